This design comes from an exercise in tuning for small area, a short achievable clock period and few clock cycles per item on the open sky130 flow, not from production work. At most, simulation tests tie the RTL to the original design; equivalence was not proved. The runs stand in the order in which they began. Some may have run side by side, so a run need not build on the results above it, and the first need not be the original design. Some runs may be left out. An edit can pass the tests and still lose a function that they never use. Only the layout flow was run in runs 3 to 14, 16, 17, 20, 28, 29 and 31; the RTL was not checked for function there.

==> flow/design.v <==
`default_nettype none
package bch_pkg;
	localparam int GF_M      = 10;     
	localparam int CODE_N    = 1023;   
	localparam int BEAT_W    = 64;     
	localparam int BEATS     = 16;     
	localparam int CHIEN_PAR = 4;      
	localparam int T_MAX     = 2;      
	typedef logic [GF_M-1:0]            gf_t;    
	typedef logic [GF_M-1:0]            loc_t;   
	typedef logic [$clog2(T_MAX+1)-1:0] deg_t;   
	localparam loc_t END_LOC    = loc_t'(CODE_N);           
	localparam gf_t  GF_POLY_LO = gf_t'(10'b00_0000_1001);  
	function automatic gf_t gf_xtime(input gf_t a);
		gf_xtime = {a[GF_M-2:0], 1'b0} ^ (a[GF_M-1] ? GF_POLY_LO : gf_t'(0));
	endfunction
	function automatic gf_t gf_mul(input gf_t a, input gf_t b);
		gf_t acc;
		gf_t sh;
		acc = '0;
		sh  = a;
		for (int i = 0; i < GF_M; i++) begin
			if (b[i])
				acc = acc ^ sh;   
			sh = gf_xtime(sh);
		end
		gf_mul = acc;
	endfunction
	function automatic gf_t gf_alpha_pow(input int e);
		gf_t r;
		int  n;
		r = gf_t'(1);
		n = e % CODE_N;
		if (n < 0)
			n = n + CODE_N;
		for (int i = 0; i < n; i++)
			r = gf_xtime(r);
		gf_alpha_pow = r;
	endfunction
endpackage
`default_nettype wire
`default_nettype none
module bch_control (
	input  logic i_clk,
	input  logic i_arst_n,
	input  logic i_set,         
	input  logic i_word_done,   
	output logic o_ready,
	output logic o_beat_wen,
	output logic o_beat_first
);
	typedef enum logic [1:0] {
		ST_IDLE,
		ST_LOAD,
		ST_BUSY
	} state_t;
	state_t state;
	logic [$clog2(bch_pkg::BEATS)-1:0] beat_cnt;
	always_ff @(posedge i_clk or negedge i_arst_n) begin
		if (!i_arst_n) begin
			state    <= ST_IDLE;
			beat_cnt <= '0;
		end else begin
			case (state)
				ST_IDLE: begin
					if (i_set) begin   
						state    <= ST_LOAD;
						beat_cnt <= '0;
					end
				end
				ST_LOAD: begin
					beat_cnt <= beat_cnt + 1'b1;
					if (&beat_cnt)   
						state <= ST_BUSY;
				end
				ST_BUSY: begin
					if (i_word_done)
						state <= ST_IDLE;
				end
				default: state <= ST_IDLE;
			endcase
		end
	end
	assign o_ready      = (state == ST_IDLE);
	assign o_beat_wen   = (state == ST_LOAD);
	assign o_beat_first = (state == ST_LOAD) && (beat_cnt == '0);   
endmodule
`default_nettype wire
`default_nettype none
module syndrome (
	input  logic                       i_clk,
	input  logic                       i_arst_n,
	input  logic                       i_beat_wen,
	input  logic                       i_beat_first,
	input  logic [bch_pkg::BEAT_W-1:0] i_data,
	output bch_pkg::gf_t               o_s1,
	output bch_pkg::gf_t               o_s3,
	output logic                       o_valid
);
	logic [bch_pkg::BEAT_W-1:0]         data_q;   
	logic [bch_pkg::BEAT_W-1:0]         data_m;
	logic [$clog2(bch_pkg::BEATS)-1:0]  beat_cnt;
	logic [$clog2(bch_pkg::BEATS)-1:0]  beat_idx;
	logic                               last_beat;
	bch_pkg::gf_t                       term1 [bch_pkg::BEAT_W];
	bch_pkg::gf_t                       term3 [bch_pkg::BEAT_W];
	bch_pkg::gf_t                       sum1;
	bch_pkg::gf_t                       sum3;
	bch_pkg::gf_t                       pw1;       
	bch_pkg::gf_t                       pw3;       
	bch_pkg::gf_t                       pw1_cur;
	bch_pkg::gf_t                       pw3_cur;
	bch_pkg::gf_t                       s1_acc;
	bch_pkg::gf_t                       s3_acc;
	always_ff @(posedge i_clk) begin
		data_q <= i_data;
	end
	assign beat_idx  = i_beat_first ? '0 : beat_cnt;
	assign last_beat = &beat_idx;
	assign data_m    = last_beat ? {1'b0, data_q[bch_pkg::BEAT_W-2:0]} : data_q;   
	for (genvar j = 0; j < bch_pkg::BEAT_W; j++) begin : g_bit
		assign term1[j] = data_m[j] ? bch_pkg::gf_alpha_pow(j) : '0;
		assign term3[j] = data_m[j] ? bch_pkg::gf_alpha_pow(3 * j) : '0;
	end
	always_comb begin
		sum1 = '0;
		sum3 = '0;
		for (int j = 0; j < bch_pkg::BEAT_W; j++) begin
			sum1 = sum1 ^ term1[j];
			sum3 = sum3 ^ term3[j];
		end
	end
	assign pw1_cur = i_beat_first ? bch_pkg::gf_t'(1) : pw1;
	assign pw3_cur = i_beat_first ? bch_pkg::gf_t'(1) : pw3;
	always_ff @(posedge i_clk) begin
		if (i_beat_wen) begin
			s1_acc <= (i_beat_first ? '0 : s1_acc) ^ bch_pkg::gf_mul(sum1, pw1_cur);
			s3_acc <= (i_beat_first ? '0 : s3_acc) ^ bch_pkg::gf_mul(sum3, pw3_cur);
			pw1    <= bch_pkg::gf_mul(pw1_cur, bch_pkg::gf_alpha_pow(bch_pkg::BEAT_W));
			pw3    <= bch_pkg::gf_mul(pw3_cur, bch_pkg::gf_alpha_pow(3 * bch_pkg::BEAT_W));
		end
	end
	always_ff @(posedge i_clk or negedge i_arst_n) begin
		if (!i_arst_n) begin
			beat_cnt <= '0;
			o_valid  <= 1'b0;
		end else begin
			if (i_beat_wen)
				beat_cnt <= beat_idx + 1'b1;
			o_valid <= i_beat_wen && last_beat;   
		end
	end
	assign o_s1 = s1_acc;
	assign o_s3 = s3_acc;
endmodule
`default_nettype wire
`default_nettype none
module ibm (
	input  logic          i_clk,
	input  logic          i_arst_n,
	input  bch_pkg::gf_t  i_s1,
	input  bch_pkg::gf_t  i_s3,
	input  logic          i_valid,
	output bch_pkg::gf_t  o_lambda0,
	output bch_pkg::gf_t  o_lambda1,
	output bch_pkg::gf_t  o_lambda2,
	output bch_pkg::deg_t o_degree,
	output logic          o_ok,
	output logic          o_valid
);
	bch_pkg::gf_t  s1_sq_n;
	bch_pkg::gf_t  s1_q;
	bch_pkg::gf_t  s3_q;
	bch_pkg::gf_t  s1_sq;    
	bch_pkg::gf_t  s1_cu;    
	bch_pkg::gf_t  lam2_n;
	bch_pkg::deg_t degree_n;
	logic          s1_zero;
	logic          step1;
	assign s1_sq_n = bch_pkg::gf_mul(i_s1, i_s1);
	always_ff @(posedge i_clk) begin
		if (i_valid) begin
			s1_q  <= i_s1;
			s3_q  <= i_s3;
			s1_sq <= s1_sq_n;
			s1_cu <= bch_pkg::gf_mul(s1_sq_n, i_s1);
		end
	end
	assign lam2_n  = s3_q ^ s1_cu;
	assign s1_zero = (s1_q == '0);
	always_comb begin
		if (s1_zero && (s3_q == '0))
			degree_n = bch_pkg::deg_t'(0);   
		else if (!s1_zero && (lam2_n == '0))
			degree_n = bch_pkg::deg_t'(1);   
		else
			degree_n = bch_pkg::deg_t'(2);
	end
	always_ff @(posedge i_clk) begin
		if (step1) begin
			o_lambda0 <= s1_q;
			o_lambda1 <= s1_sq;
			o_lambda2 <= lam2_n;
			o_degree  <= degree_n;
			o_ok      <= !(s1_zero && (s3_q != '0));   
		end
	end
	always_ff @(posedge i_clk or negedge i_arst_n) begin
		if (!i_arst_n) begin
			step1   <= 1'b0;
			o_valid <= 1'b0;
		end else begin
			step1   <= i_valid;
			o_valid <= step1;
		end
	end
endmodule
`default_nettype wire
`default_nettype none
module chien_search (
	input  logic                          i_clk,
	input  logic                          i_arst_n,
	input  bch_pkg::gf_t                  i_lambda0,
	input  bch_pkg::gf_t                  i_lambda1,
	input  bch_pkg::gf_t                  i_lambda2,
	input  bch_pkg::deg_t                 i_degree,
	input  logic                          i_ok,
	input  logic                          i_valid,
	output logic                          o_root_hit,
	output logic [bch_pkg::CHIEN_PAR-1:0] o_root_mask,
	output bch_pkg::loc_t                 o_base_loc,
	output logic                          o_done,
	output logic                          o_ok
);
	logic [bch_pkg::GF_M-$clog2(bch_pkg::CHIEN_PAR)-1:0] cyc;   
	logic                          active;
	bch_pkg::gf_t                  t0;        
	bch_pkg::gf_t                  t1;        
	bch_pkg::gf_t                  t2;        
	bch_pkg::deg_t                 deg_q;
	logic                          ok_q;
	logic                          eval_en;
	logic [2:0]                    root_cnt;
	logic [2:0]                    hit_cnt;
	logic [bch_pkg::CHIEN_PAR-1:0] lane_hit;
	bch_pkg::gf_t                  lane_val [bch_pkg::CHIEN_PAR];
	assign o_base_loc = {cyc, {$clog2(bch_pkg::CHIEN_PAR){1'b0}}};
	assign eval_en    = active && ok_q && (deg_q != '0);   
	for (genvar i = 0; i < bch_pkg::CHIEN_PAR; i++) begin : g_lane
		assign lane_val[i] = t0
			^ bch_pkg::gf_mul(t1, bch_pkg::gf_alpha_pow(-i))
			^ bch_pkg::gf_mul(t2, bch_pkg::gf_alpha_pow(-2 * i));
		assign lane_hit[i] = eval_en && (lane_val[i] == '0)
			&& ((o_base_loc + bch_pkg::loc_t'(i)) != bch_pkg::END_LOC);   
	end
	assign hit_cnt     = 3'($countones(lane_hit));
	assign o_root_hit  = |lane_hit;
	assign o_root_mask = lane_hit;
	assign o_done      = active && (&cyc);
	assign o_ok        = ok_q && ((root_cnt + hit_cnt) == {1'b0, deg_q});
	always_ff @(posedge i_clk) begin
		if (i_valid) begin
			t0    <= i_lambda0;
			t1    <= i_lambda1;
			t2    <= i_lambda2;
			deg_q <= i_degree;
			ok_q  <= i_ok;
		end else if (active) begin
			t1 <= bch_pkg::gf_mul(t1, bch_pkg::gf_alpha_pow(-bch_pkg::CHIEN_PAR));
			t2 <= bch_pkg::gf_mul(t2, bch_pkg::gf_alpha_pow(-2 * bch_pkg::CHIEN_PAR));
		end
	end
	always_ff @(posedge i_clk or negedge i_arst_n) begin
		if (!i_arst_n) begin
			active   <= 1'b0;
			cyc      <= '0;
			root_cnt <= '0;
		end else if (i_valid) begin
			active   <= 1'b1;
			cyc      <= '0;
			root_cnt <= '0;
		end else if (active) begin
			cyc      <= cyc + 1'b1;
			root_cnt <= root_cnt + hit_cnt;
			if (&cyc)
				active <= 1'b0;   
		end
	end
endmodule
`default_nettype wire
`default_nettype none
module output_selector (
	input  logic                          i_clk,
	input  logic                          i_arst_n,
	input  logic                          i_root_hit,
	input  logic [bch_pkg::CHIEN_PAR-1:0] i_root_mask,
	input  bch_pkg::loc_t                 i_base_loc,
	input  logic                          i_done,
	input  logic                          i_ok,
	output bch_pkg::loc_t                 o_data,
	output logic                          o_finish,
	output logic                          o_word_done
);
	bch_pkg::loc_t loc_buf [bch_pkg::T_MAX];   
	bch_pkg::loc_t buf_n   [bch_pkg::T_MAX];
	logic [1:0]    wr_cnt;
	logic [1:0]    cnt_n;
	logic [1:0]    n_emit;     
	logic [1:0]    rd_idx;
	logic          emitting;
	always_comb begin
		for (int i = 0; i < bch_pkg::T_MAX; i++)
			buf_n[i] = loc_buf[i];
		cnt_n = wr_cnt;
		if (i_root_hit) begin
			for (int i = 0; i < bch_pkg::CHIEN_PAR; i++) begin
				if (i_root_mask[i] && (cnt_n != 2'(bch_pkg::T_MAX))) begin   
					buf_n[cnt_n[0]] = i_base_loc + bch_pkg::loc_t'(i);
					cnt_n           = cnt_n + 1'b1;
				end
			end
		end
	end
	always_ff @(posedge i_clk) begin
		for (int i = 0; i < bch_pkg::T_MAX; i++)
			loc_buf[i] <= buf_n[i];
	end
	assign o_finish    = emitting;
	assign o_data      = (rd_idx < n_emit) ? loc_buf[rd_idx[0]] : bch_pkg::END_LOC;
	assign o_word_done = emitting && (rd_idx == n_emit);
	always_ff @(posedge i_clk or negedge i_arst_n) begin
		if (!i_arst_n) begin
			wr_cnt   <= '0;
			n_emit   <= '0;
			rd_idx   <= '0;
			emitting <= 1'b0;
		end else begin
			wr_cnt <= o_word_done ? '0 : cnt_n;
			if (i_done) begin
				emitting <= 1'b1;
				rd_idx   <= '0;
				n_emit   <= i_ok ? cnt_n : '0;   
			end else if (o_word_done) begin
				emitting <= 1'b0;
			end else if (emitting) begin
				rd_idx <= rd_idx + 1'b1;
			end
		end
	end
endmodule
`default_nettype wire
`default_nettype none
module bch (
	input  logic                       i_clk,
	input  logic                       i_arst_n,
	input  logic                       i_set,     
	input  logic [bch_pkg::BEAT_W-1:0] i_data,    
	output logic                       o_ready,
	output logic                       o_finish,
	output bch_pkg::loc_t              o_data
);
	logic                          beat_wen;
	logic                          beat_first;
	logic                          word_done;
	bch_pkg::gf_t                  s1;
	bch_pkg::gf_t                  s3;
	logic                          syn_valid;
	bch_pkg::gf_t                  lambda0;
	bch_pkg::gf_t                  lambda1;
	bch_pkg::gf_t                  lambda2;
	bch_pkg::deg_t                 degree;
	logic                          loc_ok;
	logic                          loc_valid;
	logic                          root_hit;
	logic [bch_pkg::CHIEN_PAR-1:0] root_mask;
	bch_pkg::loc_t                 base_loc;
	logic                          search_done;
	logic                          search_ok;
	bch_control u_control (
		.i_clk(i_clk),                  
		.i_arst_n(i_arst_n),            
		.i_set(i_set),                  
		.i_word_done(word_done),        
		.o_ready(o_ready),              
		.o_beat_wen(beat_wen),          
		.o_beat_first(beat_first)       
	);
	syndrome u_syndrome (
		.i_clk(i_clk),
		.i_arst_n(i_arst_n),
		.i_beat_wen(beat_wen),
		.i_beat_first(beat_first),
		.i_data(i_data),                
		.o_s1(s1),                      
		.o_s3(s3),                      
		.o_valid(syn_valid)
	);
	ibm u_ibm (
		.i_clk(i_clk),
		.i_arst_n(i_arst_n),
		.i_s1(s1),
		.i_s3(s3),
		.i_valid(syn_valid),
		.o_lambda0(lambda0),            
		.o_lambda1(lambda1),            
		.o_lambda2(lambda2),            
		.o_degree(degree),              
		.o_ok(loc_ok),
		.o_valid(loc_valid)
	);
	chien_search u_chien_search (
		.i_clk(i_clk),
		.i_arst_n(i_arst_n),
		.i_lambda0(lambda0),
		.i_lambda1(lambda1),
		.i_lambda2(lambda2),
		.i_degree(degree),
		.i_ok(loc_ok),
		.i_valid(loc_valid),
		.o_root_hit(root_hit),
		.o_root_mask(root_mask),        
		.o_base_loc(base_loc),          
		.o_done(search_done),
		.o_ok(search_ok)
	);
	output_selector u_output_selector (
		.i_clk(i_clk),
		.i_arst_n(i_arst_n),
		.i_root_hit(root_hit),
		.i_root_mask(root_mask),
		.i_base_loc(base_loc),
		.i_done(search_done),
		.i_ok(search_ok),
		.o_data(o_data),                
		.o_finish(o_finish),
		.o_word_done(word_done)
	);
endmodule
`default_nettype wire
==> flow/run.sh <==
#!/bin/bash
# synth_recipe.tcl (not shown) runs the flow's synth.tcl, then flattens the netlist and writes it again
# the make line also repeats each setting of config.mk as NAME=value (left out here)
make -C /OpenROAD-flow-scripts/flow DESIGN_CONFIG=/design/flow/config.mk WORK_HOME=/design/flow/orfs CLKGATE_MAP_FILE= SYNTH_SCRIPT=/design/flow/synth_recipe.tcl finish
==> flow/config.mk <==
export PLATFORM = sky130hd
export DESIGN_NAME = bch
export DESIGN_NICKNAME = bch
export VERILOG_FILES = /design/flow/design.v
export SDC_FILE = /design/flow/constraint.sdc
export NUM_CORES = 4
export LEC_CHECK = 0
export CAP_MARGIN = 20
export CORE_MARGIN = 2
export CORE_UTILIZATION = 40
export SLEW_MARGIN = 20
==> flow/constraint.sdc <==
create_clock -name core_clock -period 6.5 [get_ports {i_clk}]
set_input_delay 1.3000 -clock core_clock [delete_from_list [all_inputs] [get_ports {i_clk}]]
set_output_delay 1.3000 -clock core_clock [all_outputs]
set_load 0.01 [all_outputs]
==> run notes, run 1 <==
Of the cells placed in the final design, the portion with a size suffix greater than 1 is 6.84%. Global routing used 18.8% of the available tracks across all layers. In this run the remaining antenna-violating nets after routing total 0.

The number of hold buffers added after cts is 0. Dividing the detail-routed wire length by the instance count gives 18.4 um. The first detailed-routing pass took 5 iterations.

The cell at the root of the clock tree is clkbuf_16. The area of the placeable core is 46800 sq um. The die width was 222 um. The tools report the setup violation total in the final timing report as 0. Entering global routing, the biggest net connects 66 pins.

The worst endpoint data arrival time came out at 5.59 ns. In this run, distinct cell masters in the synthesized netlist total 76. The CTS H-tree depth is 1. The largest total area in the synthesized netlist belongs to edfxtp_1. Counting the fill cells in the layout gives 4401.

Counting flops with a built-in enable in the synthesized netlist gives 166. Sequential-to-total area share from yosys stat: 37.2%. Clock tree synthesis inserted a total of 27 buffers. The setup path with the least slack is of type reg2reg. After clock tree synthesis, the repair step resized 0 gates.

The flip-flop count of the largest register, all copies and words added was 64. Synthesis produced a netlist with a net count of 1964. Measured in cells, the most critical reg-to-reg path has a length of 19. For the worst setup path, the data required time is 6.80 ns. In the final routing, the length of wire on met1 measures 21300 um.

In the final layout, the multi-input gates occupy 11300 sq um. The last weighted congestion value of the routability-driven placer is 0.917, and the routed wire length is 46400 um. In this run the critical register-to-register path is launched from u_chien_search.t2[0].

The overall via count from detail_route came out at 12900. Registers take 7070 sq um. The async set-or-reset flop fraction in the synthesized netlist is 12.2%.

Using the TritonRoute via totals, the vias-per-cell ratio works out to 5.14. For the via count of the first global-routing pass, the log shows 12800. The worst setup path is launched from a register.

Post-detailed-placement half-perimeter wirelength: 34000 um. The tools report the number of instances in the synthesized netlist as 1879. The run finished with no timing, DRC or antenna violations.

In the final layout, the registers with the most flip-flops are u_syndrome.data_q x64, u_output_selector.loc_buf x20. TritonCTS built the clock tree. Sorting the synthesized cells by area gives the leading types as edfxtp_1, xnor2_1, xnor3_1.

The tools report the number of placement rows as 79. The logs give 189 MHz for the highest attainable clock frequency and 0 for the detailed-route DRC error count. The number of setup buffers added after CTS is 0. The clock edge transition at the registers on the reported setup and hold paths works out to 0.07 ns. Routed signal wires occupy layers up through met4. The tools report the number of clock sinks as 262. Beginning of the worst hold path: u_ibm.o_degree[0]. STA classifies the critical path endpoint as a register.

Global routing finished with a remaining overflow of 0. The run gives 0.0227 ns as the worst clock skew. Dominant register cell in the synthesized netlist: edfxtp_1.

During synthesis, Yosys emitted a total of 10 warnings. By count the netlist is led by xnor2_1, nand2_1, edfxtp_1. The worst-skew pair later-pin latency was 0.57 ns; the largest fanout on the critical path was 9.

The worst register-to-register path ends at u_output_selector.loc_buf[1][9]. Along the worst hold path, the cell count comes to 0. Final worst-path cycle share: 81.3%. Setup repair after global routing left no endpoint under its margin. The logs give 0 for the max-capacitance violation count and 2220 um for the total met3 wirelength after detailed routing. The aggregate negative setup slack came out at 0 ns.

After detailed routing, the met2 layer carries 21900 um of wire. The largest register by flop count was u_syndrome.data_q. The worst register-to-register path has a setup slack of 1.22 ns. For this configuration, the core starts out at a cell density of 40.6%. In this run the count of I/O pins placed on the die edge is 79. The number of failing hold endpoints at the final stage is 0, and the number of inserted diodes is 0. The post-synthesis sequential element count works out to 262. The worst hold path terminates at u_chien_search.deg_q[0]. Number of antenna violations at the first check in global routing: 0. The pin slew with the least headroom to its limit was 1.04 ns; the height of the die was 222 um.

In the final design database the tool counted 1978 nets. The worst relative slew slack came out at 30.8%. Averaged over all synthesized cells, the footprint is 10.1 sq um. The violation count after the first detailed-route iteration is 1008.

Yosys instantiated no cell more often than xnor2_1. The clock period minus worst slack works out to 5.28 ns. Number of max-slew violations in the final report: 0. The tools report the netlist area before placement as 19000 sq um. The clock passes through at most 3 buffers. Wire length of the first global-routing pass: 73700 um. The number of buffers inserted by port buffering came out at 78. After synthesis, the largest area contributor takes up 26.2% of total cell area.

The die covers 49300 sq um. The class of the most critical hold timing path was reg2reg. Compared with the post-synthesis result, the final layout area differs by 11.5%.
==> routing by layer <==
| metal | up-vias | track usage (%) |
|---|---|---|
| met2 | 313 | 31.5 |
| li1 | 6312 | - |
| met1 | 6266 | 26.0 |
| met5 | - | 0 |
| met4 | 0 | 4.27 |
| met3 | 55 | 2.46 |
==> cells in the final DEF (no fill, tap or decap), types with 39 or more instances in the layout <==
master,instances
edfxtp_1,166
o21ai_0,59
dfxtp_1,64
clkdlybuf4s50_1,78
nor2_1,125
nand2_1,256
inv_1,39
a21oi_1,54
xnor3_1,69
xnor2_1,420
nand3_1,55
xor2_1,146
==> kinds of logic (layout without fill, tap and decap cells) <==
| family | after synthesis | count (layout) | synth area share, % |
|---|---|---|---|
| simple gates | 529 | 529 | 12.1 |
| fa+ha+maj | 20 | 20 | 1.37 |
| xor+xnor | 656 | 656 | 36.4 |
| mux | 52 | 52 | 2.97 |
| buf+inv | 159 | 194 | 3.27 |
| compound gates | 201 | 201 | 6.68 |
| flops | 262 | 262 | 37.2 |
==> area by class of cell <==
type | instances | area share [%]
clock inverters | 7 | 0.254
repair buffers | 102 | 4.54
inverters | 42 | 0.744
well taps | 607 | 3.59
clock buffers | 43 | 4.01
flip-flops and latches | 262 | 33.4
multi-input cells | 1458 | 53.5
==> critical path, stage by stage, from the launching register on <==
cell and delay (ns):
edfxtp_1 0.54, xor2_1 0.23, xnor2_1 0.22, nand4_1 0.14, nor4_2 0.63, xnor2_1 0.21, ha_1 0.25, nor2_1 0.25
xnor2_1 0.22, inv_1 0.18, ha_1 0.27, nand4b_1 0.27, nor2b_1 0.21, a21oi_1 0.18, ha_1 0.20, inv_1 0.06
nand2_1 0.09, o21ai_1 0.11, a21oi_2 0.41, mux2_2 0.39
==> per-stage QoR <==
stage | hold WS (ns) | setup slack [ns] | cell area (sq um) | cells | utilization [%]
global route | 0.426 | 0.624 | 21200 | 2521 | 45.3
global placement | 0.404 | 1.44 | 20300 | 2471 | 43.3
finish | 0.420 | 1.22 | 21200 | 2521 | 45.3
CTS | 0.419 | 1.23 | 21200 | 2521 | 45.3
floorplan | 0.400 | 0.357 | 19000 | 1879 | -
detailed placement | 0.405 | 1.24 | 20300 | 2471 | 43.4
==> worst max path at each step <==
stage / endpoint / startpoint / slack [ns]
after floorplan: u_syndrome.s3_acc[5] / u_control.state[0] / 0.36
after CTS: u_output_selector.loc_buf[1][9] / u_chien_search.t2[0] / 1.23
after detailed placement: u_output_selector.loc_buf[1][9] / u_chien_search.active / 1.24
final: u_output_selector.loc_buf[1][9] / u_chien_search.t2[0] / 1.22
after global routing: u_output_selector.loc_buf[1][9] / u_chien_search.t2[0] / 0.62
after global placement: u_output_selector.loc_buf[1][3] / u_chien_search.t1[2] / 1.44
Testbench counts, summed over its fixed seeds: cycles 53,452, items 192.
Power of run 1 is not shown: default switching activity piles up to over one toggle a cycle in this logic, so the estimate is an artifact.
==> run 2: changes to the inputs <==
==> flow/design.v (replaced) <==
`default_nettype none
module bch (
	input  logic        i_clk,
	input  logic        i_arst_n,
	input  logic        i_set,
	input  logic [63:0] i_data,
	output logic        o_ready,
	output logic        o_finish,
	output logic [9:0]  o_data
);
	function automatic [9:0] qsolve(input [9:0] x);
		qsolve[0] = 1'b0;
		qsolve[1] = x[2] ^ x[4] ^ x[7];
		qsolve[2] = x[3] ^ x[4] ^ x[6] ^ x[7];
		qsolve[3] = x[1] ^ x[2] ^ x[4] ^ x[6] ^ x[9];
		qsolve[4] = x[3] ^ x[6] ^ x[7] ^ x[8] ^ x[9];
		qsolve[5] = x[0] ^ x[3] ^ x[6] ^ x[7] ^ x[9];
		qsolve[6] = x[7] ^ x[9];
		qsolve[7] = x[8] ^ x[9];
		qsolve[8] = x[6] ^ x[7] ^ x[9];
		qsolve[9] = x[8];
	endfunction
	function automatic [4:0] t_inv32(input [4:0] x);
		t_inv32[0] = 32'hbd89b432 >> x;
		t_inv32[1] = 32'hba357164 >> x;
		t_inv32[2] = 32'h4c98f3e8 >> x;
		t_inv32[3] = 32'h8a7ba4d8 >> x;
		t_inv32[4] = 32'hed3a0d2c >> x;
	endfunction
	function automatic [4:0] t_l31(input [4:0] x);
		t_l31[0] = 32'h1afb9244 >> x;
		t_l31[1] = 32'hb7903954 >> x;
		t_l31[2] = 32'h2dd584d8 >> x;
		t_l31[3] = 32'ha37162ac >> x;
		t_l31[4] = 32'h7a6628f0 >> x;
	endfunction
	function automatic [5:0] t_l33(input [4:0] x);
		t_l33[0] = 32'h69555995 >> x;
		t_l33[1] = 32'hf0c300ff >> x;
		t_l33[2] = 32'h63be30a6 >> x;
		t_l33[3] = 32'h5e952365 >> x;
		t_l33[4] = 32'h56651daa >> x;
		t_l33[5] = 32'h8000 >> x;
	endfunction
	function automatic [5:0] t_n3(input [5:0] x);
		t_n3[0] = 64'h1552aa554 >> x;
		t_n3[1] = 64'h199b33666 >> x;
		t_n3[2] = 64'hb49692d2 >> x;
		t_n3[3] = 64'h738e71ce >> x;
		t_n3[4] = 64'hf81f03e >> x;
		t_n3[5] = 64'h0 >> x;
	endfunction
	function automatic [4:0] t_k(input [5:0] x);
		t_k[0] = 64'h1c8a0144e >> x;
		t_k[1] = 64'ha9303254 >> x;
		t_k[2] = 64'h27249390 >> x;
		t_k[3] = 64'h430fc308 >> x;
		t_k[4] = 64'h15807806a >> x;
	endfunction
	function automatic [4:0] t_t33(input [5:0] x);
		t_t33[0] = 64'h150d653d4 >> x;
		t_t33[1] = 64'h1a18fc616 >> x;
		t_t33[2] = 64'h1c4b8748e >> x;
		t_t33[3] = 64'h1972313a6 >> x;
		t_t33[4] = 64'hbd1862f4 >> x;
	endfunction
	function automatic [4:0] t_gh(input [4:0] x);
		t_gh[0] = 32'ha3be4c2d >> x;
		t_gh[1] = 32'hb51df26 >> x;
		t_gh[2] = 32'h6a3be4c2 >> x;
		t_gh[3] = 32'h30b51df2 >> x;
		t_gh[4] = 32'h7c985a8e >> x;
	endfunction
	function automatic [9:0] t_a(input [4:0] x);
		t_a[0] = 32'h4ccccccc >> x;
		t_a[1] = 32'h70f0f0f0 >> x;
		t_a[2] = 32'h7f00ff00 >> x;
		t_a[3] = 32'h7fff0000 >> x;
		t_a[4] = 32'h2aaaaaaa >> x;
		t_a[5] = 32'h4ccccccc >> x;
		t_a[6] = 32'h70f0f0f0 >> x;
		t_a[7] = 32'h7f00ff00 >> x;
		t_a[8] = 32'h7fff0000 >> x;
		t_a[9] = 32'h2aaaaaaa >> x;
	endfunction
	function automatic [9:0] t_b(input [5:0] x);
		t_b[0] = 64'h199999998 >> x;
		t_b[1] = 64'h1e1e1e1e0 >> x;
		t_b[2] = 64'h1fe01fe00 >> x;
		t_b[3] = 64'h1fffe0000 >> x;
		t_b[4] = 64'haaaaaaaa >> x;
		t_b[5] = 64'h66666666 >> x;
		t_b[6] = 64'h1e1e1e1e >> x;
		t_b[7] = 64'h1fe01fe >> x;
		t_b[8] = 64'h1fffe >> x;
		t_b[9] = 64'h155555554 >> x;
	endfunction
	function automatic [4:0] m32(input [4:0] a, input [4:0] b);
		logic [8:0] p;
		p = '0;
		for (int i = 0; i < 5; i++)
			if (b[i])
				p = p ^ (9'(a) << i);
		for (int i = 8; i >= 5; i--)
			if (p[i])
				p = p ^ (9'b100101 << (i - 5));
		m32 = p[4:0];
	endfunction
	function automatic [4:0] sq32(input [4:0] a);
		sq32 = m32(a, a);
	endfunction
	function automatic [4:0] add31(input [4:0] x, input [4:0] y);
		logic [5:0] s;
		s = {1'b0, x} + {1'b0, y};
		add31 = s[4:0] + {4'd0, s[5]};
	endfunction
	function automatic [5:0] add33(input [5:0] x, input [5:0] y);
		logic [6:0] s;
		s = {1'b0, x} + {1'b0, y};
		add33 = (s >= 7'd33) ? 6'(s - 7'd33) : s[5:0];
	endfunction
	function automatic [9:0] add1023(input [9:0] x, input [9:0] y);
		logic [10:0] s;
		s = {1'b0, x} + {1'b0, y} + 11'd1;
		add1023 = s[10] ? s[9:0] : 10'(s - 11'd1);
	endfunction
	logic       busy;
	logic [3:0] cnt;
	logic       start;
	logic       last;
	logic       fin;
	assign o_ready = !busy;
	assign start   = i_set && !busy;
	assign last    = busy && (cnt == 4'd15);
	always_ff @(posedge i_clk or negedge i_arst_n) begin
		if (!i_arst_n) begin
			busy <= 1'b0;
			cnt  <= '0;
			fin  <= 1'b0;
		end else begin
			fin <= last;
			if (start) begin
				busy <= 1'b1;
				cnt  <= 4'd1;
			end else if (busy) begin
				cnt <= cnt + 1'b1;
				if (last)
					busy <= 1'b0;
			end
		end
	end
	logic [63:0] dm;
	logic [9:0]  acc1;
	logic [9:0]  acc3;
	logic [9:0]  fb1;
	logic [9:0]  fb3;
	assign dm  = {i_data[63] && !last, i_data[62:0]};   
	assign fb1 = start ? 10'd0 : acc1;
	assign fb3 = start ? 10'd0 : acc3;
	logic [333:0] sx;
	assign sx[0] = dm[5] ^ dm[53];
	assign sx[1] = dm[34] ^ dm[52];
	assign sx[2] = dm[33] ^ dm[46];
	assign sx[3] = dm[7] ^ dm[60];
	assign sx[4] = dm[27] ^ dm[29];
	assign sx[5] = dm[54] ^ dm[57];
	assign sx[6] = dm[17] ^ dm[58];
	assign sx[7] = dm[10] ^ dm[37];
	assign sx[8] = dm[31] ^ dm[62];
	assign sx[9] = dm[0] ^ dm[20];
	assign sx[10] = dm[14] ^ dm[55];
	assign sx[11] = dm[11] ^ dm[48];
	assign sx[12] = dm[1] ^ dm[56];
	assign sx[13] = dm[23] ^ sx[0];
	assign sx[14] = dm[15] ^ sx[3];
	assign sx[15] = dm[12] ^ dm[38];
	assign sx[16] = dm[36] ^ dm[45];
	assign sx[17] = dm[24] ^ dm[61];
	assign sx[18] = dm[9] ^ dm[18];
	assign sx[19] = dm[49] ^ dm[51];
	assign sx[20] = dm[35] ^ dm[59];
	assign sx[21] = dm[4] ^ sx[8];
	assign sx[22] = dm[6] ^ sx[6];
	assign sx[23] = dm[3] ^ sx[7];
	assign sx[24] = dm[21] ^ sx[2];
	assign sx[25] = sx[1] ^ sx[4];
	assign sx[26] = dm[13] ^ sx[5];
	assign sx[27] = dm[47] ^ sx[12];
	assign sx[28] = fb3[7] ^ dm[43];
	assign sx[29] = dm[16] ^ dm[26];
	assign sx[30] = dm[42] ^ sx[10];
	assign sx[31] = sx[9] ^ sx[11];
	assign sx[32] = dm[40] ^ sx[18];
	assign sx[33] = sx[13] ^ sx[20];
	assign sx[34] = sx[14] ^ sx[15];
	assign sx[35] = fb3[4] ^ fb3[5];
	assign sx[36] = fb3[8] ^ dm[22];
	assign sx[37] = dm[19] ^ dm[44];
	assign sx[38] = dm[2] ^ dm[50];
	assign sx[39] = fb3[9] ^ sx[17];
	assign sx[40] = sx[19] ^ sx[25];
	assign sx[41] = fb1[4] ^ dm[28];
	assign sx[42] = fb1[7] ^ dm[43];
	assign sx[43] = dm[30] ^ dm[32];
	assign sx[44] = fb3[6] ^ dm[39];
	assign sx[45] = fb3[3] ^ sx[28];
	assign sx[46] = dm[48] ^ sx[21];
	assign sx[47] = sx[16] ^ sx[27];
	assign sx[48] = sx[23] ^ sx[29];
	assign sx[49] = sx[16] ^ sx[24];
	assign sx[50] = dm[20] ^ sx[26];
	assign sx[51] = sx[31] ^ sx[34];
	assign sx[52] = dm[25] ^ dm[47];
	assign sx[53] = fb1[5] ^ dm[53];
	assign sx[54] = dm[22] ^ dm[41];
	assign sx[55] = fb1[1] ^ dm[18];
	assign sx[56] = dm[32] ^ dm[56];
	assign sx[57] = fb3[2] ^ dm[34];
	assign sx[58] = dm[8] ^ sx[36];
	assign sx[59] = fb1[3] ^ sx[1];
	assign sx[60] = fb1[6] ^ sx[41];
	assign sx[61] = sx[19] ^ sx[35];
	assign sx[62] = dm[33] ^ sx[11];
	assign sx[63] = dm[40] ^ sx[0];
	assign sx[64] = sx[4] ^ sx[32];
	assign sx[65] = dm[3] ^ sx[22];
	assign sx[66] = fb3[0] ^ sx[39];
	assign sx[67] = sx[9] ^ sx[33];
	assign sx[68] = dm[59] ^ sx[46];
	assign sx[69] = dm[29] ^ sx[33];
	assign sx[70] = fb1[9] ^ sx[40];
	assign sx[71] = dm[0] ^ dm[28];
	assign sx[72] = dm[25] ^ dm[54];
	assign sx[73] = fb1[4] ^ dm[8];
	assign sx[74] = fb1[0] ^ dm[61];
	assign sx[75] = fb1[3] ^ dm[12];
	assign sx[76] = dm[14] ^ dm[15];
	assign sx[77] = fb3[1] ^ dm[17];
	assign sx[78] = fb3[8] ^ dm[44];
	assign sx[79] = dm[19] ^ dm[46];
	assign sx[80] = fb1[2] ^ dm[30];
	assign sx[81] = dm[42] ^ dm[63];
	assign sx[82] = dm[26] ^ dm[39];
	assign sx[83] = dm[16] ^ dm[24];
	assign sx[84] = fb3[9] ^ dm[51];
	assign sx[85] = fb1[2] ^ dm[7];
	assign sx[86] = dm[58] ^ sx[38];
	assign sx[87] = sx[2] ^ sx[17];
	assign sx[88] = sx[37] ^ sx[81];
	assign sx[89] = sx[6] ^ sx[12];
	assign sx[90] = sx[8] ^ sx[43];
	assign sx[91] = dm[11] ^ sx[10];
	assign sx[92] = fb1[8] ^ sx[55];
	assign sx[93] = dm[60] ^ sx[54];
	assign sx[94] = dm[2] ^ sx[52];
	assign sx[95] = sx[42] ^ sx[74];
	assign sx[96] = sx[15] ^ sx[53];
	assign sx[97] = sx[35] ^ sx[84];
	assign sx[98] = sx[38] ^ sx[76];
	assign sx[99] = sx[2] ^ sx[28];
	assign sx[100] = sx[5] ^ sx[37];
	assign sx[101] = sx[14] ^ sx[88];
	assign sx[102] = sx[22] ^ sx[57];
	assign sx[103] = dm[1] ^ sx[25];
	assign sx[104] = sx[60] ^ sx[92];
	assign sx[105] = sx[27] ^ sx[30];
	assign sx[106] = dm[9] ^ sx[63];
	assign sx[107] = sx[26] ^ sx[45];
	assign sx[108] = dm[13] ^ sx[89];
	assign sx[109] = dm[4] ^ sx[30];
	assign sx[110] = sx[30] ^ sx[79];
	assign sx[111] = dm[26] ^ sx[61];
	assign sx[112] = sx[13] ^ sx[32];
	assign sx[113] = sx[39] ^ sx[58];
	assign sx[114] = dm[5] ^ sx[24];
	assign sx[115] = sx[59] ^ sx[87];
	assign sx[116] = sx[62] ^ sx[95];
	assign sx[117] = dm[45] ^ sx[21];
	assign sx[118] = sx[48] ^ sx[93];
	assign sx[119] = sx[34] ^ sx[112];
	assign sx[120] = dm[38] ^ sx[50];
	assign sx[121] = sx[47] ^ sx[91];
	assign sx[122] = sx[56] ^ sx[64];
	assign sx[123] = dm[14] ^ sx[65];
	assign sx[124] = sx[66] ^ sx[102];
	assign sx[125] = sx[49] ^ sx[73];
	assign sx[126] = dm[35] ^ sx[50];
	assign sx[127] = sx[31] ^ sx[49];
	assign sx[128] = dm[41] ^ sx[51];
	assign sx[129] = sx[42] ^ sx[70];
	assign sx[130] = sx[69] ^ sx[104];
	assign sx[131] = dm[57] ^ sx[68];
	assign sx[132] = sx[67] ^ sx[122];
	assign sx[133] = sx[51] ^ sx[82];
	assign sx[134] = dm[0] ^ dm[16];
	assign sx[135] = dm[36] ^ sx[72];
	assign sx[136] = sx[75] ^ sx[134];
	assign sx[137] = sx[13] ^ sx[24];
	assign sx[138] = sx[60] ^ sx[90];
	assign sx[139] = sx[135] ^ sx[136];
	assign sx[140] = sx[101] ^ sx[137];
	assign sx[141] = sx[138] ^ sx[139];
	assign sx[142] = sx[70] ^ sx[123];
	assign sx[143] = sx[140] ^ sx[141];
	assign sx[144] = sx[142] ^ sx[143];
	assign sx[145] = dm[49] ^ dm[52];
	assign sx[146] = sx[41] ^ sx[145];
	assign sx[147] = sx[22] ^ sx[146];
	assign sx[148] = sx[105] ^ sx[116];
	assign sx[149] = sx[147] ^ sx[119];
	assign sx[150] = sx[126] ^ sx[148];
	assign sx[151] = sx[149] ^ sx[150];
	assign sx[152] = fb1[0] ^ fb1[9];
	assign sx[153] = dm[2] ^ dm[22];
	assign sx[154] = dm[31] ^ sx[43];
	assign sx[155] = sx[152] ^ sx[153];
	assign sx[156] = sx[14] ^ sx[23];
	assign sx[157] = sx[26] ^ sx[154];
	assign sx[158] = sx[155] ^ sx[115];
	assign sx[159] = sx[156] ^ sx[157];
	assign sx[160] = sx[121] ^ sx[158];
	assign sx[161] = sx[159] ^ sx[130];
	assign sx[162] = sx[160] ^ sx[161];
	assign sx[163] = fb1[4] ^ dm[10];
	assign sx[164] = dm[50] ^ sx[55];
	assign sx[165] = sx[80] ^ sx[163];
	assign sx[166] = sx[100] ^ sx[164];
	assign sx[167] = sx[165] ^ sx[114];
	assign sx[168] = sx[117] ^ sx[166];
	assign sx[169] = sx[167] ^ sx[168];
	assign sx[170] = sx[129] ^ sx[133];
	assign sx[171] = sx[169] ^ sx[170];
	assign sx[172] = fb1[8] ^ dm[37];
	assign sx[173] = sx[3] ^ sx[29];
	assign sx[174] = sx[53] ^ sx[80];
	assign sx[175] = sx[172] ^ sx[22];
	assign sx[176] = sx[173] ^ sx[174];
	assign sx[177] = sx[47] ^ sx[115];
	assign sx[178] = sx[175] ^ sx[176];
	assign sx[179] = sx[68] ^ sx[120];
	assign sx[180] = sx[177] ^ sx[178];
	assign sx[181] = sx[179] ^ sx[180];
	assign sx[182] = dm[3] ^ dm[52];
	assign sx[183] = sx[182] ^ sx[108];
	assign sx[184] = sx[110] ^ sx[183];
	assign sx[185] = sx[130] ^ sx[133];
	assign sx[186] = sx[184] ^ sx[185];
	assign sx[187] = dm[37] ^ dm[39];
	assign sx[188] = sx[18] ^ sx[38];
	assign sx[189] = sx[54] ^ sx[71];
	assign sx[190] = sx[72] ^ sx[85];
	assign sx[191] = sx[187] ^ sx[96];
	assign sx[192] = sx[188] ^ sx[189];
	assign sx[193] = sx[190] ^ sx[65];
	assign sx[194] = sx[191] ^ sx[192];
	assign sx[195] = sx[121] ^ sx[193];
	assign sx[196] = sx[194] ^ sx[129];
	assign sx[197] = sx[195] ^ sx[196];
	assign sx[198] = fb1[1] ^ dm[27];
	assign sx[199] = sx[198] ^ sx[32];
	assign sx[200] = sx[59] ^ sx[96];
	assign sx[201] = sx[98] ^ sx[48];
	assign sx[202] = sx[108] ^ sx[199];
	assign sx[203] = sx[200] ^ sx[125];
	assign sx[204] = sx[201] ^ sx[202];
	assign sx[205] = sx[131] ^ sx[203];
	assign sx[206] = sx[204] ^ sx[205];
	assign sx[207] = fb1[6] ^ dm[25];
	assign sx[208] = dm[51] ^ dm[52];
	assign sx[209] = sx[7] ^ sx[10];
	assign sx[210] = sx[83] ^ sx[85];
	assign sx[211] = sx[207] ^ sx[208];
	assign sx[212] = sx[86] ^ sx[100];
	assign sx[213] = sx[209] ^ sx[210];
	assign sx[214] = sx[211] ^ sx[212];
	assign sx[215] = sx[213] ^ sx[125];
	assign sx[216] = sx[214] ^ sx[132];
	assign sx[217] = sx[215] ^ sx[216];
	assign sx[218] = fb1[5] ^ dm[8];
	assign sx[219] = dm[13] ^ dm[17];
	assign sx[220] = sx[56] ^ sx[75];
	assign sx[221] = sx[218] ^ sx[219];
	assign sx[222] = sx[220] ^ sx[221];
	assign sx[223] = sx[40] ^ sx[106];
	assign sx[224] = sx[109] ^ sx[116];
	assign sx[225] = sx[222] ^ sx[118];
	assign sx[226] = sx[223] ^ sx[224];
	assign sx[227] = sx[225] ^ sx[226];
	assign sx[228] = dm[30] ^ dm[54];
	assign sx[229] = dm[62] ^ sx[77];
	assign sx[230] = sx[228] ^ sx[23];
	assign sx[231] = sx[27] ^ sx[58];
	assign sx[232] = sx[99] ^ sx[229];
	assign sx[233] = sx[40] ^ sx[101];
	assign sx[234] = sx[230] ^ sx[231];
	assign sx[235] = sx[232] ^ sx[67];
	assign sx[236] = sx[233] ^ sx[234];
	assign sx[237] = sx[235] ^ sx[236];
	assign sx[238] = dm[46] ^ sx[0];
	assign sx[239] = sx[43] ^ sx[78];
	assign sx[240] = sx[21] ^ sx[238];
	assign sx[241] = sx[239] ^ sx[47];
	assign sx[242] = sx[48] ^ sx[64];
	assign sx[243] = sx[240] ^ sx[124];
	assign sx[244] = sx[241] ^ sx[242];
	assign sx[245] = sx[128] ^ sx[243];
	assign sx[246] = sx[244] ^ sx[245];
	assign sx[247] = fb3[5] ^ dm[21];
	assign sx[248] = dm[37] ^ dm[50];
	assign sx[249] = sx[52] ^ sx[247];
	assign sx[250] = sx[248] ^ sx[63];
	assign sx[251] = sx[90] ^ sx[249];
	assign sx[252] = sx[103] ^ sx[107];
	assign sx[253] = sx[113] ^ sx[250];
	assign sx[254] = sx[251] ^ sx[252];
	assign sx[255] = sx[253] ^ sx[128];
	assign sx[256] = sx[254] ^ sx[255];
	assign sx[257] = dm[10] ^ dm[36];
	assign sx[258] = dm[58] ^ sx[1];
	assign sx[259] = sx[29] ^ sx[44];
	assign sx[260] = sx[257] ^ sx[61];
	assign sx[261] = sx[94] ^ sx[258];
	assign sx[262] = sx[259] ^ sx[110];
	assign sx[263] = sx[113] ^ sx[260];
	assign sx[264] = sx[261] ^ sx[119];
	assign sx[265] = sx[262] ^ sx[263];
	assign sx[266] = sx[131] ^ sx[264];
	assign sx[267] = sx[265] ^ sx[266];
	assign sx[268] = fb3[7] ^ dm[11];
	assign sx[269] = dm[28] ^ dm[53];
	assign sx[270] = dm[62] ^ sx[18];
	assign sx[271] = sx[37] ^ sx[44];
	assign sx[272] = sx[268] ^ sx[269];
	assign sx[273] = sx[86] ^ sx[270];
	assign sx[274] = sx[271] ^ sx[272];
	assign sx[275] = sx[66] ^ sx[103];
	assign sx[276] = sx[273] ^ sx[274];
	assign sx[277] = sx[118] ^ sx[126];
	assign sx[278] = sx[275] ^ sx[276];
	assign sx[279] = sx[277] ^ sx[278];
	assign sx[280] = fb3[2] ^ dm[7];
	assign sx[281] = dm[27] ^ sx[6];
	assign sx[282] = sx[36] ^ sx[44];
	assign sx[283] = sx[71] ^ sx[83];
	assign sx[284] = sx[280] ^ sx[45];
	assign sx[285] = sx[281] ^ sx[282];
	assign sx[286] = sx[283] ^ sx[46];
	assign sx[287] = sx[105] ^ sx[114];
	assign sx[288] = sx[284] ^ sx[285];
	assign sx[289] = sx[286] ^ sx[287];
	assign sx[290] = sx[288] ^ sx[289];
	assign sx[291] = dm[1] ^ dm[6];
	assign sx[292] = dm[24] ^ dm[27];
	assign sx[293] = dm[32] ^ dm[39];
	assign sx[294] = sx[3] ^ sx[20];
	assign sx[295] = sx[78] ^ sx[291];
	assign sx[296] = sx[292] ^ sx[293];
	assign sx[297] = sx[23] ^ sx[97];
	assign sx[298] = sx[294] ^ sx[295];
	assign sx[299] = sx[296] ^ sx[107];
	assign sx[300] = sx[109] ^ sx[297];
	assign sx[301] = sx[298] ^ sx[127];
	assign sx[302] = sx[299] ^ sx[300];
	assign sx[303] = sx[301] ^ sx[302];
	assign sx[304] = sx[5] ^ sx[45];
	assign sx[305] = sx[94] ^ sx[106];
	assign sx[306] = sx[111] ^ sx[304];
	assign sx[307] = sx[124] ^ sx[127];
	assign sx[308] = sx[305] ^ sx[306];
	assign sx[309] = sx[307] ^ sx[308];
	assign sx[310] = fb3[0] ^ fb3[3];
	assign sx[311] = fb3[6] ^ dm[21];
	assign sx[312] = dm[32] ^ dm[42];
	assign sx[313] = dm[45] ^ dm[60];
	assign sx[314] = sx[7] ^ sx[17];
	assign sx[315] = sx[36] ^ sx[77];
	assign sx[316] = sx[310] ^ sx[311];
	assign sx[317] = sx[312] ^ sx[313];
	assign sx[318] = sx[62] ^ sx[98];
	assign sx[319] = sx[314] ^ sx[315];
	assign sx[320] = sx[316] ^ sx[317];
	assign sx[321] = sx[111] ^ sx[318];
	assign sx[322] = sx[319] ^ sx[320];
	assign sx[323] = sx[69] ^ sx[120];
	assign sx[324] = sx[321] ^ sx[322];
	assign sx[325] = sx[323] ^ sx[324];
	assign sx[326] = fb3[1] ^ dm[12];
	assign sx[327] = sx[44] ^ sx[57];
	assign sx[328] = sx[326] ^ sx[97];
	assign sx[329] = sx[99] ^ sx[327];
	assign sx[330] = sx[117] ^ sx[328];
	assign sx[331] = sx[329] ^ sx[123];
	assign sx[332] = sx[330] ^ sx[132];
	assign sx[333] = sx[331] ^ sx[332];
	always_ff @(posedge i_clk) begin
		acc1[0] <= sx[144];
		acc1[1] <= sx[151];
		acc1[2] <= sx[162];
		acc1[3] <= sx[171];
		acc1[4] <= sx[181];
		acc1[5] <= sx[186];
		acc1[6] <= sx[197];
		acc1[7] <= sx[206];
		acc1[8] <= sx[217];
		acc1[9] <= sx[227];
		acc3[0] <= sx[237];
		acc3[1] <= sx[246];
		acc3[2] <= sx[256];
		acc3[3] <= sx[267];
		acc3[4] <= sx[279];
		acc3[5] <= sx[290];
		acc3[6] <= sx[303];
		acc3[7] <= sx[309];
		acc3[8] <= sx[325];
		acc3[9] <= sx[333];
	end
	logic [9:0] lin;      
	logic [9:0] lx;
	logic [4:0] la;
	logic [4:0] lb;
	logic [4:0] lnorm;
	logic [4:0] lt;
	logic       lbz;
	logic [4:0] lr31;
	logic [5:0] lr33;
	assign lx    = fin ? acc1 : lin;
	assign la    = lx[4:0];
	assign lb    = lx[9:5];
	assign lnorm = sq32(la) ^ m32(la, lb) ^ sq32(lb);
	assign lbz   = (lb == 5'd0);
	assign lt    = m32(la, t_inv32(lb));
	assign lr31  = t_l31(lnorm);
	assign lr33  = lbz ? 6'd0 : t_l33(lt);
	logic [5:0] st;       
	logic [4:0] r1_31;    
	logic [5:0] r1_33;
	logic [4:0] r_31;     
	logic [5:0] r_33;
	logic       s1z;      
	logic       s3z;      
	logic       single;
	logic       nosol;    
	logic [4:0] op31;
	logic [5:0] op33;
	logic       sgl_n;
	logic [4:0] ed;
	logic [4:0] es;
	logic [9:0] ex;
	logic [9:0] ec;
	logic [9:0] p;
	logic [9:0] p1;
	logic [9:0] od;
	logic       of;
	logic [1:0] ocnt;
	logic       lt_p;
	always_ff @(posedge i_clk or negedge i_arst_n) begin
		if (!i_arst_n) begin
			st <= '0;
		end else begin
			st <= {st[4:0], fin};
		end
	end
	assign op31 = st[0] ? ~add31(r1_31, {r1_31[3:0], r1_31[4]}) : r1_31;
	assign op33 = st[0] ? t_n3(r1_33) : r1_33;
	assign sgl_n = !s3z && ((r_31 == 5'd0) || (r_31 == 5'd31)) && (r_33 == 6'd0);
	assign ed    = add31(r_31, ~t_k(r_33));
	assign es    = t_gh(ed);
	assign ex    = s3z ? 10'd0 : (r_33 == 6'd0) ? {5'd0, es} : {es, m32(es, t_t33(r_33))};
	assign ec    = ex ^ 10'd1;
	assign p    = add1023(t_a(r_31), t_b(r_33));
	assign lt_p = (p < p1);
	always_ff @(posedge i_clk) begin
		if (fin) begin
			r1_31 <= lr31;
			r1_33 <= lr33;
			s1z   <= (acc1 == 10'd0);
			lin   <= acc3;
		end else if (st[1]) begin
			lin <= sgl_n ? 10'd1 : qsolve(ec);
		end else begin
			lin <= lin ^ 10'd1;
		end
		if (st[0])
			s3z <= (lin == 10'd0);
		if (st[1]) begin
			single <= sgl_n;
			nosol  <= ^(ec & 10'd288);
		end
		r_31 <= add31(lr31, op31);
		r_33 <= add33(lr33, op33);
		if (st[3] || (st[4] && !lt_p))
			p1 <= p;
	end
	assign o_finish = of;
	assign o_data   = od;
	always_ff @(posedge i_clk or negedge i_arst_n) begin
		if (!i_arst_n) begin
			of   <= 1'b0;
			ocnt <= '0;
		end else begin
			if (st[4]) begin
				of   <= 1'b1;
				ocnt <= (s1z || (!single && nosol)) ? 2'd0 : single ? 2'd1 : 2'd2;
			end else if (of) begin
				if (ocnt == 2'd0)
					of <= 1'b0;
				else
					ocnt <= ocnt - 1'b1;
			end
		end
	end
	always_ff @(posedge i_clk) begin
		if (st[4]) begin
			if (s1z || (!single && nosol))
				od <= 10'd1023;
			else if (!single && lt_p)
				od <= p;
			else
				od <= p1;
		end else if (ocnt == 2'd2) begin
			od <= p1;
		end else begin
			od <= 10'd1023;
		end
	end
endmodule
`default_nettype wire
--- a/flow/config.mk
+++ b/flow/config.mk
@@ -5,6 +5,7 @@
 export SDC_FILE = /design/flow/constraint.sdc
 export NUM_CORES = 4
 export LEC_CHECK = 0
+export ABC_AREA = 1
 export CAP_MARGIN = 20
 export CORE_MARGIN = 2
 export CORE_UTILIZATION = 40
==> run notes, run 2 <==
The biggest area consumer among synthesized cells is xor2_1 (was edfxtp_1). Startpoint kind of the worst setup timing path: a register (unchanged). The async set-or-reset flop fraction in the synthesized netlist works out to 15.6% (was 12.2%). Worst hold slack across all endpoints: 0.352 ns (was 0.420 ns). Sequential-to-total area share from yosys stat: 17.5% (was 37.2%).

The clock edge transition at the registers on the reported setup and hold paths was 0.07 ns (about the same). The run gives 12600 sq um (was 19000 sq um) as the netlist area before placement. The worst clock skew came out at 0.0103 ns (was 0.0227 ns). The run gives 79 (unchanged) as the I/O pin total. The launching point of the worst reg2reg path was fin (was u_chien_search.t2[0]). The max-capacitance violation count is 0 (unchanged), and the die width is 182 um (was 222 um).

The setup violation total in the final timing report is 0 (unchanged). The cell at the root of the clock tree was clkbuf_16 (unchanged). The most common library cell in the layout ignoring fill and taps was nand2_1 (was xnor2_1).

The run gives 43.0% (was 30.8%) as the worst relative slew slack. The tools report the detailed-route DRC error count as 0 (unchanged). The post-CTS setup buffer count was 0 (unchanged); the logic depth of the worst path, buffers included was 31 (was 19). The overall via count from detail_route came out at 11700 (was 12900). For the number of instances in the synthesized netlist, the log shows 1809 (was 1879). The area of the die is 33000 sq um (was 49300 sq um). The layout overhead on the synthesized area was 12.0% (was 11.5%). Setup repair after global routing left no endpoint under its margin. The logs give 6.09 ns (was 5.59 ns) for the worst endpoint data arrival time and 0.674 ns (was 1.22 ns) for the final critical-path setup slack. Number of synthesized flops with an enable pin: 34 (was 166). The net count after synthesis was 1973 (was 1964); the slack of the worst reg-to-reg path was 0.67 ns (was 1.22 ns). The largest fanout on the critical path was 13 (was 9); the area of placed instances was 13800 sq um (was 20300 sq um).

Cell family contributing the most delay on the critical path: simple AND/OR/NAND/NOR gates (unchanged). The aggregate negative setup slack was 0 ns (unchanged); the number of nets in the layout was 2043 (was 1978). The logs give 6.76 ns (was 6.80 ns) for the required time of the critical path and 90 (was 262) for the number of clock sinks.

The tools report the final standard cell area without fillers as 14100 sq um (was 21200 sq um). The average wire per cell in the routed design is 14.8 um (was 18.4 um), and the post-synthesis sequential element count is 90 (was 262). The dominant register cell in the synthesized netlist is dfxtp_1 (was edfxtp_1). The number of buffers and inverters on the critical path came out at 6 (was 2). The kind of capture point of the worst setup path was a register (unchanged). The endpoint of the worst-slack reg-to-reg timing path is r_33[4] (was u_output_selector.loc_buf[1][9]). The CTS buffer count was 9 (was 27); the worst reg2reg path depth was 31 (was 19). The class of the most critical hold timing path was reg2reg (unchanged). Cell type of the slowest stage on the worst timing path: dfrtp_2 (was nor4_2). Largest cells by area after synthesis: xor2_1, nand2_1, xnor2_1 (was edfxtp_1, xnor2_1, xnor3_1). The clock period minus worst slack came out at 5.83 ns (was 5.28 ns). The worst slack after detailed placement was 0.277 ns (was 1.24 ns); the number of warnings printed during yosys synthesis was 1 (was 10). Last weighted congestion value of the routability-driven placer: 0.938 (was 0.917).

The worst-skew pair later-pin latency came out at 0.35 ns (was 0.57 ns). The height of the die is 182 um (was 222 um), and the area of the placeable core is 31300 sq um (was 46800 sq um). The fraction of final layout cells sized beyond drive strength 1 was 4.03% (was 6.84%); the routed wire length was 33800 um (was 46400 um).

The tools report the capturing instance or port of the critical path as r_33[4] (was u_output_selector.loc_buf[1][9]). Ranking of synthesized cells by instance count: nand2_1, xor2_1, inv_1 (was xnor2_1, nand2_1, edfxtp_1). For the number of placement rows, the log shows 65 (was 79). Post-detailed-placement half-perimeter wirelength: 28500 um (was 34000 um). The flow ran to the end and the layout has no timing, DRC or antenna violations.

The biggest cell delay along the critical path is 0.52 ns (was 0.63 ns). The run gives 19 (was 66) as the maximum number of pins on one net before global-route repair. The number of library cell types mapped by synthesis was 60 (was 76).

The via count of the first global-routing pass is 11200 (was 12800). CTS H-tree depth: 3 (was 1). Largest buffer count on any clock path: 2 (was 3). Highest-count cells in the layout ignoring fill and taps: nand2_1, xor2_1, inv_1, xnor2_1, nand3_1 (was xnor2_1, nand2_1, edfxtp_1, xor2_1, nor2_1). The tools report the combined global-route utilization of all metal layers as 20.6% (was 18.8%). The origin of the worst setup path is fin (was u_chien_search.t2[0]). The critical path's most frequent cell was nand2_1.

The highest attainable clock frequency is 172 MHz (was 189 MHz), and the number of antenna violations at the first check in global routing is 0 (unchanged). The number of vias per cell was 5.11 (was 5.14). The number of instances resized during post-cts repair was 0 (unchanged); the final worst-path cycle share was 89.6% (was 81.3%).

Starting density of the core: 40.3% (was 40.6%). The tools report the number of max-slew violations in the final report as 0 (unchanged). For the number of failing hold endpoints at the final stage, the log shows 0 (unchanged). The number of buffers inserted by port buffering works out to 78 (unchanged). The library cell with the highest instance count after synthesis is nand2_1 (was xnor2_1). The tools report the number of nets with antenna violations after detailed routing as 0 (unchanged). The number of inserted diodes came out at 0 (unchanged). The run gives 714 (was 1008) as the violation count after the first detailed-route iteration. The first-pass detailed-route iteration total is 7 (was 5). The wire length of the first global-routing pass came out at 55500 um (was 73700 um). The pin slew with the least headroom to its limit is 0.852 ns (was 1.04 ns). The top-area cell type share of the netlist area was 18.2% (was 26.2%); the number of hold buffers added after cts was 0 (unchanged). Critical setup path kind: reg2reg (unchanged).

TritonCTS built the clock tree. The residual overflow from global routing is 0 (unchanged), and the mean instance size in the synthesized netlist is 6.97 sq um (was 10.1 sq um).
==> run 2: cell count changes in the layout (fill, tap and decap cells not counted), sizes merged, moves of 76 or more <==
cell and delta:
inv +172, nand3 +82, xnor2 -270, nand2 +180, xor2 +114, ha +76
edfxtp -132
==> run 2: worst min path at each step <==
stage	endpoint	slack [ns]	startpoint	cells after the start
CTS	st[3]	0.35	st[2]	0
floorplan	st[3]	0.33	st[2]	0
global route	st[3]	0.36	st[2]	0
finish	st[3]	0.35	st[2]	0
global placement	st[3]	0.33	st[2]	0
detailed placement	st[3]	0.34	st[2]	0
==> run 2: cell type report <==
class                           instances  area [sq um]
Timing Repair Buffer                   86           841
Inverter                              212           798
Clock inverter                          7          81.3
Tap cell                              402           503
Clock buffer                            9           225
Sequential cell                        90          2220
Fill cell                            3183         17200
Multi-Input combinational cell       1480          9470
==> run 2: kinds of logic (layout without fill, tap and decap cells) <==
logic type,after synthesis,count (layout),share of synthesized area [%]
AND/OR/NAND/NOR,749,749,25.2
XOR/XNOR,421,421,29.6
buffers and inverters,239,314,7.70
AO/OA/AOI/OAI,213,213,10.1
adder cells (fa/ha/maj),97,97,9.92
flip-flops,90,90,17.5
==> run 2: per-layer routing <==
layer / share of wire, % / track usage (%) / up-vias / wire [um]
met1: 46 / 26.8 / 5369 / 15500
li1: - / - / 5950 / -
met5: 0 / 0 / - / 0
met2: 47 / 35.7 / 308 / 16000
met3: 4.2 / 2.27 / 50 / 1430
met4: 2.4 / 6.08 / 0 / 827
==> run 2: metrics by stage <==
step / std cells / utilization, %
after floorplan: 1809 / -
after global placement: 2270 / 44.0
after detailed placement: 2270 / 44.0
after CTS: 2286 / 45.0
after global routing: 2286 / 45.1
final: 2286 / 45.1
Testbench counts for the RTL of run 2, summed over its fixed seeds: cycles 3,137, items 192.
Power of run 2 is left out for the same reason.
==> run 3: changes to the inputs <==
--- a/flow/design.v
+++ b/flow/design.v
@@ -34,6 +34,13 @@
 		t_l31[3] = 32'ha37162ac >> x;
 		t_l31[4] = 32'h7a6628f0 >> x;
 	endfunction
+	function automatic [4:0] t_l31m3(input [4:0] x);
+		t_l31m3[0] = 32'hb41365b4 >> x;
+		t_l31m3[1] = 32'h68e77418 >> x;
+		t_l31m3[2] = 32'h5f497224 >> x;
+		t_l31m3[3] = 32'h4e8a29dc >> x;
+		t_l31m3[4] = 32'h939957c >> x;
+	endfunction
 	function automatic [5:0] t_l33(input [4:0] x);
 		t_l33[0] = 32'h69555995 >> x;
 		t_l33[1] = 32'hf0c300ff >> x;
@@ -42,34 +49,34 @@
 		t_l33[4] = 32'h56651daa >> x;
 		t_l33[5] = 32'h8000 >> x;
 	endfunction
-	function automatic [5:0] t_n3(input [5:0] x);
-		t_n3[0] = 64'h1552aa554 >> x;
-		t_n3[1] = 64'h199b33666 >> x;
-		t_n3[2] = 64'hb49692d2 >> x;
-		t_n3[3] = 64'h738e71ce >> x;
-		t_n3[4] = 64'hf81f03e >> x;
-		t_n3[5] = 64'h0 >> x;
-	endfunction
-	function automatic [4:0] t_k(input [5:0] x);
-		t_k[0] = 64'h1c8a0144e >> x;
-		t_k[1] = 64'ha9303254 >> x;
-		t_k[2] = 64'h27249390 >> x;
-		t_k[3] = 64'h430fc308 >> x;
-		t_k[4] = 64'h15807806a >> x;
-	endfunction
-	function automatic [4:0] t_t33(input [5:0] x);
-		t_t33[0] = 64'h150d653d4 >> x;
-		t_t33[1] = 64'h1a18fc616 >> x;
-		t_t33[2] = 64'h1c4b8748e >> x;
-		t_t33[3] = 64'h1972313a6 >> x;
-		t_t33[4] = 64'hbd1862f4 >> x;
-	endfunction
-	function automatic [4:0] t_gh(input [4:0] x);
-		t_gh[0] = 32'ha3be4c2d >> x;
-		t_gh[1] = 32'hb51df26 >> x;
-		t_gh[2] = 32'h6a3be4c2 >> x;
-		t_gh[3] = 32'h30b51df2 >> x;
-		t_gh[4] = 32'h7c985a8e >> x;
+	function automatic [5:0] t_l33m3(input [4:0] x);
+		t_l33m3[0] = 32'h965a9a64 >> x;
+		t_l33m3[1] = 32'hcf33fcc0 >> x;
+		t_l33m3[2] = 32'h7a2e688c >> x;
+		t_l33m3[3] = 32'ha6d66bb8 >> x;
+		t_l33m3[4] = 32'h95996594 >> x;
+		t_l33m3[5] = 32'h0 >> x;
+	endfunction
+	function automatic [4:0] t_sq(input [4:0] x);
+		t_sq[0] = 32'ha3be4c2d >> x;
+		t_sq[1] = 32'hb51df26 >> x;
+		t_sq[2] = 32'h6a3be4c2 >> x;
+		t_sq[3] = 32'h30b51df2 >> x;
+		t_sq[4] = 32'h7c985a8e >> x;
+	endfunction
+	function automatic [4:0] t_ki(input [5:0] x);
+		t_ki[0] = 64'h1237cfb12 >> x;
+		t_ki[1] = 64'h13c2010f2 >> x;
+		t_ki[2] = 64'h1779327ba >> x;
+		t_ki[3] = 64'hc81b604c >> x;
+		t_ki[4] = 64'h18e9fe5c6 >> x;
+	endfunction
+	function automatic [4:0] t_kt(input [5:0] x);
+		t_kt[0] = 64'h1e7d8948d >> x;
+		t_kt[1] = 64'h1008794f0 >> x;
+		t_kt[2] = 64'h993dd5de >> x;
+		t_kt[3] = 64'hdb026320 >> x;
+		t_kt[4] = 64'hff2e363a >> x;
 	endfunction
 	function automatic [9:0] t_a(input [4:0] x);
 		t_a[0] = 32'h4ccccccc >> x;
@@ -126,11 +133,9 @@
 	endfunction
 	logic       busy;
 	logic [3:0] cnt;
-	logic       start;
 	logic       last;
 	logic       fin;
 	assign o_ready = !busy;
-	assign start   = i_set && !busy;
 	assign last    = busy && (cnt == 4'd15);
 	always_ff @(posedge i_clk or negedge i_arst_n) begin
 		if (!i_arst_n) begin
@@ -139,13 +144,12 @@
 			fin  <= 1'b0;
 		end else begin
 			fin <= last;
-			if (start) begin
-				busy <= 1'b1;
+			cnt <= cnt + 1'b1;
+			if (!busy) begin
 				cnt  <= 4'd1;
-			end else if (busy) begin
-				cnt <= cnt + 1'b1;
-				if (last)
-					busy <= 1'b0;
+				busy <= i_set;
+			end else if (last) begin
+				busy <= 1'b0;
 			end
 		end
 	end
@@ -155,8 +159,8 @@
 	logic [9:0]  fb1;
 	logic [9:0]  fb3;
 	assign dm  = {i_data[63] && !last, i_data[62:0]};   
-	assign fb1 = start ? 10'd0 : acc1;
-	assign fb3 = start ? 10'd0 : acc3;
+	assign fb1 = busy ? acc1 : 10'd0;
+	assign fb3 = busy ? acc3 : 10'd0;
 	logic [333:0] sx;
 	assign sx[0] = dm[5] ^ dm[53];
 	assign sx[1] = dm[34] ^ dm[52];
@@ -516,80 +520,86 @@
 	end
 	logic [9:0] lin;      
 	logic [9:0] lx;
-	logic [4:0] la;
-	logic [4:0] lb;
-	logic [4:0] lnorm;
-	logic [4:0] lt;
-	logic       lbz;
-	logic [4:0] lr31;
-	logic [5:0] lr33;
-	assign lx    = fin ? acc1 : lin;
-	assign la    = lx[4:0];
-	assign lb    = lx[9:5];
-	assign lnorm = sq32(la) ^ m32(la, lb) ^ sq32(lb);
-	assign lbz   = (lb == 5'd0);
-	assign lt    = m32(la, t_inv32(lb));
-	assign lr31  = t_l31(lnorm);
-	assign lr33  = lbz ? 6'd0 : t_l33(lt);
-	logic [5:0] st;       
+	logic [4:0] qt;       
+	logic [4:0] qn;       
+	logic       qbz;      
+	logic [4:0] raw31;
+	logic [5:0] raw33;
+	logic [4:0] m3_31;
+	logic [5:0] m3_33;
+	assign lx = fin ? acc1 : lin;
+	always_ff @(posedge i_clk) begin
+		qt  <= m32(lx[4:0], t_inv32(lx[9:5]));
+		qn  <= sq32(lx[4:0]) ^ m32(lx[4:0], lx[9:5]) ^ sq32(lx[9:5]);
+		qbz <= (lx[9:5] == 5'd0);
+	end
+	assign raw31 = t_l31(qn);
+	assign raw33 = qbz ? 6'd0 : t_l33(qt);
+	assign m3_31 = t_l31m3(qn);
+	assign m3_33 = qbz ? 6'd0 : t_l33m3(qt);
+	logic [7:0] st;       
 	logic [4:0] r1_31;    
 	logic [5:0] r1_33;
 	logic [4:0] r_31;     
 	logic [5:0] r_33;
+	logic [4:0] op31;
+	logic [5:0] op33;
 	logic       s1z;      
 	logic       s3z;      
 	logic       single;
 	logic       nosol;    
-	logic [4:0] op31;
-	logic [5:0] op33;
 	logic       sgl_n;
-	logic [4:0] ed;
-	logic [4:0] es;
+	logic [4:0] esq;
 	logic [9:0] ex;
-	logic [9:0] ec;
 	logic [9:0] p;
 	logic [9:0] p1;
 	logic [9:0] od;
 	logic       of;
 	logic [1:0] ocnt;
-	logic       lt_p;
+	logic       od_lt;
+	logic       empty;
 	always_ff @(posedge i_clk or negedge i_arst_n) begin
 		if (!i_arst_n) begin
 			st <= '0;
 		end else begin
-			st <= {st[4:0], fin};
+			st <= {st[6:0], fin};
 		end
 	end
-	assign op31 = st[0] ? ~add31(r1_31, {r1_31[3:0], r1_31[4]}) : r1_31;
-	assign op33 = st[0] ? t_n3(r1_33) : r1_33;
+	assign op31 = st[1] ? r_31 : r1_31;
+	assign op33 = st[1] ? r_33 : r1_33;
 	assign sgl_n = !s3z && ((r_31 == 5'd0) || (r_31 == 5'd31)) && (r_33 == 6'd0);
-	assign ed    = add31(r_31, ~t_k(r_33));
-	assign es    = t_gh(ed);
-	assign ex    = s3z ? 10'd0 : (r_33 == 6'd0) ? {5'd0, es} : {es, m32(es, t_t33(r_33))};
-	assign ec    = ex ^ 10'd1;
-	assign p    = add1023(t_a(r_31), t_b(r_33));
-	assign lt_p = (p < p1);
+	assign esq   = t_sq(r_31);
+	assign ex    = {m32(esq, t_ki(r_33)), m32(esq, t_kt(r_33))};
+	assign p     = add1023(t_a(r_31), t_b(r_33));
+	assign od_lt = (od < p1);
+	assign empty = s1z || (!single && nosol);
 	always_ff @(posedge i_clk) begin
 		if (fin) begin
-			r1_31 <= lr31;
-			r1_33 <= lr33;
-			s1z   <= (acc1 == 10'd0);
-			lin   <= acc3;
-		end else if (st[1]) begin
-			lin <= sgl_n ? 10'd1 : qsolve(ec);
+			s1z <= (acc1 == 10'd0);
+			lin <= acc3;
+		end else if (st[2]) begin
+			lin <= sgl_n ? 10'd1 : s3z ? 10'd32 : (qsolve(ex) ^ 10'd32);
 		end else begin
 			lin <= lin ^ 10'd1;
 		end
-		if (st[0])
-			s3z <= (lin == 10'd0);
-		if (st[1]) begin
+		if (st[0]) begin
+			s3z   <= (lin == 10'd0);
+			r1_31 <= raw31;
+			r1_33 <= raw33;
+		end
+		if (st[2]) begin
 			single <= sgl_n;
-			nosol  <= ^(ec & 10'd288);
+			nosol  <= !s3z && ^(ex & 10'd288);
+		end
+		if (st[0]) begin
+			r_31 <= m3_31;
+			r_33 <= m3_33;
+		end else begin
+			r_31 <= add31(raw31, op31);
+			r_33 <= add33(raw33, op33);
 		end
-		r_31 <= add31(lr31, op31);
-		r_33 <= add33(lr33, op33);
-		if (st[3] || (st[4] && !lt_p))
-			p1 <= p;
+		if (st[5] || (st[7] && !od_lt))
+			p1 <= st[5] ? p : od;
 	end
 	assign o_finish = of;
 	assign o_data   = od;
@@ -598,9 +608,9 @@
 			of   <= 1'b0;
 			ocnt <= '0;
 		end else begin
-			if (st[4]) begin
+			if (st[7]) begin
 				of   <= 1'b1;
-				ocnt <= (s1z || (!single && nosol)) ? 2'd0 : single ? 2'd1 : 2'd2;
+				ocnt <= empty ? 2'd0 : single ? 2'd1 : 2'd2;
 			end else if (of) begin
 				if (ocnt == 2'd0)
 					of <= 1'b0;
@@ -610,12 +620,12 @@
 		end
 	end
 	always_ff @(posedge i_clk) begin
-		if (st[4]) begin
-			if (s1z || (!single && nosol))
+		if (st[6]) begin
+			od <= p;
+		end else if (st[7]) begin
+			if (empty)
 				od <= 10'd1023;
-			else if (!single && lt_p)
-				od <= p;
-			else
+			else if (single || !od_lt)
 				od <= p1;
 		end else if (ocnt == 2'd2) begin
 			od <= p1;
==> run notes, run 3 <==
The run finished with no timing, DRC or antenna violations. Height of the die: 188 um (was 182 um). Most common library cell in the layout ignoring fill and taps: nand2_1 (unchanged). The net count after synthesis is 2065 (was 1973). The post-detailed-placement half-perimeter wirelength is 30100 um (was 28500 um), and the residual overflow from global routing is 0 (unchanged). The clock period minus worst slack was 4.39 ns (was 5.83 ns); the number of nets with antenna violations after detailed routing was 0 (unchanged). The number of failing hold endpoints at the final stage was 0 (unchanged); the worst reg2reg path depth was 25 (was 31). The run gives 33400 sq um (was 31300 sq um) as the area of the placeable core. The tools report the worst relative slew slack as 36.6% (was 43.0%). The endpoint of the worst-slack reg-to-reg timing path was od[6] (was r_33[4]). The logs give 16900 um (was 15500 um) for the routed length on met1 and 2113 (was 2043) for the number of nets in the layout.

The slack of the worst reg-to-reg path was 2.11 ns (was 0.67 ns); the async set-or-reset flop fraction in the synthesized netlist was 16.3% (was 15.6%). Class of the most critical hold timing path: reg2reg (unchanged). Largest cells by area after synthesis: xor2_1, nand2_1, edfxtp_1 (was xor2_1, nand2_1, xnor2_1).

I/O pin total: 79 (unchanged). The highest attainable clock frequency is 228 MHz (was 172 MHz). The tools report the origin of the worst setup path as r_33[0] (was fin). The tools report the number of warnings printed during yosys synthesis as 1 (unchanged). The top-area cell type share of the netlist area was 16.4% (was 18.2%); the wire length of the first global-routing pass was 59700 um (was 55500 um). Combined global-route utilization of all metal layers: 20.9% (was 20.6%).

Ranking of synthesized cells by instance count: nand2_1, xor2_1, inv_1 (unchanged). For the max-capacitance violation count, the log shows 0 (unchanged). Mean instance size in the synthesized netlist: 7.08 sq um (was 6.97 sq um).

The pin slew with the least headroom to its limit is 0.944 ns (was 0.852 ns), and the layout overhead on the synthesized area is 9.93% (was 12.0%). The tools report the detailed-route DRC error count as 0 (unchanged). The tools report the worst endpoint data arrival time as 4.52 ns (was 6.09 ns). The first-pass detailed-route iteration total came out at 6 (was 7). TritonCTS built the clock tree. The number of placement rows is 67 (was 65), and the aggregate negative setup slack is 0 ns (unchanged). The post-synthesis xor/xnor area fraction was 28.6% (was 29.6%); the violation count after the first detailed-route iteration was 805 (was 714). The dominant register cell in the synthesized netlist was edfxtp_1 (was dfxtp_1). The startpoint kind of the worst setup timing path is a register (unchanged). The multiplexer fraction of the synthesized cell area is 0% (unchanged). The combined area of the multi-input logic cells was 9880 sq um (was 9470 sq um).

Cell at the root of the clock tree: clkbuf_16 (unchanged). The kind of capture point of the worst setup path is a register (unchanged). The capturing instance or port of the critical path is od[6] (was r_33[4]). The number of max-slew violations in the final report was 0 (unchanged); the met2 wire length was 17600 um (was 16000 um). The die width is 188 um (was 182 um), and the area of the die is 35400 sq um (was 33000 sq um). Highest-count cells in the layout ignoring fill and taps: nand2_1, xor2_1, inv_1, xnor2_1, nor2_1 (was nand2_1, xor2_1, inv_1, xnor2_1, nand3_1).

The logs give 6.63 ns (was 6.76 ns) for the required time of the critical path and 36800 um (was 33800 um) for the routed wire length. The logs give 0 (unchanged) for the number of hold buffers added after cts and 44.6% (was 45.1%) for the final standard cell utilization of the core. Setup repair after global routing left no endpoint under its margin. The setup violation total in the final timing report was 0 (unchanged); the CTS H-tree depth was 3 (unchanged). The number of clock sinks is 104 (was 90). The run gives 0 (unchanged) as the number of inserted diodes. The CTS buffer count is 9 (unchanged). The combinational family with the most area after synthesis is XOR/XNOR gates (unchanged). For the total met3 wirelength after detailed routing, the log shows 1430 um (about the same).

The adder and majority cell fraction of the synthesized area was 7.73% (was 9.92%). The number of synthesized flops with an enable pin was 44 (was 34). The run gives 0.37 ns (was 0.35 ns) as the worst-skew pair later-pin latency. Fraction of final layout cells sized beyond drive strength 1: 6.91% (was 4.03%). The top metal layer carrying routed signals was met4 (unchanged).

The starting density of the core is 40.6% (was 40.3%), and the number of library cell types mapped by synthesis is 60 (unchanged). Post-synthesis share of cell area spent on and, or, nand and nor gates: 26.9% (was 25.2%). The netlist area before placement is 13600 sq um (was 12600 sq um).

The compound-cell area share of the yosys netlist was 9.70% (was 10.1%). The final worst-path cycle share was 67.6% (was 89.6%). The critical setup path kind is reg2reg (unchanged).

The last weighted congestion value of the routability-driven placer is 0.920 (was 0.938), and the worst clock skew is 0.0219 ns (was 0.0103 ns). The library cell with the highest instance count after synthesis is nand2_1 (unchanged). For the post-CTS setup buffer count, the log shows 0 (unchanged).

The number of vias per cell came out at 5.04 (was 5.11). The biggest area consumer among synthesized cells is xor2_1 (unchanged). The number of filler instances in the final layout is 3402 (was 3183), and the post-synthesis sequential element count is 104 (was 90).

The number of instances in the synthesized netlist is 1916 (was 1809), and the number of buffers inserted by port buffering is 78 (unchanged). The overall via count from detail_route came out at 12200 (was 11700). The largest buffer count on any clock path came out at 2 (unchanged).

The tools report the via count of the first global-routing pass as 11800 (was 11200). Number of instances resized during post-cts repair: 0 (unchanged). The clock edge transition at the registers on the reported setup and hold paths works out to 0.09 ns (was 0.07 ns). The average wire per cell in the routed design was 15.2 um (was 14.8 um).

The largest fanout on the critical path was 11 (was 13). The run gives 0 (unchanged) as the number of antenna violations at the first check in global routing. For the sequential-to-total area share from yosys stat, the log shows 19.2% (was 17.5%). The sequential cell area in the final layout is 2610 sq um (was 2220 sq um), and the maximum number of pins on one net before global-route repair is 32 (was 19).

Launching point of the worst reg2reg path: r_33[0] (was fin).
==> run 3: cells by family after synthesis <==
logic type | after synthesis
buffers and inverters | 248
flip-flops | 104
XOR/XNOR | 418
AO/OA/AOI/OAI | 221
AND/OR/NAND/NOR | 843
adder cells (fa/ha/maj) | 82
==> run 3: final cells by class <==
class                           count  share of cell area [%]
Timing Repair Buffer               82                    5.44
Clock buffer                       10                    1.54
Multi-Input combinational cell   1564                    66.3
Tap cell                          448                    3.76
Sequential cell                   104                    17.5
Clock inverter                      6                   0.369
Inverter                          203                    5.14
==> run 3: layer usage <==
| layer | GRT usage (%) | vias to the layer above |
|---|---|---|
| met4 | 6.94 | 0 |
| met2 | 35.4 | 286 |
| met3 | 1.89 | 56 |
| met5 | 0 | - |
| met1 | 27.8 | 5639 |
| li1 | - | 6190 |
==> run 3: critical path, stage by stage, from the launching register on <==
cell and delay, ns:
dfxtp_1 0.53, inv_1 0.22, ha_1 0.43, nand2_2 0.13, nand3_1 0.14, o21ai_0 0.11, o21ai_0 0.18, ha_1 0.17
inv_1 0.09, fa_1 0.43, nand2_1 0.09, nand3_1 0.10, nand2_1 0.08, nand2_1 0.04, a21oi_1 0.16, nor2_1 0.07
o21ai_0 0.20, nand2_1 0.16, nor2_1 0.17, nand3b_1 0.13, nor2_1 0.22, nand2_1 0.07, nand2_1 0.07, nand2_1 0.06
nand2_1 0.06, nand2_1 0.05
==> run 3: through the flow <==
stage          hold WS [ns]  instances  instance area [sq um]  setup WS (ns)
2_1_floorplan         0.331       1916                  13600           2.70
3_3_place_gp          0.333       2401                  14600           2.21
3_5_place_dp          0.336       2401                  14600           2.09
4_1_cts               0.356       2417                  14900           2.12
5_1_grt               0.367       2417                  14900           1.45
6_report              0.355       2417                  14900           2.11
==> run 3: worst min path at each step <==
stage,from,endpoint,slack [ns],depth (start not counted)
after floorplan,st[3],st[4],0.33,0
after global placement,st[3],st[4],0.33,0
after detailed placement,st[3],st[4],0.34,0
after CTS,st[3],st[4],0.36,0
after global routing,st[3],st[4],0.37,0
final,st[4],st[5],0.36,0
Power of run 3 is left out for the same reason.
==> run 4: changes to the inputs <==
--- a/flow/config.mk
+++ b/flow/config.mk
@@ -5,8 +5,9 @@
 export SDC_FILE = /design/flow/constraint.sdc
 export NUM_CORES = 4
 export LEC_CHECK = 0
-export ABC_AREA = 1
+export ABC_CLOCK_PERIOD_IN_PS = 3000
 export CAP_MARGIN = 20
 export CORE_MARGIN = 2
 export CORE_UTILIZATION = 40
+export SETUP_SLACK_MARGIN = 3.0
 export SLEW_MARGIN = 20
==> run notes, run 4 <==
The worst clock skew is 0.0141 ns (was 0.0219 ns), and the number of nets in the layout is 1785 (was 2113). Adder and majority cell fraction of the synthesized area: 8.27% (was 7.73%). The run gives 0 (unchanged) as the residual overflow from global routing. The multiplexer fraction of the synthesized cell area came out at 6.87% (was 0%). The tools report the origin of the worst setup path as r_33[2] (was r_33[0]). The logs give 35900 um (was 36800 um) for the routed wire length and 65 (was 67) for the number of placement rows. The CTS buffer count came out at 9 (unchanged).

The compound-cell area share of the yosys netlist came out at 13.4% (was 9.70%). The number of synthesized flops with an enable pin works out to 44 (unchanged). The number of nets with antenna violations after detailed routing came out at 0 (unchanged).

The tools report the number of max-slew violations in the final report as 0 (unchanged). The logs give 86 (was 60) for the number of library cell types mapped by synthesis and 0.353 ns (was 0.355 ns) for the worst hold slack across all endpoints. The final worst-path cycle share is 57.6% (was 67.6%), and the number of warnings printed during yosys synthesis is 1 (unchanged). The tools report the overall via count from detail_route as 10900 (was 12200). The number of failing hold endpoints at the final stage was 0 (unchanged); the number of inserted diodes was 0 (unchanged). The number of cells on the worst hold path was 0 (unchanged). The class of the most critical hold timing path is reg2reg (unchanged).

Pin slew with the least headroom to its limit: 1.02 ns (was 0.944 ns). The launching point of the worst reg2reg path is r_33[2] (was r_33[0]). The combined global-route utilization of all metal layers is 21.0% (was 20.9%). The startpoint kind of the worst setup timing path is a register (unchanged).

The run gives 5 (was 6) as the first-pass detailed-route iteration total. The max-capacitance violation count came out at 0 (unchanged). The clock period minus worst slack was 3.75 ns (was 4.39 ns); the area of the die was 33400 sq um (was 35400 sq um). The async set-or-reset flop fraction in the synthesized netlist works out to 16.3% (unchanged). The tools report the worst-skew pair later-pin latency as 0.37 ns (about the same).

The highest attainable clock frequency was 267 MHz (was 228 MHz); the CTS H-tree depth was 3 (unchanged). The setup violation total in the final timing report was 0 (unchanged); the post-synthesis sequential element count was 104 (unchanged). The average wire per cell in the routed design was 17.6 um (was 15.2 um); the worst endpoint data arrival time was 3.85 ns (was 4.52 ns). The number of filler instances in the final layout was 2889 (was 3402). For the via count of the first global-routing pass, the log shows 10700 (was 11800).

The I/O pin total came out at 79 (unchanged). The most common library cell in the layout ignoring fill and taps was xnor2_1 (was nand2_1). The tools report the violation count after the first detailed-route iteration as 621 (was 805).

The worst relative slew slack is 29.9% (was 36.6%). The layout overhead on the synthesized area was 27.3% (was 9.93%); the required time of the critical path was 6.60 ns (was 6.63 ns). The top-area cell type share of the netlist area came out at 24.4% (was 16.4%). The tools report the kind of capture point of the worst setup path as a register (unchanged). The combinational family with the most area after synthesis was XOR/XNOR gates (unchanged). The biggest area consumer among synthesized cells was xnor2_1 (was xor2_1).

Netlist area before placement: 12800 sq um (was 13600 sq um). The largest buffer count on any clock path came out at 2 (unchanged). The flow ran to the end and the layout has no timing, DRC or antenna violations. The number of instances in the synthesized netlist is 1490 (was 1916). The number of antenna violations at the first check in global routing was 0 (unchanged); the die width was 183 um (was 188 um). Starting density of the core: 40.5% (was 40.6%). For the wire length of the first global-routing pass, the log shows 56600 um (was 59700 um). The number of buffers inserted by port buffering was 78 (unchanged). Critical setup path kind: reg2reg (unchanged). For the net count after synthesis, the log shows 1639 (was 2065). TritonCTS built the clock tree. The maximum number of pins on one net before global-route repair was 31 (was 32).

The fraction of final layout cells sized beyond drive strength 1 is 22.9% (was 6.91%). Highest-count cells in the layout ignoring fill and taps: xnor2_1, nor2_1, nand2_1, buf_4, xor2_1 (was nand2_1, xor2_1, inv_1, xnor2_1, nor2_1). Worst reg2reg path depth: 18 (was 25). The last weighted congestion value of the routability-driven placer is 0.935 (was 0.920). The largest fanout on the critical path works out to 5 (was 11). For the number of clock sinks, the log shows 104 (unchanged). Setup repair after global routing could not meet its margin everywhere.

For the sequential-to-total area share from yosys stat, the log shows 20.4% (was 19.2%). The tools report the aggregate negative setup slack as 0 ns (unchanged). The dominant register cell in the synthesized netlist is edfxtp_1 (unchanged). The number of vias per cell works out to 5.32 (was 5.04).

The library cell with the highest instance count after synthesis is xnor2_1 (was nand2_1). The run gives 31600 sq um (was 33400 sq um) as the area of the placeable core. The height of the die came out at 183 um (was 188 um). The post-synthesis xor/xnor area fraction is 33.5% (was 28.6%). The post-synthesis share of cell area spent on and, or, nand and nor gates works out to 13.1% (was 26.9%). The detailed-route DRC error count is 0 (unchanged), and the mean instance size in the synthesized netlist is 8.59 sq um (was 7.08 sq um). The tools report the beginning of the worst hold path as st[4] (unchanged). Post-detailed-placement half-perimeter wirelength: 26100 um (was 30100 um). Largest cells by area after synthesis: xnor2_1, edfxtp_1, ha_1 (was xor2_1, nand2_1, edfxtp_1). The cell at the root of the clock tree was clkbuf_16 (unchanged). Ranking of synthesized cells by instance count: xnor2_1, nor2_1, nand2_1 (was nand2_1, xor2_1, inv_1).

The clock edge transition at the registers on the reported setup and hold paths was 0.08 ns (was 0.09 ns).
-- run 4: changes by cell type in the layout (fill, tap and decap cells not counted), sizes merged, moves of 12 or more --
cell,delta
nand3,-114
mux2,+32
a21o,+14
xor2,-164
nand2b,+21
mux4,+12
buf,+118
mux2i,+24
inv,-147
nand2,-402
xnor2,+211
o21ai,-50
a211oi,+13
-- run 4: cell families (layout without fill, tap and decap cells) --
kind of cell,Yosys count,count (layout)
flip-flops,104,104
adder cells (fa/ha/maj),83,83
multiplexers,68,68
buffers and inverters,134,285
AO/OA/AOI/OAI,263,263
XOR/XNOR,472,472
AND/OR/NAND/NOR,366,366
-- run 4: worst max-delay path, cell delays in order, from the launching register on --
cell	delay (ns)
dfxtp_4	0.37
buf_6	0.13
buf_4	0.13
nor4b_4	0.27
nand2b_4	0.20
o21ai_2	0.06
ha_2	0.20
buf_4	0.13
nor2b_1	0.11
o21ai_1	0.08
a21boi_0	0.27
o21ai_1	0.11
a21boi_0	0.20
o21a_1	0.15
nor2_2	0.05
xnor2_2	0.18
or4_4	0.54
xnor3_1	0.23
a21oi_1	0.06
-- run 4: layout make-up --
cell class / instances / area [sq um] / share of cell area (%)
flip-flops and latches: 104 / 2670 / 16.4
multi-input cells: 1252 / 10600 / 64.8
inverters: 64 / 283 / 1.74
clock buffers: 9 / 225 / 1.38
repair inverters: 1 / 5.00 / 0.0307
clock inverters: 7 / 87.6 / 0.538
repair buffers: 204 / 1950 / 12.0
well taps: 402 / 503 / 3.09
-- run 4: path summary, 6_finish.rpt --
check / endpoint / slack (ns)
max: p1[9] / 2.75
min: st[5] / 0.35
max reg2reg: p1[9] / 2.75
min reg2reg: st[5] / 0.35
max in group asynchronous: busy / 4.54
min in group asynchronous: st[7] / 1.42
-- run 4: what timing repair did --
item,in CTS,in global routing
setup buffers,84,24
endpoints found under the setup margin,44,51
pin swaps,58,46
gates cloned,3,2
gates resized for setup,150,89
hold buffers,0,0
-- run 4: per-layer routing --
| metal | track usage, % | wire length [um] | vias to the layer above |
|---|---|---|---|
| met1 | 27.1 | 15800 | 5186 |
| met2 | 37.1 | 17800 | 259 |
| li1 | - | - | 5350 |
| met5 | 0 | 0 | - |
| met4 | 6.08 | 1030 | 0 |
| met3 | 2.40 | 1310 | 67 |
-- run 4: through the flow --
step	instances	area, sq um	util (%)	setup WS [ns]
after floorplan	1490	13000	-	2.35
after global placement	1914	14000	44.2	1.98
after detailed placement	1914	14000	44.2	1.90
after CTS	2017	15600	49.5	2.78
after global routing	2043	16300	51.6	2.56
final	2043	16300	51.6	2.75
Power of run 4 is left out for the same reason.
==> run 5: changes to the inputs <==
--- a/flow/config.mk
+++ b/flow/config.mk
@@ -5,7 +5,7 @@
 export SDC_FILE = /design/flow/constraint.sdc
 export NUM_CORES = 4
 export LEC_CHECK = 0
-export ABC_CLOCK_PERIOD_IN_PS = 3000
+export ABC_AREA = 1
 export CAP_MARGIN = 20
 export CORE_MARGIN = 2
 export CORE_UTILIZATION = 40
==> run notes, run 5 <==
The tools report the worst endpoint data arrival time as 3.76 ns (was 3.85 ns). The maximum number of pins on one net before global-route repair was 32 (was 31); the final critical-path setup slack was 3.02 ns (was 2.75 ns). Beginning of the worst hold path: st[4] (unchanged). The sequential-to-total area share from yosys stat came out at 19.2% (was 20.4%).

The class of the most critical hold timing path is reg2reg (unchanged). Required time of the critical path: 6.78 ns (was 6.60 ns). The number of clock sinks was 104 (unchanged); the worst reg2reg path depth was 24 (was 18). Instance count after placement with tap cells included: 2400 (was 1914). The tools report the last weighted congestion value of the routability-driven placer as 0.939 (was 0.935). The number of nets in the layout was 2156 (was 1785).

The sequential cell area in the final layout is 2660 sq um (was 2670 sq um), and the die width is 188 um (was 183 um). The cell type of the slowest stage on the worst timing path was clkdlybuf4s50_1 (was or4_4). For the starting density of the core, the log shows 40.6% (was 40.5%).

The number of max-slew violations in the final report is 0 (unchanged). The endpoint of the worst-slack reg-to-reg timing path is od[2] (was p1[9]). Number of warnings printed during yosys synthesis: 1 (unchanged).

The startpoint kind of the worst setup timing path is an input pin (was a register). The residual overflow from global routing came out at 0 (unchanged). Number of vias per cell: 5.04 (was 5.32).

The number of instances in the synthesized netlist was 1916 (was 1490). The height of the die was 188 um (was 183 um); the via count of the first global-routing pass was 11700 (was 10700). Fraction of final layout cells sized beyond drive strength 1: 13.5% (was 22.9%). The tools report the routed wire length as 38200 um (was 35900 um). The combined global-route utilization of all metal layers is 21.2% (was 21.0%), and the clock edge transition at the registers on the reported setup and hold paths is 0.08 ns (about the same).

The first-pass detailed-route iteration total was 5 (unchanged). Critical setup path kind: in2reg (was reg2reg). The worst-skew pair later-pin latency was 0.36 ns (was 0.37 ns); the layout overhead on the synthesized area was 16.1% (was 27.3%). The tools report the CTS H-tree depth as 3 (unchanged). The biggest area consumer among synthesized cells is xor2_1 (was xnor2_1).

For the setup violation total in the final timing report, the log shows 0 (unchanged). The tools report the post-detailed-placement half-perimeter wirelength as 30500 um (was 26100 um). Library cell with the highest instance count after synthesis: nand2_1 (was xnor2_1). The run gives 41.1% (was 29.9%) as the worst relative slew slack. The worst clock skew came out at 0.0113 ns (was 0.0141 ns). The detailed-route DRC error count was 0 (unchanged). The logs give 0 ns (unchanged) for the aggregate negative setup slack and 0 (unchanged) for the number of inserted diodes. The run gives 0 (unchanged) as the number of nets with antenna violations after detailed routing. The number of synthesized flops with an enable pin was 44 (unchanged). For the netlist area before placement, the log shows 13600 sq um (was 12800 sq um). The run gives 0 (unchanged) as the number of failing hold endpoints at the final stage. The kind of capture point of the worst setup path was a register (unchanged).

The area of the die came out at 35400 sq um (was 33400 sq um). Setup repair after global routing could not meet its margin everywhere. The combined area of the multi-input logic cells was 10300 sq um (was 10600 sq um). The max-capacitance violation count came out at 0 (unchanged). Highest-count cells in the layout ignoring fill and taps: nand2_1, xor2_1, inv_1, xnor2_1, nand3_1 (was xnor2_1, nor2_1, nand2_1, buf_4, xor2_1). Number of buffers inserted by port buffering: 78 (unchanged). The flow ran to the end and the layout has no timing, DRC or antenna violations. For the largest buffer count on any clock path, the log shows 2 (unchanged). The violation count after the first detailed-route iteration is 836 (was 621). TritonCTS built the clock tree.

Critical path cell sequence: clkdlybuf4s50_1, or2_1, nand2_2, inv_2, or2_4, nand2_4, xor2_1, xor2_1, xor2_1, xor2_1, xor2_1 (was buf_6, buf_4, nor4b_4, nand2b_4, o21ai_2, ha_2, buf_4, nor2b_1, o21ai_1, a21boi_0, o21ai_1, a21boi_0, o21a_1, nor2_2, xnor2_2, or4_4, xnor3_1, a21oi_1). The largest fanout on the critical path works out to 4 (was 5). The tools report the origin of the worst setup path as i_data[53] (was r_33[2]). The overall via count from detail_route came out at 12400 (was 10900).

The dominant register cell in the synthesized netlist is edfxtp_1 (unchanged). The endpoint with the worst hold slack is st[5] (unchanged). The run gives 2460 (was 2043) as the post-layout instance count excluding filler cells.

The pin slew with the least headroom to its limit was 0.883 ns (was 1.02 ns). For the number of library cell types mapped by synthesis, the log shows 60 (was 86). The launching point of the worst reg2reg path was r_31[0] (was r_33[2]). Mean instance size in the synthesized netlist: 7.08 sq um (was 8.59 sq um). The run gives 3329 (was 2889) as the number of filler instances in the final layout.

The cell at the root of the clock tree is clkbuf_16 (unchanged). The async set-or-reset flop fraction in the synthesized netlist is 16.3% (unchanged), and the net count after synthesis is 2065 (was 1639). The number of antenna violations at the first check in global routing came out at 0 (unchanged). The top-area cell type share of the netlist area is 16.4% (was 24.4%).

The worst slack after detailed placement was 2.22 ns (was 1.90 ns). The run gives 3.19 ns (was 2.75 ns) as the slack of the worst reg-to-reg path. The most common library cell in the layout ignoring fill and taps was nand2_1 (was xnor2_1). The area of the placeable core was 33400 sq um (was 31600 sq um); the wire length of the first global-routing pass was 61000 um (was 56600 um). The highest attainable clock frequency is 288 MHz (was 267 MHz). The tools report the number of placement rows as 67 (was 65). The clock period minus worst slack was 3.48 ns (was 3.75 ns); the average wire per cell in the routed design was 15.5 um (was 17.6 um).

Largest cells by area after synthesis: xor2_1, nand2_1, edfxtp_1 (was xnor2_1, edfxtp_1, ha_1). Cell family contributing the most delay on the critical path: XOR/XNOR gates (was simple AND/OR/NAND/NOR gates). The tools report the I/O pin total as 79 (unchanged).

Ranking of synthesized cells by instance count: nand2_1, xor2_1, inv_1 (was xnor2_1, nor2_1, nand2_1). The biggest cell delay along the critical path was 0.53 ns (was 0.54 ns). The run gives 9 (unchanged) as the CTS buffer count. The final worst-path cycle share is 53.5% (was 57.6%). Critical path's most frequent cell: xor2_1. The post-synthesis sequential element count was 104 (unchanged); the number of cells on the worst hold path was 0 (unchanged).

Number of buffers and inverters on the critical path: 2 (was 3).
## run 5: metal layers
metal  global-route usage, %  vias up  wire length [um]
li1                        -     6276                 -
met1                    28.2     5786             17300
met2                    37.4      308             18800
met3                    1.72       39              1470
met4                    4.75        0               586
met5                       0        -                 0
## run 5: repair_timing
| action | in CTS | in global routing |
|---|---|---|
| setup buffers | 15 | 28 |
| gates resized for setup | 49 | 77 |
| setup endpoints to repair | 28 | 46 |
| pin swaps | 7 | 25 |
| hold buffers | 0 | 0 |
## run 5: layout make-up
cell class | count | share of cell area (%)
Clock inverter | 5 | 0.516
Multi-Input combinational cell | 1564 | 65.3
Inverter | 203 | 5.07
Timing Repair Buffer | 125 | 7.23
Tap cell | 448 | 3.56
Sequential cell | 104 | 16.9
Clock buffer | 11 | 1.48
## run 5: how the worst max path moves through the flow
stage / to / slack, ns / depth (start not counted)
detailed placement: od[6] / 2.22 / 23
global placement: od[6] / 2.31 / 23
global route: od[8] / 2.89 / 26
finish: acc3[3] / 3.02 / 11
CTS: od[6] / 3.01 / 26
floorplan: od[6] / 3.01 / 25
## run 5: kinds of logic after synthesis
| group | count (synthesis) | share of synthesized area [%] |
|---|---|---|
| xor gates and xnor gates | 418 | 28.6 |
| and+or+nand+nor | 843 | 26.9 |
| buffers and inverters | 248 | 7.92 |
| adders and majority gates | 82 | 7.73 |
| DFF | 104 | 19.2 |
| AOI/OAI and AO/OA | 221 | 9.70 |
## run 5: per-stage QoR
step	cell area [sq um]	util [%]	hold WS, ns
after floorplan	13600	-	0.331
after global placement	14600	43.8	0.336
after detailed placement	14600	43.8	0.343
after CTS	15200	45.4	0.350
after global routing	15800	47.1	0.364
final	15800	47.1	0.347
Power of run 5 is left out for the same reason.
==> run 6: changes to the inputs <==
--- a/flow/design.v
+++ b/flow/design.v
@@ -117,19 +117,25 @@
 		sq32 = m32(a, a);
 	endfunction
 	function automatic [4:0] add31(input [4:0] x, input [4:0] y);
-		logic [5:0] s;
-		s = {1'b0, x} + {1'b0, y};
-		add31 = s[4:0] + {4'd0, s[5]};
+		logic [5:0] s0;
+		logic [5:0] s1;
+		s0 = {1'b0, x} + {1'b0, y};
+		s1 = {1'b0, x} + {1'b0, y} + 6'd1;
+		add31 = s1[5] ? s1[4:0] : s0[4:0];
 	endfunction
 	function automatic [5:0] add33(input [5:0] x, input [5:0] y);
-		logic [6:0] s;
-		s = {1'b0, x} + {1'b0, y};
-		add33 = (s >= 7'd33) ? 6'(s - 7'd33) : s[5:0];
+		logic [6:0] s0;
+		logic [7:0] s1;
+		s0 = {1'b0, x} + {1'b0, y};
+		s1 = {2'b0, x} + {2'b0, y} + 8'd95;   
+		add33 = s1[7] ? s1[5:0] : s0[5:0];
 	endfunction
 	function automatic [9:0] add1023(input [9:0] x, input [9:0] y);
-		logic [10:0] s;
-		s = {1'b0, x} + {1'b0, y} + 11'd1;
-		add1023 = s[10] ? s[9:0] : 10'(s - 11'd1);
+		logic [10:0] s0;
+		logic [10:0] s1;
+		s0 = {1'b0, x} + {1'b0, y};
+		s1 = {1'b0, x} + {1'b0, y} + 11'd1;
+		add1023 = s1[10] ? s1[9:0] : s0[9:0];
 	endfunction
 	logic       busy;
 	logic [3:0] cnt;
@@ -567,7 +573,7 @@
 	end
 	assign op31 = st[1] ? r_31 : r1_31;
 	assign op33 = st[1] ? r_33 : r1_33;
-	assign sgl_n = !s3z && ((r_31 == 5'd0) || (r_31 == 5'd31)) && (r_33 == 6'd0);
+	assign sgl_n = !s3z && (r_31 == 5'd0) && (r_33 == 6'd0);
 	assign esq   = t_sq(r_31);
 	assign ex    = {m32(esq, t_ki(r_33)), m32(esq, t_kt(r_33))};
 	assign p     = add1023(t_a(r_31), t_b(r_33));
--- a/flow/config.mk
+++ b/flow/config.mk
@@ -9,5 +9,5 @@
 export CAP_MARGIN = 20
 export CORE_MARGIN = 2
 export CORE_UTILIZATION = 40
-export SETUP_SLACK_MARGIN = 3.0
+export SETUP_SLACK_MARGIN = 3.6
 export SLEW_MARGIN = 20
==> run notes, run 6 <==
The aggregate negative setup slack is 0 ns (unchanged), and the layout overhead on the synthesized area is 36.6% (was 16.1%). The CTS H-tree depth was 3 (unchanged). The tools report the post-detailed-placement half-perimeter wirelength as 30400 um (was 30500 um).

Number of library cell types mapped by synthesis: 60 (unchanged). The logs give 34700 sq um (was 35400 sq um) for the area of the die and 0 (unchanged) for the number of nets with antenna violations after detailed routing. The I/O pin total is 79 (unchanged).

Number of vias per cell: 5.14 (was 5.04). TritonCTS built the clock tree. The worst relative slew slack is 40.9% (was 41.1%), and the number of filler instances in the final layout is 2908 (was 3329). Startpoint kind of the worst setup timing path: a register (was an input pin).

The pin slew with the least headroom to its limit came out at 0.887 ns (was 0.883 ns). The combined area of the multi-input logic cells is 11600 sq um (was 10300 sq um), and the fraction of final layout cells sized beyond drive strength 1 is 26.3% (was 13.5%). The tools report the number of placement rows as 66 (was 67). Number of failing hold endpoints at the final stage: 0 (unchanged). The tools report the required time of the critical path as 6.61 ns (was 6.78 ns). For the area of the placeable core, the log shows 32600 sq um (was 33400 sq um).

The critical setup path kind was reg2reg (was in2reg). The clock edge transition at the registers on the reported setup and hold paths came out at 0.08 ns (about the same). Ranking of synthesized cells by instance count: nand2_1, xor2_1, inv_1 (unchanged). The logs give 0 (unchanged) for the number of inserted diodes and 12600 (was 11700) for the via count of the first global-routing pass.

The number of buffers inserted by port buffering was 78 (unchanged). The largest buffer count on any clock path is 2 (unchanged), and the routed wire length is 43800 um (was 38200 um). The last weighted congestion value of the routability-driven placer was 0.949 (was 0.939).

The detailed-route DRC error count was 0 (unchanged); the combined global-route utilization of all metal layers was 23.9% (was 21.2%). The wire length of the first global-routing pass was 65200 um (was 61000 um); the final standard cell area without fillers was 18100 sq um (was 15800 sq um). Violation count after the first detailed-route iteration: 950 (was 836). The cell type of the slowest stage on the worst timing path was fa_2 (was clkdlybuf4s50_1). Library cell with the highest instance count after synthesis: nand2_1 (unchanged). The number of antenna violations at the first check in global routing is 0 (unchanged), and the post-synthesis sequential element count is 104 (unchanged).

The tools report the number of nets in the layout as 2285 (was 2156). The net count after synthesis came out at 2077 (was 2065). The residual overflow from global routing was 0 (unchanged); the biggest cell delay along the critical path was 0.38 ns (was 0.53 ns). The flow ran to the end and the layout has no timing, DRC or antenna violations.

The tools report the number of hold buffers added after cts as 0 (unchanged). The post-layout instance count excluding filler cells is 2577 (was 2460). The class of the most critical hold timing path was reg2reg (unchanged). The height of the die came out at 186 um (was 188 um).

Critical path cell sequence: inv_8, ha_4, nand2_4, nor2_4, nor2_4, a211oi_2, ha_2, inv_2, fa_2, nor3_2, nor2_2, o21ai_2, xnor2_2, nor2_2, nand3_2, xor2_4, buf_12, nand2_1, o21ai_1, nor2_1, nor2_1 (was clkdlybuf4s50_1, or2_1, nand2_2, inv_2, or2_4, nand2_4, xor2_1, xor2_1, xor2_1, xor2_1, xor2_1). For the worst endpoint data arrival time, the log shows 3.56 ns (was 3.76 ns). The worst-skew pair later-pin latency was 0.36 ns (about the same); the average wire per cell in the routed design was 17.0 um (was 15.5 um).

The cell at the root of the clock tree is clkbuf_16 (unchanged). Most common library cell in the layout ignoring fill and taps: nand2_1 (unchanged). The run gives 2403 (was 2400) as the instance count after placement with tap cells included. The logs give 40.7% (was 40.6%) for the starting density of the core and 1922 (was 1916) for the number of instances in the synthesized netlist. The setup violation total in the final timing report came out at 0 (unchanged). Top-area cell type share of the netlist area: 18.3% (was 16.4%).

The biggest area consumer among synthesized cells was xor2_1 (unchanged). The largest fanout on the critical path is 19 (was 4). The overall via count from detail_route came out at 13300 (was 12400).

For the number of clock sinks, the log shows 104 (unchanged). The die width came out at 186 um (was 188 um). The worst clock skew came out at 0.0102 ns (was 0.0113 ns). The async set-or-reset flop fraction in the synthesized netlist came out at 16.3% (unchanged).

Highest-count cells in the layout ignoring fill and taps: nand2_1, xor2_1, inv_1, buf_4, nand3_1 (was nand2_1, xor2_1, inv_1, xnor2_1, nand3_1). Kind of capture point of the worst setup path: a register (unchanged). The final worst-path cycle share was 53.0% (was 53.5%); the max-capacitance violation count was 0 (unchanged). The netlist area before placement was 13300 sq um (was 13600 sq um).

The run gives 0 (unchanged) as the number of max-slew violations in the final report. The clock period minus worst slack was 3.44 ns (was 3.48 ns); the mean instance size in the synthesized netlist was 6.91 sq um (was 7.08 sq um). First-pass detailed-route iteration total: 7 (was 5). Setup repair after global routing could not meet its margin everywhere.

The sequential-to-total area share from yosys stat was 19.6% (was 19.2%). The highest attainable clock frequency came out at 290 MHz (was 288 MHz). Sequential cell area in the final layout: 2680 sq um (was 2660 sq um).

Dominant register cell in the synthesized netlist: edfxtp_1 (unchanged). The CTS buffer count was 9 (unchanged). The number of warnings printed during yosys synthesis came out at 1 (unchanged). Number of synthesized flops with an enable pin: 44 (unchanged). The area of placed instances is 14700 sq um (was 14600 sq um). Maximum number of pins on one net before global-route repair: 24 (was 32). Largest cells by area after synthesis: xor2_1, nand2_1, edfxtp_1 (unchanged).
run 6: changes by cell type after synthesis, sizes merged, moves of 5 or more:
cell / delta
nand2: -10
xor2: +13
inv: +9
nor2: +5
nand3: -6
a22oi: -5
run 6: routing by layer:
layer	vias up	routed length, um	track usage, %
met5	-	0	0
met4	0	1830	8.19
met3	102	2150	2.38
met2	452	21900	42.9
met1	6262	17900	29.8
li1	6439	-	-
run 6: what timing repair did:
item | in CTS | in global routing
hold endpoints to repair | 0 | 0
setup buffers | 113 | 44
cloned | 1 | 0
pin swaps | 131 | 124
endpoints found under the setup margin | 70 | 71
resized for setup | 309 | 184
run 6: logic make-up after synthesis:
kind of cell / synth area share (%)
AO/OA/AOI/OAI: 9.19
flip-flops: 19.6
buffers and inverters: 7.84
XOR/XNOR: 28.5
AND/OR/NAND/NOR: 26.2
adder cells (fa/ha/maj): 8.57
run 6: final timing paths:
| path | start | end | slack (ns) | cells past startpoint |
|---|---|---|---|---|
| min in group asynchronous | i_arst_n | of | 1.42 | 1 |
| min reg2reg | st[4] | st[5] | 0.35 | 0 |
| max in group asynchronous | i_arst_n | fin | 4.46 | 1 |
| min | st[4] | st[5] | 0.35 | 0 |
| max reg2reg | r_33[0] | od[9] | 3.06 | 21 |
| max | r_33[0] | od[9] | 3.06 | 21 |
run 6: area by class of cell:
cell class                      count  area share (%)
Clock buffer                       10            1.26
Clock inverter                      6           0.248
Inverter                          213            4.82
Multi-Input combinational cell   1562            64.0
Sequential cell                   104            14.8
Tap cell                          442            3.05
Timing Repair Buffer              240            11.9
run 6: worst max-delay path, delay by kind of cell, from the launching register on:
kind	cells	cell delay [ns]
AND/OR/NAND/NOR	10	0.99
adder cells (fa/ha/maj)	3	0.76
AO/OA/AOI/OAI	3	0.49
flip-flops	1	0.37
XOR/XNOR	2	0.29
buffers and inverters	3	0.28
run 6: stage by stage:
| stage | hold slack [ns] | worst slack (ns) | utilization [%] |
|---|---|---|---|
| floorplan | 0.331 | 3.18 | - |
| global placement | 0.333 | 2.43 | 45.1 |
| detailed placement | 0.341 | 2.34 | 45.1 |
| CTS | 0.353 | 3.09 | 52.5 |
| global route | 0.368 | 2.81 | 55.6 |
| finish | 0.351 | 3.06 | 55.6 |
Power of run 6 is left out for the same reason.
==> run 7: changes to the inputs <==
--- a/flow/config.mk
+++ b/flow/config.mk
@@ -9,5 +9,5 @@
 export CAP_MARGIN = 20
 export CORE_MARGIN = 2
 export CORE_UTILIZATION = 40
-export SETUP_SLACK_MARGIN = 3.6
+export SETUP_SLACK_MARGIN = 3.2
 export SLEW_MARGIN = 20
==> run notes, run 7 <==
Combined global-route utilization of all metal layers: 22.3% (was 23.9%). The number of inserted diodes came out at 0 (unchanged). For the worst-skew pair later-pin latency, the log shows 0.36 ns (about the same).

The top-area cell type share of the netlist area is 18.3% (unchanged), and the logic depth of the worst path, buffers included is 20 (was 21). The number of nets with antenna violations after detailed routing is 0 (unchanged), and the I/O pin total is 79 (unchanged). The post-synthesis sequential element count is 104 (unchanged), and the number of max-slew violations in the final report is 0 (unchanged). The number of antenna violations at the first check in global routing is 0 (unchanged).

The average wire per cell in the routed design came out at 15.6 um (was 17.0 um). The run gives 0 (unchanged) as the detailed-route DRC error count. Setup repair after global routing could not meet its margin everywhere. The number of synthesized flops with an enable pin came out at 44 (unchanged). The library cell with the highest instance count after synthesis was nand2_1 (unchanged). The cell family contributing the most delay on the critical path was adder cells (was simple AND/OR/NAND/NOR gates). The clock period minus worst slack was 3.46 ns (was 3.44 ns).

Startpoint kind of the worst setup timing path: a register (unchanged). The pin slew with the least headroom to its limit was 0.879 ns (was 0.887 ns). The clock edge transition at the registers on the reported setup and hold paths was 0.07 ns (was 0.08 ns). The tools report the violation count after the first detailed-route iteration as 891 (was 950). Class of the most critical hold timing path: reg2reg (unchanged). The biggest area consumer among synthesized cells is xor2_1 (unchanged). The number of buffers inserted by port buffering was 78 (unchanged); the worst reg2reg path depth was 20 (was 21). The tools report the endpoint with the worst hold slack as st[5] (unchanged).

The highest attainable clock frequency came out at 289 MHz (was 290 MHz). The compound-cell area share of the yosys netlist is 9.19% (unchanged), and the max-capacitance violation count is 0 (unchanged). The logs give 34700 sq um (unchanged) for the area of the die and 1922 (unchanged) for the number of instances in the synthesized netlist.

Highest-count cells in the layout ignoring fill and taps: nand2_1, xor2_1, inv_1, nand3_1 (was nand2_1, xor2_1, inv_1, buf_4, nand3_1). The tools report the endpoint of the worst-slack reg-to-reg timing path as od[2] (was od[9]). The tools report the worst relative slew slack as 41.4% (was 40.9%). For the overall via count from detail_route, the log shows 12700 (was 13300).

The logs give 14600 sq um (was 14700 sq um) for the area of placed instances and 29800 um (was 30400 um) for the post-detailed-placement half-perimeter wirelength. Maximum number of pins on one net before global-route repair: 30 (was 24). The tools report the launching point of the worst reg2reg path as r_33[1] (was r_33[0]).

Critical path cell sequence: buf_4, ha_1, nor3_2, a211oi_2, ha_2, inv_2, fa_2, inv_2, ha_4, inv_4, nor3_4, nand2_2, nor2_2, nand3_2, xor2_4, buf_12, nand2_1, o21ai_2, nor2_1, nor2_1 (was inv_8, ha_4, nand2_4, nor2_4, nor2_4, a211oi_2, ha_2, inv_2, fa_2, nor3_2, nor2_2, o21ai_2, xnor2_2, nor2_2, nand3_2, xor2_4, buf_12, nand2_1, o21ai_1, nor2_1, nor2_1). The kind of capture point of the worst setup path was a register (unchanged). The run finished with no timing, DRC or antenna violations. The run gives 104 (unchanged) as the number of clock sinks. The adder and majority cell fraction of the synthesized area came out at 8.57% (unchanged). The number of warnings printed during yosys synthesis is 1 (unchanged), and the instance count after placement with tap cells included is 2402 (was 2403). Ranking of synthesized cells by instance count: nand2_1, xor2_1, inv_1 (unchanged). The largest buffer count on any clock path is 2 (unchanged), and the net count after synthesis is 2077 (unchanged). The dominant register cell in the synthesized netlist was edfxtp_1 (unchanged). The mean instance size in the synthesized netlist was 6.91 sq um (unchanged); the last weighted congestion value of the routability-driven placer was 0.891 (was 0.949). The required time of the critical path is 6.61 ns (about the same), and the worst clock skew is 0.0117 ns (was 0.0102 ns). The run gives 60 (unchanged) as the number of library cell types mapped by synthesis. Setup violation total in the final timing report: 0 (unchanged). The number of failing hold endpoints at the final stage was 0 (unchanged). The CTS H-tree depth was 3 (unchanged). The area of the placeable core is 32600 sq um (unchanged). The cell type of the slowest stage on the worst timing path is fa_2 (unchanged).

The multiplexer fraction of the synthesized cell area is 0% (unchanged). For the residual overflow from global routing, the log shows 0 (unchanged). The tools report the netlist area before placement as 13300 sq um (unchanged). The fraction of final layout cells sized beyond drive strength 1 is 18.6% (was 26.3%), and the largest fanout on the critical path is 13 (was 19).

Largest cells by area after synthesis: xor2_1, nand2_1, edfxtp_1 (unchanged). The number of hold buffers added after cts is 0 (unchanged). Number of vias per cell: 5.01 (was 5.14). The routed wire length was 39400 um (was 43800 um). The most common library cell in the layout ignoring fill and taps is nand2_1 (unchanged). The height of the die is 186 um (unchanged), and the number of nets in the layout is 2239 (was 2285). The number of placement rows is 66 (unchanged). TritonCTS built the clock tree. Sequential-to-total area share from yosys stat: 19.6% (unchanged).

The tools report the origin of the worst setup path as r_33[1] (was r_33[0]). The beginning of the worst hold path was st[4] (unchanged). The run gives 9 (unchanged) as the CTS buffer count.

Critical setup path kind: reg2reg (unchanged). The number of buffers and inverters on the critical path is 5 (was 3), and the slack of the worst reg-to-reg path is 3.04 ns (was 3.06 ns). The logs give 40.7% (unchanged) for the starting density of the core and 6 (was 7) for the first-pass detailed-route iteration total. The tools report the wire length of the first global-routing pass as 61200 um (was 65200 um). Combinational family with the most area after synthesis: XOR/XNOR gates (unchanged). The layout overhead on the synthesized area was 27.4% (was 36.6%); the async set-or-reset flop fraction in the synthesized netlist was 16.3% (unchanged).

The post-synthesis xor/xnor area fraction was 28.5% (unchanged). The number of cells on the worst hold path was 0 (unchanged); the post-synthesis share of cell area spent on and, or, nand and nor gates was 26.2% (unchanged). The biggest cell delay along the critical path was 0.47 ns (was 0.38 ns); the via count of the first global-routing pass was 11900 (was 12600).

The final standard cell area without fillers was 16900 sq um (was 18100 sq um). The tools report the cell at the root of the clock tree as clkbuf_16 (unchanged). The aggregate negative setup slack was 0 ns (unchanged); the final worst-path cycle share was 53.3% (was 53.0%). For the post-layout instance count excluding filler cells, the log shows 2531 (was 2577). The worst endpoint data arrival time is 3.57 ns (was 3.56 ns), and the die width is 186 um (unchanged).
## run 7: changes by cell type in the layout (fill, tap and decap cells not counted), sizes merged
cell,previous run,this run
buf,164,115
clkdlybuf4s50,21,70
dlygate4sd2,23,3
dlymetal6s2s,18,5
clkdlybuf4s15,5,0
clkbuf,18,14
inv,209,207
bufbuf,1,0
clkinv,3,2
## run 7: how the worst max path moves through the flow
stage                       end  slack [ns]
after floorplan           od[3]        3.18
after global placement    p1[1]        2.27
after detailed placement  p1[1]        2.21
after CTS                 p1[1]        3.10
after global routing      od[0]        2.87
final                     od[2]        3.04
## run 7: per-stage QoR
stage | worst slack [ns] | util, % | hold slack, ns
6_report | 3.04 | 51.9 | 0.347
5_1_grt | 2.87 | 51.9 | 0.365
4_1_cts | 3.10 | 48.7 | 0.339
3_5_place_dp | 2.21 | 44.6 | 0.336
3_3_place_gp | 2.27 | 44.6 | 0.333
2_1_floorplan | 3.18 | - | 0.331
## run 7: per-layer routing
| layer | track usage, % | wire length (um) | vias up |
|---|---|---|---|
| met5 | 0 | 0 | - |
| li1 | - | - | 6394 |
| met4 | 7.81 | 1340 | 0 |
| met1 | 28.6 | 17200 | 5880 |
| met2 | 38.9 | 19200 | 329 |
| met3 | 2.63 | 1680 | 78 |
## run 7: layout make-up
type / instances / area [sq um]
flip-flops and latches: 104 / 2680
multi-input cells: 1562 / 10800
inverters: 213 / 861
fillers: 3142 / 15700
repair buffers: 194 / 1720
clock inverters: 3 / 23.8
clock buffers: 13 / 282
well taps: 442 / 553
## run 7: kinds of logic after synthesis
kind of cell	count (synthesis)
DFF	104
xor gates and xnor gates	427
AOI/OAI and AO/OA	213
buffers and inverters	256
and+or+nand+nor	834
adders and majority gates	88
## run 7: what timing repair did
item,in CTS,in global routing
pin swaps,28,58
endpoints found under the hold margin,0,0
gates resized for setup,135,134
endpoints found under the setup margin,59,64
setup buffers,54,59
gates cloned,0,0
Power of run 7 is left out for the same reason.
==> run 8: changes to the inputs <==
--- a/flow/design.v
+++ b/flow/design.v
@@ -138,35 +138,49 @@
 		add1023 = s1[10] ? s1[9:0] : s0[9:0];
 	endfunction
 	logic       busy;
+	logic       rdy;
 	logic [3:0] cnt;
 	logic       last;
+	logic       last_q;
+	logic       busy_q;
 	logic       fin;
-	assign o_ready = !busy;
+	assign o_ready = rdy;
 	assign last    = busy && (cnt == 4'd15);
 	always_ff @(posedge i_clk or negedge i_arst_n) begin
 		if (!i_arst_n) begin
-			busy <= 1'b0;
-			cnt  <= '0;
-			fin  <= 1'b0;
+			busy   <= 1'b0;
+			rdy    <= 1'b1;
+			cnt    <= '0;
+			last_q <= 1'b0;
+			busy_q <= 1'b0;
+			fin    <= 1'b0;
 		end else begin
-			fin <= last;
-			cnt <= cnt + 1'b1;
+			last_q <= last;
+			busy_q <= busy;
+			fin    <= last_q;
+			cnt    <= cnt + 1'b1;
 			if (!busy) begin
 				cnt  <= 4'd1;
 				busy <= i_set;
+				rdy  <= !i_set;
 			end else if (last) begin
 				busy <= 1'b0;
+				rdy  <= 1'b1;
 			end
 		end
 	end
 	logic [63:0] dm;
+	logic [63:0] dq;
 	logic [9:0]  acc1;
 	logic [9:0]  acc3;
 	logic [9:0]  fb1;
 	logic [9:0]  fb3;
-	assign dm  = {i_data[63] && !last, i_data[62:0]};   
-	assign fb1 = busy ? acc1 : 10'd0;
-	assign fb3 = busy ? acc3 : 10'd0;
+	always_ff @(posedge i_clk) begin
+		dq <= {i_data[63] && !last, i_data[62:0]};   
+	end
+	assign dm  = dq;
+	assign fb1 = busy_q ? acc1 : 10'd0;
+	assign fb3 = busy_q ? acc3 : 10'd0;
 	logic [333:0] sx;
 	assign sx[0] = dm[5] ^ dm[53];
 	assign sx[1] = dm[34] ^ dm[52];
@@ -543,7 +557,7 @@
 	assign raw33 = qbz ? 6'd0 : t_l33(qt);
 	assign m3_31 = t_l31m3(qn);
 	assign m3_33 = qbz ? 6'd0 : t_l33m3(qt);
-	logic [7:0] st;       
+	logic [8:0] st;       
 	logic [4:0] r1_31;    
 	logic [5:0] r1_33;
 	logic [4:0] r_31;     
@@ -568,14 +582,20 @@
 		if (!i_arst_n) begin
 			st <= '0;
 		end else begin
-			st <= {st[6:0], fin};
+			st <= {st[7:0], fin};
 		end
 	end
 	assign op31 = st[1] ? r_31 : r1_31;
 	assign op33 = st[1] ? r_33 : r1_33;
 	assign sgl_n = !s3z && (r_31 == 5'd0) && (r_33 == 6'd0);
 	assign esq   = t_sq(r_31);
+	logic [9:0] exq;
+	logic       sglq;
 	assign ex    = {m32(esq, t_ki(r_33)), m32(esq, t_kt(r_33))};
+	always_ff @(posedge i_clk) begin
+		exq  <= ex;
+		sglq <= sgl_n;
+	end
 	assign p     = add1023(t_a(r_31), t_b(r_33));
 	assign od_lt = (od < p1);
 	assign empty = s1z || (!single && nosol);
@@ -583,8 +603,8 @@
 		if (fin) begin
 			s1z <= (acc1 == 10'd0);
 			lin <= acc3;
-		end else if (st[2]) begin
-			lin <= sgl_n ? 10'd1 : s3z ? 10'd32 : (qsolve(ex) ^ 10'd32);
+		end else if (st[3]) begin
+			lin <= sglq ? 10'd1 : s3z ? 10'd32 : (qsolve(exq) ^ 10'd32);
 		end else begin
 			lin <= lin ^ 10'd1;
 		end
@@ -593,9 +613,9 @@
 			r1_31 <= raw31;
 			r1_33 <= raw33;
 		end
-		if (st[2]) begin
-			single <= sgl_n;
-			nosol  <= !s3z && ^(ex & 10'd288);
+		if (st[3]) begin
+			single <= sglq;
+			nosol  <= !s3z && ^(exq & 10'd288);
 		end
 		if (st[0]) begin
 			r_31 <= m3_31;
@@ -604,8 +624,8 @@
 			r_31 <= add31(raw31, op31);
 			r_33 <= add33(raw33, op33);
 		end
-		if (st[5] || (st[7] && !od_lt))
-			p1 <= st[5] ? p : od;
+		if (st[6] || (st[8] && !od_lt))
+			p1 <= st[6] ? p : od;
 	end
 	assign o_finish = of;
 	assign o_data   = od;
@@ -614,7 +634,7 @@
 			of   <= 1'b0;
 			ocnt <= '0;
 		end else begin
-			if (st[7]) begin
+			if (st[8]) begin
 				of   <= 1'b1;
 				ocnt <= empty ? 2'd0 : single ? 2'd1 : 2'd2;
 			end else if (of) begin
@@ -626,9 +646,9 @@
 		end
 	end
 	always_ff @(posedge i_clk) begin
-		if (st[6]) begin
+		if (st[7]) begin
 			od <= p;
-		end else if (st[7]) begin
+		end else if (st[8]) begin
 			if (empty)
 				od <= 10'd1023;
 			else if (single || !od_lt)
--- a/flow/config.mk
+++ b/flow/config.mk
@@ -9,5 +9,5 @@
 export CAP_MARGIN = 20
 export CORE_MARGIN = 2
 export CORE_UTILIZATION = 40
-export SETUP_SLACK_MARGIN = 3.2
+export SETUP_SLACK_MARGIN = 3.6
 export SLEW_MARGIN = 20
==> run notes, run 8 <==
The run finished with no timing, DRC or antenna violations. The number of buffers and inverters on the critical path works out to 7 (was 5). The tools report the number of failing hold endpoints at the final stage as 0 (unchanged).

For the worst clock skew, the log shows 0.0189 ns (was 0.0117 ns). The number of placement rows came out at 73 (was 66). The flip-flop count of the largest register, all copies and words added is 64.

The number of buffers inserted by port buffering was 78 (unchanged). The tools report the via count of the first global-routing pass as 14200 (was 11900). The worst-skew pair later-pin latency is 0.47 ns (was 0.36 ns), and the first-pass detailed-route iteration total is 5 (was 6). The fraction of final layout cells sized beyond drive strength 1 is 14.5% (was 18.6%), and the routed length on met1 is 20700 um (was 17200 um). The sequential-to-total area share from yosys stat was 26.0% (was 19.6%); the pin slew with the least headroom to its limit was 0.998 ns (was 0.879 ns). The tools report the routed wire length as 46500 um (was 39400 um). The tools report the final standard cell utilization of the core as 48.7% (was 51.9%).

The CTS buffer count was 17 (was 9). The launching point of the worst reg2reg path is qt[1] (was r_33[1]). The worst relative slew slack came out at 33.0% (was 41.4%).

The origin of the worst setup path was qt[1] (was r_33[1]). The area of the die was 42200 sq um (was 34700 sq um). Dominant register cell in the synthesized netlist: dfxtp_1 (was edfxtp_1). The mean instance size in the synthesized netlist is 6.82 sq um (was 6.91 sq um). Highest-count cells in the layout ignoring fill and taps: nand2_1, inv_1, xor2_1, nand3_1, xnor2_1 (was nand2_1, xor2_1, inv_1, nand3_1). The class of the most critical hold timing path was reg2reg (unchanged). The clock period minus worst slack came out at 3.29 ns (was 3.46 ns). The async set-or-reset flop fraction in the synthesized netlist was 11.5% (was 16.3%); the height of the die was 205 um (was 186 um). Post-detailed-placement half-perimeter wirelength: 35300 um (was 29800 um). For the number of nets in the layout, the log shows 2666 (was 2239). Critical setup path kind: reg2reg (unchanged). The worst endpoint data arrival time came out at 3.68 ns (was 3.57 ns). The biggest cell delay along the critical path came out at 0.38 ns (was 0.47 ns).

Number of filler instances in the final layout: 3949 (was 3142). The tools report the required time of the critical path as 6.89 ns (was 6.61 ns). The number of instances in the synthesized netlist was 2377 (was 1922). The final worst-path cycle share was 50.6% (was 53.3%).

The final standard cell area without fillers is 19400 sq um (was 16900 sq um). TritonCTS built the clock tree. Library cell with the highest instance count after synthesis: nand2_1 (unchanged).

dq holds more flip-flops than any other register. For the number of hold buffers added after cts, the log shows 0 (unchanged). The logs give 0.948 (was 0.891) for the last weighted congestion value of the routability-driven placer and 55 (was 60) for the number of library cell types mapped by synthesis. Setup repair after global routing could not meet its margin everywhere. The aggregate negative setup slack came out at 0 ns (unchanged). Layout overhead on the synthesized area: 19.8% (was 27.4%). Die width: 205 um (was 186 um).

The tools report the combined area of the multi-input logic cells as 11200 sq um (was 10800 sq um). The clock edge transition at the registers on the reported setup and hold paths came out at 0.08 ns (was 0.07 ns). The max-capacitance violation count was 0 (unchanged); the met2 wire length was 23100 um (was 19200 um). The number of inserted diodes is 0 (unchanged), and the average wire per cell in the routed design is 15.2 um (was 15.6 um). The top-area cell type share of the netlist area was 18.0% (was 18.3%); the total met3 wirelength after detailed routing was 1620 um (was 1680 um). The largest fanout on the critical path is 6 (was 13), and the area of the placeable core is 39900 sq um (was 32600 sq um). The biggest area consumer among synthesized cells was nand2_1 (was xor2_1). For the number of clock sinks, the log shows 183 (was 104). Residual overflow from global routing: 0 (unchanged). Largest cells by area after synthesis: nand2_1, dfxtp_1, xor2_1 (was xor2_1, nand2_1, edfxtp_1). The cell family contributing the most delay on the critical path is adder cells (unchanged).

The logs give 4 (was 3) for the CTS H-tree depth and 0 (unchanged) for the number of antenna violations at the first check in global routing. The tools report the detailed-route DRC error count as 0 (unchanged). Kind of capture point of the worst setup path: a register (unchanged).

The tools report the maximum number of pins on one net before global-route repair as 32 (was 30). The cell at the root of the clock tree is clkbuf_16 (unchanged). The highest attainable clock frequency was 304 MHz (was 289 MHz); the net count after synthesis was 2530 (was 2077).

The largest buffer count on any clock path is 2 (unchanged), and the number of vias per cell is 4.96 (was 5.01). Overall via count from detail_route: 15100 (was 12700). The most numerous cell type found on the critical path is inv_2. Ranking of synthesized cells by instance count: nand2_1, inv_1, xor2_1 (was nand2_1, xor2_1, inv_1). For the wire length of the first global-routing pass, the log shows 73600 um (was 61200 um). Top metal layer carrying routed signals: met4 (unchanged). The number of warnings printed during yosys synthesis was 1 (unchanged); the number of nets with antenna violations after detailed routing was 0 (unchanged). The tools report the beginning of the worst hold path as st[4] (unchanged).

The combined global-route utilization of all metal layers was 22.0% (was 22.3%); the setup violation total in the final timing report was 0 (unchanged). The I/O pin total was 79 (unchanged); the violation count after the first detailed-route iteration was 924 (was 891). For the slack of the worst reg-to-reg path, the log shows 3.21 ns (was 3.04 ns). Most common library cell in the layout ignoring fill and taps: nand2_1 (unchanged). The number of synthesized flops with an enable pin came out at 44 (unchanged). Starting density of the core: 40.6% (was 40.7%).

The post-synthesis sequential element count was 183 (was 104). The sequential cell area in the final layout is 4280 sq um (was 2680 sq um), and the number of max-slew violations in the final report is 0 (unchanged). Critical path cell sequence: inv_8, ha_4, inv_2, a21oi_2, nand2_2, a21oi_2, nor3_2, inv_1, ha_2, inv_2, ha_4, inv_2, fa_2, nor2_4, nor2_1, o21bai_1, nand2_2, o21bai_4, buf_12, inv_2, nor2_2, a22o_1, a21o_1 (was buf_4, ha_1, nor3_2, a211oi_2, ha_2, inv_2, fa_2, inv_2, ha_4, inv_4, nor3_4, nand2_2, nor2_2, nand3_2, xor2_4, buf_12, nand2_1, o21ai_2, nor2_1, nor2_1). Cell type of the slowest stage on the worst timing path: dfxtp_4 (was fa_2). The startpoint kind of the worst setup timing path is a register (unchanged). Netlist area before placement: 16200 sq um (was 13300 sq um).

The area of placed instances was 17600 sq um (was 14600 sq um).
-- run 8: changes by cell type after synthesis, sizes merged, moves of 12 or more --
cell,before,now
dfxtp,43,118
inv,212,300
nand2,499,800
nand3,136,178
nand4,6,18
nor2,153,124
xor2,281,222
-- run 8: stage by stage --
| stage | hold slack (ns) | setup slack, ns | cells |
|---|---|---|---|
| global placement | 0.332 | 2.61 | 2933 |
| global route | 0.358 | 3.04 | 3051 |
| finish | 0.349 | 3.21 | 3051 |
| CTS | 0.350 | 3.28 | 3029 |
| detailed placement | 0.336 | 2.54 | 2933 |
| floorplan | 0.331 | 3.24 | 2377 |
-- run 8: timing repair --
item	in CTS	in global routing
cloned	1	0
setup endpoints to repair	36	38
pin swaps	45	33
resized for setup	120	83
setup buffers	63	22
-- run 8: logic make-up after synthesis --
| logic type | Yosys count | synth area share [%] |
|---|---|---|
| xor+xnor | 361 | 20.4 |
| buf+inv | 355 | 8.76 |
| simple gates | 1164 | 30.0 |
| flops | 183 | 26.0 |
| fa+ha+maj | 86 | 6.87 |
| compound gates | 228 | 8.06 |
-- run 8: cell type report --
type / count / area share (%)
clock buffer: 18 / 2.21
clock inverter: 14 / 0.721
inverter: 306 / 6.28
multi-input combinational: 1840 / 57.8
sequential: 183 / 22.0
tap: 525 / 3.38
timing repair buffer: 165 / 7.62
-- run 8: layer usage --
layer  global-route usage [%]  vias up
met5                        0        -
met4                     6.53        0
met3                     2.30       64
met2                     39.4      389
met1                     27.7     6969
li1                         -     7724
-- run 8: final timing paths --
path | to | depth (start not counted)
worst max-delay path | r_33[3] | 23
worst min-delay path | st[5] | 0
worst max register to register | r_33[3] | 23
worst min register to register | st[5] | 0
max in group asynchronous | st[1] | 1
min in group asynchronous | st[8] | 1
Power of run 8 is left out for the same reason.
==> run 9: changes to the inputs <==
--- a/flow/config.mk
+++ b/flow/config.mk
@@ -9,5 +9,5 @@
 export CAP_MARGIN = 20
 export CORE_MARGIN = 2
 export CORE_UTILIZATION = 40
-export SETUP_SLACK_MARGIN = 3.6
+export SETUP_SLACK_MARGIN = 4.0
 export SLEW_MARGIN = 20
==> run notes, run 9 <==
The run finished with no timing, DRC or antenna violations. Cell family contributing the most delay on the critical path: simple AND/OR/NAND/NOR gates (was adder cells). Most common library cell in the layout ignoring fill and taps: nand2_1 (unchanged). The post-synthesis sequential element count works out to 183 (unchanged). The logs give 0 (unchanged) for the residual overflow from global routing and 0 (unchanged) for the number of antenna violations at the first check in global routing. The beginning of the worst hold path is st[2] (was st[4]). The run gives 6.69 ns (was 6.89 ns) as the required time of the critical path. The post-synthesis xor/xnor area fraction was 20.4% (unchanged).

The cell type of the slowest stage on the worst timing path is ha_2 (was dfxtp_4). The number of vias per cell works out to 5.02 (was 4.96). The tools report the starting density of the core as 40.6% (unchanged).

The kind of capture point of the worst setup path was a register (unchanged). The logs give 32 (unchanged) for the maximum number of pins on one net before global-route repair and 3.12 ns (was 3.21 ns) for the slack of the worst reg-to-reg path. Setup repair after global routing could not meet its margin everywhere.

The number of max-slew violations in the final report was 0 (unchanged); the number of failing hold endpoints at the final stage was 0 (unchanged). The number of nets with antenna violations after detailed routing came out at 0 (unchanged). The async set-or-reset flop fraction in the synthesized netlist is 11.5% (unchanged), and the number of nets in the layout is 2714 (was 2666).

Number of synthesized flops with an enable pin: 44 (unchanged). The mean instance size in the synthesized netlist was 6.82 sq um (unchanged); the CTS buffer count was 17 (unchanged). The logs give 0 ns (unchanged) for the aggregate negative setup slack and 1 (unchanged) for the number of warnings printed during yosys synthesis. The cell at the root of the clock tree is clkbuf_16 (unchanged).

The tools report the final standard cell utilization of the core as 51.1% (was 48.7%). The run gives 183 (unchanged) as the number of clock sinks. The setup violation total in the final timing report was 0 (unchanged); the flip-flop count of the largest register, all copies and words added was 64 (unchanged). The tools report the CTS H-tree depth as 4 (unchanged). Ranking of synthesized cells by instance count: nand2_1, inv_1, xor2_1 (unchanged). Wire length of the first global-routing pass: 72200 um (was 73600 um). The adder and majority cell fraction of the synthesized area is 6.87% (unchanged), and the combined global-route utilization of all metal layers is 21.7% (was 22.0%). The worst reg2reg path depth was 19 (was 23); the violation count after the first detailed-route iteration was 969 (was 924). The top-area cell type share of the netlist area was 18.0% (unchanged); the detailed-route DRC error count was 0 (unchanged). The clock edge transition at the registers on the reported setup and hold paths works out to 0.08 ns (about the same).

The sequential cell area in the final layout is 4290 sq um (was 4280 sq um). The average wire per cell in the routed design is 15.4 um (was 15.2 um). The endpoint of the worst-slack reg-to-reg timing path was od[1] (was r_33[3]). Highest-count cells in the layout ignoring fill and taps: nand2_1, inv_1, xor2_1, nand3_1, xnor2_1 (unchanged). Worst clock skew: 0.0176 ns (was 0.0189 ns).

The number of cells on the worst hold path is 0 (unchanged). The last weighted congestion value of the routability-driven placer is 0.922 (was 0.948). The largest register by flop count is dq (unchanged). Startpoint kind of the worst setup timing path: a register (unchanged).

The number of library cell types mapped by synthesis is 55 (unchanged), and the number of filler instances in the final layout is 3882 (was 3949). The fraction of final layout cells sized beyond drive strength 1 was 19.2% (was 14.5%); the die width was 205 um (unchanged). The combinational family with the most area after synthesis was simple AND/OR/NAND/NOR gates (unchanged). The run gives 11700 sq um (was 11200 sq um) as the combined area of the multi-input logic cells. The pin slew with the least headroom to its limit was 0.952 ns (was 0.998 ns).

Compound-cell area share of the yosys netlist: 8.06% (unchanged). Critical path cell sequence: inv_4, nand2_1, o21ai_2, o21ai_0, ha_2, nand2_1, nor2_1, nand2_1, nand4_1, nand2_2, inv_1, nand2_4, nor2_4, nand2_2, nand2_4, buf_6, nand3b_1, nand3_1, o21ai_1 (was inv_8, ha_4, inv_2, a21oi_2, nand2_2, a21oi_2, nor3_2, inv_1, ha_2, inv_2, ha_4, inv_2, fa_2, nor2_4, nor2_1, o21bai_1, nand2_2, o21bai_4, buf_12, inv_2, nor2_2, a22o_1, a21o_1). The max-capacitance violation count came out at 0 (unchanged). The routed wire length is 47800 um (was 46500 um), and the height of the die is 205 um (unchanged). The final worst-path cycle share works out to 51.9% (was 50.6%). For the worst relative slew slack, the log shows 36.5% (was 33.0%). Overall via count from detail_route: 15600 (was 15100).

The via count of the first global-routing pass came out at 14500 (was 14200). The critical path's most frequent cell was nand2_1 (was inv_2). The critical setup path kind is reg2reg (unchanged). The number of hold buffers added after cts is 0 (unchanged), and the worst-skew pair later-pin latency is 0.46 ns (was 0.47 ns).

TritonCTS built the clock tree. The number of instances in the synthesized netlist is 2377 (unchanged). The class of the most critical hold timing path is reg2reg (unchanged).

The tools report the area of the die as 42200 sq um (unchanged). Library cell with the highest instance count after synthesis: nand2_1 (unchanged). The largest fanout on the critical path was 17 (was 6). Endpoint with the worst hold slack: st[3] (was st[5]). The biggest area consumer among synthesized cells is nand2_1 (unchanged). Number of buffers inserted by port buffering: 78 (unchanged). The post-synthesis share of cell area spent on and, or, nand and nor gates works out to 30.0% (unchanged). The I/O pin total is 79 (unchanged), and the sequential-to-total area share from yosys stat is 26.0% (unchanged).

Number of buffers and inverters on the critical path: 3 (was 7). The number of placement rows came out at 73 (unchanged). The highest attainable clock frequency was 296 MHz (was 304 MHz); the clock period minus worst slack was 3.38 ns (was 3.29 ns). The worst endpoint data arrival time is 3.56 ns (was 3.68 ns). The area of the placeable core is 39900 sq um (unchanged), and the net count after synthesis is 2530 (unchanged).

The largest buffer count on any clock path was 2 (unchanged). The logs give 16200 sq um (unchanged) for the netlist area before placement and 0 (unchanged) for the number of inserted diodes. The layout overhead on the synthesized area works out to 25.7% (was 19.8%). Dominant register cell in the synthesized netlist: dfxtp_1 (unchanged). The biggest cell delay along the critical path is 0.42 ns (was 0.38 ns).

The multiplexer fraction of the synthesized cell area works out to 0% (unchanged). Largest cells by area after synthesis: nand2_1, dfxtp_1, xor2_1 (unchanged). The first-pass detailed-route iteration total came out at 6 (was 5). Post-detailed-placement half-perimeter wirelength: 35600 um (was 35300 um). Launching point of the worst reg2reg path: r_33[2] (was qt[1]).
-- run 9: cell counts after synthesis --
No cell type changed its count.
-- run 9: metal layers --
layer,global-route usage [%],routed length (um)
met2,38.0,23500
met4,8.81,1660
met3,2.58,2290
met1,27.1,20300
met5,0,0
-- run 9: timing repair --
item / 4_1_cts / 5_1_grt
gates resized for setup: 134 / 203
setup buffers: 79 / 47
gates cloned: 1 / 7
setup endpoints to repair: 82 / 61
pin swaps: 39 / 78
-- run 9: logic make-up after synthesis --
kind of cell / after synthesis
buffers and inverters: 355
adders and majority gates: 86
xor gates and xnor gates: 361
DFF: 183
AOI/OAI and AO/OA: 228
and+or+nand+nor: 1164
-- run 9: cell type report --
cell class | count | share of cell area, %
inverter | 306 | 6.07
multi-input combinational | 1842 | 57.5
timing repair buffer | 209 | 9.14
clock inverter | 12 | 0.620
sequential | 183 | 21.0
tap | 525 | 3.22
clock buffer | 20 | 2.30
timing repair inverter | 2 | 0.0675
-- run 9: worst max path at each step --
stage / start / depth (start not counted) / slack [ns] / endpoint
finish: r_33[2] / 19 / 3.12 / od[1]
global route: r_33[0] / 22 / 2.94 / od[1]
CTS: r_33[3] / 23 / 3.24 / od[0]
detailed placement: r_33[2] / 23 / 2.65 / od[0]
global placement: r_33[2] / 23 / 2.70 / od[0]
floorplan: r_33[1] / 24 / 3.24 / od[6]
-- run 9: through the flow --
| step | instance area (sq um) | setup slack, ns | instances | hold slack (ns) |
|---|---|---|---|---|
| global placement | 17600 | 2.70 | 2933 | 0.332 |
| finish | 20400 | 3.12 | 3099 | 0.353 |
| CTS | 19100 | 3.24 | 3045 | 0.356 |
| detailed placement | 17600 | 2.65 | 2933 | 0.345 |
| global route | 20400 | 2.94 | 3099 | 0.372 |
| floorplan | 16400 | 3.24 | 2377 | 0.331 |
Power of run 9 is left out for the same reason.
==> run 10: changes to the inputs <==
--- a/flow/design.v
+++ b/flow/design.v
@@ -116,33 +116,403 @@
 	function automatic [4:0] sq32(input [4:0] a);
 		sq32 = m32(a, a);
 	endfunction
-	function automatic [4:0] add31(input [4:0] x, input [4:0] y);
-		logic [5:0] s0;
-		logic [5:0] s1;
-		s0 = {1'b0, x} + {1'b0, y};
-		s1 = {1'b0, x} + {1'b0, y} + 6'd1;
-		add31 = s1[5] ? s1[4:0] : s0[4:0];
+	function automatic [4:0] add31(input [4:0] a, input [4:0] b);
+		logic [4:0] kg0;
+		logic [4:0] kp0;
+		logic [4:0] kg1;
+		logic [4:0] kp1;
+		logic [4:0] kg2;
+		logic [4:0] kp2;
+		logic [4:0] kg3;
+		logic [4:0] kp3;
+		logic [4:0] h;
+		logic c;
+		kg0 = a & b;
+		kp0 = a ^ b;
+		h = kp0;
+		kg1[0] = kg0[0];
+		kp1[0] = kp0[0];
+		kg1[1] = kg0[1] | (kp0[1] & kg0[0]);
+		kp1[1] = kp0[1] & kp0[0];
+		kg1[2] = kg0[2] | (kp0[2] & kg0[1]);
+		kp1[2] = kp0[2] & kp0[1];
+		kg1[3] = kg0[3] | (kp0[3] & kg0[2]);
+		kp1[3] = kp0[3] & kp0[2];
+		kg1[4] = kg0[4] | (kp0[4] & kg0[3]);
+		kp1[4] = kp0[4] & kp0[3];
+		kg2[0] = kg1[0];
+		kp2[0] = kp1[0];
+		kg2[1] = kg1[1];
+		kp2[1] = kp1[1];
+		kg2[2] = kg1[2] | (kp1[2] & kg1[0]);
+		kp2[2] = kp1[2] & kp1[0];
+		kg2[3] = kg1[3] | (kp1[3] & kg1[1]);
+		kp2[3] = kp1[3] & kp1[1];
+		kg2[4] = kg1[4] | (kp1[4] & kg1[2]);
+		kp2[4] = kp1[4] & kp1[2];
+		kg3[0] = kg2[0];
+		kp3[0] = kp2[0];
+		kg3[1] = kg2[1];
+		kp3[1] = kp2[1];
+		kg3[2] = kg2[2];
+		kp3[2] = kp2[2];
+		kg3[3] = kg2[3];
+		kp3[3] = kp2[3];
+		kg3[4] = kg2[4] | (kp2[4] & kg2[0]);
+		kp3[4] = kp2[4] & kp2[0];
+		c = kg3[4] | kp3[4];
+		add31[0] = h[0] ^ c;
+		add31[1] = h[1] ^ (kg3[0] | (kp3[0] & c));
+		add31[2] = h[2] ^ (kg3[1] | (kp3[1] & c));
+		add31[3] = h[3] ^ (kg3[2] | (kp3[2] & c));
+		add31[4] = h[4] ^ (kg3[3] | (kp3[3] & c));
 	endfunction
-	function automatic [5:0] add33(input [5:0] x, input [5:0] y);
-		logic [6:0] s0;
-		logic [7:0] s1;
-		s0 = {1'b0, x} + {1'b0, y};
-		s1 = {2'b0, x} + {2'b0, y} + 8'd95;   
-		add33 = s1[7] ? s1[5:0] : s0[5:0];
+	function automatic [9:0] add1023(input [9:0] a, input [9:0] b);
+		logic [9:0] kg0;
+		logic [9:0] kp0;
+		logic [9:0] kg1;
+		logic [9:0] kp1;
+		logic [9:0] kg2;
+		logic [9:0] kp2;
+		logic [9:0] kg3;
+		logic [9:0] kp3;
+		logic [9:0] kg4;
+		logic [9:0] kp4;
+		logic [9:0] h;
+		logic c;
+		kg0 = a & b;
+		kp0 = a ^ b;
+		h = kp0;
+		kg1[0] = kg0[0];
+		kp1[0] = kp0[0];
+		kg1[1] = kg0[1] | (kp0[1] & kg0[0]);
+		kp1[1] = kp0[1] & kp0[0];
+		kg1[2] = kg0[2] | (kp0[2] & kg0[1]);
+		kp1[2] = kp0[2] & kp0[1];
+		kg1[3] = kg0[3] | (kp0[3] & kg0[2]);
+		kp1[3] = kp0[3] & kp0[2];
+		kg1[4] = kg0[4] | (kp0[4] & kg0[3]);
+		kp1[4] = kp0[4] & kp0[3];
+		kg1[5] = kg0[5] | (kp0[5] & kg0[4]);
+		kp1[5] = kp0[5] & kp0[4];
+		kg1[6] = kg0[6] | (kp0[6] & kg0[5]);
+		kp1[6] = kp0[6] & kp0[5];
+		kg1[7] = kg0[7] | (kp0[7] & kg0[6]);
+		kp1[7] = kp0[7] & kp0[6];
+		kg1[8] = kg0[8] | (kp0[8] & kg0[7]);
+		kp1[8] = kp0[8] & kp0[7];
+		kg1[9] = kg0[9] | (kp0[9] & kg0[8]);
+		kp1[9] = kp0[9] & kp0[8];
+		kg2[0] = kg1[0];
+		kp2[0] = kp1[0];
+		kg2[1] = kg1[1];
+		kp2[1] = kp1[1];
+		kg2[2] = kg1[2] | (kp1[2] & kg1[0]);
+		kp2[2] = kp1[2] & kp1[0];
+		kg2[3] = kg1[3] | (kp1[3] & kg1[1]);
+		kp2[3] = kp1[3] & kp1[1];
+		kg2[4] = kg1[4] | (kp1[4] & kg1[2]);
+		kp2[4] = kp1[4] & kp1[2];
+		kg2[5] = kg1[5] | (kp1[5] & kg1[3]);
+		kp2[5] = kp1[5] & kp1[3];
+		kg2[6] = kg1[6] | (kp1[6] & kg1[4]);
+		kp2[6] = kp1[6] & kp1[4];
+		kg2[7] = kg1[7] | (kp1[7] & kg1[5]);
+		kp2[7] = kp1[7] & kp1[5];
+		kg2[8] = kg1[8] | (kp1[8] & kg1[6]);
+		kp2[8] = kp1[8] & kp1[6];
+		kg2[9] = kg1[9] | (kp1[9] & kg1[7]);
+		kp2[9] = kp1[9] & kp1[7];
+		kg3[0] = kg2[0];
+		kp3[0] = kp2[0];
+		kg3[1] = kg2[1];
+		kp3[1] = kp2[1];
+		kg3[2] = kg2[2];
+		kp3[2] = kp2[2];
+		kg3[3] = kg2[3];
+		kp3[3] = kp2[3];
+		kg3[4] = kg2[4] | (kp2[4] & kg2[0]);
+		kp3[4] = kp2[4] & kp2[0];
+		kg3[5] = kg2[5] | (kp2[5] & kg2[1]);
+		kp3[5] = kp2[5] & kp2[1];
+		kg3[6] = kg2[6] | (kp2[6] & kg2[2]);
+		kp3[6] = kp2[6] & kp2[2];
+		kg3[7] = kg2[7] | (kp2[7] & kg2[3]);
+		kp3[7] = kp2[7] & kp2[3];
+		kg3[8] = kg2[8] | (kp2[8] & kg2[4]);
+		kp3[8] = kp2[8] & kp2[4];
+		kg3[9] = kg2[9] | (kp2[9] & kg2[5]);
+		kp3[9] = kp2[9] & kp2[5];
+		kg4[0] = kg3[0];
+		kp4[0] = kp3[0];
+		kg4[1] = kg3[1];
+		kp4[1] = kp3[1];
+		kg4[2] = kg3[2];
+		kp4[2] = kp3[2];
+		kg4[3] = kg3[3];
+		kp4[3] = kp3[3];
+		kg4[4] = kg3[4];
+		kp4[4] = kp3[4];
+		kg4[5] = kg3[5];
+		kp4[5] = kp3[5];
+		kg4[6] = kg3[6];
+		kp4[6] = kp3[6];
+		kg4[7] = kg3[7];
+		kp4[7] = kp3[7];
+		kg4[8] = kg3[8] | (kp3[8] & kg3[0]);
+		kp4[8] = kp3[8] & kp3[0];
+		kg4[9] = kg3[9] | (kp3[9] & kg3[1]);
+		kp4[9] = kp3[9] & kp3[1];
+		c = kg4[9] | kp4[9];
+		add1023[0] = h[0] ^ c;
+		add1023[1] = h[1] ^ (kg4[0] | (kp4[0] & c));
+		add1023[2] = h[2] ^ (kg4[1] | (kp4[1] & c));
+		add1023[3] = h[3] ^ (kg4[2] | (kp4[2] & c));
+		add1023[4] = h[4] ^ (kg4[3] | (kp4[3] & c));
+		add1023[5] = h[5] ^ (kg4[4] | (kp4[4] & c));
+		add1023[6] = h[6] ^ (kg4[5] | (kp4[5] & c));
+		add1023[7] = h[7] ^ (kg4[6] | (kp4[6] & c));
+		add1023[8] = h[8] ^ (kg4[7] | (kp4[7] & c));
+		add1023[9] = h[9] ^ (kg4[8] | (kp4[8] & c));
+	endfunction
+	function automatic lt10(input [9:0] a, input [9:0] bn);
+		logic [9:0] kg0;
+		logic [9:0] kp0;
+		logic [9:0] kg1;
+		logic [9:0] kp1;
+		logic [9:0] kg2;
+		logic [9:0] kp2;
+		logic [9:0] kg3;
+		logic [9:0] kp3;
+		logic [9:0] kg4;
+		logic [9:0] kp4;
+		logic [9:0] h;
+		logic [9:0] b;
+		logic c;
+		b = ~bn;
+		kg0 = a & b;
+		kp0 = a ^ b;
+		h = kp0;
+		kg1[0] = kg0[0];
+		kp1[0] = kp0[0];
+		kg1[1] = kg0[1] | (kp0[1] & kg0[0]);
+		kp1[1] = kp0[1] & kp0[0];
+		kg1[2] = kg0[2] | (kp0[2] & kg0[1]);
+		kp1[2] = kp0[2] & kp0[1];
+		kg1[3] = kg0[3] | (kp0[3] & kg0[2]);
+		kp1[3] = kp0[3] & kp0[2];
+		kg1[4] = kg0[4] | (kp0[4] & kg0[3]);
+		kp1[4] = kp0[4] & kp0[3];
+		kg1[5] = kg0[5] | (kp0[5] & kg0[4]);
+		kp1[5] = kp0[5] & kp0[4];
+		kg1[6] = kg0[6] | (kp0[6] & kg0[5]);
+		kp1[6] = kp0[6] & kp0[5];
+		kg1[7] = kg0[7] | (kp0[7] & kg0[6]);
+		kp1[7] = kp0[7] & kp0[6];
+		kg1[8] = kg0[8] | (kp0[8] & kg0[7]);
+		kp1[8] = kp0[8] & kp0[7];
+		kg1[9] = kg0[9] | (kp0[9] & kg0[8]);
+		kp1[9] = kp0[9] & kp0[8];
+		kg2[0] = kg1[0];
+		kp2[0] = kp1[0];
+		kg2[1] = kg1[1];
+		kp2[1] = kp1[1];
+		kg2[2] = kg1[2] | (kp1[2] & kg1[0]);
+		kp2[2] = kp1[2] & kp1[0];
+		kg2[3] = kg1[3] | (kp1[3] & kg1[1]);
+		kp2[3] = kp1[3] & kp1[1];
+		kg2[4] = kg1[4] | (kp1[4] & kg1[2]);
+		kp2[4] = kp1[4] & kp1[2];
+		kg2[5] = kg1[5] | (kp1[5] & kg1[3]);
+		kp2[5] = kp1[5] & kp1[3];
+		kg2[6] = kg1[6] | (kp1[6] & kg1[4]);
+		kp2[6] = kp1[6] & kp1[4];
+		kg2[7] = kg1[7] | (kp1[7] & kg1[5]);
+		kp2[7] = kp1[7] & kp1[5];
+		kg2[8] = kg1[8] | (kp1[8] & kg1[6]);
+		kp2[8] = kp1[8] & kp1[6];
+		kg2[9] = kg1[9] | (kp1[9] & kg1[7]);
+		kp2[9] = kp1[9] & kp1[7];
+		kg3[0] = kg2[0];
+		kp3[0] = kp2[0];
+		kg3[1] = kg2[1];
+		kp3[1] = kp2[1];
+		kg3[2] = kg2[2];
+		kp3[2] = kp2[2];
+		kg3[3] = kg2[3];
+		kp3[3] = kp2[3];
+		kg3[4] = kg2[4] | (kp2[4] & kg2[0]);
+		kp3[4] = kp2[4] & kp2[0];
+		kg3[5] = kg2[5] | (kp2[5] & kg2[1]);
+		kp3[5] = kp2[5] & kp2[1];
+		kg3[6] = kg2[6] | (kp2[6] & kg2[2]);
+		kp3[6] = kp2[6] & kp2[2];
+		kg3[7] = kg2[7] | (kp2[7] & kg2[3]);
+		kp3[7] = kp2[7] & kp2[3];
+		kg3[8] = kg2[8] | (kp2[8] & kg2[4]);
+		kp3[8] = kp2[8] & kp2[4];
+		kg3[9] = kg2[9] | (kp2[9] & kg2[5]);
+		kp3[9] = kp2[9] & kp2[5];
+		kg4[0] = kg3[0];
+		kp4[0] = kp3[0];
+		kg4[1] = kg3[1];
+		kp4[1] = kp3[1];
+		kg4[2] = kg3[2];
+		kp4[2] = kp3[2];
+		kg4[3] = kg3[3];
+		kp4[3] = kp3[3];
+		kg4[4] = kg3[4];
+		kp4[4] = kp3[4];
+		kg4[5] = kg3[5];
+		kp4[5] = kp3[5];
+		kg4[6] = kg3[6];
+		kp4[6] = kp3[6];
+		kg4[7] = kg3[7];
+		kp4[7] = kp3[7];
+		kg4[8] = kg3[8] | (kp3[8] & kg3[0]);
+		kp4[8] = kp3[8] & kp3[0];
+		kg4[9] = kg3[9] | (kp3[9] & kg3[1]);
+		kp4[9] = kp3[9] & kp3[1];
+		lt10 = !(kg4[9] | kp4[9]);
 	endfunction
-	function automatic [9:0] add1023(input [9:0] x, input [9:0] y);
-		logic [10:0] s0;
-		logic [10:0] s1;
-		s0 = {1'b0, x} + {1'b0, y};
-		s1 = {1'b0, x} + {1'b0, y} + 11'd1;
-		add1023 = s1[10] ? s1[9:0] : s0[9:0];
+	function automatic [6:0] a6(input [5:0] a, input [5:0] b);
+		logic [5:0] kg0;
+		logic [5:0] kp0;
+		logic [5:0] kg1;
+		logic [5:0] kp1;
+		logic [5:0] kg2;
+		logic [5:0] kp2;
+		logic [5:0] kg3;
+		logic [5:0] kp3;
+		logic [5:0] h;
+		logic c;
+		kg0 = a & b;
+		kp0 = a ^ b;
+		h = kp0;
+		kg1[0] = kg0[0];
+		kp1[0] = kp0[0];
+		kg1[1] = kg0[1] | (kp0[1] & kg0[0]);
+		kp1[1] = kp0[1] & kp0[0];
+		kg1[2] = kg0[2] | (kp0[2] & kg0[1]);
+		kp1[2] = kp0[2] & kp0[1];
+		kg1[3] = kg0[3] | (kp0[3] & kg0[2]);
+		kp1[3] = kp0[3] & kp0[2];
+		kg1[4] = kg0[4] | (kp0[4] & kg0[3]);
+		kp1[4] = kp0[4] & kp0[3];
+		kg1[5] = kg0[5] | (kp0[5] & kg0[4]);
+		kp1[5] = kp0[5] & kp0[4];
+		kg2[0] = kg1[0];
+		kp2[0] = kp1[0];
+		kg2[1] = kg1[1];
+		kp2[1] = kp1[1];
+		kg2[2] = kg1[2] | (kp1[2] & kg1[0]);
+		kp2[2] = kp1[2] & kp1[0];
+		kg2[3] = kg1[3] | (kp1[3] & kg1[1]);
+		kp2[3] = kp1[3] & kp1[1];
+		kg2[4] = kg1[4] | (kp1[4] & kg1[2]);
+		kp2[4] = kp1[4] & kp1[2];
+		kg2[5] = kg1[5] | (kp1[5] & kg1[3]);
+		kp2[5] = kp1[5] & kp1[3];
+		kg3[0] = kg2[0];
+		kp3[0] = kp2[0];
+		kg3[1] = kg2[1];
+		kp3[1] = kp2[1];
+		kg3[2] = kg2[2];
+		kp3[2] = kp2[2];
+		kg3[3] = kg2[3];
+		kp3[3] = kp2[3];
+		kg3[4] = kg2[4] | (kp2[4] & kg2[0]);
+		kp3[4] = kp2[4] & kp2[0];
+		kg3[5] = kg2[5] | (kp2[5] & kg2[1]);
+		kp3[5] = kp2[5] & kp2[1];
+		a6[0] = h[0];
+		a6[1] = h[1] ^ kg3[0];
+		a6[2] = h[2] ^ kg3[1];
+		a6[3] = h[3] ^ kg3[2];
+		a6[4] = h[4] ^ kg3[3];
+		a6[5] = h[5] ^ kg3[4];
+		a6[6] = kg3[5];
+	endfunction
+	function automatic [7:0] a7(input [6:0] a, input [6:0] b);
+		logic [6:0] kg0;
+		logic [6:0] kp0;
+		logic [6:0] kg1;
+		logic [6:0] kp1;
+		logic [6:0] kg2;
+		logic [6:0] kp2;
+		logic [6:0] kg3;
+		logic [6:0] kp3;
+		logic [6:0] h;
+		logic c;
+		kg0 = a & b;
+		kp0 = a ^ b;
+		h = kp0;
+		kg1[0] = kg0[0];
+		kp1[0] = kp0[0];
+		kg1[1] = kg0[1] | (kp0[1] & kg0[0]);
+		kp1[1] = kp0[1] & kp0[0];
+		kg1[2] = kg0[2] | (kp0[2] & kg0[1]);
+		kp1[2] = kp0[2] & kp0[1];
+		kg1[3] = kg0[3] | (kp0[3] & kg0[2]);
+		kp1[3] = kp0[3] & kp0[2];
+		kg1[4] = kg0[4] | (kp0[4] & kg0[3]);
+		kp1[4] = kp0[4] & kp0[3];
+		kg1[5] = kg0[5] | (kp0[5] & kg0[4]);
+		kp1[5] = kp0[5] & kp0[4];
+		kg1[6] = kg0[6] | (kp0[6] & kg0[5]);
+		kp1[6] = kp0[6] & kp0[5];
+		kg2[0] = kg1[0];
+		kp2[0] = kp1[0];
+		kg2[1] = kg1[1];
+		kp2[1] = kp1[1];
+		kg2[2] = kg1[2] | (kp1[2] & kg1[0]);
+		kp2[2] = kp1[2] & kp1[0];
+		kg2[3] = kg1[3] | (kp1[3] & kg1[1]);
+		kp2[3] = kp1[3] & kp1[1];
+		kg2[4] = kg1[4] | (kp1[4] & kg1[2]);
+		kp2[4] = kp1[4] & kp1[2];
+		kg2[5] = kg1[5] | (kp1[5] & kg1[3]);
+		kp2[5] = kp1[5] & kp1[3];
+		kg2[6] = kg1[6] | (kp1[6] & kg1[4]);
+		kp2[6] = kp1[6] & kp1[4];
+		kg3[0] = kg2[0];
+		kp3[0] = kp2[0];
+		kg3[1] = kg2[1];
+		kp3[1] = kp2[1];
+		kg3[2] = kg2[2];
+		kp3[2] = kp2[2];
+		kg3[3] = kg2[3];
+		kp3[3] = kp2[3];
+		kg3[4] = kg2[4] | (kp2[4] & kg2[0]);
+		kp3[4] = kp2[4] & kp2[0];
+		kg3[5] = kg2[5] | (kp2[5] & kg2[1]);
+		kp3[5] = kp2[5] & kp2[1];
+		kg3[6] = kg2[6] | (kp2[6] & kg2[2]);
+		kp3[6] = kp2[6] & kp2[2];
+		a7[0] = h[0];
+		a7[1] = h[1] ^ kg3[0];
+		a7[2] = h[2] ^ kg3[1];
+		a7[3] = h[3] ^ kg3[2];
+		a7[4] = h[4] ^ kg3[3];
+		a7[5] = h[5] ^ kg3[4];
+		a7[6] = h[6] ^ kg3[5];
+		a7[7] = kg3[6];
+	endfunction
+	function automatic [5:0] add33(input [5:0] x, input [5:0] y);
+		logic [5:0] sv;
+		logic [5:0] cv;
+		logic [6:0] s;
+		logic [7:0] t;
+		sv = x ^ y ^ 6'd31;
+		cv = (x & y) | ((x | y) & 6'd31);
+		s  = a6(x, y);
+		t  = a7({1'b0, sv}, {cv, 1'b0});   
+		add33 = t[6] ? t[5:0] : s[5:0];
 	endfunction
 	logic       busy;
 	logic       rdy;
 	logic [3:0] cnt;
 	logic       last;
-	logic       last_q;
-	logic       busy_q;
 	logic       fin;
 	assign o_ready = rdy;
 	assign last    = busy && (cnt == 4'd15);
@@ -151,13 +521,9 @@
 			busy   <= 1'b0;
 			rdy    <= 1'b1;
 			cnt    <= '0;
-			last_q <= 1'b0;
-			busy_q <= 1'b0;
 			fin    <= 1'b0;
 		end else begin
-			last_q <= last;
-			busy_q <= busy;
-			fin    <= last_q;
+			fin    <= last;
 			cnt    <= cnt + 1'b1;
 			if (!busy) begin
 				cnt  <= 4'd1;
@@ -170,17 +536,13 @@
 		end
 	end
 	logic [63:0] dm;
-	logic [63:0] dq;
 	logic [9:0]  acc1;
 	logic [9:0]  acc3;
 	logic [9:0]  fb1;
 	logic [9:0]  fb3;
-	always_ff @(posedge i_clk) begin
-		dq <= {i_data[63] && !last, i_data[62:0]};   
-	end
-	assign dm  = dq;
-	assign fb1 = busy_q ? acc1 : 10'd0;
-	assign fb3 = busy_q ? acc3 : 10'd0;
+	assign dm  = {i_data[63] && !last, i_data[62:0]};   
+	assign fb1 = busy ? acc1 : 10'd0;
+	assign fb3 = busy ? acc3 : 10'd0;
 	logic [333:0] sx;
 	assign sx[0] = dm[5] ^ dm[53];
 	assign sx[1] = dm[34] ^ dm[52];
@@ -597,7 +959,7 @@
 		sglq <= sgl_n;
 	end
 	assign p     = add1023(t_a(r_31), t_b(r_33));
-	assign od_lt = (od < p1);
+	assign od_lt = lt10(od, p1);
 	assign empty = s1z || (!single && nosol);
 	always_ff @(posedge i_clk) begin
 		if (fin) begin
--- a/flow/config.mk
+++ b/flow/config.mk
@@ -9,5 +9,5 @@
 export CAP_MARGIN = 20
 export CORE_MARGIN = 2
 export CORE_UTILIZATION = 40
-export SETUP_SLACK_MARGIN = 4.0
+export SETUP_SLACK_MARGIN = 3.0
 export SLEW_MARGIN = 20
==> run notes, run 10 <==
Setup repair after global routing left no endpoint under its margin. Height of the die: 195 um (was 205 um). The critical setup path kind is in2reg (was reg2reg).

The aggregate negative setup slack is 0 ns (unchanged), and the number of library cell types mapped by synthesis is 61 (was 55). The routed wire length was 44200 um (was 47800 um). Netlist area before placement: 14700 sq um (was 16200 sq um). Critical path cell sequence: clkdlybuf4s50_1, xnor2_1, xnor2_1, xor2_1, inv_1, nand2_1, nand2_1, nand3_1, nand2_1, nand2_1, nand2_1 (was inv_4, nand2_1, o21ai_2, o21ai_0, ha_2, nand2_1, nor2_1, nand2_1, nand4_1, nand2_2, inv_1, nand2_4, nor2_4, nand2_2, nand2_4, buf_6, nand3b_1, nand3_1, o21ai_1).

Dominant register cell in the synthesized netlist: dfxtp_1 (unchanged). The library cell with the highest instance count after synthesis is nand2_1 (unchanged). Cell at the root of the clock tree: clkbuf_16 (unchanged). The average wire per cell in the routed design is 15.5 um (was 15.4 um), and the area of the placeable core is 36300 sq um (was 39900 sq um). The logs give 2809 (was 2933) for the instance count after placement with tap cells included and 71500 um (was 72200 um) for the wire length of the first global-routing pass.

The via count of the first global-routing pass came out at 13800 (was 14500). The detailed-route DRC error count was 0 (unchanged); the post-synthesis sequential element count was 117 (was 183). Ranking of synthesized cells by instance count: nand2_1, inv_1, nand3_1 (was nand2_1, inv_1, xor2_1). The largest fanout on the critical path is 4 (was 17). Launching point of the worst reg2reg path: qn[0] (was r_33[2]). The die width came out at 195 um (was 205 um). The kind of capture point of the worst setup path was a register (unchanged). The number of failing hold endpoints at the final stage was 0 (unchanged); the clock period minus worst slack was 3.29 ns (was 3.38 ns). The pin slew with the least headroom to its limit is 0.903 ns (was 0.952 ns), and the violation count after the first detailed-route iteration is 1078 (was 969). The most common library cell in the layout ignoring fill and taps is nand2_1 (unchanged). Setup violation total in the final timing report: 0 (unchanged). TritonCTS built the clock tree. The number of antenna violations at the first check in global routing is 0 (unchanged), and the mean instance size in the synthesized netlist is 6.36 sq um (was 6.82 sq um). The number of synthesized flops with an enable pin was 44 (unchanged); the overall via count from detail_route was 14600 (was 15600).

The fraction of final layout cells sized beyond drive strength 1 was 6.77% (was 19.2%). Worst reg2reg path depth: 15 (was 19). The origin of the worst setup path is i_data[32] (was r_33[2]). The tools report the post-layout instance count excluding filler cells as 2861 (was 3099). The number of vias per cell works out to 5.09 (was 5.02). The run gives 19.6% (was 26.0%) as the sequential-to-total area share from yosys stat. The logs give 38200 sq um (was 42200 sq um) for the area of the die and 70 (was 73) for the number of placement rows. The worst relative slew slack is 39.6% (was 36.5%).

Async set-or-reset flop fraction in the synthesized netlist: 16.2% (was 11.5%). Capturing instance or port of the critical path: acc1[0] (was od[1]). The maximum number of pins on one net before global-route repair is 32 (unchanged).

For the net count after synthesis, the log shows 2455 (was 2530). The starting density of the core was 40.4% (was 40.6%). The CTS buffer count is 17 (unchanged). The biggest area consumer among synthesized cells is nand2_1 (unchanged). The top-area cell type share of the netlist area works out to 19.7% (was 18.0%). Largest cells by area after synthesis: nand2_1, xor2_1, edfxtp_1 (was nand2_1, dfxtp_1, xor2_1). The run finished with no timing, DRC or antenna violations. The run gives 35700 um (was 35600 um) as the post-detailed-placement half-perimeter wirelength. The endpoint of the worst-slack reg-to-reg timing path is r_31[0] (was od[1]).

The final worst-path cycle share is 50.6% (was 51.9%), and the worst endpoint data arrival time is 3.61 ns (was 3.56 ns). Worst-skew pair later-pin latency: 0.43 ns (was 0.46 ns). The number of clock sinks is 117 (was 183). The tools report the slack of the worst reg-to-reg path as 3.24 ns (was 3.12 ns).

The last weighted congestion value of the routability-driven placer came out at 0.957 (was 0.922). Residual overflow from global routing: 0 (unchanged). The tools report the number of warnings printed during yosys synthesis as 1 (unchanged). The class of the most critical hold timing path was reg2reg (unchanged).

The biggest cell delay along the critical path is 0.67 ns (was 0.42 ns), and the max-capacitance violation count is 0 (unchanged). The clock edge transition at the registers on the reported setup and hold paths came out at 0.06 ns (was 0.08 ns). Critical path's most frequent cell: nand2_1 (unchanged). Number of nets with antenna violations after detailed routing: 0 (unchanged).

The run gives 2 (unchanged) as the largest buffer count on any clock path. Highest-count cells in the layout ignoring fill and taps: nand2_1, inv_1, nand3_1, xor2_1, nor2_1 (was nand2_1, inv_1, xor2_1, nand3_1, xnor2_1). The combined global-route utilization of all metal layers was 23.2% (was 21.7%); the CTS H-tree depth was 4 (unchanged). The layout overhead on the synthesized area came out at 14.0% (was 25.7%). The number of instances in the synthesized netlist is 2307 (was 2377).

The tools report the worst clock skew as 0.0167 ns (was 0.0176 ns). The cell type of the slowest stage on the worst timing path was clkdlybuf4s50_1 (was ha_2). The number of buffers inserted by port buffering was 78 (unchanged); the number of nets in the layout was 2528 (was 2714).

The number of max-slew violations in the final report was 0 (unchanged); the required time of the critical path was 6.82 ns (was 6.69 ns). Highest attainable clock frequency: 304 MHz (was 296 MHz). The startpoint kind of the worst setup timing path is an input pin (was a register). The number of inserted diodes is 0 (unchanged).

The I/O pin total was 79 (unchanged); the first-pass detailed-route iteration total was 6 (unchanged).
## run 10: timing repair
action                     CTS  global route
hold buffers                 0             0
gates cloned                 0             1
pin swaps                    2            12
resized for setup           19            45
setup buffers                4            15
setup endpoints to repair   30            34
## run 10: critical path, delay by kind of cell
kind / cells / cell delay [ns]
XOR/XNOR: 3 / 1.21
buffers and inverters: 2 / 0.74
AND/OR/NAND/NOR: 6 / 0.36
## run 10: cell type report
cell class / count / area, sq um
Tap cell: 468 / 586
Sequential cell: 117 / 2910
Clock buffer: 18 / 450
Inverter: 298 / 1140
Clock inverter: 14 / 126
Fill cell: 3800 / 19600
Timing Repair Buffer: 100 / 946
Multi-Input combinational cell: 1846 / 10600
## run 10: cell families after synthesis
kind of cell | after synthesis | share of synthesized area [%]
flops | 117 | 19.6
xor+xnor | 321 | 20.0
buf+inv | 345 | 9.44
compound gates | 230 | 9.28
fa+ha+maj | 81 | 7.06
simple gates | 1213 | 34.6
## run 10: how the worst min path moves through the flow
stage	start	endpoint	slack, ns	cells after the start
6_report	st[5]	st[6]	0.34	0
5_1_grt	st[5]	st[6]	0.35	0
4_1_cts	st[5]	st[6]	0.34	0
3_5_place_dp	st[5]	st[6]	0.33	0
3_3_place_gp	st[4]	st[5]	0.33	0
2_1_floorplan	st[2]	st[3]	0.33	0
## run 10: stage by stage
stage	setup slack [ns]	cell area, sq um	utilization, %	hold slack (ns)
after floorplan	3.03	14700	-	0.331
after global placement	2.61	15800	43.5	0.332
after detailed placement	2.49	15800	43.5	0.335
after CTS	3.00	16500	45.3	0.344
after global routing	2.97	16700	46.0	0.352
final	3.21	16700	46.0	0.342
## run 10: layer usage
metal	up-vias	global-route usage (%)	part of all wire, %
li1	7455	-	-
met1	6660	30.1	45
met2	397	40.8	49
met3	51	2.19	4.5
met4	0	7.07	2.3
met5	-	0	0
Power of run 10 is not shown: the default activity estimate is doubtful for this run.
==> run 11: changes to the inputs <==
--- a/flow/config.mk
+++ b/flow/config.mk
@@ -8,6 +8,6 @@
 export ABC_AREA = 1
 export CAP_MARGIN = 20
 export CORE_MARGIN = 2
-export CORE_UTILIZATION = 40
+export CORE_UTILIZATION = 60
 export SETUP_SLACK_MARGIN = 3.0
 export SLEW_MARGIN = 20
==> run notes, run 11 <==
The number of synthesized flops with an enable pin was 44 (unchanged). The cell type of the slowest stage on the worst timing path is clkdlybuf4s50_1 (unchanged). The max-capacitance violation count came out at 0 (unchanged). The number of failing hold endpoints at the final stage is 0 (unchanged). Critical path cell sequence: clkdlybuf4s50_1, xor2_1, nand2_1, nand2_1, inv_1, nand2_1, nand2_1, xor2_1, xor2_1, inv_1, nand2_1, nand2_1 (was clkdlybuf4s50_1, xnor2_1, xnor2_1, xor2_1, inv_1, nand2_1, nand2_1, nand3_1, nand2_1, nand2_1, nand2_1). Most used routing layer in global routing: met2 (unchanged).

The layout overhead on the synthesized area works out to 13.1% (was 14.0%). The flow ran to the end and the layout has no timing, DRC or antenna violations. The number of antenna violations at the first check in global routing is 2 (was 0).

Largest buffer count on any clock path: 2 (unchanged). The cell family contributing the most delay on the critical path is buffers and inverters (was XOR/XNOR gates). The height of the die was 160 um (was 195 um). Largest cells by area after synthesis: nand2_1, xor2_1, edfxtp_1 (unchanged). Post-layout instance count excluding filler cells: 2715 (was 2861). The critical setup path kind was in2reg (unchanged). The most common library cell in the layout ignoring fill and taps is nand2_1 (unchanged).

The number of buffers and inverters on the critical path works out to 3 (was 2). Average wire per cell in the routed design: 15.7 um (was 15.5 um). The tools report the overall via count from detail_route as 15100 (was 14600).

The biggest cell delay along the critical path was 0.63 ns (was 0.67 ns); the number of buffers inserted by port buffering was 78 (unchanged). Ranking of synthesized cells by instance count: nand2_1, inv_1, nand3_1 (unchanged). The residual overflow from global routing was 0 (unchanged). For the highest attainable clock frequency, the log shows 296 MHz (was 304 MHz). The logs give 0 (unchanged) for the detailed-route DRC error count and 32 (unchanged) for the maximum number of pins on one net before global-route repair.

The worst hold slack across all endpoints is 0.341 ns (was 0.342 ns), and the mean instance size in the synthesized netlist is 6.36 sq um (unchanged). The run gives 6.80 ns (was 6.82 ns) as the required time of the critical path. The number of filler instances in the final layout is 2141 (was 3800), and the largest fanout on the critical path is 4 (unchanged). The sequential-to-total area share from yosys stat was 19.6% (unchanged); the global routing usage on met3 was 4.26% (was 2.19%).

The last weighted congestion value of the routability-driven placer came out at 1.02 (was 0.957). The clock edge transition at the registers on the reported setup and hold paths works out to 0.06 ns (about the same). The tools report the I/O pin total as 79 (unchanged). The library cell with the highest instance count after synthesis was nand2_1 (unchanged). The worst-skew pair later-pin latency was 0.41 ns (was 0.43 ns); the top-area cell type share of the netlist area was 19.7% (unchanged). The clock period minus worst slack came out at 3.38 ns (was 3.29 ns). The class of the most critical hold timing path was reg2reg (unchanged). The logs give 0 (unchanged) for the number of nets with antenna violations after detailed routing and 0 (unchanged) for the setup violation total in the final timing report. The biggest area consumer among synthesized cells is nand2_1 (unchanged). The async set-or-reset flop fraction in the synthesized netlist is 16.2% (unchanged).

The number of placement rows is 57 (was 70), and the fraction of final layout cells sized beyond drive strength 1 is 6.98% (was 6.77%). The number of instances in the synthesized netlist was 2307 (unchanged). Worst relative slew slack: 35.6% (was 39.6%).

The net count after synthesis came out at 2455 (unchanged). The via count of the first global-routing pass is 13800 (about the same), and the number of library cell types mapped by synthesis is 61 (unchanged). The startpoint kind of the worst setup timing path is an input pin (unchanged). TritonCTS built the clock tree.

The CTS buffer count is 17 (unchanged). The worst endpoint data arrival time was 3.68 ns (was 3.61 ns); the met1 capacity usage during global routing was 42.8% (was 30.1%). The violation count after the first detailed-route iteration was 1304 (was 1078); the pin slew with the least headroom to its limit was 0.966 ns (was 0.903 ns). Highest-count cells in the layout ignoring fill and taps: nand2_1, inv_1, nand3_1, xor2_1, nor2_1 (unchanged). Dominant register cell in the synthesized netlist: dfxtp_1 (unchanged). The run gives 24200 sq um (was 36300 sq um) as the area of the placeable core.

The critical path's most frequent cell was nand2_1 (unchanged). The post-synthesis sequential element count was 117 (unchanged). Setup repair after global routing left no endpoint under its margin. The final worst-path cycle share is 52.0% (was 50.6%), and the routed wire length is 42700 um (was 44200 um). The tools report the cell at the root of the clock tree as clkbuf_16 (unchanged).

The first-pass detailed-route iteration total was 6 (unchanged); the aggregate negative setup slack was 0 ns (unchanged). The met2 capacity usage during global routing came out at 55.1% (was 40.8%). Area of the die: 25700 sq um (was 38200 sq um).

The kind of capture point of the worst setup path was a register (unchanged). The logs give 4 (unchanged) for the CTS H-tree depth and 32.8% (was 23.2%) for the combined global-route utilization of all metal layers. The starting density of the core was 60.7% (was 40.4%). The number of warnings printed during yosys synthesis was 1 (unchanged); the post-detailed-placement half-perimeter wirelength was 33500 um (was 35700 um).

The number of nets in the layout was 2526 (was 2528). The number of max-slew violations in the final report was 0 (unchanged). The wire length of the first global-routing pass is 68500 um (was 71500 um).

The instance count after placement with tap cells included is 2664 (was 2809). The die width is 160 um (was 195 um), and the number of inserted diodes is 0 (unchanged). The run gives 14700 sq um (unchanged) as the netlist area before placement.

The worst clock skew was 0.0137 ns (was 0.0167 ns); the number of vias per cell was 5.55 (was 5.09). The number of clock sinks was 117 (unchanged).
## run 11: per-layer routing
metal | vias up | share of wire (%)
li1 | 7456 | -
met1 | 6840 | 42
met2 | 640 | 47
met3 | 121 | 7.3
met4 | 0 | 4.2
met5 | - | 0
## run 11: path summary, 6_finish.rpt
path                                start  endpoint  slack (ns)  cells after the start
max in group asynchronous        i_arst_n     st[4]        4.52                      1
worst max register to register      qt[0]   r_33[2]        3.14                     20
worst max-delay path            i_data[1]   acc3[1]        3.12                     12
worst min-delay path                st[4]     st[5]        0.34                      0
min in group asynchronous        i_arst_n     st[8]        1.40                      1
worst min register to register      st[4]     st[5]        0.34                      0
## run 11: area by class of cell
class	instances	area [sq um]	share of cell area, %
Clock buffer	22	474	2.86
Tap cell	324	405	2.44
Sequential cell	117	2910	17.5
Clock inverter	10	106	0.641
Multi-Input combinational cell	1846	10600	64.1
Inverter	298	1130	6.84
Timing Repair Buffer	98	931	5.61
## run 11: cells by family (layout without fill, tap and decap cells)
kind of cell / after synthesis / after routing / share of synthesized area, %
xor gates and xnor gates: 321 / 321 / 20.0
and+or+nand+nor: 1213 / 1214 / 34.6
AOI/OAI and AO/OA: 230 / 230 / 9.28
adders and majority gates: 81 / 81 / 7.06
buffers and inverters: 345 / 428 / 9.44
DFF: 117 / 117 / 19.6
## run 11: through the flow
step	worst slack [ns]	util, %	cell area, sq um
2_1_floorplan	3.03	-	14700
3_3_place_gp	2.65	64.6	15600
3_5_place_dp	2.52	64.6	15600
4_1_cts	3.00	67.2	16300
5_1_grt	2.90	68.6	16600
6_report	3.12	68.6	16600
## run 11: what timing repair did
action / 4_1_cts / 5_1_grt
pin swaps: 1 / 19
hold buffers: 0 / 0
endpoints found under the setup margin: 28 / 33
hold endpoints to repair: 0 / 0
resized for setup: 17 / 58
gates cloned: 0 / 1
setup buffers: 1 / 17
Power of run 11 is left out: the tool's default activity adds up to more than one toggle a clock period on the data nets, which glitch-free logic cannot reach.
==> run 12: changes to the inputs <==
==> flow/flow/run.sh (new file) <==
#!/bin/bash
# Standard layout, but the port buffers are sky130_fd_sc_hd__buf_4 instead of the delay
# buffer buffer_ports picks by default. Everything else is the standard flow's own flow (standard.sh).
set -euo pipefail
bash standard.sh "BUFFER_PORTS_ARGS=-buffer_cell sky130_fd_sc_hd__buf_4" finish > standard.log 2>&1
==> flow/standard.sh (new file) <==
#!/bin/bash
# synth_recipe.tcl (not shown) runs the flow's synth.tcl, then flattens the netlist and writes it again
# the make line also repeats each setting of config.mk as NAME=value (left out here)
make -C /OpenROAD-flow-scripts/flow DESIGN_CONFIG=/design/flow/config.mk WORK_HOME=/design/flow/orfs CLKGATE_MAP_FILE= SYNTH_SCRIPT=/design/flow/synth_recipe.tcl "${@:-finish}"
--- a/flow/config.mk
+++ b/flow/config.mk
@@ -8,6 +8,6 @@
 export ABC_AREA = 1
 export CAP_MARGIN = 20
 export CORE_MARGIN = 2
-export CORE_UTILIZATION = 60
-export SETUP_SLACK_MARGIN = 3.0
+export CORE_UTILIZATION = 40
+export SETUP_SLACK_MARGIN = 3.4
 export SLEW_MARGIN = 20
removed: flow/run.sh
==> run notes, run 12 <==
The net count after synthesis is 2455 (unchanged). Critical setup path kind: reg2reg (was in2reg). Origin of the worst setup path: qt[0] (was i_data[1]). The launching point of the worst reg2reg path was qt[0] (unchanged).

The mean instance size in the synthesized netlist works out to 6.36 sq um (unchanged). The number of antenna violations at the first check in global routing came out at 0 (was 2). For the CTS buffer count, the log shows 17 (unchanged). The number of filler instances in the final layout was 3680 (was 2141).

The cell type of the slowest stage on the worst timing path was dfxtp_4 (was clkdlybuf4s50_1). The pin slew with the least headroom to its limit was 0.896 ns (was 0.966 ns); the height of the die was 195 um (was 160 um). The biggest cell delay along the critical path came out at 0.37 ns (was 0.63 ns). Post-synthesis sequential element count: 117 (unchanged). The tools report the max-capacitance violation count as 0 (unchanged). The run gives 2 (unchanged) as the largest buffer count on any clock path. The cell at the root of the clock tree is clkbuf_16 (unchanged).

For the post-layout instance count excluding filler cells, the log shows 2888 (was 2715). The startpoint kind of the worst setup timing path was a register (was an input pin). The run finished with no timing, DRC or antenna violations.

The number of vias per cell is 5.16 (was 5.55), and the sequential cell area in the final layout is 2930 sq um (was 2910 sq um). Largest cells by area after synthesis: nand2_1, xor2_1, edfxtp_1 (unchanged). The I/O pin total is 79 (unchanged). The async set-or-reset flop fraction in the synthesized netlist was 16.2% (unchanged); the detailed-route DRC error count was 0 (unchanged).

Average wire per cell in the routed design: 15.9 um (was 15.7 um). The number of failing hold endpoints at the final stage was 0 (unchanged). The final standard cell utilization of the core came out at 47.1% (was 68.6%). Combined area of the multi-input logic cells: 10900 sq um (was 10600 sq um). Highest-count cells in the layout ignoring fill and taps: nand2_1, inv_1, nand3_1, xor2_1, nor2_1 (unchanged).

The clock edge transition at the registers on the reported setup and hold paths is 0.06 ns (about the same), and the number of hold buffers added after cts is 0 (unchanged). Dominant register cell in the synthesized netlist: dfxtp_1 (unchanged). The logs give 40.1% (was 35.6%) for the worst relative slew slack and 0.963 (was 1.02) for the last weighted congestion value of the routability-driven placer. Wire length of the first global-routing pass: 72600 um (was 68500 um). The tools report the overall via count from detail_route as 14900 (was 15100).

The sequential-to-total area share from yosys stat came out at 19.6% (unchanged). The run gives 0 ns (unchanged) as the aggregate negative setup slack. Combined global-route utilization of all metal layers: 23.9% (was 32.8%).

The logs give 0 (unchanged) for the number of inserted diodes and 1 (unchanged) for the number of warnings printed during yosys synthesis. The fraction of final layout cells sized beyond drive strength 1 is 13.9% (was 6.98%). The clock period minus worst slack was 3.06 ns (was 3.38 ns).

The number of nets in the layout is 2555 (was 2526). Setup repair after global routing could not meet its margin everywhere. The class of the most critical hold timing path was reg2reg (unchanged). Ranking of synthesized cells by instance count: nand2_1, inv_1, nand3_1 (unchanged). For the netlist area before placement, the log shows 14700 sq um (unchanged). The maximum number of pins on one net before global-route repair was 32 (unchanged). The biggest area consumer among synthesized cells was nand2_1 (unchanged). Critical path cell sequence: inv_6, ha_4, nand2_4, inv_4, nor2_4, inv_2, nor3_2, a2111oi_4, inv_1, ha_4, inv_4, ha_4, nand3_2, nand2_2, inv_2, o21bai_4, a21o_1, nand2_2, nand2_4, nand2_2, o211ai_1, o31ai_1 (was clkdlybuf4s50_1, xor2_1, nand2_1, nand2_1, inv_1, nand2_1, nand2_1, xor2_1, xor2_1, inv_1, nand2_1, nand2_1). The cell family contributing the most delay on the critical path is adder cells (was buffers and inverters).

The area of the placeable core is 36300 sq um (was 24200 sq um), and the number of nets with antenna violations after detailed routing is 0 (unchanged). Kind of capture point of the worst setup path: a register (unchanged). TritonCTS built the clock tree. The violation count after the first detailed-route iteration came out at 1265 (was 1304). The final worst-path cycle share was 47.0% (was 52.0%).

The number of placement rows was 70 (was 57). The tools report the first-pass detailed-route iteration total as 6 (unchanged). The number of instances in the synthesized netlist was 2307 (unchanged); the required time of the critical path was 6.80 ns (about the same). The top-area cell type share of the netlist area came out at 19.7% (unchanged).

The most common library cell in the layout ignoring fill and taps was nand2_1 (unchanged). The number of buffers and inverters on the critical path was 6 (was 3). The number of max-slew violations in the final report is 0 (unchanged), and the residual overflow from global routing is 0 (unchanged). Starting density of the core: 40.4% (was 60.7%). The post-detailed-placement half-perimeter wirelength came out at 36400 um (was 33500 um). Number of clock sinks: 117 (unchanged). The tools report the beginning of the worst hold path as st[5] (was st[4]). The run gives 2809 (was 2664) as the instance count after placement with tap cells included.

The library cell with the highest instance count after synthesis is nand2_1 (unchanged). The via count of the first global-routing pass was 13800 (about the same); the layout overhead on the synthesized area was 16.7% (was 13.1%). The number of buffers inserted by port buffering is 78 (unchanged).

The largest fanout on the critical path was 6 (was 4). The logs give 3.36 ns (was 3.68 ns) for the worst endpoint data arrival time and 4 (unchanged) for the CTS H-tree depth. The number of synthesized flops with an enable pin was 44 (unchanged); the setup violation total in the final timing report was 0 (unchanged). Highest attainable clock frequency: 327 MHz (was 296 MHz).

The number of library cell types mapped by synthesis was 61 (unchanged). Worst clock skew: 0.0118 ns (was 0.0137 ns). The die width is 195 um (was 160 um). Worst-skew pair later-pin latency: 0.43 ns (was 0.41 ns).

For the routed wire length, the log shows 46000 um (was 42700 um). Area of the die: 38200 sq um (was 25700 sq um).
==> run 12: cell counts after synthesis <==
Identical to the previous run, type by type.
==> run 12: final cells by class <==
class / instances / share of cell area (%)
clock buffer: 20 / 2.73
clock inverter: 12 / 0.680
inverter: 298 / 6.84
multi-input combinational: 1846 / 63.5
sequential: 117 / 17.1
tap: 468 / 3.42
timing repair buffer: 127 / 5.67
==> run 12: path summary, 6_finish.rpt <==
path	end	slack, ns	cells after the start
setup / recovery	r_33[2]	3.44	22
hold / removal	st[6]	0.35	0
setup reg to reg	r_33[2]	3.44	22
hold reg to reg	st[6]	0.35	0
max in group asynchronous	rdy	5.46	1
min in group asynchronous	st[3]	0.75	1
==> run 12: timing repair <==
action,4_1_cts,5_1_grt
resized for setup,65,99
setup buffers,24,22
pin swaps,24,38
hold endpoints to repair,0,0
gates cloned,1,0
setup endpoints to repair,31,35
==> run 12: logic make-up (layout without fill, tap and decap cells) <==
kind of cell,count (synthesis),count (layout),share of synthesized area (%)
buf+inv,345,457,9.44
simple gates,1213,1214,34.6
flops,117,117,19.6
compound gates,230,230,9.28
fa+ha+maj,81,81,7.06
xor+xnor,321,321,20.0
==> run 12: stage by stage <==
step / instance area, sq um / worst slack (ns) / hold slack (ns)
after detailed placement: 15700 / 2.73 / 0.336
final: 17100 / 3.44 / 0.348
after global placement: 15700 / 2.82 / 0.333
after CTS: 16600 / 3.36 / 0.351
after global routing: 17100 / 3.29 / 0.360
after floorplan: 14700 / 3.41 / 0.331
==> run 12: per-layer routing <==
metal / global-route usage [%] / wire length [um]
met1: 31.0 / 20000
met2: 40.8 / 21900
met3: 3.11 / 2620
met4: 8.26 / 1430
met5: 0 / 0
Power of run 12 is left out for the same reason.
==> run 13: changes to the inputs <==
--- a/flow/design.v
+++ b/flow/design.v
@@ -513,6 +513,8 @@
 	logic       rdy;
 	logic [3:0] cnt;
 	logic       last;
+	logic       last_q;
+	logic       busy_q;
 	logic       fin;
 	assign o_ready = rdy;
 	assign last    = busy && (cnt == 4'd15);
@@ -521,9 +523,13 @@
 			busy   <= 1'b0;
 			rdy    <= 1'b1;
 			cnt    <= '0;
+			last_q <= 1'b0;
+			busy_q <= 1'b0;
 			fin    <= 1'b0;
 		end else begin
-			fin    <= last;
+			last_q <= last;
+			busy_q <= busy;
+			fin    <= last_q;
 			cnt    <= cnt + 1'b1;
 			if (!busy) begin
 				cnt  <= 4'd1;
@@ -536,13 +542,17 @@
 		end
 	end
 	logic [63:0] dm;
+	logic [63:0] dq;
 	logic [9:0]  acc1;
 	logic [9:0]  acc3;
 	logic [9:0]  fb1;
 	logic [9:0]  fb3;
-	assign dm  = {i_data[63] && !last, i_data[62:0]};   
-	assign fb1 = busy ? acc1 : 10'd0;
-	assign fb3 = busy ? acc3 : 10'd0;
+	always_ff @(posedge i_clk) begin
+		dq <= {i_data[63] && !last, i_data[62:0]};   
+	end
+	assign dm  = dq;
+	assign fb1 = busy_q ? acc1 : 10'd0;
+	assign fb3 = busy_q ? acc3 : 10'd0;
 	logic [333:0] sx;
 	assign sx[0] = dm[5] ^ dm[53];
 	assign sx[1] = dm[34] ^ dm[52];
--- a/flow/config.mk
+++ b/flow/config.mk
@@ -9,5 +9,5 @@
 export CAP_MARGIN = 20
 export CORE_MARGIN = 2
 export CORE_UTILIZATION = 40
-export SETUP_SLACK_MARGIN = 3.4
+export SETUP_SLACK_MARGIN = 3.9
 export SLEW_MARGIN = 20
==> run notes, run 13 <==
The post-detailed-placement half-perimeter wirelength was 36100 um (was 36400 um); the pin slew with the least headroom to its limit was 0.803 ns (was 0.896 ns). For the worst slack after detailed placement, the log shows 2.93 ns (was 2.73 ns). The wire length of the first global-routing pass is 76000 um (was 72600 um). Setup repair after global routing could not meet its margin everywhere. For the max-capacitance violation count, the log shows 0 (unchanged).

The worst endpoint data arrival time was 3.50 ns (was 3.36 ns); the number of synthesized flops with an enable pin was 44 (unchanged). The fraction of final layout cells sized beyond drive strength 1 was 17.2% (was 13.9%); the maximum number of pins on one net before global-route repair was 30 (was 32). TritonCTS built the clock tree. The async set-or-reset flop fraction in the synthesized netlist works out to 11.5% (was 16.2%). The library cell with the highest instance count after synthesis is nand2_1 (unchanged). The number of antenna violations at the first check in global routing was 0 (unchanged); the die width was 205 um (was 195 um).

The tools report the via count of the first global-routing pass as 14700 (was 13800). The net count after synthesis is 2543 (was 2455). The overall via count from detail_route is 15500 (was 14900), and the combined global-route utilization of all metal layers is 22.7% (was 23.9%). Height of the die: 205 um (was 195 um). The run gives 73 (was 70) as the number of placement rows.

The worst reg2reg path depth is 23 (was 22), and the number of library cell types mapped by synthesis is 62 (was 61). The number of nets in the layout was 2690 (was 2555). The run gives 41800 sq um (was 38200 sq um) as the area of the die. The mean instance size in the synthesized netlist works out to 6.72 sq um (was 6.36 sq um). Endpoint with the worst hold slack: st[5] (was st[6]).

The number of clock sinks came out at 183 (was 117). The number of warnings printed during yosys synthesis was 1 (unchanged); the detailed-route DRC error count was 0 (unchanged). Largest cells by area after synthesis: nand2_1, dfxtp_1, xor2_1 (was nand2_1, xor2_1, edfxtp_1). The critical setup path kind was reg2reg (unchanged). The setup violation total in the final timing report is 0 (unchanged), and the average wire per cell in the routed design is 15.4 um (was 15.9 um). The logs give 0 (unchanged) for the number of nets with antenna violations after detailed routing and 3.34 ns (was 3.44 ns) for the final critical-path setup slack. The I/O pin total is 79 (unchanged). The final worst-path cycle share came out at 48.7% (was 47.0%). For the required time of the critical path, the log shows 6.83 ns (was 6.80 ns). The cell at the root of the clock tree was clkbuf_16 (unchanged).

The clock period minus worst slack works out to 3.16 ns (was 3.06 ns). Ranking of synthesized cells by instance count: nand2_1, inv_1, nand3_1 (unchanged). The number of inserted diodes is 0 (unchanged). Highest-count cells in the layout ignoring fill and taps: nand2_1, inv_1, nand3_1, xor2_1, buf_4 (was nand2_1, inv_1, nand3_1, xor2_1, nor2_1).

For the area of the placeable core, the log shows 39700 sq um (was 36300 sq um). The flow ran to the end and the layout has no timing, DRC or antenna violations. The largest fanout on the critical path was 5 (was 6); the clock edge transition at the registers on the reported setup and hold paths was 0.08 ns (was 0.06 ns). The tools report the violation count after the first detailed-route iteration as 1060 (was 1265). The class of the most critical hold timing path is reg2reg (unchanged). The tools report the beginning of the worst hold path as st[4] (was st[5]). Final standard cell utilization of the core: 48.8% (was 47.1%). The CTS buffer count was 17 (unchanged). The top-area cell type share of the netlist area was 17.9% (was 19.7%); the area of placed instances was 17300 sq um (was 15700 sq um). The tools report the aggregate negative setup slack as 0 ns (unchanged).

The layout overhead on the synthesized area was 20.4% (was 16.7%); the highest attainable clock frequency was 316 MHz (was 327 MHz). The startpoint kind of the worst setup timing path was a register (unchanged). The largest register by flop count was dq. The run gives 16100 sq um (was 14700 sq um) as the netlist area before placement.

The run gives 0 (unchanged) as the number of failing hold endpoints at the final stage. Residual overflow from global routing: 0 (unchanged). The sequential-to-total area share from yosys stat was 26.2% (was 19.6%). The run gives 0.47 ns (was 0.43 ns) as the worst-skew pair later-pin latency. The number of buffers inserted by port buffering is 78 (unchanged), and the number of vias per cell is 5.04 (was 5.16). The logs give 5 (was 6) for the first-pass detailed-route iteration total and 2 (unchanged) for the largest buffer count on any clock path. The tools report the kind of capture point of the worst setup path as a register (unchanged).

Biggest area consumer among synthesized cells: nand2_1 (unchanged). The number of instances in the synthesized netlist is 2395 (was 2307), and the starting density of the core is 40.5% (was 40.4%). The routed wire length was 47500 um (was 46000 um). Launching point of the worst reg2reg path: qt[0] (unchanged).

The worst clock skew is 0.0188 ns (was 0.0118 ns). The worst relative slew slack is 46.3% (was 40.1%). Number of max-slew violations in the final report: 0 (unchanged). The logs give 19400 sq um (was 17100 sq um) for the final standard cell area without fillers and 4 (unchanged) for the CTS H-tree depth. The slack of the worst reg-to-reg path is 3.34 ns (was 3.44 ns).

The endpoint of the worst-slack reg-to-reg timing path was r_33[4] (was r_33[2]). The last weighted congestion value of the routability-driven placer is 0.947 (was 0.963). Post-synthesis sequential element count: 183 (was 117). The most common library cell in the layout ignoring fill and taps is nand2_1 (unchanged). The dominant register cell in the synthesized netlist is dfxtp_1 (unchanged). The register with the most flip-flops in the layout has 64 of them.

The number of cells on the worst hold path is 0 (unchanged).
==> run 13: cell count changes after synthesis, moves of 5 or more <==
cell | before | now
nand3_1 | 202 | 225
o211ai_1 | 14 | 5
nor2_1 | 148 | 141
buf_2 | 17 | 12
xor2_1 | 197 | 203
a21oi_1 | 70 | 64
inv_1 | 290 | 303
dfxtp_1 | 54 | 118
nand3b_1 | 22 | 17
==> run 13: final cells by class <==
class                           instances  area, sq um
Clock buffer                           22          465
Clock inverter                          9          103
Fill cell                            3889        20400
Inverter                              314         1260
Multi-Input combinational cell       1850        11200
Sequential cell                       183         4270
Tap cell                              525          657
Timing Repair Buffer                  175         1410
Timing Repair inverter                  1         5.00
==> run 13: logic make-up (layout without fill, tap and decap cells) <==
family	Yosys count	count (layout)	synth area share [%]
simple gates	1218	1220	31.6
buf+inv	364	521	9.18
xor+xnor	327	327	18.6
compound gates	222	222	8.04
flops	183	183	26.2
fa+ha+maj	81	81	6.44
==> run 13: routing by layer <==
layer  part of all wire, %  GRT usage [%]
met1                    43           28.5
met2                    48           39.4
met3                   4.3           2.69
met4                   3.8           9.27
met5                     0              0
==> run 13: worst max-delay path by stage <==
| stage | start | to | slack [ns] |
|---|---|---|---|
| 3_5_place_dp | qt[2] | r_33[2] | 2.93 |
| 2_1_floorplan | qt[1] | r_33[0] | 3.49 |
| 5_1_grt | qt[0] | r_33[4] | 3.17 |
| 3_3_place_gp | qt[2] | r_33[0] | 3.00 |
| 6_report | qt[0] | r_33[4] | 3.34 |
| 4_1_cts | qt[1] | r_33[4] | 3.37 |
==> run 13: worst max-delay path: stages, from the launching register on <==
cell	delay, ns
dfxtp_4	0.37
inv_6	0.04
ha_4	0.30
nand2_4	0.05
inv_4	0.07
nor2_4	0.03
inv_2	0.06
nor3_4	0.04
a2111oi_4	0.36
inv_2	0.08
ha_4	0.29
inv_4	0.04
ha_4	0.25
nand3_2	0.07
nand2_2	0.08
inv_2	0.04
o21bai_1	0.14
nand2_1	0.07
nand2_1	0.09
inv_1	0.05
nand2_2	0.09
nand2_4	0.09
o211ai_1	0.19
o21ai_1	0.10
==> run 13: repair_timing <==
action	in CTS	in global routing
setup buffers	69	23
gates cloned	3	1
hold buffers	0	0
resized for setup	141	73
endpoints found under the setup margin	53	51
hold endpoints to repair	0	0
pin swaps	51	43
==> run 13: metrics by stage <==
stage	hold WS [ns]	std cells
2_1_floorplan	0.331	2395
3_3_place_gp	0.333	2952
3_5_place_dp	0.336	2952
4_1_cts	0.354	3055
5_1_grt	0.364	3079
6_report	0.351	3079
Power of run 13 is left out for the same reason.
==> run 14: changes to the inputs <==
--- a/flow/design.v
+++ b/flow/design.v
@@ -513,8 +513,6 @@
 	logic       rdy;
 	logic [3:0] cnt;
 	logic       last;
-	logic       last_q;
-	logic       busy_q;
 	logic       fin;
 	assign o_ready = rdy;
 	assign last    = busy && (cnt == 4'd15);
@@ -523,13 +521,9 @@
 			busy   <= 1'b0;
 			rdy    <= 1'b1;
 			cnt    <= '0;
-			last_q <= 1'b0;
-			busy_q <= 1'b0;
 			fin    <= 1'b0;
 		end else begin
-			last_q <= last;
-			busy_q <= busy;
-			fin    <= last_q;
+			fin    <= last;
 			cnt    <= cnt + 1'b1;
 			if (!busy) begin
 				cnt  <= 4'd1;
@@ -542,17 +536,13 @@
 		end
 	end
 	logic [63:0] dm;
-	logic [63:0] dq;
 	logic [9:0]  acc1;
 	logic [9:0]  acc3;
 	logic [9:0]  fb1;
 	logic [9:0]  fb3;
-	always_ff @(posedge i_clk) begin
-		dq <= {i_data[63] && !last, i_data[62:0]};   
-	end
-	assign dm  = dq;
-	assign fb1 = busy_q ? acc1 : 10'd0;
-	assign fb3 = busy_q ? acc3 : 10'd0;
+	assign dm  = {i_data[63] && !last, i_data[62:0]};   
+	assign fb1 = busy ? acc1 : 10'd0;
+	assign fb3 = busy ? acc3 : 10'd0;
 	logic [333:0] sx;
 	assign sx[0] = dm[5] ^ dm[53];
 	assign sx[1] = dm[34] ^ dm[52];
@@ -910,6 +900,9 @@
 		acc3[8] <= sx[325];
 		acc3[9] <= sx[333];
 	end
+	logic [8:0] st;       
+	logic [4:0] r_31;     
+	logic [5:0] r_33;
 	logic [9:0] lin;      
 	logic [9:0] lx;
 	logic [4:0] qt;       
@@ -920,20 +913,25 @@
 	logic [4:0] m3_31;
 	logic [5:0] m3_33;
 	assign lx = fin ? acc1 : lin;
+	logic [4:0] opa;
+	logic [4:0] op1b;
+	logic [4:0] op2b;
+	logic [4:0] esq;
+	assign esq  = t_sq(r_31);
+	assign opa  = st[2] ? esq : lx[4:0];
+	assign op1b = st[2] ? t_ki(r_33) : t_inv32(lx[9:5]);
+	assign op2b = st[2] ? t_kt(r_33) : lx[9:5];
 	always_ff @(posedge i_clk) begin
-		qt  <= m32(lx[4:0], t_inv32(lx[9:5]));
-		qn  <= sq32(lx[4:0]) ^ m32(lx[4:0], lx[9:5]) ^ sq32(lx[9:5]);
+		qt  <= m32(opa, op1b);
+		qn  <= m32(opa, op2b) ^ (st[2] ? 5'd0 : (sq32(lx[4:0]) ^ sq32(lx[9:5])));
 		qbz <= (lx[9:5] == 5'd0);
 	end
 	assign raw31 = t_l31(qn);
 	assign raw33 = qbz ? 6'd0 : t_l33(qt);
 	assign m3_31 = t_l31m3(qn);
 	assign m3_33 = qbz ? 6'd0 : t_l33m3(qt);
-	logic [8:0] st;       
 	logic [4:0] r1_31;    
 	logic [5:0] r1_33;
-	logic [4:0] r_31;     
-	logic [5:0] r_33;
 	logic [4:0] op31;
 	logic [5:0] op33;
 	logic       s1z;      
@@ -941,8 +939,6 @@
 	logic       single;
 	logic       nosol;    
 	logic       sgl_n;
-	logic [4:0] esq;
-	logic [9:0] ex;
 	logic [9:0] p;
 	logic [9:0] p1;
 	logic [9:0] od;
@@ -960,12 +956,10 @@
 	assign op31 = st[1] ? r_31 : r1_31;
 	assign op33 = st[1] ? r_33 : r1_33;
 	assign sgl_n = !s3z && (r_31 == 5'd0) && (r_33 == 6'd0);
-	assign esq   = t_sq(r_31);
 	logic [9:0] exq;
 	logic       sglq;
-	assign ex    = {m32(esq, t_ki(r_33)), m32(esq, t_kt(r_33))};
+	assign exq = {qt, qn};
 	always_ff @(posedge i_clk) begin
-		exq  <= ex;
 		sglq <= sgl_n;
 	end
 	assign p     = add1023(t_a(r_31), t_b(r_33));
--- a/flow/config.mk
+++ b/flow/config.mk
@@ -9,5 +9,5 @@
 export CAP_MARGIN = 20
 export CORE_MARGIN = 2
 export CORE_UTILIZATION = 40
-export SETUP_SLACK_MARGIN = 3.9
+export SETUP_SLACK_MARGIN = 3.4
 export SLEW_MARGIN = 20
==> run notes, run 14 <==
The flow ran to the end and the layout has no timing, DRC or antenna violations. Ranking of synthesized cells by instance count: nand2_1, inv_1, xor2_1 (was nand2_1, inv_1, nand3_1). The number of failing hold endpoints at the final stage was 0 (unchanged); the maximum number of pins on one net before global-route repair was 28 (was 30). The number of vias per cell is 5.11 (was 5.04). The area of placed instances came out at 14200 sq um (was 17300 sq um). The number of warnings printed during yosys synthesis was 1 (unchanged); the post-detailed-placement half-perimeter wirelength was 31500 um (was 36100 um). Setup repair after global routing could not meet its margin everywhere. The number of inserted diodes was 0 (unchanged); the max-capacitance violation count was 0 (unchanged).

The final worst-path cycle share came out at 49.2% (was 48.7%). The mean instance size in the synthesized netlist is 7.01 sq um (was 6.72 sq um), and the post-synthesis sequential element count is 107 (was 183). The library cell with the highest instance count after synthesis was nand2_1 (unchanged). The critical setup path kind was reg2reg (unchanged). The logs give 0 ns (unchanged) for the aggregate negative setup slack and 2 (unchanged) for the largest buffer count on any clock path. The final standard cell utilization of the core was 47.7% (was 48.8%).

The logs give 66 (was 73) for the number of placement rows and 2029 (was 2543) for the net count after synthesis. The first-pass detailed-route iteration total was 8 (was 5). Critical path's most frequent cell: a21oi_2. The setup violation total in the final timing report is 0 (unchanged), and the worst endpoint data arrival time is 3.45 ns (was 3.50 ns). The most common library cell in the layout ignoring fill and taps is nand2_1 (unchanged).

The routed wire length was 39800 um (was 47500 um); the number of nets with antenna violations after detailed routing was 0 (unchanged). The overall via count from detail_route was 12400 (was 15500); the number of buffers inserted by port buffering was 78 (unchanged). The number of library cell types mapped by synthesis was 59 (was 62).

The async set-or-reset flop fraction in the synthesized netlist was 17.8% (was 11.5%). The largest fanout on the critical path came out at 5 (unchanged). The run gives 0.00923 ns (was 0.0188 ns) as the worst clock skew. The violation count after the first detailed-route iteration is 1152 (was 1060), and the biggest cell delay along the critical path is 0.39 ns (was 0.37 ns). The logs give 6.75 ns (was 6.83 ns) for the required time of the critical path and 3 (was 4) for the CTS H-tree depth.

The tools report the number of max-slew violations in the final report as 0 (unchanged). Startpoint kind of the worst setup timing path: a register (unchanged). The number of instances in the synthesized netlist was 1877 (was 2395); the sequential-to-total area share from yosys stat was 20.3% (was 26.2%). The height of the die works out to 185 um (was 205 um).

The I/O pin total came out at 79 (unchanged). Largest cells by area after synthesis: nand2_1, xor2_1, edfxtp_1 (was nand2_1, dfxtp_1, xor2_1). The fraction of final layout cells sized beyond drive strength 1 was 18.4% (was 17.2%). The dominant register cell in the synthesized netlist is edfxtp_1 (was dfxtp_1). The worst-skew pair later-pin latency came out at 0.36 ns (was 0.47 ns). The tools report the CTS buffer count as 9 (was 17).

The netlist area before placement was 13200 sq um (was 16100 sq um); the clock edge transition at the registers on the reported setup and hold paths was 0.08 ns (about the same). The final standard cell area without fillers was 15500 sq um (was 19400 sq um); the average wire per cell in the routed design was 16.3 um (was 15.4 um). Area of the placeable core: 32500 sq um (was 39700 sq um).

The number of synthesized flops with an enable pin is 44 (unchanged), and the area of the die is 34400 sq um (was 41800 sq um). The number of clock sinks came out at 107 (was 183). The kind of capture point of the worst setup path is a register (unchanged). The die width was 185 um (was 205 um). The wire length of the first global-routing pass was 61500 um (was 76000 um). The run gives 11400 (was 14700) as the via count of the first global-routing pass.

Critical path cell sequence: inv_8, ha_4, nand2_4, o21ai_4, nor2_4, inv_1, a21oi_2, nor3_2, ha_1, inv_2, ha_4, a21oi_2, nand2_2, inv_2, o21bai_1, a21oi_2, xor2_2, o21ai_1, a32o_2 (was inv_6, ha_4, nand2_4, inv_4, nor2_4, inv_2, nor3_4, a2111oi_4, inv_2, ha_4, inv_4, ha_4, nand3_2, nand2_2, inv_2, o21bai_1, nand2_1, nand2_1, inv_1, nand2_2, nand2_4, o211ai_1, o21ai_1). The last weighted congestion value of the routability-driven placer was 0.989 (was 0.947); the top-area cell type share of the netlist area was 14.1% (was 17.9%). The class of the most critical hold timing path is reg2reg (unchanged). The biggest area consumer among synthesized cells was nand2_1 (unchanged). Highest attainable clock frequency: 313 MHz (was 316 MHz).

TritonCTS built the clock tree. Highest-count cells in the layout ignoring fill and taps: nand2_1, xor2_1, inv_1, buf_4, nand3_1 (was nand2_1, inv_1, nand3_1, xor2_1, buf_4). The detailed-route DRC error count is 0 (unchanged). The cell at the root of the clock tree was clkbuf_16 (unchanged). The run gives 2141 (was 2690) as the number of nets in the layout. Cell type of the slowest stage on the worst timing path: dfxtp_4 (unchanged). The layout overhead on the synthesized area came out at 17.6% (was 20.4%).

The combined global-route utilization of all metal layers is 23.0% (was 22.7%), and the starting density of the core is 40.6% (was 40.5%). Clock period minus worst slack: 3.20 ns (was 3.16 ns). The run gives 0 (unchanged) as the residual overflow from global routing. Pin slew with the least headroom to its limit: 1.06 ns (was 0.803 ns). The worst relative slew slack came out at 28.9% (was 46.3%).

The tools report the number of antenna violations at the first check in global routing as 2 (was 0).
[run 14: layout make-up]
class | count | area (sq um)
Fill cell | 3323 | 17000
Clock inverter | 7 | 67.6
Timing Repair Buffer | 141 | 1060
Clock buffer | 9 | 225
Sequential cell | 107 | 2740
Inverter | 226 | 918
Tap cell | 442 | 553
Multi-Input combinational cell | 1504 | 9920
[run 14: timing repair]
item,CTS,global route
setup endpoints to repair,33,41
hold buffers,0,0
gates resized for setup,87,86
pin swaps,22,34
hold endpoints to repair,0,0
cloned,0,1
setup buffers,40,22
[run 14: metal layers]
layer	vias to the layer above	track usage (%)	part of all wire, %
met4	0	5.05	1.6
met3	45	1.99	5.1
met1	5825	34.1	49
met5	-	0	0
li1	6183	-	-
met2	385	36.1	45
[run 14: stage by stage]
step | worst slack [ns] | hold slack, ns | instances
after CTS | 3.32 | 0.350 | 2413
after global routing | 3.14 | 0.344 | 2436
after detailed placement | 2.66 | 0.337 | 2357
after global placement | 2.66 | 0.335 | 2357
after floorplan | 3.41 | 0.331 | 1877
final | 3.30 | 0.341 | 2436
[run 14: final timing paths]
path,slack (ns),cells after the start,to,start
max,3.30,19,r_33[3],qt[0]
min,0.34,0,st[5],st[4]
max reg2reg,3.30,19,r_33[3],qt[0]
min reg2reg,0.34,0,st[5],st[4]
max in group asynchronous,5.36,1,rdy,i_arst_n
min in group asynchronous,0.84,1,of,i_arst_n
[run 14: cell families (layout without fill, tap and decap cells)]
| logic type | count (synthesis) | after routing | share of synthesized area, % |
|---|---|---|---|
| AND/OR/NAND/NOR | 819 | 820 | 26.0 |
| flip-flops | 107 | 107 | 20.3 |
| buffers and inverters | 267 | 383 | 8.14 |
| AO/OA/AOI/OAI | 231 | 231 | 10.1 |
| adder cells (fa/ha/maj) | 85 | 85 | 8.25 |
| XOR/XNOR | 368 | 368 | 27.1 |
[run 14: worst max-delay path, delay by kind of cell, from the launching register on]
kind	cells	cell delay [ns]
simple gates	4	0.39
buf+inv	4	0.25
compound gates	7	1.00
flops	1	0.39
fa+ha+maj	3	0.80
xor+xnor	1	0.25
Power of run 14 is left out for the same reason.
==> run 15: changes to the inputs <==
--- a/flow/design.v
+++ b/flow/design.v
@@ -34,13 +34,6 @@
 		t_l31[3] = 32'ha37162ac >> x;
 		t_l31[4] = 32'h7a6628f0 >> x;
 	endfunction
-	function automatic [4:0] t_l31m3(input [4:0] x);
-		t_l31m3[0] = 32'hb41365b4 >> x;
-		t_l31m3[1] = 32'h68e77418 >> x;
-		t_l31m3[2] = 32'h5f497224 >> x;
-		t_l31m3[3] = 32'h4e8a29dc >> x;
-		t_l31m3[4] = 32'h939957c >> x;
-	endfunction
 	function automatic [5:0] t_l33(input [4:0] x);
 		t_l33[0] = 32'h69555995 >> x;
 		t_l33[1] = 32'hf0c300ff >> x;
@@ -910,7 +903,6 @@
 	logic       qbz;      
 	logic [4:0] raw31;
 	logic [5:0] raw33;
-	logic [4:0] m3_31;
 	logic [5:0] m3_33;
 	assign lx = fin ? acc1 : lin;
 	logic [4:0] opa;
@@ -928,7 +920,6 @@
 	end
 	assign raw31 = t_l31(qn);
 	assign raw33 = qbz ? 6'd0 : t_l33(qt);
-	assign m3_31 = t_l31m3(qn);
 	assign m3_33 = qbz ? 6'd0 : t_l33m3(qt);
 	logic [4:0] r1_31;    
 	logic [5:0] r1_33;
@@ -953,7 +944,7 @@
 			st <= {st[7:0], fin};
 		end
 	end
-	assign op31 = st[1] ? r_31 : r1_31;
+	assign op31 = st[0] ? {raw31[3:0], raw31[4]} : st[1] ? ~r_31 : r1_31;
 	assign op33 = st[1] ? r_33 : r1_33;
 	assign sgl_n = !s3z && (r_31 == 5'd0) && (r_33 == 6'd0);
 	logic [9:0] exq;
@@ -983,13 +974,11 @@
 			single <= sglq;
 			nosol  <= !s3z && ^(exq & 10'd288);
 		end
-		if (st[0]) begin
-			r_31 <= m3_31;
+		r_31 <= add31(raw31, op31);
+		if (st[0])
 			r_33 <= m3_33;
-		end else begin
-			r_31 <= add31(raw31, op31);
+		else
 			r_33 <= add33(raw33, op33);
-		end
 		if (st[6] || (st[8] && !od_lt))
 			p1 <= st[6] ? p : od;
 	end
==> run notes, run 15 <==
The flow ran to the end and the layout has no timing, DRC or antenna violations. The worst endpoint data arrival time is 3.38 ns (was 3.45 ns). The average wire per cell in the routed design came out at 16.7 um (was 16.3 um).

The tools report the startpoint kind of the worst setup timing path as a register (unchanged). Fraction of final layout cells sized beyond drive strength 1: 16.7% (was 18.4%). The net count after synthesis was 2094 (was 2029).

The mean instance size in the synthesized netlist is 6.83 sq um (was 7.01 sq um), and the CTS buffer count is 9 (unchanged). The number of vias per cell was 5.09 (was 5.11). The detailed-route DRC error count was 0 (unchanged); the highest attainable clock frequency was 318 MHz (was 313 MHz). Area of the die: 34600 sq um (was 34400 sq um). The max-capacitance violation count is 0 (unchanged), and the slack of the worst reg-to-reg path is 3.36 ns (was 3.30 ns).

Number of max-slew violations in the final report: 0 (unchanged). The top-area cell type share of the netlist area was 16.7% (was 14.1%); the worst slack after detailed placement was 2.84 ns (was 2.66 ns). Sequential-to-total area share from yosys stat: 20.2% (was 20.3%). Largest cells by area after synthesis: nand2_1, xor2_1, edfxtp_1 (unchanged).

The worst clock skew is 0.0178 ns (was 0.00923 ns), and the overall via count from detail_route is 12700 (was 12400). The kind of capture point of the worst setup path is a register (unchanged). The worst reg2reg path depth works out to 21 (was 19). The cell at the root of the clock tree is clkbuf_16 (unchanged). The tools report the area of the placeable core as 32600 sq um (was 32500 sq um). The pin slew with the least headroom to its limit is 0.887 ns (was 1.06 ns). The run gives 24.2% (was 23.0%) as the combined global-route utilization of all metal layers. The number of buffers inserted by port buffering was 78 (unchanged); the worst relative slew slack was 40.6% (was 28.9%).

The tools report the number of instances in the synthesized netlist as 1943 (was 1877). The last weighted congestion value of the routability-driven placer was 1.02 (was 0.989). Height of the die: 186 um (was 185 um). The wire length of the first global-routing pass came out at 64900 um (was 61500 um). Highest-count cells in the layout ignoring fill and taps: nand2_1, xor2_1, inv_1, nand3_1, buf_4 (was nand2_1, xor2_1, inv_1, buf_4, nand3_1).

Ranking of synthesized cells by instance count: nand2_1, inv_1, xor2_1 (unchanged). The instance count after placement with tap cells included came out at 2425 (was 2357). Beginning of the worst hold path: st[5] (was st[4]). The tools report the largest buffer count on any clock path as 2 (unchanged). The number of antenna violations at the first check in global routing is 0 (was 2).

The clock edge transition at the registers on the reported setup and hold paths came out at 0.08 ns (about the same). Biggest area consumer among synthesized cells: nand2_1 (unchanged). The final standard cell utilization of the core came out at 47.3% (was 47.7%).

The post-synthesis sequential element count came out at 107 (unchanged). The number of clock sinks is 107 (unchanged). Final critical-path setup slack: 3.36 ns (was 3.30 ns). The tools report the origin of the worst setup path as qt[0] (unchanged). The netlist area before placement is 13300 sq um (was 13200 sq um).

Most common library cell in the layout ignoring fill and taps: nand2_1 (unchanged). For the via count of the first global-routing pass, the log shows 12200 (was 11400). The number of synthesized flops with an enable pin was 44 (unchanged). The starting density of the core was 40.7% (was 40.6%). Library cell with the highest instance count after synthesis: nand2_1 (unchanged).

The tools report the violation count after the first detailed-route iteration as 813 (was 1152). The number of library cell types mapped by synthesis was 55 (was 59). For the worst-skew pair later-pin latency, the log shows 0.36 ns (about the same). The async set-or-reset flop fraction in the synthesized netlist is 17.8% (unchanged), and the layout overhead on the synthesized area is 16.4% (was 17.6%). The class of the most critical hold timing path is reg2reg (unchanged). The required time of the critical path was 6.74 ns (was 6.75 ns); the routed wire length was 41600 um (was 39800 um). The endpoint of the worst-slack reg-to-reg timing path is r_33[2] (was r_33[3]).

TritonCTS built the clock tree. The CTS H-tree depth is 3 (unchanged), and the clock period minus worst slack is 3.14 ns (was 3.20 ns). Setup repair after global routing could not meet its margin everywhere. For the number of nets with antenna violations after detailed routing, the log shows 0 (unchanged).

The tools report the number of warnings printed during yosys synthesis as 1 (unchanged). The post-layout instance count excluding filler cells is 2485 (was 2436). The dominant register cell in the synthesized netlist is edfxtp_1 (unchanged).

The aggregate negative setup slack was 0 ns (unchanged). The I/O pin total is 79 (unchanged), and the first-pass detailed-route iteration total is 6 (was 8). The critical setup path kind was reg2reg (unchanged). The number of inserted diodes came out at 0 (unchanged). The number of placement rows is 66 (unchanged), and the final worst-path cycle share is 48.4% (was 49.2%). The launching point of the worst reg2reg path is qt[0] (unchanged). The die width came out at 186 um (was 185 um). The tools report the number of failing hold endpoints at the final stage as 0 (unchanged).

The maximum number of pins on one net before global-route repair is 32 (was 28). The residual overflow from global routing was 0 (unchanged). The capturing instance or port of the critical path is r_33[2] (was r_33[3]).

The post-detailed-placement half-perimeter wirelength was 33300 um (was 31500 um); the setup violation total in the final timing report was 0 (unchanged). The number of nets in the layout was 2189 (was 2141). The largest fanout on the critical path is 6 (was 5).
-- run 15: changes by cell type after synthesis, sizes merged, moves of 6 or more --
cell	delta
nor2	-9
inv	+8
xnor2	-21
nand3	+9
o21ai	-17
a21oi	-6
nand2	+97
-- run 15: critical path, cell delays in order, from the launching register on --
cell and delay (ns):
dfxtp_4 0.38, clkinvlp_4 0.12, ha_4 0.32, nand2_4 0.08, inv_4 0.08, nor2_4 0.04, nand2_4 0.09, a21oi_4 0.06
nor3_4 0.25, ha_4 0.26, inv_4 0.07, ha_4 0.20, a21oi_2 0.11, nand2_1 0.08, inv_1 0.07, o21bai_1 0.06
a21oi_1 0.16, nand2_1 0.11, nand2_4 0.14, inv_4 0.06, o211ai_1 0.20, o41ai_1 0.10
-- run 15: cell type report --
type	count	area, sq um
sequential	107	2730
clock inverter	5	45.0
fill	3279	17200
multi-input combinational	1560	9990
tap	442	553
clock buffer	11	243
inverter	235	920
timing repair buffer	125	962
-- run 15: kinds of logic (layout without fill, tap and decap cells) --
group,count (synthesis),count (layout),synth area share [%]
AOI/OAI and AO/OA,204,204,8.99
muxes,1,1,0.0755
adders and majority gates,84,84,8.10
buffers and inverters,277,376,8.39
DFF,107,107,20.2
and+or+nand+nor,925,926,29.1
xor gates and xnor gates,345,345,25.1
-- run 15: worst min path at each step --
| stage | cells after the start | slack [ns] | end |
|---|---|---|---|
| 2_1_floorplan | 0 | 0.33 | st[5] |
| 3_3_place_gp | 0 | 0.33 | st[6] |
| 3_5_place_dp | 0 | 0.34 | st[5] |
| 4_1_cts | 0 | 0.35 | st[5] |
| 5_1_grt | 0 | 0.36 | st[5] |
| 6_report | 0 | 0.35 | st[6] |
-- run 15: metal layers --
metal | vias to the layer above | global-route usage (%) | wire, um
li1 | 6330 | - | -
met1 | 5839 | 30.5 | 18200
met2 | 422 | 43.3 | 20200
met3 | 64 | 2.45 | 1960
met4 | 0 | 7.65 | 1240
met5 | - | 0 | 0
-- run 15: timing repair --
action                     4_1_cts  5_1_grt
setup endpoints to repair       35       43
cloned                           0        1
hold buffers                     0        0
gates resized for setup         59       99
pin swaps                       12       39
setup buffers                   16       27
-- run 15: stage by stage --
| step | hold slack, ns | cell area [sq um] |
|---|---|---|
| global placement | 0.334 | 14300 |
| CTS | 0.355 | 14900 |
| finish | 0.352 | 15400 |
| detailed placement | 0.337 | 14300 |
| global route | 0.362 | 15400 |
| floorplan | 0.331 | 13300 |
Testbench counts for the RTL of run 15, summed over its fixed seeds: cycles 3,169, items 192.
Power of run 15 is left out for the same reason.
==> run 16: changes to the inputs <==
--- a/flow/design.v
+++ b/flow/design.v
@@ -893,7 +893,7 @@
 		acc3[8] <= sx[325];
 		acc3[9] <= sx[333];
 	end
-	logic [8:0] st;       
+	logic [10:0] st;      
 	logic [4:0] r_31;     
 	logic [5:0] r_33;
 	logic [9:0] lin;      
@@ -910,17 +910,23 @@
 	logic [4:0] op2b;
 	logic [4:0] esq;
 	assign esq  = t_sq(r_31);
-	assign opa  = st[2] ? esq : lx[4:0];
-	assign op1b = st[2] ? t_ki(r_33) : t_inv32(lx[9:5]);
-	assign op2b = st[2] ? t_kt(r_33) : lx[9:5];
+	assign opa  = st[3] ? esq : lx[4:0];
+	assign op1b = st[3] ? t_ki(r_33) : t_inv32(lx[9:5]);
+	assign op2b = st[3] ? t_kt(r_33) : lx[9:5];
 	always_ff @(posedge i_clk) begin
 		qt  <= m32(opa, op1b);
-		qn  <= m32(opa, op2b) ^ (st[2] ? 5'd0 : (sq32(lx[4:0]) ^ sq32(lx[9:5])));
+		qn  <= m32(opa, op2b) ^ (st[3] ? 5'd0 : (sq32(lx[4:0]) ^ sq32(lx[9:5])));
 		qbz <= (lx[9:5] == 5'd0);
 	end
 	assign raw31 = t_l31(qn);
 	assign raw33 = qbz ? 6'd0 : t_l33(qt);
 	assign m3_33 = qbz ? 6'd0 : t_l33m3(qt);
+	logic [4:0] x31;
+	logic [5:0] x33;
+	always_ff @(posedge i_clk) begin
+		x31 <= raw31;
+		x33 <= st[0] ? m3_33 : raw33;
+	end
 	logic [4:0] r1_31;    
 	logic [5:0] r1_33;
 	logic [4:0] op31;
@@ -941,11 +947,11 @@
 		if (!i_arst_n) begin
 			st <= '0;
 		end else begin
-			st <= {st[7:0], fin};
+			st <= {st[9:0], fin};
 		end
 	end
-	assign op31 = st[0] ? {raw31[3:0], raw31[4]} : st[1] ? ~r_31 : r1_31;
-	assign op33 = st[1] ? r_33 : r1_33;
+	assign op31 = st[1] ? {x31[3:0], x31[4]} : st[2] ? ~r_31 : r1_31;
+	assign op33 = st[1] ? 6'd0 : st[2] ? r_33 : r1_33;
 	assign sgl_n = !s3z && (r_31 == 5'd0) && (r_33 == 6'd0);
 	logic [9:0] exq;
 	logic       sglq;
@@ -960,7 +966,7 @@
 		if (fin) begin
 			s1z <= (acc1 == 10'd0);
 			lin <= acc3;
-		end else if (st[3]) begin
+		end else if (st[4]) begin
 			lin <= sglq ? 10'd1 : s3z ? 10'd32 : (qsolve(exq) ^ 10'd32);
 		end else begin
 			lin <= lin ^ 10'd1;
@@ -970,17 +976,14 @@
 			r1_31 <= raw31;
 			r1_33 <= raw33;
 		end
-		if (st[3]) begin
+		if (st[4]) begin
 			single <= sglq;
 			nosol  <= !s3z && ^(exq & 10'd288);
 		end
-		r_31 <= add31(raw31, op31);
-		if (st[0])
-			r_33 <= m3_33;
-		else
-			r_33 <= add33(raw33, op33);
-		if (st[6] || (st[8] && !od_lt))
-			p1 <= st[6] ? p : od;
+		r_31 <= add31(x31, op31);
+		r_33 <= add33(x33, op33);
+		if (st[8] || (st[10] && !od_lt))
+			p1 <= st[8] ? p : od;
 	end
 	assign o_finish = of;
 	assign o_data   = od;
@@ -989,7 +992,7 @@
 			of   <= 1'b0;
 			ocnt <= '0;
 		end else begin
-			if (st[8]) begin
+			if (st[10]) begin
 				of   <= 1'b1;
 				ocnt <= empty ? 2'd0 : single ? 2'd1 : 2'd2;
 			end else if (of) begin
@@ -1001,9 +1004,9 @@
 		end
 	end
 	always_ff @(posedge i_clk) begin
-		if (st[7]) begin
+		if (st[9]) begin
 			od <= p;
-		end else if (st[8]) begin
+		end else if (st[10]) begin
 			if (empty)
 				od <= 10'd1023;
 			else if (single || !od_lt)
--- a/flow/config.mk
+++ b/flow/config.mk
@@ -9,5 +9,5 @@
 export CAP_MARGIN = 20
 export CORE_MARGIN = 2
 export CORE_UTILIZATION = 40
-export SETUP_SLACK_MARGIN = 3.4
+export SETUP_SLACK_MARGIN = 3.6
 export SLEW_MARGIN = 20
==> run notes, run 16 <==
Number of max-slew violations in the final report: 0 (unchanged). The run gives 0 (unchanged) as the number of inserted diodes. The tools report the detailed-route DRC error count as 0 (unchanged). The residual overflow from global routing is 0 (unchanged), and the worst-skew pair later-pin latency is 0.43 ns (was 0.36 ns). TritonCTS built the clock tree. The register with the most flip-flops in the layout has 11 of them. The final worst-path cycle share was 43.9% (was 48.4%). The top metal layer carrying routed signals is met4 (unchanged). For the first-pass detailed-route iteration total, the log shows 5 (was 6). For the violation count after the first detailed-route iteration, the log shows 900 (was 813).

The post-detailed-placement half-perimeter wirelength was 32300 um (was 33300 um). The pin slew with the least headroom to its limit was 0.831 ns (was 0.887 ns). The starting density of the core was 40.2% (was 40.7%); the number of placement rows was 67 (was 66). The run gives 35000 sq um (was 34600 sq um) as the area of the die. The wire length of the first global-routing pass was 63200 um (was 64900 um); the area of the placeable core was 33300 sq um (was 32600 sq um). Post-synthesis sequential element count: 120 (was 107). The overall via count from detail_route is 12300 (was 12700). The logs give 40500 um (was 41600 um) for the routed wire length and 13400 sq um (was 13300 sq um) for the netlist area before placement. The logs give 1886 (was 1943) for the number of instances in the synthesized netlist and 0 (unchanged) for the number of failing hold endpoints at the final stage.

Routed length on met1: 16900 um (was 18200 um). Combined global-route utilization of all metal layers: 22.8% (was 24.2%). Mean instance size in the synthesized netlist: 7.10 sq um (was 6.83 sq um).

The class of the most critical hold timing path is reg2reg (unchanged). The total met3 wirelength after detailed routing is 1730 um (was 1960 um), and the worst endpoint data arrival time is 3.18 ns (was 3.38 ns). The number of hold buffers added after cts came out at 0 (unchanged). Library cell with the highest instance count after synthesis: nand2_1 (unchanged).

Sequential cell area in the final layout: 2990 sq um (was 2730 sq um). Most common library cell in the layout ignoring fill and taps: nand2_1 (unchanged). The number of warnings printed during yosys synthesis was 1 (unchanged). The flow ran to the end and the layout has no timing, DRC or antenna violations. The tools report the combined area of the multi-input logic cells as 9830 sq um (was 9990 sq um). Setup repair after global routing could not meet its margin everywhere. Largest cells by area after synthesis: nand2_1, xor2_1, edfxtp_1 (unchanged).

The max-capacitance violation count was 0 (unchanged). The kind of capture point of the worst setup path is a register (unchanged). Last weighted congestion value of the routability-driven placer: 0.947 (was 1.02).

The clock edge transition at the registers on the reported setup and hold paths is 0.06 ns (was 0.08 ns). The fraction of final layout cells sized beyond drive strength 1 came out at 17.2% (was 16.7%). The logs give 31 (was 32) for the maximum number of pins on one net before global-route repair and 0 (unchanged) for the setup violation total in the final timing report. The tools report the number of nets in the layout as 2129 (was 2189). For the aggregate negative setup slack, the log shows 0 ns (unchanged). The average wire per cell in the routed design works out to 16.6 um (was 16.7 um). Number of vias per cell: 5.04 (was 5.09). The via count of the first global-routing pass is 11900 (was 12200). The die width is 187 um (was 186 um), and the net count after synthesis is 2037 (was 2094).

The I/O pin total was 79 (unchanged); the height of the die was 187 um (was 186 um). The startpoint kind of the worst setup timing path is an input pin (was a register). Top-area cell type share of the netlist area: 13.9% (was 16.7%). The dominant register cell in the synthesized netlist is dfxtp_1 (was edfxtp_1). The run gives 0 (unchanged) as the number of nets with antenna violations after detailed routing. The async set-or-reset flop fraction in the synthesized netlist works out to 17.5% (was 17.8%). The worst clock skew is 0.0139 ns (was 0.0178 ns). The required time of the critical path is 6.82 ns (was 6.74 ns). The layout overhead on the synthesized area is 17.8% (was 16.4%). The critical setup path kind was in2reg (was reg2reg).

The clock period minus worst slack came out at 2.85 ns (was 3.14 ns). The CTS buffer count came out at 17 (was 9). The run gives 350 MHz (was 318 MHz) as the highest attainable clock frequency. Largest buffer count on any clock path: 2 (unchanged).

For the number of library cell types mapped by synthesis, the log shows 57 (was 55). Highest-count cells in the layout ignoring fill and taps: nand2_1, xor2_1, inv_1, nand3_1, nor2_1 (was nand2_1, xor2_1, inv_1, nand3_1, buf_4). The met2 wire length is 20500 um (was 20200 um), and the number of buffers inserted by port buffering is 78 (unchanged). Biggest area consumer among synthesized cells: nand2_1 (unchanged). The slack of the worst reg-to-reg path was 3.65 ns (was 3.36 ns); the largest fanout on the critical path was 3 (was 6). The number of antenna violations at the first check in global routing is 0 (unchanged). The run gives 22.0% (was 20.2%) as the sequential-to-total area share from yosys stat. Ranking of synthesized cells by instance count: nand2_1, xor2_1, inv_1 (was nand2_1, inv_1, xor2_1). The tools report the cell at the root of the clock tree as clkbuf_16 (unchanged). The number of clock sinks was 120 (was 107).

The number of synthesized flops with an enable pin is 44 (unchanged), and the worst relative slew slack is 44.4% (was 40.6%). The number of filler instances in the final layout is 3371 (was 3279), and the CTS H-tree depth is 4 (was 3). Counting flops per register, the top entry is st.
## run 16: cell types whose count changed after synthesis, sizes merged, moves of 6 or more
cell,change
nand3,-12
nor2,+14
o22ai,-7
dfxtp,+11
nand2,-81
nor3,+6
a21oi,+14
xnor2,+11
inv,-20
clkbuf,+6
## run 16: worst max-delay path: stages
cell	delay [ns]
buf_4	0.13
or2_1	0.23
nand2_1	0.09
nand2_1	0.06
nand2_1	0.27
xnor2_1	0.18
xor2_1	0.36
xor2_2	0.17
or2_1	0.25
nand3b_1	0.09
nand2_1	0.05
## run 16: cell type report
type                    count  area share (%)
clock inverters             8           0.516
multi-input cells        1508            62.3
well taps                 448            3.55
flip-flops and latches    120            19.0
inverters                 216            5.36
clock buffers              24            3.46
repair buffers            115            5.79
## run 16: timing repair
action | 4_1_cts | 5_1_grt
gates resized for setup | 48 | 88
pin swaps | 7 | 20
setup buffers | 16 | 18
setup endpoints to repair | 40 | 55
hold endpoints to repair | 0 | 0
gates cloned | 0 | 2
## run 16: worst paths after layout
| path | from | to | depth (start not counted) |
|---|---|---|---|
| worst max-delay path | i_data[18] | acc1[7] | 11 |
| min in group asynchronous | i_arst_n | cnt[2] | 1 |
| worst min register to register | st[6] | st[7] | 0 |
| max in group asynchronous | i_arst_n | rdy | 1 |
| worst min-delay path | st[6] | st[7] | 0 |
| worst max register to register | r_33[0] | p1[7] | 23 |
## run 16: logic make-up (layout without fill, tap and decap cells)
kind of cell	count (synthesis)	count (layout)	synth area share, %
simple gates	851	852	27.3
buf+inv	259	363	7.84
fa+ha+maj	84	84	8.01
compound gates	214	214	9.25
mux	1	1	0.0747
flops	120	120	22.0
xor+xnor	357	357	25.5
## run 16: layer usage
metal	GRT usage, %	vias to the layer above
met5	0	-
met4	9.25	0
li1	-	6185
met3	2.59	69
met2	41.1	401
met1	27.5	5646
## run 16: per-stage QoR
step / utilization (%) / hold WS, ns / area [sq um] / instances / setup slack (ns)
after floorplan: - / 0.331 / 13400 / 1886 / 3.62
after global placement: 43.1 / 0.333 / 14300 / 2371 / 3.01
after detailed placement: 43.1 / 0.336 / 14300 / 2371 / 2.97
after CTS: 45.8 / 0.354 / 15300 / 2419 / 3.60
after global routing: 47.4 / 0.359 / 15800 / 2439 / 3.47
final: 47.4 / 0.350 / 15800 / 2439 / 3.65
Power of run 16 is not shown: the default activity estimate is doubtful for this run.
==> run 17: changes to the inputs <==
--- a/flow/config.mk
+++ b/flow/config.mk
@@ -9,5 +9,5 @@
 export CAP_MARGIN = 20
 export CORE_MARGIN = 2
 export CORE_UTILIZATION = 40
-export SETUP_SLACK_MARGIN = 3.6
+export SETUP_SLACK_MARGIN = 3.8
 export SLEW_MARGIN = 20
==> run notes, run 17 <==
The flow ran to the end and the layout has no timing, DRC or antenna violations. The multiplexer fraction of the synthesized cell area works out to 0.0747% (unchanged). The layout overhead on the synthesized area is 27.3% (was 17.8%). Overall via count from detail_route: 12700 (was 12300).

The number of warnings printed during yosys synthesis was 1 (unchanged); the last weighted congestion value of the routability-driven placer was 1.06 (was 0.947). The pin slew with the least headroom to its limit came out at 0.850 ns (was 0.831 ns). The area of the placeable core was 33300 sq um (unchanged). The logs give 0 (unchanged) for the residual overflow from global routing and 2.97 ns (was 3.18 ns) for the worst endpoint data arrival time.

The violation count after the first detailed-route iteration was 896 (was 900); the worst clock skew was 0.0144 ns (was 0.0139 ns). The post-layout instance count excluding filler cells is 2493 (was 2439), and the async set-or-reset flop fraction in the synthesized netlist is 17.5% (unchanged). The run gives 40.2% (unchanged) as the starting density of the core. For the number of hold buffers added after cts, the log shows 0 (unchanged). The compound-cell area share of the yosys netlist came out at 9.25% (unchanged). The max-capacitance violation count was 0 (unchanged). The tools report the cell at the root of the clock tree as clkbuf_16 (unchanged). The run gives 33000 um (was 32300 um) as the post-detailed-placement half-perimeter wirelength. The required time of the critical path came out at 6.66 ns (was 6.82 ns). Number of antenna violations at the first check in global routing: 0 (unchanged). The final worst-path cycle share works out to 43.2% (was 43.9%). The post-synthesis share of cell area spent on and, or, nand and nor gates is 27.3% (unchanged).

The worst-skew pair later-pin latency is 0.42 ns (was 0.43 ns), and the number of nets with antenna violations after detailed routing is 0 (unchanged). The number of failing hold endpoints at the final stage was 0 (unchanged); the largest buffer count on any clock path was 2 (unchanged). The post-synthesis xor/xnor area fraction was 25.5% (unchanged). The number of synthesized flops with an enable pin was 44 (unchanged); the highest attainable clock frequency was 356 MHz (was 350 MHz). Most common library cell in the layout ignoring fill and taps: nand2_1 (unchanged). The detailed-route DRC error count was 0 (unchanged). The logs give 23.5% (was 22.8%) for the combined global-route utilization of all metal layers and 28 (was 31) for the maximum number of pins on one net before global-route repair. The net count after synthesis came out at 2037 (unchanged).

The tools report the number of placement rows as 67 (unchanged). The tools report the via count of the first global-routing pass as 12500 (was 11900). Number of library cell types mapped by synthesis: 57 (unchanged). Setup repair after global routing could not meet its margin everywhere.

The area of the die is 35000 sq um (unchanged), and the first-pass detailed-route iteration total is 5 (unchanged). The number of instances in the synthesized netlist came out at 1886 (unchanged). Library cell with the highest instance count after synthesis: nand2_1 (unchanged). Sequential-to-total area share from yosys stat: 22.0% (unchanged).

The CTS H-tree depth came out at 4 (unchanged). Ranking of synthesized cells by instance count: nand2_1, xor2_1, inv_1 (unchanged). The largest register by flop count was st (unchanged). The number of inserted diodes was 0 (unchanged); the adder and majority cell fraction of the synthesized area was 8.01% (unchanged). The clock edge transition at the registers on the reported setup and hold paths is 0.06 ns (about the same), and the combined area of the multi-input logic cells is 10600 sq um (was 9830 sq um). The largest fanout on the critical path was 4 (was 3). The fraction of final layout cells sized beyond drive strength 1 works out to 24.8% (was 17.2%). Biggest area consumer among synthesized cells: nand2_1 (unchanged). The I/O pin total is 79 (unchanged), and the clock period minus worst slack is 2.81 ns (was 2.85 ns).

Startpoint kind of the worst setup timing path: a register (was an input pin). The wire length of the first global-routing pass came out at 65500 um (was 63200 um). The combinational family with the most area after synthesis is simple AND/OR/NAND/NOR gates (unchanged). The routed wire length is 42300 um (was 40500 um). Setup violation total in the final timing report: 0 (unchanged).

Largest cells by area after synthesis: nand2_1, xor2_1, edfxtp_1 (unchanged). The height of the die is 187 um (unchanged), and the number of nets in the layout is 2183 (was 2129). The class of the most critical hold timing path is reg2reg (unchanged). The number of filler instances in the final layout is 3229 (was 3371). The instance count after placement with tap cells included is 2372 (was 2371), and the average wire per cell in the routed design is 17.0 um (was 16.6 um). The CTS buffer count is 17 (unchanged), and the mean instance size in the synthesized netlist is 7.10 sq um (unchanged). Post-synthesis sequential element count: 120 (unchanged).

For the number of max-slew violations in the final report, the log shows 0 (unchanged). The number of vias per cell was 5.08 (was 5.04); the number of buffers inserted by port buffering was 78 (unchanged). TritonCTS built the clock tree. The critical setup path kind is reg2reg (was in2reg).

The dominant register cell in the synthesized netlist is dfxtp_1 (unchanged). The run gives 0 ns (unchanged) as the aggregate negative setup slack. Die width: 187 um (unchanged).

Highest-count cells in the layout ignoring fill and taps: nand2_1, xor2_1, inv_1, buf_4 (was nand2_1, xor2_1, inv_1, nand3_1, nor2_1). The kind of capture point of the worst setup path is a register (unchanged). The worst relative slew slack is 43.1% (was 44.4%), and the netlist area before placement is 13400 sq um (unchanged).

The sequential cell area in the final layout is 3000 sq um (was 2990 sq um). The flip-flop count of the largest register, all copies and words added came out at 11 (unchanged). For the number of clock sinks, the log shows 120 (unchanged). The top-area cell type share of the netlist area works out to 13.9% (unchanged).
-- run 17: changes by cell type in the layout (fill, tap and decap cells not counted), moves of 13 or more --
cell	previous run	this run
nand3_1	125	111
nand3_2	8	21
nand2_2	41	66
nand2_1	481	441
xor2_1	204	181
buf_4	110	160
xor2_2	25	39
nand2_4	12	26
-- run 17: critical path, cell delays in order, from the launching register on --
cell	delay, ns
dfxtp_4	0.39
inv_6	0.04
ha_4	0.16
nand2_4	0.09
nor2_4	0.06
nor2_4	0.18
inv_2	0.06
nand2_2	0.08
inv_2	0.04
ha_4	0.30
inv_4	0.04
o21ai_4	0.17
buf_4	0.14
inv_1	0.06
o21ai_0	0.30
a21oi_1	0.15
nand2_1	0.10
nand2_2	0.06
nand3_1	0.07
nand2_1	0.06
-- run 17: final timing paths --
kind                               start    end  slack, ns  depth (start not counted)
worst max-delay path             r_33[1]  od[8]       3.69                         19
worst min-delay path               st[6]  st[7]       0.35                          0
worst max register to register   r_33[1]  od[8]       3.69                         19
worst min register to register     st[6]  st[7]       0.35                          0
max in group asynchronous       i_arst_n    rdy       5.47                          1
min in group asynchronous       i_arst_n  st[5]       0.76                          1
-- run 17: final cells by class --
class	instances	area share [%]
Tap cell	448	3.29
Clock buffer	22	3.10
Inverter	216	5.10
Clock inverter	10	0.587
Sequential cell	120	17.6
Timing Repair Buffer	169	8.00
Multi-Input combinational cell	1508	62.3
-- run 17: cell families (layout without fill, tap and decap cells) --
family / count (synthesis) / in the layout
flip-flops: 120 / 120
adder cells (fa/ha/maj): 84 / 84
multiplexers: 1 / 1
AO/OA/AOI/OAI: 214 / 214
AND/OR/NAND/NOR: 851 / 852
buffers and inverters: 259 / 417
XOR/XNOR: 357 / 357
-- run 17: repair_timing --
item	in CTS	in global routing
resized for setup	129	143
setup buffers	48	37
gates cloned	2	2
setup endpoints to repair	55	71
endpoints found under the hold margin	0	0
pin swaps	36	60
-- run 17: stage by stage --
stage	util [%]	cell area (sq um)	hold WS, ns	worst slack, ns
4_1_cts	48.3	16100	0.357	3.78
6_report	51.2	17000	0.353	3.69
3_3_place_gp	43.6	14500	0.333	3.05
2_1_floorplan	-	13600	0.331	3.72
5_1_grt	51.2	17000	0.369	3.56
3_5_place_dp	43.6	14500	0.341	3.05
-- run 17: routing by layer --
layer / vias up / wire length [um] / track usage (%)
met5: - / 0 / 0
met4: 0 / 2210 / 11.5
met3: 111 / 1840 / 2.63
met2: 450 / 21200 / 42.4
met1: 5818 / 17100 / 27.7
li1: 6273 / - / -
Power of run 17 is not shown: the default activity estimate is doubtful for this run.
==> run 18: changes to the inputs <==
--- a/flow/design.v
+++ b/flow/design.v
@@ -536,364 +536,374 @@
 	assign dm  = {i_data[63] && !last, i_data[62:0]};   
 	assign fb1 = busy ? acc1 : 10'd0;
 	assign fb3 = busy ? acc3 : 10'd0;
-	logic [333:0] sx;
+	logic [343:0] sx;
 	assign sx[0] = dm[5] ^ dm[53];
 	assign sx[1] = dm[34] ^ dm[52];
-	assign sx[2] = dm[33] ^ dm[46];
-	assign sx[3] = dm[7] ^ dm[60];
-	assign sx[4] = dm[27] ^ dm[29];
-	assign sx[5] = dm[54] ^ dm[57];
-	assign sx[6] = dm[17] ^ dm[58];
-	assign sx[7] = dm[10] ^ dm[37];
-	assign sx[8] = dm[31] ^ dm[62];
-	assign sx[9] = dm[0] ^ dm[20];
-	assign sx[10] = dm[14] ^ dm[55];
-	assign sx[11] = dm[11] ^ dm[48];
-	assign sx[12] = dm[1] ^ dm[56];
-	assign sx[13] = dm[23] ^ sx[0];
-	assign sx[14] = dm[15] ^ sx[3];
-	assign sx[15] = dm[12] ^ dm[38];
+	assign sx[2] = dm[7] ^ dm[46];
+	assign sx[3] = dm[17] ^ dm[58];
+	assign sx[4] = dm[14] ^ dm[33];
+	assign sx[5] = dm[20] ^ dm[60];
+	assign sx[6] = dm[27] ^ dm[29];
+	assign sx[7] = dm[54] ^ dm[57];
+	assign sx[8] = dm[10] ^ dm[37];
+	assign sx[9] = dm[38] ^ dm[48];
+	assign sx[10] = dm[31] ^ dm[62];
+	assign sx[11] = dm[1] ^ dm[56];
+	assign sx[12] = dm[23] ^ sx[0];
+	assign sx[13] = dm[0] ^ dm[51];
+	assign sx[14] = dm[24] ^ dm[61];
+	assign sx[15] = dm[11] ^ dm[13];
 	assign sx[16] = dm[36] ^ dm[45];
-	assign sx[17] = dm[24] ^ dm[61];
-	assign sx[18] = dm[9] ^ dm[18];
-	assign sx[19] = dm[49] ^ dm[51];
-	assign sx[20] = dm[35] ^ dm[59];
-	assign sx[21] = dm[4] ^ sx[8];
-	assign sx[22] = dm[6] ^ sx[6];
-	assign sx[23] = dm[3] ^ sx[7];
-	assign sx[24] = dm[21] ^ sx[2];
-	assign sx[25] = sx[1] ^ sx[4];
-	assign sx[26] = dm[13] ^ sx[5];
-	assign sx[27] = dm[47] ^ sx[12];
-	assign sx[28] = fb3[7] ^ dm[43];
+	assign sx[17] = dm[12] ^ dm[15];
+	assign sx[18] = dm[9] ^ dm[40];
+	assign sx[19] = dm[35] ^ dm[59];
+	assign sx[20] = dm[3] ^ dm[18];
+	assign sx[21] = dm[4] ^ sx[10];
+	assign sx[22] = dm[32] ^ sx[4];
+	assign sx[23] = sx[5] ^ sx[9];
+	assign sx[24] = dm[6] ^ sx[3];
+	assign sx[25] = sx[1] ^ sx[6];
+	assign sx[26] = dm[47] ^ sx[11];
+	assign sx[27] = fb3[7] ^ dm[43];
+	assign sx[28] = dm[42] ^ dm[49];
 	assign sx[29] = dm[16] ^ dm[26];
-	assign sx[30] = dm[42] ^ sx[10];
-	assign sx[31] = sx[9] ^ sx[11];
-	assign sx[32] = dm[40] ^ sx[18];
-	assign sx[33] = sx[13] ^ sx[20];
-	assign sx[34] = sx[14] ^ sx[15];
-	assign sx[35] = fb3[4] ^ fb3[5];
+	assign sx[30] = sx[7] ^ sx[14];
+	assign sx[31] = dm[30] ^ sx[2];
+	assign sx[32] = sx[12] ^ sx[19];
+	assign sx[33] = fb3[5] ^ fb3[9];
+	assign sx[34] = fb3[3] ^ dm[21];
+	assign sx[35] = dm[28] ^ dm[55];
 	assign sx[36] = fb3[8] ^ dm[22];
-	assign sx[37] = dm[19] ^ dm[44];
-	assign sx[38] = dm[2] ^ dm[50];
-	assign sx[39] = fb3[9] ^ sx[17];
-	assign sx[40] = sx[19] ^ sx[25];
-	assign sx[41] = fb1[4] ^ dm[28];
-	assign sx[42] = fb1[7] ^ dm[43];
-	assign sx[43] = dm[30] ^ dm[32];
-	assign sx[44] = fb3[6] ^ dm[39];
-	assign sx[45] = fb3[3] ^ sx[28];
-	assign sx[46] = dm[48] ^ sx[21];
-	assign sx[47] = sx[16] ^ sx[27];
-	assign sx[48] = sx[23] ^ sx[29];
-	assign sx[49] = sx[16] ^ sx[24];
-	assign sx[50] = dm[20] ^ sx[26];
-	assign sx[51] = sx[31] ^ sx[34];
-	assign sx[52] = dm[25] ^ dm[47];
-	assign sx[53] = fb1[5] ^ dm[53];
-	assign sx[54] = dm[22] ^ dm[41];
-	assign sx[55] = fb1[1] ^ dm[18];
-	assign sx[56] = dm[32] ^ dm[56];
-	assign sx[57] = fb3[2] ^ dm[34];
-	assign sx[58] = dm[8] ^ sx[36];
-	assign sx[59] = fb1[3] ^ sx[1];
-	assign sx[60] = fb1[6] ^ sx[41];
-	assign sx[61] = sx[19] ^ sx[35];
-	assign sx[62] = dm[33] ^ sx[11];
-	assign sx[63] = dm[40] ^ sx[0];
-	assign sx[64] = sx[4] ^ sx[32];
-	assign sx[65] = dm[3] ^ sx[22];
-	assign sx[66] = fb3[0] ^ sx[39];
-	assign sx[67] = sx[9] ^ sx[33];
-	assign sx[68] = dm[59] ^ sx[46];
-	assign sx[69] = dm[29] ^ sx[33];
-	assign sx[70] = fb1[9] ^ sx[40];
-	assign sx[71] = dm[0] ^ dm[28];
-	assign sx[72] = dm[25] ^ dm[54];
-	assign sx[73] = fb1[4] ^ dm[8];
-	assign sx[74] = fb1[0] ^ dm[61];
-	assign sx[75] = fb1[3] ^ dm[12];
-	assign sx[76] = dm[14] ^ dm[15];
-	assign sx[77] = fb3[1] ^ dm[17];
-	assign sx[78] = fb3[8] ^ dm[44];
-	assign sx[79] = dm[19] ^ dm[46];
-	assign sx[80] = fb1[2] ^ dm[30];
-	assign sx[81] = dm[42] ^ dm[63];
-	assign sx[82] = dm[26] ^ dm[39];
-	assign sx[83] = dm[16] ^ dm[24];
-	assign sx[84] = fb3[9] ^ dm[51];
-	assign sx[85] = fb1[2] ^ dm[7];
-	assign sx[86] = dm[58] ^ sx[38];
-	assign sx[87] = sx[2] ^ sx[17];
-	assign sx[88] = sx[37] ^ sx[81];
-	assign sx[89] = sx[6] ^ sx[12];
-	assign sx[90] = sx[8] ^ sx[43];
-	assign sx[91] = dm[11] ^ sx[10];
-	assign sx[92] = fb1[8] ^ sx[55];
-	assign sx[93] = dm[60] ^ sx[54];
-	assign sx[94] = dm[2] ^ sx[52];
-	assign sx[95] = sx[42] ^ sx[74];
-	assign sx[96] = sx[15] ^ sx[53];
-	assign sx[97] = sx[35] ^ sx[84];
-	assign sx[98] = sx[38] ^ sx[76];
-	assign sx[99] = sx[2] ^ sx[28];
-	assign sx[100] = sx[5] ^ sx[37];
-	assign sx[101] = sx[14] ^ sx[88];
-	assign sx[102] = sx[22] ^ sx[57];
-	assign sx[103] = dm[1] ^ sx[25];
-	assign sx[104] = sx[60] ^ sx[92];
-	assign sx[105] = sx[27] ^ sx[30];
-	assign sx[106] = dm[9] ^ sx[63];
-	assign sx[107] = sx[26] ^ sx[45];
-	assign sx[108] = dm[13] ^ sx[89];
-	assign sx[109] = dm[4] ^ sx[30];
-	assign sx[110] = sx[30] ^ sx[79];
-	assign sx[111] = dm[26] ^ sx[61];
-	assign sx[112] = sx[13] ^ sx[32];
-	assign sx[113] = sx[39] ^ sx[58];
-	assign sx[114] = dm[5] ^ sx[24];
-	assign sx[115] = sx[59] ^ sx[87];
-	assign sx[116] = sx[62] ^ sx[95];
-	assign sx[117] = dm[45] ^ sx[21];
-	assign sx[118] = sx[48] ^ sx[93];
-	assign sx[119] = sx[34] ^ sx[112];
-	assign sx[120] = dm[38] ^ sx[50];
-	assign sx[121] = sx[47] ^ sx[91];
-	assign sx[122] = sx[56] ^ sx[64];
-	assign sx[123] = dm[14] ^ sx[65];
-	assign sx[124] = sx[66] ^ sx[102];
-	assign sx[125] = sx[49] ^ sx[73];
-	assign sx[126] = dm[35] ^ sx[50];
-	assign sx[127] = sx[31] ^ sx[49];
-	assign sx[128] = dm[41] ^ sx[51];
-	assign sx[129] = sx[42] ^ sx[70];
-	assign sx[130] = sx[69] ^ sx[104];
-	assign sx[131] = dm[57] ^ sx[68];
-	assign sx[132] = sx[67] ^ sx[122];
-	assign sx[133] = sx[51] ^ sx[82];
-	assign sx[134] = dm[0] ^ dm[16];
-	assign sx[135] = dm[36] ^ sx[72];
-	assign sx[136] = sx[75] ^ sx[134];
-	assign sx[137] = sx[13] ^ sx[24];
-	assign sx[138] = sx[60] ^ sx[90];
-	assign sx[139] = sx[135] ^ sx[136];
-	assign sx[140] = sx[101] ^ sx[137];
-	assign sx[141] = sx[138] ^ sx[139];
-	assign sx[142] = sx[70] ^ sx[123];
-	assign sx[143] = sx[140] ^ sx[141];
-	assign sx[144] = sx[142] ^ sx[143];
-	assign sx[145] = dm[49] ^ dm[52];
-	assign sx[146] = sx[41] ^ sx[145];
-	assign sx[147] = sx[22] ^ sx[146];
-	assign sx[148] = sx[105] ^ sx[116];
-	assign sx[149] = sx[147] ^ sx[119];
-	assign sx[150] = sx[126] ^ sx[148];
-	assign sx[151] = sx[149] ^ sx[150];
-	assign sx[152] = fb1[0] ^ fb1[9];
-	assign sx[153] = dm[2] ^ dm[22];
-	assign sx[154] = dm[31] ^ sx[43];
-	assign sx[155] = sx[152] ^ sx[153];
-	assign sx[156] = sx[14] ^ sx[23];
-	assign sx[157] = sx[26] ^ sx[154];
-	assign sx[158] = sx[155] ^ sx[115];
-	assign sx[159] = sx[156] ^ sx[157];
-	assign sx[160] = sx[121] ^ sx[158];
-	assign sx[161] = sx[159] ^ sx[130];
-	assign sx[162] = sx[160] ^ sx[161];
-	assign sx[163] = fb1[4] ^ dm[10];
-	assign sx[164] = dm[50] ^ sx[55];
-	assign sx[165] = sx[80] ^ sx[163];
-	assign sx[166] = sx[100] ^ sx[164];
-	assign sx[167] = sx[165] ^ sx[114];
-	assign sx[168] = sx[117] ^ sx[166];
-	assign sx[169] = sx[167] ^ sx[168];
-	assign sx[170] = sx[129] ^ sx[133];
-	assign sx[171] = sx[169] ^ sx[170];
-	assign sx[172] = fb1[8] ^ dm[37];
-	assign sx[173] = sx[3] ^ sx[29];
-	assign sx[174] = sx[53] ^ sx[80];
-	assign sx[175] = sx[172] ^ sx[22];
-	assign sx[176] = sx[173] ^ sx[174];
-	assign sx[177] = sx[47] ^ sx[115];
-	assign sx[178] = sx[175] ^ sx[176];
-	assign sx[179] = sx[68] ^ sx[120];
-	assign sx[180] = sx[177] ^ sx[178];
-	assign sx[181] = sx[179] ^ sx[180];
-	assign sx[182] = dm[3] ^ dm[52];
-	assign sx[183] = sx[182] ^ sx[108];
-	assign sx[184] = sx[110] ^ sx[183];
-	assign sx[185] = sx[130] ^ sx[133];
-	assign sx[186] = sx[184] ^ sx[185];
-	assign sx[187] = dm[37] ^ dm[39];
-	assign sx[188] = sx[18] ^ sx[38];
-	assign sx[189] = sx[54] ^ sx[71];
-	assign sx[190] = sx[72] ^ sx[85];
-	assign sx[191] = sx[187] ^ sx[96];
-	assign sx[192] = sx[188] ^ sx[189];
-	assign sx[193] = sx[190] ^ sx[65];
-	assign sx[194] = sx[191] ^ sx[192];
-	assign sx[195] = sx[121] ^ sx[193];
-	assign sx[196] = sx[194] ^ sx[129];
-	assign sx[197] = sx[195] ^ sx[196];
-	assign sx[198] = fb1[1] ^ dm[27];
-	assign sx[199] = sx[198] ^ sx[32];
-	assign sx[200] = sx[59] ^ sx[96];
-	assign sx[201] = sx[98] ^ sx[48];
-	assign sx[202] = sx[108] ^ sx[199];
-	assign sx[203] = sx[200] ^ sx[125];
-	assign sx[204] = sx[201] ^ sx[202];
-	assign sx[205] = sx[131] ^ sx[203];
-	assign sx[206] = sx[204] ^ sx[205];
-	assign sx[207] = fb1[6] ^ dm[25];
-	assign sx[208] = dm[51] ^ dm[52];
-	assign sx[209] = sx[7] ^ sx[10];
-	assign sx[210] = sx[83] ^ sx[85];
-	assign sx[211] = sx[207] ^ sx[208];
-	assign sx[212] = sx[86] ^ sx[100];
-	assign sx[213] = sx[209] ^ sx[210];
-	assign sx[214] = sx[211] ^ sx[212];
-	assign sx[215] = sx[213] ^ sx[125];
-	assign sx[216] = sx[214] ^ sx[132];
-	assign sx[217] = sx[215] ^ sx[216];
-	assign sx[218] = fb1[5] ^ dm[8];
-	assign sx[219] = dm[13] ^ dm[17];
-	assign sx[220] = sx[56] ^ sx[75];
+	assign sx[37] = dm[2] ^ dm[50];
+	assign sx[38] = dm[19] ^ dm[44];
+	assign sx[39] = sx[8] ^ sx[15];
+	assign sx[40] = fb1[4] ^ sx[17];
+	assign sx[41] = fb3[4] ^ sx[33];
+	assign sx[42] = fb3[6] ^ dm[39];
+	assign sx[43] = fb1[7] ^ dm[43];
+	assign sx[44] = dm[25] ^ sx[13];
+	assign sx[45] = sx[18] ^ sx[29];
+	assign sx[46] = sx[16] ^ sx[20];
+	assign sx[47] = sx[27] ^ sx[34];
+	assign sx[48] = dm[41] ^ sx[25];
+	assign sx[49] = sx[22] ^ sx[39];
+	assign sx[50] = sx[24] ^ sx[26];
+	assign sx[51] = fb1[3] ^ fb1[5];
+	assign sx[52] = fb3[2] ^ dm[34];
+	assign sx[53] = dm[8] ^ dm[55];
+	assign sx[54] = dm[11] ^ dm[49];
+	assign sx[55] = dm[59] ^ sx[1];
+	assign sx[56] = dm[42] ^ sx[2];
+	assign sx[57] = dm[51] ^ sx[28];
+	assign sx[58] = dm[20] ^ sx[18];
+	assign sx[59] = dm[53] ^ sx[37];
+	assign sx[60] = dm[21] ^ sx[38];
+	assign sx[61] = dm[18] ^ sx[7];
+	assign sx[62] = sx[21] ^ sx[23];
+	assign sx[63] = fb3[0] ^ sx[30];
+	assign sx[64] = fb1[1] ^ sx[40];
+	assign sx[65] = dm[48] ^ sx[47];
+	assign sx[66] = sx[25] ^ sx[31];
+	assign sx[67] = sx[21] ^ sx[42];
+	assign sx[68] = sx[15] ^ sx[23];
+	assign sx[69] = fb1[6] ^ sx[32];
+	assign sx[70] = fb3[1] ^ sx[32];
+	assign sx[71] = dm[22] ^ sx[48];
+	assign sx[72] = fb1[3] ^ fb1[9];
+	assign sx[73] = fb1[2] ^ fb1[9];
+	assign sx[74] = dm[12] ^ dm[56];
+	assign sx[75] = dm[46] ^ sx[41];
+	assign sx[76] = dm[15] ^ dm[17];
+	assign sx[77] = dm[3] ^ dm[54];
+	assign sx[78] = dm[16] ^ dm[24];
+	assign sx[79] = dm[60] ^ sx[72];
+	assign sx[80] = dm[26] ^ dm[29];
+	assign sx[81] = dm[2] ^ dm[47];
+	assign sx[82] = dm[0] ^ dm[32];
+	assign sx[83] = dm[7] ^ dm[37];
+	assign sx[84] = dm[39] ^ sx[73];
+	assign sx[85] = dm[26] ^ dm[33];
+	assign sx[86] = fb3[8] ^ dm[44];
+	assign sx[87] = dm[13] ^ sx[51];
+	assign sx[88] = fb1[0] ^ dm[61];
+	assign sx[89] = dm[14] ^ dm[19];
+	assign sx[90] = dm[3] ^ dm[4];
+	assign sx[91] = sx[2] ^ sx[53];
+	assign sx[92] = sx[0] ^ sx[52];
+	assign sx[93] = sx[3] ^ sx[4];
+	assign sx[94] = dm[25] ^ sx[36];
+	assign sx[95] = dm[62] ^ sx[38];
+	assign sx[96] = sx[54] ^ sx[85];
+	assign sx[97] = sx[5] ^ sx[13];
+	assign sx[98] = sx[43] ^ sx[84];
+	assign sx[99] = dm[57] ^ sx[9];
+	assign sx[100] = dm[0] ^ sx[35];
+	assign sx[101] = sx[14] ^ sx[17];
+	assign sx[102] = dm[63] ^ sx[28];
+	assign sx[103] = dm[8] ^ sx[8];
+	assign sx[104] = sx[36] ^ sx[76];
+	assign sx[105] = dm[45] ^ sx[13];
+	assign sx[106] = sx[6] ^ sx[8];
+	assign sx[107] = sx[43] ^ sx[88];
+	assign sx[108] = fb1[2] ^ sx[16];
+	assign sx[109] = sx[22] ^ sx[44];
+	assign sx[110] = dm[27] ^ sx[93];
+	assign sx[111] = dm[39] ^ sx[56];
+	assign sx[112] = dm[60] ^ sx[45];
+	assign sx[113] = sx[24] ^ sx[75];
+	assign sx[114] = sx[30] ^ sx[31];
+	assign sx[115] = sx[46] ^ sx[59];
+	assign sx[116] = sx[55] ^ sx[99];
+	assign sx[117] = dm[52] ^ sx[61];
+	assign sx[118] = sx[77] ^ sx[102];
+	assign sx[119] = sx[12] ^ sx[40];
+	assign sx[120] = dm[58] ^ sx[91];
+	assign sx[121] = sx[60] ^ sx[66];
+	assign sx[122] = sx[58] ^ sx[113];
+	assign sx[123] = sx[49] ^ sx[90];
+	assign sx[124] = sx[11] ^ sx[64];
+	assign sx[125] = sx[16] ^ sx[65];
+	assign sx[126] = sx[35] ^ sx[50];
+	assign sx[127] = fb1[8] ^ sx[114];
+	assign sx[128] = sx[50] ^ sx[62];
+	assign sx[129] = sx[57] ^ sx[112];
+	assign sx[130] = fb1[6] ^ dm[16];
+	assign sx[131] = dm[28] ^ dm[36];
+	assign sx[132] = sx[10] ^ sx[79];
+	assign sx[133] = sx[130] ^ sx[131];
+	assign sx[134] = sx[24] ^ sx[132];
+	assign sx[135] = sx[133] ^ sx[109];
+	assign sx[136] = sx[118] ^ sx[119];
+	assign sx[137] = sx[134] ^ sx[121];
+	assign sx[138] = sx[135] ^ sx[136];
+	assign sx[139] = sx[137] ^ sx[138];
+	assign sx[140] = dm[7] ^ dm[35];
+	assign sx[141] = sx[4] ^ sx[18];
+	assign sx[142] = sx[28] ^ sx[140];
+	assign sx[143] = sx[107] ^ sx[141];
+	assign sx[144] = sx[142] ^ sx[68];
+	assign sx[145] = sx[117] ^ sx[119];
+	assign sx[146] = sx[143] ^ sx[126];
+	assign sx[147] = sx[144] ^ sx[145];
+	assign sx[148] = sx[146] ^ sx[147];
+	assign sx[149] = fb1[0] ^ fb1[1];
+	assign sx[150] = fb1[4] ^ sx[149];
+	assign sx[151] = sx[150] ^ dm[2];
+	assign sx[152] = dm[15] ^ dm[22];
+	assign sx[153] = dm[29] ^ dm[31];
+	assign sx[154] = sx[1] ^ sx[35];
+	assign sx[155] = sx[79] ^ sx[151];
+	assign sx[156] = sx[152] ^ sx[153];
+	assign sx[157] = sx[26] ^ sx[46];
+	assign sx[158] = sx[154] ^ sx[155];
+	assign sx[159] = sx[156] ^ sx[49];
+	assign sx[160] = sx[157] ^ sx[158];
+	assign sx[161] = sx[69] ^ sx[127];
+	assign sx[162] = sx[159] ^ sx[160];
+	assign sx[163] = sx[161] ^ sx[162];
+	assign sx[164] = dm[5] ^ dm[10];
+	assign sx[165] = dm[50] ^ sx[164];
+	assign sx[166] = sx[61] ^ sx[96];
+	assign sx[167] = sx[98] ^ sx[105];
+	assign sx[168] = sx[165] ^ sx[62];
+	assign sx[169] = sx[64] ^ sx[166];
+	assign sx[170] = sx[167] ^ sx[121];
+	assign sx[171] = sx[168] ^ sx[169];
+	assign sx[172] = sx[170] ^ sx[171];
+	assign sx[173] = dm[33] ^ dm[37];
+	assign sx[174] = dm[53] ^ sx[29];
+	assign sx[175] = sx[87] ^ sx[173];
+	assign sx[176] = sx[55] ^ sx[108];
+	assign sx[177] = sx[174] ^ sx[175];
+	assign sx[178] = sx[176] ^ sx[177];
+	assign sx[179] = sx[127] ^ sx[128];
+	assign sx[180] = sx[178] ^ sx[179];
+	assign sx[181] = fb1[8] ^ dm[52];
+	assign sx[182] = sx[3] ^ sx[20];
+	assign sx[183] = sx[80] ^ sx[89];
+	assign sx[184] = sx[181] ^ sx[100];
+	assign sx[185] = sx[182] ^ sx[183];
+	assign sx[186] = sx[68] ^ sx[111];
+	assign sx[187] = sx[184] ^ sx[185];
+	assign sx[188] = sx[69] ^ sx[124];
+	assign sx[189] = sx[186] ^ sx[187];
+	assign sx[190] = sx[188] ^ sx[189];
+	assign sx[191] = fb1[5] ^ dm[9];
+	assign sx[192] = dm[12] ^ dm[14];
+	assign sx[193] = dm[38] ^ dm[54];
+	assign sx[194] = sx[54] ^ sx[83];
+	assign sx[195] = sx[191] ^ sx[192];
+	assign sx[196] = sx[193] ^ sx[44];
+	assign sx[197] = sx[98] ^ sx[194];
+	assign sx[198] = sx[195] ^ sx[115];
+	assign sx[199] = sx[196] ^ sx[197];
+	assign sx[200] = sx[71] ^ sx[126];
+	assign sx[201] = sx[198] ^ sx[199];
+	assign sx[202] = sx[200] ^ sx[201];
+	assign sx[203] = dm[21] ^ dm[46];
+	assign sx[204] = sx[87] ^ sx[203];
+	assign sx[205] = sx[21] ^ sx[45];
+	assign sx[206] = sx[103] ^ sx[204];
+	assign sx[207] = sx[110] ^ sx[115];
+	assign sx[208] = sx[116] ^ sx[205];
+	assign sx[209] = sx[206] ^ sx[124];
+	assign sx[210] = sx[207] ^ sx[208];
+	assign sx[211] = sx[209] ^ sx[210];
+	assign sx[212] = fb1[4] ^ dm[56];
+	assign sx[213] = sx[37] ^ sx[78];
+	assign sx[214] = sx[212] ^ sx[58];
+	assign sx[215] = sx[60] ^ sx[106];
+	assign sx[216] = sx[108] ^ sx[213];
+	assign sx[217] = sx[109] ^ sx[117];
+	assign sx[218] = sx[120] ^ sx[214];
+	assign sx[219] = sx[215] ^ sx[216];
+	assign sx[220] = sx[69] ^ sx[217];
 	assign sx[221] = sx[218] ^ sx[219];
 	assign sx[222] = sx[220] ^ sx[221];
-	assign sx[223] = sx[40] ^ sx[106];
-	assign sx[224] = sx[109] ^ sx[116];
-	assign sx[225] = sx[222] ^ sx[118];
-	assign sx[226] = sx[223] ^ sx[224];
-	assign sx[227] = sx[225] ^ sx[226];
-	assign sx[228] = dm[30] ^ dm[54];
-	assign sx[229] = dm[62] ^ sx[77];
-	assign sx[230] = sx[228] ^ sx[23];
-	assign sx[231] = sx[27] ^ sx[58];
-	assign sx[232] = sx[99] ^ sx[229];
-	assign sx[233] = sx[40] ^ sx[101];
-	assign sx[234] = sx[230] ^ sx[231];
-	assign sx[235] = sx[232] ^ sx[67];
-	assign sx[236] = sx[233] ^ sx[234];
-	assign sx[237] = sx[235] ^ sx[236];
-	assign sx[238] = dm[46] ^ sx[0];
-	assign sx[239] = sx[43] ^ sx[78];
-	assign sx[240] = sx[21] ^ sx[238];
-	assign sx[241] = sx[239] ^ sx[47];
-	assign sx[242] = sx[48] ^ sx[64];
-	assign sx[243] = sx[240] ^ sx[124];
-	assign sx[244] = sx[241] ^ sx[242];
-	assign sx[245] = sx[128] ^ sx[243];
-	assign sx[246] = sx[244] ^ sx[245];
-	assign sx[247] = fb3[5] ^ dm[21];
-	assign sx[248] = dm[37] ^ dm[50];
-	assign sx[249] = sx[52] ^ sx[247];
-	assign sx[250] = sx[248] ^ sx[63];
-	assign sx[251] = sx[90] ^ sx[249];
-	assign sx[252] = sx[103] ^ sx[107];
-	assign sx[253] = sx[113] ^ sx[250];
-	assign sx[254] = sx[251] ^ sx[252];
-	assign sx[255] = sx[253] ^ sx[128];
-	assign sx[256] = sx[254] ^ sx[255];
-	assign sx[257] = dm[10] ^ dm[36];
-	assign sx[258] = dm[58] ^ sx[1];
-	assign sx[259] = sx[29] ^ sx[44];
-	assign sx[260] = sx[257] ^ sx[61];
-	assign sx[261] = sx[94] ^ sx[258];
-	assign sx[262] = sx[259] ^ sx[110];
-	assign sx[263] = sx[113] ^ sx[260];
-	assign sx[264] = sx[261] ^ sx[119];
-	assign sx[265] = sx[262] ^ sx[263];
-	assign sx[266] = sx[131] ^ sx[264];
-	assign sx[267] = sx[265] ^ sx[266];
-	assign sx[268] = fb3[7] ^ dm[11];
-	assign sx[269] = dm[28] ^ dm[53];
-	assign sx[270] = dm[62] ^ sx[18];
-	assign sx[271] = sx[37] ^ sx[44];
-	assign sx[272] = sx[268] ^ sx[269];
-	assign sx[273] = sx[86] ^ sx[270];
-	assign sx[274] = sx[271] ^ sx[272];
-	assign sx[275] = sx[66] ^ sx[103];
-	assign sx[276] = sx[273] ^ sx[274];
-	assign sx[277] = sx[118] ^ sx[126];
-	assign sx[278] = sx[275] ^ sx[276];
-	assign sx[279] = sx[277] ^ sx[278];
-	assign sx[280] = fb3[2] ^ dm[7];
-	assign sx[281] = dm[27] ^ sx[6];
-	assign sx[282] = sx[36] ^ sx[44];
-	assign sx[283] = sx[71] ^ sx[83];
-	assign sx[284] = sx[280] ^ sx[45];
-	assign sx[285] = sx[281] ^ sx[282];
-	assign sx[286] = sx[283] ^ sx[46];
-	assign sx[287] = sx[105] ^ sx[114];
-	assign sx[288] = sx[284] ^ sx[285];
-	assign sx[289] = sx[286] ^ sx[287];
-	assign sx[290] = sx[288] ^ sx[289];
-	assign sx[291] = dm[1] ^ dm[6];
-	assign sx[292] = dm[24] ^ dm[27];
-	assign sx[293] = dm[32] ^ dm[39];
-	assign sx[294] = sx[3] ^ sx[20];
-	assign sx[295] = sx[78] ^ sx[291];
-	assign sx[296] = sx[292] ^ sx[293];
-	assign sx[297] = sx[23] ^ sx[97];
-	assign sx[298] = sx[294] ^ sx[295];
-	assign sx[299] = sx[296] ^ sx[107];
-	assign sx[300] = sx[109] ^ sx[297];
-	assign sx[301] = sx[298] ^ sx[127];
-	assign sx[302] = sx[299] ^ sx[300];
-	assign sx[303] = sx[301] ^ sx[302];
-	assign sx[304] = sx[5] ^ sx[45];
-	assign sx[305] = sx[94] ^ sx[106];
-	assign sx[306] = sx[111] ^ sx[304];
-	assign sx[307] = sx[124] ^ sx[127];
-	assign sx[308] = sx[305] ^ sx[306];
-	assign sx[309] = sx[307] ^ sx[308];
-	assign sx[310] = fb3[0] ^ fb3[3];
-	assign sx[311] = fb3[6] ^ dm[21];
-	assign sx[312] = dm[32] ^ dm[42];
-	assign sx[313] = dm[45] ^ dm[60];
-	assign sx[314] = sx[7] ^ sx[17];
-	assign sx[315] = sx[36] ^ sx[77];
-	assign sx[316] = sx[310] ^ sx[311];
-	assign sx[317] = sx[312] ^ sx[313];
-	assign sx[318] = sx[62] ^ sx[98];
-	assign sx[319] = sx[314] ^ sx[315];
-	assign sx[320] = sx[316] ^ sx[317];
-	assign sx[321] = sx[111] ^ sx[318];
-	assign sx[322] = sx[319] ^ sx[320];
-	assign sx[323] = sx[69] ^ sx[120];
-	assign sx[324] = sx[321] ^ sx[322];
-	assign sx[325] = sx[323] ^ sx[324];
-	assign sx[326] = fb3[1] ^ dm[12];
-	assign sx[327] = sx[44] ^ sx[57];
-	assign sx[328] = sx[326] ^ sx[97];
-	assign sx[329] = sx[99] ^ sx[327];
-	assign sx[330] = sx[117] ^ sx[328];
-	assign sx[331] = sx[329] ^ sx[123];
-	assign sx[332] = sx[330] ^ sx[132];
-	assign sx[333] = sx[331] ^ sx[332];
+	assign sx[223] = sx[51] ^ dm[17];
+	assign sx[224] = dm[48] ^ sx[0];
+	assign sx[225] = sx[53] ^ sx[74];
+	assign sx[226] = sx[223] ^ sx[107];
+	assign sx[227] = sx[224] ^ sx[225];
+	assign sx[228] = sx[226] ^ sx[227];
+	assign sx[229] = sx[71] ^ sx[123];
+	assign sx[230] = sx[129] ^ sx[228];
+	assign sx[231] = sx[229] ^ sx[230];
+	assign sx[232] = dm[33] ^ sx[27];
+	assign sx[233] = sx[26] ^ sx[95];
+	assign sx[234] = sx[97] ^ sx[103];
+	assign sx[235] = sx[104] ^ sx[232];
+	assign sx[236] = sx[66] ^ sx[118];
+	assign sx[237] = sx[233] ^ sx[234];
+	assign sx[238] = sx[235] ^ sx[70];
+	assign sx[239] = sx[236] ^ sx[237];
+	assign sx[240] = sx[238] ^ sx[239];
+	assign sx[241] = fb3[0] ^ fb3[9];
+	assign sx[242] = sx[241] ^ dm[11];
+	assign sx[243] = dm[41] ^ sx[82];
+	assign sx[244] = sx[86] ^ sx[242];
+	assign sx[245] = sx[31] ^ sx[45];
+	assign sx[246] = sx[46] ^ sx[92];
+	assign sx[247] = sx[101] ^ sx[106];
+	assign sx[248] = sx[243] ^ sx[244];
+	assign sx[249] = sx[245] ^ sx[246];
+	assign sx[250] = sx[247] ^ sx[248];
+	assign sx[251] = sx[128] ^ sx[249];
+	assign sx[252] = sx[250] ^ sx[251];
+	assign sx[253] = sx[33] ^ dm[1];
+	assign sx[254] = dm[8] ^ dm[30];
+	assign sx[255] = dm[40] ^ dm[47];
+	assign sx[256] = dm[50] ^ sx[0];
+	assign sx[257] = sx[10] ^ sx[17];
+	assign sx[258] = sx[82] ^ sx[83];
+	assign sx[259] = sx[253] ^ sx[254];
+	assign sx[260] = sx[255] ^ sx[30];
+	assign sx[261] = sx[47] ^ sx[94];
+	assign sx[262] = sx[256] ^ sx[257];
+	assign sx[263] = sx[258] ^ sx[259];
+	assign sx[264] = sx[48] ^ sx[68];
+	assign sx[265] = sx[260] ^ sx[261];
+	assign sx[266] = sx[262] ^ sx[263];
+	assign sx[267] = sx[264] ^ sx[265];
+	assign sx[268] = sx[266] ^ sx[267];
+	assign sx[269] = sx[41] ^ dm[10];
+	assign sx[270] = dm[18] ^ dm[36];
+	assign sx[271] = sx[81] ^ sx[89];
+	assign sx[272] = sx[269] ^ sx[270];
+	assign sx[273] = sx[12] ^ sx[94];
+	assign sx[274] = sx[101] ^ sx[271];
+	assign sx[275] = sx[272] ^ sx[67];
+	assign sx[276] = sx[116] ^ sx[120];
+	assign sx[277] = sx[273] ^ sx[274];
+	assign sx[278] = sx[129] ^ sx[275];
+	assign sx[279] = sx[276] ^ sx[277];
+	assign sx[280] = sx[278] ^ sx[279];
+	assign sx[281] = fb3[7] ^ fb3[9];
+	assign sx[282] = sx[281] ^ dm[1];
+	assign sx[283] = dm[9] ^ dm[28];
+	assign sx[284] = dm[35] ^ dm[58];
+	assign sx[285] = sx[5] ^ sx[20];
+	assign sx[286] = sx[29] ^ sx[42];
+	assign sx[287] = sx[282] ^ sx[283];
+	assign sx[288] = sx[284] ^ sx[39];
+	assign sx[289] = sx[59] ^ sx[95];
+	assign sx[290] = sx[285] ^ sx[286];
+	assign sx[291] = sx[287] ^ sx[63];
+	assign sx[292] = sx[288] ^ sx[289];
+	assign sx[293] = sx[290] ^ sx[71];
+	assign sx[294] = sx[291] ^ sx[292];
+	assign sx[295] = sx[293] ^ sx[294];
+	assign sx[296] = fb3[2] ^ dm[5];
+	assign sx[297] = sx[36] ^ sx[78];
+	assign sx[298] = sx[296] ^ sx[26];
+	assign sx[299] = sx[56] ^ sx[100];
+	assign sx[300] = sx[297] ^ sx[65];
+	assign sx[301] = sx[67] ^ sx[110];
+	assign sx[302] = sx[298] ^ sx[299];
+	assign sx[303] = sx[300] ^ sx[301];
+	assign sx[304] = sx[302] ^ sx[303];
+	assign sx[305] = sx[41] ^ dm[1];
+	assign sx[306] = dm[6] ^ dm[24];
+	assign sx[307] = dm[27] ^ dm[55];
+	assign sx[308] = sx[7] ^ sx[19];
+	assign sx[309] = sx[86] ^ sx[305];
+	assign sx[310] = sx[306] ^ sx[307];
+	assign sx[311] = sx[97] ^ sx[308];
+	assign sx[312] = sx[309] ^ sx[310];
+	assign sx[313] = sx[111] ^ sx[311];
+	assign sx[314] = sx[312] ^ sx[123];
+	assign sx[315] = sx[125] ^ sx[313];
+	assign sx[316] = sx[314] ^ sx[315];
+	assign sx[317] = sx[81] ^ sx[44];
+	assign sx[318] = sx[92] ^ sx[96];
+	assign sx[319] = sx[63] ^ sx[317];
+	assign sx[320] = sx[318] ^ sx[122];
+	assign sx[321] = sx[125] ^ sx[319];
+	assign sx[322] = sx[320] ^ sx[321];
+	assign sx[323] = fb3[4] ^ fb3[5];
+	assign sx[324] = fb3[6] ^ sx[323];
+	assign sx[325] = sx[324] ^ dm[45];
+	assign sx[326] = sx[34] ^ sx[37];
+	assign sx[327] = sx[80] ^ sx[325];
+	assign sx[328] = sx[23] ^ sx[57];
+	assign sx[329] = sx[104] ^ sx[326];
+	assign sx[330] = sx[327] ^ sx[49];
+	assign sx[331] = sx[63] ^ sx[328];
+	assign sx[332] = sx[329] ^ sx[70];
+	assign sx[333] = sx[330] ^ sx[331];
+	assign sx[334] = sx[332] ^ sx[333];
+	assign sx[335] = sx[6] ^ sx[20];
+	assign sx[336] = sx[27] ^ sx[52];
+	assign sx[337] = sx[74] ^ sx[22];
+	assign sx[338] = sx[105] ^ sx[335];
+	assign sx[339] = sx[336] ^ sx[67];
+	assign sx[340] = sx[337] ^ sx[338];
+	assign sx[341] = sx[70] ^ sx[122];
+	assign sx[342] = sx[339] ^ sx[340];
+	assign sx[343] = sx[341] ^ sx[342];
 	always_ff @(posedge i_clk) begin
-		acc1[0] <= sx[144];
-		acc1[1] <= sx[151];
-		acc1[2] <= sx[162];
-		acc1[3] <= sx[171];
-		acc1[4] <= sx[181];
-		acc1[5] <= sx[186];
-		acc1[6] <= sx[197];
-		acc1[7] <= sx[206];
-		acc1[8] <= sx[217];
-		acc1[9] <= sx[227];
-		acc3[0] <= sx[237];
-		acc3[1] <= sx[246];
-		acc3[2] <= sx[256];
-		acc3[3] <= sx[267];
-		acc3[4] <= sx[279];
-		acc3[5] <= sx[290];
-		acc3[6] <= sx[303];
-		acc3[7] <= sx[309];
-		acc3[8] <= sx[325];
-		acc3[9] <= sx[333];
+		acc1[0] <= sx[139];
+		acc1[1] <= sx[148];
+		acc1[2] <= sx[163];
+		acc1[3] <= sx[172];
+		acc1[4] <= sx[180];
+		acc1[5] <= sx[190];
+		acc1[6] <= sx[202];
+		acc1[7] <= sx[211];
+		acc1[8] <= sx[222];
+		acc1[9] <= sx[231];
+		acc3[0] <= sx[240];
+		acc3[1] <= sx[252];
+		acc3[2] <= sx[268];
+		acc3[3] <= sx[280];
+		acc3[4] <= sx[295];
+		acc3[5] <= sx[304];
+		acc3[6] <= sx[316];
+		acc3[7] <= sx[322];
+		acc3[8] <= sx[334];
+		acc3[9] <= sx[343];
 	end
-	logic [10:0] st;      
+	logic [11:0] st;      
 	logic [4:0] r_31;     
 	logic [5:0] r_33;
 	logic [9:0] lin;      
@@ -947,7 +957,7 @@
 		if (!i_arst_n) begin
 			st <= '0;
 		end else begin
-			st <= {st[9:0], fin};
+			st <= {st[10:0], fin};
 		end
 	end
 	assign op31 = st[1] ? {x31[3:0], x31[4]} : st[2] ? ~r_31 : r1_31;
@@ -959,7 +969,13 @@
 	always_ff @(posedge i_clk) begin
 		sglq <= sgl_n;
 	end
-	assign p     = add1023(t_a(r_31), t_b(r_33));
+	logic [4:0] c31;
+	logic [9:0] cb;
+	always_ff @(posedge i_clk) begin
+		c31 <= r_31;
+		cb  <= t_b(r_33);
+	end
+	assign p     = add1023(t_a(c31), cb);
 	assign od_lt = lt10(od, p1);
 	assign empty = s1z || (!single && nosol);
 	always_ff @(posedge i_clk) begin
@@ -982,8 +998,8 @@
 		end
 		r_31 <= add31(x31, op31);
 		r_33 <= add33(x33, op33);
-		if (st[8] || (st[10] && !od_lt))
-			p1 <= st[8] ? p : od;
+		if (st[9] || (st[11] && !od_lt))
+			p1 <= st[9] ? p : od;
 	end
 	assign o_finish = of;
 	assign o_data   = od;
@@ -992,7 +1008,7 @@
 			of   <= 1'b0;
 			ocnt <= '0;
 		end else begin
-			if (st[10]) begin
+			if (st[11]) begin
 				of   <= 1'b1;
 				ocnt <= empty ? 2'd0 : single ? 2'd1 : 2'd2;
 			end else if (of) begin
@@ -1004,9 +1020,9 @@
 		end
 	end
 	always_ff @(posedge i_clk) begin
-		if (st[9]) begin
+		if (st[10]) begin
 			od <= p;
-		end else if (st[10]) begin
+		end else if (st[11]) begin
 			if (empty)
 				od <= 10'd1023;
 			else if (single || !od_lt)
==> run notes, run 18 <==
The maximum number of pins on one net before global-route repair was 28 (unchanged). Beginning of the worst hold path: st[6] (unchanged). The biggest area consumer among synthesized cells was nand2_1 (unchanged).

The pin slew with the least headroom to its limit came out at 1.00 ns (was 0.850 ns). The logs give 0 (unchanged) for the max-capacitance violation count and 2160 (was 2183) for the number of nets in the layout. The number of warnings printed during yosys synthesis was 1 (unchanged). Library cell with the highest instance count after synthesis: nand2_1 (unchanged). The top metal layer carrying routed signals is met4 (unchanged). The combined global-route utilization of all metal layers is 22.5% (was 23.5%). The cell type of the slowest stage on the worst timing path was dfrtp_2 (was dfxtp_4). The flow ran to the end and the layout has no timing, DRC or antenna violations.

The async set-or-reset flop fraction in the synthesized netlist was 16.2% (was 17.5%). Top-area cell type share of the netlist area: 14.7% (was 13.9%). The logs give 2 (unchanged) for the largest buffer count on any clock path and 40.5% (was 40.2%) for the starting density of the core. The flip-flop count of the largest register, all copies and words added came out at 12 (was 11).

The class of the most critical hold timing path was reg2reg (unchanged). Highest attainable clock frequency: 376 MHz (was 356 MHz). The cell family contributing the most delay on the critical path was compound AO/OA/AOI/OAI gates (was simple AND/OR/NAND/NOR gates). The die width was 188 um (was 187 um). Critical path cell sequence: inv_2, nor2_2, nor3_2, inv_1, ha_4, inv_2, ha_4, a21oi_2, inv_2, a31oi_4, o21ai_2, a21oi_2, xor2_2, buf_4, nor2_2, a31oi_1 (was inv_6, ha_4, nand2_4, nor2_4, nor2_4, inv_2, nand2_2, inv_2, ha_4, inv_4, o21ai_4, buf_4, inv_1, o21ai_0, a21oi_1, nand2_1, nand2_2, nand3_1, nand2_1). Clock edge transition at the registers on the reported setup and hold paths: 0.07 ns (was 0.06 ns).

The number of synthesized flops with an enable pin came out at 44 (unchanged). The tools report the kind of capture point of the worst setup path as a register (unchanged). The CTS buffer count is 17 (unchanged), and the number of hold buffers added after cts is 0 (unchanged).

The layout overhead on the synthesized area works out to 20.5% (was 27.3%). Number of failing hold endpoints at the final stage: 0 (unchanged). The violation count after the first detailed-route iteration was 946 (was 896); the met2 wire length was 21000 um (was 21200 um).

The number of library cell types mapped by synthesis is 53 (was 57). The worst slack after detailed placement was 3.03 ns (was 3.05 ns). The routed length on met1 is 16900 um (was 17100 um). The wire length of the first global-routing pass was 62500 um (was 65500 um). The startpoint kind of the worst setup timing path was a register (unchanged). The post-synthesis sequential element count was 136 (was 120). The largest register by flop count is st (unchanged). The largest fanout on the critical path is 5 (was 4). The netlist area before placement was 13500 sq um (was 13400 sq um).

For the number of filler instances in the final layout, the log shows 3366 (was 3229). The post-detailed-placement half-perimeter wirelength came out at 32500 um (was 33000 um). For the number of inserted diodes, the log shows 0 (unchanged).

The area of the placeable core was 33400 sq um (was 33300 sq um). TritonCTS built the clock tree. The tools report the number of placement rows as 67 (unchanged). The fraction of final layout cells sized beyond drive strength 1 was 18.3% (was 24.8%); the number of buffers inserted by port buffering was 78 (unchanged). Number of max-slew violations in the final report: 0 (unchanged).

The mean instance size in the synthesized netlist is 7.10 sq um (about the same), and the worst clock skew is 0.0181 ns (was 0.0144 ns). The CTS H-tree depth came out at 4 (unchanged). The most common library cell in the layout ignoring fill and taps is nand2_1 (unchanged). The run gives 3.00 ns (was 2.97 ns) as the worst endpoint data arrival time. Ranking of synthesized cells by instance count: nand2_1, inv_1, xor2_1 (was nand2_1, xor2_1, inv_1).

For the first-pass detailed-route iteration total, the log shows 6 (was 5). The launching point of the worst reg2reg path was st[2] (was r_33[1]). Critical setup path kind: reg2reg (unchanged).

For the number of nets with antenna violations after detailed routing, the log shows 0 (unchanged). The tools report the number of clock sinks as 136 (was 120). The residual overflow from global routing was 0 (unchanged). The last weighted congestion value of the routability-driven placer is 1.03 (was 1.06), and the clock period minus worst slack is 2.66 ns (was 2.81 ns).

The area of the die was 35200 sq um (was 35000 sq um). The final worst-path cycle share is 40.9% (was 43.2%). The worst-skew pair later-pin latency was 0.43 ns (was 0.42 ns). The via count of the first global-routing pass came out at 11800 (was 12500). Cell at the root of the clock tree: clkbuf_16 (unchanged). Aggregate negative setup slack: 0 ns (unchanged).

For the I/O pin total, the log shows 79 (unchanged). The logs give 6.85 ns (was 6.66 ns) for the required time of the critical path and 0 (unchanged) for the detailed-route DRC error count. The height of the die works out to 188 um (was 187 um).

The number of vias per cell is 5.06 (was 5.08), and the average wire per cell in the routed design is 16.6 um (was 17.0 um). Largest cells by area after synthesis: nand2_1, xor2_1, dfxtp_1 (was nand2_1, xor2_1, edfxtp_1). The number of instances in the synthesized netlist was 1901 (was 1886). Setup repair after global routing could not meet its margin everywhere. Number of buffers and inverters on the critical path: 5 (was 6).

Origin of the worst setup path: st[2] (was r_33[1]). The critical path's most frequent cell was inv_2. The run gives 0 (unchanged) as the number of antenna violations at the first check in global routing.

The sequential-to-total area share from yosys stat came out at 24.3% (was 22.0%). The overall via count from detail_route was 12500 (was 12700). The setup violation total in the final timing report is 0 (unchanged).

Highest-count cells in the layout ignoring fill and taps: nand2_1, inv_1, xor2_1, xnor2_1, buf_4 (was nand2_1, xor2_1, inv_1, buf_4). The net count after synthesis came out at 2055 (was 2037). The dominant register cell in the synthesized netlist is dfxtp_1 (unchanged). The worst relative slew slack was 32.8% (was 43.1%). The tools report the total met3 wirelength after detailed routing as 1610 um (was 1840 um).

Routed wire length: 41000 um (was 42300 um). Biggest cell delay along the critical path: 0.45 ns (was 0.39 ns). The final critical-path setup slack was 3.84 ns (was 3.69 ns).
==> run 18: changes by cell type in the layout (fill, tap and decap cells not counted), moves of 9 or more <==
cell,before,now
nand2_2,66,41
nand2_1,441,492
nand2_4,26,6
dfxtp_1,42,53
nand3_2,21,6
xor2_4,11,2
nor2_1,111,99
xnor2_1,103,139
ha_1,64,73
o21ai_0,59,84
buf_4,160,120
xor2_2,39,21
==> run 18: kinds of logic (layout without fill, tap and decap cells) <==
family / Yosys count / after routing / share of synthesized area [%]
XOR/XNOR: 369 / 369 / 25.3
flip-flops: 136 / 136 / 24.3
AO/OA/AOI/OAI: 233 / 234 / 9.71
buffers and inverters: 252 / 368 / 7.46
AND/OR/NAND/NOR: 824 / 825 / 25.1
adder cells (fa/ha/maj): 87 / 87 / 8.23
==> run 18: routing by layer <==
layer  global-route usage, %  vias to the layer above
li1                        -                     6270
met1                    26.8                     5741
met2                    40.8                      391
met3                    2.70                       77
met4                    9.18                        0
met5                       0                        -
==> run 18: worst register-to-register path, stage by stage, from the launching register on <==
cell and delay [ns]:
dfrtp_2 0.45, inv_2 0.11, nor2_2 0.04, nor3_2 0.18, inv_1 0.10, ha_4 0.28
inv_2 0.04, ha_4 0.23, a21oi_2 0.14, inv_2 0.05, a31oi_4 0.16, o21ai_2 0.09
a21oi_2 0.21, xor2_2 0.20, buf_4 0.16, nor2_2 0.03, a31oi_1 0.12
==> run 18: what timing repair did <==
item | 4_1_cts | 5_1_grt
gates cloned | 0 | 3
endpoints found under the hold margin | 0 | 0
endpoints found under the setup margin | 53 | 57
setup buffers | 8 | 36
resized for setup | 54 | 150
pin swaps | 6 | 38
==> run 18: worst paths after layout <==
kind / to / slack [ns] / cells past startpoint
setup / recovery: r_33[5] / 3.84 / 16
min in group asynchronous: of / 0.76 / 1
hold / removal: st[7] / 0.35 / 0
setup reg to reg: r_33[5] / 3.84 / 16
hold reg to reg: st[7] / 0.35 / 0
max in group asynchronous: rdy / 5.45 / 1
==> run 18: layout make-up <==
class,instances,area (sq um),area share [%]
Multi-Input combinational cell,1515,10000,61.5
Sequential cell,136,3320,20.4
Clock inverter,13,105,0.646
Timing Repair Buffer,126,1010,6.20
Inverter,210,812,4.99
Tap cell,448,561,3.45
Clock buffer,19,454,2.79
==> run 18: metrics by stage <==
| stage | hold WS (ns) | utilization, % | area [sq um] | instances |
|---|---|---|---|---|
| 2_1_floorplan | 0.331 | - | 13600 | 1901 |
| 3_3_place_gp | 0.333 | 43.5 | 14500 | 2388 |
| 3_5_place_dp | 0.336 | 43.5 | 14500 | 2388 |
| 4_1_cts | 0.352 | 46.0 | 15400 | 2428 |
| 5_1_grt | 0.368 | 48.7 | 16300 | 2467 |
| 6_report | 0.348 | 48.7 | 16300 | 2467 |
Testbench counts for the RTL of run 18, summed over its fixed seeds: cycles 3,193, items 192.
Power of run 18 is not shown: the default activity estimate is doubtful for this run.
==> run 19: changes to the inputs <==
--- a/flow/config.mk
+++ b/flow/config.mk
@@ -5,7 +5,8 @@
 export SDC_FILE = /design/flow/constraint.sdc
 export NUM_CORES = 4
 export LEC_CHECK = 0
-export ABC_AREA = 1
+export ABC_AREA = 0
+export ABC_CLOCK_PERIOD_IN_PS = 2700
 export CAP_MARGIN = 20
 export CORE_MARGIN = 2
 export CORE_UTILIZATION = 40
==> run notes, run 19 <==
The clock edge transition at the registers on the reported setup and hold paths works out to 0.06 ns (was 0.07 ns). The tools report the slack of the worst reg-to-reg path as 3.61 ns (was 3.84 ns). The post-synthesis sequential element count was 136 (unchanged). The largest fanout on the critical path is 4 (was 5).

Highest-count cells in the layout ignoring fill and taps: xnor2_1, buf_4, nand2_1, nor2_1, xor2_1 (was nand2_1, inv_1, xor2_1, xnor2_1, buf_4). The layout overhead on the synthesized area works out to 28.9% (was 20.5%). The worst reg2reg path depth works out to 13 (was 16). Largest cells by area after synthesis: xnor2_1, dfxtp_1, edfxtp_1 (was nand2_1, xor2_1, dfxtp_1).

The combinational family with the most area after synthesis is XOR/XNOR gates (unchanged). The sequential-to-total area share from yosys stat came out at 25.4% (was 24.3%). The combined global-route utilization of all metal layers was 21.7% (was 22.5%). The top-area cell type share of the netlist area is 23.5% (was 14.7%), and the number of placement rows is 65 (was 67).

For the worst clock skew, the log shows 0.0115 ns (was 0.0181 ns). The last weighted congestion value of the routability-driven placer is 0.927 (was 1.03). The tools report the residual overflow from global routing as 0 (unchanged).

CTS buffer count: 17 (unchanged). TritonCTS built the clock tree. The worst-skew pair later-pin latency is 0.44 ns (was 0.43 ns), and the height of the die is 184 um (was 188 um). The library cell with the highest instance count after synthesis is xnor2_1 (was nand2_1). The post-synthesis share of cell area spent on and, or, nand and nor gates works out to 10.8% (was 25.1%).

For the worst endpoint data arrival time, the log shows 3.08 ns (was 3.00 ns). The flow ran to the end and the layout has no timing, DRC or antenna violations. Largest register by flop count: st (unchanged).

The compound-cell area share of the yosys netlist is 15.0% (was 9.71%), and the number of max-slew violations in the final report is 0 (unchanged). The run gives 10400 (was 11800) as the via count of the first global-routing pass. The tools report the endpoint with the worst hold slack as st[6] (was st[7]).

The number of filler instances in the final layout came out at 2811 (was 3366). The number of vias per cell is 5.41 (was 5.06). The overall via count from detail_route was 10700 (was 12500).

For the I/O pin total, the log shows 79 (unchanged). The clock period minus worst slack was 2.89 ns (was 2.66 ns); the highest attainable clock frequency was 346 MHz (was 376 MHz). For the area of the die, the log shows 33700 sq um (was 35200 sq um). The number of clock sinks was 136 (unchanged); the largest buffer count on any clock path was 2 (unchanged). Number of failing hold endpoints at the final stage: 0 (unchanged). The tools report the number of antenna violations at the first check in global routing as 0 (unchanged).

The mean instance size in the synthesized netlist was 8.95 sq um (was 7.10 sq um); the violation count after the first detailed-route iteration was 827 (was 946). The die width was 184 um (was 188 um). The max-capacitance violation count was 0 (unchanged). The beginning of the worst hold path was st[5] (was st[6]). CTS H-tree depth: 4 (unchanged). Cell at the root of the clock tree: clkbuf_16 (unchanged). The detailed-route DRC error count is 0 (unchanged). The tools report the net count after synthesis as 1596 (was 2055). The number of warnings printed during yosys synthesis was 1 (unchanged). Ranking of synthesized cells by instance count: xnor2_1, nand2_1, nor2_1 (was nand2_1, inv_1, xor2_1).

The routed wire length is 37500 um (was 41000 um), and the fraction of final layout cells sized beyond drive strength 1 is 28.3% (was 18.3%). The setup violation total in the final timing report was 0 (unchanged). The number of inserted diodes is 0 (unchanged), and the required time of the critical path is 6.69 ns (was 6.85 ns). The run gives 33.1% (was 32.8%) as the worst relative slew slack. The tools report the startpoint kind of the worst setup timing path as a register (unchanged). The number of instances in the synthesized netlist was 1442 (was 1901).

The wire length of the first global-routing pass is 57000 um (was 62500 um). The critical setup path kind is reg2reg (unchanged). Final worst-path cycle share: 44.5% (was 40.9%). The adder and majority cell fraction of the synthesized area was 8.61% (was 8.23%). The number of cells on the worst hold path was 0 (unchanged). Dominant register cell in the synthesized netlist: dfxtp_1 (unchanged).

Class of the most critical hold timing path: reg2reg (unchanged). The flip-flop count of the largest register, all copies and words added was 12 (unchanged); the maximum number of pins on one net before global-route repair was 33 (was 28). The area of the placeable core was 31600 sq um (was 33400 sq um); the number of nets in the layout was 1725 (was 2160). The multiplexer fraction of the synthesized cell area works out to 6.05% (was 0%). For the netlist area before placement, the log shows 12900 sq um (was 13500 sq um). The kind of capture point of the worst setup path was a register (unchanged). Pin slew with the least headroom to its limit: 1.00 ns (about the same).

Setup repair after global routing could not meet its margin everywhere. The biggest area consumer among synthesized cells was xnor2_1 (was nand2_1). Most common library cell in the layout ignoring fill and taps: xnor2_1 (was nand2_1). The post-detailed-placement half-perimeter wirelength is 27300 um (was 32500 um), and the number of library cell types mapped by synthesis is 91 (was 53).

The tools report the first-pass detailed-route iteration total as 5 (was 6). The average wire per cell in the routed design is 18.9 um (was 16.6 um), and the number of nets with antenna violations after detailed routing is 0 (unchanged). The async set-or-reset flop fraction in the synthesized netlist is 16.2% (unchanged).

Launching point of the worst reg2reg path: c31[3] (was st[2]). The logs give 0 (unchanged) for the number of hold buffers added after cts and 0 ns (unchanged) for the aggregate negative setup slack. The number of synthesized flops with an enable pin came out at 44 (unchanged). The post-synthesis xor/xnor area fraction came out at 29.6% (was 25.3%).

The endpoint of the worst-slack reg-to-reg timing path is p1[9] (was r_33[5]). The number of buffers inserted by port buffering is 78 (unchanged), and the starting density of the core is 40.8% (was 40.5%).
-- run 19: changes by cell type after synthesis, sizes merged, moves of 12 or more --
| cell | before | now |
|---|---|---|
| nand2 | 538 | 103 |
| mux2i | 0 | 36 |
| nand2b | 0 | 14 |
| mux2 | 0 | 16 |
| o21a | 3 | 18 |
| xnor2 | 162 | 346 |
| o21ai | 102 | 71 |
| nor2 | 116 | 98 |
| nand3 | 116 | 11 |
| clkbuf | 18 | 35 |
| xor2 | 207 | 87 |
| inv | 203 | 70 |
| a21o | 0 | 12 |
-- run 19: how the worst max path moves through the flow --
| stage | to | slack (ns) | start | cells past startpoint |
|---|---|---|---|---|
| final | p1[9] | 3.61 | c31[3] | 13 |
| after global routing | qt[0] | 3.54 | fin | 11 |
| after CTS | p1[9] | 3.65 | c31[3] | 13 |
| after detailed placement | r_33[1] | 2.97 | st[2] | 11 |
| after global placement | r_33[1] | 2.94 | st[2] | 11 |
| after floorplan | acc1[9] | 3.67 | i_data[33] | 8 |
-- run 19: critical path: stages, from the launching register on --
cell and delay [ns]:
dfxtp_4 0.35, and3_4 0.18, a21boi_4 0.17, ha_4 0.22, o21a_1 0.16, o211ai_1 0.17, a21o_1 0.18, a21oi_2 0.09
o41ai_4 0.24, buf_6 0.18, a41oi_4 0.13, o21ai_2 0.18, a22oi_2 0.12, mux2_4 0.28
-- run 19: cells by family after synthesis --
logic type | count (synthesis)
AOI/OAI and AO/OA | 289
xor gates and xnor gates | 434
muxes | 60
adders and majority gates | 87
DFF | 136
buffers and inverters | 136
and+or+nand+nor | 300
-- run 19: repair_timing --
| item | 4_1_cts | 5_1_grt |
|---|---|---|
| setup buffers | 50 | 38 |
| resized for setup | 128 | 119 |
| hold endpoints to repair | 0 | 0 |
| gates cloned | 2 | 2 |
| pin swaps | 60 | 83 |
| endpoints found under the setup margin | 69 | 76 |
-- run 19: area by class of cell --
| class | instances | area [sq um] | share of cell area [%] |
|---|---|---|---|
| Clock buffer | 18 | 429 | 2.58 |
| Clock inverter | 14 | 163 | 0.977 |
| Timing Repair Buffer | 171 | 1420 | 8.52 |
| Sequential cell | 136 | 3320 | 20.0 |
| Inverter | 71 | 289 | 1.74 |
| Multi-Input combinational cell | 1174 | 10500 | 63.2 |
| Tap cell | 402 | 503 | 3.02 |
-- run 19: routing by layer --
metal | track usage [%] | vias up | share of wire [%]
met1 | 29.2 | 5198 | 45
met3 | 2.48 | 61 | 4.2
li1 | - | 5179 | -
met5 | 0 | - | 0
met2 | 36.5 | 306 | 49
met4 | 6.69 | 0 | 2.2
-- run 19: per-stage QoR --
step,worst slack (ns),instance area (sq um),cells,util [%],hold slack [ns]
global placement,2.94,14000,1862,44.3,0.336
detailed placement,2.97,14000,1862,44.3,0.336
floorplan,3.67,13300,1442,-,0.329
CTS,3.65,15600,1946,49.4,0.354
global route,3.54,16600,1986,52.6,0.374
finish,3.61,16600,1986,52.6,0.351
Power of run 19 is not shown: the default activity estimate is doubtful for this run.
==> run 20: changes to the inputs <==
--- a/flow/design.v
+++ b/flow/design.v
@@ -506,7 +506,10 @@
 	logic       rdy;
 	logic [3:0] cnt;
 	logic       last;
+	logic       last_q;
+	logic       busy_q;
 	logic       fin;
+	logic       nfin;      
 	assign o_ready = rdy;
 	assign last    = busy && (cnt == 4'd15);
 	always_ff @(posedge i_clk or negedge i_arst_n) begin
@@ -514,9 +517,15 @@
 			busy   <= 1'b0;
 			rdy    <= 1'b1;
 			cnt    <= '0;
+			last_q <= 1'b0;
+			busy_q <= 1'b0;
 			fin    <= 1'b0;
+			nfin   <= 1'b1;
 		end else begin
-			fin    <= last;
+			last_q <= last;
+			busy_q <= busy;
+			fin    <= last_q;
+			nfin   <= !last_q;
 			cnt    <= cnt + 1'b1;
 			if (!busy) begin
 				cnt  <= 4'd1;
@@ -529,379 +538,394 @@
 		end
 	end
 	logic [63:0] dm;
+	logic [9:0]  bs1;
+	logic [9:0]  bs3;
 	logic [9:0]  acc1;
 	logic [9:0]  acc3;
 	logic [9:0]  fb1;
 	logic [9:0]  fb3;
 	assign dm  = {i_data[63] && !last, i_data[62:0]};   
-	assign fb1 = busy ? acc1 : 10'd0;
-	assign fb3 = busy ? acc3 : 10'd0;
-	logic [343:0] sx;
-	assign sx[0] = dm[5] ^ dm[53];
-	assign sx[1] = dm[34] ^ dm[52];
-	assign sx[2] = dm[7] ^ dm[46];
-	assign sx[3] = dm[17] ^ dm[58];
-	assign sx[4] = dm[14] ^ dm[33];
-	assign sx[5] = dm[20] ^ dm[60];
-	assign sx[6] = dm[27] ^ dm[29];
+	assign fb1 = busy_q ? acc1 : 10'd0;   
+	assign fb3 = busy_q ? acc3 : 10'd0;
+	logic [284:0] sx;
+	assign sx[0] = dm[52] ^ dm[53];
+	assign sx[1] = dm[5] ^ dm[29];
+	assign sx[2] = dm[7] ^ dm[60];
+	assign sx[3] = dm[33] ^ dm[46];
+	assign sx[4] = dm[0] ^ dm[27];
+	assign sx[5] = dm[17] ^ dm[58];
+	assign sx[6] = dm[34] ^ dm[62];
 	assign sx[7] = dm[54] ^ dm[57];
-	assign sx[8] = dm[10] ^ dm[37];
-	assign sx[9] = dm[38] ^ dm[48];
-	assign sx[10] = dm[31] ^ dm[62];
-	assign sx[11] = dm[1] ^ dm[56];
-	assign sx[12] = dm[23] ^ sx[0];
-	assign sx[13] = dm[0] ^ dm[51];
-	assign sx[14] = dm[24] ^ dm[61];
-	assign sx[15] = dm[11] ^ dm[13];
-	assign sx[16] = dm[36] ^ dm[45];
-	assign sx[17] = dm[12] ^ dm[15];
-	assign sx[18] = dm[9] ^ dm[40];
-	assign sx[19] = dm[35] ^ dm[59];
-	assign sx[20] = dm[3] ^ dm[18];
-	assign sx[21] = dm[4] ^ sx[10];
-	assign sx[22] = dm[32] ^ sx[4];
-	assign sx[23] = sx[5] ^ sx[9];
-	assign sx[24] = dm[6] ^ sx[3];
-	assign sx[25] = sx[1] ^ sx[6];
-	assign sx[26] = dm[47] ^ sx[11];
-	assign sx[27] = fb3[7] ^ dm[43];
-	assign sx[28] = dm[42] ^ dm[49];
-	assign sx[29] = dm[16] ^ dm[26];
-	assign sx[30] = sx[7] ^ sx[14];
-	assign sx[31] = dm[30] ^ sx[2];
-	assign sx[32] = sx[12] ^ sx[19];
-	assign sx[33] = fb3[5] ^ fb3[9];
-	assign sx[34] = fb3[3] ^ dm[21];
-	assign sx[35] = dm[28] ^ dm[55];
-	assign sx[36] = fb3[8] ^ dm[22];
-	assign sx[37] = dm[2] ^ dm[50];
-	assign sx[38] = dm[19] ^ dm[44];
-	assign sx[39] = sx[8] ^ sx[15];
-	assign sx[40] = fb1[4] ^ sx[17];
-	assign sx[41] = fb3[4] ^ sx[33];
-	assign sx[42] = fb3[6] ^ dm[39];
-	assign sx[43] = fb1[7] ^ dm[43];
-	assign sx[44] = dm[25] ^ sx[13];
-	assign sx[45] = sx[18] ^ sx[29];
-	assign sx[46] = sx[16] ^ sx[20];
-	assign sx[47] = sx[27] ^ sx[34];
-	assign sx[48] = dm[41] ^ sx[25];
-	assign sx[49] = sx[22] ^ sx[39];
-	assign sx[50] = sx[24] ^ sx[26];
-	assign sx[51] = fb1[3] ^ fb1[5];
-	assign sx[52] = fb3[2] ^ dm[34];
-	assign sx[53] = dm[8] ^ dm[55];
-	assign sx[54] = dm[11] ^ dm[49];
-	assign sx[55] = dm[59] ^ sx[1];
-	assign sx[56] = dm[42] ^ sx[2];
-	assign sx[57] = dm[51] ^ sx[28];
-	assign sx[58] = dm[20] ^ sx[18];
-	assign sx[59] = dm[53] ^ sx[37];
-	assign sx[60] = dm[21] ^ sx[38];
-	assign sx[61] = dm[18] ^ sx[7];
-	assign sx[62] = sx[21] ^ sx[23];
-	assign sx[63] = fb3[0] ^ sx[30];
-	assign sx[64] = fb1[1] ^ sx[40];
-	assign sx[65] = dm[48] ^ sx[47];
-	assign sx[66] = sx[25] ^ sx[31];
-	assign sx[67] = sx[21] ^ sx[42];
-	assign sx[68] = sx[15] ^ sx[23];
-	assign sx[69] = fb1[6] ^ sx[32];
-	assign sx[70] = fb3[1] ^ sx[32];
-	assign sx[71] = dm[22] ^ sx[48];
-	assign sx[72] = fb1[3] ^ fb1[9];
-	assign sx[73] = fb1[2] ^ fb1[9];
-	assign sx[74] = dm[12] ^ dm[56];
-	assign sx[75] = dm[46] ^ sx[41];
-	assign sx[76] = dm[15] ^ dm[17];
-	assign sx[77] = dm[3] ^ dm[54];
-	assign sx[78] = dm[16] ^ dm[24];
-	assign sx[79] = dm[60] ^ sx[72];
-	assign sx[80] = dm[26] ^ dm[29];
-	assign sx[81] = dm[2] ^ dm[47];
-	assign sx[82] = dm[0] ^ dm[32];
-	assign sx[83] = dm[7] ^ dm[37];
-	assign sx[84] = dm[39] ^ sx[73];
-	assign sx[85] = dm[26] ^ dm[33];
-	assign sx[86] = fb3[8] ^ dm[44];
-	assign sx[87] = dm[13] ^ sx[51];
-	assign sx[88] = fb1[0] ^ dm[61];
-	assign sx[89] = dm[14] ^ dm[19];
-	assign sx[90] = dm[3] ^ dm[4];
-	assign sx[91] = sx[2] ^ sx[53];
-	assign sx[92] = sx[0] ^ sx[52];
-	assign sx[93] = sx[3] ^ sx[4];
-	assign sx[94] = dm[25] ^ sx[36];
-	assign sx[95] = dm[62] ^ sx[38];
-	assign sx[96] = sx[54] ^ sx[85];
-	assign sx[97] = sx[5] ^ sx[13];
-	assign sx[98] = sx[43] ^ sx[84];
-	assign sx[99] = dm[57] ^ sx[9];
-	assign sx[100] = dm[0] ^ sx[35];
-	assign sx[101] = sx[14] ^ sx[17];
-	assign sx[102] = dm[63] ^ sx[28];
-	assign sx[103] = dm[8] ^ sx[8];
-	assign sx[104] = sx[36] ^ sx[76];
-	assign sx[105] = dm[45] ^ sx[13];
-	assign sx[106] = sx[6] ^ sx[8];
-	assign sx[107] = sx[43] ^ sx[88];
-	assign sx[108] = fb1[2] ^ sx[16];
-	assign sx[109] = sx[22] ^ sx[44];
-	assign sx[110] = dm[27] ^ sx[93];
-	assign sx[111] = dm[39] ^ sx[56];
-	assign sx[112] = dm[60] ^ sx[45];
-	assign sx[113] = sx[24] ^ sx[75];
-	assign sx[114] = sx[30] ^ sx[31];
-	assign sx[115] = sx[46] ^ sx[59];
-	assign sx[116] = sx[55] ^ sx[99];
-	assign sx[117] = dm[52] ^ sx[61];
-	assign sx[118] = sx[77] ^ sx[102];
-	assign sx[119] = sx[12] ^ sx[40];
-	assign sx[120] = dm[58] ^ sx[91];
-	assign sx[121] = sx[60] ^ sx[66];
-	assign sx[122] = sx[58] ^ sx[113];
-	assign sx[123] = sx[49] ^ sx[90];
-	assign sx[124] = sx[11] ^ sx[64];
-	assign sx[125] = sx[16] ^ sx[65];
-	assign sx[126] = sx[35] ^ sx[50];
-	assign sx[127] = fb1[8] ^ sx[114];
-	assign sx[128] = sx[50] ^ sx[62];
-	assign sx[129] = sx[57] ^ sx[112];
-	assign sx[130] = fb1[6] ^ dm[16];
-	assign sx[131] = dm[28] ^ dm[36];
-	assign sx[132] = sx[10] ^ sx[79];
-	assign sx[133] = sx[130] ^ sx[131];
-	assign sx[134] = sx[24] ^ sx[132];
-	assign sx[135] = sx[133] ^ sx[109];
-	assign sx[136] = sx[118] ^ sx[119];
-	assign sx[137] = sx[134] ^ sx[121];
-	assign sx[138] = sx[135] ^ sx[136];
-	assign sx[139] = sx[137] ^ sx[138];
-	assign sx[140] = dm[7] ^ dm[35];
-	assign sx[141] = sx[4] ^ sx[18];
-	assign sx[142] = sx[28] ^ sx[140];
-	assign sx[143] = sx[107] ^ sx[141];
-	assign sx[144] = sx[142] ^ sx[68];
-	assign sx[145] = sx[117] ^ sx[119];
-	assign sx[146] = sx[143] ^ sx[126];
-	assign sx[147] = sx[144] ^ sx[145];
-	assign sx[148] = sx[146] ^ sx[147];
-	assign sx[149] = fb1[0] ^ fb1[1];
-	assign sx[150] = fb1[4] ^ sx[149];
-	assign sx[151] = sx[150] ^ dm[2];
-	assign sx[152] = dm[15] ^ dm[22];
-	assign sx[153] = dm[29] ^ dm[31];
-	assign sx[154] = sx[1] ^ sx[35];
-	assign sx[155] = sx[79] ^ sx[151];
-	assign sx[156] = sx[152] ^ sx[153];
-	assign sx[157] = sx[26] ^ sx[46];
-	assign sx[158] = sx[154] ^ sx[155];
-	assign sx[159] = sx[156] ^ sx[49];
-	assign sx[160] = sx[157] ^ sx[158];
-	assign sx[161] = sx[69] ^ sx[127];
-	assign sx[162] = sx[159] ^ sx[160];
-	assign sx[163] = sx[161] ^ sx[162];
-	assign sx[164] = dm[5] ^ dm[10];
-	assign sx[165] = dm[50] ^ sx[164];
-	assign sx[166] = sx[61] ^ sx[96];
-	assign sx[167] = sx[98] ^ sx[105];
-	assign sx[168] = sx[165] ^ sx[62];
-	assign sx[169] = sx[64] ^ sx[166];
-	assign sx[170] = sx[167] ^ sx[121];
-	assign sx[171] = sx[168] ^ sx[169];
-	assign sx[172] = sx[170] ^ sx[171];
-	assign sx[173] = dm[33] ^ dm[37];
-	assign sx[174] = dm[53] ^ sx[29];
-	assign sx[175] = sx[87] ^ sx[173];
-	assign sx[176] = sx[55] ^ sx[108];
-	assign sx[177] = sx[174] ^ sx[175];
-	assign sx[178] = sx[176] ^ sx[177];
-	assign sx[179] = sx[127] ^ sx[128];
-	assign sx[180] = sx[178] ^ sx[179];
-	assign sx[181] = fb1[8] ^ dm[52];
-	assign sx[182] = sx[3] ^ sx[20];
-	assign sx[183] = sx[80] ^ sx[89];
-	assign sx[184] = sx[181] ^ sx[100];
-	assign sx[185] = sx[182] ^ sx[183];
-	assign sx[186] = sx[68] ^ sx[111];
-	assign sx[187] = sx[184] ^ sx[185];
-	assign sx[188] = sx[69] ^ sx[124];
+	assign sx[8] = dm[20] ^ dm[48];
+	assign sx[9] = dm[14] ^ dm[56];
+	assign sx[10] = dm[1] ^ dm[37];
+	assign sx[11] = dm[15] ^ sx[2];
+	assign sx[12] = dm[24] ^ dm[61];
+	assign sx[13] = dm[36] ^ dm[45];
+	assign sx[14] = dm[9] ^ dm[18];
+	assign sx[15] = dm[12] ^ dm[38];
+	assign sx[16] = dm[11] ^ dm[13];
+	assign sx[17] = dm[49] ^ dm[51];
+	assign sx[18] = dm[3] ^ sx[0];
+	assign sx[19] = dm[32] ^ sx[1];
+	assign sx[20] = dm[31] ^ sx[6];
+	assign sx[21] = dm[35] ^ dm[59];
+	assign sx[22] = dm[10] ^ dm[26];
+	assign sx[23] = dm[6] ^ sx[5];
+	assign sx[24] = dm[55] ^ sx[9];
+	assign sx[25] = dm[43] ^ sx[4];
+	assign sx[26] = sx[7] ^ sx[8];
+	assign sx[27] = dm[21] ^ sx[3];
+	assign sx[28] = dm[4] ^ dm[16];
+	assign sx[29] = dm[23] ^ dm[42];
+	assign sx[30] = dm[22] ^ dm[47];
+	assign sx[31] = sx[10] ^ sx[13];
+	assign sx[32] = dm[40] ^ sx[14];
+	assign sx[33] = dm[30] ^ sx[11];
+	assign sx[34] = dm[19] ^ dm[44];
+	assign sx[35] = dm[2] ^ dm[50];
+	assign sx[36] = sx[15] ^ sx[20];
+	assign sx[37] = dm[28] ^ sx[18];
+	assign sx[38] = dm[39] ^ sx[25];
+	assign sx[39] = sx[17] ^ sx[22];
+	assign sx[40] = sx[12] ^ sx[16];
+	assign sx[41] = dm[48] ^ sx[28];
+	assign sx[42] = dm[10] ^ sx[21];
+	assign sx[43] = dm[47] ^ sx[23];
+	assign sx[44] = sx[19] ^ sx[33];
+	assign sx[45] = dm[8] ^ dm[25];
+	assign sx[46] = dm[22] ^ dm[60];
+	assign sx[47] = dm[14] ^ sx[29];
+	assign sx[48] = sx[0] ^ sx[45];
+	assign sx[49] = dm[54] ^ sx[17];
+	assign sx[50] = dm[20] ^ sx[34];
+	assign sx[51] = dm[34] ^ sx[24];
+	assign sx[52] = dm[24] ^ sx[27];
+	assign sx[53] = dm[8] ^ sx[18];
+	assign sx[54] = dm[1] ^ sx[24];
+	assign sx[55] = dm[37] ^ sx[19];
+	assign sx[56] = dm[4] ^ sx[38];
+	assign sx[57] = sx[32] ^ sx[36];
+	assign sx[58] = sx[26] ^ sx[43];
+	assign sx[59] = dm[0] ^ dm[26];
+	assign sx[60] = dm[2] ^ dm[5];
+	assign sx[61] = dm[19] ^ dm[39];
+	assign sx[62] = dm[5] ^ dm[28];
+	assign sx[63] = dm[45] ^ dm[53];
+	assign sx[64] = dm[9] ^ dm[40];
+	assign sx[65] = dm[16] ^ dm[58];
+	assign sx[66] = dm[27] ^ dm[41];
+	assign sx[67] = dm[3] ^ dm[44];
+	assign sx[68] = dm[11] ^ dm[53];
+	assign sx[69] = dm[43] ^ dm[61];
+	assign sx[70] = dm[23] ^ dm[51];
+	assign sx[71] = dm[57] ^ dm[59];
+	assign sx[72] = dm[17] ^ dm[33];
+	assign sx[73] = dm[41] ^ sx[30];
+	assign sx[74] = dm[56] ^ sx[12];
+	assign sx[75] = sx[46] ^ sx[72];
+	assign sx[76] = sx[22] ^ sx[35];
+	assign sx[77] = sx[15] ^ sx[29];
+	assign sx[78] = sx[3] ^ sx[30];
+	assign sx[79] = sx[7] ^ sx[65];
+	assign sx[80] = sx[21] ^ sx[63];
+	assign sx[81] = dm[42] ^ sx[16];
+	assign sx[82] = dm[18] ^ sx[1];
+	assign sx[83] = dm[29] ^ sx[14];
+	assign sx[84] = dm[46] ^ sx[61];
+	assign sx[85] = dm[7] ^ sx[35];
+	assign sx[86] = sx[12] ^ sx[60];
+	assign sx[87] = sx[6] ^ sx[10];
+	assign sx[88] = sx[5] ^ sx[41];
+	assign sx[89] = dm[25] ^ sx[49];
+	assign sx[90] = sx[28] ^ sx[74];
+	assign sx[91] = sx[2] ^ sx[31];
+	assign sx[92] = sx[50] ^ sx[79];
+	assign sx[93] = dm[50] ^ sx[26];
+	assign sx[94] = sx[39] ^ sx[75];
+	assign sx[95] = dm[12] ^ sx[23];
+	assign sx[96] = sx[11] ^ sx[77];
+	assign sx[97] = dm[21] ^ sx[40];
+	assign sx[98] = sx[42] ^ sx[78];
+	assign sx[99] = sx[32] ^ sx[70];
+	assign sx[100] = sx[27] ^ sx[34];
+	assign sx[101] = dm[36] ^ sx[47];
+	assign sx[102] = sx[3] ^ sx[20];
+	assign sx[103] = sx[37] ^ sx[89];
+	assign sx[104] = sx[55] ^ sx[94];
+	assign sx[105] = sx[16] ^ sx[96];
+	assign sx[106] = sx[37] ^ sx[40];
+	assign sx[107] = sx[36] ^ sx[93];
+	assign sx[108] = sx[54] ^ sx[62];
+	assign sx[109] = sx[42] ^ sx[52];
+	assign sx[110] = sx[31] ^ sx[51];
+	assign sx[111] = dm[16] ^ dm[63];
+	assign sx[112] = sx[4] ^ sx[111];
+	assign sx[113] = sx[20] ^ sx[112];
+	assign sx[114] = sx[95] ^ sx[100];
+	assign sx[115] = sx[101] ^ sx[113];
+	assign sx[116] = sx[44] ^ sx[103];
+	assign sx[117] = sx[114] ^ sx[115];
+	assign sx[118] = sx[116] ^ sx[117];
+	assign sx[119] = dm[33] ^ dm[35];
+	assign sx[120] = dm[49] ^ sx[0];
+	assign sx[121] = sx[69] ^ sx[119];
+	assign sx[122] = sx[32] ^ sx[120];
+	assign sx[123] = sx[121] ^ sx[122];
+	assign sx[124] = sx[58] ^ sx[105];
+	assign sx[125] = sx[108] ^ sx[123];
+	assign sx[126] = sx[124] ^ sx[125];
+	assign sx[127] = dm[2] ^ dm[18];
+	assign sx[128] = dm[23] ^ dm[31];
+	assign sx[129] = sx[7] ^ sx[127];
+	assign sx[130] = sx[128] ^ sx[129];
+	assign sx[131] = sx[98] ^ sx[130];
+	assign sx[132] = sx[44] ^ sx[106];
+	assign sx[133] = sx[110] ^ sx[131];
+	assign sx[134] = sx[132] ^ sx[133];
+	assign sx[135] = dm[11] ^ dm[45];
+	assign sx[136] = dm[52] ^ sx[135];
+	assign sx[137] = sx[39] ^ sx[82];
+	assign sx[138] = sx[136] ^ sx[33];
+	assign sx[139] = sx[100] ^ sx[137];
+	assign sx[140] = sx[56] ^ sx[107];
+	assign sx[141] = sx[138] ^ sx[139];
+	assign sx[142] = sx[140] ^ sx[141];
+	assign sx[143] = dm[13] ^ dm[26];
+	assign sx[144] = dm[30] ^ dm[38];
+	assign sx[145] = dm[59] ^ sx[0];
+	assign sx[146] = sx[143] ^ sx[144];
+	assign sx[147] = sx[145] ^ sx[146];
+	assign sx[148] = sx[90] ^ sx[91];
+	assign sx[149] = sx[102] ^ sx[147];
+	assign sx[150] = sx[58] ^ sx[148];
+	assign sx[151] = sx[149] ^ sx[150];
+	assign sx[152] = sx[5] ^ sx[8];
+	assign sx[153] = sx[21] ^ sx[59];
+	assign sx[154] = sx[82] ^ sx[84];
+	assign sx[155] = sx[152] ^ sx[153];
+	assign sx[156] = sx[37] ^ sx[54];
+	assign sx[157] = sx[154] ^ sx[155];
+	assign sx[158] = sx[105] ^ sx[156];
+	assign sx[159] = sx[157] ^ sx[158];
+	assign sx[160] = dm[11] ^ sx[15];
+	assign sx[161] = sx[23] ^ sx[73];
+	assign sx[162] = sx[83] ^ sx[85];
+	assign sx[163] = sx[160] ^ sx[38];
+	assign sx[164] = sx[161] ^ sx[162];
+	assign sx[165] = sx[103] ^ sx[110];
+	assign sx[166] = sx[163] ^ sx[164];
+	assign sx[167] = sx[165] ^ sx[166];
+	assign sx[168] = dm[13] ^ dm[15];
+	assign sx[169] = dm[27] ^ sx[9];
+	assign sx[170] = sx[71] ^ sx[168];
+	assign sx[171] = sx[27] ^ sx[31];
+	assign sx[172] = sx[76] ^ sx[169];
+	assign sx[173] = sx[170] ^ sx[53];
+	assign sx[174] = sx[88] ^ sx[171];
+	assign sx[175] = sx[172] ^ sx[57];
+	assign sx[176] = sx[173] ^ sx[174];
+	assign sx[177] = sx[175] ^ sx[176];
+	assign sx[178] = sx[4] ^ sx[13];
+	assign sx[179] = sx[24] ^ sx[48];
+	assign sx[180] = sx[85] ^ sx[178];
+	assign sx[181] = sx[55] ^ sx[92];
+	assign sx[182] = sx[99] ^ sx[179];
+	assign sx[183] = sx[180] ^ sx[109];
+	assign sx[184] = sx[181] ^ sx[182];
+	assign sx[185] = sx[183] ^ sx[184];
+	assign sx[186] = dm[12] ^ sx[64];
+	assign sx[187] = sx[66] ^ sx[69];
+	assign sx[188] = sx[41] ^ sx[81];
 	assign sx[189] = sx[186] ^ sx[187];
-	assign sx[190] = sx[188] ^ sx[189];
-	assign sx[191] = fb1[5] ^ dm[9];
-	assign sx[192] = dm[12] ^ dm[14];
-	assign sx[193] = dm[38] ^ dm[54];
-	assign sx[194] = sx[54] ^ sx[83];
-	assign sx[195] = sx[191] ^ sx[192];
-	assign sx[196] = sx[193] ^ sx[44];
-	assign sx[197] = sx[98] ^ sx[194];
-	assign sx[198] = sx[195] ^ sx[115];
-	assign sx[199] = sx[196] ^ sx[197];
-	assign sx[200] = sx[71] ^ sx[126];
-	assign sx[201] = sx[198] ^ sx[199];
-	assign sx[202] = sx[200] ^ sx[201];
-	assign sx[203] = dm[21] ^ dm[46];
-	assign sx[204] = sx[87] ^ sx[203];
-	assign sx[205] = sx[21] ^ sx[45];
-	assign sx[206] = sx[103] ^ sx[204];
-	assign sx[207] = sx[110] ^ sx[115];
-	assign sx[208] = sx[116] ^ sx[205];
-	assign sx[209] = sx[206] ^ sx[124];
+	assign sx[190] = sx[51] ^ sx[53];
+	assign sx[191] = sx[188] ^ sx[189];
+	assign sx[192] = sx[104] ^ sx[190];
+	assign sx[193] = sx[191] ^ sx[192];
+	assign sx[194] = dm[17] ^ dm[56];
+	assign sx[195] = dm[63] ^ sx[1];
+	assign sx[196] = sx[29] ^ sx[194];
+	assign sx[197] = sx[25] ^ sx[49];
+	assign sx[198] = sx[50] ^ sx[87];
+	assign sx[199] = sx[195] ^ sx[196];
+	assign sx[200] = sx[33] ^ sx[53];
+	assign sx[201] = sx[98] ^ sx[197];
+	assign sx[202] = sx[198] ^ sx[199];
+	assign sx[203] = sx[200] ^ sx[201];
+	assign sx[204] = sx[202] ^ sx[203];
+	assign sx[205] = dm[41] ^ dm[46];
+	assign sx[206] = sx[4] ^ sx[8];
+	assign sx[207] = sx[22] ^ sx[67];
+	assign sx[208] = sx[68] ^ sx[205];
+	assign sx[209] = sx[31] ^ sx[206];
 	assign sx[210] = sx[207] ^ sx[208];
-	assign sx[211] = sx[209] ^ sx[210];
-	assign sx[212] = fb1[4] ^ dm[56];
-	assign sx[213] = sx[37] ^ sx[78];
-	assign sx[214] = sx[212] ^ sx[58];
-	assign sx[215] = sx[60] ^ sx[106];
-	assign sx[216] = sx[108] ^ sx[213];
-	assign sx[217] = sx[109] ^ sx[117];
-	assign sx[218] = sx[120] ^ sx[214];
-	assign sx[219] = sx[215] ^ sx[216];
-	assign sx[220] = sx[69] ^ sx[217];
-	assign sx[221] = sx[218] ^ sx[219];
+	assign sx[211] = sx[43] ^ sx[90];
+	assign sx[212] = sx[209] ^ sx[210];
+	assign sx[213] = sx[44] ^ sx[57];
+	assign sx[214] = sx[211] ^ sx[212];
+	assign sx[215] = sx[213] ^ sx[214];
+	assign sx[216] = dm[40] ^ sx[10];
+	assign sx[217] = sx[25] ^ sx[48];
+	assign sx[218] = sx[73] ^ sx[216];
+	assign sx[219] = sx[97] ^ sx[217];
+	assign sx[220] = sx[218] ^ sx[44];
+	assign sx[221] = sx[107] ^ sx[219];
 	assign sx[222] = sx[220] ^ sx[221];
-	assign sx[223] = sx[51] ^ dm[17];
-	assign sx[224] = dm[48] ^ sx[0];
-	assign sx[225] = sx[53] ^ sx[74];
-	assign sx[226] = sx[223] ^ sx[107];
-	assign sx[227] = sx[224] ^ sx[225];
-	assign sx[228] = sx[226] ^ sx[227];
-	assign sx[229] = sx[71] ^ sx[123];
-	assign sx[230] = sx[129] ^ sx[228];
-	assign sx[231] = sx[229] ^ sx[230];
-	assign sx[232] = dm[33] ^ sx[27];
-	assign sx[233] = sx[26] ^ sx[95];
-	assign sx[234] = sx[97] ^ sx[103];
-	assign sx[235] = sx[104] ^ sx[232];
-	assign sx[236] = sx[66] ^ sx[118];
-	assign sx[237] = sx[233] ^ sx[234];
-	assign sx[238] = sx[235] ^ sx[70];
+	assign sx[223] = dm[55] ^ dm[58];
+	assign sx[224] = sx[30] ^ sx[71];
+	assign sx[225] = sx[223] ^ sx[11];
+	assign sx[226] = sx[39] ^ sx[41];
+	assign sx[227] = sx[48] ^ sx[84];
+	assign sx[228] = sx[86] ^ sx[224];
+	assign sx[229] = sx[101] ^ sx[225];
+	assign sx[230] = sx[226] ^ sx[227];
+	assign sx[231] = sx[228] ^ sx[57];
+	assign sx[232] = sx[229] ^ sx[230];
+	assign sx[233] = sx[231] ^ sx[232];
+	assign sx[234] = dm[35] ^ dm[39];
+	assign sx[235] = sx[46] ^ sx[66];
+	assign sx[236] = sx[234] ^ sx[76];
+	assign sx[237] = sx[83] ^ sx[87];
+	assign sx[238] = sx[235] ^ sx[92];
 	assign sx[239] = sx[236] ^ sx[237];
-	assign sx[240] = sx[238] ^ sx[239];
-	assign sx[241] = fb3[0] ^ fb3[9];
-	assign sx[242] = sx[241] ^ dm[11];
-	assign sx[243] = dm[41] ^ sx[82];
-	assign sx[244] = sx[86] ^ sx[242];
-	assign sx[245] = sx[31] ^ sx[45];
-	assign sx[246] = sx[46] ^ sx[92];
-	assign sx[247] = sx[101] ^ sx[106];
-	assign sx[248] = sx[243] ^ sx[244];
-	assign sx[249] = sx[245] ^ sx[246];
-	assign sx[250] = sx[247] ^ sx[248];
-	assign sx[251] = sx[128] ^ sx[249];
-	assign sx[252] = sx[250] ^ sx[251];
-	assign sx[253] = sx[33] ^ dm[1];
-	assign sx[254] = dm[8] ^ dm[30];
-	assign sx[255] = dm[40] ^ dm[47];
-	assign sx[256] = dm[50] ^ sx[0];
-	assign sx[257] = sx[10] ^ sx[17];
-	assign sx[258] = sx[82] ^ sx[83];
-	assign sx[259] = sx[253] ^ sx[254];
-	assign sx[260] = sx[255] ^ sx[30];
-	assign sx[261] = sx[47] ^ sx[94];
-	assign sx[262] = sx[256] ^ sx[257];
-	assign sx[263] = sx[258] ^ sx[259];
-	assign sx[264] = sx[48] ^ sx[68];
-	assign sx[265] = sx[260] ^ sx[261];
+	assign sx[240] = sx[106] ^ sx[238];
+	assign sx[241] = sx[239] ^ sx[240];
+	assign sx[242] = dm[7] ^ dm[31];
+	assign sx[243] = dm[42] ^ dm[62];
+	assign sx[244] = sx[30] ^ sx[242];
+	assign sx[245] = sx[243] ^ sx[244];
+	assign sx[246] = sx[38] ^ sx[52];
+	assign sx[247] = sx[88] ^ sx[245];
+	assign sx[248] = sx[108] ^ sx[246];
+	assign sx[249] = sx[247] ^ sx[248];
+	assign sx[250] = dm[6] ^ dm[14];
+	assign sx[251] = dm[32] ^ dm[51];
+	assign sx[252] = dm[55] ^ sx[67];
+	assign sx[253] = sx[250] ^ sx[251];
+	assign sx[254] = sx[26] ^ sx[81];
+	assign sx[255] = sx[252] ^ sx[253];
+	assign sx[256] = sx[91] ^ sx[254];
+	assign sx[257] = sx[255] ^ sx[56];
+	assign sx[258] = sx[109] ^ sx[256];
+	assign sx[259] = sx[257] ^ sx[258];
+	assign sx[260] = dm[25] ^ dm[34];
+	assign sx[261] = dm[43] ^ sx[13];
+	assign sx[262] = sx[17] ^ sx[59];
+	assign sx[263] = sx[64] ^ sx[68];
+	assign sx[264] = sx[260] ^ sx[27];
+	assign sx[265] = sx[86] ^ sx[261];
 	assign sx[266] = sx[262] ^ sx[263];
 	assign sx[267] = sx[264] ^ sx[265];
-	assign sx[268] = sx[266] ^ sx[267];
-	assign sx[269] = sx[41] ^ dm[10];
-	assign sx[270] = dm[18] ^ dm[36];
-	assign sx[271] = sx[81] ^ sx[89];
-	assign sx[272] = sx[269] ^ sx[270];
-	assign sx[273] = sx[12] ^ sx[94];
-	assign sx[274] = sx[101] ^ sx[271];
-	assign sx[275] = sx[272] ^ sx[67];
-	assign sx[276] = sx[116] ^ sx[120];
-	assign sx[277] = sx[273] ^ sx[274];
-	assign sx[278] = sx[129] ^ sx[275];
-	assign sx[279] = sx[276] ^ sx[277];
-	assign sx[280] = sx[278] ^ sx[279];
-	assign sx[281] = fb3[7] ^ fb3[9];
-	assign sx[282] = sx[281] ^ dm[1];
-	assign sx[283] = dm[9] ^ dm[28];
-	assign sx[284] = dm[35] ^ dm[58];
-	assign sx[285] = sx[5] ^ sx[20];
-	assign sx[286] = sx[29] ^ sx[42];
-	assign sx[287] = sx[282] ^ sx[283];
-	assign sx[288] = sx[284] ^ sx[39];
-	assign sx[289] = sx[59] ^ sx[95];
-	assign sx[290] = sx[285] ^ sx[286];
-	assign sx[291] = sx[287] ^ sx[63];
-	assign sx[292] = sx[288] ^ sx[289];
-	assign sx[293] = sx[290] ^ sx[71];
-	assign sx[294] = sx[291] ^ sx[292];
-	assign sx[295] = sx[293] ^ sx[294];
-	assign sx[296] = fb3[2] ^ dm[5];
-	assign sx[297] = sx[36] ^ sx[78];
-	assign sx[298] = sx[296] ^ sx[26];
-	assign sx[299] = sx[56] ^ sx[100];
-	assign sx[300] = sx[297] ^ sx[65];
-	assign sx[301] = sx[67] ^ sx[110];
-	assign sx[302] = sx[298] ^ sx[299];
-	assign sx[303] = sx[300] ^ sx[301];
-	assign sx[304] = sx[302] ^ sx[303];
-	assign sx[305] = sx[41] ^ dm[1];
-	assign sx[306] = dm[6] ^ dm[24];
-	assign sx[307] = dm[27] ^ dm[55];
-	assign sx[308] = sx[7] ^ sx[19];
-	assign sx[309] = sx[86] ^ sx[305];
-	assign sx[310] = sx[306] ^ sx[307];
-	assign sx[311] = sx[97] ^ sx[308];
-	assign sx[312] = sx[309] ^ sx[310];
-	assign sx[313] = sx[111] ^ sx[311];
-	assign sx[314] = sx[312] ^ sx[123];
-	assign sx[315] = sx[125] ^ sx[313];
-	assign sx[316] = sx[314] ^ sx[315];
-	assign sx[317] = sx[81] ^ sx[44];
-	assign sx[318] = sx[92] ^ sx[96];
-	assign sx[319] = sx[63] ^ sx[317];
-	assign sx[320] = sx[318] ^ sx[122];
-	assign sx[321] = sx[125] ^ sx[319];
-	assign sx[322] = sx[320] ^ sx[321];
-	assign sx[323] = fb3[4] ^ fb3[5];
-	assign sx[324] = fb3[6] ^ sx[323];
-	assign sx[325] = sx[324] ^ dm[45];
-	assign sx[326] = sx[34] ^ sx[37];
-	assign sx[327] = sx[80] ^ sx[325];
-	assign sx[328] = sx[23] ^ sx[57];
-	assign sx[329] = sx[104] ^ sx[326];
-	assign sx[330] = sx[327] ^ sx[49];
-	assign sx[331] = sx[63] ^ sx[328];
-	assign sx[332] = sx[329] ^ sx[70];
-	assign sx[333] = sx[330] ^ sx[331];
-	assign sx[334] = sx[332] ^ sx[333];
-	assign sx[335] = sx[6] ^ sx[20];
-	assign sx[336] = sx[27] ^ sx[52];
-	assign sx[337] = sx[74] ^ sx[22];
-	assign sx[338] = sx[105] ^ sx[335];
-	assign sx[339] = sx[336] ^ sx[67];
-	assign sx[340] = sx[337] ^ sx[338];
-	assign sx[341] = sx[70] ^ sx[122];
-	assign sx[342] = sx[339] ^ sx[340];
-	assign sx[343] = sx[341] ^ sx[342];
+	assign sx[268] = sx[266] ^ sx[58];
+	assign sx[269] = sx[267] ^ sx[268];
+	assign sx[270] = dm[15] ^ dm[38];
+	assign sx[271] = sx[35] ^ sx[270];
+	assign sx[272] = sx[26] ^ sx[47];
+	assign sx[273] = sx[80] ^ sx[271];
+	assign sx[274] = sx[97] ^ sx[272];
+	assign sx[275] = sx[273] ^ sx[104];
+	assign sx[276] = sx[274] ^ sx[275];
+	assign sx[277] = dm[3] ^ dm[20];
+	assign sx[278] = sx[9] ^ sx[277];
+	assign sx[279] = sx[19] ^ sx[80];
+	assign sx[280] = sx[278] ^ sx[95];
+	assign sx[281] = sx[99] ^ sx[102];
+	assign sx[282] = sx[279] ^ sx[56];
+	assign sx[283] = sx[280] ^ sx[281];
+	assign sx[284] = sx[282] ^ sx[283];
 	always_ff @(posedge i_clk) begin
-		acc1[0] <= sx[139];
-		acc1[1] <= sx[148];
-		acc1[2] <= sx[163];
-		acc1[3] <= sx[172];
-		acc1[4] <= sx[180];
-		acc1[5] <= sx[190];
-		acc1[6] <= sx[202];
-		acc1[7] <= sx[211];
-		acc1[8] <= sx[222];
-		acc1[9] <= sx[231];
-		acc3[0] <= sx[240];
-		acc3[1] <= sx[252];
-		acc3[2] <= sx[268];
-		acc3[3] <= sx[280];
-		acc3[4] <= sx[295];
-		acc3[5] <= sx[304];
-		acc3[6] <= sx[316];
-		acc3[7] <= sx[322];
-		acc3[8] <= sx[334];
-		acc3[9] <= sx[343];
+		bs1[0] <= sx[118];
+		bs1[1] <= sx[126];
+		bs1[2] <= sx[134];
+		bs1[3] <= sx[142];
+		bs1[4] <= sx[151];
+		bs1[5] <= sx[159];
+		bs1[6] <= sx[167];
+		bs1[7] <= sx[177];
+		bs1[8] <= sx[185];
+		bs1[9] <= sx[193];
+		bs3[0] <= sx[204];
+		bs3[1] <= sx[215];
+		bs3[2] <= sx[222];
+		bs3[3] <= sx[233];
+		bs3[4] <= sx[241];
+		bs3[5] <= sx[249];
+		bs3[6] <= sx[259];
+		bs3[7] <= sx[269];
+		bs3[8] <= sx[276];
+		bs3[9] <= sx[284];
+	end
+	logic [19:0] fx1;
+	assign fx1[0] = fb1[4] ^ fb1[6];
+	assign fx1[1] = fb1[3] ^ fb1[5];
+	assign fx1[2] = fb1[3] ^ fb1[9];
+	assign fx1[3] = fb1[0] ^ fb1[7];
+	assign fx1[4] = fb1[1] ^ fb1[8];
+	assign fx1[5] = fb1[1] ^ fb1[4];
+	assign fx1[6] = fb1[2] ^ fb1[7];
+	assign fx1[7] = fx1[0] ^ fx1[2];
+	assign fx1[8] = fb1[9] ^ fx1[6];
+	assign fx1[9] = fb1[4] ^ fx1[3];
+	assign fx1[10] = fb1[0] ^ fx1[4];
+	assign fx1[11] = fx1[7] ^ fx1[10];
+	assign fx1[12] = fx1[5] ^ fx1[8];
+	assign fx1[13] = fb1[2] ^ fb1[8];
+	assign fx1[14] = fx1[1] ^ fx1[13];
+	assign fx1[15] = fx1[0] ^ fx1[4];
+	assign fx1[16] = fb1[5] ^ fx1[8];
+	assign fx1[17] = fx1[1] ^ fx1[5];
+	assign fx1[18] = fb1[2] ^ fx1[0];
+	assign fx1[19] = fx1[1] ^ fx1[3];
+	always_ff @(posedge i_clk) begin
+		acc1[0] <= fx1[7] ^ bs1[0];
+		acc1[1] <= fx1[9] ^ bs1[1];
+		acc1[2] <= fx1[11] ^ bs1[2];
+		acc1[3] <= fx1[12] ^ bs1[3];
+		acc1[4] <= fx1[14] ^ bs1[4];
+		acc1[5] <= fx1[15] ^ bs1[5];
+		acc1[6] <= fx1[16] ^ bs1[6];
+		acc1[7] <= fx1[17] ^ bs1[7];
+		acc1[8] <= fx1[18] ^ bs1[8];
+		acc1[9] <= fx1[19] ^ bs1[9];
+	end
+	logic [25:0] fx3;
+	assign fx3[0] = fb3[4] ^ fb3[5];
+	assign fx3[1] = fb3[7] ^ fb3[9];
+	assign fx3[2] = fb3[3] ^ fb3[8];
+	assign fx3[3] = fx3[0] ^ fx3[1];
+	assign fx3[4] = fb3[0] ^ fb3[2];
+	assign fx3[5] = fb3[8] ^ fb3[9];
+	assign fx3[6] = fb3[0] ^ fb3[6];
+	assign fx3[7] = fb3[2] ^ fb3[6];
+	assign fx3[8] = fb3[1] ^ fb3[7];
+	assign fx3[9] = fb3[8] ^ fx3[8];
+	assign fx3[10] = fx3[4] ^ fx3[5];
+	assign fx3[11] = fb3[5] ^ fx3[1];
+	assign fx3[12] = fx3[2] ^ fx3[11];
+	assign fx3[13] = fb3[6] ^ fx3[0];
+	assign fx3[14] = fx3[5] ^ fx3[13];
+	assign fx3[15] = fx3[1] ^ fx3[6];
+	assign fx3[16] = fb3[7] ^ fx3[2];
+	assign fx3[17] = fx3[7] ^ fx3[16];
+	assign fx3[18] = fx3[2] ^ fx3[3];
+	assign fx3[19] = fb3[3] ^ fx3[4];
+	assign fx3[20] = fx3[3] ^ fx3[19];
+	assign fx3[21] = fb3[1] ^ fx3[0];
+	assign fx3[22] = fx3[2] ^ fx3[6];
+	assign fx3[23] = fx3[21] ^ fx3[22];
+	assign fx3[24] = fb3[1] ^ fx3[7];
+	assign fx3[25] = fx3[3] ^ fx3[24];
+	always_ff @(posedge i_clk) begin
+		acc3[0] <= fx3[9] ^ bs3[0];
+		acc3[1] <= fx3[10] ^ bs3[1];
+		acc3[2] <= fx3[12] ^ bs3[2];
+		acc3[3] <= fx3[14] ^ bs3[3];
+		acc3[4] <= fx3[15] ^ bs3[4];
+		acc3[5] <= fx3[17] ^ bs3[5];
+		acc3[6] <= fx3[18] ^ bs3[6];
+		acc3[7] <= fx3[20] ^ bs3[7];
+		acc3[8] <= fx3[23] ^ bs3[8];
+		acc3[9] <= fx3[25] ^ bs3[9];
 	end
 	logic [11:0] st;      
 	logic [4:0] r_31;     
@@ -914,18 +938,19 @@
 	logic [4:0] raw31;
 	logic [5:0] raw33;
 	logic [5:0] m3_33;
-	assign lx = fin ? acc1 : lin;
+	assign lx = nfin ? lin : acc1;
 	logic [4:0] opa;
 	logic [4:0] op1b;
 	logic [4:0] op2b;
 	logic [4:0] esq;
 	assign esq  = t_sq(r_31);
-	assign opa  = st[3] ? esq : lx[4:0];
-	assign op1b = st[3] ? t_ki(r_33) : t_inv32(lx[9:5]);
-	assign op2b = st[3] ? t_kt(r_33) : lx[9:5];
+	logic nexm;   
+	assign opa  = nexm ? lx[4:0] : esq;
+	assign op1b = nexm ? t_inv32(lx[9:5]) : t_ki(r_33);
+	assign op2b = nexm ? lx[9:5] : t_kt(r_33);
 	always_ff @(posedge i_clk) begin
 		qt  <= m32(opa, op1b);
-		qn  <= m32(opa, op2b) ^ (st[3] ? 5'd0 : (sq32(lx[4:0]) ^ sq32(lx[9:5])));
+		qn  <= m32(opa, op2b) ^ (nexm ? (sq32(lx[4:0]) ^ sq32(lx[9:5])) : 5'd0);
 		qbz <= (lx[9:5] == 5'd0);
 	end
 	assign raw31 = t_l31(qn);
@@ -953,15 +978,20 @@
 	logic [1:0] ocnt;
 	logic       od_lt;
 	logic       empty;
+	logic opr1;   
 	always_ff @(posedge i_clk or negedge i_arst_n) begin
 		if (!i_arst_n) begin
-			st <= '0;
+			st   <= '0;
+			nexm <= 1'b1;
+			opr1 <= 1'b1;
 		end else begin
-			st <= {st[10:0], fin};
+			st   <= {st[10:0], fin};
+			nexm <= !st[2];
+			opr1 <= !(st[0] || st[1]);
 		end
 	end
-	assign op31 = st[1] ? {x31[3:0], x31[4]} : st[2] ? ~r_31 : r1_31;
-	assign op33 = st[1] ? 6'd0 : st[2] ? r_33 : r1_33;
+	assign op31 = ({5{st[1]}} & {x31[3:0], x31[4]}) | ({5{st[2]}} & ~r_31) | ({5{opr1}} & r1_31);
+	assign op33 = ({6{st[2]}} & r_33) | ({6{opr1}} & r1_33);
 	assign sgl_n = !s3z && (r_31 == 5'd0) && (r_33 == 6'd0);
 	logic [9:0] exq;
 	logic       sglq;
==> flow/config.mk (replaced) <==
export PLATFORM = sky130hd
export DESIGN_NAME = bch
export DESIGN_NICKNAME = bch
export VERILOG_FILES = /design/flow/design.v
export SDC_FILE = /design/flow/constraint.sdc
export NUM_CORES = 4
export LEC_CHECK = 0
export ABC_AREA = 1
export CAP_MARGIN = 20
export CORE_MARGIN = 2
export CORE_UTILIZATION = 40
export SETUP_SLACK_MARGIN = 4.0
export SLEW_MARGIN = 20
==> run notes, run 20 <==
The height of the die came out at 192 um (was 184 um). The number of buffers inserted by port buffering was 78 (unchanged); the number of filler instances in the final layout was 3207 (was 2811). The slack of the worst reg-to-reg path came out at 3.81 ns (was 3.61 ns). The routed wire length was 40200 um (was 37500 um); the wire length of the first global-routing pass was 63800 um (was 57000 um). The layout overhead on the synthesized area was 29.2% (was 28.9%); the worst relative slew slack was 45.0% (was 33.1%).

Endpoint with the worst hold slack: st[7] (was st[6]). The number of library cell types mapped by synthesis was 58 (was 91). Beginning of the worst hold path: st[6] (was st[5]). The area of the placeable core was 34700 sq um (was 31600 sq um); the number of hold buffers added after cts was 0 (unchanged). The area of the die was 36900 sq um (was 33700 sq um).

The max-capacitance violation count is 0 (unchanged), and the post-synthesis sequential element count is 161 (was 136). The worst clock skew is 0.0137 ns (was 0.0115 ns). The top-area cell type share of the netlist area is 12.7% (was 23.5%). The run gives 0 (unchanged) as the number of max-slew violations in the final report. The run gives 6.85 ns (was 6.69 ns) as the required time of the critical path.

For the CTS H-tree depth, the log shows 4 (unchanged). The violation count after the first detailed-route iteration came out at 681 (was 827). The final worst-path cycle share was 41.4% (was 44.5%).

The class of the most critical hold timing path was reg2reg (unchanged). The biggest area consumer among synthesized cells is dfxtp_1 (was xnor2_1). The flip-flop count of the largest register, all copies and words added is 12 (unchanged). The critical setup path kind is reg2reg (unchanged).

The pin slew with the least headroom to its limit is 0.822 ns (was 1.00 ns). Most common library cell in the layout ignoring fill and taps: nand2_1 (was xnor2_1). CTS buffer count: 17 (unchanged).

The number of inserted diodes was 0 (unchanged); the average wire per cell in the routed design was 16.0 um (was 18.9 um). The combined global-route utilization of all metal layers was 21.8% (was 21.7%); the number of synthesized flops with an enable pin was 44 (unchanged). The worst endpoint data arrival time came out at 3.04 ns (was 3.08 ns).

Kind of capture point of the worst setup path: a register (unchanged). The dominant register cell in the synthesized netlist was dfxtp_1 (unchanged). The tools report the number of nets in the layout as 2195 (was 1725). The tools report the starting density of the core as 40.8% (about the same). For the highest attainable clock frequency, the log shows 371 MHz (was 346 MHz). The worst reg2reg path depth was 16 (was 13); the post-detailed-placement half-perimeter wirelength was 30700 um (was 27300 um).

The I/O pin total was 79 (unchanged); the worst-skew pair later-pin latency was 0.43 ns (was 0.44 ns). Fraction of final layout cells sized beyond drive strength 1: 25.7% (was 28.3%). The die width was 192 um (was 184 um); the sequential-to-total area share from yosys stat was 26.9% (was 25.4%). The tools report the netlist area before placement as 14100 sq um (was 12900 sq um). The number of nets with antenna violations after detailed routing was 0 (unchanged); the mean instance size in the synthesized netlist was 7.47 sq um (was 8.95 sq um). The first-pass detailed-route iteration total was 5 (unchanged); the maximum number of pins on one net before global-route repair was 28 (was 33).

The run gives 2046 (was 1596) as the net count after synthesis. TritonCTS built the clock tree. For the overall via count from detail_route, the log shows 12800 (was 10700). Via count of the first global-routing pass: 12500 (was 10400).

The launching point of the worst reg2reg path was opr1 (was c31[3]). The number of cells on the worst hold path works out to 0 (unchanged). The flow ran to the end and the layout has no timing, DRC or antenna violations.

The run gives 68 (was 65) as the number of placement rows. The detailed-route DRC error count came out at 0 (unchanged). The largest buffer count on any clock path was 2 (unchanged).

Ranking of synthesized cells by instance count: nand2_1, inv_1, xnor2_1 (was xnor2_1, nand2_1, nor2_1). The number of instances in the synthesized netlist is 1893 (was 1442), and the number of vias per cell is 5.08 (was 5.41). Number of clock sinks: 161 (was 136). Endpoint of the worst-slack reg-to-reg timing path: r_33[5] (was p1[9]). The largest fanout on the critical path came out at 5 (was 4). The number of antenna violations at the first check in global routing is 0 (unchanged), and the async set-or-reset flop fraction in the synthesized netlist is 16.8% (was 16.2%). The largest register by flop count is st (unchanged).

Startpoint kind of the worst setup timing path: a register (unchanged). Largest cells by area after synthesis: dfxtp_1, nand2_1, xnor2_1 (was xnor2_1, dfxtp_1, edfxtp_1). For the number of warnings printed during yosys synthesis, the log shows 1 (unchanged). The tools report the cell at the root of the clock tree as clkbuf_16 (unchanged).

The library cell with the highest instance count after synthesis is nand2_1 (was xnor2_1). The number of failing hold endpoints at the final stage is 0 (unchanged). The clock period minus worst slack was 2.69 ns (was 2.89 ns).

The clock edge transition at the registers on the reported setup and hold paths was 0.07 ns (was 0.06 ns). Setup repair after global routing could not meet its margin everywhere. The setup violation total in the final timing report is 0 (unchanged), and the residual overflow from global routing is 0 (unchanged). Highest-count cells in the layout ignoring fill and taps: nand2_1, inv_1, xor2_1, xnor2_1, buf_4 (was xnor2_1, buf_4, nand2_1, nor2_1, xor2_1). The last weighted congestion value of the routability-driven placer is 0.997 (was 0.927), and the aggregate negative setup slack is 0 ns (unchanged).
[run 20: cell count changes in the layout (fill, tap and decap cells not counted), moves of 23 or more]
cell / previous run / this run
o21ai_0: 48 / 74
inv_2: 5 / 29
nand2_1: 99 / 397
mux2i_1: 28 / 1
inv_1: 58 / 168
nand3_1: 9 / 106
nand2_4: 3 / 30
nand2_2: 2 / 55
nor2_1: 85 / 108
xnor2_1: 298 / 145
xor2_1: 71 / 150
[run 20: how the worst max path moves through the flow]
stage	cells past startpoint	start	slack, ns	end
2_1_floorplan	12	i_data[27]	3.76	bs3[9]
3_3_place_gp	10	i_data[58]	3.32	bs1[0]
3_5_place_dp	13	i_data[27]	3.36	bs3[6]
4_1_cts	16	r_33[2]	3.82	r_33[5]
5_1_grt	21	nfin	3.68	qt[0]
6_report	16	opr1	3.81	r_33[5]
[run 20: timing repair]
| action | CTS | global route |
|---|---|---|
| endpoints found under the setup margin | 58 | 75 |
| endpoints found under the hold margin | 0 | 0 |
| setup buffers | 53 | 34 |
| gates resized for setup | 161 | 198 |
| gates cloned | 3 | 0 |
| pin swaps | 72 | 102 |
[run 20: logic make-up after synthesis]
logic type	Yosys count	share of synthesized area, %
compound gates	223	9.00
xor+xnor	376	25.8
fa+ha+maj	86	7.76
buf+inv	253	6.99
flops	161	26.9
mux	1	0.0707
simple gates	793	23.5
[run 20: final cells by class]
class | instances | area [sq um] | area share (%)
Clock inverter | 13 | 111 | 0.609
Tap cell | 455 | 569 | 3.11
Sequential cell | 161 | 3850 | 21.1
Timing Repair inverter | 1 | 8.76 | 0.0479
Multi-Input combinational cell | 1481 | 11000 | 60.1
Timing Repair Buffer | 165 | 1430 | 7.79
Clock buffer | 19 | 464 | 2.54
Inverter | 215 | 860 | 4.70
[run 20: through the flow]
stage | hold WS, ns | util [%] | instance area (sq um) | setup WS [ns] | cells
floorplan | 0.326 | - | 14500 | 3.76 | 1893
global placement | 0.334 | 44.4 | 15400 | 3.32 | 2388
detailed placement | 0.337 | 44.4 | 15400 | 3.36 | 2388
CTS | 0.353 | 49.4 | 17100 | 3.82 | 2476
global route | 0.364 | 52.7 | 18300 | 3.68 | 2510
finish | 0.350 | 52.7 | 18300 | 3.81 | 2510
[run 20: critical path, cell delays in order (launching register included)]
cell	delay (ns)
dfstp_2	0.62
clkinv_4	0.12
o22ai_4	0.15
inv_2	0.06
ha_4	0.28
inv_4	0.04
ha_4	0.21
a21oi_2	0.11
inv_1	0.05
a31oi_2	0.16
o21ai_1	0.08
a21oi_1	0.13
inv_1	0.08
or2_4	0.26
nand2_4	0.10
nor2_1	0.04
a31oi_1	0.13
[run 20: per-layer routing]
layer  part of all wire, %  GRT usage [%]
met5                     0              0
met2                    51           40.2
met1                    41           25.5
met3                   3.4           2.80
met4                   4.3           8.37
Power of run 20 is not shown: the default activity estimate is doubtful for this run.
==> run 21: changes to the inputs <==
==> flow/design.v: back to that of run 18 <==
--- a/flow/config.mk
+++ b/flow/config.mk
@@ -9,5 +9,6 @@
 export CAP_MARGIN = 20
 export CORE_MARGIN = 2
 export CORE_UTILIZATION = 40
-export SETUP_SLACK_MARGIN = 4.0
+export SETUP_SLACK_MARGIN = 3.8
 export SLEW_MARGIN = 20
+export TNS_END_PERCENT = 10
==> run notes, run 21 <==
Startpoint kind of the worst setup timing path: an input pin (was a register). The most common library cell in the layout ignoring fill and taps is nand2_1 (unchanged). The flip-flop count of the largest register, all copies and words added is 12 (unchanged).

Worst hold slack across all endpoints: 0.348 ns (was 0.350 ns). The max-capacitance violation count is 0 (unchanged), and the number of clock sinks is 136 (was 161). For the CTS H-tree depth, the log shows 4 (unchanged). The number of synthesized flops with an enable pin works out to 44 (unchanged).

The class of the most critical hold timing path was reg2reg (unchanged). The biggest cell delay along the critical path came out at 0.38 ns (was 0.62 ns). The height of the die was 188 um (was 192 um). The number of hold buffers added after cts is 0 (unchanged). Total met3 wirelength after detailed routing: 1950 um (was 1370 um). The library cell with the highest instance count after synthesis is nand2_1 (unchanged). The async set-or-reset flop fraction in the synthesized netlist works out to 16.2% (was 16.8%).

The area of the placeable core is 33400 sq um (was 34700 sq um), and the CTS buffer count is 17 (unchanged). The largest buffer count on any clock path was 2 (unchanged). Die width: 188 um (was 192 um). The number of buffers inserted by port buffering was 78 (unchanged); the number of nets with antenna violations after detailed routing was 0 (unchanged).

The layout overhead on the synthesized area is 17.0% (was 29.2%), and the first-pass detailed-route iteration total is 5 (unchanged). The tools report the worst clock skew as 0.0210 ns (was 0.0137 ns). Setup repair after global routing could not meet its margin everywhere.

The tools report the aggregate negative setup slack as 0 ns (unchanged). For the wire length of the first global-routing pass, the log shows 61600 um (was 63800 um). The tools report the endpoint with the worst hold slack as st[9] (was st[7]).

For the area of the die, the log shows 35200 sq um (was 36900 sq um). The dominant register cell in the synthesized netlist is dfxtp_1 (unchanged). The pin slew with the least headroom to its limit came out at 1.03 ns (was 0.822 ns).

Setup violation total in the final timing report: 0 (unchanged). The kind of capture point of the worst setup path is a register (unchanged). Critical path cell sequence: buf_4, xnor2_2, xor2_1, xor2_1, xor2_2, xnor2_1, xor2_1 (was clkinv_4, o22ai_4, inv_2, ha_4, inv_4, ha_4, a21oi_2, inv_1, a31oi_2, o21ai_1, a21oi_1, inv_1, or2_4, nand2_4, nor2_1, a31oi_1). Cell at the root of the clock tree: clkbuf_16 (unchanged).

The combined global-route utilization of all metal layers is 22.0% (was 21.8%), and the number of vias per cell is 5.04 (was 5.08). Cell type of the slowest stage on the worst timing path: xor2_1 (was dfstp_2). The final worst-path cycle share was 42.3% (was 41.4%). The number of inserted diodes came out at 0 (unchanged). The tools report the number of max-slew violations in the final report as 0 (unchanged). The last weighted congestion value of the routability-driven placer came out at 0.991 (was 0.997). Highest-count cells in the layout ignoring fill and taps: nand2_1, xor2_1, inv_1, xnor2_1, nand3_1 (was nand2_1, inv_1, xor2_1, xnor2_1, buf_4). The sequential-to-total area share from yosys stat came out at 24.3% (was 26.9%).

The overall via count from detail_route was 12300 (was 12800). Via count of the first global-routing pass: 11700 (was 12500). The run finished with no timing, DRC or antenna violations.

The average wire per cell in the routed design is 16.2 um (was 16.0 um). The run gives 31.2% (was 45.0%) as the worst relative slew slack. The largest register by flop count is st (unchanged). Netlist area before placement: 13500 sq um (was 14100 sq um). The tools report the beginning of the worst hold path as st[8] (was st[6]). Top metal layer carrying routed signals: met4 (unchanged). The number of cells on the worst hold path was 0 (unchanged); the routed length on met1 was 16200 um (was 16600 um). The worst reg2reg path depth is 8 (was 16), and the worst endpoint data arrival time is 3.06 ns (was 3.04 ns). Worst-skew pair later-pin latency: 0.43 ns (about the same). The number of instances in the synthesized netlist was 1901 (was 1893); the detailed-route DRC error count was 0 (unchanged).

The residual overflow from global routing came out at 0 (unchanged). The net count after synthesis is 2055 (was 2046). The launching point of the worst reg2reg path is r_33[5] (was opr1). In this design, the critical path's most frequently occurring cell is xor2_1. The run gives 19800 um (was 20500 um) as the met2 wire length.

Ranking of synthesized cells by instance count: nand2_1, inv_1, xor2_1 (was nand2_1, inv_1, xnor2_1). The I/O pin total is 79 (unchanged), and the number of library cell types mapped by synthesis is 53 (was 58). The routed wire length was 39700 um (was 40200 um); the fraction of final layout cells sized beyond drive strength 1 was 14.5% (was 25.7%). The starting density of the core is 40.5% (was 40.8%), and the largest fanout on the critical path is 3 (was 5). The run gives 67 (was 68) as the number of placement rows. Critical setup path kind: in2reg (was reg2reg). The top-area cell type share of the netlist area was 14.7% (was 12.7%); the highest attainable clock frequency was 364 MHz (was 371 MHz). The biggest area consumer among synthesized cells is nand2_1 (was dfxtp_1). The violation count after the first detailed-route iteration came out at 888 (was 681).

The maximum number of pins on one net before global-route repair was 28 (unchanged); the post-synthesis sequential element count was 136 (was 161). Largest cells by area after synthesis: nand2_1, xor2_1, dfxtp_1 (was dfxtp_1, nand2_1, xnor2_1). Endpoint of the worst-slack reg-to-reg timing path: r_33[3] (was r_33[5]).

The number of nets in the layout is 2142 (was 2195), and the clock period minus worst slack is 2.75 ns (was 2.69 ns). The number of antenna violations at the first check in global routing was 0 (unchanged); the clock edge transition at the registers on the reported setup and hold paths was 0.07 ns (about the same). Slack of the worst reg-to-reg path: 3.80 ns (was 3.81 ns).

TritonCTS built the clock tree. The mean instance size in the synthesized netlist is 7.10 sq um (was 7.47 sq um), and the number of failing hold endpoints at the final stage is 0 (unchanged). Required time of the critical path: 6.81 ns (was 6.85 ns). The post-detailed-placement half-perimeter wirelength was 31800 um (was 30700 um); the number of warnings printed during yosys synthesis was 1 (unchanged).
run 21: critical path, delay by kind of cell:
kind      cells  cell delay [ns]
xor+xnor      6             1.62
buf+inv       1             0.13
run 21: per-stage QoR:
stage / util (%) / cell area [sq um] / instances / worst slack (ns)
floorplan: - / 13600 / 1901 / 3.77
global placement: 43.5 / 14500 / 2389 / 3.06
detailed placement: 43.5 / 14500 / 2389 / 3.01
CTS: 45.5 / 15200 / 2425 / 3.59
global route: 47.3 / 15800 / 2449 / 3.66
finish: 47.3 / 15800 / 2449 / 3.75
run 21: timing repair:
item / in CTS / in global routing
setup buffers: 4 / 20
cloned: 0 / 4
endpoints found under the setup margin: 47 / 74
resized for setup: 19 / 108
pin swaps: 4 / 22
run 21: cell families (layout without fill, tap and decap cells):
family | Yosys count | after routing | synth area share, %
xor+xnor | 369 | 369 | 25.3
buf+inv | 252 | 351 | 7.46
simple gates | 824 | 825 | 25.1
compound gates | 233 | 233 | 9.71
flops | 136 | 136 | 24.3
fa+ha+maj | 87 | 87 | 8.23
run 21: cell type report:
type                       count  area (sq um)
fill                        3390         17600
multi-input combinational   1514          9670
sequential                   136          3310
timing repair buffer         109           870
inverter                     210           817
tap                          448           561
clock buffer                  18           429
clock inverter                14           139
run 21: worst max path at each step:
| stage | from | to | slack [ns] | depth (start not counted) |
|---|---|---|---|---|
| 2_1_floorplan | i_data[1] | acc1[2] | 3.77 | 10 |
| 3_3_place_gp | r_33[3] | r_33[5] | 3.06 | 14 |
| 3_5_place_dp | r_33[3] | r_33[4] | 3.01 | 13 |
| 4_1_cts | fin | qt[3] | 3.59 | 22 |
| 5_1_grt | st[2] | r_31[0] | 3.66 | 15 |
| 6_report | i_data[15] | acc1[5] | 3.75 | 7 |
run 21: layer usage:
| layer | global-route usage, % | vias up |
|---|---|---|
| met2 | 39.4 | 409 |
| li1 | - | 6245 |
| met4 | 9.45 | 0 |
| met1 | 26.1 | 5590 |
| met3 | 3.48 | 90 |
| met5 | 0 | - |
Testbench counts for the RTL of run 21, summed over its fixed seeds: cycles 3,193, items 192.
Power of run 21 is not shown: the default activity estimate is doubtful for this run.
==> run 22: changes to the inputs <==
--- a/flow/design.v
+++ b/flow/design.v
@@ -503,16 +503,14 @@
 		add33 = t[6] ? t[5:0] : s[5:0];
 	endfunction
 	logic       busy;
-	logic       rdy;
 	logic [3:0] cnt;
 	logic       last;
 	logic       fin;
-	assign o_ready = rdy;
+	assign o_ready = !busy;
 	assign last    = busy && (cnt == 4'd15);
 	always_ff @(posedge i_clk or negedge i_arst_n) begin
 		if (!i_arst_n) begin
 			busy   <= 1'b0;
-			rdy    <= 1'b1;
 			cnt    <= '0;
 			fin    <= 1'b0;
 		end else begin
@@ -521,10 +519,8 @@
 			if (!busy) begin
 				cnt  <= 4'd1;
 				busy <= i_set;
-				rdy  <= !i_set;
 			end else if (last) begin
 				busy <= 1'b0;
-				rdy  <= 1'b1;
 			end
 		end
 	end
@@ -939,6 +935,7 @@
 	end
 	logic [4:0] r1_31;    
 	logic [5:0] r1_33;
+	logic       r1h;
 	logic [4:0] op31;
 	logic [5:0] op33;
 	logic       s1z;      
@@ -960,6 +957,8 @@
 			st <= {st[10:0], fin};
 		end
 	end
+	assign r1_31 = {r1h, p1[9:6]};
+	assign r1_33 = p1[5:0];
 	assign op31 = st[1] ? {x31[3:0], x31[4]} : st[2] ? ~r_31 : r1_31;
 	assign op33 = st[1] ? 6'd0 : st[2] ? r_33 : r1_33;
 	assign sgl_n = !s3z && (r_31 == 5'd0) && (r_33 == 6'd0);
@@ -989,8 +988,7 @@
 		end
 		if (st[0]) begin
 			s3z   <= (lin == 10'd0);
-			r1_31 <= raw31;
-			r1_33 <= raw33;
+			r1h   <= raw31[4];
 		end
 		if (st[4]) begin
 			single <= sglq;
@@ -998,7 +996,9 @@
 		end
 		r_31 <= add31(x31, op31);
 		r_33 <= add33(x33, op33);
-		if (st[9] || (st[11] && !od_lt))
+		if (st[0])
+			p1 <= {raw31[3:0], raw33};
+		else if (st[9] || (st[11] && !od_lt))
 			p1 <= st[9] ? p : od;
 	end
 	assign o_finish = of;
--- a/flow/config.mk
+++ b/flow/config.mk
@@ -11,4 +11,3 @@
 export CORE_UTILIZATION = 40
 export SETUP_SLACK_MARGIN = 3.8
 export SLEW_MARGIN = 20
-export TNS_END_PERCENT = 10
==> run notes, run 22 <==
The most common library cell in the layout ignoring fill and taps is nand2_1 (unchanged). The run gives 0 (unchanged) as the setup violation total in the final timing report. The library cell with the highest instance count after synthesis is nand2_1 (unchanged).

For the wire length of the first global-routing pass, the log shows 63500 um (was 61600 um). The number of hold buffers added after cts was 0 (unchanged); the area of the placeable core was 32300 sq um (was 33400 sq um). Ranking of synthesized cells by instance count: nand2_1, inv_1, xor2_1 (unchanged). The largest fanout on the critical path was 4 (was 3).

For the worst clock skew, the log shows 0.0148 ns (was 0.0210 ns). Largest cells by area after synthesis: nand2_1, xor2_1, dfxtp_1 (unchanged). TritonCTS built the clock tree. Highest attainable clock frequency: 379 MHz (was 364 MHz). Highest-count cells in the layout ignoring fill and taps: nand2_1, inv_1, xor2_1, xnor2_1, nor2_1 (was nand2_1, xor2_1, inv_1, xnor2_1, nand3_1).

Max-capacitance violation count: 0 (unchanged). The class of the most critical hold timing path is reg2reg (unchanged). The post-detailed-placement half-perimeter wirelength is 33200 um (was 31800 um). The tools report the overall via count from detail_route as 12300 (about the same). The beginning of the worst hold path was st[5] (was st[8]).

The number of nets in the layout was 2112 (was 2142); the CTS buffer count was 17 (unchanged). Worst slack after detailed placement: 3.19 ns (was 3.01 ns). The launching point of the worst reg2reg path is c31[0] (was r_33[5]).

The run gives 6.83 ns (was 6.81 ns) as the required time of the critical path. The run gives 22.6% (was 24.3%) as the sequential-to-total area share from yosys stat. The die width was 185 um (was 188 um); the height of the die was 185 um (was 188 um).

The largest register by flop count was st (unchanged). The number of buffers inserted by port buffering works out to 78 (unchanged). Setup repair after global routing could not meet its margin everywhere. The final worst-path cycle share came out at 40.6% (was 42.3%). Pin slew with the least headroom to its limit: 0.806 ns (was 1.03 ns).

The tools report the number of failing hold endpoints at the final stage as 0 (unchanged). The flow ran to the end and the layout has no timing, DRC or antenna violations. The run gives 1863 (was 1901) as the number of instances in the synthesized netlist. The fraction of final layout cells sized beyond drive strength 1 is 15.4% (was 14.5%).

The logs give 3.86 ns (was 3.75 ns) for the final critical-path setup slack and 24.3% (was 22.0%) for the combined global-route utilization of all metal layers. The dominant register cell in the synthesized netlist is dfxtp_1 (unchanged). The worst endpoint data arrival time came out at 2.97 ns (was 3.06 ns).

The critical setup path kind was in2reg (unchanged). The number of synthesized flops with an enable pin was 34 (was 44). The number of warnings printed during yosys synthesis is 1 (unchanged), and the net count after synthesis is 2013 (was 2055).

The I/O pin total is 79 (unchanged). The worst-skew pair later-pin latency was 0.43 ns (about the same); the async set-or-reset flop fraction in the synthesized netlist was 16.8% (was 16.2%). Startpoint kind of the worst setup timing path: an input pin (unchanged).

The worst relative slew slack was 46.1% (was 31.2%); the netlist area before placement was 13000 sq um (was 13500 sq um). The starting density of the core came out at 40.4% (was 40.5%). The residual overflow from global routing came out at 0 (unchanged). The first-pass detailed-route iteration total was 5 (unchanged). The aggregate negative setup slack was 0 ns (unchanged). The post-synthesis sequential element count came out at 125 (was 136). The biggest area consumer among synthesized cells was nand2_1 (unchanged).

The tools report the kind of capture point of the worst setup path as a register (unchanged). The clock edge transition at the registers on the reported setup and hold paths is 0.07 ns (about the same), and the violation count after the first detailed-route iteration is 837 (was 888). The tools report the via count of the first global-routing pass as 11700 (about the same). The average wire per cell in the routed design came out at 17.1 um (was 16.2 um). The cell at the root of the clock tree was clkbuf_16 (unchanged). The flip-flop count of the largest register, all copies and words added was 12 (unchanged).

Clock period minus worst slack: 2.64 ns (was 2.75 ns). The CTS H-tree depth was 4 (unchanged); the largest buffer count on any clock path was 2 (unchanged). Maximum number of pins on one net before global-route repair: 29 (was 28).

The area of the die was 34100 sq um (was 35200 sq um). The logs give 56 (was 53) for the number of library cell types mapped by synthesis and 125 (was 136) for the number of clock sinks. The mean instance size in the synthesized netlist works out to 7.00 sq um (was 7.10 sq um). The origin of the worst setup path is i_data[56] (was i_data[15]). For the number of antenna violations at the first check in global routing, the log shows 0 (unchanged). The number of inserted diodes was 0 (unchanged); the layout overhead on the synthesized area was 20.4% (was 17.0%).

The number of placement rows was 66 (was 67); the last weighted congestion value of the routability-driven placer was 0.977 (was 0.991). The number of nets with antenna violations after detailed routing was 0 (unchanged); the number of max-slew violations in the final report was 0 (unchanged). Number of vias per cell: 5.11 (was 5.04). Detailed-route DRC error count: 0 (unchanged).

The run gives 41400 um (was 39700 um) as the routed wire length. The top-area cell type share of the netlist area was 14.0% (was 14.7%).
==> run 22: changes by cell type in the layout (fill, tap and decap cells not counted), moves of 9 or more <==
cell | before | now
a21oi_1 | 68 | 55
edfxtp_1 | 44 | 34
xor2_2 | 13 | 22
inv_1 | 187 | 205
nand3_1 | 112 | 128
xor2_1 | 192 | 176
nand2_1 | 509 | 462
nor2_1 | 108 | 129
xnor2_1 | 147 | 138
==> run 22: worst paths after layout <==
kind                           end  depth (start not counted)  slack, ns
max                        acc1[2]                          9       3.86
min                          st[6]                          0       0.35
max reg2reg                  od[9]                         12       3.95
min reg2reg                  st[6]                          0       0.35
max in group asynchronous    st[3]                          1       5.42
min in group asynchronous      fin                          1       0.78
==> run 22: cell type report <==
cell class                      count  area (sq um)
Multi-Input combinational cell   1484          9830
Sequential cell                   125          2990
Fill cell                        3207         16600
Clock buffer                       21           472
Clock inverter                     11           106
Inverter                          220           848
Timing Repair Buffer              114           907
Tap cell                          442           553
==> run 22: timing repair <==
| action | in CTS | in global routing |
|---|---|---|
| setup buffers | 7 | 26 |
| endpoints found under the setup margin | 54 | 56 |
| resized for setup | 45 | 114 |
| pin swaps | 5 | 29 |
| cloned | 0 | 3 |
==> run 22: kinds of logic (layout without fill, tap and decap cells) <==
logic type | after synthesis | count (layout) | share of synthesized area [%]
multiplexers | 1 | 1 | 0.0768
AO/OA/AOI/OAI | 226 | 226 | 9.99
flip-flops | 125 | 125 | 22.6
adder cells (fa/ha/maj) | 83 | 83 | 8.14
XOR/XNOR | 364 | 364 | 25.8
AND/OR/NAND/NOR | 809 | 810 | 25.7
buffers and inverters | 255 | 366 | 7.74
==> run 22: worst max-delay path, cell delays in order <==
cell,delay [ns]
buf_4,0.15
xnor2_4,0.26
xor2_4,0.34
xnor2_1,0.21
xor2_2,0.32
or2_0,0.16
nand3_1,0.09
nand3b_1,0.10
nand2_1,0.05
==> run 22: routing by layer <==
| metal | global-route usage (%) | vias to the layer above | wire length, um |
|---|---|---|---|
| li1 | - | 6152 | - |
| met1 | 29.7 | 5685 | 17300 |
| met2 | 43.7 | 423 | 20800 |
| met3 | 2.41 | 79 | 1760 |
| met4 | 9.50 | 0 | 1530 |
| met5 | 0 | - | 0 |
==> run 22: per-stage QoR <==
stage / hold WS, ns / instance area (sq um) / cells / util (%)
after floorplan: 0.326 / 13200 / 1863 / -
after global placement: 0.332 / 14100 / 2349 / 43.7
after detailed placement: 0.335 / 14100 / 2349 / 43.7
after CTS: 0.350 / 14900 / 2388 / 46.3
after global routing: 0.358 / 15700 / 2417 / 48.6
final: 0.347 / 15700 / 2417 / 48.6
Testbench counts for the RTL of run 22, summed over its fixed seeds: cycles 3,193, items 192.
Power of run 22 is not shown: the default activity estimate is doubtful for this run.
==> run 23: changes to the inputs <==
==> flow/flow/run.sh (replaced) <==
#!/bin/bash
# Standard layout, but the port buffers are sky130_fd_sc_hd__buf_2 instead of the delay
# buffer buffer_ports picks by default. Everything else is the standard flow's own flow (standard.sh).
set -euo pipefail
bash standard.sh "BUFFER_PORTS_ARGS=-buffer_cell sky130_fd_sc_hd__buf_2" finish > standard.log 2>&1
==> run notes, run 23 <==
The flow ran to the end and the layout has no timing, DRC or antenna violations. The average wire per cell in the routed design came out at 16.6 um (was 17.1 um). For the number of failing hold endpoints at the final stage, the log shows 0 (unchanged).

The number of library cell types mapped by synthesis came out at 56 (unchanged). The logs give 764 (was 837) for the violation count after the first detailed-route iteration and 0 (unchanged) for the max-capacitance violation count. The worst endpoint data arrival time is 3.01 ns (was 2.97 ns). The slack of the worst reg-to-reg path came out at 3.83 ns (was 3.95 ns). The critical setup path kind was reg2reg (was in2reg). The worst reg2reg path depth came out at 16 (was 12). The largest register by flop count was st (unchanged). Logic depth of the worst path, buffers included: 16 (was 9). Origin of the worst setup path: st[2] (was i_data[56]).

The aggregate negative setup slack is 0 ns (unchanged), and the layout overhead on the synthesized area is 18.2% (was 20.4%). For the worst hold slack across all endpoints, the log shows 0.340 ns (was 0.347 ns). The cell at the root of the clock tree was clkbuf_16 (unchanged). The number of inserted diodes was 0 (unchanged). The final worst-path cycle share was 41.1% (was 40.6%); the worst clock skew was 0.0174 ns (was 0.0148 ns). The run gives 0 (unchanged) as the detailed-route DRC error count.

The tools report the kind of capture point of the worst setup path as a register (unchanged). The tools report the residual overflow from global routing as 0 (unchanged). The number of buffers inserted by port buffering was 78 (unchanged). The number of nets in the layout is 2101 (was 2112), and the post-detailed-placement half-perimeter wirelength is 32400 um (was 33200 um).

TritonCTS built the clock tree. Library cell with the highest instance count after synthesis: nand2_1 (unchanged). The setup violation total in the final timing report was 0 (unchanged); the number of filler instances in the final layout was 3197 (was 3207).

The CTS H-tree depth came out at 4 (unchanged). The logs give 0 (unchanged) for the number of hold buffers added after cts and 3.09 ns (was 3.19 ns) for the worst slack after detailed placement. The combined area of the multi-input logic cells was 9770 sq um (was 9830 sq um); the fraction of final layout cells sized beyond drive strength 1 was 15.0% (was 15.4%). The largest fanout on the critical path is 8 (was 4). Setup repair after global routing could not meet its margin everywhere.

Biggest area consumer among synthesized cells: nand2_1 (unchanged). The tools report the area of the placeable core as 32300 sq um (unchanged). The last weighted congestion value of the routability-driven placer was 0.967 (was 0.977). The number of clock sinks was 125 (unchanged); the highest attainable clock frequency was 374 MHz (was 379 MHz).

For the number of instances in the synthesized netlist, the log shows 1863 (unchanged). For the number of warnings printed during yosys synthesis, the log shows 1 (unchanged). The tools report the final standard cell area without fillers as 15400 sq um (was 15700 sq um). The startpoint kind of the worst setup timing path was a register (was an input pin).

The number of vias per cell is 5.14 (was 5.11). The area of placed instances was 13900 sq um (was 14100 sq um). Area of the die: 34100 sq um (unchanged).

The net count after synthesis is 2013 (unchanged), and the via count of the first global-routing pass is 12000 (was 11700). Largest cells by area after synthesis: nand2_1, xor2_1, dfxtp_1 (unchanged). The tools report the sequential-to-total area share from yosys stat as 22.6% (unchanged).

The run gives 12400 (was 12300) as the overall via count from detail_route. The endpoint of the worst-slack reg-to-reg timing path is r_33[5] (was od[9]). Netlist area before placement: 13000 sq um (unchanged). The logs give 6.83 ns (about the same) for the required time of the critical path and 23.9% (was 24.3%) for the combined global-route utilization of all metal layers. For the routed wire length, the log shows 39900 um (was 41400 um). The height of the die is 185 um (unchanged). For the final critical-path setup slack, the log shows 3.83 ns (was 3.86 ns). Ranking of synthesized cells by instance count: nand2_1, inv_1, xor2_1 (unchanged). The maximum number of pins on one net before global-route repair is 29 (unchanged). The most common library cell in the layout ignoring fill and taps is nand2_1 (unchanged).

Critical path cell sequence: inv_2, nor2_2, nor3_2, inv_1, ha_4, inv_6, ha_4, a21oi_2, inv_1, a31oi_2, o21ai_2, a21oi_2, xor2_2, buf_6, nor2_2, a31oi_1 (was buf_4, xnor2_4, xor2_4, xnor2_1, xor2_2, or2_0, nand3_1, nand3b_1, nand2_1). The mean instance size in the synthesized netlist works out to 7.00 sq um (unchanged). The clock edge transition at the registers on the reported setup and hold paths is 0.06 ns (was 0.07 ns). The cell family contributing the most delay on the critical path is compound AO/OA/AOI/OAI gates (was XOR/XNOR gates). The die width works out to 185 um (unchanged).

The class of the most critical hold timing path is reg2reg (unchanged). For the I/O pin total, the log shows 79 (unchanged). The number of max-slew violations in the final report is 0 (unchanged). For the CTS buffer count, the log shows 17 (unchanged). The pin slew with the least headroom to its limit was 0.767 ns (was 0.806 ns); the flip-flop count of the largest register, all copies and words added was 12 (unchanged).

The worst relative slew slack was 48.7% (was 46.1%). The launching point of the worst reg2reg path was st[2] (was c31[0]). Highest-count cells in the layout ignoring fill and taps: nand2_1, inv_1, xor2_1, xnor2_1, nand3_1 (was nand2_1, inv_1, xor2_1, xnor2_1, nor2_1).

The top-area cell type share of the netlist area is 14.0% (unchanged), and the biggest cell delay along the critical path is 0.45 ns (was 0.34 ns). The tools report the wire length of the first global-routing pass as 63500 um (about the same). The starting density of the core is 40.4% (unchanged), and the first-pass detailed-route iteration total is 5 (unchanged). The worst-skew pair later-pin latency was 0.42 ns (was 0.43 ns).

The number of antenna violations at the first check in global routing came out at 0 (unchanged). The cell type of the slowest stage on the worst timing path is dfrtp_2 (was xor2_4). The sequential cell area in the final layout was 2980 sq um (was 2990 sq um).

Dominant register cell in the synthesized netlist: dfxtp_1 (unchanged). The post-synthesis sequential element count was 125 (unchanged). The number of buffers and inverters on the critical path is 5 (was 1), and the number of nets with antenna violations after detailed routing is 0 (unchanged). Capturing instance or port of the critical path: r_33[5] (was acc1[2]). The number of synthesized flops with an enable pin works out to 34 (unchanged).

The tools report the largest buffer count on any clock path as 2 (unchanged). The clock period minus worst slack works out to 2.67 ns (was 2.64 ns). The async set-or-reset flop fraction in the synthesized netlist was 16.8% (unchanged); the number of placement rows was 66 (unchanged).
-- run 23: what timing repair did --
item	CTS	global route
gates cloned	0	1
resized for setup	47	106
endpoints found under the setup margin	49	59
setup buffers	7	17
endpoints found under the hold margin	0	0
pin swaps	4	29
-- run 23: area by class of cell --
cell class	instances	share of cell area (%)
multi-input combinational	1484	63.4
sequential	125	19.4
inverter	220	5.49
timing repair buffer	103	3.90
tap	442	3.59
clock buffer	22	3.08
clock inverter	10	1.19
-- run 23: layer usage --
layer	vias to the layer above	wire length (um)	GRT usage [%]	part of all wire, %
met5	-	0	0	0
met4	0	1410	9.06	3.5
met3	78	1780	2.00	4.5
met2	404	20100	43.2	50
met1	5762	16600	29.4	42
li1	6112	-	-	-
-- run 23: stage by stage --
step,instances,utilization [%]
after floorplan,1863,-
after detailed placement,2349,43.1
after global routing,2406,47.7
final,2406,47.7
after global placement,2349,43.1
after CTS,2388,46.0
-- run 23: logic make-up after synthesis --
family                     Yosys count  synth area share [%]
xor gates and xnor gates           364                  25.8
muxes                                1                0.0768
buffers and inverters              255                  7.74
DFF                                125                  22.6
AOI/OAI and AO/OA                  226                  9.99
adders and majority gates           83                  8.14
and+or+nand+nor                    809                  25.7
-- run 23: worst min-delay path by stage --
stage	start	to	slack, ns	cells past startpoint
floorplan	r_31[3]	c31[3]	0.33	0
global placement	st[6]	st[7]	0.33	0
detailed placement	st[8]	st[9]	0.34	0
CTS	st[8]	st[9]	0.34	0
global route	st[8]	st[9]	0.36	0
finish	st[8]	st[9]	0.34	0
-- run 23: worst reg2reg max path, stage by stage (launching register included) --
cell	delay (ns)
dfrtp_2	0.45
inv_2	0.11
nor2_2	0.04
nor3_2	0.21
inv_1	0.11
ha_4	0.31
inv_6	0.04
ha_4	0.15
a21oi_2	0.14
inv_1	0.06
a31oi_2	0.18
o21ai_2	0.09
a21oi_2	0.17
xor2_2	0.20
buf_6	0.17
nor2_2	0.04
a31oi_1	0.12
Power of run 23 is not shown: the default activity estimate is doubtful for this run.
==> run 24: changes to the inputs <==
==> flow/flow/run.sh (replaced) <==
#!/bin/bash
# Standard layout, but the port buffers are sky130_fd_sc_hd__buf_1 instead of the delay
# buffer buffer_ports picks by default. Everything else is the standard flow's own flow (standard.sh).
set -euo pipefail
bash standard.sh "BUFFER_PORTS_ARGS=-buffer_cell sky130_fd_sc_hd__buf_1" finish > standard.log 2>&1
==> run notes, run 24 <==
Dominant register cell in the synthesized netlist: dfxtp_1 (unchanged). For the setup violation total in the final timing report, the log shows 0 (unchanged). Final critical-path setup slack: 3.82 ns (was 3.83 ns). The biggest cell delay along the critical path is 0.39 ns (was 0.45 ns). The layout overhead on the synthesized area was 19.9% (was 18.2%). The I/O pin total was 79 (unchanged).

The aggregate negative setup slack came out at 0 ns (unchanged). The critical setup path kind was in2reg (was reg2reg). Average wire per cell in the routed design: 16.9 um (was 16.6 um). The startpoint kind of the worst setup timing path is an input pin (was a register). The logs give 22.6% (unchanged) for the sequential-to-total area share from yosys stat and 0 (unchanged) for the max-capacitance violation count. The worst-skew pair later-pin latency was 0.43 ns (was 0.42 ns). Highest-count cells in the layout ignoring fill and taps: nand2_1, inv_1, xor2_1, xnor2_1, nor2_1 (was nand2_1, inv_1, xor2_1, xnor2_1, nand3_1). The tools report the met2 capacity usage during global routing as 43.3% (was 43.2%).

Class of the most critical hold timing path: reg2reg (unchanged). The area of the placeable core is 32300 sq um (unchanged). Beginning of the worst hold path: st[5] (was st[8]). The tools report the number of antenna violations at the first check in global routing as 0 (unchanged).

Library cell with the highest instance count after synthesis: nand2_1 (unchanged). The routed wire length was 41200 um (was 39900 um); the CTS H-tree depth was 4 (unchanged). The async set-or-reset flop fraction in the synthesized netlist works out to 16.8% (unchanged).

Wire length of the first global-routing pass: 63500 um (about the same). The top-area cell type share of the netlist area was 14.0% (unchanged). The worst hold slack across all endpoints was 0.340 ns (about the same). The largest register by flop count is st (unchanged).

The worst relative slew slack was 36.8% (was 48.7%). The flow ran to the end and the layout has no timing, DRC or antenna violations. The mean instance size in the synthesized netlist came out at 7.00 sq um (unchanged). The area of the die was 34100 sq um (unchanged).

The number of buffers inserted by port buffering is 78 (unchanged). The number of vias per cell was 5.09 (was 5.14); the detailed-route DRC error count was 0 (unchanged). The endpoint with the worst hold slack was st[6] (was st[9]). The global routing usage on met3 was 2.19% (was 2.00%). The starting density of the core was 40.4% (unchanged). The largest buffer count on any clock path was 2 (unchanged); the last weighted congestion value of the routability-driven placer was 0.980 (was 0.967). The largest fanout on the critical path works out to 3 (was 8). Biggest area consumer among synthesized cells: nand2_1 (unchanged). The number of inserted diodes came out at 0 (unchanged). Fraction of final layout cells sized beyond drive strength 1: 14.1% (was 15.0%). For the worst slack after detailed placement, the log shows 3.08 ns (was 3.09 ns). The tools report the endpoint of the worst-slack reg-to-reg timing path as r_33[5] (unchanged). The tools report the required time of the critical path as 6.83 ns (about the same). The run gives 66 (unchanged) as the number of placement rows. The highest attainable clock frequency came out at 374 MHz (about the same).

The tools report the number of library cell types mapped by synthesis as 56 (unchanged). The net count after synthesis is 2013 (unchanged), and the slack of the worst reg-to-reg path is 3.85 ns (was 3.83 ns). Kind of capture point of the worst setup path: a register (unchanged). The worst reg2reg path depth works out to 13 (was 16).

The run gives 1863 (unchanged) as the number of instances in the synthesized netlist. The flip-flop count of the largest register, all copies and words added was 12 (unchanged). The run gives 29.8% (was 29.4%) as the met1 capacity usage during global routing. The number of clock sinks is 125 (unchanged), and the overall via count from detail_route is 12400 (about the same).

The cell type of the slowest stage on the worst timing path is xnor2_2 (was dfrtp_2). For the maximum number of pins on one net before global-route repair, the log shows 29 (unchanged). Violation count after the first detailed-route iteration: 937 (was 764).

Number of nets with antenna violations after detailed routing: 0 (unchanged). Final worst-path cycle share: 41.2% (was 41.1%). Ranking of synthesized cells by instance count: nand2_1, inv_1, xor2_1 (unchanged). The clock period minus worst slack was 2.68 ns (was 2.67 ns). The tools report the first-pass detailed-route iteration total as 5 (unchanged). The cell at the root of the clock tree is clkbuf_16 (unchanged). The run gives 0 (unchanged) as the number of max-slew violations in the final report. Most used routing layer in global routing: met2 (unchanged). The number of failing hold endpoints at the final stage is 0 (unchanged). The tools report the combined global-route utilization of all metal layers as 24.0% (was 23.9%). Cell family contributing the most delay on the critical path: XOR/XNOR gates (was compound AO/OA/AOI/OAI gates). The residual overflow from global routing was 0 (unchanged). The CTS buffer count was 17 (unchanged); the number of filler instances in the final layout was 3203 (was 3197).

Largest cells by area after synthesis: nand2_1, xor2_1, dfxtp_1 (unchanged). Die width: 185 um (unchanged). The tools report the launching point of the worst reg2reg path as st[2] (unchanged). The height of the die is 185 um (unchanged), and the post-synthesis sequential element count is 125 (unchanged). The number of nets in the layout is 2127 (was 2101). Setup repair after global routing could not meet its margin everywhere. The post-detailed-placement half-perimeter wirelength is 32600 um (was 32400 um), and the netlist area before placement is 13000 sq um (unchanged).

The number of synthesized flops with an enable pin came out at 34 (unchanged). Via count of the first global-routing pass: 11700 (was 12000). Critical path cell sequence: buf_1, xnor2_2, xnor2_2, xor2_1, xor2_2, xor2_2, nand3b_1, nand2_1 (was inv_2, nor2_2, nor3_2, inv_1, ha_4, inv_6, ha_4, a21oi_2, inv_1, a31oi_2, o21ai_2, a21oi_2, xor2_2, buf_6, nor2_2, a31oi_1). TritonCTS built the clock tree. The number of buffers and inverters on the critical path was 1 (was 5). The most common library cell in the layout ignoring fill and taps was nand2_1 (unchanged).

The clock edge transition at the registers on the reported setup and hold paths is 0.06 ns (about the same), and the number of cells on the worst hold path is 0 (unchanged). The tools report the worst endpoint data arrival time as 3.00 ns (was 3.01 ns). Pin slew with the least headroom to its limit: 0.945 ns (was 0.767 ns).

The number of hold buffers added after cts was 0 (unchanged). The number of warnings printed during yosys synthesis came out at 1 (unchanged). The tools report the worst clock skew as 0.0111 ns (was 0.0174 ns).
[run 24: cell counts after synthesis]
Identical to the previous run, type by type.
[run 24: cells by family after synthesis]
family          synth area share (%)
simple gates                    25.7
xor+xnor                        25.8
buf+inv                         7.74
compound gates                  9.99
flops                           22.6
fa+ha+maj                       8.14
mux                           0.0768
[run 24: worst max-delay path by stage]
stage | start | endpoint | cells after the start
2_1_floorplan | i_data[58] | acc1[6] | 8
3_3_place_gp | r_33[3] | r_33[5] | 13
3_5_place_dp | r_33[2] | r_33[5] | 13
4_1_cts | i_data[0] | acc1[6] | 13
5_1_grt | st[2] | r_33[5] | 16
6_report | i_data[54] | acc1[2] | 8
[run 24: metrics by stage]
step                utilization [%]  area, sq um  std cells
finish                         48.4        15600       2432
global route                   48.4        15600       2432
CTS                            45.7        14700       2393
detailed placement             42.8        13800       2350
global placement               42.8        13800       2350
floorplan                         -        13200       1863
[run 24: per-layer routing]
layer  share of wire, %  vias to the layer above
met1                 42                     5721
met5                  0                        -
li1                   -                     6173
met3                4.6                       77
met4                3.2                        0
met2                 50                      409
[run 24: worst reg2reg max path, stage by stage (launching register included)]
cell and delay [ns]:
dfrtp_2 0.45, inv_2 0.11, nor2_2 0.04, nor3_2 0.21, inv_1 0.11, ha_4 0.30
inv_6 0.04, buf_4 0.14, o31ai_1 0.39, a21oi_1 0.15, nor2_1 0.11, nor2_1 0.06
or2_2 0.28, a31oi_1 0.17
[run 24: layout make-up]
type	count	area [sq um]	area share (%)
clock buffers	18	439	2.81
flip-flops and latches	125	2990	19.1
well taps	442	553	3.54
repair buffers	129	724	4.63
clock inverters	14	141	0.904
multi-input cells	1484	9950	63.6
inverters	220	843	5.39
[run 24: what timing repair did]
item                                    in CTS  in global routing
endpoints found under the hold margin        0                  0
pin swaps                                   10                 46
endpoints found under the setup margin      56                 82
cloned                                       0                  3
setup buffers                               11                 36
gates resized for setup                     58                144
Power of run 24 is not shown: the default activity estimate is doubtful for this run.
==> run 25: changes to the inputs <==
--- a/flow/design.v
+++ b/flow/design.v
@@ -35,20 +35,20 @@
 		t_l31[4] = 32'h7a6628f0 >> x;
 	endfunction
 	function automatic [5:0] t_l33(input [4:0] x);
-		t_l33[0] = 32'h69555995 >> x;
-		t_l33[1] = 32'hf0c300ff >> x;
-		t_l33[2] = 32'h63be30a6 >> x;
-		t_l33[3] = 32'h5e952365 >> x;
-		t_l33[4] = 32'h56651daa >> x;
-		t_l33[5] = 32'h8000 >> x;
+		t_l33[0] = 32'h96aaa66a >> x;
+		t_l33[1] = 32'h6669a695 >> x;
+		t_l33[2] = 32'h659696a6 >> x;
+		t_l33[3] = 32'h5a95a565 >> x;
+		t_l33[4] = 32'h566599aa >> x;
+		t_l33[5] = 32'h0 >> x;
 	endfunction
 	function automatic [5:0] t_l33m3(input [4:0] x);
-		t_l33m3[0] = 32'h965a9a64 >> x;
-		t_l33m3[1] = 32'hcf33fcc0 >> x;
-		t_l33m3[2] = 32'h7a2e688c >> x;
-		t_l33m3[3] = 32'ha6d66bb8 >> x;
+		t_l33m3[0] = 32'h69a56598 >> x;
+		t_l33m3[1] = 32'ha6969958 >> x;
+		t_l33m3[2] = 32'h5aaa6994 >> x;
+		t_l33m3[3] = 32'ha6566aa8 >> x;
 		t_l33m3[4] = 32'h95996594 >> x;
-		t_l33m3[5] = 32'h0 >> x;
+		t_l33m3[5] = 32'h3 >> x;
 	endfunction
 	function automatic [4:0] t_sq(input [4:0] x);
 		t_sq[0] = 32'ha3be4c2d >> x;
@@ -58,18 +58,18 @@
 		t_sq[4] = 32'h7c985a8e >> x;
 	endfunction
 	function automatic [4:0] t_ki(input [5:0] x);
-		t_ki[0] = 64'h1237cfb12 >> x;
-		t_ki[1] = 64'h13c2010f2 >> x;
-		t_ki[2] = 64'h1779327ba >> x;
-		t_ki[3] = 64'hc81b604c >> x;
-		t_ki[4] = 64'h18e9fe5c6 >> x;
+		t_ki[0] = 64'h91be7d89 >> x;
+		t_ki[1] = 64'h9e100879 >> x;
+		t_ki[2] = 64'hbbc993dd >> x;
+		t_ki[3] = 64'h640db026 >> x;
+		t_ki[4] = 64'hc74ff2e3 >> x;
 	endfunction
 	function automatic [4:0] t_kt(input [5:0] x);
-		t_kt[0] = 64'h1e7d8948d >> x;
-		t_kt[1] = 64'h1008794f0 >> x;
-		t_kt[2] = 64'h993dd5de >> x;
-		t_kt[3] = 64'hdb026320 >> x;
-		t_kt[4] = 64'hff2e363a >> x;
+		t_kt[0] = 64'h1f3ec4a46 >> x;
+		t_kt[1] = 64'h8043ca78 >> x;
+		t_kt[2] = 64'h4c9eeaef >> x;
+		t_kt[3] = 64'h6d813190 >> x;
+		t_kt[4] = 64'h7f971b1d >> x;
 	endfunction
 	function automatic [9:0] t_a(input [4:0] x);
 		t_a[0] = 32'h4ccccccc >> x;
@@ -84,16 +84,16 @@
 		t_a[9] = 32'h2aaaaaaa >> x;
 	endfunction
 	function automatic [9:0] t_b(input [5:0] x);
-		t_b[0] = 64'h199999998 >> x;
-		t_b[1] = 64'h1e1e1e1e0 >> x;
-		t_b[2] = 64'h1fe01fe00 >> x;
-		t_b[3] = 64'h1fffe0000 >> x;
-		t_b[4] = 64'haaaaaaaa >> x;
-		t_b[5] = 64'h66666666 >> x;
-		t_b[6] = 64'h1e1e1e1e >> x;
-		t_b[7] = 64'h1fe01fe >> x;
-		t_b[8] = 64'h1fffe >> x;
-		t_b[9] = 64'h155555554 >> x;
+		t_b[0] = 64'hcccccccc >> x;
+		t_b[1] = 64'hf0f0f0f0 >> x;
+		t_b[2] = 64'hff00ff00 >> x;
+		t_b[3] = 64'hffff0000 >> x;
+		t_b[4] = 64'h55555555 >> x;
+		t_b[5] = 64'h33333333 >> x;
+		t_b[6] = 64'hf0f0f0f >> x;
+		t_b[7] = 64'hff00ff >> x;
+		t_b[8] = 64'hffff >> x;
+		t_b[9] = 64'haaaaaaaa >> x;
 	endfunction
 	function automatic [4:0] m32(input [4:0] a, input [4:0] b);
 		logic [8:0] p;
@@ -492,15 +492,26 @@
 		a7[7] = kg3[6];
 	endfunction
 	function automatic [5:0] add33(input [5:0] x, input [5:0] y);
-		logic [5:0] sv;
-		logic [5:0] cv;
-		logic [6:0] s;
-		logic [7:0] t;
-		sv = x ^ y ^ 6'd31;
-		cv = (x & y) | ((x | y) & 6'd31);
-		s  = a6(x, y);
-		t  = a7({1'b0, sv}, {cv, 1'b0});   
-		add33 = t[6] ? t[5:0] : s[5:0];
+		logic [4:0] g;
+		logic [4:0] q;
+		logic [4:0] gg;
+		logic [4:0] pp;
+		logic       cin;
+		logic [5:0] s;
+		g  = x[4:0] & y[4:0];
+		q  = x[4:0] ^ y[4:0];
+		gg[0] = g[0];
+		pp[0] = q[0];
+		for (int i = 1; i < 5; i++) begin
+			gg[i] = g[i] | (q[i] & gg[i-1]);
+			pp[i] = q[i] & pp[i-1];
+		end
+		cin = !gg[4];
+		s[0] = q[0] ^ cin;
+		for (int i = 1; i < 5; i++)
+			s[i] = q[i] ^ (gg[i-1] | (pp[i-1] & cin));
+		s[5] = cin && pp[4];
+		add33 = x[5] ? y : y[5] ? x : s;
 	endfunction
 	logic       busy;
 	logic [3:0] cnt;
@@ -925,8 +936,8 @@
 		qbz <= (lx[9:5] == 5'd0);
 	end
 	assign raw31 = t_l31(qn);
-	assign raw33 = qbz ? 6'd0 : t_l33(qt);
-	assign m3_33 = qbz ? 6'd0 : t_l33m3(qt);
+	assign raw33 = qbz ? 6'd32 : t_l33(qt);
+	assign m3_33 = qbz ? 6'd32 : t_l33m3(qt);
 	logic [4:0] x31;
 	logic [5:0] x33;
 	always_ff @(posedge i_clk) begin
@@ -941,7 +952,6 @@
 	logic       s1z;      
 	logic       s3z;      
 	logic       single;
-	logic       nosol;    
 	logic       sgl_n;
 	logic [9:0] p;
 	logic [9:0] p1;
@@ -960,8 +970,8 @@
 	assign r1_31 = {r1h, p1[9:6]};
 	assign r1_33 = p1[5:0];
 	assign op31 = st[1] ? {x31[3:0], x31[4]} : st[2] ? ~r_31 : r1_31;
-	assign op33 = st[1] ? 6'd0 : st[2] ? r_33 : r1_33;
-	assign sgl_n = !s3z && (r_31 == 5'd0) && (r_33 == 6'd0);
+	assign op33 = st[1] ? 6'd32 : st[2] ? r_33 : r1_33;
+	assign sgl_n = !s3z && (r_31 == 5'd0) && r_33[5];
 	logic [9:0] exq;
 	logic       sglq;
 	assign exq = {qt, qn};
@@ -976,7 +986,8 @@
 	end
 	assign p     = add1023(t_a(c31), cb);
 	assign od_lt = lt10(od, p1);
-	assign empty = s1z || (!single && nosol);
+	assign empty  = s1z;
+	assign single = s3z;
 	always_ff @(posedge i_clk) begin
 		if (fin) begin
 			s1z <= (acc1 == 10'd0);
@@ -991,8 +1002,8 @@
 			r1h   <= raw31[4];
 		end
 		if (st[4]) begin
-			single <= sglq;
-			nosol  <= !s3z && ^(exq & 10'd288);
+			s1z <= s1z || (!sglq && !s3z && ^(exq & 10'd288));   
+			s3z <= sglq;
 		end
 		r_31 <= add31(x31, op31);
 		r_33 <= add33(x33, op33);
==> flow/flow/run.sh (replaced) <==
#!/bin/bash
# Standard layout, but the port buffers are sky130_fd_sc_hd__buf_2 instead of the delay
# buffer buffer_ports picks by default. Everything else is the standard flow's own flow (standard.sh).
set -euo pipefail
bash standard.sh "BUFFER_PORTS_ARGS=-buffer_cell sky130_fd_sc_hd__buf_2" finish > standard.log 2>&1
--- a/flow/config.mk
+++ b/flow/config.mk
@@ -9,5 +9,5 @@
 export CAP_MARGIN = 20
 export CORE_MARGIN = 2
 export CORE_UTILIZATION = 40
-export SETUP_SLACK_MARGIN = 3.8
+export SETUP_SLACK_MARGIN = 3.95
 export SLEW_MARGIN = 20
==> run notes, run 25 <==
The run finished with no timing, DRC or antenna violations. The origin of the worst setup path was st[2] (was i_data[54]). For the highest attainable clock frequency, the log shows 371 MHz (was 374 MHz). The clock period minus worst slack works out to 2.70 ns (was 2.68 ns). Ranking of synthesized cells by instance count: nand2_1, xor2_1, inv_1 (was nand2_1, inv_1, xor2_1). For the post-detailed-placement half-perimeter wirelength, the log shows 31700 um (was 32600 um). The number of failing hold endpoints at the final stage is 0 (unchanged).

Cell at the root of the clock tree: clkbuf_16 (unchanged). The biggest cell delay along the critical path was 0.51 ns (was 0.39 ns). The number of synthesized flops with an enable pin is 32 (was 34). The fraction of final layout cells sized beyond drive strength 1 came out at 28.9% (was 14.1%). For the I/O pin total, the log shows 79 (unchanged). The tools report the kind of capture point of the worst setup path as a register (unchanged).

The via count of the first global-routing pass is 11600 (was 11700), and the average wire per cell in the routed design is 18.0 um (was 16.9 um). The required time of the critical path was 6.83 ns (about the same). Largest cells by area after synthesis: nand2_1, xor2_1, dfxtp_1 (unchanged). Async set-or-reset flop fraction in the synthesized netlist: 17.1% (was 16.8%). The tools report the launching point of the worst reg2reg path as st[2] (unchanged).

Number of nets in the layout: 2052 (was 2127). The run gives 1883 (was 2013) as the net count after synthesis. The run gives 1752 (was 1863) as the number of instances in the synthesized netlist. The CTS H-tree depth came out at 4 (unchanged). The maximum number of pins on one net before global-route repair was 27 (was 29); the CTS buffer count was 17 (unchanged). The worst-skew pair later-pin latency was 0.42 ns (was 0.43 ns); the setup violation total in the final timing report was 0 (unchanged).

The worst reg2reg path depth was 15 (was 13); the first-pass detailed-route iteration total was 6 (was 5). The dominant register cell in the synthesized netlist is dfxtp_1 (unchanged). The last weighted congestion value of the routability-driven placer was 1.09 (was 0.980). The number of clock sinks is 123 (was 125). The most common library cell in the layout ignoring fill and taps was nand2_1 (unchanged).

The number of antenna violations at the first check in global routing is 0 (unchanged), and the mean instance size in the synthesized netlist is 7.16 sq um (was 7.00 sq um). Starting density of the core: 40.8% (was 40.4%). The number of warnings printed during yosys synthesis is 1 (unchanged), and the clock edge transition at the registers on the reported setup and hold paths is 0.07 ns (was 0.06 ns). The run gives 0 ns (unchanged) as the aggregate negative setup slack. The netlist area before placement came out at 12500 sq um (was 13000 sq um). The endpoint of the worst-slack reg-to-reg timing path is r_33[1] (was r_33[5]). The run gives 60 (was 56) as the number of library cell types mapped by synthesis. Critical setup path kind: reg2reg (was in2reg). The logs give 0 (unchanged) for the number of hold buffers added after cts and 0 (unchanged) for the max-capacitance violation count.

Routed wire length: 41800 um (was 41200 um). The worst relative slew slack is 46.0% (was 36.8%). The number of buffers inserted by port buffering is 78 (unchanged), and the post-synthesis sequential element count is 123 (was 125).

The pin slew with the least headroom to its limit was 0.802 ns (was 0.945 ns). The tools report the violation count after the first detailed-route iteration as 962 (was 937). Slack of the worst reg-to-reg path: 3.80 ns (was 3.85 ns). The number of placement rows came out at 64 (was 66). The tools report the largest buffer count on any clock path as 2 (unchanged). The height of the die works out to 181 um (was 185 um).

The number of vias per cell was 5.30 (was 5.09). Critical path cell sequence: buf_4, inv_1, nor2_1, nor3_2, ha_2, a21o_1, a21oi_2, o21bai_2, nand2_1, nand2_2, fa_2, xor2_1, nand2_1, o21ai_1, o21ai_1 (was buf_1, xnor2_2, xnor2_2, xor2_1, xor2_2, xor2_2, nand3b_1, nand2_1). TritonCTS built the clock tree. Sequential-to-total area share from yosys stat: 23.0% (was 22.6%).

For the worst clock skew, the log shows 0.0123 ns (was 0.0111 ns). The biggest area consumer among synthesized cells is nand2_1 (unchanged). Class of the most critical hold timing path: reg2reg (unchanged).

The startpoint kind of the worst setup timing path is a register (was an input pin). The largest fanout on the critical path is 7 (was 3). The cell type of the slowest stage on the worst timing path was dfrtp_4 (was xnor2_2).

The wire length of the first global-routing pass is 62400 um (was 63500 um). The capturing instance or port of the critical path is r_33[1] (was acc1[2]). Setup repair after global routing could not meet its margin everywhere. The logs give 0 (unchanged) for the number of max-slew violations in the final report and 0 (unchanged) for the detailed-route DRC error count. Residual overflow from global routing: 0 (unchanged). The die width is 181 um (was 185 um), and the area of the placeable core is 30700 sq um (was 32300 sq um). The number of nets with antenna violations after detailed routing is 0 (unchanged), and the worst endpoint data arrival time is 3.03 ns (was 3.00 ns).

The largest register by flop count was st (unchanged). The layout overhead on the synthesized area is 34.7% (was 19.9%). The flip-flop count of the largest register, all copies and words added is 12 (unchanged). The area of the die is 32800 sq um (was 34100 sq um), and the final worst-path cycle share is 41.5% (was 41.2%). The overall via count from detail_route was 12300 (was 12400).

The combined global-route utilization of all metal layers is 24.1% (was 24.0%). The number of inserted diodes is 0 (unchanged), and the top-area cell type share of the netlist area is 13.6% (was 14.0%). The library cell with the highest instance count after synthesis was nand2_1 (unchanged).

Highest-count cells in the layout ignoring fill and taps: nand2_1, inv_1, xor2_1, xnor2_1, nand3_1 (was nand2_1, inv_1, xor2_1, xnor2_1, nor2_1).
## run 25: changes by cell type in the layout (fill, tap and decap cells not counted), moves of 32 or more
| cell | before | now |
|---|---|---|
| nand2_2 | 23 | 55 |
| nor2_1 | 128 | 91 |
| nand2_1 | 457 | 387 |
| inv_1 | 202 | 156 |
| buf_2 | 2 | 66 |
| buf_4 | 46 | 93 |
| buf_1 | 67 | 0 |
## run 25: cell families (layout without fill, tap and decap cells)
logic type | after synthesis | after routing | synth area share [%]
AO/OA/AOI/OAI | 212 | 212 | 9.90
XOR/XNOR | 370 | 370 | 27.9
adder cells (fa/ha/maj) | 64 | 64 | 6.50
buffers and inverters | 218 | 400 | 6.98
flip-flops | 123 | 123 | 23.0
AND/OR/NAND/NOR | 765 | 765 | 25.7
## run 25: timing repair
| item | in CTS | in global routing |
|---|---|---|
| pin swaps | 67 | 105 |
| setup buffers | 53 | 47 |
| gates resized for setup | 143 | 282 |
| endpoints found under the setup margin | 61 | 70 |
| gates cloned | 0 | 3 |
## run 25: critical path: cells and delay by family, from the launching register on
kind / cells / cell delay (ns)
compound gates: 5 / 0.74
buf+inv: 2 / 0.19
fa+ha+maj: 2 / 0.55
xor+xnor: 1 / 0.15
simple gates: 5 / 0.48
flops: 1 / 0.51
## run 25: per-stage QoR
step | hold slack, ns | worst slack (ns) | area (sq um) | utilization, % | cells
final | 0.355 | 3.80 | 16900 | 55.0 | 2330
after global routing | 0.365 | 3.69 | 16900 | 55.0 | 2330
after CTS | 0.358 | 3.86 | 15200 | 49.3 | 2280
after detailed placement | 0.343 | 3.21 | 13500 | 44.0 | 2195
after global placement | 0.332 | 3.26 | 13500 | 44.0 | 2195
after floorplan | 0.331 | 3.69 | 12800 | - | 1752
## run 25: layer usage
metal  GRT usage, %  share of wire [%]  up-vias  wire length (um)
met5              0                  0        -                 0
met1           30.7                 42     5834             17600
li1               -                  -     5934                 -
met4           11.0                4.9        0              2060
met2           40.7                 49      458             20300
met3           2.90                4.4      112              1860
## run 25: cell type report
| class | count | area, sq um |
|---|---|---|
| Clock inverter | 14 | 151 |
| Tap cell | 396 | 495 |
| Timing Repair inverter | 2 | 17.5 |
| Timing Repair Buffer | 182 | 1400 |
| Fill cell | 2797 | 13800 |
| Clock buffer | 18 | 450 |
| Sequential cell | 123 | 2930 |
| Multi-Input combinational cell | 1411 | 10700 |
| Inverter | 184 | 746 |
## run 25: worst min path at each step
stage | startpoint | to | depth (start not counted)
final | st[7] | st[8] | 0
after global routing | st[8] | st[9] | 0
after CTS | st[7] | st[8] | 0
after detailed placement | st[7] | st[8] | 0
after global placement | st[7] | st[8] | 0
after floorplan | st[5] | st[6] | 0
Testbench counts for the RTL of run 25, summed over its fixed seeds: cycles 3,193, items 192.
Power of run 25 is not shown: the default activity estimate is doubtful for this run.
==> run 26: changes to the inputs <==
--- a/flow/config.mk
+++ b/flow/config.mk
@@ -9,5 +9,5 @@
 export CAP_MARGIN = 20
 export CORE_MARGIN = 2
 export CORE_UTILIZATION = 40
-export SETUP_SLACK_MARGIN = 3.95
+export SETUP_SLACK_MARGIN = 3.7
 export SLEW_MARGIN = 20
==> run notes, run 26 <==
The CTS H-tree depth was 4 (unchanged). The number of max-slew violations in the final report was 0 (unchanged); the detailed-route DRC error count was 0 (unchanged). The logs give 1.00 (was 1.09) for the last weighted congestion value of the routability-driven placer and 0 ns (unchanged) for the aggregate negative setup slack.

The biggest cell delay along the critical path came out at 0.37 ns (was 0.51 ns). Setup repair after global routing could not meet its margin everywhere. The sequential-to-total area share from yosys stat was 23.0% (unchanged). The beginning of the worst hold path is st[7] (unchanged). Endpoint of the worst-slack reg-to-reg timing path: od[3] (was r_33[1]).

The number of antenna violations at the first check in global routing was 0 (unchanged); the mean instance size in the synthesized netlist was 7.16 sq um (unchanged). The run gives 946 (was 962) as the violation count after the first detailed-route iteration. The critical setup path kind is in2reg (was reg2reg). The routed wire length is 38800 um (was 41800 um), and the worst-skew pair later-pin latency is 0.42 ns (about the same).

The worst endpoint data arrival time is 3.11 ns (was 3.03 ns). The library cell with the highest instance count after synthesis is nand2_1 (unchanged). The run gives 3062 (was 2797) as the number of filler instances in the final layout. The run finished with no timing, DRC or antenna violations. Post-synthesis sequential element count: 123 (unchanged). The number of instances in the synthesized netlist is 1752 (unchanged).

Cell family contributing the most delay on the critical path: XOR/XNOR gates (was compound AO/OA/AOI/OAI gates). The largest fanout on the critical path came out at 4 (was 7). For the residual overflow from global routing, the log shows 0 (unchanged). The tools report the via count of the first global-routing pass as 11100 (was 11600). The worst relative slew slack was 54.5% (was 46.0%). Sequential cell area in the final layout: 2930 sq um (about the same). Starting density of the core: 40.8% (unchanged). Largest cells by area after synthesis: nand2_1, xor2_1, dfxtp_1 (unchanged). The largest buffer count on any clock path came out at 2 (unchanged). Dominant register cell in the synthesized netlist: dfxtp_1 (unchanged). The flip-flop count of the largest register, all copies and words added was 12 (unchanged); the number of warnings printed during yosys synthesis was 1 (unchanged). The tools report the maximum number of pins on one net before global-route repair as 27 (unchanged).

The number of synthesized flops with an enable pin came out at 32 (unchanged). The max-capacitance violation count is 0 (unchanged). The height of the die works out to 181 um (unchanged). The final worst-path cycle share works out to 42.6% (was 41.5%).

Overall via count from detail_route: 11600 (was 12300). TritonCTS built the clock tree. The highest attainable clock frequency came out at 361 MHz (was 371 MHz). The die width works out to 181 um (unchanged). The tools report the startpoint kind of the worst setup timing path as an input pin (was a register).

The tools report the area of placed instances as 13300 sq um (was 13500 sq um). The kind of capture point of the worst setup path is a register (unchanged). Launching point of the worst reg2reg path: c31[1] (was st[2]). The slack of the worst reg-to-reg path was 3.82 ns (was 3.80 ns). Critical path cell sequence: buf_2, or2_4, nand2_4, buf_4, xnor2_1, xor2_1, xor2_1, xor2_1, xor2_1 (was buf_4, inv_1, nor2_1, nor3_2, ha_2, a21o_1, a21oi_2, o21bai_2, nand2_1, nand2_2, fa_2, xor2_1, nand2_1, o21ai_1, o21ai_1).

Cell type of the slowest stage on the worst timing path: xnor2_1 (was dfrtp_4). The clock edge transition at the registers on the reported setup and hold paths works out to 0.06 ns (was 0.07 ns). For the wire length of the first global-routing pass, the log shows 60400 um (was 62400 um). The area of the placeable core is 30700 sq um (unchanged), and the clock period minus worst slack is 2.77 ns (was 2.70 ns). The cell at the root of the clock tree is clkbuf_16 (unchanged). The worst reg2reg path depth works out to 14 (was 15). The pin slew with the least headroom to its limit was 0.676 ns (was 0.802 ns); the I/O pin total was 79 (unchanged). The run gives 1883 (unchanged) as the net count after synthesis. The endpoint with the worst hold slack was st[8] (unchanged).

Area of the die: 32800 sq um (unchanged). The most common library cell in the layout ignoring fill and taps was nand2_1 (unchanged). Setup violation total in the final timing report: 0 (unchanged).

Largest register by flop count: st (unchanged). Ranking of synthesized cells by instance count: nand2_1, xor2_1, inv_1 (unchanged). The biggest area consumer among synthesized cells is nand2_1 (unchanged).

The number of placement rows is 64 (unchanged). The tools report the first-pass detailed-route iteration total as 5 (was 6). Number of nets in the layout: 1990 (was 2052). The required time of the critical path was 6.85 ns (was 6.83 ns).

The run gives 9300 sq um (was 10700 sq um) as the combined area of the multi-input logic cells. Number of vias per cell: 5.12 (was 5.30). The cell that appears most often on the critical path is xor2_1. The layout overhead on the synthesized area was 17.7% (was 34.7%). For the worst clock skew, the log shows 0.00978 ns (was 0.0123 ns). Highest-count cells in the layout ignoring fill and taps: nand2_1, xor2_1, inv_1, xnor2_1, nand3_1 (was nand2_1, inv_1, xor2_1, xnor2_1, nand3_1).

The logs give 23.3% (was 24.1%) for the combined global-route utilization of all metal layers and 31400 um (was 31700 um) for the post-detailed-placement half-perimeter wirelength. The average wire per cell in the routed design is 17.1 um (was 18.0 um), and the number of clock sinks is 123 (unchanged). The number of buffers and inverters on the critical path is 2 (unchanged).

The run gives 0 (unchanged) as the number of hold buffers added after cts. The top-area cell type share of the netlist area works out to 13.6% (unchanged). For the number of failing hold endpoints at the final stage, the log shows 0 (unchanged). The run gives 0 (unchanged) as the number of nets with antenna violations after detailed routing.

The async set-or-reset flop fraction in the synthesized netlist came out at 17.1% (unchanged). For the CTS buffer count, the log shows 17 (unchanged). The number of library cell types mapped by synthesis is 60 (unchanged), and the netlist area before placement is 12500 sq um (unchanged). The final standard cell area without fillers was 14800 sq um (was 16900 sq um).

The class of the most critical hold timing path was reg2reg (unchanged). The number of buffers inserted by port buffering was 78 (unchanged). The number of cells on the worst hold path came out at 0 (unchanged).

The number of inserted diodes was 0 (unchanged). The fraction of final layout cells sized beyond drive strength 1 came out at 16.7% (was 28.9%).
==> run 26: cell counts after synthesis <==
No cell type changed its count.
==> run 26: cells by family (layout without fill, tap and decap cells) <==
| group | after synthesis | in the layout | share of synthesized area, % |
|---|---|---|---|
| AND/OR/NAND/NOR | 765 | 765 | 25.7 |
| adder cells (fa/ha/maj) | 64 | 64 | 6.50 |
| XOR/XNOR | 370 | 370 | 27.9 |
| buffers and inverters | 218 | 338 | 6.98 |
| AO/OA/AOI/OAI | 212 | 212 | 9.90 |
| flip-flops | 123 | 123 | 23.0 |
==> run 26: cell type report <==
| class | instances | area share, % |
|---|---|---|
| inverters | 184 | 4.86 |
| multi-input cells | 1411 | 63.0 |
| well taps | 396 | 3.36 |
| clock inverters | 15 | 1.08 |
| flip-flops and latches | 123 | 19.8 |
| clock buffers | 17 | 2.88 |
| repair buffers | 122 | 5.03 |
==> run 26: per-stage QoR <==
stage | hold WS, ns | instances | util, % | setup WS (ns)
3_3_place_gp | 0.331 | 2195 | 43.2 | 3.07
3_5_place_dp | 0.336 | 2195 | 43.2 | 3.07
6_report | 0.348 | 2268 | 48.0 | 3.73
4_1_cts | 0.351 | 2234 | 45.7 | 3.69
5_1_grt | 0.355 | 2268 | 48.0 | 3.61
2_1_floorplan | 0.331 | 1752 | - | 3.68
==> run 26: worst max-delay path by stage <==
stage,start,end,depth (start not counted)
2_1_floorplan,i_data[53],acc1[2],11
3_3_place_gp,i_data[52],acc1[3],7
3_5_place_dp,i_data[52],acc1[3],7
4_1_cts,fin,qt[2],21
5_1_grt,fin,qt[2],21
6_report,i_data[5],acc3[1],9
==> run 26: what timing repair did <==
item / 4_1_cts / 5_1_grt
gates resized for setup: 40 / 99
gates cloned: 0 / 0
setup buffers: 7 / 34
pin swaps: 4 / 20
endpoints found under the setup margin: 44 / 47
==> run 26: routing by layer <==
metal  up-vias  global-route usage, %  wire length (um)
li1       5818                      -                 -
met1      5304                   30.6             17000
met2       426                   38.9             18300
met3        75                   2.94              2070
met4         0                   9.04              1430
met5         -                      0                 0
Power of run 26 is not shown: the default activity estimate is doubtful for this run.
==> run 27: changes to the inputs <==
--- a/flow/config.mk
+++ b/flow/config.mk
@@ -9,5 +9,5 @@
 export CAP_MARGIN = 20
 export CORE_MARGIN = 2
 export CORE_UTILIZATION = 40
-export SETUP_SLACK_MARGIN = 3.7
+export SETUP_SLACK_MARGIN = 3.8
 export SLEW_MARGIN = 20
==> run notes, run 27 <==
The fraction of final layout cells sized beyond drive strength 1 works out to 19.7% (was 16.7%). Highest-count cells in the layout ignoring fill and taps: nand2_1, xor2_1, inv_1, xnor2_1, nand3_1 (unchanged). The flip-flop count of the largest register, all copies and words added came out at 12 (unchanged). The tools report the kind of capture point of the worst setup path as a register (unchanged). The critical path's most frequent cell was xor2_1 (unchanged).

The dominant register cell in the synthesized netlist was dfxtp_1 (unchanged). For the max-capacitance violation count, the log shows 0 (unchanged). The die width is 181 um (unchanged). The number of nets in the layout came out at 2000 (was 1990). Cell type of the slowest stage on the worst timing path: xor2_1 (was xnor2_1). Capturing instance or port of the critical path: acc1[5] (was acc3[1]).

The tools report the startpoint kind of the worst setup timing path as an input pin (unchanged). The last weighted congestion value of the routability-driven placer was 1.04 (was 1.00). The tools report the number of warnings printed during yosys synthesis as 1 (unchanged). The biggest area consumer among synthesized cells is nand2_1 (unchanged). The CTS H-tree depth was 4 (unchanged); the clock period minus worst slack was 2.68 ns (was 2.77 ns). The number of library cell types mapped by synthesis was 60 (unchanged); the residual overflow from global routing was 0 (unchanged). The height of the die came out at 181 um (unchanged). The number of antenna violations at the first check in global routing was 0 (unchanged); the post-synthesis xor/xnor area fraction was 27.9% (unchanged). The worst endpoint data arrival time was 3.01 ns (was 3.11 ns). The number of filler instances in the final layout was 3046 (was 3062). The tools report the origin of the worst setup path as i_data[46] (was i_data[5]).

The multiplexer fraction of the synthesized cell area was 0% (unchanged). Ranking of synthesized cells by instance count: nand2_1, xor2_1, inv_1 (unchanged). The tools report the number of instances in the synthesized netlist as 1752 (unchanged).

The number of vias per cell was 5.19 (was 5.12); the overall via count from detail_route was 11800 (was 11600). The clock edge transition at the registers on the reported setup and hold paths is 0.06 ns (about the same), and the routed wire length is 39300 um (was 38800 um). The sequential-to-total area share from yosys stat was 23.0% (unchanged).

Critical path cell sequence: buf_2, xnor2_4, xor2_1, xor2_1, xnor2_1, xor2_1, xor2_1 (was buf_2, or2_4, nand2_4, buf_4, xnor2_1, xor2_1, xor2_1, xor2_1, xor2_1). The final worst-path cycle share is 41.2% (was 42.6%), and the largest fanout on the critical path is 3 (was 4). The number of max-slew violations in the final report was 0 (unchanged); the violation count after the first detailed-route iteration was 768 (was 946).

The post-detailed-placement half-perimeter wirelength is 31300 um (was 31400 um), and the number of clock sinks is 123 (unchanged). Async set-or-reset flop fraction in the synthesized netlist: 17.1% (unchanged). The combined area of the multi-input logic cells is 9650 sq um (was 9300 sq um). Area of the placeable core: 30700 sq um (unchanged). The tools report the net count after synthesis as 1883 (unchanged).

The netlist area before placement is 12500 sq um (unchanged), and the adder and majority cell fraction of the synthesized area is 6.50% (unchanged). The critical setup path kind was in2reg (unchanged). The number of nets with antenna violations after detailed routing was 0 (unchanged); the first-pass detailed-route iteration total was 8 (was 5). The CTS buffer count is 17 (unchanged).

The cell at the root of the clock tree is clkbuf_16 (unchanged). The layout overhead on the synthesized area is 21.4% (was 17.7%), and the slack of the worst reg-to-reg path is 3.84 ns (was 3.82 ns). The run gives 27 (unchanged) as the maximum number of pins on one net before global-route repair. Cell family contributing the most delay on the critical path: XOR/XNOR gates (unchanged). The pin slew with the least headroom to its limit was 0.685 ns (was 0.676 ns); the required time of the critical path was 6.84 ns (was 6.85 ns). TritonCTS built the clock tree. The largest buffer count on any clock path was 2 (unchanged). The biggest cell delay along the critical path is 0.37 ns (about the same). Wire length of the first global-routing pass: 60500 um (was 60400 um). The logic depth of the worst path, buffers included was 7 (was 9). The number of synthesized flops with an enable pin works out to 32 (unchanged). The logs give 40.8% (unchanged) for the starting density of the core and 79 (unchanged) for the I/O pin total. The tools report the highest attainable clock frequency as 374 MHz (was 361 MHz). Largest cells by area after synthesis: nand2_1, xor2_1, dfxtp_1 (unchanged). Class of the most critical hold timing path: reg2reg (unchanged). The tools report the detailed-route DRC error count as 0 (unchanged).

The average wire per cell in the routed design was 17.3 um (was 17.1 um). The aggregate negative setup slack was 0 ns (unchanged); the top-area cell type share of the netlist area was 13.6% (unchanged). Worst relative slew slack: 54.2% (was 54.5%). Setup repair after global routing could not meet its margin everywhere.

The number of failing hold endpoints at the final stage was 0 (unchanged); the via count of the first global-routing pass was 11200 (was 11100). The post-synthesis sequential element count was 123 (unchanged); the worst reg2reg path depth was 12 (was 14). The number of buffers and inverters on the critical path is 1 (was 2). The library cell with the highest instance count after synthesis is nand2_1 (unchanged).

The mean instance size in the synthesized netlist came out at 7.16 sq um (unchanged). The worst clock skew was 0.0127 ns (was 0.00978 ns). The endpoint of the worst-slack reg-to-reg timing path is r_33[0] (was od[3]). The tools report the combined global-route utilization of all metal layers as 23.3% (about the same). The run gives 0.42 ns (about the same) as the worst-skew pair later-pin latency. The flow ran to the end and the layout has no timing, DRC or antenna violations.

The run gives 64 (unchanged) as the number of placement rows. Largest register by flop count: st (unchanged). Number of buffers inserted by port buffering: 78 (unchanged). The area of the die came out at 32800 sq um (unchanged). Combinational family with the most area after synthesis: XOR/XNOR gates (unchanged). The tools report the launching point of the worst reg2reg path as st[2] (was c31[1]). Sequential cell area in the final layout: 2940 sq um (was 2930 sq um).

The setup violation total in the final timing report is 0 (unchanged), and the number of inserted diodes is 0 (unchanged). The most common library cell in the layout ignoring fill and taps is nand2_1 (unchanged). The compound-cell area share of the yosys netlist was 9.90% (unchanged); the post-synthesis share of cell area spent on and, or, nand and nor gates was 25.7% (unchanged).
[run 27: cell counts after synthesis]
Identical to the previous run, type by type.
[run 27: what timing repair did]
item | 4_1_cts | 5_1_grt
setup endpoints to repair | 53 | 50
setup buffers | 12 | 40
hold buffers | 0 | 0
pin swaps | 14 | 44
gates resized for setup | 72 | 151
[run 27: cell type report]
cell class | count | area share (%)
multi-input cells | 1411 | 63.4
flip-flops and latches | 123 | 19.3
repair buffers | 132 | 5.41
well taps | 396 | 3.25
inverters | 184 | 4.77
clock inverters | 10 | 0.723
clock buffers | 22 | 3.20
[run 27: worst min path at each step]
| stage | startpoint | to | depth (start not counted) |
|---|---|---|---|
| final | st[8] | st[9] | 0 |
| after global routing | st[6] | st[7] | 0 |
| after CTS | st[8] | st[9] | 0 |
| after detailed placement | st[8] | st[9] | 0 |
| after global placement | st[8] | st[9] | 0 |
| after floorplan | st[5] | st[6] | 0 |
[run 27: worst register-to-register path: cells and delay by family (launching register included)]
kind / cells / cell delay [ns]
AND/OR/NAND/NOR: 3 / 0.24
flip-flops: 1 / 0.56
AO/OA/AOI/OAI: 7 / 0.96
adder cells (fa/ha/maj): 2 / 0.80
[run 27: layer usage]
layer,track usage [%],wire length [um],up-vias
met5,0,0,-
met1,30.4,17400,5476
met4,8.49,1360,0
li1,-,-,5844
met3,3.12,1860,74
met2,39.4,18700,422
[run 27: metrics by stage]
step                cells  utilization (%)  hold WS, ns  cell area, sq um  setup slack [ns]
floorplan            1752                -        0.331             12600              3.69
global placement     2194             43.2        0.336             13300              3.08
detailed placement   2194             43.2        0.335             13300              3.05
CTS                  2238             46.5        0.350             14300              3.78
global route         2278             49.5        0.367             15200              3.73
finish               2278             49.5        0.350             15200              3.82
[run 27: logic make-up (layout without fill, tap and decap cells)]
group / Yosys count / after routing
compound gates: 212 / 212
xor+xnor: 370 / 370
fa+ha+maj: 64 / 64
buf+inv: 218 / 348
flops: 123 / 123
simple gates: 765 / 765
Power of run 27 is not shown: the default activity estimate is doubtful for this run.
==> run 28: changes to the inputs <==
--- a/flow/design.v
+++ b/flow/design.v
@@ -978,13 +978,11 @@
 	always_ff @(posedge i_clk) begin
 		sglq <= sgl_n;
 	end
-	logic [4:0] c31;
-	logic [9:0] cb;
+	logic [9:0] pq;
 	always_ff @(posedge i_clk) begin
-		c31 <= r_31;
-		cb  <= t_b(r_33);
+		pq <= add1023(t_a(r_31), t_b(r_33));
 	end
-	assign p     = add1023(t_a(c31), cb);
+	assign p     = pq;
 	assign od_lt = lt10(od, p1);
 	assign empty  = s1z;
 	assign single = s3z;
==> run notes, run 28 <==
The run finished with no timing, DRC or antenna violations. The average wire per cell in the routed design is 17.2 um (was 17.3 um), and the number of placement rows is 64 (unchanged). The run gives 0 (unchanged) as the number of failing hold endpoints at the final stage. Most common library cell in the layout ignoring fill and taps: nand2_1 (unchanged). The logs give 30400 um (was 31300 um) for the post-detailed-placement half-perimeter wirelength and 0 (unchanged) for the max-capacitance violation count.

I/O pin total: 79 (unchanged). The number of instances in the synthesized netlist is 1728 (was 1752). Setup repair after global routing could not meet its margin everywhere. The wire length of the first global-routing pass came out at 58900 um (was 60500 um). Number of buffers and inverters on the critical path: 2 (was 1). The largest register by flop count is st (unchanged). Setup violation total in the final timing report: 0 (unchanged).

For the worst-skew pair later-pin latency, the log shows 0.43 ns (was 0.42 ns). The maximum number of pins on one net before global-route repair is 27 (unchanged), and the residual overflow from global routing is 0 (unchanged). The number of warnings printed during yosys synthesis was 1 (unchanged); the combined global-route utilization of all metal layers was 22.7% (was 23.3%). The run gives 0.0113 ns (was 0.0127 ns) as the worst clock skew.

The instance count after placement with tap cells included is 2159 (was 2194), and the worst reg2reg path depth is 16 (was 12). Logic depth of the worst path, buffers included: 10 (was 7). The required time of the critical path is 6.82 ns (was 6.84 ns), and the post-layout instance count excluding filler cells is 2245 (was 2278). The layout overhead on the synthesized area came out at 20.8% (was 21.4%).

Startpoint kind of the worst setup timing path: an input pin (unchanged). The top-area cell type share of the netlist area came out at 13.0% (was 13.6%). The number of buffers inserted by port buffering is 78 (unchanged). Class of the most critical hold timing path: reg2reg (unchanged).

The run gives 362 MHz (was 374 MHz) as the highest attainable clock frequency. Number of library cell types mapped by synthesis: 56 (was 60). The die width came out at 180 um (was 181 um). The clock edge transition at the registers on the reported setup and hold paths is 0.06 ns (about the same). The number of nets with antenna violations after detailed routing was 0 (unchanged); the via count of the first global-routing pass was 11100 (was 11200). The run gives 17 (unchanged) as the CTS buffer count. TritonCTS built the clock tree. Detailed-route DRC error count: 0 (unchanged). The run gives 4 (unchanged) as the CTS H-tree depth. The post-synthesis sequential element count came out at 118 (was 123). The final worst-path cycle share was 42.5% (was 41.2%). The clock period minus worst slack works out to 2.76 ns (was 2.68 ns). The first-pass detailed-route iteration total was 6 (was 8); the netlist area before placement was 12400 sq um (was 12500 sq um). The run gives 0 (unchanged) as the number of max-slew violations in the final report. Largest fanout on the critical path: 3 (unchanged). The tools report the kind of capture point of the worst setup path as a register (unchanged). The number of vias per cell is 5.21 (was 5.19).

The number of synthesized flops with an enable pin works out to 32 (unchanged). Biggest area consumer among synthesized cells: xor2_1 (was nand2_1). Largest cells by area after synthesis: xor2_1, nand2_1, xnor2_1 (was nand2_1, xor2_1, dfxtp_1). The last weighted congestion value of the routability-driven placer was 0.964 (was 1.04). The cell family contributing the most delay on the critical path was XOR/XNOR gates (unchanged).

The logs give 0 (unchanged) for the number of inserted diodes and 32400 sq um (was 32800 sq um) for the area of the die. The area of placed instances came out at 13100 sq um (was 13300 sq um). The number of antenna violations at the first check in global routing was 0 (unchanged). The number of clock sinks came out at 118 (was 123). Highest-count cells in the layout ignoring fill and taps: nand2_1, xor2_1, inv_1, xnor2_1, nand3_1 (unchanged).

The biggest cell delay along the critical path is 0.33 ns (was 0.37 ns), and the net count after synthesis is 1863 (was 1883). The library cell with the highest instance count after synthesis was nand2_1 (unchanged). The tools report the aggregate negative setup slack as 0 ns (unchanged).

The cell at the root of the clock tree is clkbuf_16 (unchanged). Critical path cell sequence: buf_2, or2_2, nand2_1, xor2_2, xnor2_1, xor2_1, xor2_1, inv_1, nand2_1, nand2_1 (was buf_2, xnor2_4, xor2_1, xor2_1, xnor2_1, xor2_1, xor2_1). The fraction of final layout cells sized beyond drive strength 1 came out at 20.4% (was 19.7%).

The area of the placeable core is 30600 sq um (was 30700 sq um), and the number of cells on the worst hold path is 0 (unchanged). The run gives 1971 (was 2000) as the number of nets in the layout. The tools report the worst relative slew slack as 47.7% (was 54.2%). The largest buffer count on any clock path is 2 (unchanged). The final standard cell area without fillers was 15000 sq um (was 15200 sq um). The routed wire length is 38600 um (was 39300 um), and the sequential-to-total area share from yosys stat is 22.5% (was 23.0%). Async set-or-reset flop fraction in the synthesized netlist: 17.8% (was 17.1%). The dominant register cell in the synthesized netlist was dfxtp_1 (unchanged). The height of the die is 180 um (was 181 um). Cell type of the slowest stage on the worst timing path: xor2_1 (unchanged). The flip-flop count of the largest register, all copies and words added came out at 12 (unchanged).

Critical path's most frequent cell: nand2_1 (was xor2_1). The pin slew with the least headroom to its limit was 0.785 ns (was 0.685 ns); the worst endpoint data arrival time was 3.09 ns (was 3.01 ns). The mean instance size in the synthesized netlist is 7.18 sq um (was 7.16 sq um). Overall via count from detail_route: 11700 (was 11800). The starting density of the core came out at 40.6% (was 40.8%). The critical setup path kind is in2reg (unchanged).

Number of hold buffers added after cts: 0 (unchanged). Ranking of synthesized cells by instance count: nand2_1, xor2_1, xnor2_1 (was nand2_1, xor2_1, inv_1). For the violation count after the first detailed-route iteration, the log shows 828 (was 768).
## run 28: cell count changes after synthesis, sizes merged, moves of 6 or more
cell / change
nand3: -20
o21ai: +11
xor2: -13
a21oi: +27
xnor2: +21
a31oi: +7
nor2: -6
nand2: -35
## run 28: cells by family (layout without fill, tap and decap cells)
group	count (synthesis)	count (layout)	share of synthesized area [%]
xor gates and xnor gates	378	378	28.5
muxes	1	1	0.0907
buffers and inverters	222	342	7.21
DFF	118	118	22.5
and+or+nand+nor	696	697	23.6
AOI/OAI and AO/OA	245	245	11.1
adders and majority gates	68	68	7.04
## run 28: final cells by class
type,count,area (sq um)
fillers,2974,15600
multi-input cells,1389,9530
flip-flops and latches,118,2830
repair buffers,131,828
inverters,178,714
well taps,396,495
clock buffers,17,425
clock inverters,15,158
repair inverters,1,7.51
## run 28: worst reg2reg max path, stage by stage, from the launching register on
cell and delay, ns:
dfxtp_4 0.38, inv_4 0.09, ha_4 0.15, a21oi_2 0.06, mux2_4 0.29, inv_4 0.08, ha_2 0.28, nand2_1 0.09
nand2_1 0.08, a21oi_2 0.14, o21ai_1 0.06, nand2_1 0.06, nand2_1 0.06, nand2_2 0.08, nand2_4 0.08, fa_1 0.38
xor2_1 0.17
## run 28: final timing paths
| path | startpoint | endpoint | slack (ns) |
|---|---|---|---|
| max | i_data[51] | acc3[9] | 3.74 |
| min | st[6] | st[7] | 0.35 |
| max reg2reg | r_31[0] | pq[1] | 3.85 |
| min reg2reg | st[6] | st[7] | 0.35 |
| max in group asynchronous | i_arst_n | fin | 5.24 |
| min in group asynchronous | i_arst_n | ocnt[0] | 0.85 |
## run 28: through the flow
stage | hold slack, ns | worst slack [ns] | util, %
global placement | 0.334 | 3.08 | 42.9
CTS | 0.352 | 3.61 | 46.0
detailed placement | 0.337 | 3.14 | 42.9
finish | 0.348 | 3.74 | 49.0
floorplan | 0.331 | 3.67 | -
global route | 0.359 | 3.69 | 49.0
## run 28: what timing repair did
item / in CTS / in global routing
pin swaps: 13 / 37
setup buffers: 19 / 33
resized for setup: 58 / 155
cloned: 0 / 2
setup endpoints to repair: 45 / 65
## run 28: per-layer routing
metal	up-vias	wire length, um	global-route usage, %
met4	0	1600	8.52
li1	5760	-	-
met3	96	1820	2.47
met5	-	0	0
met2	424	19200	41.1
met1	5406	16000	27.6
Power of run 28 is not shown: the default activity estimate is doubtful for this run.
==> run 29: changes to the inputs <==
--- a/flow/config.mk
+++ b/flow/config.mk
@@ -9,5 +9,7 @@
 export CAP_MARGIN = 20
 export CORE_MARGIN = 2
 export CORE_UTILIZATION = 40
+export CTS_BUF_LIST = sky130_fd_sc_hd__clkbuf_4 sky130_fd_sc_hd__clkbuf_8
+export CTS_CLUSTER_SIZE = 30
 export SETUP_SLACK_MARGIN = 3.8
 export SLEW_MARGIN = 20
==> run notes, run 29 <==
For the worst slack after detailed placement, the log shows 3.14 ns (unchanged). The layout overhead on the synthesized area is 20.6% (was 20.8%), and the pin slew with the least headroom to its limit is 0.831 ns (was 0.785 ns). Kind of capture point of the worst setup path: a register (unchanged). The tools report the beginning of the worst hold path as st[6] (unchanged). The clock edge transition at the registers on the reported setup and hold paths is 0.09 ns (was 0.06 ns), and the largest fanout on the critical path is 7 (was 3). The post-synthesis sequential element count is 118 (unchanged). Startpoint kind of the worst setup timing path: a register (was an input pin).

The number of synthesized flops with an enable pin is 32 (unchanged). The tools report the largest buffer count on any clock path as 2 (unchanged). For the last weighted congestion value of the routability-driven placer, the log shows 0.964 (unchanged). The dominant register cell in the synthesized netlist is dfxtp_1 (unchanged). The number of warnings printed during yosys synthesis came out at 1 (unchanged). The logs give 79 (unchanged) for the I/O pin total and 3.74 ns (was 3.85 ns) for the slack of the worst reg-to-reg path. The setup violation total in the final timing report was 0 (unchanged). Highest-count cells in the layout ignoring fill and taps: nand2_1, xor2_1, inv_1, xnor2_1, nand3_1 (unchanged). The run gives 27 (unchanged) as the maximum number of pins on one net before global-route repair. Number of antenna violations at the first check in global routing: 0 (unchanged). Required time of the critical path: 6.82 ns (about the same). The number of max-slew violations in the final report was 0 (unchanged).

The fraction of final layout cells sized beyond drive strength 1 works out to 22.0% (was 20.4%). The netlist area before placement came out at 12400 sq um (unchanged). The run gives 0 (unchanged) as the detailed-route DRC error count. The logs give 0.44 ns (was 0.43 ns) for the worst-skew pair later-pin latency and 17 (unchanged) for the CTS buffer count. The number of cells on the worst hold path is 0 (unchanged).

The largest register by flop count was st (unchanged). Number of buffers inserted by port buffering: 78 (unchanged). The worst reg2reg path depth was 16 (unchanged); the via count of the first global-routing pass was 11100 (about the same). Critical setup path kind: reg2reg (was in2reg).

The number of placement rows was 64 (unchanged). Endpoint of the worst-slack reg-to-reg timing path: pq[1] (unchanged). The library cell with the highest instance count after synthesis was nand2_1 (unchanged). The number of library cell types mapped by synthesis is 56 (unchanged), and the final critical-path setup slack is 3.74 ns (about the same).

The top-area cell type share of the netlist area was 13.0% (unchanged). The tools report the starting density of the core as 40.6% (unchanged). The run gives 58500 um (was 58900 um) as the wire length of the first global-routing pass. The run gives 30400 um (unchanged) as the post-detailed-placement half-perimeter wirelength. The cell family contributing the most delay on the critical path was adder cells (was XOR/XNOR gates). The async set-or-reset flop fraction in the synthesized netlist came out at 17.8% (unchanged). The most common library cell in the layout ignoring fill and taps is nand2_1 (unchanged).

Critical path cell sequence: clkinvlp_4, nor2_4, a21oi_4, mux2_4, inv_6, ha_4, a21oi_4, o21ai_4, a21oi_2, o21ai_1, nand2_1, nand2_1, nand2_2, nand2_4, fa_2, xor2_1 (was buf_2, or2_2, nand2_1, xor2_2, xnor2_1, xor2_1, xor2_1, inv_1, nand2_1, nand2_1). Height of the die: 180 um (unchanged). The number of hold buffers added after cts is 0 (unchanged), and the number of clock sinks is 118 (unchanged). The tools report the final standard cell area without fillers as 15000 sq um (about the same). The biggest cell delay along the critical path is 0.42 ns (was 0.33 ns).

The violation count after the first detailed-route iteration came out at 860 (was 828). The overall via count from detail_route came out at 11700 (about the same). Net count after synthesis: 1863 (unchanged). The flip-flop count of the largest register, all copies and words added came out at 12 (unchanged). Cell type of the slowest stage on the worst timing path: dfxtp_4 (was xor2_1).

The number of inserted diodes came out at 0 (unchanged). Setup repair after global routing could not meet its margin everywhere. The logs give 22.5% (unchanged) for the sequential-to-total area share from yosys stat and 4 (unchanged) for the CTS H-tree depth. The max-capacitance violation count was 0 (unchanged); the area of the die was 32400 sq um (unchanged). The die width came out at 180 um (unchanged). The highest attainable clock frequency is 363 MHz (was 362 MHz). The aggregate negative setup slack was 0 ns (unchanged).

Launching point of the worst reg2reg path: r_31[1] (was r_31[0]). TritonCTS built the clock tree. The worst endpoint data arrival time is 3.07 ns (was 3.09 ns), and the area of placed instances is 13100 sq um (unchanged). The tools report the number of nets in the layout as 1981 (was 1971). Ranking of synthesized cells by instance count: nand2_1, xor2_1, xnor2_1 (unchanged).

The number of failing hold endpoints at the final stage came out at 0 (unchanged). Routed wire length: 39000 um (was 38600 um). Biggest area consumer among synthesized cells: xor2_1 (unchanged).

The number of buffers and inverters on the critical path is 2 (unchanged), and the area of the placeable core is 30600 sq um (unchanged). The first-pass detailed-route iteration total came out at 8 (was 6). The clock period minus worst slack is 2.76 ns (about the same). Largest cells by area after synthesis: xor2_1, nand2_1, xnor2_1 (unchanged). The tools report the combined global-route utilization of all metal layers as 22.5% (was 22.7%). The tools report the endpoint with the worst hold slack as st[7] (unchanged). The worst relative slew slack is 44.6% (was 47.7%).

The flow ran to the end and the layout has no timing, DRC or antenna violations. The run gives 0 (unchanged) as the residual overflow from global routing. The mean instance size in the synthesized netlist came out at 7.18 sq um (unchanged). The final worst-path cycle share was 42.4% (was 42.5%).

Number of vias per cell: 5.21 (about the same). Number of nets with antenna violations after detailed routing: 0 (unchanged). The tools report the cell at the root of the clock tree as clkbuf_8 (was clkbuf_16). Worst clock skew: 0.0163 ns (was 0.0113 ns).

Class of the most critical hold timing path: reg2reg (unchanged). The average wire per cell in the routed design works out to 17.3 um (was 17.2 um). The number of instances in the synthesized netlist is 1728 (unchanged).
[run 29: cell counts after synthesis]
No cell type changed its count.
[run 29: what timing repair did]
item                                    in CTS  in global routing
setup buffers                               20                 41
endpoints found under the hold margin        0                  0
gates cloned                                 0                  3
pin swaps                                   15                 52
endpoints found under the setup margin      42                 65
resized for setup                           61                181
[run 29: cell families after synthesis]
kind of cell	after synthesis	share of synthesized area, %
buffers and inverters	222	7.21
adder cells (fa/ha/maj)	68	7.04
AND/OR/NAND/NOR	696	23.6
multiplexers	1	0.0907
XOR/XNOR	378	28.5
flip-flops	118	22.5
AO/OA/AOI/OAI	245	11.1
[run 29: worst max-delay path by stage]
stage / startpoint / endpoint / slack, ns / cells after the start
after global routing: r_31[1] / pq[1] / 3.64 / 16
after floorplan: i_data[53] / acc3[0] / 3.67 / 9
final: r_31[1] / pq[1] / 3.74 / 16
after global placement: r_33[2] / pq[1] / 3.08 / 13
after CTS: r_31[0] / pq[1] / 3.70 / 16
after detailed placement: r_33[2] / pq[1] / 3.14 / 13
[run 29: cell type report]
cell class | instances | area, sq um
Multi-Input combinational cell | 1390 | 9600
Sequential cell | 118 | 2830
Timing Repair Buffer | 140 | 913
Clock inverter | 15 | 158
Tap cell | 396 | 495
Clock buffer | 17 | 234
Fill cell | 2993 | 15600
Timing Repair inverter | 1 | 7.51
Inverter | 178 | 721
[run 29: metrics by stage]
| step | instances | utilization, % | hold WS (ns) |
|---|---|---|---|
| detailed placement | 2159 | 42.9 | 0.337 |
| global route | 2255 | 48.9 | 0.366 |
| finish | 2255 | 48.9 | 0.354 |
| CTS | 2211 | 45.3 | 0.358 |
| global placement | 2159 | 42.9 | 0.334 |
| floorplan | 1728 | - | 0.331 |
[run 29: worst register-to-register path: stages, from the launching register on]
cell,delay [ns]
dfxtp_4,0.42
clkinvlp_4,0.17
nor2_4,0.16
a21oi_4,0.04
mux2_4,0.30
inv_6,0.08
ha_4,0.23
a21oi_4,0.16
o21ai_4,0.08
a21oi_2,0.10
o21ai_1,0.07
nand2_1,0.07
nand2_1,0.07
nand2_2,0.08
nand2_4,0.10
fa_2,0.35
xor2_1,0.17
[run 29: routing by layer]
| metal | GRT usage [%] | part of all wire [%] | up-vias |
|---|---|---|---|
| li1 | - | - | 5780 |
| met1 | 27.2 | 41 | 5456 |
| met2 | 40.5 | 50 | 422 |
| met3 | 3.23 | 5.1 | 90 |
| met4 | 8.42 | 3.9 | 0 |
| met5 | 0 | 0 | - |
Power of run 29 is not shown: the default activity estimate is doubtful for this run.
==> run 30: changes to the inputs <==
--- a/flow/design.v
+++ b/flow/design.v
@@ -978,11 +978,13 @@
 	always_ff @(posedge i_clk) begin
 		sglq <= sgl_n;
 	end
-	logic [9:0] pq;
+	logic [4:0] c31;
+	logic [9:0] cb;
 	always_ff @(posedge i_clk) begin
-		pq <= add1023(t_a(r_31), t_b(r_33));
+		c31 <= r_31;
+		cb  <= t_b(r_33);
 	end
-	assign p     = pq;
+	assign p     = add1023(t_a(c31), cb);
 	assign od_lt = lt10(od, p1);
 	assign empty  = s1z;
 	assign single = s3z;
==> run notes, run 30 <==
The netlist area before placement was 12500 sq um (was 12400 sq um); the number of nets in the layout was 1995 (was 1981). The clock edge transition at the registers on the reported setup and hold paths was 0.09 ns (about the same); the largest buffer count on any clock path was 2 (unchanged). The logs give 17 (unchanged) for the CTS buffer count and 0.354 ns (about the same) for the worst hold slack across all endpoints. The tools report the number of antenna violations at the first check in global routing as 0 (unchanged). The tools report the final standard cell utilization of the core as 48.8% (was 48.9%). The critical setup path kind is in2reg (was reg2reg). The tools report the launching point of the worst reg2reg path as st[1] (was r_31[1]).

TritonCTS built the clock tree. Ranking of synthesized cells by instance count: nand2_1, xor2_1, inv_1 (was nand2_1, xor2_1, xnor2_1). The area of the placeable core was 30700 sq um (was 30600 sq um).

The number of max-slew violations in the final report was 0 (unchanged). The clock period minus worst slack was 2.68 ns (was 2.76 ns); the CTS H-tree depth was 4 (unchanged). The number of buffers inserted by port buffering came out at 78 (unchanged). The die width came out at 181 um (was 180 um). The cell at the root of the clock tree was clkbuf_8 (unchanged). The average wire per cell in the routed design was 17.3 um (about the same).

The cell type of the slowest stage on the worst timing path was or2_4 (was dfxtp_4). For the worst-skew pair later-pin latency, the log shows 0.44 ns (about the same). The post-detailed-placement half-perimeter wirelength is 31300 um (was 30400 um). The slack of the worst reg-to-reg path is 3.85 ns (was 3.74 ns), and the height of the die is 181 um (was 180 um). For the max-capacitance violation count, the log shows 0 (unchanged). Origin of the worst setup path: i_data[53] (was r_31[1]). The net count after synthesis is 1883 (was 1863), and the number of nets with antenna violations after detailed routing is 0 (unchanged). The cell family contributing the most delay on the critical path is XOR/XNOR gates (was adder cells). The residual overflow from global routing is 0 (unchanged), and the mean instance size in the synthesized netlist is 7.16 sq um (was 7.18 sq um). The run gives 39400 um (was 39000 um) as the routed wire length. The post-synthesis sequential element count works out to 123 (was 118). Dominant register cell in the synthesized netlist: dfxtp_1 (unchanged). The largest fanout on the critical path is 4 (was 7). Required time of the critical path: 6.86 ns (was 6.82 ns).

The class of the most critical hold timing path is reg2reg (unchanged). The wire length of the first global-routing pass is 60300 um (was 58500 um), and the violation count after the first detailed-route iteration is 819 (was 860). The worst relative slew slack was 45.2% (was 44.6%). The maximum number of pins on one net before global-route repair was 27 (unchanged); the starting density of the core was 40.8% (was 40.6%).

The top-area cell type share of the netlist area came out at 13.6% (was 13.0%). The number of clock sinks was 123 (was 118); the number of instances in the synthesized netlist was 1752 (was 1728). The flip-flop count of the largest register, all copies and words added was 12 (unchanged); the async set-or-reset flop fraction in the synthesized netlist was 17.1% (was 17.8%). The I/O pin total is 79 (unchanged), and the worst endpoint data arrival time is 3.04 ns (was 3.07 ns).

The run gives 0 (unchanged) as the number of hold buffers added after cts. The largest register by flop count is st (unchanged). The most common library cell in the layout ignoring fill and taps was nand2_1 (unchanged).

The biggest cell delay along the critical path works out to 0.26 ns (was 0.42 ns). The number of synthesized flops with an enable pin is 32 (unchanged), and the number of inserted diodes is 0 (unchanged). The layout overhead on the synthesized area was 19.5% (was 20.6%); the via count of the first global-routing pass was 11200 (was 11100). For the number of library cell types mapped by synthesis, the log shows 60 (was 56).

The number of buffers and inverters on the critical path is 3 (was 2). The startpoint kind of the worst setup timing path was an input pin (was a register). The highest attainable clock frequency is 373 MHz (was 363 MHz).

Setup repair after global routing could not meet its margin everywhere. The worst clock skew was 0.0181 ns (was 0.0163 ns); the number of failing hold endpoints at the final stage was 0 (unchanged). The run gives 64 (unchanged) as the number of placement rows. The first-pass detailed-route iteration total was 6 (was 8); the fraction of final layout cells sized beyond drive strength 1 was 19.8% (was 22.0%). The tools report the final critical-path setup slack as 3.82 ns (was 3.74 ns). The worst slack after detailed placement is 3.05 ns (was 3.14 ns), and the overall via count from detail_route is 11800 (was 11700). The run finished with no timing, DRC or antenna violations. Largest cells by area after synthesis: nand2_1, xor2_1, dfxtp_1 (was xor2_1, nand2_1, xnor2_1). Critical path cell sequence: buf_2, or2_4, nand2_4, inv_2, or2_4, nand2_4, buf_12, xor2_2, xor2_1, xnor2_1, xnor2_1 (was clkinvlp_4, nor2_4, a21oi_4, mux2_4, inv_6, ha_4, a21oi_4, o21ai_4, a21oi_2, o21ai_1, nand2_1, nand2_1, nand2_2, nand2_4, fa_2, xor2_1). The pin slew with the least headroom to its limit came out at 0.814 ns (was 0.831 ns).

The biggest area consumer among synthesized cells is nand2_1 (was xor2_1). The number of warnings printed during yosys synthesis was 1 (unchanged); the number of vias per cell was 5.19 (was 5.21). The run gives 23.2% (was 22.5%) as the combined global-route utilization of all metal layers. The sequential-to-total area share from yosys stat was 23.0% (was 22.5%). The final worst-path cycle share came out at 41.2% (was 42.4%). The tools report the aggregate negative setup slack as 0 ns (unchanged).

Beginning of the worst hold path: st[8] (was st[6]). Area of the die: 32800 sq um (was 32400 sq um). The library cell with the highest instance count after synthesis is nand2_1 (unchanged). Highest-count cells in the layout ignoring fill and taps: nand2_1, xor2_1, inv_1, xnor2_1, nand3_1 (unchanged). The setup violation total in the final timing report was 0 (unchanged). The kind of capture point of the worst setup path is a register (unchanged).

The last weighted congestion value of the routability-driven placer was 1.04 (was 0.964). For the detailed-route DRC error count, the log shows 0 (unchanged).
run 30: changes by cell type after synthesis, moves of 6 or more:
cell     change
buf_4        -7
nand2_1     +38
nand3_1     +20
o21ai_0      -7
a31oi_1      -7
nor2_1       +7
a21oi_1     -27
xnor2_1     -19
xor2_1       +6
inv_1        +8
xor2_2       +7
run 30: worst paths after layout:
| path | cells after the start | to |
|---|---|---|
| worst max-delay path | 11 | acc1[1] |
| min in group asynchronous | 1 | cnt[3] |
| worst min register to register | 0 | st[9] |
| worst max register to register | 13 | r_33[0] |
| max in group asynchronous | 1 | st[2] |
| worst min-delay path | 0 | st[9] |
run 30: cells by family (layout without fill, tap and decap cells):
| kind of cell | Yosys count | in the layout | synth area share (%) |
|---|---|---|---|
| AND/OR/NAND/NOR | 765 | 765 | 25.7 |
| XOR/XNOR | 370 | 370 | 27.9 |
| buffers and inverters | 218 | 343 | 6.98 |
| AO/OA/AOI/OAI | 212 | 212 | 9.90 |
| flip-flops | 123 | 123 | 23.0 |
| adder cells (fa/ha/maj) | 64 | 64 | 6.50 |
run 30: timing repair:
item,4_1_cts,5_1_grt
cloned,0,1
setup buffers,11,35
endpoints found under the setup margin,54,45
pin swaps,9,50
hold endpoints to repair,0,0
resized for setup,69,154
run 30: area by class of cell:
cell class | count | area, sq um
Clock buffer | 20 | 256
Clock inverter | 12 | 170
Fill cell | 3085 | 15800
Inverter | 184 | 723
Multi-Input combinational cell | 1411 | 9620
Sequential cell | 123 | 2940
Tap cell | 396 | 495
Timing Repair Buffer | 126 | 788
Timing Repair inverter | 1 | 8.76
run 30: metal layers:
metal	part of all wire [%]	up-vias	track usage, %
met4	3.6	0	8.39
met1	43	5475	30.3
li1	-	5842	-
met3	5.2	70	3.06
met2	48	421	39.2
met5	0	-	0
run 30: through the flow:
step	instance area, sq um	instances
global placement	13300	2194
finish	15000	2273
global route	15000	2273
detailed placement	13300	2194
CTS	14100	2237
floorplan	12600	1752
Testbench counts for the RTL of run 30, summed over its fixed seeds: cycles 3,193, items 192.
Power of run 30 is not shown: the default activity estimate is doubtful for this run.
==> run 31: changes to the inputs <==
--- a/flow/design.v
+++ b/flow/design.v
@@ -978,13 +978,11 @@
 	always_ff @(posedge i_clk) begin
 		sglq <= sgl_n;
 	end
-	logic [4:0] c31;
-	logic [9:0] cb;
+	logic [9:0] pq;
 	always_ff @(posedge i_clk) begin
-		c31 <= r_31;
-		cb  <= t_b(r_33);
+		pq <= add1023(t_a(r_31), t_b(r_33));
 	end
-	assign p     = add1023(t_a(c31), cb);
+	assign p     = pq;
 	assign od_lt = lt10(od, p1);
 	assign empty  = s1z;
 	assign single = s3z;
--- a/flow/config.mk
+++ b/flow/config.mk
@@ -10,6 +10,6 @@
 export CORE_MARGIN = 2
 export CORE_UTILIZATION = 40
 export CTS_BUF_LIST = sky130_fd_sc_hd__clkbuf_4 sky130_fd_sc_hd__clkbuf_8
-export CTS_CLUSTER_SIZE = 30
+export CTS_CLUSTER_SIZE = 40
 export SETUP_SLACK_MARGIN = 3.8
 export SLEW_MARGIN = 20
==> run notes, run 31 <==
The run finished with no timing, DRC or antenna violations. The largest fanout on the critical path came out at 7 (was 4). The biggest cell delay along the critical path is 0.42 ns (was 0.26 ns), and the area of the placeable core is 30600 sq um (was 30700 sq um). The tools report the routed wire length as 39000 um (was 39400 um). For the number of hold buffers added after cts, the log shows 0 (unchanged). Max-capacitance violation count: 0 (unchanged). The class of the most critical hold timing path was reg2reg (unchanged). For the residual overflow from global routing, the log shows 0 (unchanged).

The launching point of the worst reg2reg path was r_31[1] (was st[1]). The run gives 0 (unchanged) as the number of nets with antenna violations after detailed routing. The biggest area consumer among synthesized cells was xor2_1 (was nand2_1). The logs give 0 ns (unchanged) for the aggregate negative setup slack and 30400 um (was 31300 um) for the post-detailed-placement half-perimeter wirelength. The run gives 2 (unchanged) as the largest buffer count on any clock path. Largest cells by area after synthesis: xor2_1, nand2_1, xnor2_1 (was nand2_1, xor2_1, dfxtp_1). The critical setup path kind was reg2reg (was in2reg). The logs give 1728 (was 1752) for the number of instances in the synthesized netlist and 118 (was 123) for the number of clock sinks. Number of cells on the worst hold path: 0 (unchanged). The number of inserted diodes was 0 (unchanged). The endpoint with the worst hold slack was st[7] (was st[9]). The run gives 0.964 (was 1.04) as the last weighted congestion value of the routability-driven placer. The area of the die came out at 32400 sq um (was 32800 sq um). The violation count after the first detailed-route iteration was 860 (was 819); the number of filler instances in the final layout was 2993 (was 3085).

The cell at the root of the clock tree was clkbuf_8 (unchanged). The pin slew with the least headroom to its limit is 0.831 ns (was 0.814 ns), and the via count of the first global-routing pass is 11100 (was 11200). TritonCTS built the clock tree. The overall via count from detail_route is 11700 (was 11800), and the setup violation total in the final timing report is 0 (unchanged).

For the worst relative slew slack, the log shows 44.6% (was 45.2%). The startpoint kind of the worst setup timing path was a register (was an input pin). The worst endpoint data arrival time is 3.07 ns (was 3.04 ns). The number of library cell types mapped by synthesis is 56 (was 60), and the I/O pin total is 79 (unchanged). The highest attainable clock frequency was 363 MHz (was 373 MHz).

Ranking of synthesized cells by instance count: nand2_1, xor2_1, xnor2_1 (was nand2_1, xor2_1, inv_1). The final worst-path cycle share is 42.4% (was 41.2%). The fraction of final layout cells sized beyond drive strength 1 was 22.0% (was 19.8%); the clock period minus worst slack was 2.76 ns (was 2.68 ns). The run gives 6.82 ns (was 6.86 ns) as the required time of the critical path. Wire length of the first global-routing pass: 58500 um (was 60300 um).

The tools report the CTS buffer count as 17 (unchanged). The endpoint of the worst-slack reg-to-reg timing path is pq[1] (was r_33[0]). Netlist area before placement: 12400 sq um (was 12500 sq um). The worst hold slack across all endpoints was 0.354 ns (about the same); the number of buffers inserted by port buffering was 78 (unchanged). Top-area cell type share of the netlist area: 13.0% (was 13.6%). The beginning of the worst hold path was st[6] (was st[8]).

Critical path cell sequence: clkinvlp_4, nor2_4, a21oi_4, mux2_4, inv_6, ha_4, a21oi_4, o21ai_4, a21oi_2, o21ai_1, nand2_1, nand2_1, nand2_2, nand2_4, fa_2, xor2_1 (was buf_2, or2_4, nand2_4, inv_2, or2_4, nand2_4, buf_12, xor2_2, xor2_1, xnor2_1, xnor2_1). The die width was 180 um (was 181 um). The cell type of the slowest stage on the worst timing path is dfxtp_4 (was or2_4). The number of placement rows is 64 (unchanged), and the worst clock skew is 0.0163 ns (was 0.0181 ns). The tools report the number of warnings printed during yosys synthesis as 1 (unchanged). The adder and majority cell fraction of the synthesized area was 7.04% (was 6.50%). The slack of the worst reg-to-reg path is 3.74 ns (was 3.85 ns), and the final standard cell utilization of the core is 48.9% (was 48.8%). The net count after synthesis was 1863 (was 1883); the number of buffers and inverters on the critical path was 2 (was 3). The first-pass detailed-route iteration total was 8 (was 6).

Setup repair after global routing could not meet its margin everywhere. The mean instance size in the synthesized netlist is 7.18 sq um (was 7.16 sq um), and the sequential-to-total area share from yosys stat is 22.5% (was 23.0%). Worst-skew pair later-pin latency: 0.44 ns (about the same). The combinational family with the most area after synthesis was XOR/XNOR gates (unchanged). Post-synthesis share of cell area spent on and, or, nand and nor gates: 23.6% (was 25.7%).

The detailed-route DRC error count was 0 (unchanged). The post-synthesis xor/xnor area fraction is 28.5% (was 27.9%). The async set-or-reset flop fraction in the synthesized netlist was 17.8% (was 17.1%); the flip-flop count of the largest register, all copies and words added was 12 (unchanged). The largest register by flop count is st (unchanged).

The library cell with the highest instance count after synthesis is nand2_1 (unchanged). Combined global-route utilization of all metal layers: 22.5% (was 23.2%). The most common library cell in the layout ignoring fill and taps is nand2_1 (unchanged). The number of nets in the layout is 1981 (was 1995). For the starting density of the core, the log shows 40.6% (was 40.8%). Dominant register cell in the synthesized netlist: dfxtp_1 (unchanged). The maximum number of pins on one net before global-route repair was 27 (unchanged); the compound-cell area share of the yosys netlist was 11.1% (was 9.90%).

Height of the die: 180 um (was 181 um). The clock edge transition at the registers on the reported setup and hold paths is 0.09 ns (about the same), and the multiplexer fraction of the synthesized cell area is 0.0907% (was 0%). For the number of failing hold endpoints at the final stage, the log shows 0 (unchanged). The number of vias per cell came out at 5.21 (was 5.19).

Average wire per cell in the routed design: 17.3 um (about the same). The number of antenna violations at the first check in global routing came out at 0 (unchanged). The layout overhead on the synthesized area is 20.6% (was 19.5%). Cell family contributing the most delay on the critical path: adder cells (was XOR/XNOR gates). The worst reg2reg path depth is 16 (was 13), and the number of max-slew violations in the final report is 0 (unchanged).

The kind of capture point of the worst setup path was a register (unchanged). The post-synthesis sequential element count came out at 118 (was 123). Number of synthesized flops with an enable pin: 32 (unchanged). Highest-count cells in the layout ignoring fill and taps: nand2_1, xor2_1, inv_1, xnor2_1, nand3_1 (unchanged). CTS H-tree depth: 4 (unchanged).
-- run 31: cell type report --
| class | instances | area (sq um) | share of cell area [%] |
|---|---|---|---|
| clock buffer | 17 | 234 | 1.56 |
| clock inverter | 15 | 158 | 1.05 |
| inverter | 178 | 721 | 4.82 |
| multi-input combinational | 1390 | 9600 | 64.2 |
| sequential | 118 | 2830 | 18.9 |
| tap | 396 | 495 | 3.31 |
| timing repair buffer | 140 | 913 | 6.10 |
| timing repair inverter | 1 | 7.51 | 0.0502 |
-- run 31: worst max path at each step --
| stage | startpoint | to | cells after the start | slack [ns] |
|---|---|---|---|---|
| after global routing | r_31[1] | pq[1] | 16 | 3.64 |
| final | r_31[1] | pq[1] | 16 | 3.74 |
| after global placement | r_33[2] | pq[1] | 13 | 3.08 |
| after CTS | r_31[0] | pq[1] | 16 | 3.70 |
| after detailed placement | r_33[2] | pq[1] | 13 | 3.14 |
| after floorplan | i_data[53] | acc3[0] | 9 | 3.67 |
-- run 31: per-stage QoR --
stage | area (sq um) | instances | setup slack, ns
2_1_floorplan | 12400 | 1728 | 3.67
3_3_place_gp | 13100 | 2159 | 3.08
3_5_place_dp | 13100 | 2159 | 3.14
4_1_cts | 13900 | 2211 | 3.70
5_1_grt | 15000 | 2255 | 3.64
6_report | 15000 | 2255 | 3.74
-- run 31: what timing repair did --
action,4_1_cts,5_1_grt
endpoints found under the hold margin,0,0
resized for setup,61,181
setup endpoints to repair,42,65
cloned,0,3
setup buffers,20,41
pin swaps,15,52
-- run 31: per-layer routing --
metal	GRT usage, %	wire (um)	vias to the layer above
li1	-	-	5780
met5	0	0	-
met4	8.42	1510	0
met2	40.5	19400	422
met1	27.2	16000	5456
met3	3.23	2000	90
-- run 31: cells by family (layout without fill, tap and decap cells) --
| logic type | after synthesis | count (layout) |
|---|---|---|
| DFF | 118 | 118 |
| adders and majority gates | 68 | 68 |
| AOI/OAI and AO/OA | 245 | 246 |
| buffers and inverters | 222 | 351 |
| xor gates and xnor gates | 378 | 378 |
| and+or+nand+nor | 696 | 697 |
| muxes | 1 | 1 |
Power of run 31 is not shown: the default activity estimate is doubtful for this run.
==> run 32: changes to the inputs <==
--- a/flow/design.v
+++ b/flow/design.v
@@ -978,11 +978,13 @@
 	always_ff @(posedge i_clk) begin
 		sglq <= sgl_n;
 	end
-	logic [9:0] pq;
+	logic [4:0] c31;
+	logic [9:0] cb;
 	always_ff @(posedge i_clk) begin
-		pq <= add1023(t_a(r_31), t_b(r_33));
+		c31 <= r_31;
+		cb  <= t_b(r_33);
 	end
-	assign p     = pq;
+	assign p     = add1023(t_a(c31), cb);
 	assign od_lt = lt10(od, p1);
 	assign empty  = s1z;
 	assign single = s3z;
--- a/flow/config.mk
+++ b/flow/config.mk
@@ -8,8 +8,8 @@
 export ABC_AREA = 1
 export CAP_MARGIN = 20
 export CORE_MARGIN = 2
-export CORE_UTILIZATION = 40
+export CORE_UTILIZATION = 50
 export CTS_BUF_LIST = sky130_fd_sc_hd__clkbuf_4 sky130_fd_sc_hd__clkbuf_8
-export CTS_CLUSTER_SIZE = 40
+export CTS_CLUSTER_SIZE = 30
 export SETUP_SLACK_MARGIN = 3.8
 export SLEW_MARGIN = 20
==> run notes, run 32 <==
Average wire per cell in the routed design: 18.1 um (was 17.3 um). The most common library cell in the layout ignoring fill and taps was nand2_1 (unchanged). Post-detailed-placement half-perimeter wirelength: 31300 um (was 30400 um). The routed wire length came out at 40000 um (was 39000 um). The number of hold buffers added after cts was 0 (unchanged); the max-capacitance violation count was 0 (unchanged). The run gives 123 (was 118) as the number of clock sinks.

The via count of the first global-routing pass was 10900 (was 11100); the number of filler instances in the final layout was 2294 (was 2993). The tools report the worst clock skew as 0.0210 ns (was 0.0163 ns). TritonCTS built the clock tree. The number of vias per cell is 5.32 (was 5.21), and the number of buffers inserted by port buffering is 78 (unchanged). The highest attainable clock frequency came out at 371 MHz (was 363 MHz). The combined global-route utilization of all metal layers is 29.5% (was 22.5%). Startpoint kind of the worst setup timing path: an input pin (was a register). The tools report the number of nets with antenna violations after detailed routing as 0 (unchanged). The tools report the worst endpoint data arrival time as 3.07 ns (about the same). The first-pass detailed-route iteration total is 5 (was 8). The run gives 11700 (about the same) as the overall via count from detail_route. The run gives 1752 (was 1728) as the number of instances in the synthesized netlist. The largest buffer count on any clock path is 2 (unchanged), and the number of inserted diodes is 0 (unchanged). The netlist area before placement is 12500 sq um (was 12400 sq um), and the slack of the worst reg-to-reg path is 3.81 ns (was 3.74 ns). The tools report the CTS buffer count as 17 (unchanged). Largest cells by area after synthesis: nand2_1, xor2_1, dfxtp_1 (was xor2_1, nand2_1, xnor2_1). The number of library cell types mapped by synthesis is 60 (was 56). The number of synthesized flops with an enable pin was 32 (unchanged); the largest fanout on the critical path was 3 (was 7). The layout overhead on the synthesized area works out to 20.1% (was 20.6%). The tools report the maximum number of pins on one net before global-route repair as 27 (unchanged).

The die width came out at 162 um (was 180 um). The mean instance size in the synthesized netlist is 7.16 sq um (was 7.18 sq um). The post-synthesis sequential element count came out at 123 (was 118). The flip-flop count of the largest register, all copies and words added came out at 12 (unchanged).

Highest-count cells in the layout ignoring fill and taps: nand2_1, xor2_1, inv_1, xnor2_1, nand3_1 (unchanged). The clock edge transition at the registers on the reported setup and hold paths is 0.10 ns (was 0.09 ns). The final standard cell utilization of the core was 61.6% (was 48.9%).

For the CTS H-tree depth, the log shows 4 (unchanged). The critical setup path kind is in2reg (was reg2reg). The height of the die works out to 162 um (was 180 um).

The final critical-path setup slack was 3.80 ns (was 3.74 ns); the net count after synthesis was 1883 (was 1863). The violation count after the first detailed-route iteration is 976 (was 860), and the worst-skew pair later-pin latency is 0.46 ns (was 0.44 ns). Starting density of the core: 51.3% (was 40.6%). The class of the most critical hold timing path was reg2reg (unchanged). The wire length of the first global-routing pass is 60000 um (was 58500 um). Largest register by flop count: st (unchanged).

For the number of warnings printed during yosys synthesis, the log shows 1 (unchanged). The biggest area consumer among synthesized cells was nand2_1 (was xor2_1). The detailed-route DRC error count was 0 (unchanged).

The dominant register cell in the synthesized netlist was dfxtp_1 (unchanged). The worst slack after detailed placement is 3.06 ns (was 3.14 ns). The tools report the required time of the critical path as 6.87 ns (was 6.82 ns).

Library cell with the highest instance count after synthesis: nand2_1 (unchanged). The final worst-path cycle share works out to 41.5% (was 42.4%). The logs give 0 (unchanged) for the number of max-slew violations in the final report and 1.01 (was 0.964) for the last weighted congestion value of the routability-driven placer. The clock period minus worst slack was 2.70 ns (was 2.76 ns). Kind of capture point of the worst setup path: a register (unchanged). Ranking of synthesized cells by instance count: nand2_1, xor2_1, inv_1 (was nand2_1, xor2_1, xnor2_1). The number of antenna violations at the first check in global routing came out at 0 (unchanged).

The tools report the sequential-to-total area share from yosys stat as 23.0% (was 22.5%). The area of the die came out at 26400 sq um (was 32400 sq um). Cell at the root of the clock tree: clkbuf_8 (unchanged). For the number of placement rows, the log shows 57 (was 64). The number of failing hold endpoints at the final stage is 0 (unchanged), and the aggregate negative setup slack is 0 ns (unchanged). The residual overflow from global routing was 0 (unchanged). The sequential cell area in the final layout came out at 2930 sq um (was 2830 sq um). The I/O pin total came out at 79 (unchanged). The async set-or-reset flop fraction in the synthesized netlist works out to 17.1% (was 17.8%). The combined area of the multi-input logic cells came out at 9710 sq um (was 9600 sq um). Number of nets in the layout: 2002 (was 1981).

Setup repair after global routing could not meet its margin everywhere. The area of the placeable core is 24500 sq um (was 30600 sq um). The pin slew with the least headroom to its limit was 0.705 ns (was 0.831 ns); the top-area cell type share of the netlist area was 13.6% (was 13.0%). The run finished with no timing, DRC or antenna violations. The fraction of final layout cells sized beyond drive strength 1 came out at 21.0% (was 22.0%).

Worst relative slew slack: 52.8% (was 44.6%). Setup violation total in the final timing report: 0 (unchanged).
## run 32: final timing paths
path	startpoint	end	cells past startpoint
worst max-delay path	i_data[55]	acc3[5]	7
worst min-delay path	st[6]	st[7]	0
worst max register to register	c31[0]	p1[9]	14
worst min register to register	st[6]	st[7]	0
max in group asynchronous	i_arst_n	st[2]	1
min in group asynchronous	i_arst_n	st[11]	1
## run 32: layout make-up
type	instances	area share, %
multi-input combinational	1412	64.4
sequential	123	19.5
timing repair buffer	133	5.92
inverter	184	4.86
tap	324	2.69
clock buffer	17	1.55
clock inverter	15	1.12
## run 32: routing by layer
| metal | global-route usage (%) | vias up | wire [um] |
|---|---|---|---|
| li1 | - | 5848 | - |
| met1 | 38.7 | 5389 | 17200 |
| met2 | 48.8 | 436 | 18800 |
| met3 | 5.14 | 70 | 2500 |
| met4 | 10.7 | 0 | 1470 |
| met5 | 0 | - | 0 |
## run 32: critical path: stages
cell	delay, ns
buf_2	0.14
xnor2_1	0.48
xnor2_1	0.22
xnor2_1	0.18
xnor2_1	0.40
xnor2_1	0.19
xor2_1	0.15
## run 32: timing repair
action                                  4_1_cts  5_1_grt
setup buffers                                15       35
endpoints found under the setup margin       50       65
gates resized for setup                      62      182
pin swaps                                    15       53
cloned                                        0        2
## run 32: kinds of logic (layout without fill, tap and decap cells)
family	count (synthesis)	after routing	share of synthesized area (%)
AND/OR/NAND/NOR	765	766	25.7
XOR/XNOR	370	370	27.9
buffers and inverters	218	349	6.98
AO/OA/AOI/OAI	212	212	9.90
flip-flops	123	123	23.0
adder cells (fa/ha/maj)	64	64	6.50
## run 32: through the flow
step | hold WS (ns) | cell area, sq um | cells
global placement | 0.339 | 13200 | 2124
finish | 0.357 | 15100 | 2208
global route | 0.383 | 15100 | 2208
detailed placement | 0.337 | 13200 | 2124
floorplan | 0.331 | 12600 | 1752
CTS | 0.361 | 14000 | 2171
Testbench counts for the RTL of run 32, summed over its fixed seeds: cycles 3,193, items 192.
Power of run 32 is not shown: the default activity estimate is doubtful for this run.
==> run 33: changes to the inputs <==
--- a/flow/config.mk
+++ b/flow/config.mk
@@ -8,8 +8,8 @@
 export ABC_AREA = 1
 export CAP_MARGIN = 20
 export CORE_MARGIN = 2
-export CORE_UTILIZATION = 50
+export CORE_UTILIZATION = 40
 export CTS_BUF_LIST = sky130_fd_sc_hd__clkbuf_4 sky130_fd_sc_hd__clkbuf_8
 export CTS_CLUSTER_SIZE = 30
-export SETUP_SLACK_MARGIN = 3.8
+export SETUP_SLACK_MARGIN = 3.75
 export SLEW_MARGIN = 20
==> run notes, run 33 <==
The biggest area consumer among synthesized cells is nand2_1 (unchanged). The fraction of final layout cells sized beyond drive strength 1 is 19.2% (was 21.0%). Cell at the root of the clock tree: clkbuf_8 (unchanged). The largest fanout on the critical path was 3 (unchanged); the residual overflow from global routing was 0 (unchanged). The wire length of the first global-routing pass came out at 61200 um (was 60000 um). The logs give 79 (unchanged) for the I/O pin total and 60 (unchanged) for the number of library cell types mapped by synthesis. The number of synthesized flops with an enable pin was 32 (unchanged); the netlist area before placement was 12500 sq um (unchanged). The tools report the starting density of the core as 40.8% (was 51.3%).

The logs give 3.12 ns (was 3.07 ns) for the worst endpoint data arrival time and 23.0% (unchanged) for the sequential-to-total area share from yosys stat. The number of max-slew violations in the final report was 0 (unchanged). The kind of capture point of the worst setup path was a register (unchanged).

The tools report the number of placement rows as 64 (was 57). The die width was 181 um (was 162 um). Highest-count cells in the layout ignoring fill and taps: nand2_1, xor2_1, inv_1, xnor2_1, nand3_1 (unchanged). The number of buffers inserted by port buffering came out at 78 (unchanged). Critical path cell sequence: buf_2, xnor2_4, xnor2_2, xor2_2, xor2_2, inv_1, or2_1, nand3_1, nand2_1 (was buf_2, xnor2_1, xnor2_1, xnor2_1, xnor2_1, xnor2_1, xor2_1). The flip-flop count of the largest register, all copies and words added is 12 (unchanged), and the post-detailed-placement half-perimeter wirelength is 32000 um (was 31300 um). Cell type of the slowest stage on the worst timing path: xnor2_2 (was xnor2_1). The launching point of the worst reg2reg path is c31[2] (was c31[0]). Area of the die: 32800 sq um (was 26400 sq um). The critical setup path kind is in2reg (unchanged). The logs give 0 (unchanged) for the max-capacitance violation count and 1.05 (was 1.01) for the last weighted congestion value of the routability-driven placer. The logs give 2 (was 0) for the number of antenna violations at the first check in global routing and 123 (unchanged) for the number of clock sinks.

The startpoint kind of the worst setup timing path was an input pin (unchanged). The number of instances in the synthesized netlist is 1752 (unchanged), and the detailed-route DRC error count is 0 (unchanged). The post-synthesis sequential element count came out at 123 (unchanged). The layout overhead on the synthesized area is 18.4% (was 20.1%).

The worst relative slew slack was 56.9% (was 52.8%). The tools report the setup violation total in the final timing report as 0 (unchanged). The average wire per cell in the routed design came out at 17.5 um (was 18.1 um). The logs give 11200 (was 10900) for the via count of the first global-routing pass and 0 (unchanged) for the number of nets with antenna violations after detailed routing. The routed wire length is 40000 um (about the same), and the number of nets in the layout is 2006 (was 2002). Class of the most critical hold timing path: reg2reg (unchanged).

TritonCTS built the clock tree. The required time of the critical path came out at 6.85 ns (was 6.87 ns). The run gives 9460 sq um (was 9710 sq um) as the combined area of the multi-input logic cells. Sequential cell area in the final layout: 2930 sq um (about the same). The critical path's most frequent cell was xor2_2 (was xnor2_1).

The tools report the worst-skew pair later-pin latency as 0.45 ns (was 0.46 ns). For the number of warnings printed during yosys synthesis, the log shows 1 (unchanged). Final worst-path cycle share: 42.7% (was 41.5%). The tools report the net count after synthesis as 1883 (unchanged). Setup repair after global routing could not meet its margin everywhere.

The pin slew with the least headroom to its limit came out at 0.646 ns (was 0.705 ns). Most common library cell in the layout ignoring fill and taps: nand2_1 (unchanged). The largest buffer count on any clock path is 2 (unchanged). The tools report the combined global-route utilization of all metal layers as 23.7% (was 29.5%). The area of the placeable core is 30700 sq um (was 24500 sq um), and the clock period minus worst slack is 2.77 ns (was 2.70 ns).

For the worst clock skew, the log shows 0.0159 ns (was 0.0210 ns). The largest register by flop count is st (unchanged). The run gives 0 ns (unchanged) as the aggregate negative setup slack. Dominant register cell in the synthesized netlist: dfxtp_1 (unchanged).

The number of vias per cell works out to 5.16 (was 5.32). Ranking of synthesized cells by instance count: nand2_1, xor2_1, inv_1 (unchanged). The maximum number of pins on one net before global-route repair is 27 (unchanged).

Largest cells by area after synthesis: nand2_1, xor2_1, dfxtp_1 (unchanged). For the highest attainable clock frequency, the log shows 361 MHz (was 371 MHz). Beginning of the worst hold path: st[6] (unchanged). The origin of the worst setup path is i_data[29] (was i_data[55]). The clock edge transition at the registers on the reported setup and hold paths is 0.09 ns (was 0.10 ns), and the height of the die is 181 um (was 162 um). The run gives 823 (was 976) as the violation count after the first detailed-route iteration. CTS H-tree depth: 4 (unchanged).

The async set-or-reset flop fraction in the synthesized netlist works out to 17.1% (unchanged). For the number of failing hold endpoints at the final stage, the log shows 0 (unchanged). The top-area cell type share of the netlist area came out at 13.6% (unchanged). The library cell with the highest instance count after synthesis is nand2_1 (unchanged). The number of filler instances in the final layout is 3085 (was 2294). The biggest cell delay along the critical path is 0.40 ns (was 0.48 ns), and the mean instance size in the synthesized netlist is 7.16 sq um (unchanged).

The logs give 5 (unchanged) for the first-pass detailed-route iteration total and 17 (unchanged) for the CTS buffer count. For the overall via count from detail_route, the log shows 11800 (was 11700). The run finished with no timing, DRC or antenna violations.
-- run 33: critical path: cells and delay by family --
kind,cells,cell delay (ns)
xor+xnor,4,1.20
buf+inv,2,0.26
simple gates,3,0.37
-- run 33: cells by family (layout without fill, tap and decap cells) --
| logic type | count (synthesis) | count (layout) | synth area share (%) |
|---|---|---|---|
| compound gates | 212 | 212 | 9.90 |
| xor+xnor | 370 | 370 | 27.9 |
| fa+ha+maj | 64 | 64 | 6.50 |
| buf+inv | 218 | 354 | 6.98 |
| flops | 123 | 123 | 23.0 |
| other cells | 0 | 1 | 0 |
| simple gates | 765 | 765 | 25.7 |
-- run 33: path summary, 6_finish.rpt --
path | depth (start not counted) | slack [ns] | end
setup / recovery | 9 | 3.73 | acc1[6]
min in group asynchronous | 1 | 0.81 | st[9]
max in group asynchronous | 1 | 5.28 | st[2]
hold / removal | 0 | 0.36 | st[7]
hold reg to reg | 0 | 0.36 | st[7]
setup reg to reg | 14 | 3.88 | od[3]
-- run 33: final cells by class --
class | count | area share, %
Multi-Input combinational cell | 1411 | 63.7
Clock inverter | 15 | 0.834
Tap cell | 396 | 3.33
Inverter | 184 | 4.88
Timing Repair Buffer | 136 | 5.80
Antenna cell | 1 | 0.0168
Timing Repair inverter | 2 | 0.118
Clock buffer | 17 | 1.57
Sequential cell | 123 | 19.7
-- run 33: what timing repair did --
action | CTS | global route
hold buffers | 0 | 0
cloned | 0 | 2
setup endpoints to repair | 47 | 43
gates resized for setup | 53 | 136
setup buffers | 9 | 46
pin swaps | 9 | 26
-- run 33: metal layers --
layer | wire length (um) | vias to the layer above | track usage [%]
met1 | 17300 | 5443 | 30.6
met4 | 1980 | 2 | 11.6
met5 | 13 | - | 0
met2 | 18800 | 383 | 39.2
li1 | - | 5863 | -
met3 | 1830 | 96 | 3.14
-- run 33: metrics by stage --
stage / cell area, sq um / instances / util, % / hold slack [ns] / setup slack [ns]
after floorplan: 12600 / 1752 / - / 0.331 / 3.69
after CTS: 13900 / 2236 / 45.3 / 0.358 / 3.73
after global placement: 13300 / 2195 / 43.2 / 0.332 / 3.12
after global routing: 14900 / 2284 / 48.3 / 0.377 / 3.67
after detailed placement: 13300 / 2195 / 43.2 / 0.336 / 3.12
final: 14900 / 2285 / 48.3 / 0.358 / 3.73
Power of run 33 is not shown: the default activity estimate is doubtful for this run.
==> run 34: changes to the inputs <==
--- a/flow/config.mk
+++ b/flow/config.mk
@@ -11,5 +11,5 @@
 export CORE_UTILIZATION = 40
 export CTS_BUF_LIST = sky130_fd_sc_hd__clkbuf_4 sky130_fd_sc_hd__clkbuf_8
 export CTS_CLUSTER_SIZE = 30
-export SETUP_SLACK_MARGIN = 3.75
+export SETUP_SLACK_MARGIN = 3.85
 export SLEW_MARGIN = 20
==> run notes, run 34 <==
The number of buffers inserted by port buffering was 78 (unchanged). The run gives 0 (unchanged) as the detailed-route DRC error count. The cell type of the slowest stage on the worst timing path is dfrtp_4 (was xnor2_2). The fraction of final layout cells sized beyond drive strength 1 was 23.2% (was 19.2%).

The number of failing hold endpoints at the final stage was 0 (unchanged); the setup violation total in the final timing report was 0 (unchanged). The run gives 79 (unchanged) as the I/O pin total. The tools report the violation count after the first detailed-route iteration as 777 (was 823).

For the combined area of the multi-input logic cells, the log shows 9960 sq um (was 9460 sq um). The most common library cell in the layout ignoring fill and taps was nand2_1 (unchanged). The number of filler instances in the final layout is 3027 (was 3085), and the maximum number of pins on one net before global-route repair is 27 (unchanged). The largest register by flop count was st (unchanged). For the final standard cell utilization of the core, the log shows 50.2% (was 48.3%). The largest buffer count on any clock path was 2 (unchanged); the number of synthesized flops with an enable pin was 32 (unchanged). The number of library cell types mapped by synthesis was 60 (unchanged). Ranking of synthesized cells by instance count: nand2_1, xor2_1, inv_1 (unchanged).

The worst slack after detailed placement was 3.10 ns (was 3.12 ns). Number of instances in the synthesized netlist: 1752 (unchanged). The tools report the sequential cell area in the final layout as 2940 sq um (was 2930 sq um).

The biggest area consumer among synthesized cells is nand2_1 (unchanged). Number of nets with antenna violations after detailed routing: 0 (unchanged). Critical path cell sequence: buf_12, o21ai_4, a21oi_4, ha_4, a21o_1, a21oi_2, o21bai_2, nand2_1, nand2_1, fa_2, xor2_1, nand2_1, o21ai_1, o21ai_1 (was buf_2, xnor2_4, xnor2_2, xor2_2, xor2_2, inv_1, or2_1, nand3_1, nand2_1). The flip-flop count of the largest register, all copies and words added works out to 12 (unchanged).

The tools report the CTS H-tree depth as 4 (unchanged). The run gives 2195 (unchanged) as the instance count after placement with tap cells included. The CTS buffer count is 17 (unchanged), and the pin slew with the least headroom to its limit is 0.763 ns (was 0.646 ns). Number of vias per cell: 5.16 (about the same). The final worst-path cycle share is 41.0% (was 42.7%). The sequential-to-total area share from yosys stat is 23.0% (unchanged).

For the number of hold buffers added after cts, the log shows 0 (unchanged). For the number of nets in the layout, the log shows 2010 (was 2006). The clock edge transition at the registers on the reported setup and hold paths was 0.09 ns (about the same). Largest cells by area after synthesis: nand2_1, xor2_1, dfxtp_1 (unchanged). For the net count after synthesis, the log shows 1883 (unchanged). Largest fanout on the critical path: 5 (was 3).

The tools report the number of antenna violations at the first check in global routing as 0 (was 2). The layout overhead on the synthesized area was 23.1% (was 18.4%); the number of clock sinks was 123 (unchanged). For the slack of the worst reg-to-reg path, the log shows 3.84 ns (was 3.88 ns). The area of the placeable core is 30700 sq um (unchanged). The clock period minus worst slack works out to 2.66 ns (was 2.77 ns). The die width works out to 181 um (unchanged). The library cell with the highest instance count after synthesis was nand2_1 (unchanged).

The post-layout instance count excluding filler cells was 2288 (was 2285). The biggest cell delay along the critical path is 0.52 ns (was 0.40 ns). The dominant register cell in the synthesized netlist was dfxtp_1 (unchanged). The run gives 40300 um (was 40000 um) as the routed wire length. The kind of capture point of the worst setup path is a register (unchanged).

The startpoint kind of the worst setup timing path was a register (was an input pin). The top-area cell type share of the netlist area is 13.6% (unchanged). The number of inserted diodes is 0 (was 1). Class of the most critical hold timing path: reg2reg (unchanged).

The first-pass detailed-route iteration total is 5 (unchanged). The final critical-path setup slack is 3.84 ns (was 3.73 ns). Mean instance size in the synthesized netlist: 7.16 sq um (unchanged). The post-synthesis sequential element count is 123 (unchanged), and the number of max-slew violations in the final report is 0 (unchanged). The number of placement rows is 64 (unchanged), and the worst clock skew is 0.0205 ns (was 0.0159 ns). The highest attainable clock frequency was 375 MHz (was 361 MHz). The run finished with no timing, DRC or antenna violations.

The post-detailed-placement half-perimeter wirelength was 32100 um (was 32000 um); the via count of the first global-routing pass was 11300 (was 11200). The critical setup path kind was reg2reg (was in2reg). Highest-count cells in the layout ignoring fill and taps: nand2_1, xor2_1, inv_1, xnor2_1, nand3_1 (unchanged).

For the worst endpoint data arrival time, the log shows 3.00 ns (was 3.12 ns). The tools report the netlist area before placement as 12500 sq um (unchanged). TritonCTS built the clock tree.

The aggregate negative setup slack came out at 0 ns (unchanged). The logs give 1 (unchanged) for the number of warnings printed during yosys synthesis and 0 (unchanged) for the residual overflow from global routing. The last weighted congestion value of the routability-driven placer was 1.03 (was 1.05); the worst-skew pair later-pin latency was 0.45 ns (about the same). The combined global-route utilization of all metal layers came out at 23.8% (was 23.7%). The async set-or-reset flop fraction in the synthesized netlist is 17.1% (unchanged), and the required time of the critical path is 6.84 ns (was 6.85 ns). The starting density of the core came out at 40.8% (unchanged). Setup repair after global routing could not meet its margin everywhere.

The worst relative slew slack is 48.6% (was 56.9%). The run gives 32800 sq um (unchanged) as the area of the die. The logs give 0 (unchanged) for the max-capacitance violation count and 11800 (about the same) for the overall via count from detail_route. Critical path's most frequent cell: nand2_1 (was xor2_2).

The height of the die was 181 um (unchanged). The cell at the root of the clock tree was clkbuf_8 (unchanged). The wire length of the first global-routing pass is 61100 um (was 61200 um), and the average wire per cell in the routed design is 17.6 um (was 17.5 um).
==> run 34: cell counts after synthesis <==
No cell type changed its count.
==> run 34: per-layer routing <==
metal	global-route usage (%)	part of all wire, %
met3	3.00	5.1
met4	9.20	3.6
met5	0	0
met1	30.9	44
met2	40.1	48
==> run 34: kinds of logic after synthesis <==
kind of cell	after synthesis	synth area share, %
AOI/OAI and AO/OA	212	9.90
xor gates and xnor gates	370	27.9
adders and majority gates	64	6.50
buffers and inverters	218	6.98
DFF	123	23.0
and+or+nand+nor	765	25.7
==> run 34: layout make-up <==
class                           instances  area share, %
Multi-Input combinational cell       1411           64.5
Timing Repair inverter                  2          0.113
Clock buffer                           17           1.51
Timing Repair Buffer                  140           6.04
Sequential cell                       123           19.0
Clock inverter                         15          0.891
Tap cell                              396           3.21
Inverter                              184           4.71
==> run 34: worst max-delay path: cells and delay by family (launching register included) <==
kind	cells	cell delay, ns
compound gates	7	0.96
fa+ha+maj	2	0.55
flops	1	0.52
simple gates	3	0.21
buf+inv	1	0.16
xor+xnor	1	0.16
==> run 34: path summary, 6_finish.rpt <==
check / from / end / cells after the start
min: st[8] / st[9] / 0
min in group asynchronous: i_arst_n / cnt[3] / 1
min reg2reg: st[8] / st[9] / 0
max in group asynchronous: i_arst_n / st[2] / 1
max: st[2] / r_33[1] / 14
max reg2reg: st[2] / r_33[1] / 14
==> run 34: metrics by stage <==
stage               hold WS [ns]  area, sq um
floorplan                  0.331        12600
global placement           0.332        13300
detailed placement         0.340        13300
CTS                        0.364        14200
global route               0.373        15400
finish                     0.360        15400
==> run 34: what timing repair did <==
item | 4_1_cts | 5_1_grt
gates resized for setup | 90 | 216
endpoints found under the hold margin | 0 | 0
cloned | 0 | 2
setup endpoints to repair | 54 | 55
setup buffers | 14 | 45
pin swaps | 13 | 56
Power of run 34 is not shown: the default activity estimate is doubtful for this run.

static timing again, ports no longer ideal:
Ports are ideal in the flow. The routed layouts listed here were re-timed in OpenROAD.
Step 1: set_driving_cell puts a clkbuf_16 on i_clk and a buf_2 on each other input, an assumption about the parent block.
Step 2 adds t to the input delays and takes it off the output delays; t is the mean of the earliest and latest rising clock arrival at the registers after step 1. Input paths then give back, and output paths get back, about the clock's delay inside the block.
Slacks: ideal / step 1 / step 2; pairs: ideal / step 1.
run	t, ns	slack for setup (ns)	cell pins on the clock port's net
run 1	0.615	1.218 / 1.218 / 1.218	1
run 2	0.398	0.674 / 0.674 / 0.674	1
run 3	0.410	2.107 / 2.107 / 2.107	1
run 4	0.402	2.755 / 2.755 / 2.707	1
run 5	0.407	3.025 / 3.058 / 2.651	1
run 6	0.402	3.055 / 3.055 / 2.996	1
run 7	0.408	3.037 / 3.037 / 2.789	1
run 8	0.510	3.209 / 3.209 / 3.209	1
run 9	0.502	3.125 / 3.125 / 3.125	1
run 10	0.479	3.212 / 3.240 / 2.762	1
run 11	0.458	3.119 / 3.141 / 2.689	1
run 12	0.476	3.443 / 3.443 / 3.141	1
run 13	0.518	3.336 / 3.336 / 3.336	1
run 14	0.411	3.303 / 3.303 / 3.151	1
run 15	0.400	3.357 / 3.357 / 3.154	1
run 16	0.467	3.645 / 3.654 / 3.197	1
run 17	0.455	3.694 / 3.694 / 3.383	1
run 18	0.471	3.843 / 3.843 / 3.398	1
run 19	0.481	3.606 / 3.606 / 3.396	1
run 20	0.469	3.806 / 3.806 / 3.540	1
run 21	0.461	3.750 / 3.761 / 3.300	1
run 22	0.469	3.860 / 3.839 / 3.410	1
run 23	0.457	3.830 / 3.830 / 3.422	1
run 24	0.463	3.824 / 3.841 / 3.381	1
run 25	0.458	3.803 / 3.803 / 3.399	1
run 26	0.453	3.733 / 3.749 / 3.296	1
run 27	0.456	3.824 / 3.843 / 3.390	1
run 28	0.462	3.737 / 3.757 / 3.295	1
run 29	0.465	3.741 / 3.741 / 3.317	1
run 30	0.475	3.823 / 3.838 / 3.364	1
run 31	0.465	3.741 / 3.741 / 3.317	1
run 32	0.492	3.805 / 3.809 / 3.338	1
run 33	0.476	3.727 / 3.740 / 3.264	1
run 34	0.472	3.836 / 3.836 / 3.381	1
After both steps every run listed still meets setup and hold. The setup slack of run 32, which loses most, moves by +0.004 ns with the drivers and by -0.467 ns with both steps.
